From an optimization exercise on the open Yosys and OpenROAD flow, aimed at small area, a short achievable clock period and few clock cycles per item; shortcuts taken in it are not production practice.
Where RTL was checked, it was by simulation tests only, not by an equivalence proof against the original.
Runs are listed by start time; runs that overlapped did not see each other's results, and the first one shown may already differ from the original design.
Not every run is shown, and edits may drop behaviour that the tests do not exercise.
The RTL of runs 8, 9, 15, 16, 27, 28, 31, 34 and 36 to 38 was laid out without a check of its function.
Power is estimated from default activity; no workload was simulated.

File: flow/run.sh
#!/bin/bash
# synth_recipe.tcl (not shown) runs the flow's synth.tcl, then flattens the netlist and writes it again
# the make line also repeats each setting of config.mk as NAME=value (left out here)
make -C /OpenROAD-flow-scripts/flow DESIGN_CONFIG=/design/flow/config.mk WORK_HOME=/design/flow/orfs CLKGATE_MAP_FILE= SYNTH_SCRIPT=/design/flow/synth_recipe.tcl finish
File: flow/config.mk
export PLATFORM = sky130hd
export DESIGN_NAME = angle_to_cursor_calibrated_mapper_top
export DESIGN_NICKNAME = angle_to_cursor_calibrated_mapper_top
export VERILOG_FILES = /design/flow/design.v
export SDC_FILE = /design/flow/constraint.sdc
export NUM_CORES = 4
export LEC_CHECK = 0
export CAP_MARGIN = 20
export CORE_MARGIN = 2
export CORE_UTILIZATION = 40
export SLEW_MARGIN = 20
File: flow/constraint.sdc
create_clock -name core_clock -period 7.5 [get_ports {clock}]
set_input_delay 1.5000 -clock core_clock [delete_from_list [all_inputs] [get_ports {clock}]]
set_output_delay 1.5000 -clock core_clock [all_outputs]
set_load 0.01 [all_outputs]
File: flow/design.v
`timescale 1ns / 1ps
package acm_pkg;
   localparam int YAW_W       = 9;
   localparam int PITCH_W     = 9;
   localparam int SPAN_W      = 14;
   localparam int MARGIN_W    = 12;
   localparam int POS_W       = 16;
   localparam int EXT_W       = 10;
   localparam int NUM_W       = 25;
   localparam int MAG_W       = 24;
   localparam int REM_W       = 9;
   localparam int STEP_W      = REM_W + MAG_W;
   localparam int DIV_STEPS   = 24;
   localparam int CNT_W       = $clog2(DIV_STEPS);
   localparam int QUEUE_DEPTH = 2;
   localparam int QPTR_W      = $clog2(QUEUE_DEPTH);
   localparam int JOB_W       = 1 + 2 * NUM_W + 2 * EXT_W + 4;
   localparam int ANG_HALF      = 180;
   localparam int ANG_FULL      = 360;
   localparam int SPAN_X_RESET  = 1820;
   localparam int SPAN_Y_RESET  = 980;
   localparam int MARGIN_RESET  = 50;
   localparam int POS_MAX       = 32767;
   localparam int POS_MIN       = -32768;
   typedef enum logic [2:0] {
      KIND_START,
      KIND_CORNER_A,
      KIND_CORNER_B,
      KIND_MOVE,
      KIND_END
   } kind_type;
   typedef enum logic [1:0] {
      ACT_NONE,
      ACT_PRESS,
      ACT_RELEASE
   } act_type;
   typedef enum logic [1:0] {
      CSR_SPAN_X,
      CSR_SPAN_Y,
      CSR_MARGIN_X,
      CSR_MARGIN_Y
   } csr_index_type;
   typedef struct packed {
      logic [2:0]                kind;
      logic [YAW_W-1:0]          yaw;
      logic signed [PITCH_W-1:0] pitch;
      logic                      left_button;
      logic                      right_button;
   } item_type;
   typedef struct packed {
      logic [SPAN_W-1:0]   span_x;
      logic [SPAN_W-1:0]   span_y;
      logic [MARGIN_W-1:0] margin_x;
      logic [MARGIN_W-1:0] margin_y;
   } cfg_type;
   typedef struct packed {
      logic                    pos_valid;
      logic signed [NUM_W-1:0] num_x;
      logic signed [NUM_W-1:0] num_y;
      logic signed [EXT_W-1:0] den_x;
      logic signed [EXT_W-1:0] den_y;
      act_type                 left_action;
      act_type                 right_action;
   } job_type;
   typedef struct packed {
      logic full;
      logic empty;
   } queue_stat_type;
   function automatic logic [YAW_W-1:0] wrap_yaw(input logic [YAW_W-1:0] v);
      logic [YAW_W:0] s;
      s = {1'b0, v} + (YAW_W+1)'(ANG_HALF);
      if (s >= (YAW_W+1)'(ANG_FULL)) begin
         s = s - (YAW_W+1)'(ANG_FULL);
      end
      wrap_yaw = s[YAW_W-1:0];
   endfunction
endpackage
`timescale 1ns / 1ps
module acm_front (
   input  logic                    clock,
   input  logic                    reset,
   input  logic                    req_valid,
   output logic                    req_ready,
   input  acm_pkg::item_type       item,
   input  acm_pkg::cfg_type        cfg,
   input  acm_pkg::queue_stat_type qstat,
   output logic                    push,
   output acm_pkg::job_type        job
);
   typedef enum logic [1:0] {F_IDLE, F_UPD, F_JOB} fstate_type;
   fstate_type state_ff, state_in;
   acm_pkg::item_type item_ff, item_in;
   logic [acm_pkg::YAW_W-1:0] a_yaw_ff, a_yaw_in, b_yaw_ff, b_yaw_in, cur_yaw_ff, cur_yaw_in;
   logic signed [acm_pkg::PITCH_W-1:0] a_pitch_ff, a_pitch_in, b_pitch_ff, b_pitch_in;
   logic signed [acm_pkg::PITCH_W-1:0] cur_pitch_ff, cur_pitch_in;
   logic known_a_ff, known_a_in, known_b_ff, known_b_in, wrap_ff, wrap_in;
   logic prev_l_ff, prev_l_in, prev_r_ff, prev_r_in;
   logic calc_ff, calc_in;
   acm_pkg::act_type la_ff, la_in, ra_ff, ra_in;
   logic signed [acm_pkg::EXT_W-1:0] ex, ey, dx, dy;
   function automatic acm_pkg::act_type button_edge(input logic now, input logic last);
      if (now && !last) begin
         button_edge = acm_pkg::ACT_PRESS;
      end else if (!now && last) begin
         button_edge = acm_pkg::ACT_RELEASE;
      end else begin
         button_edge = acm_pkg::ACT_NONE;
      end
   endfunction
   always_comb begin
      logic [acm_pkg::YAW_W-1:0] yaw_w;
      logic signed [acm_pkg::EXT_W-1:0] diff;
      logic recheck;
      state_in     = state_ff;
      item_in      = item_ff;
      a_yaw_in     = a_yaw_ff;
      b_yaw_in     = b_yaw_ff;
      cur_yaw_in   = cur_yaw_ff;
      a_pitch_in   = a_pitch_ff;
      b_pitch_in   = b_pitch_ff;
      cur_pitch_in = cur_pitch_ff;
      known_a_in   = known_a_ff;
      known_b_in   = known_b_ff;
      wrap_in      = wrap_ff;
      prev_l_in    = prev_l_ff;
      prev_r_in    = prev_r_ff;
      calc_in      = calc_ff;
      la_in        = la_ff;
      ra_in        = ra_ff;
      recheck      = 1'b0;
      yaw_w        = wrap_ff ? acm_pkg::wrap_yaw(item_ff.yaw) : item_ff.yaw;
      diff         = '0;
      case (state_ff)
         F_IDLE: begin
            if (req_valid) begin
               item_in  = item;
               state_in = F_UPD;
            end
         end
         F_UPD: begin
            calc_in  = 1'b0;
            la_in    = acm_pkg::ACT_NONE;
            ra_in    = acm_pkg::ACT_NONE;
            state_in = F_JOB;
            case (item_ff.kind)
               acm_pkg::KIND_START: begin
                  known_a_in = 1'b0;
                  known_b_in = 1'b0;
                  wrap_in    = 1'b0;
               end
               acm_pkg::KIND_CORNER_A: begin
                  a_yaw_in     = yaw_w;
                  a_pitch_in   = item_ff.pitch;
                  cur_yaw_in   = yaw_w;
                  cur_pitch_in = item_ff.pitch;
                  known_a_in   = 1'b1;
                  recheck      = 1'b1;
                  calc_in      = 1'b1;
               end
               acm_pkg::KIND_CORNER_B: begin
                  b_yaw_in     = yaw_w;
                  b_pitch_in   = item_ff.pitch;
                  cur_yaw_in   = yaw_w;
                  cur_pitch_in = item_ff.pitch;
                  known_b_in   = 1'b1;
                  recheck      = 1'b1;
                  calc_in      = 1'b1;
               end
               acm_pkg::KIND_MOVE: begin
                  cur_yaw_in   = yaw_w;
                  cur_pitch_in = item_ff.pitch;
                  calc_in      = 1'b1;
                  la_in        = button_edge(item_ff.left_button, prev_l_ff);
                  ra_in        = button_edge(item_ff.right_button, prev_r_ff);
                  prev_l_in    = item_ff.left_button;
                  prev_r_in    = item_ff.right_button;
               end
               default: begin
               end
            endcase
            if (recheck) begin
               diff = $signed({1'b0, a_yaw_in}) - $signed({1'b0, b_yaw_in});
               if ((diff > acm_pkg::EXT_W'(acm_pkg::ANG_HALF) ||
                    diff < -(acm_pkg::EXT_W'(acm_pkg::ANG_HALF))) && known_a_in && known_b_in) begin
                  wrap_in    = 1'b1;
                  a_yaw_in   = acm_pkg::wrap_yaw(a_yaw_in);
                  b_yaw_in   = acm_pkg::wrap_yaw(b_yaw_in);
                  cur_yaw_in = acm_pkg::wrap_yaw(cur_yaw_in);
               end else begin
                  wrap_in = 1'b0;
               end
            end
         end
         F_JOB: begin
            if (!qstat.full) begin
               state_in = F_IDLE;
            end
         end
         default: begin
            state_in = F_IDLE;
         end
      endcase
   end
   always_ff @(posedge clock) begin
      if (reset) begin
         state_ff     <= F_IDLE;
         a_yaw_ff     <= '0;
         b_yaw_ff     <= '0;
         cur_yaw_ff   <= '0;
         a_pitch_ff   <= '0;
         b_pitch_ff   <= '0;
         cur_pitch_ff <= '0;
         known_a_ff   <= 1'b0;
         known_b_ff   <= 1'b0;
         wrap_ff      <= 1'b0;
         prev_l_ff    <= 1'b0;
         prev_r_ff    <= 1'b0;
      end else begin
         state_ff     <= state_in;
         a_yaw_ff     <= a_yaw_in;
         b_yaw_ff     <= b_yaw_in;
         cur_yaw_ff   <= cur_yaw_in;
         a_pitch_ff   <= a_pitch_in;
         b_pitch_ff   <= b_pitch_in;
         cur_pitch_ff <= cur_pitch_in;
         known_a_ff   <= known_a_in;
         known_b_ff   <= known_b_in;
         wrap_ff      <= wrap_in;
         prev_l_ff    <= prev_l_in;
         prev_r_ff    <= prev_r_in;
      end
      item_ff <= item_in;
      calc_ff <= calc_in;
      la_ff   <= la_in;
      ra_ff   <= ra_in;
   end
   assign ex = $signed({1'b0, b_yaw_ff}) - $signed({1'b0, a_yaw_ff});
   assign ey = $signed({b_pitch_ff[acm_pkg::PITCH_W-1], b_pitch_ff})
             - $signed({a_pitch_ff[acm_pkg::PITCH_W-1], a_pitch_ff});
   assign dx = $signed({1'b0, cur_yaw_ff}) - $signed({1'b0, a_yaw_ff});
   assign dy = $signed({cur_pitch_ff[acm_pkg::PITCH_W-1], cur_pitch_ff})
             - $signed({a_pitch_ff[acm_pkg::PITCH_W-1], a_pitch_ff});
   assign req_ready = (state_ff == F_IDLE);
   assign push      = (state_ff == F_JOB) && !qstat.full;
   always_comb begin
      job.pos_valid    = calc_ff && known_a_ff && known_b_ff && (ex != '0) && (ey != '0);
      job.num_x        = acm_pkg::NUM_W'($signed({1'b0, cfg.span_x})) * acm_pkg::NUM_W'(dx);
      job.num_y        = acm_pkg::NUM_W'($signed({1'b0, cfg.span_y})) * acm_pkg::NUM_W'(dy);
      job.den_x        = ex;
      job.den_y        = ey;
      job.left_action  = la_ff;
      job.right_action = ra_ff;
   end
endmodule
`timescale 1ns / 1ps
module acm_queue (
   input  logic                    clock,
   input  logic                    reset,
   input  logic                    push,
   input  acm_pkg::job_type        push_job,
   input  logic                    pop,
   output acm_pkg::job_type        pop_job,
   output acm_pkg::queue_stat_type qstat
);
   logic [acm_pkg::JOB_W-1:0] entry_ff [0:acm_pkg::QUEUE_DEPTH-1];
   logic [acm_pkg::QPTR_W-1:0] wr_ptr_ff, wr_ptr_in, rd_ptr_ff, rd_ptr_in;
   logic [acm_pkg::QPTR_W:0]   count_ff, count_in;
   always_comb begin
      wr_ptr_in = push ? wr_ptr_ff + 1'b1 : wr_ptr_ff;
      rd_ptr_in = pop ? rd_ptr_ff + 1'b1 : rd_ptr_ff;
      count_in  = count_ff + (acm_pkg::QPTR_W+1)'(push) - (acm_pkg::QPTR_W+1)'(pop);
   end
   always_ff @(posedge clock) begin
      if (reset) begin
         wr_ptr_ff <= '0;
         rd_ptr_ff <= '0;
         count_ff  <= '0;
      end else begin
         wr_ptr_ff <= wr_ptr_in;
         rd_ptr_ff <= rd_ptr_in;
         count_ff  <= count_in;
      end
      if (push) begin
         entry_ff[wr_ptr_ff] <= push_job;
      end
   end
   assign pop_job     = entry_ff[rd_ptr_ff];
   assign qstat.full  = (count_ff == (acm_pkg::QPTR_W+1)'(acm_pkg::QUEUE_DEPTH));
   assign qstat.empty = (count_ff == '0);
endmodule
`timescale 1ns / 1ps
module acm_back (
   input  logic                           clock,
   input  logic                           reset,
   input  acm_pkg::queue_stat_type        qstat,
   input  acm_pkg::job_type               job,
   output logic                           pop,
   input  acm_pkg::cfg_type               cfg,
   output logic                           rsp_valid,
   input  logic                           rsp_ready,
   output logic                           pos_valid,
   output logic signed [acm_pkg::POS_W-1:0] screen_x,
   output logic signed [acm_pkg::POS_W-1:0] screen_y,
   output acm_pkg::act_type               left_action,
   output acm_pkg::act_type               right_action
);
   typedef enum logic [1:0] {B_IDLE, B_DIV, B_OUT} bstate_type;
   bstate_type state_ff, state_in;
   logic [acm_pkg::CNT_W-1:0] cnt_ff, cnt_in;
   logic [acm_pkg::MAG_W-1:0] qx_ff, qx_in, qy_ff, qy_in;
   logic [acm_pkg::REM_W-1:0] rx_ff, rx_in, ry_ff, ry_in;
   logic [acm_pkg::REM_W-1:0] dx_ff, dx_in, dy_ff, dy_in;
   logic negx_ff, negx_in, negy_ff, negy_in;
   logic val_ff, val_in;
   acm_pkg::act_type la_ff, la_in, ra_ff, ra_in;
   logic out_valid_ff, out_valid_in, out_pos_ff, out_pos_in;
   logic signed [acm_pkg::POS_W-1:0] out_x_ff, out_x_in, out_y_ff, out_y_in;
   acm_pkg::act_type out_la_ff, out_la_in, out_ra_ff, out_ra_in;
   logic [acm_pkg::STEP_W-1:0] step_x, step_y;
   function automatic logic [acm_pkg::MAG_W-1:0] mag_num(
      input logic signed [acm_pkg::NUM_W-1:0] v);
      logic [acm_pkg::NUM_W-1:0] m;
      m = v[acm_pkg::NUM_W-1] ? acm_pkg::NUM_W'(-v) : acm_pkg::NUM_W'(v);
      mag_num = m[acm_pkg::MAG_W-1:0];
   endfunction
   function automatic logic [acm_pkg::REM_W-1:0] mag_den(
      input logic signed [acm_pkg::EXT_W-1:0] v);
      logic [acm_pkg::EXT_W-1:0] m;
      m = v[acm_pkg::EXT_W-1] ? acm_pkg::EXT_W'(-v) : acm_pkg::EXT_W'(v);
      mag_den = m[acm_pkg::REM_W-1:0];
   endfunction
   function automatic logic [acm_pkg::STEP_W-1:0] div_step(
      input logic [acm_pkg::REM_W-1:0] r,
      input logic [acm_pkg::MAG_W-1:0] q,
      input logic [acm_pkg::REM_W-1:0] d);
      logic [acm_pkg::REM_W:0] cat;
      logic [acm_pkg::REM_W:0] dif;
      logic ge;
      cat = {r, q[acm_pkg::MAG_W-1]};
      dif = cat - {1'b0, d};
      ge  = (cat >= {1'b0, d});
      div_step = {ge ? dif[acm_pkg::REM_W-1:0] : cat[acm_pkg::REM_W-1:0],
              q[acm_pkg::MAG_W-2:0], ge};
   endfunction
   function automatic logic signed [acm_pkg::POS_W-1:0] finish(
      input logic [acm_pkg::MAG_W-1:0] q, input logic neg,
      input logic [acm_pkg::MARGIN_W-1:0] margin);
      logic signed [acm_pkg::MAG_W+1:0] qs;
      logic signed [acm_pkg::MAG_W+1:0] sum;
      qs  = $signed({2'b00, q});
      qs  = neg ? -qs : qs;
      sum = qs + $signed({(acm_pkg::MAG_W+2-acm_pkg::MARGIN_W)'(0), margin});
      if (sum > (acm_pkg::MAG_W+2)'(acm_pkg::POS_MAX)) begin
         finish = acm_pkg::POS_W'(acm_pkg::POS_MAX);
      end else if (sum < $signed((acm_pkg::MAG_W+2)'(acm_pkg::POS_MIN))) begin
         finish = acm_pkg::POS_W'(acm_pkg::POS_MIN);
      end else begin
         finish = sum[acm_pkg::POS_W-1:0];
      end
   endfunction
   assign step_x = div_step(rx_ff, qx_ff, dx_ff);
   assign step_y = div_step(ry_ff, qy_ff, dy_ff);
   always_comb begin
      state_in     = state_ff;
      cnt_in       = cnt_ff;
      qx_in        = qx_ff;
      qy_in        = qy_ff;
      rx_in        = rx_ff;
      ry_in        = ry_ff;
      dx_in        = dx_ff;
      dy_in        = dy_ff;
      negx_in      = negx_ff;
      negy_in      = negy_ff;
      val_in       = val_ff;
      la_in        = la_ff;
      ra_in        = ra_ff;
      out_valid_in = out_valid_ff && !rsp_ready;
      out_pos_in   = out_pos_ff;
      out_x_in     = out_x_ff;
      out_y_in     = out_y_ff;
      out_la_in    = out_la_ff;
      out_ra_in    = out_ra_ff;
      pop          = 1'b0;
      case (state_ff)
         B_IDLE: begin
            if (!qstat.empty) begin
               pop      = 1'b1;
               qx_in    = mag_num(job.num_x);
               qy_in    = mag_num(job.num_y);
               rx_in    = '0;
               ry_in    = '0;
               dx_in    = mag_den(job.den_x);
               dy_in    = mag_den(job.den_y);
               negx_in  = job.num_x[acm_pkg::NUM_W-1] ^ job.den_x[acm_pkg::EXT_W-1];
               negy_in  = job.num_y[acm_pkg::NUM_W-1] ^ job.den_y[acm_pkg::EXT_W-1];
               val_in   = job.pos_valid;
               la_in    = job.left_action;
               ra_in    = job.right_action;
               cnt_in   = '0;
               state_in = B_DIV;
            end
         end
         B_DIV: begin
            {rx_in, qx_in} = step_x;
            {ry_in, qy_in} = step_y;
            cnt_in = cnt_ff + 1'b1;
            if (cnt_ff == acm_pkg::CNT_W'(acm_pkg::DIV_STEPS - 1)) begin
               state_in = B_OUT;
            end
         end
         B_OUT: begin
            if (!out_valid_ff || rsp_ready) begin
               out_valid_in = 1'b1;
               out_pos_in   = val_ff;
               out_x_in     = val_ff ? finish(qx_ff, negx_ff, cfg.margin_x) : '0;
               out_y_in     = val_ff ? finish(qy_ff, negy_ff, cfg.margin_y) : '0;
               out_la_in    = la_ff;
               out_ra_in    = ra_ff;
               state_in     = B_IDLE;
            end
         end
         default: begin
            state_in = B_IDLE;
         end
      endcase
   end
   always_ff @(posedge clock) begin
      if (reset) begin
         state_ff     <= B_IDLE;
         out_valid_ff <= 1'b0;
      end else begin
         state_ff     <= state_in;
         out_valid_ff <= out_valid_in;
      end
      cnt_ff    <= cnt_in;
      qx_ff     <= qx_in;
      qy_ff     <= qy_in;
      rx_ff     <= rx_in;
      ry_ff     <= ry_in;
      dx_ff     <= dx_in;
      dy_ff     <= dy_in;
      negx_ff   <= negx_in;
      negy_ff   <= negy_in;
      val_ff    <= val_in;
      la_ff     <= la_in;
      ra_ff     <= ra_in;
      out_pos_ff <= out_pos_in;
      out_x_ff  <= out_x_in;
      out_y_ff  <= out_y_in;
      out_la_ff <= out_la_in;
      out_ra_ff <= out_ra_in;
   end
   assign rsp_valid    = out_valid_ff;
   assign pos_valid    = out_pos_ff;
   assign screen_x     = out_x_ff;
   assign screen_y     = out_y_ff;
   assign left_action  = out_la_ff;
   assign right_action = out_ra_ff;
endmodule
`timescale 1ns / 1ps
module angle_to_cursor_calibrated_mapper_top (
   input  logic        clock,
   input  logic        reset,
   input  logic        req_tvalid,
   output logic        req_tready,
   input  logic [23:0] req_tdata,    
   input  logic [2:0]  req_tuser,    
   output logic        rsp_tvalid,
   input  logic        rsp_tready,
   output logic [39:0] rsp_tdata,    
   output logic [0:0]  rsp_tuser,    
   input  logic        csr_we,
   input  logic [1:0]  csr_index,
   input  logic [13:0] csr_wdata
);
   acm_pkg::cfg_type        cfg_ff;
   acm_pkg::item_type       item;
   acm_pkg::job_type        push_job, pop_job;
   acm_pkg::queue_stat_type q_stat;
   logic q_push, q_pop;
   logic pos_valid;
   logic signed [acm_pkg::POS_W-1:0] screen_x, screen_y;
   acm_pkg::act_type left_action, right_action;
   always_ff @(posedge clock) begin
      if (reset) begin
         cfg_ff.span_x   <= acm_pkg::SPAN_W'(acm_pkg::SPAN_X_RESET);
         cfg_ff.span_y   <= acm_pkg::SPAN_W'(acm_pkg::SPAN_Y_RESET);
         cfg_ff.margin_x <= acm_pkg::MARGIN_W'(acm_pkg::MARGIN_RESET);
         cfg_ff.margin_y <= acm_pkg::MARGIN_W'(acm_pkg::MARGIN_RESET);
      end else if (csr_we) begin
         case (csr_index)
            acm_pkg::CSR_SPAN_X:   cfg_ff.span_x   <= csr_wdata;
            acm_pkg::CSR_SPAN_Y:   cfg_ff.span_y   <= csr_wdata;
            acm_pkg::CSR_MARGIN_X: cfg_ff.margin_x <= csr_wdata[acm_pkg::MARGIN_W-1:0];
            acm_pkg::CSR_MARGIN_Y: cfg_ff.margin_y <= csr_wdata[acm_pkg::MARGIN_W-1:0];
            default: begin
            end
         endcase
      end
   end
   assign item.kind         = req_tuser;
   assign item.yaw          = req_tdata[8:0];
   assign item.pitch        = $signed(req_tdata[17:9]);
   assign item.left_button  = req_tdata[18];
   assign item.right_button = req_tdata[19];
   acm_front u_front (
      .clock     (clock),
      .reset     (reset),
      .req_valid (req_tvalid),
      .req_ready (req_tready),
      .item      (item),
      .cfg       (cfg_ff),
      .qstat     (q_stat),
      .push      (q_push),
      .job       (push_job)
   );
   acm_queue u_queue (
      .clock    (clock),
      .reset    (reset),
      .push     (q_push),
      .push_job (push_job),
      .pop      (q_pop),
      .pop_job  (pop_job),
      .qstat    (q_stat)
   );
   acm_back u_back (
      .clock        (clock),
      .reset        (reset),
      .qstat        (q_stat),
      .job          (pop_job),
      .pop          (q_pop),
      .cfg          (cfg_ff),
      .rsp_valid    (rsp_tvalid),
      .rsp_ready    (rsp_tready),
      .pos_valid    (pos_valid),
      .screen_x     (screen_x),
      .screen_y     (screen_y),
      .left_action  (left_action),
      .right_action (right_action)
   );
   assign rsp_tdata = {4'b0000, right_action, left_action, screen_y, screen_x};
   assign rsp_tuser = pos_valid;
endmodule
==> notes.md, run 1 <==
# TYPE chip_impl_metric gauge
chip_impl_info{name="crit_path_frequent_cell",value="a21o_1"} 1
chip_impl_metric{name="hold_slack_final",unit="ns"} 0.420
chip_impl_metric{name="synth-edff-count",unit=""} 311
chip_impl_metric{name="globalRouteMet2Util",unit=""} 0.284
chip_impl_metric{name="post-synth-top-area-fraction",unit=""} 0.270
chip_impl_metric{name="gp_congestion",unit=""} 0.870
chip_impl_info{name="status",value="no timing/DRC/antenna violations"} 1
chip_impl_metric{name="design.final.nets",unit=""} 4199
chip_impl_info{name="crit_path_end_kind",value="flip-flop"} 1
chip_impl_metric{name="max_stage_delay",unit="ns"} 0.56
chip_impl_metric{name="max_ir_drop_vdd",unit="mV"} 0.575
chip_impl_metric{name="die-area",unit="µm²"} 88800
chip_impl_metric{name="async_reset_ff_frac",unit=""} 0
chip_impl_info{name="cts_tree",value="built"} 1
chip_impl_metric{name="worst-endpoint-arrival",unit="ns"} 7.52
chip_impl_metric{name="io-pin-count",unit=""} 91
chip_impl_metric{name="synth_seq_area_share",unit=""} 0.340
chip_impl_metric{name="drt_pre_antenna_iters",unit=""} 5
chip_impl_metric{name="fp.dieW",unit="µm"} 298
chip_impl_metric{name="max_slew.worst_pin.slew",unit="ns"} 0.992
chip_impl_metric{name="p_leak",unit="nW"} 15.7
chip_impl_info{name="global_route.peak_usage_layer",value="met2"} 1
chip_impl_metric{name="synth.ff_latch_count",unit=""} 432
chip_impl_metric{name="gr-usage-met1",unit=""} 0.252
chip_impl_metric{name="placement.io_buffers",unit=""} 82
chip_impl_info{name="synth_flop_cell",value="edfxtp_1"} 1
chip_impl_info{name="ys_top_cells_by_count",value="nand2_1 (435), inv_1 (385), edfxtp_1 (311)"} 1
chip_impl_metric{name="post_synth_inst_count",unit=""} 3648
chip_impl_metric{name="fp.dieH",unit="µm"} 298
chip_impl_metric{name="cts_buffer_depth",unit=""} 3
chip_impl_metric{name="grt_first_pass_wirelength",unit="µm"} 129000
chip_impl_info{name="crit_path_top_delay_cell",value="fa_2"} 1
chip_impl_metric{name="netlist_area_before_placement",unit="µm²"} 34600
chip_impl_metric{name="maximum_capacitance_violations",unit=""} 0
chip_impl_metric{name="drt_wl_total",unit="µm"} 79700
chip_impl_metric{name="post-route-drc-count",unit=""} 0
chip_impl_metric{name="pins_over_their_slew_limit",unit=""} 0
chip_impl_metric{name="groute.layer.met3.usage",unit=""} 0.0261
chip_impl_metric{name="clkLatencyLatePin",unit="ns"} 0.62
chip_impl_metric{name="crit_path_max_fanout",unit=""} 3
chip_impl_info{name="post_synth_main_area_contributors",value="edfxtp_1 (27%), fa_1 (12%), ha_1 (9.3%)"} 1
chip_impl_metric{name="cts.reportedPaths.clkPinSlew",unit="ns"} 0.06
chip_impl_metric{name="final_cell_utilization_of_the_core",unit=""} 0.454
chip_impl_metric{name="vias_per_cell",unit=""} 5.10
chip_impl_metric{name="detail-route-antenna-nets",unit=""} 0
chip_impl_metric{name="placeableCoreArea",unit="µm²"} 85400
chip_impl_metric{name="total_via_count_after_detailed_routing",unit=""} 24900
chip_impl_metric{name="drt-initial-drc-count",unit=""} 1416
chip_impl_metric{name="power-per-cell-area",unit="nW/µm²"} 425
chip_impl_metric{name="synth_cell_type_count",unit=""} 108
chip_impl_metric{name="avg_wl_per_cell",unit="µm"} 16.3
chip_impl_info{name="sort_of_element_at_the_start_of_the_critical_path",value="flip-flop"} 1
chip_impl_metric{name="flow.area_growth_from_synthesis",unit="%"} 12.2
chip_impl_info{name="post-synth-top-area-cell",value="edfxtp_1"} 1
chip_impl_metric{name="place_hpwl",unit="µm"} 60000
chip_impl_metric{name="timing.final.hold_violations",unit=""} 0
chip_impl_metric{name="finalClockSkew",unit="ns"} 0.0346
chip_impl_metric{name="grt_util_all_layers",unit=""} 0.178
chip_impl_metric{name="cts_max_level",unit=""} 2
chip_impl_metric{name="drive_above_1_share",unit=""} 0.0789
chip_impl_metric{name="remaining_global_route_overflow",unit=""} 0
chip_impl_metric{name="setup_viol_count_final",unit=""} 0
chip_impl_metric{name="std_cell_rows",unit=""} 107
chip_impl_info{name="min_path_type",value="reg2reg"} 1
chip_impl_metric{name="crit_required",unit="ns"} 7.83
chip_impl_metric{name="fmax",unit="GHz"} 0.139
chip_impl_metric{name="syn-mean-instance-area",unit="µm²"} 9.48
chip_impl_metric{name="slew-limit-headroom",unit=""} 0.320
chip_impl_info{name="worstSetupPathType",value="reg2reg"} 1
chip_impl_metric{name="period_share",unit=""} 0.959
chip_impl_metric{name="ys_warn_count",unit=""} 4
chip_impl_metric{name="pin_count_of_the_biggest_net_entering_global_routing",unit=""} 85
chip_impl_metric{name="first_global_vias",unit=""} 24100
chip_impl_metric{name="initial_utilization",unit=""} 0.405
chip_impl_metric{name="cts_inserted_buffers",unit=""} 51
chip_impl_metric{name="clock-sinks",unit=""} 432
chip_impl_info{name="synth_most_common_cell",value="nand2_1"} 1
chip_impl_metric{name="antenna_found_initial",unit=""} 1
chip_impl_info{name="cell_at_the_root_of_the_clock_tree",value="clkbuf_16"} 1
chip_impl_metric{name="finalWorstPathRequiredPeriod",unit="ns"} 7.19
==> routing by layer <==
| layer | part of all wire | vias to the layer above |
|---|---|---|
| met4 | 0.019 | 2 |
| met5 | 0.00016 | - |
| met1 | 0.49 | 11900 |
| li1 | - | 12600 |
| met3 | 0.039 | 98 |
| met2 | 0.45 | 400 |
==> area by class of cell <==
cell class              instances  area [µm²]
well taps                    1144        1430
clock inverters                29         338
multi-input cells            2678       21100
fillers                      8237       46600
flip-flops and latches        432       11800
clock buffers                  67        1460
diodes                          2        5.00
repair buffers                141        1260
inverters                     392        1480
==> worst paths after layout <==
path                       start                       to  cells after the start  slack (ns)
max reg2reg  u_front.a_yaw_ff[1]  u_queue.entry_ff[0][72]                     32        0.31
min              u_back.ra_ff[0]      u_back.out_ra_ff[0]                      0        0.42
min reg2reg      u_back.ra_ff[0]      u_back.out_ra_ff[0]                      0        0.42
max          u_front.a_yaw_ff[1]  u_queue.entry_ff[0][72]                     32        0.31
==> logic make-up (layout without fill, tap and decap cells) <==
group,Yosys count,in the layout,synth area share
buffers and inverters,541,629,0.0606
multiplexers,103,103,0.0310
adder cells (fa/ha/maj),455,455,0.208
XOR/XNOR,243,243,0.0618
AND/OR/NAND/NOR,1202,1202,0.171
flip-flops,432,432,0.340
AO/OA/AOI/OAI,671,671,0.128
other,1,6,0.000108
==> power by group <==
group | internal [mW] | switching [mW]
Combinational | 4.24 | 5.53
Sequential | 3.67 | 0.399
Clock | 1.56 | 1.07
==> critical path, delay by kind of cell, from the launching register on <==
family	cells	cell delay (ns)
AOI/OAI and AO/OA	13	2.11
xor gates and xnor gates	1	0.12
buffers and inverters	6	0.41
and+or+nand+nor	5	0.74
adders and majority gates	7	3.22
DFF	1	0.32
==> what timing repair did <==
action                                  4_1_cts  5_1_grt
resized for setup                            12       35
setup buffers                                 0        3
endpoints found under the setup margin        8       18
pin swaps                                     8       19
hold buffers                                  0        0
==> cell usage in the layout (no fill, tap or decap), drive strengths merged, types with 25 or more instances in the layout <==
| master | instances |
|---|---|
| clkdlybuf4s50 | 81 |
| nor3 | 59 |
| a211oi | 26 |
| dfxtp | 121 |
| buf | 60 |
| and3 | 26 |
| inv | 393 |
| xnor2 | 151 |
| a21oi | 211 |
| and2 | 120 |
| o31ai | 27 |
| nor2b | 74 |
| nor2 | 226 |
| or2 | 25 |
| a21o | 59 |
| nand2b | 62 |
| mux2i | 83 |
| nand2 | 435 |
| o21ai | 146 |
| ha | 256 |
| clkbuf | 67 |
| edfxtp | 311 |
| fa | 199 |
| xor2 | 92 |
| nand3 | 52 |
| nand3b | 26 |
==> flip-flops by register name, summed over array words and instances (netlist names), 16 cells and up, named ones only <==
register and cells:
u_queue.entry_ff 150, cfg_ff 52, u_back.qx_ff 24, u_back.qy_ff 24, u_front.item_ff 23, u_back.out_x_ff 16, u_back.out_y_ff 16
==> through the flow <==
stage	setup TNS [ns]	instances	instance area [µm²]	setup WS [ns]	power, mW
after CTS	0	4880	38600	0.00567	16.4
after detailed placement	-0.261	4784	36700	-0.0765	13.3
after global placement	0	4784	36700	0.0160	13.2
final	0	4885	38800	0.307	16.5
after floorplan	0	3651	34600	0.0502	11.1
after global routing	-0.188	4883	38800	-0.0565	18.0
Testbench counts, summed over its fixed seeds: cycles 62,432, items 2,400.
==> run 2, diff against run 1 <==
==> flow/design.v (replaced) <==
`timescale 1ns / 1ps
package acm_pkg;
   localparam int SPAN_X_RESET = 1820;
   localparam int SPAN_Y_RESET = 980;
   localparam int MARGIN_RESET = 50;
   function automatic logic [24:0] div_step(input logic [24:0] w, input logic [8:0] d);
      logic [9:0] x;
      logic [10:0] t;
      x = w[24:15];
      t = {1'b0, x} - {2'b00, d};
      if (!t[10]) div_step = {t[8:0], w[14:0], 1'b1};
      else        div_step = {x[8:0], w[14:0], 1'b0};
   endfunction
   function automatic logic [8:0] half_turn(input logic [8:0] v);
      if (v < 9'd180) half_turn = v + 9'd180;
      else            half_turn = v - 9'd180;
   endfunction
endpackage
`timescale 1ns / 1ps
module acm_front (
   input  logic        clock,
   input  logic        reset,
   input  logic        adv,
   input  logic        req_valid,
   input  logic [23:0] req_data,
   input  logic [2:0]  req_kind,
   output logic        o_v,
   output logic        o_pv,
   output logic        o_sx,
   output logic        o_sy,
   output logic [1:0]  o_la,
   output logic [1:0]  o_ra,
   output logic [8:0]  o_dx,
   output logic [8:0]  o_dy,
   output logic [8:0]  o_ex,
   output logic [8:0]  o_ey
);
   logic       v0_ff;
   logic [2:0] k0_ff;
   logic [8:0] y0_ff, p0_ff;
   logic       lb0_ff, rb0_ff;
   always_ff @(posedge clock) begin
      if (reset) v0_ff <= 1'b0;
      else if (adv) v0_ff <= req_valid;
      if (adv) begin
         k0_ff  <= req_kind;
         y0_ff  <= req_data[8:0];
         p0_ff  <= req_data[17:9];
         lb0_ff <= req_data[18];
         rb0_ff <= req_data[19];
      end
   end
   logic [8:0] a_ff, b_ff, ap_ff, bp_ff;
   logic       ka_ff, kb_ff, sh_ff, pl_ff, pr_ff;
   logic       v1_ff, isa1_ff, isb1_ff, ism1_ff;
   logic [8:0] t1_ff, p1_ff;
   logic [1:0] la1_ff, ra1_ff;
   logic is_a, is_b, is_m, upd;
   logic [8:0] hy, hhy, t, ht, other, hother;
   logic [9:0] dd;
   logic lo, far0, far1, far, wrap;
   always_comb begin
      is_a = (k0_ff == 3'd1);
      is_b = (k0_ff == 3'd2);
      is_m = (k0_ff == 3'd3);
      upd  = adv && v0_ff;
      hy   = acm_pkg::half_turn(y0_ff);
      hhy  = (y0_ff >= 9'd360) ? y0_ff - 9'd360 : y0_ff;
      t    = sh_ff ? hy : y0_ff;           
      ht   = sh_ff ? hhy : hy;             
      other  = is_b ? a_ff : b_ff;
      hother = acm_pkg::half_turn(other);
      dd   = {1'b0, y0_ff} - {1'b0, other};
      lo   = (y0_ff < 9'd180);
      far0 = ($signed(dd) > 10'sd180) || ($signed(dd) < -10'sd180);
      far1 = lo ? (($signed(dd) > 10'sd0) || ($signed(dd) < -10'sd360))
                : (($signed(dd) > 10'sd360) || ($signed(dd) < 10'sd0));
      far  = sh_ff ? far1 : far0;
      wrap = far && (is_a ? kb_ff : ka_ff);
   end
   always_ff @(posedge clock) begin
      if (reset) begin
         ka_ff <= 1'b0;
         kb_ff <= 1'b0;
         sh_ff <= 1'b0;
         pl_ff <= 1'b0;
         pr_ff <= 1'b0;
         v1_ff <= 1'b0;
      end else if (adv) begin
         v1_ff <= v0_ff;
         if (v0_ff) begin
            case (k0_ff)
               3'd0: begin
                  ka_ff <= 1'b0;
                  kb_ff <= 1'b0;
                  sh_ff <= 1'b0;
               end
               3'd1: begin
                  ka_ff <= 1'b1;
                  sh_ff <= wrap;
               end
               3'd2: begin
                  kb_ff <= 1'b1;
                  sh_ff <= wrap;
               end
               3'd3: begin
                  pl_ff <= lb0_ff;
                  pr_ff <= rb0_ff;
               end
               default: begin
               end
            endcase
         end
      end
      if (upd && is_a) begin
         a_ff  <= wrap ? ht : t;
         ap_ff <= p0_ff;
         if (wrap) b_ff <= hother;
      end
      if (upd && is_b) begin
         b_ff  <= wrap ? ht : t;
         bp_ff <= p0_ff;
         if (wrap) a_ff <= hother;
      end
      if (adv) begin
         isa1_ff <= is_a;
         isb1_ff <= is_b;
         ism1_ff <= is_m;
         t1_ff   <= t;
         p1_ff   <= p0_ff;
         la1_ff  <= is_m ? {!lb0_ff && pl_ff, lb0_ff && !pl_ff} : 2'd0;
         ra1_ff  <= is_m ? {!rb0_ff && pr_ff, rb0_ff && !pr_ff} : 2'd0;
      end
   end
   logic [9:0] ex_p, ex_n, dx_p, dx_n, ey_p, ey_n, dy_p, dy_n;
   logic       v2_ff, pv2_ff, sx2_ff, sy2_ff;
   logic [1:0] la2_ff, ra2_ff;
   logic [8:0] dx2_ff, dy2_ff, ex2_ff, ey2_ff;
   logic       exneg, eyneg, dxneg, dyneg;
   logic [8:0] adx, ady, aex, aey;
   always_comb begin
      ex_p = {1'b0, b_ff} - {1'b0, a_ff};
      ex_n = {1'b0, a_ff} - {1'b0, b_ff};
      dx_p = {1'b0, t1_ff} - {1'b0, a_ff};
      dx_n = {1'b0, a_ff} - {1'b0, t1_ff};
      ey_p = {bp_ff[8], bp_ff} - {ap_ff[8], ap_ff};
      ey_n = {ap_ff[8], ap_ff} - {bp_ff[8], bp_ff};
      dy_p = {p1_ff[8], p1_ff} - {ap_ff[8], ap_ff};
      dy_n = {ap_ff[8], ap_ff} - {p1_ff[8], p1_ff};
      exneg = ex_p[9];
      eyneg = ey_p[9];
      aex = exneg ? ex_n[8:0] : ex_p[8:0];
      aey = eyneg ? ey_n[8:0] : ey_p[8:0];
      if (isa1_ff) begin
         dxneg = 1'b0;
         adx   = 9'd0;
      end else if (isb1_ff) begin
         dxneg = exneg;
         adx   = aex;
      end else begin
         dxneg = dx_p[9];
         adx   = dx_p[9] ? dx_n[8:0] : dx_p[8:0];
      end
      dyneg = dy_p[9];
      ady   = dy_p[9] ? dy_n[8:0] : dy_p[8:0];
   end
   always_ff @(posedge clock) begin
      if (reset) v2_ff <= 1'b0;
      else if (adv) v2_ff <= v1_ff;
      if (adv) begin
         pv2_ff <= (isa1_ff || isb1_ff || ism1_ff) && ka_ff && kb_ff
                   && (ex_p != 10'd0) && (ey_p != 10'd0);
         sx2_ff <= dxneg ^ exneg;
         sy2_ff <= dyneg ^ eyneg;
         la2_ff <= la1_ff;
         ra2_ff <= ra1_ff;
         dx2_ff <= adx;
         dy2_ff <= ady;
         ex2_ff <= aex;
         ey2_ff <= aey;
      end
   end
   assign o_v  = v2_ff;
   assign o_pv = pv2_ff;
   assign o_sx = sx2_ff;
   assign o_sy = sy2_ff;
   assign o_la = la2_ff;
   assign o_ra = ra2_ff;
   assign o_dx = dx2_ff;
   assign o_dy = dy2_ff;
   assign o_ex = ex2_ff;
   assign o_ey = ey2_ff;
endmodule
`timescale 1ns / 1ps
module acm_queue (
   input  logic        clock,
   input  logic        reset,
   input  logic        push,
   input  logic [36:0] push_rsp,
   input  logic        rsp_ready,
   output logic        rsp_valid,
   output logic [36:0] rsp,
   output logic        adv
);
   logic        hv_ff, sv_ff, adv_ff;
   logic [36:0] head_ff, skid_ff;
   logic        pop, load_head;
   logic [1:0]  cnt_next;
   assign pop       = hv_ff && rsp_ready;
   assign load_head = pop || !hv_ff;
   assign cnt_next  = 2'(hv_ff) + 2'(sv_ff) + 2'(push) - 2'(pop);
   always_ff @(posedge clock) begin
      if (reset) begin
         hv_ff  <= 1'b0;
         sv_ff  <= 1'b0;
         adv_ff <= 1'b1;
      end else begin
         hv_ff  <= load_head ? (sv_ff || push) : 1'b1;
         sv_ff  <= load_head ? (sv_ff && push) : (sv_ff || push);
         adv_ff <= (cnt_next <= 2'd1);
      end
      if (load_head) head_ff <= sv_ff ? skid_ff : push_rsp;
      if (push && (sv_ff || !load_head)) skid_ff <= push_rsp;
   end
   assign rsp_valid = hv_ff;
   assign rsp       = head_ff;
   assign adv       = adv_ff;
endmodule
`timescale 1ns / 1ps
module acm_back (
   input  logic        clock,
   input  logic        reset,
   input  logic        adv,
   input  logic        i_v,
   input  logic        i_pv,
   input  logic        i_sx,
   input  logic        i_sy,
   input  logic [1:0]  i_la,
   input  logic [1:0]  i_ra,
   input  logic [8:0]  i_dx,
   input  logic [8:0]  i_dy,
   input  logic [8:0]  i_ex,
   input  logic [8:0]  i_ey,
   input  logic [13:0] span_x,
   input  logic [13:0] span_y,
   input  logic [11:0] margin_x,
   input  logic [11:0] margin_y,
   output logic        o_v,
   output logic [36:0] o_rsp       
);
   localparam int NST = 8;
   logic        vm_ff, pvm_ff, sxm_ff, sym_ff;
   logic [1:0]  lam_ff, ram_ff;
   logic [22:0] nxm_ff, nym_ff;
   logic [8:0]  exm_ff, eym_ff;
   always_ff @(posedge clock) begin
      if (reset) vm_ff <= 1'b0;
      else if (adv) vm_ff <= i_v;
      if (adv) begin
         pvm_ff <= i_pv;
         sxm_ff <= i_sx;
         sym_ff <= i_sy;
         lam_ff <= i_la;
         ram_ff <= i_ra;
         nxm_ff <= span_x * i_dx;
         nym_ff <= span_y * i_dy;
         exm_ff <= i_ex;
         eym_ff <= i_ey;
      end
   end
   logic        v_ff  [NST];
   logic        pv_ff [NST];
   logic        sx_ff [NST];
   logic        sy_ff [NST];
   logic [1:0]  la_ff [NST];
   logic [1:0]  ra_ff [NST];
   logic [24:0] wx_ff [NST];
   logic [24:0] wy_ff [NST];
   logic [8:0]  ex_ff [NST];
   logic [8:0]  ey_ff [NST];
   logic ovx, ovy;
   assign ovx = {2'b00, nxm_ff[22:16]} >= exm_ff;
   assign ovy = {2'b00, nym_ff[22:16]} >= eym_ff;
   always_ff @(posedge clock) begin
      if (reset) v_ff[0] <= 1'b0;
      else if (adv) v_ff[0] <= vm_ff;
      if (adv) begin
         pv_ff[0] <= pvm_ff;
         sx_ff[0] <= sxm_ff;
         sy_ff[0] <= sym_ff;
         la_ff[0] <= lam_ff;
         ra_ff[0] <= ram_ff;
         wx_ff[0] <= acm_pkg::div_step(acm_pkg::div_step({2'b00, nxm_ff}, exm_ff), exm_ff)
                     | {23'd0, ovx, ovx};
         wy_ff[0] <= acm_pkg::div_step(acm_pkg::div_step({2'b00, nym_ff}, eym_ff), eym_ff)
                     | {23'd0, ovy, ovy};
         ex_ff[0] <= ovx ? 9'd0 : exm_ff;
         ey_ff[0] <= ovy ? 9'd0 : eym_ff;
      end
   end
   for (genvar s = 1; s < NST; s++) begin : g_div
      always_ff @(posedge clock) begin
         if (reset) v_ff[s] <= 1'b0;
         else if (adv) v_ff[s] <= v_ff[s-1];
         if (adv) begin
            pv_ff[s] <= pv_ff[s-1];
            sx_ff[s] <= sx_ff[s-1];
            sy_ff[s] <= sy_ff[s-1];
            la_ff[s] <= la_ff[s-1];
            ra_ff[s] <= ra_ff[s-1];
            wx_ff[s] <= acm_pkg::div_step(acm_pkg::div_step(wx_ff[s-1], ex_ff[s-1]), ex_ff[s-1]);
            wy_ff[s] <= acm_pkg::div_step(acm_pkg::div_step(wy_ff[s-1], ey_ff[s-1]), ey_ff[s-1]);
            ex_ff[s] <= ex_ff[s-1];
            ey_ff[s] <= ey_ff[s-1];
         end
      end
   end
   function automatic logic [15:0] place(input logic [15:0] q, input logic neg,
                                          input logic [11:0] m);
      logic [17:0] s;
      if (!neg) begin
         s = {2'b00, q} + {6'd0, m};
         place = (s > 18'd32767) ? 16'h7fff : s[15:0];
      end else begin
         s = {6'd0, m} - {2'b00, q};
         place = ($signed(s) < -18'sd32768) ? 16'h8000 : s[15:0];
      end
   endfunction
   logic pv_l;
   assign pv_l = pv_ff[NST-1];
   assign o_v  = v_ff[NST-1];
   assign o_rsp = {pv_l, ra_ff[NST-1], la_ff[NST-1],
                   pv_l ? place(wy_ff[NST-1][15:0], sy_ff[NST-1], margin_y) : 16'd0,
                   pv_l ? place(wx_ff[NST-1][15:0], sx_ff[NST-1], margin_x) : 16'd0};
endmodule
`timescale 1ns / 1ps
module angle_to_cursor_calibrated_mapper_top (
   input  logic        clock,
   input  logic        reset,
   input  logic        req_tvalid,
   output logic        req_tready,
   input  logic [23:0] req_tdata,    
   input  logic [2:0]  req_tuser,    
   output logic        rsp_tvalid,
   input  logic        rsp_tready,
   output logic [39:0] rsp_tdata,    
   output logic [0:0]  rsp_tuser,    
   input  logic        csr_we,
   input  logic [1:0]  csr_index,
   input  logic [13:0] csr_wdata
);
   logic [13:0] span_x_ff, span_y_ff;
   logic [11:0] margin_x_ff, margin_y_ff;
   always_ff @(posedge clock) begin
      if (reset) begin
         span_x_ff   <= 14'(acm_pkg::SPAN_X_RESET);
         span_y_ff   <= 14'(acm_pkg::SPAN_Y_RESET);
         margin_x_ff <= 12'(acm_pkg::MARGIN_RESET);
         margin_y_ff <= 12'(acm_pkg::MARGIN_RESET);
      end else if (csr_we) begin
         case (csr_index)
            2'd0: span_x_ff   <= csr_wdata;
            2'd1: span_y_ff   <= csr_wdata;
            2'd2: margin_x_ff <= csr_wdata[11:0];
            default: margin_y_ff <= csr_wdata[11:0];
         endcase
      end
   end
   logic        adv;
   logic        f_v, f_pv, f_sx, f_sy;
   logic [1:0]  f_la, f_ra;
   logic [8:0]  f_dx, f_dy, f_ex, f_ey;
   logic        b_v;
   logic [36:0] b_rsp, q_rsp;
   acm_front u_front (
      .clock     (clock),
      .reset     (reset),
      .adv       (adv),
      .req_valid (req_tvalid),
      .req_data  (req_tdata),
      .req_kind  (req_tuser),
      .o_v       (f_v),
      .o_pv      (f_pv),
      .o_sx      (f_sx),
      .o_sy      (f_sy),
      .o_la      (f_la),
      .o_ra      (f_ra),
      .o_dx      (f_dx),
      .o_dy      (f_dy),
      .o_ex      (f_ex),
      .o_ey      (f_ey)
   );
   acm_back u_back (
      .clock    (clock),
      .reset    (reset),
      .adv      (adv),
      .i_v      (f_v),
      .i_pv     (f_pv),
      .i_sx     (f_sx),
      .i_sy     (f_sy),
      .i_la     (f_la),
      .i_ra     (f_ra),
      .i_dx     (f_dx),
      .i_dy     (f_dy),
      .i_ex     (f_ex),
      .i_ey     (f_ey),
      .span_x   (span_x_ff),
      .span_y   (span_y_ff),
      .margin_x (margin_x_ff),
      .margin_y (margin_y_ff),
      .o_v      (b_v),
      .o_rsp    (b_rsp)
   );
   acm_queue u_queue (
      .clock     (clock),
      .reset     (reset),
      .push      (adv && b_v),
      .push_rsp  (b_rsp),
      .rsp_ready (rsp_tready),
      .rsp_valid (rsp_tvalid),
      .rsp       (q_rsp),
      .adv       (adv)
   );
   assign req_tready = adv;
   assign rsp_tdata  = {4'b0000, q_rsp[35:0]};
   assign rsp_tuser  = q_rsp[36];
endmodule
==> run 2 against run 1 <==
Effect of this change: clock skew up 0.019 ns; synthesized cell count increased by 41%; clock-buffer cell count grew 51; largest cell class unchanged; cell count increased by 46%; synthesized area increased by 65%; core utilization shrank 0.70 points; critical endpoint is now u_back.nxm_ff[21]; worst hold slack got worse by 0.041 ns; maximum frequency increased by 24%.
==> notes.md, run 2 <==
# TYPE chip_impl_metric gauge
chip_impl_info{name="status",value="no timing/DRC/antenna violations"} 1
chip_impl_metric{name="grt_first_pass_wirelength",unit="µm"} 177000
chip_impl_info{name="cts_tree",value="built"} 1
chip_impl_metric{name="first_global_vias",unit=""} 36100
chip_impl_metric{name="detail-route-antenna-nets",unit=""} 0
chip_impl_metric{name="pin_count_of_the_biggest_net_entering_global_routing",unit=""} 184
chip_impl_metric{name="die-area",unit="µm²"} 146000
chip_impl_metric{name="synth_cell_type_count",unit=""} 86
chip_impl_info{name="crit_path_top_delay_cell",value="edfxtp_1"} 1
chip_impl_info{name="ys_top_cells_by_count",value="edfxtp_1 (827), inv_1 (613), ha_1 (514)"} 1
chip_impl_metric{name="worst-endpoint-arrival",unit="ns"} 6.26
chip_impl_info{name="hold_path.startpoint",value="u_back.wy_ff[0][11]"} 1
chip_impl_metric{name="avg_wl_per_cell",unit="µm"} 14.7
chip_impl_metric{name="synth_compound_gate_area_share",unit=""} 0.101
chip_impl_metric{name="synth-edff-count",unit=""} 827
chip_impl_info{name="synth_comb_area_leader",value="adder cells"} 1
chip_impl_metric{name="post-route-drc-count",unit=""} 0
chip_impl_info{name="crit_path_end_kind",value="flip-flop"} 1
chip_impl_metric{name="placement.io_buffers",unit=""} 82
chip_impl_metric{name="setup_viol_count_final",unit=""} 0
chip_impl_metric{name="timing.final.hold_violations",unit=""} 0
chip_impl_metric{name="crit_path_max_fanout",unit=""} 14
chip_impl_metric{name="synth.ff_latch_count",unit=""} 908
chip_impl_info{name="timing.hold.worst_endpoint",value="u_back.wy_ff[1][13]"} 1
chip_impl_metric{name="drt_wl_total",unit="µm"} 105000
chip_impl_metric{name="async_reset_ff_frac",unit=""} 0
chip_impl_metric{name="timing.setup.tns",unit="ns"} 0
chip_impl_metric{name="maximum_capacitance_violations",unit=""} 0
chip_impl_metric{name="drt-initial-drc-count",unit=""} 1818
chip_impl_info{name="synth_most_common_cell",value="edfxtp_1"} 1
chip_impl_info{name="worstSetupPathType",value="reg2reg"} 1
chip_impl_metric{name="cts_buffer_depth",unit=""} 3
chip_impl_metric{name="cts_inserted_buffers",unit=""} 98
chip_impl_metric{name="placeableCoreArea",unit="µm²"} 142000
chip_impl_metric{name="gp_congestion",unit=""} 0.847
chip_impl_metric{name="max_stage_delay",unit="ns"} 0.67
chip_impl_info{name="layout.cells.most_common",value="edfxtp_1"} 1
chip_impl_metric{name="cts.reportedPaths.clkPinSlew",unit="ns"} 0.06
chip_impl_info{name="crit_path_frequent_cell",value="a21oi_1"} 1
chip_impl_metric{name="fp.dieH",unit="µm"} 382
chip_impl_metric{name="drive_above_1_share",unit=""} 0.0724
chip_impl_metric{name="design.final.nets",unit=""} 5958
chip_impl_metric{name="hold_path_depth",unit=""} 0
chip_impl_info{name="final_cell_mix",value="edfxtp_1 (827), inv_1 (613), ha_1 (514)"} 1
chip_impl_metric{name="place_hpwl",unit="µm"} 79300
chip_impl_info{name="min_path_type",value="reg2reg"} 1
chip_impl_metric{name="max_slew.worst_pin.slew",unit="ns"} 1.07
chip_impl_metric{name="post_cts.resized_instances",unit=""} 0
chip_impl_info{name="rsz0062_at_grt",value="false"} 1
chip_impl_info{name="cell_at_the_root_of_the_clock_tree",value="clkbuf_16"} 1
chip_impl_metric{name="pins_over_their_slew_limit",unit=""} 0
chip_impl_metric{name="clock-sinks",unit=""} 908
chip_impl_info{name="critical_register_to_register_path_endpoint",value="u_back.nxm_ff[21]"} 1
chip_impl_metric{name="syn-mean-instance-area",unit="µm²"} 11.1
chip_impl_metric{name="ff2ff_setup_slack",unit="ns"} 1.68
chip_impl_metric{name="post-synth-top-area-fraction",unit=""} 0.435
chip_impl_metric{name="period_share",unit=""} 0.776
chip_impl_info{name="post-synth-top-area-cell",value="edfxtp_1"} 1
chip_impl_info{name="biggestRegsByFlops",value="u_back.wx_ff: 191 flops, u_back.wy_ff: 191 flops"} 1
chip_impl_metric{name="post_synth_inst_count",unit=""} 5128
chip_impl_metric{name="post-cts-setup-buffer-count",unit=""} 0
chip_impl_metric{name="antenna_found_initial",unit=""} 4
chip_impl_info{name="synth_flop_cell",value="edfxtp_1"} 1
chip_impl_metric{name="remaining_global_route_overflow",unit=""} 0
chip_impl_info{name="sort_of_element_at_the_start_of_the_critical_path",value="flip-flop"} 1
chip_impl_metric{name="crit_required",unit="ns"} 7.95
chip_impl_metric{name="synth_xor_area_frac",unit=""} 0.0412
chip_impl_metric{name="cells_on_worst_reg2reg_path",unit=""} 22
chip_impl_metric{name="fmax",unit="GHz"} 0.172
chip_impl_metric{name="synth-adder-area-share",unit=""} 0.187
chip_impl_info{name="post_synth_main_area_contributors",value="edfxtp_1 (43%), ha_1 (11%), fa_1 (7.5%)"} 1
chip_impl_info{name="crit_path_cell_trace",value="nand2_1 > fa_1 > fa_1 > inv_1 > ha_1 > inv_1 > fa_1 > inv_1 > ha_1 > a21o_1 > a21oi_1 > o21ai_0 > a21oi_1 > o21ai_0 > a21oi_1 > o21bai_1 > a2111o_1 > a31o_2 > a21oi_1 > o21ai_0 > a21oi_1 > xnor2_1"} 1
chip_impl_metric{name="flow.area_growth_from_synthesis",unit="%"} 10.9
chip_impl_metric{name="io-pin-count",unit=""} 91
chip_impl_metric{name="cts_max_level",unit=""} 3
chip_impl_metric{name="ys_warn_count",unit=""} 14
chip_impl_metric{name="fp.dieW",unit="µm"} 382
chip_impl_metric{name="netlist_area_before_placement",unit="µm²"} 57100
chip_impl_metric{name="drt_pre_antenna_iters",unit=""} 5
chip_impl_metric{name="finalWorstPathRequiredPeriod",unit="ns"} 5.82
chip_impl_metric{name="initial_utilization",unit=""} 0.403
chip_impl_metric{name="grt_util_all_layers",unit=""} 0.146
chip_impl_info{name="r2r_start",value="u_front.dx2_ff[0]"} 1
chip_impl_metric{name="simple_gate_share_of_the_synthesized_area",unit=""} 0.109
chip_impl_metric{name="post_synth_mux_area_share",unit=""} 0.0471
chip_impl_metric{name="cts-hold-fix-buffers",unit=""} 0
chip_impl_metric{name="slew-limit-headroom",unit=""} 0.287
chip_impl_metric{name="std_cell_rows",unit=""} 138
chip_impl_metric{name="antenna_cells",unit=""} 0
chip_impl_metric{name="total_via_count_after_detailed_routing",unit=""} 35600
chip_impl_metric{name="clkLatencyLatePin",unit="ns"} 0.72
chip_impl_metric{name="vias_per_cell",unit=""} 4.98
chip_impl_metric{name="synth_seq_area_share",unit=""} 0.463
chip_impl_metric{name="finalClockSkew",unit="ns"} 0.0537
run 2: changes by cell type after synthesis, moves of 26 or more:
cell / delta
mux2_2: +144
nor2_1: +59
inv_1: +228
a21oi_1: +108
dfxtp_1: -40
nand2_1: -26
ha_1: +258
o21ai_0: +105
and2_1: +68
a21o_1: +80
edfxtp_1: +516
nand2b_1: +73
run 2: worst max-delay path by stage:
stage,slack [ns],cells past startpoint,startpoint,endpoint
floorplan,0.48,3,u_queue.adv_ff,u_queue.skid_ff[0]
global placement,1.68,22,u_front.dx2_ff[0],u_back.nxm_ff[21]
detailed placement,1.67,22,u_front.dx2_ff[0],u_back.nxm_ff[21]
CTS,1.66,21,u_front.dy2_ff[2],u_back.nym_ff[22]
global route,1.24,22,u_front.dx2_ff[0],u_back.nxm_ff[21]
finish,1.68,22,u_front.dx2_ff[0],u_back.nxm_ff[21]
run 2: layer usage:
metal	track usage	share of wire	vias to the layer above	wire length, µm
met5	0	0.000086	-	9
met2	0.248	0.48	539	50000
li1	-	-	17800	-
met3	0.0266	0.042	174	4360
met4	0.0448	0.027	2	2860
met1	0.189	0.46	17100	47800
run 2: through the flow:
stage	cell area, µm²	util	hold WS [ns]	setup slack, ns	std cells
after global placement	59900	0.423	0.401	1.68	6971
final	63300	0.447	0.380	1.68	7155
after CTS	63300	0.447	0.370	1.66	7153
after global routing	63300	0.447	0.377	1.24	7155
after floorplan	57100	-	0.400	0.476	5131
after detailed placement	59900	0.423	0.405	1.67	6971
run 2: final cells by class:
class | count | area, µm²
Clock buffer | 118 | 2550
Clock inverter | 64 | 826
Fill cell | 13100 | 78300
Inverter | 617 | 2320
Multi-Input combinational cell | 3453 | 27800
Sequential cell | 908 | 26500
Tap cell | 1890 | 2360
Timing Repair Buffer | 105 | 1050
run 2: logic make-up after synthesis:
logic type | count (synthesis)
AOI/OAI and AO/OA | 937
xor gates and xnor gates | 268
adders and majority gates | 727
buffers and inverters | 770
DFF | 908
muxes | 247
other | 1
and+or+nand+nor | 1270
run 2: critical path: cells and delay by family (launching register included):
kind / cells / cell delay (ns)
fa+ha+maj: 5 / 2.06
xor+xnor: 1 / 0.08
buf+inv: 3 / 0.14
compound gates: 12 / 2.45
simple gates: 1 / 0.17
flops: 1 / 0.67
Testbench counts for the RTL of run 2, summed over its fixed seeds: cycles 2,504, items 2,400.
Power of run 2 is not shown: the default activity estimate is doubtful for this run.
==> run 3, diff against run 2 <==
--- a/flow/config.mk
+++ b/flow/config.mk
@@ -7,2 +7,3 @@
 export LEC_CHECK = 0
+export ABC_CLOCK_PERIOD_IN_PS = 2500
 export CAP_MARGIN = 20
@@ -10,2 +11,3 @@
 export CORE_UTILIZATION = 40
+export SETUP_SLACK_MARGIN = 4
 export SLEW_MARGIN = 20
==> run 3 against run 2 <==
Effect of this change: still clean on timing, DRC and antenna; non-clock buffer count grew 737; synthesized area is the same; setup slack gained 0.74 ns; clock-buffer cell count grew 4; die area is the same; via count grew 10%; clock skew shrank 0.00067 ns; synthesized cell count is the same; global-route usage grew 1.8 points; maximum frequency grew 15%; cell count grew 10%; sequential share of layout area shrank 5.8 points; critical path type unchanged.
==> notes.md, run 3 <==
# TYPE chip_impl_metric gauge
chip_impl_metric{name="crit_required",unit="ns"} 7.93
chip_impl_metric{name="pins_over_their_slew_limit",unit=""} 0
chip_impl_info{name="worstSetupPathType",value="reg2reg"} 1
chip_impl_metric{name="grt_util_all_layers",unit=""} 0.164
chip_impl_metric{name="grt_first_pass_wirelength",unit="µm"} 198000
chip_impl_metric{name="drt_wl_total",unit="µm"} 123000
chip_impl_metric{name="syn-mean-instance-area",unit="µm²"} 11.1
chip_impl_metric{name="first_global_vias",unit=""} 40100
chip_impl_info{name="crit_path_end_kind",value="flip-flop"} 1
chip_impl_metric{name="total_via_count_after_detailed_routing",unit=""} 39300
chip_impl_metric{name="cts.reportedPaths.clkPinSlew",unit="ns"} 0.06
chip_impl_info{name="final_cell_mix",value="edfxtp_1 (827), buf_4 (584), inv_1 (560)"} 1
chip_impl_info{name="ys_top_cells_by_count",value="edfxtp_1 (827), inv_1 (613), ha_1 (514)"} 1
chip_impl_metric{name="fmax",unit="GHz"} 0.197
chip_impl_metric{name="initial_utilization",unit=""} 0.403
chip_impl_metric{name="fp.dieW",unit="µm"} 382
chip_impl_metric{name="timing.final.hold_violations",unit=""} 0
chip_impl_metric{name="remaining_global_route_overflow",unit=""} 0
chip_impl_metric{name="cts_max_level",unit=""} 3
chip_impl_metric{name="post-route-drc-count",unit=""} 0
chip_impl_metric{name="vias_per_cell",unit=""} 4.97
chip_impl_metric{name="synth_cell_type_count",unit=""} 86
chip_impl_metric{name="netlist_area_before_placement",unit="µm²"} 57100
chip_impl_metric{name="antenna_cells",unit=""} 0
chip_impl_metric{name="drt_pre_antenna_iters",unit=""} 6
chip_impl_info{name="post-synth-top-area-cell",value="edfxtp_1"} 1
chip_impl_metric{name="flow.area_growth_from_synthesis",unit="%"} 28.9
chip_impl_metric{name="finalWorstPathRequiredPeriod",unit="ns"} 5.08
chip_impl_metric{name="synth.ff_latch_count",unit=""} 908
chip_impl_metric{name="fillers",unit=""} 12000
chip_impl_info{name="cts_tree",value="built"} 1
chip_impl_metric{name="detail-route-antenna-nets",unit=""} 0
chip_impl_metric{name="place_hpwl",unit="µm"} 77300
chip_impl_info{name="cell_at_the_root_of_the_clock_tree",value="clkbuf_16"} 1
chip_impl_metric{name="post_synth_inst_count",unit=""} 5128
chip_impl_metric{name="cts_inserted_buffers",unit=""} 99
chip_impl_info{name="biggestRegsByFlops",value="u_back.wx_ff: 191 flops, u_back.wy_ff: 191 flops"} 1
chip_impl_metric{name="period_share",unit=""} 0.677
chip_impl_metric{name="slew-limit-headroom",unit=""} 0.217
chip_impl_metric{name="max_slew.worst_pin.slew",unit="ns"} 1.17
chip_impl_metric{name="timing.setup.tns",unit="ns"} 0
chip_impl_metric{name="synth-edff-count",unit=""} 827
chip_impl_metric{name="gp_congestion",unit=""} 0.837
chip_impl_metric{name="worst-endpoint-arrival",unit="ns"} 5.51
chip_impl_metric{name="pin_count_of_the_biggest_net_entering_global_routing",unit=""} 140
chip_impl_metric{name="placement.io_buffers",unit=""} 82
chip_impl_metric{name="post-synth-top-area-fraction",unit=""} 0.435
chip_impl_metric{name="finalClockSkew",unit="ns"} 0.0530
chip_impl_info{name="post_synth_main_area_contributors",value="edfxtp_1 (43%), ha_1 (11%), fa_1 (7.5%)"} 1
chip_impl_metric{name="io-pin-count",unit=""} 91
chip_impl_info{name="layout.cells.most_common",value="edfxtp_1"} 1
chip_impl_info{name="synth_most_common_cell",value="edfxtp_1"} 1
chip_impl_metric{name="avg_wl_per_cell",unit="µm"} 15.5
chip_impl_metric{name="async_reset_ff_frac",unit=""} 0
chip_impl_metric{name="clock-sinks",unit=""} 908
chip_impl_info{name="sort_of_element_at_the_start_of_the_critical_path",value="flip-flop"} 1
chip_impl_metric{name="crit_path_max_fanout",unit=""} 6
chip_impl_info{name="rsz0062_at_grt",value="true"} 1
chip_impl_metric{name="drt-initial-drc-count",unit=""} 2073
chip_impl_info{name="status",value="no timing/DRC/antenna violations"} 1
chip_impl_info{name="synth_flop_cell",value="edfxtp_1"} 1
chip_impl_metric{name="maximum_capacitance_violations",unit=""} 0
chip_impl_metric{name="synth_seq_area_share",unit=""} 0.463
chip_impl_metric{name="antenna_found_initial",unit=""} 5
chip_impl_metric{name="setup_viol_count_final",unit=""} 0
chip_impl_metric{name="ys_warn_count",unit=""} 14
chip_impl_metric{name="design.final.nets",unit=""} 6702
chip_impl_metric{name="cts-hold-fix-buffers",unit=""} 0
chip_impl_metric{name="fp.dieH",unit="µm"} 382
chip_impl_metric{name="drive_above_1_share",unit=""} 0.304
chip_impl_metric{name="placeableCoreArea",unit="µm²"} 142000
chip_impl_info{name="min_path_type",value="reg2reg"} 1
chip_impl_metric{name="clkLatencyLatePin",unit="ns"} 0.71
chip_impl_metric{name="die-area",unit="µm²"} 146000
chip_impl_metric{name="cts_buffer_depth",unit=""} 3
chip_impl_metric{name="std_cell_rows",unit=""} 138
==> run 3: cell counts after synthesis <==
No cell type changed its count.
==> run 3: cell type report <==
| class | instances | area, µm² | area share |
|---|---|---|---|
| timing repair buffer | 842 | 7320 | 0.0994 |
| clock buffer | 122 | 2590 | 0.0352 |
| inverter | 617 | 2340 | 0.0318 |
| clock inverter | 63 | 661 | 0.00898 |
| sequential | 908 | 26500 | 0.360 |
| tap | 1890 | 2360 | 0.0321 |
| multi-input combinational | 3459 | 31800 | 0.432 |
==> run 3: path summary, 6_finish.rpt <==
path	startpoint	to	slack (ns)	cells past startpoint
max reg2reg	u_front.dx2_ff[0]	u_back.nxm_ff[21]	2.42	23
min	u_front.ex2_ff[4]	u_back.exm_ff[4]	0.39	0
max	u_front.dx2_ff[0]	u_back.nxm_ff[21]	2.42	23
min reg2reg	u_front.ex2_ff[4]	u_back.exm_ff[4]	0.39	0
==> run 3: worst max-delay path, stage by stage, from the launching register on <==
cell      delay (ns)
edfxtp_1        0.44
buf_12          0.18
nand2_4         0.06
fa_1            0.42
fa_1            0.50
inv_1           0.04
ha_1            0.27
inv_1           0.05
fa_1            0.51
inv_1           0.05
ha_1            0.26
a21o_1          0.17
a21oi_2         0.18
o21ai_2         0.10
a21oi_4         0.15
o21ai_2         0.07
a21oi_2         0.15
o21bai_1        0.10
a2111o_1        0.40
a31o_2          0.23
a21oi_4         0.16
o21ai_1         0.08
a21oi_1         0.17
xnor2_1         0.10
==> run 3: per-layer routing <==
| layer | global-route usage | vias up | wire (µm) |
|---|---|---|---|
| li1 | - | 19300 | - |
| met1 | 0.213 | 19100 | 54400 |
| met2 | 0.279 | 599 | 60600 |
| met3 | 0.0272 | 213 | 4550 |
| met4 | 0.0507 | 4 | 3120 |
| met5 | 0 | - | 23 |
==> run 3: cell families (layout without fill, tap and decap cells) <==
| group | Yosys count | count (layout) | share of synthesized area |
|---|---|---|---|
| AOI/OAI and AO/OA | 937 | 941 | 0.101 |
| xor gates and xnor gates | 268 | 268 | 0.0412 |
| adders and majority gates | 727 | 727 | 0.187 |
| buffers and inverters | 770 | 1644 | 0.0513 |
| DFF | 908 | 908 | 0.463 |
| muxes | 247 | 247 | 0.0471 |
| other | 1 | 4 | 0.0000657 |
| and+or+nand+nor | 1270 | 1272 | 0.109 |
==> run 3: metrics by stage <==
| step | hold WS, ns | util | cell area [µm²] | setup WS, ns | instances |
|---|---|---|---|---|---|
| 2_1_floorplan | 0.400 | - | 57400 | 0.896 | 5131 |
| 3_3_place_gp | 0.400 | 0.424 | 60000 | 1.80 | 6972 |
| 3_5_place_dp | 0.405 | 0.424 | 60100 | 1.77 | 6972 |
| 4_1_cts | 0.373 | 0.500 | 70800 | 2.34 | 7744 |
| 5_1_grt | 0.380 | 0.520 | 73600 | 2.22 | 7901 |
| 6_report | 0.387 | 0.520 | 73600 | 2.42 | 7901 |
==> run 3: repair_timing <==
item | 4_1_cts | 5_1_grt
gates cloned | 8 | 1
pin swaps | 410 | 316
resized for setup | 816 | 390
endpoints found under the setup margin | 274 | 263
setup buffers | 579 | 155
Power of run 3 is not shown: the default activity estimate is doubtful for this run.
==> run 4, diff against run 3 <==
--- a/flow/config.mk
+++ b/flow/config.mk
@@ -11,3 +11,3 @@
 export CORE_UTILIZATION = 40
-export SETUP_SLACK_MARGIN = 4
+export SETUP_SLACK_MARGIN = 5
 export SLEW_MARGIN = 20
==> run 4 against run 3 <==
Effect of this change: still clean on timing, DRC and antenna; cell area is 2.7% higher; clock-buffer cell count unchanged; via count rose by 2.2%; wire length grew 3.0%; worst hold slack got worse by 0.0026 ns; clock skew rose by 0.0034 ns; sequential cell count did not move; setup slack better by 0.0018 ns; maximum frequency barely moved; synthesized cell count did not move; highest routed layer unchanged.
==> notes.md, run 4 <==
# TYPE chip_impl_metric gauge
chip_impl_info{name="cts_tree",value="built"} 1
chip_impl_metric{name="pins_over_their_slew_limit",unit=""} 0
chip_impl_metric{name="fmax",unit="GHz"} 0.197
chip_impl_metric{name="flow.area_growth_from_synthesis",unit="%"} 32.4
chip_impl_metric{name="post-route-drc-count",unit=""} 0
chip_impl_metric{name="detail-route-antenna-nets",unit=""} 0
chip_impl_info{name="post_synth_main_area_contributors",value="edfxtp_1 (43%), ha_1 (11%), fa_1 (7.5%)"} 1
chip_impl_metric{name="initial_utilization",unit=""} 0.403
chip_impl_metric{name="total_via_count_after_detailed_routing",unit=""} 40200
chip_impl_metric{name="std_cell_rows",unit=""} 138
chip_impl_metric{name="crit_path_max_fanout",unit=""} 6
chip_impl_metric{name="cts_inserted_buffers",unit=""} 99
chip_impl_metric{name="crit_required",unit="ns"} 7.95
chip_impl_metric{name="grt_first_pass_wirelength",unit="µm"} 203000
chip_impl_metric{name="hold_slack_final",unit="ns"} 0.384
chip_impl_metric{name="place_worst_setup_slack",unit="ns"} 1.77
chip_impl_metric{name="io-pin-count",unit=""} 91
chip_impl_metric{name="gp_congestion",unit=""} 0.837
chip_impl_metric{name="final_cells",unit=""} 8028
chip_impl_metric{name="vias_per_cell",unit=""} 5.00
chip_impl_metric{name="first_global_vias",unit=""} 41100
chip_impl_metric{name="cts.reportedPaths.clkPinSlew",unit="ns"} 0.06
chip_impl_metric{name="synth_cell_type_count",unit=""} 86
chip_impl_metric{name="synth.ff_latch_count",unit=""} 908
chip_impl_metric{name="ys_warn_count",unit=""} 14
chip_impl_metric{name="timing.final.hold_violations",unit=""} 0
chip_impl_metric{name="drive_above_1_share",unit=""} 0.342
chip_impl_metric{name="avg_wl_per_cell",unit="µm"} 15.7
chip_impl_info{name="layout.cells.most_common",value="edfxtp_1"} 1
chip_impl_metric{name="cts-hold-fix-buffers",unit=""} 0
chip_impl_metric{name="timing.setup.tns",unit="ns"} 0
chip_impl_metric{name="grt_util_all_layers",unit=""} 0.168
chip_impl_metric{name="max_slew.worst_pin.slew",unit="ns"} 1.22
chip_impl_metric{name="placeableCoreArea",unit="µm²"} 142000
chip_impl_info{name="synth_flop_cell",value="edfxtp_1"} 1
chip_impl_metric{name="pin_count_of_the_biggest_net_entering_global_routing",unit=""} 140
chip_impl_metric{name="clock-sinks",unit=""} 908
chip_impl_metric{name="hold_path_depth",unit=""} 0
chip_impl_metric{name="dp.cells",unit=""} 6972
chip_impl_info{name="ys_top_cells_by_count",value="edfxtp_1 (827), inv_1 (613), ha_1 (514)"} 1
chip_impl_info{name="post-synth-top-area-cell",value="edfxtp_1"} 1
chip_impl_metric{name="die-area",unit="µm²"} 146000
chip_impl_metric{name="remaining_global_route_overflow",unit=""} 0
chip_impl_metric{name="drt_pre_antenna_iters",unit=""} 5
chip_impl_info{name="sort_of_element_at_the_start_of_the_critical_path",value="flip-flop"} 1
chip_impl_info{name="synth_most_common_cell",value="edfxtp_1"} 1
chip_impl_metric{name="cts_buffer_depth",unit=""} 3
chip_impl_info{name="crit_path_end_kind",value="flip-flop"} 1
chip_impl_metric{name="post_synth_inst_count",unit=""} 5128
chip_impl_info{name="timing.hold.worst_endpoint",value="u_back.exm_ff[4]"} 1
chip_impl_info{name="biggestRegsByFlops",value="u_back.wx_ff: 191 flops, u_back.wy_ff: 191 flops"} 1
chip_impl_info{name="min_path_type",value="reg2reg"} 1
chip_impl_metric{name="place_hpwl",unit="µm"} 77300
chip_impl_info{name="cell_at_the_root_of_the_clock_tree",value="clkbuf_16"} 1
chip_impl_metric{name="async_reset_ff_frac",unit=""} 0
chip_impl_metric{name="placement.io_buffers",unit=""} 82
chip_impl_metric{name="antenna_found_initial",unit=""} 3
chip_impl_info{name="r2r_start",value="u_front.dy2_ff[0]"} 1
chip_impl_info{name="final_cell_mix",value="edfxtp_1 (827), buf_4 (634), inv_1 (555)"} 1
chip_impl_metric{name="postLayoutSetupSlackWorst",unit="ns"} 2.42
chip_impl_metric{name="setup_viol_count_final",unit=""} 0
chip_impl_info{name="status",value="no timing/DRC/antenna violations"} 1
chip_impl_metric{name="finalClockSkew",unit="ns"} 0.0564
chip_impl_metric{name="syn-mean-instance-area",unit="µm²"} 11.1
chip_impl_info{name="worstSetupPathType",value="reg2reg"} 1
chip_impl_metric{name="fp.dieH",unit="µm"} 382
chip_impl_metric{name="drt-initial-drc-count",unit=""} 2155
chip_impl_metric{name="netlist_area_before_placement",unit="µm²"} 57100
chip_impl_metric{name="design.final.nets",unit=""} 6828
chip_impl_metric{name="post-synth-top-area-fraction",unit=""} 0.435
chip_impl_metric{name="ff2ff_setup_slack",unit="ns"} 2.42
chip_impl_metric{name="cts_max_level",unit=""} 3
chip_impl_metric{name="synth_seq_area_share",unit=""} 0.463
chip_impl_info{name="critical_register_to_register_path_endpoint",value="u_back.nym_ff[22]"} 1
chip_impl_metric{name="finalWorstPathRequiredPeriod",unit="ns"} 5.08
chip_impl_metric{name="cells_on_worst_reg2reg_path",unit=""} 23
chip_impl_metric{name="slew-limit-headroom",unit=""} 0.189
chip_impl_info{name="hold_path.startpoint",value="u_front.ex2_ff[4]"} 1
chip_impl_info{name="rsz0062_at_grt",value="true"} 1
chip_impl_metric{name="synth-edff-count",unit=""} 827
chip_impl_metric{name="fp.dieW",unit="µm"} 382
chip_impl_metric{name="period_share",unit=""} 0.677
chip_impl_metric{name="drt_wl_total",unit="µm"} 126000
chip_impl_metric{name="clkLatencyLatePin",unit="ns"} 0.71
chip_impl_metric{name="maximum_capacitance_violations",unit=""} 0
chip_impl_metric{name="worst-endpoint-arrival",unit="ns"} 5.53
-- run 4: cell counts after synthesis --
Identical to the previous run, type by type.
-- run 4: metrics by stage --
step / instance area [µm²] / utilization
CTS: 72200 / 0.510
global placement: 60000 / 0.424
finish: 75600 / 0.534
floorplan: 57400 / -
global route: 75600 / 0.534
detailed placement: 60100 / 0.424
-- run 4: cell families (layout without fill, tap and decap cells) --
group / after synthesis / after routing / synth area share
AND/OR/NAND/NOR: 1270 / 1274 / 0.109
multiplexers: 247 / 247 / 0.0471
flip-flops: 908 / 908 / 0.463
adder cells (fa/ha/maj): 727 / 727 / 0.187
AO/OA/AOI/OAI: 937 / 941 / 0.101
other: 1 / 5 / 0.0000657
buffers and inverters: 770 / 1768 / 0.0513
XOR/XNOR: 268 / 268 / 0.0412
-- run 4: cell type report --
| cell class | count | area (µm²) |
|---|---|---|
| fill | 11800 | 66000 |
| multi-input combinational | 3461 | 32700 |
| sequential | 908 | 26500 |
| timing repair buffer | 966 | 8440 |
| clock buffer | 122 | 2590 |
| tap | 1890 | 2360 |
| inverter | 617 | 2350 |
| clock inverter | 63 | 661 |
| antenna | 1 | 2.50 |
-- run 4: worst max-delay path, cell delays in order, from the launching register on --
cell      delay, ns
edfxtp_1       0.48
buf_6          0.19
buf_6          0.11
nand2_4        0.04
fa_1           0.51
inv_1          0.05
fa_1           0.51
inv_1          0.05
fa_1           0.44
fa_1           0.51
inv_2          0.05
ha_4           0.30
o21ai_4        0.07
a21boi_4       0.16
o21ai_2        0.08
a21boi_2       0.16
o21ai_2        0.09
a21oi_2        0.18
nor2_1         0.08
a211oi_2       0.21
o21a_1         0.16
o21a_1         0.16
o41ai_2        0.08
xnor2_1        0.14
-- run 4: repair_timing --
item | 4_1_cts | 5_1_grt
pin swaps | 484 | 368
gates cloned | 10 | 1
setup buffers | 686 | 172
endpoints found under the setup margin | 872 | 439
hold endpoints to repair | 0 | 0
resized for setup | 1148 | 479
-- run 4: per-layer routing --
layer / track usage / vias to the layer above / part of all wire
met3: 0.0272 / 219 / 0.040
met1: 0.217 / 19600 / 0.44
li1: - / 19600 / -
met4: 0.0513 / 2 / 0.025
met5: 0 / - / 0.000071
met2: 0.288 / 731 / 0.50
-- run 4: how the worst max path moves through the flow --
| stage | startpoint | slack [ns] | end | cells after the start |
|---|---|---|---|---|
| floorplan | u_queue.adv_ff | 0.90 | req_tready | 0 |
| global placement | u_front.dy2_ff[2] | 1.80 | u_back.nym_ff[21] | 22 |
| detailed placement | u_back.exm_ff[1] | 1.77 | u_back.wx_ff[0][21] | 24 |
| CTS | u_front.dx2_ff[0] | 2.34 | u_back.nxm_ff[21] | 23 |
| global route | u_front.dx2_ff[0] | 2.21 | u_back.nxm_ff[21] | 23 |
| finish | u_front.dy2_ff[0] | 2.42 | u_back.nym_ff[22] | 23 |
Power of run 4 is not shown: the default activity estimate is doubtful for this run.
==> run 5, diff against run 4 <==
--- a/flow/design.v
+++ b/flow/design.v
@@ -6,8 +6,55 @@
    function automatic logic [24:0] div_step(input logic [24:0] w, input logic [8:0] d);
-      logic [9:0] x;
-      logic [10:0] t;
+      logic [9:0] x, y, g, p, gg, pp, g2, p2, c, t;
+      logic ge;
       x = w[24:15];
-      t = {1'b0, x} - {2'b00, d};
-      if (!t[10]) div_step = {t[8:0], w[14:0], 1'b1};
-      else        div_step = {x[8:0], w[14:0], 1'b0};
+      y = ~{1'b0, d};
+      g = x & y;
+      p = x ^ y;
+      gg = g;
+      pp = p;
+      for (int s = 1; s < 10; s = s * 2) begin
+         g2 = gg;
+         p2 = pp;
+         for (int i = 0; i < 10; i++) begin
+            if (i >= s) begin
+               g2[i] = gg[i] | (pp[i] & gg[i-s]);
+               p2[i] = pp[i] & pp[i-s];
+            end
+         end
+         gg = g2;
+         pp = p2;
+      end
+      c[0] = 1'b1;
+      for (int i = 1; i < 10; i++) c[i] = gg[i-1] | pp[i-1];
+      ge = gg[9] | pp[9];
+      t  = p ^ c;
+      if (ge) div_step = {t[8:0], w[14:0], 1'b1};
+      else    div_step = {x[8:0], w[14:0], 1'b0};
+   endfunction
+   function automatic logic [45:0] csa(input logic [22:0] x, input logic [22:0] y,
+                                       input logic [22:0] z);
+      logic [22:0] s, c;
+      s = x ^ y ^ z;
+      c = ((x & y) | (x & z) | (y & z)) << 1;
+      csa = {s, c};
+   endfunction
+   function automatic logic [45:0] mul_cs(input logic [13:0] span, input logic [8:0] mag);
+      logic [22:0] r0, r1, r2, r3, r4, r5, r6, r7, r8;
+      logic [22:0] a0, a1, a2, a3, a4, a5, b0, b1, b2, b3, c0, c1;
+      r0 = mag[0] ? (23'(span) << 0) : 23'd0;
+      r1 = mag[1] ? (23'(span) << 1) : 23'd0;
+      r2 = mag[2] ? (23'(span) << 2) : 23'd0;
+      r3 = mag[3] ? (23'(span) << 3) : 23'd0;
+      r4 = mag[4] ? (23'(span) << 4) : 23'd0;
+      r5 = mag[5] ? (23'(span) << 5) : 23'd0;
+      r6 = mag[6] ? (23'(span) << 6) : 23'd0;
+      r7 = mag[7] ? (23'(span) << 7) : 23'd0;
+      r8 = mag[8] ? (23'(span) << 8) : 23'd0;
+      {a0, a1} = csa(r0, r1, r2);
+      {a2, a3} = csa(r3, r4, r5);
+      {a4, a5} = csa(r6, r7, r8);
+      {b0, b1} = csa(a0, a1, a2);
+      {b2, b3} = csa(a3, a4, a5);
+      {c0, c1} = csa(b0, b1, b2);
+      mul_cs = csa(c0, c1, b3);
    endfunction
@@ -59,4 +106,9 @@
    logic [8:0] hy, hhy, t, ht, other, hother;
-   logic [9:0] dd;
-   logic lo, far0, far1, far, wrap;
+   logic [9:0] da, db;
+   logic lo, far, wrap;
+   function automatic logic far_from(input logic [9:0] d, input logic lo, input logic sh);
+      if (!sh)     far_from = ($signed(d) > 10'sd180) || ($signed(d) < -10'sd180);
+      else if (lo) far_from = ($signed(d) > 10'sd0)   || ($signed(d) < -10'sd360);
+      else         far_from = ($signed(d) > 10'sd360) || ($signed(d) < 10'sd0);
+   endfunction
    always_comb begin
@@ -72,8 +124,6 @@
       hother = acm_pkg::half_turn(other);
-      dd   = {1'b0, y0_ff} - {1'b0, other};
       lo   = (y0_ff < 9'd180);
-      far0 = ($signed(dd) > 10'sd180) || ($signed(dd) < -10'sd180);
-      far1 = lo ? (($signed(dd) > 10'sd0) || ($signed(dd) < -10'sd360))
-                : (($signed(dd) > 10'sd360) || ($signed(dd) < 10'sd0));
-      far  = sh_ff ? far1 : far0;
+      da   = {1'b0, y0_ff} - {1'b0, a_ff};
+      db   = {1'b0, y0_ff} - {1'b0, b_ff};
+      far  = is_b ? far_from(da, lo, sh_ff) : far_from(db, lo, sh_ff);
       wrap = far && (is_a ? kb_ff : ka_ff);
@@ -251,2 +301,21 @@
    localparam int NST = 8;
+   logic        vc_ff, pvc_ff, sxc_ff, syc_ff;
+   logic [1:0]  lac_ff, rac_ff;
+   logic [22:0] sxs_ff, sxc2_ff, sys_ff, syc2_ff;
+   logic [8:0]  exc_ff, eyc_ff;
+   always_ff @(posedge clock) begin
+      if (reset) vc_ff <= 1'b0;
+      else if (adv) vc_ff <= i_v;
+      if (adv) begin
+         pvc_ff <= i_pv;
+         sxc_ff <= i_sx;
+         syc_ff <= i_sy;
+         lac_ff <= i_la;
+         rac_ff <= i_ra;
+         {sxs_ff, sxc2_ff} <= acm_pkg::mul_cs(span_x, i_dx);
+         {sys_ff, syc2_ff} <= acm_pkg::mul_cs(span_y, i_dy);
+         exc_ff <= i_ex;
+         eyc_ff <= i_ey;
+      end
+   end
    logic        vm_ff, pvm_ff, sxm_ff, sym_ff;
@@ -255,15 +324,18 @@
    logic [8:0]  exm_ff, eym_ff;
+   logic [22:0] nx, ny;
+   assign nx = sxs_ff + sxc2_ff;
+   assign ny = sys_ff + syc2_ff;
    always_ff @(posedge clock) begin
       if (reset) vm_ff <= 1'b0;
-      else if (adv) vm_ff <= i_v;
+      else if (adv) vm_ff <= vc_ff;
       if (adv) begin
-         pvm_ff <= i_pv;
-         sxm_ff <= i_sx;
-         sym_ff <= i_sy;
-         lam_ff <= i_la;
-         ram_ff <= i_ra;
-         nxm_ff <= span_x * i_dx;
-         nym_ff <= span_y * i_dy;
-         exm_ff <= i_ex;
-         eym_ff <= i_ey;
+         pvm_ff <= pvc_ff;
+         sxm_ff <= sxc_ff;
+         sym_ff <= syc_ff;
+         lam_ff <= lac_ff;
+         ram_ff <= rac_ff;
+         nxm_ff <= nx;
+         nym_ff <= ny;
+         exm_ff <= ({2'b00, nx[22:16]} >= exc_ff) ? 9'd0 : exc_ff;
+         eym_ff <= ({2'b00, ny[22:16]} >= eyc_ff) ? 9'd0 : eyc_ff;
       end
@@ -280,5 +352,2 @@
    logic [8:0]  ey_ff [NST];
-   logic ovx, ovy;
-   assign ovx = {2'b00, nxm_ff[22:16]} >= exm_ff;
-   assign ovy = {2'b00, nym_ff[22:16]} >= eym_ff;
    always_ff @(posedge clock) begin
@@ -292,8 +361,6 @@
          ra_ff[0] <= ram_ff;
-         wx_ff[0] <= acm_pkg::div_step(acm_pkg::div_step({2'b00, nxm_ff}, exm_ff), exm_ff)
-                     | {23'd0, ovx, ovx};
-         wy_ff[0] <= acm_pkg::div_step(acm_pkg::div_step({2'b00, nym_ff}, eym_ff), eym_ff)
-                     | {23'd0, ovy, ovy};
-         ex_ff[0] <= ovx ? 9'd0 : exm_ff;
-         ey_ff[0] <= ovy ? 9'd0 : eym_ff;
+         wx_ff[0] <= acm_pkg::div_step(acm_pkg::div_step({2'b00, nxm_ff}, exm_ff), exm_ff);
+         wy_ff[0] <= acm_pkg::div_step(acm_pkg::div_step({2'b00, nym_ff}, eym_ff), eym_ff);
+         ex_ff[0] <= exm_ff;
+         ey_ff[0] <= eym_ff;
       end
--- a/flow/config.mk
+++ b/flow/config.mk
@@ -7,3 +7,2 @@
 export LEC_CHECK = 0
-export ABC_CLOCK_PERIOD_IN_PS = 2500
 export CAP_MARGIN = 20
@@ -11,3 +10,2 @@
 export CORE_UTILIZATION = 40
-export SETUP_SLACK_MARGIN = 5
 export SLEW_MARGIN = 20
==> run 5 against run 4 <==
Effect of this change: critical path type unchanged; still clean on timing, DRC and antenna; die area rose by 4.5%; sequential cell count rose by 108; clock skew rose by 0.0057 ns.
==> notes.md, run 5 <==
# TYPE chip_impl_metric gauge
chip_impl_info{name="sort_of_element_at_the_start_of_the_critical_path",value="flip-flop"} 1
chip_impl_info{name="worstSetupPathType",value="reg2reg"} 1
chip_impl_metric{name="post-route-drc-count",unit=""} 0
chip_impl_metric{name="area.sequential",unit="µm²"} 29700
chip_impl_metric{name="drt-initial-drc-count",unit=""} 1930
chip_impl_metric{name="place_hpwl",unit="µm"} 79600
chip_impl_metric{name="final_cell_utilization_of_the_core",unit=""} 0.448
chip_impl_metric{name="cts_buffer_depth",unit=""} 3
chip_impl_info{name="synth_flop_cell",value="edfxtp_1"} 1
chip_impl_info{name="post_synth_main_area_contributors",value="edfxtp_1 (47%), ha_1 (12%), fa_1 (6.2%)"} 1
chip_impl_info{name="synth_most_common_cell",value="edfxtp_1"} 1
chip_impl_metric{name="maximum_capacitance_violations",unit=""} 0
chip_impl_info{name="status",value="no timing/DRC/antenna violations"} 1
chip_impl_metric{name="cts-hold-fix-buffers",unit=""} 0
chip_impl_info{name="setup.worst_path.start",value="u_back.ey_ff[2][0]"} 1
chip_impl_metric{name="post_synth_inst_count",unit=""} 5071
chip_impl_metric{name="die-area",unit="µm²"} 152000
chip_impl_metric{name="fmax",unit="GHz"} 0.165
chip_impl_metric{name="placement.io_buffers",unit=""} 82
chip_impl_metric{name="syn-mean-instance-area",unit="µm²"} 11.8
chip_impl_metric{name="gp_congestion",unit=""} 0.843
chip_impl_metric{name="synth.ff_latch_count",unit=""} 1016
chip_impl_metric{name="fp.dieW",unit="µm"} 390
chip_impl_metric{name="fillers",unit=""} 13400
chip_impl_metric{name="cts_max_level",unit=""} 3
chip_impl_metric{name="worst-endpoint-arrival",unit="ns"} 6.55
chip_impl_metric{name="max_slew.worst_pin.slew",unit="ns"} 1.12
chip_impl_metric{name="multiInputGateArea",unit="µm²"} 27500
chip_impl_metric{name="cts.reportedPaths.clkPinSlew",unit="ns"} 0.06
chip_impl_info{name="post-synth-top-area-cell",value="edfxtp_1"} 1
chip_impl_metric{name="p_leak",unit="nW"} 28.1
chip_impl_metric{name="netlist_area_before_placement",unit="µm²"} 59700
chip_impl_metric{name="antenna_cells",unit=""} 0
chip_impl_metric{name="initial_utilization",unit=""} 0.403
chip_impl_metric{name="slew-limit-headroom",unit=""} 0.252
chip_impl_metric{name="crit_path_max_fanout",unit=""} 17
chip_impl_metric{name="synth_seq_area_share",unit=""} 0.497
chip_impl_metric{name="post-cts-setup-buffer-count",unit=""} 0
chip_impl_info{name="cell_at_the_root_of_the_clock_tree",value="clkbuf_16"} 1
chip_impl_metric{name="remaining_global_route_overflow",unit=""} 0
chip_impl_metric{name="avg_wl_per_cell",unit="µm"} 14.9
chip_impl_metric{name="pin_count_of_the_biggest_net_entering_global_routing",unit=""} 182
chip_impl_metric{name="finalWorstPathRequiredPeriod",unit="ns"} 6.05
chip_impl_metric{name="cts_inserted_buffers",unit=""} 108
chip_impl_metric{name="detail-route-antenna-nets",unit=""} 0
chip_impl_info{name="biggestRegsByFlops",value="u_back.wx_ff: 191 flops, u_back.wy_ff: 191 flops"} 1
chip_impl_metric{name="clock-sinks",unit=""} 1016
chip_impl_metric{name="period_share",unit=""} 0.807
chip_impl_info{name="final_cell_mix",value="edfxtp_1 (934), ha_1 (550), inv_1 (532)"} 1
chip_impl_info{name="hold_path.startpoint",value="u_back.nym_ff[10]"} 1
chip_impl_info{name="min_path_type",value="reg2reg"} 1
chip_impl_metric{name="async_reset_ff_frac",unit=""} 0
chip_impl_metric{name="grt_util_all_layers",unit=""} 0.142
chip_impl_info{name="crit_path_end_kind",value="flip-flop"} 1
chip_impl_metric{name="setup_viol_count_final",unit=""} 0
chip_impl_metric{name="placeableCoreArea",unit="µm²"} 148000
chip_impl_metric{name="design.final.nets",unit=""} 5942
chip_impl_metric{name="antenna_found_initial",unit=""} 3
chip_impl_metric{name="io-pin-count",unit=""} 91
chip_impl_metric{name="dp.cells",unit=""} 6977
chip_impl_info{name="ys_top_cells_by_count",value="edfxtp_1 (934), ha_1 (550), inv_1 (532)"} 1
chip_impl_metric{name="finalClockSkew",unit="ns"} 0.0621
chip_impl_metric{name="power.total",unit="mW"} 29.1
chip_impl_info{name="r2r_start",value="u_back.ey_ff[2][0]"} 1
chip_impl_info{name="cts_tree",value="built"} 1
chip_impl_metric{name="std_cell_rows",unit=""} 141
chip_impl_metric{name="max_ir_drop_vdd",unit="mV"} 0.263
chip_impl_metric{name="vias_per_cell",unit=""} 5.05
chip_impl_metric{name="drt_pre_antenna_iters",unit=""} 5
chip_impl_metric{name="post-synth-top-area-fraction",unit=""} 0.470
chip_impl_info{name="rsz0062_at_grt",value="false"} 1
chip_impl_metric{name="ys_warn_count",unit=""} 14
chip_impl_metric{name="crit_required",unit="ns"} 8.00
chip_impl_metric{name="drt_wl_total",unit="µm"} 107000
chip_impl_metric{name="final_cells",unit=""} 7184
chip_impl_metric{name="timing.final.hold_violations",unit=""} 0
chip_impl_metric{name="fp.dieH",unit="µm"} 390
chip_impl_metric{name="grt_first_pass_wirelength",unit="µm"} 179000
chip_impl_metric{name="synth_cell_type_count",unit=""} 84
chip_impl_metric{name="synth-edff-count",unit=""} 934
chip_impl_metric{name="post_cts.resized_instances",unit=""} 0
chip_impl_metric{name="drive_above_1_share",unit=""} 0.0818
chip_impl_metric{name="flow.area_growth_from_synthesis",unit="%"} 11.1
chip_impl_metric{name="clkLatencyLatePin",unit="ns"} 0.75
chip_impl_info{name="layout.cells.most_common",value="edfxtp_1"} 1
chip_impl_metric{name="first_global_vias",unit=""} 36100
chip_impl_metric{name="total_via_count_after_detailed_routing",unit=""} 36300
chip_impl_metric{name="pins_over_their_slew_limit",unit=""} 0
chip_impl_metric{name="power-per-cell-area",unit="nW/µm²"} 438
[run 5: worst paths after layout]
| path | endpoint | slack, ns | depth (start not counted) |
|---|---|---|---|
| setup / recovery | u_back.wy_ff[3][17] | 1.45 | 25 |
| hold reg to reg | u_back.wy_ff[0][12] | 0.36 | 0 |
| setup reg to reg | u_back.wy_ff[3][17] | 1.45 | 25 |
| hold / removal | u_back.wy_ff[0][12] | 0.36 | 0 |
[run 5: stage by stage]
stage | setup TNS, ns | cell area, µm² | hold WS (ns) | setup WS, ns
2_1_floorplan | -0.149 | 59800 | 0.400 | -0.143
3_3_place_gp | 0 | 62600 | 0.402 | 1.56
5_1_grt | 0 | 66300 | 0.351 | 0.955
3_5_place_dp | 0 | 62600 | 0.405 | 1.45
6_report | 0 | 66300 | 0.356 | 1.45
4_1_cts | 0 | 66300 | 0.340 | 1.43
[run 5: kinds of logic (layout without fill, tap and decap cells)]
kind of cell               Yosys count  count (layout)  synth area share
and+or+nand+nor                   1335            1335             0.112
DFF                               1016            1016             0.497
buffers and inverters              675             855            0.0438
muxes                              216             216            0.0396
xor gates and xnor gates           165             165            0.0242
other                                1               4         0.0000628
adders and majority gates          736             736             0.178
AOI/OAI and AO/OA                  927             927             0.105
[run 5: cell type report]
class,count,share of cell area
clock buffer,138,0.0432
clock inverter,68,0.0126
inverter,545,0.0308
multi-input combinational,3383,0.414
sequential,1016,0.448
tap,1930,0.0364
timing repair buffer,104,0.0155
[run 5: worst max-delay path, cell delays in order (launching register included)]
cell      delay (ns)
edfxtp_1        0.44
inv_1           0.10
ha_1            0.31
o21a_1          0.19
o21a_1          0.20
o21a_1          0.20
o21a_1          0.20
o21a_1          0.20
o21a_1          0.21
o21a_1          0.20
o21ai_0         0.24
nand2_1         0.34
nor2_1          0.18
a21oi_1         0.08
ha_1            0.36
o21a_1          0.14
o21a_1          0.20
o21a_1          0.20
o21a_1          0.20
o21a_1          0.20
o21a_1          0.20
o21a_1          0.20
o21a_1          0.21
nor3_4          0.47
inv_2           0.08
mux2_2          0.29
[run 5: report_power, final]
part,internal (mW),switching (mW)
Clock,3.15,2.28
Combinational,6.60,7.40
Sequential,8.77,0.876
Total,18.5,10.6
[run 5: per-layer routing]
layer | GRT usage | wire (µm)
met4 | 0.0386 | 2560
met2 | 0.235 | 49400
met3 | 0.0245 | 4130
met1 | 0.191 | 50700
met5 | 0 | 26
Testbench counts for the RTL of run 5, summed over its fixed seeds: cycles 2,512, items 2,400.
==> run 6, diff against run 5 <==
--- a/flow/design.v
+++ b/flow/design.v
@@ -305,2 +305,5 @@
    logic [8:0]  exc_ff, eyc_ff;
+   logic [45:0] mx_cs, my_cs;
+   acm_mul u_mul_x (.span(span_x), .mag(i_dx), .cs(mx_cs));
+   acm_mul u_mul_y (.span(span_y), .mag(i_dy), .cs(my_cs));
    always_ff @(posedge clock) begin
@@ -314,4 +317,4 @@
          rac_ff <= i_ra;
-         {sxs_ff, sxc2_ff} <= acm_pkg::mul_cs(span_x, i_dx);
-         {sys_ff, syc2_ff} <= acm_pkg::mul_cs(span_y, i_dy);
+         {sxs_ff, sxc2_ff} <= mx_cs;
+         {sys_ff, syc2_ff} <= my_cs;
          exc_ff <= i_ex;
@@ -325,4 +328,5 @@
    logic [22:0] nx, ny;
-   assign nx = sxs_ff + sxc2_ff;
-   assign ny = sys_ff + syc2_ff;
+   logic [8:0]  ex0, ey0;
+   acm_cpa u_cpa_x (.s(sxs_ff), .c(sxc2_ff), .e(exc_ff), .n(nx), .e_out(ex0));
+   acm_cpa u_cpa_y (.s(sys_ff), .c(syc2_ff), .e(eyc_ff), .n(ny), .e_out(ey0));
    always_ff @(posedge clock) begin
@@ -338,4 +342,4 @@
          nym_ff <= ny;
-         exm_ff <= ({2'b00, nx[22:16]} >= exc_ff) ? 9'd0 : exc_ff;
-         eym_ff <= ({2'b00, ny[22:16]} >= eyc_ff) ? 9'd0 : eyc_ff;
+         exm_ff <= ex0;
+         eym_ff <= ey0;
       end
@@ -352,2 +356,6 @@
    logic [8:0]  ey_ff [NST];
+   logic [24:0] wx_n [NST];
+   logic [24:0] wy_n [NST];
+   acm_div2 u_div_x0 (.w({2'b00, nxm_ff}), .d(exm_ff), .w_out(wx_n[0]));
+   acm_div2 u_div_y0 (.w({2'b00, nym_ff}), .d(eym_ff), .w_out(wy_n[0]));
    always_ff @(posedge clock) begin
@@ -361,4 +369,4 @@
          ra_ff[0] <= ram_ff;
-         wx_ff[0] <= acm_pkg::div_step(acm_pkg::div_step({2'b00, nxm_ff}, exm_ff), exm_ff);
-         wy_ff[0] <= acm_pkg::div_step(acm_pkg::div_step({2'b00, nym_ff}, eym_ff), eym_ff);
+         wx_ff[0] <= wx_n[0];
+         wy_ff[0] <= wy_n[0];
          ex_ff[0] <= exm_ff;
@@ -368,2 +376,4 @@
    for (genvar s = 1; s < NST; s++) begin : g_div
+      acm_div2 u_div_x (.w(wx_ff[s-1]), .d(ex_ff[s-1]), .w_out(wx_n[s]));
+      acm_div2 u_div_y (.w(wy_ff[s-1]), .d(ey_ff[s-1]), .w_out(wy_n[s]));
       always_ff @(posedge clock) begin
@@ -377,4 +387,4 @@
             ra_ff[s] <= ra_ff[s-1];
-            wx_ff[s] <= acm_pkg::div_step(acm_pkg::div_step(wx_ff[s-1], ex_ff[s-1]), ex_ff[s-1]);
-            wy_ff[s] <= acm_pkg::div_step(acm_pkg::div_step(wy_ff[s-1], ey_ff[s-1]), ey_ff[s-1]);
+            wx_ff[s] <= wx_n[s];
+            wy_ff[s] <= wy_n[s];
             ex_ff[s] <= ex_ff[s-1];
@@ -384,19 +394,50 @@
    end
-   function automatic logic [15:0] place(input logic [15:0] q, input logic neg,
-                                          input logic [11:0] m);
-      logic [17:0] s;
+   logic pv_l;
+   logic [15:0] px, py;
+   acm_place u_place_x (.q(wx_ff[NST-1][15:0]), .neg(sx_ff[NST-1]), .m(margin_x), .p(px));
+   acm_place u_place_y (.q(wy_ff[NST-1][15:0]), .neg(sy_ff[NST-1]), .m(margin_y), .p(py));
+   assign pv_l = pv_ff[NST-1];
+   assign o_v  = v_ff[NST-1];
+   assign o_rsp = {pv_l, ra_ff[NST-1], la_ff[NST-1], pv_l ? py : 16'd0, pv_l ? px : 16'd0};
+endmodule
+module acm_mul (
+   input  logic [13:0] span,
+   input  logic [8:0]  mag,
+   output logic [45:0] cs
+);
+   assign cs = acm_pkg::mul_cs(span, mag);
+endmodule
+module acm_cpa (
+   input  logic [22:0] s,
+   input  logic [22:0] c,
+   input  logic [8:0]  e,
+   output logic [22:0] n,
+   output logic [8:0]  e_out
+);
+   assign n     = s + c;
+   assign e_out = ({2'b00, n[22:16]} >= e) ? 9'd0 : e;
+endmodule
+module acm_div2 (
+   input  logic [24:0] w,
+   input  logic [8:0]  d,
+   output logic [24:0] w_out
+);
+   assign w_out = acm_pkg::div_step(acm_pkg::div_step(w, d), d);
+endmodule
+module acm_place (
+   input  logic [15:0] q,
+   input  logic        neg,
+   input  logic [11:0] m,
+   output logic [15:0] p
+);
+   logic [17:0] s;
+   always_comb begin
       if (!neg) begin
          s = {2'b00, q} + {6'd0, m};
-         place = (s > 18'd32767) ? 16'h7fff : s[15:0];
+         p = (s > 18'd32767) ? 16'h7fff : s[15:0];
       end else begin
          s = {6'd0, m} - {2'b00, q};
-         place = ($signed(s) < -18'sd32768) ? 16'h8000 : s[15:0];
+         p = ($signed(s) < -18'sd32768) ? 16'h8000 : s[15:0];
       end
-   endfunction
-   logic pv_l;
-   assign pv_l = pv_ff[NST-1];
-   assign o_v  = v_ff[NST-1];
-   assign o_rsp = {pv_l, ra_ff[NST-1], la_ff[NST-1],
-                   pv_l ? place(wy_ff[NST-1][15:0], sy_ff[NST-1], margin_y) : 16'd0,
-                   pv_l ? place(wx_ff[NST-1][15:0], sx_ff[NST-1], margin_x) : 16'd0};
+   end
 endmodule
--- a/flow/config.mk
+++ b/flow/config.mk
@@ -11 +11,2 @@
 export SLEW_MARGIN = 20
+export SYNTH_HIERARCHICAL = 1
==> run 6 against run 5 <==
Effect of this change: highest routed layer is now met4; sequential cell count rose by 10; worst hold slack improved by 0.039 ns; via count rose by 10%; cell area rose by 9.3%.
==> notes.md, run 6 <==
# TYPE chip_impl_metric gauge
chip_impl_info{name="setup.worst_path.start",value="u_front.y0_ff[0]"} 1
chip_impl_info{name="crit_path_cell_trace",value="inv_1 > ha_1 > fa_1 > nand2b_1 > a211oi_2 > mux2i_1 > or3_1 > nor4_2 > nor4_1 > or4b_4 > a21boi_4 > mux2i_1 > a31oi_1 > o21ai_0"} 1
chip_impl_metric{name="worst-path-stages",unit=""} 14
chip_impl_metric{name="period_share",unit=""} 0.652
chip_impl_info{name="rsz0062_at_grt",value="false"} 1
chip_impl_metric{name="cts.reportedPaths.clkPinSlew",unit="ns"} 0.06
chip_impl_metric{name="place_hpwl",unit="µm"} 96600
chip_impl_info{name="worstSetupPathType",value="reg2reg"} 1
chip_impl_metric{name="antenna_found_initial",unit=""} 1
chip_impl_metric{name="gp_congestion",unit=""} 0.846
chip_impl_metric{name="fp.dieH",unit="µm"} 415
chip_impl_metric{name="remaining_global_route_overflow",unit=""} 0
chip_impl_metric{name="post_cts.resized_instances",unit=""} 0
chip_impl_metric{name="clkLatencyLatePin",unit="ns"} 0.74
chip_impl_info{name="r2r_start",value="u_front.y0_ff[0]"} 1
chip_impl_info{name="status",value="no timing/DRC/antenna violations"} 1
chip_impl_info{name="final_cell_mix",value="edfxtp_1 (944), ha_1 (564), inv_1 (563)"} 1
chip_impl_info{name="worst_path_dominant_cell_family",value="simple AND/OR/NAND/NOR gates"} 1
chip_impl_metric{name="setup_viol_count_final",unit=""} 0
chip_impl_metric{name="grt_util_all_layers",unit=""} 0.149
chip_impl_info{name="biggestRegsByFlops",value="u_back.wx_ff: 191 flops, u_back.wy_ff: 191 flops"} 1
chip_impl_metric{name="detail-route-antenna-nets",unit=""} 0
chip_impl_metric{name="cells_on_worst_reg2reg_path",unit=""} 14
chip_impl_metric{name="initial_utilization",unit=""} 0.403
chip_impl_metric{name="placeableCoreArea",unit="µm²"} 167000
chip_impl_metric{name="syn-mean-instance-area",unit="µm²"} 11.7
chip_impl_metric{name="post-cts-setup-buffer-count",unit=""} 0
chip_impl_metric{name="detailed_place.area",unit="µm²"} 68700
chip_impl_metric{name="dp.cells",unit=""} 7682
chip_impl_metric{name="grt_first_pass_wirelength",unit="µm"} 212000
chip_impl_info{name="min_path_type",value="reg2reg"} 1
chip_impl_metric{name="avg_wl_per_cell",unit="µm"} 16.2
chip_impl_info{name="cts_tree",value="built"} 1
chip_impl_info{name="crit_end",value="u_front.b_ff[4]"} 1
chip_impl_metric{name="drt_pre_antenna_iters",unit=""} 5
chip_impl_metric{name="cts_buffer_depth",unit=""} 3
chip_impl_metric{name="antenna_cells",unit=""} 0
chip_impl_metric{name="ys_warn_count",unit=""} 35
chip_impl_metric{name="maximum_capacitance_violations",unit=""} 0
chip_impl_metric{name="fmax",unit="GHz"} 0.204
chip_impl_info{name="layout.cells.most_common",value="edfxtp_1"} 1
chip_impl_metric{name="netlist_area_before_placement",unit="µm²"} 67500
chip_impl_metric{name="final_cell_area",unit="µm²"} 72500
chip_impl_metric{name="die-area",unit="µm²"} 172000
chip_impl_metric{name="pins_over_their_slew_limit",unit=""} 0
chip_impl_metric{name="max_slew.worst_pin.slew",unit="ns"} 0.998
chip_impl_metric{name="finalWorstPathRequiredPeriod",unit="ns"} 4.89
chip_impl_metric{name="hold_path_depth",unit=""} 0
chip_impl_metric{name="drive_above_1_share",unit=""} 0.125
chip_impl_metric{name="vias_per_cell",unit=""} 5.07
chip_impl_metric{name="timing.final.hold_violations",unit=""} 0
chip_impl_metric{name="flow.area_growth_from_synthesis",unit="%"} 7.55
chip_impl_metric{name="total_via_count_after_detailed_routing",unit=""} 40000
chip_impl_metric{name="post_synth_inst_count",unit=""} 5742
chip_impl_info{name="sort_of_element_at_the_start_of_the_critical_path",value="flip-flop"} 1
chip_impl_info{name="crit_path_frequent_cell",value="mux2i_1"} 1
chip_impl_info{name="crit_path_end_kind",value="flip-flop"} 1
chip_impl_metric{name="first_global_vias",unit=""} 40900
chip_impl_metric{name="worst-endpoint-arrival",unit="ns"} 5.35
chip_impl_metric{name="drt-initial-drc-count",unit=""} 2095
chip_impl_metric{name="design.final.nets",unit=""} 6389
chip_impl_metric{name="max_stage_delay",unit="ns"} 0.68
chip_impl_metric{name="cts_max_level",unit=""} 3
chip_impl_metric{name="finalClockSkew",unit="ns"} 0.0371
chip_impl_metric{name="slew-limit-headroom",unit=""} 0.329
chip_impl_metric{name="placement.io_buffers",unit=""} 82
chip_impl_metric{name="post-route-drc-count",unit=""} 0
chip_impl_metric{name="final_cells",unit=""} 7891
chip_impl_metric{name="pin_count_of_the_biggest_net_entering_global_routing",unit=""} 197
chip_impl_metric{name="std_cell_rows",unit=""} 150
chip_impl_metric{name="worstPathBufferInverterCount",unit=""} 1
chip_impl_metric{name="io-pin-count",unit=""} 91
chip_impl_metric{name="ff2ff_setup_slack",unit="ns"} 2.61
chip_impl_info{name="cell_at_the_root_of_the_clock_tree",value="clkbuf_16"} 1
chip_impl_metric{name="crit_path_max_fanout",unit=""} 21
chip_impl_metric{name="crit_required",unit="ns"} 7.96
chip_impl_metric{name="cts-hold-fix-buffers",unit=""} 0
chip_impl_metric{name="cts_inserted_buffers",unit=""} 111
chip_impl_metric{name="drt_wl_total",unit="µm"} 128000
chip_impl_info{name="critical_register_to_register_path_endpoint",value="u_front.b_ff[4]"} 1
chip_impl_info{name="crit_path_top_delay_cell",value="a21boi_4"} 1
chip_impl_metric{name="clock-sinks",unit=""} 1026
chip_impl_metric{name="fp.dieW",unit="µm"} 415
-- run 6: area by class of cell --
cell class / instances / area [µm²]
well taps: 2204 / 2760
inverters: 572 / 2150
clock inverters: 71 / 915
flip-flops and latches: 1026 / 30000
clock buffers: 138 / 2910
repair buffers: 105 / 1040
multi-input cells: 3775 / 32800
fillers: 15400 / 94900
-- run 6: per-stage QoR --
| stage | setup slack (ns) | hold slack (ns) | utilization | TNS, ns |
|---|---|---|---|---|
| 6_report | 2.61 | 0.395 | 0.433 | 0 |
| 3_5_place_dp | 2.63 | 0.405 | 0.410 | 0 |
| 2_1_floorplan | -0.808 | 0.400 | - | -30.67 |
| 4_1_cts | 2.61 | 0.382 | 0.433 | 0 |
| 3_3_place_gp | 2.77 | 0.401 | 0.410 | 0 |
| 5_1_grt | 2.22 | 0.394 | 0.433 | 0 |
-- run 6: metal layers --
metal  routed length [µm]  global-route usage  share of wire
met5                    0                   0              0
met4                 4020              0.0468          0.031
met1                57900               0.192           0.45
met2                62100               0.258           0.48
met3                 4090              0.0210          0.032
-- run 6: worst reg2reg max path, stage by stage (launching register included) --
cell and delay (ns):
edfxtp_1 0.39, inv_1 0.14, ha_1 0.23, fa_1 0.49, nand2b_1 0.23, a211oi_2 0.28
mux2i_1 0.11, or3_1 0.49, nor4_2 0.31, nor4_1 0.08, or4b_4 0.50, a21boi_4 0.68
mux2i_1 0.18, a31oi_1 0.36, o21ai_0 0.15
-- run 6: worst min path at each step --
stage                          endpoint  slack [ns]           startpoint
floorplan              u_back.exc_ff[0]        0.40    u_front.ex2_ff[0]
global placement       u_back.exc_ff[3]        0.40    u_front.ex2_ff[3]
detailed placement   u_back.la_ff[3][0]        0.40   u_back.la_ff[2][0]
CTS                  u_back.la_ff[5][1]        0.38   u_back.la_ff[4][1]
global route        u_back.wx_ff[1][14]        0.39  u_back.wx_ff[0][12]
finish               u_back.la_ff[5][1]        0.39   u_back.la_ff[4][1]
Testbench counts for the RTL of run 6, summed over its fixed seeds: cycles 2,512, items 2,400.
Power of run 6 is not shown: the default activity estimate is doubtful for this run.
==> run 7, diff against run 6 <==
--- a/flow/config.mk
+++ b/flow/config.mk
@@ -10,2 +10,3 @@
 export CORE_UTILIZATION = 40
+export SETUP_SLACK_MARGIN = 4
 export SLEW_MARGIN = 20
==> run 7 against run 6 <==
Effect of this change: cell area increased by 11%; first-iteration DRC count is 6.0% higher; via count rose by 6.3%; non-clock buffer count is 437 higher; sequential cell count did not move; highest routed layer unchanged; clock-buffer cell count increased by 21; global-route usage up 1.0 points; still clean; register-to-register slack improved by 0.80 ns.
==> notes.md, run 7 <==
# TYPE chip_impl_metric gauge
chip_impl_metric{name="std_cell_rows",unit=""} 150
chip_impl_metric{name="drt_wl_total",unit="µm"} 139000
chip_impl_metric{name="remaining_global_route_overflow",unit=""} 0
chip_impl_metric{name="timing.final.hold_violations",unit=""} 0
chip_impl_metric{name="drive_above_1_share",unit=""} 0.279
chip_impl_info{name="min_path_type",value="reg2reg"} 1
chip_impl_metric{name="place_hpwl",unit="µm"} 95600
chip_impl_metric{name="detailed_place.area",unit="µm²"} 69000
chip_impl_metric{name="clock-sinks",unit=""} 1026
chip_impl_metric{name="final_cell_area",unit="µm²"} 80700
chip_impl_metric{name="gr-usage-met1",unit=""} 0.198
chip_impl_metric{name="antenna_found_initial",unit=""} 2
chip_impl_metric{name="drt_pre_antenna_iters",unit=""} 5
chip_impl_info{name="layout.cells.most_common",value="edfxtp_1"} 1
chip_impl_metric{name="setup_viol_count_final",unit=""} 0
chip_impl_metric{name="final_cells",unit=""} 8349
chip_impl_metric{name="globalRouteMet2Util",unit=""} 0.289
chip_impl_metric{name="max_stage_delay",unit="ns"} 0.56
chip_impl_metric{name="first_global_vias",unit=""} 43900
chip_impl_metric{name="slew-limit-headroom",unit=""} 0.320
chip_impl_metric{name="grt_first_pass_wirelength",unit="µm"} 227000
chip_impl_info{name="rsz0062_at_grt",value="true"} 1
chip_impl_metric{name="period_share",unit=""} 0.545
chip_impl_metric{name="cts.reportedPaths.clkPinSlew",unit="ns"} 0.06
chip_impl_info{name="biggestRegsByFlops",value="u_back.wx_ff: 191 flops, u_back.wy_ff: 191 flops"} 1
chip_impl_info{name="crit_path_frequent_cell",value="mux2i_1"} 1
chip_impl_metric{name="clkLatencyLatePin",unit="ns"} 0.76
chip_impl_metric{name="cts_max_level",unit=""} 3
chip_impl_metric{name="groute.layer.met3.usage",unit=""} 0.0207
chip_impl_metric{name="cts_buffer_depth",unit=""} 3
chip_impl_info{name="final_cell_mix",value="edfxtp_1 (944), inv_1 (460), buf_4 (397)"} 1
chip_impl_metric{name="max_slew.worst_pin.slew",unit="ns"} 1.02
chip_impl_metric{name="worstPathBufferInverterCount",unit=""} 2
chip_impl_metric{name="crit_path_max_fanout",unit=""} 5
chip_impl_info{name="status",value="no timing/DRC/antenna violations"} 1
chip_impl_metric{name="post-route-drc-count",unit=""} 0
chip_impl_metric{name="post_synth_inst_count",unit=""} 5742
chip_impl_info{name="crit_path_cell_trace",value="ha_4 > fa_2 > nand2b_4 > a211oi_4 > mux2i_1 > or3_4 > buf_6 > nand4b_1 > a211oi_2 > or4b_4 > buf_12 > a21boi_4 > mux2i_1 > mux2i_1 > nor4b_2"} 1
chip_impl_metric{name="gp_congestion",unit=""} 0.834
chip_impl_info{name="sort_of_element_at_the_start_of_the_critical_path",value="flip-flop"} 1
chip_impl_metric{name="pins_over_their_slew_limit",unit=""} 0
chip_impl_metric{name="netlist_area_before_placement",unit="µm²"} 67500
chip_impl_metric{name="vias_per_cell",unit=""} 5.09
chip_impl_metric{name="finalWorstPathRequiredPeriod",unit="ns"} 4.09
chip_impl_info{name="cell_at_the_root_of_the_clock_tree",value="clkbuf_16"} 1
chip_impl_metric{name="total_via_count_after_detailed_routing",unit=""} 42500
chip_impl_info{name="crit_path_top_delay_cell",value="or4b_4"} 1
chip_impl_metric{name="dp.cells",unit=""} 7679
chip_impl_metric{name="finalClockSkew",unit="ns"} 0.0791
chip_impl_info{name="worstSetupPathType",value="reg2reg"} 1
chip_impl_metric{name="cts-hold-fix-buffers",unit=""} 0
chip_impl_metric{name="timing.setup.tns",unit="ns"} 0
chip_impl_metric{name="flow.area_growth_from_synthesis",unit="%"} 19.7
chip_impl_metric{name="design.final.nets",unit=""} 6841
chip_impl_metric{name="placeableCoreArea",unit="µm²"} 167000
chip_impl_metric{name="crit_required",unit="ns"} 7.94
chip_impl_metric{name="fmax",unit="GHz"} 0.245
chip_impl_metric{name="syn-mean-instance-area",unit="µm²"} 11.7
chip_impl_metric{name="fp.dieH",unit="µm"} 415
chip_impl_metric{name="detail-route-antenna-nets",unit=""} 0
chip_impl_metric{name="drt-initial-drc-count",unit=""} 2220
chip_impl_metric{name="die-area",unit="µm²"} 172000
chip_impl_info{name="crit_path_end_kind",value="flip-flop"} 1
chip_impl_metric{name="fp.dieW",unit="µm"} 415
chip_impl_info{name="global_route.peak_usage_layer",value="met2"} 1
chip_impl_metric{name="grt_util_all_layers",unit=""} 0.159
chip_impl_metric{name="maximum_capacitance_violations",unit=""} 0
chip_impl_metric{name="pin_count_of_the_biggest_net_entering_global_routing",unit=""} 178
chip_impl_metric{name="placement.io_buffers",unit=""} 82
chip_impl_metric{name="io-pin-count",unit=""} 91
chip_impl_metric{name="ys_warn_count",unit=""} 35
chip_impl_info{name="cts_tree",value="built"} 1
chip_impl_metric{name="avg_wl_per_cell",unit="µm"} 16.7
chip_impl_info{name="worst_path_dominant_cell_family",value="simple AND/OR/NAND/NOR gates"} 1
chip_impl_metric{name="initial_utilization",unit=""} 0.403
chip_impl_metric{name="worst-endpoint-arrival",unit="ns"} 4.53
chip_impl_metric{name="cts_inserted_buffers",unit=""} 115
[run 7: metal layers]
metal / wire length [µm] / share of wire
met1: 60900 / 0.44
met3: 4170 / 0.030
met4: 3730 / 0.027
met2: 70500 / 0.51
met5: 0 / 0
[run 7: timing repair]
action                     CTS  global route
pin swaps                  216           194
setup buffers              298           141
hold endpoints to repair     0             0
setup endpoints to repair  233           218
resized for setup          520           312
cloned                      11             1
[run 7: per-stage QoR]
step	utilization	worst slack [ns]	hold WS, ns
after floorplan	-	-0.804	0.400
after global routing	0.482	3.35	0.371
final	0.482	3.41	0.359
after global placement	0.412	2.63	0.400
after CTS	0.466	3.49	0.358
after detailed placement	0.412	2.53	0.405
[run 7: final timing paths]
| check | startpoint | end | slack (ns) | cells past startpoint |
|---|---|---|---|---|
| setup / recovery | u_front.b_ff[0] | u_front.b_ff[5] | 3.41 | 15 |
| hold / removal | u_back.pv_ff[3] | u_back.pv_ff[4] | 0.36 | 0 |
| setup reg to reg | u_front.b_ff[0] | u_front.b_ff[5] | 3.41 | 15 |
| hold reg to reg | u_back.pv_ff[3] | u_back.pv_ff[4] | 0.36 | 0 |
[run 7: area by class of cell]
type / instances / area, µm²
inverters: 572 / 2160
clock inverters: 58 / 792
clock buffers: 159 / 3170
fillers: 14700 / 86700
well taps: 2204 / 2760
multi-input cells: 3786 / 37200
diodes: 2 / 5.00
repair buffers: 542 / 4630
flip-flops and latches: 1026 / 30000
Power of run 7 is not shown: the default activity estimate is doubtful for this run.
==> run 8, diff against run 7 <==
--- a/flow/design.v
+++ b/flow/design.v
@@ -105,10 +105,4 @@
    logic is_a, is_b, is_m, upd;
-   logic [8:0] hy, hhy, t, ht, other, hother;
-   logic [9:0] da, db;
-   logic lo, far, wrap;
-   function automatic logic far_from(input logic [9:0] d, input logic lo, input logic sh);
-      if (!sh)     far_from = ($signed(d) > 10'sd180) || ($signed(d) < -10'sd180);
-      else if (lo) far_from = ($signed(d) > 10'sd0)   || ($signed(d) < -10'sd360);
-      else         far_from = ($signed(d) > 10'sd360) || ($signed(d) < 10'sd0);
-   endfunction
+   logic [8:0] t, ht, hother;
+   logic wrap;
    always_comb begin
@@ -118,14 +112,17 @@
       upd  = adv && v0_ff;
-      hy   = acm_pkg::half_turn(y0_ff);
-      hhy  = (y0_ff >= 9'd360) ? y0_ff - 9'd360 : y0_ff;
-      t    = sh_ff ? hy : y0_ff;           
-      ht   = sh_ff ? hhy : hy;             
-      other  = is_b ? a_ff : b_ff;
-      hother = acm_pkg::half_turn(other);
-      lo   = (y0_ff < 9'd180);
-      da   = {1'b0, y0_ff} - {1'b0, a_ff};
-      db   = {1'b0, y0_ff} - {1'b0, b_ff};
-      far  = is_b ? far_from(da, lo, sh_ff) : far_from(db, lo, sh_ff);
-      wrap = far && (is_a ? kb_ff : ka_ff);
    end
+   acm_rec u_rec (
+      .y      (y0_ff),
+      .a      (a_ff),
+      .b      (b_ff),
+      .sh     (sh_ff),
+      .is_a   (is_a),
+      .is_b   (is_b),
+      .ka     (ka_ff),
+      .kb     (kb_ff),
+      .t      (t),
+      .ht     (ht),
+      .hother (hother),
+      .wrap   (wrap)
+   );
    always_ff @(posedge clock) begin
@@ -184,3 +181,2 @@
    end
-   logic [9:0] ex_p, ex_n, dx_p, dx_n, ey_p, ey_n, dy_p, dy_n;
    logic       v2_ff, pv2_ff, sx2_ff, sy2_ff;
@@ -188,30 +184,23 @@
    logic [8:0] dx2_ff, dy2_ff, ex2_ff, ey2_ff;
-   logic       exneg, eyneg, dxneg, dyneg;
+   logic       pv, sx, sy;
    logic [8:0] adx, ady, aex, aey;
-   always_comb begin
-      ex_p = {1'b0, b_ff} - {1'b0, a_ff};
-      ex_n = {1'b0, a_ff} - {1'b0, b_ff};
-      dx_p = {1'b0, t1_ff} - {1'b0, a_ff};
-      dx_n = {1'b0, a_ff} - {1'b0, t1_ff};
-      ey_p = {bp_ff[8], bp_ff} - {ap_ff[8], ap_ff};
-      ey_n = {ap_ff[8], ap_ff} - {bp_ff[8], bp_ff};
-      dy_p = {p1_ff[8], p1_ff} - {ap_ff[8], ap_ff};
-      dy_n = {ap_ff[8], ap_ff} - {p1_ff[8], p1_ff};
-      exneg = ex_p[9];
-      eyneg = ey_p[9];
-      aex = exneg ? ex_n[8:0] : ex_p[8:0];
-      aey = eyneg ? ey_n[8:0] : ey_p[8:0];
-      if (isa1_ff) begin
-         dxneg = 1'b0;
-         adx   = 9'd0;
-      end else if (isb1_ff) begin
-         dxneg = exneg;
-         adx   = aex;
-      end else begin
-         dxneg = dx_p[9];
-         adx   = dx_p[9] ? dx_n[8:0] : dx_p[8:0];
-      end
-      dyneg = dy_p[9];
-      ady   = dy_p[9] ? dy_n[8:0] : dy_p[8:0];
-   end
+   acm_delta u_delta (
+      .a     (a_ff),
+      .b     (b_ff),
+      .ap    (ap_ff),
+      .bp    (bp_ff),
+      .t     (t1_ff),
+      .p     (p1_ff),
+      .is_a  (isa1_ff),
+      .is_b  (isb1_ff),
+      .calc  (isa1_ff || isb1_ff || ism1_ff),
+      .known (ka_ff && kb_ff),
+      .pv    (pv),
+      .sx    (sx),
+      .sy    (sy),
+      .adx   (adx),
+      .ady   (ady),
+      .aex   (aex),
+      .aey   (aey)
+   );
    always_ff @(posedge clock) begin
@@ -220,6 +209,5 @@
       if (adv) begin
-         pv2_ff <= (isa1_ff || isb1_ff || ism1_ff) && ka_ff && kb_ff
-                   && (ex_p != 10'd0) && (ey_p != 10'd0);
-         sx2_ff <= dxneg ^ exneg;
-         sy2_ff <= dyneg ^ eyneg;
+         pv2_ff <= pv;
+         sx2_ff <= sx;
+         sy2_ff <= sy;
          la2_ff <= la1_ff;
@@ -243,2 +231,88 @@
 endmodule
+module acm_rec (
+   input  logic [8:0] y,
+   input  logic [8:0] a,
+   input  logic [8:0] b,
+   input  logic       sh,
+   input  logic       is_a,
+   input  logic       is_b,
+   input  logic       ka,
+   input  logic       kb,
+   output logic [8:0] t,
+   output logic [8:0] ht,
+   output logic [8:0] hother,
+   output logic       wrap
+);
+   logic [8:0] hy, hhy;
+   logic [9:0] da, db;
+   logic lo, far;
+   function automatic logic far_from(input logic [9:0] d, input logic lo, input logic sh);
+      if (!sh)     far_from = ($signed(d) > 10'sd180) || ($signed(d) < -10'sd180);
+      else if (lo) far_from = ($signed(d) > 10'sd0)   || ($signed(d) < -10'sd360);
+      else         far_from = ($signed(d) > 10'sd360) || ($signed(d) < 10'sd0);
+   endfunction
+   always_comb begin
+      hy     = acm_pkg::half_turn(y);
+      hhy    = (y >= 9'd360) ? y - 9'd360 : y;
+      t      = sh ? hy : y;
+      ht     = sh ? hhy : hy;
+      hother = acm_pkg::half_turn(is_b ? a : b);
+      lo     = (y < 9'd180);
+      da     = {1'b0, y} - {1'b0, a};
+      db     = {1'b0, y} - {1'b0, b};
+      far    = is_b ? far_from(da, lo, sh) : far_from(db, lo, sh);
+      wrap   = far && (is_a ? kb : ka);
+   end
+endmodule
+module acm_delta (
+   input  logic [8:0] a,
+   input  logic [8:0] b,
+   input  logic [8:0] ap,
+   input  logic [8:0] bp,
+   input  logic [8:0] t,
+   input  logic [8:0] p,
+   input  logic       is_a,
+   input  logic       is_b,
+   input  logic       calc,
+   input  logic       known,
+   output logic       pv,
+   output logic       sx,
+   output logic       sy,
+   output logic [8:0] adx,
+   output logic [8:0] ady,
+   output logic [8:0] aex,
+   output logic [8:0] aey
+);
+   logic [9:0] ex_p, ex_n, dx_p, dx_n, ey_p, ey_n, dy_p, dy_n;
+   logic exneg, eyneg, dxneg, dyneg;
+   always_comb begin
+      ex_p = {1'b0, b} - {1'b0, a};
+      ex_n = {1'b0, a} - {1'b0, b};
+      dx_p = {1'b0, t} - {1'b0, a};
+      dx_n = {1'b0, a} - {1'b0, t};
+      ey_p = {bp[8], bp} - {ap[8], ap};
+      ey_n = {ap[8], ap} - {bp[8], bp};
+      dy_p = {p[8], p} - {ap[8], ap};
+      dy_n = {ap[8], ap} - {p[8], p};
+      exneg = ex_p[9];
+      eyneg = ey_p[9];
+      aex = exneg ? ex_n[8:0] : ex_p[8:0];
+      aey = eyneg ? ey_n[8:0] : ey_p[8:0];
+      if (is_a) begin
+         dxneg = 1'b0;
+         adx   = 9'd0;
+      end else if (is_b) begin
+         dxneg = exneg;
+         adx   = aex;
+      end else begin
+         dxneg = dx_p[9];
+         adx   = dx_p[9] ? dx_n[8:0] : dx_p[8:0];
+      end
+      dyneg = dy_p[9];
+      ady   = dy_p[9] ? dy_n[8:0] : dy_p[8:0];
+      pv = calc && known && (ex_p != 10'd0) && (ey_p != 10'd0);
+      sx = dxneg ^ exneg;
+      sy = dyneg ^ eyneg;
+   end
+endmodule
 `timescale 1ns / 1ps
==> run 8 against run 7 <==
Effect of this change: setup slack got worse by 0.18 ns; synthesized area is 0.30% lower; die area is 0.30% lower; first-iteration DRC count rose by 10%; maximum frequency shrank 4.2%; global-route usage shrank 0.32 points; critical endpoint is now u_back.wy_ff[1][24]; clock-buffer cell count down 27; sequential cell count unchanged; largest cell class unchanged; sequential share of layout area is 1.0 points higher.
==> notes.md, run 8 <==
# TYPE chip_impl_metric gauge
chip_impl_metric{name="flow.area_growth_from_synthesis",unit="%"} 16.8
chip_impl_info{name="worstSetupPathType",value="reg2reg"} 1
chip_impl_metric{name="cts_buffer_depth",unit=""} 3
chip_impl_metric{name="placeableCoreArea",unit="µm²"} 167000
chip_impl_metric{name="ys_warn_count",unit=""} 37
chip_impl_metric{name="remaining_global_route_overflow",unit=""} 0
chip_impl_metric{name="final_cell_area",unit="µm²"} 78600
chip_impl_info{name="biggestRegsByFlops",value="u_back.wx_ff: 191 flops, u_back.wy_ff: 191 flops"} 1
chip_impl_metric{name="die-area",unit="µm²"} 171000
chip_impl_metric{name="antenna_found_initial",unit=""} 1
chip_impl_metric{name="max_stage_delay",unit="ns"} 0.45
chip_impl_metric{name="netlist_area_before_placement",unit="µm²"} 67200
chip_impl_metric{name="post_synth_inst_count",unit=""} 5739
chip_impl_info{name="sort_of_element_at_the_start_of_the_critical_path",value="flip-flop"} 1
chip_impl_info{name="highest_layer",value="met4"} 1
chip_impl_metric{name="final_cell_utilization_of_the_core",unit=""} 0.470
chip_impl_metric{name="setup_viol_count_final",unit=""} 0
chip_impl_info{name="layout.cells.most_common",value="edfxtp_1"} 1
chip_impl_metric{name="cts_inserted_buffers",unit=""} 109
chip_impl_metric{name="slew-limit-headroom",unit=""} 0.239
chip_impl_metric{name="fp.dieW",unit="µm"} 414
chip_impl_info{name="status",value="no timing/DRC/antenna violations"} 1
chip_impl_metric{name="finalClockSkew",unit="ns"} 0.0360
chip_impl_metric{name="placement.io_buffers",unit=""} 82
chip_impl_metric{name="postLayoutSetupSlackWorst",unit="ns"} 3.23
chip_impl_info{name="critical_register_to_register_path_endpoint",value="u_back.wy_ff[1][24]"} 1
chip_impl_info{name="cts_tree",value="built"} 1
chip_impl_metric{name="hold_path_depth",unit=""} 0
chip_impl_metric{name="fillers",unit=""} 14900
chip_impl_metric{name="worst-endpoint-arrival",unit="ns"} 4.71
chip_impl_info{name="min_path_type",value="reg2reg"} 1
chip_impl_info{name="cell_at_the_root_of_the_clock_tree",value="clkbuf_16"} 1
chip_impl_metric{name="post-route-drc-count",unit=""} 0
chip_impl_metric{name="cells_on_worst_reg2reg_path",unit=""} 16
chip_impl_metric{name="clkLatencyLatePin",unit="ns"} 0.72
chip_impl_metric{name="first_global_vias",unit=""} 42800
chip_impl_metric{name="detailed_place.area",unit="µm²"} 68500
chip_impl_metric{name="syn-mean-instance-area",unit="µm²"} 11.7
chip_impl_metric{name="drt-initial-drc-count",unit=""} 2451
chip_impl_metric{name="total_via_count_after_detailed_routing",unit=""} 42500
chip_impl_metric{name="fmax",unit="GHz"} 0.234
chip_impl_metric{name="antenna_cells",unit=""} 0
chip_impl_metric{name="pins_over_their_slew_limit",unit=""} 0
chip_impl_metric{name="place_worst_setup_slack",unit="ns"} 2.67
chip_impl_metric{name="period_share",unit=""} 0.569
chip_impl_metric{name="sum_of_met3_wire_segment_lengths_after_detailed_routing",unit="µm"} 4140
chip_impl_info{name="timing.hold.worst_endpoint",value="u_back.exc_ff[7]"} 1
chip_impl_metric{name="drt_pre_antenna_iters",unit=""} 6
chip_impl_metric{name="drt_wl_total",unit="µm"} 138000
chip_impl_metric{name="cts.reportedPaths.clkPinSlew",unit="ns"} 0.06
chip_impl_metric{name="crit_required",unit="ns"} 7.94
chip_impl_metric{name="io-pin-count",unit=""} 91
chip_impl_metric{name="finalWorstPathRequiredPeriod",unit="ns"} 4.27
chip_impl_metric{name="timing.setup.tns",unit="ns"} 0
chip_impl_info{name="final_cell_mix",value="edfxtp_1 (944), inv_1 (475), ha_1 (406)"} 1
chip_impl_info{name="crit_path_cell_trace",value="inv_1 > ha_2 > o211ai_1 > a21oi_2 > o32ai_2 > o21a_2 > buf_6 > mux2_4 > inv_2 > ha_4 > o211a_1 > o21a_1 > a311o_2 > o311ai_4 > o2111ai_4 > mux2_4"} 1
chip_impl_info{name="hold_path.startpoint",value="u_front.ex2_ff[7]"} 1
chip_impl_metric{name="place_hpwl",unit="µm"} 96700
chip_impl_metric{name="drive_above_1_share",unit=""} 0.252
chip_impl_metric{name="avg_wl_per_cell",unit="µm"} 16.7
chip_impl_metric{name="vias_per_cell",unit=""} 5.15
chip_impl_metric{name="grt_util_all_layers",unit=""} 0.156
chip_impl_info{name="crit_path_end_kind",value="flip-flop"} 1
chip_impl_metric{name="cts_max_level",unit=""} 3
chip_impl_metric{name="initial_utilization",unit=""} 0.403
chip_impl_metric{name="fp.dieH",unit="µm"} 414
chip_impl_metric{name="timing.final.hold_violations",unit=""} 0
chip_impl_metric{name="crit_path_max_fanout",unit=""} 8
chip_impl_info{name="rsz0062_at_grt",value="true"} 1
chip_impl_metric{name="m1WireLength",unit="µm"} 59400
chip_impl_metric{name="detail-route-antenna-nets",unit=""} 0
chip_impl_info{name="crit_path_top_delay_cell",value="edfxtp_1"} 1
chip_impl_metric{name="detailroute.wirelength.met2",unit="µm"} 69600
chip_impl_metric{name="cts-hold-fix-buffers",unit=""} 0
chip_impl_metric{name="std_cell_rows",unit=""} 150
chip_impl_metric{name="max_slew.worst_pin.slew",unit="ns"} 1.14
chip_impl_info{name="r2r_start",value="u_back.ey_ff[0][0]"} 1
chip_impl_metric{name="ff2ff_setup_slack",unit="ns"} 3.23
chip_impl_metric{name="pin_count_of_the_biggest_net_entering_global_routing",unit=""} 185
chip_impl_metric{name="grt_first_pass_wirelength",unit="µm"} 222000
chip_impl_metric{name="maximum_capacitance_violations",unit=""} 0
chip_impl_metric{name="gp_congestion",unit=""} 0.852
chip_impl_info{name="crit_path_frequent_cell",value="mux2_4"} 1
chip_impl_metric{name="design.final.nets",unit=""} 6768
chip_impl_metric{name="clock-sinks",unit=""} 1026
run 8: cell types whose count changed in the layout (fill, tap and decap cells not counted), sizes merged, moves of 26 or more:
cell / change
a21o: -29
and2: +26
buf: -58
clkbuf: -27
nand2: -29
nor2: -78
nor3: +37
run 8: layout make-up:
class	count	area [µm²]	area share
multi-input cells	3775	35700	0.455
flip-flops and latches	1026	30000	0.382
repair buffers	484	4160	0.0530
clock inverters	68	816	0.0104
well taps	2204	2760	0.0351
clock buffers	132	2910	0.0370
inverters	574	2190	0.0278
run 8: routing by layer:
layer / GRT usage / vias up
met5: 0 / -
li1: - / 20800
met3: 0.0212 / 246
met1: 0.194 / 20800
met4: 0.0543 / 0
met2: 0.277 / 639
run 8: critical path, delay by kind of cell (launching register included):
family	cells	cell delay (ns)
adder cells (fa/ha/maj)	2	0.39
multiplexers	2	0.67
AO/OA/AOI/OAI	9	2.17
flip-flops	1	0.45
buffers and inverters	3	0.30
run 8: metrics by stage:
step	hold WS [ns]	instances
final	0.401	8263
after CTS	0.398	8149
after floorplan	0.400	5755
after global placement	0.401	7672
after global routing	0.415	8263
after detailed placement	0.405	7672
run 8: worst max-delay path by stage:
stage | start | endpoint | slack, ns | cells past startpoint
3_5_place_dp | u_back.ey_ff[5][0] | u_back.wy_ff[6][19] | 2.67 | 13
5_1_grt | u_back.ey_ff[0][0] | u_back.wy_ff[1][24] | 3.10 | 16
4_1_cts | u_back.wy_ff[0][15] | u_back.wy_ff[1][24] | 3.27 | 14
2_1_floorplan | u_queue.adv_ff | u_front.b_ff[1] | 0.06 | 5
6_report | u_back.ey_ff[0][0] | u_back.wy_ff[1][24] | 3.23 | 16
3_3_place_gp | u_back.ex_ff[5][0] | u_back.wx_ff[6][24] | 2.74 | 13
run 8: timing repair:
item | CTS | global route
pin swaps | 257 | 205
cloned | 4 | 2
setup buffers | 273 | 112
resized for setup | 471 | 235
setup endpoints to repair | 245 | 230
Power of run 8 is not shown: the default activity estimate is doubtful for this run.
==> run 9, diff against run 8 <==
--- a/flow/design.v
+++ b/flow/design.v
@@ -85,5 +85,10 @@
    logic       v0_ff;
-   logic [2:0] k0_ff;
+   logic       st0_ff, isa0_ff, isb0_ff, ism0_ff;    
    logic [8:0] y0_ff, p0_ff;
    logic       lb0_ff, rb0_ff;
+   logic signed [10:0] lo0_ff, hi0_ff, lo1_ff, hi1_ff;
+   logic signed [10:0] yq;
+   logic               ylo;
+   assign yq  = $signed({2'b00, req_data[8:0]});
+   assign ylo = (req_data[8:0] < 9'd180);
    always_ff @(posedge clock) begin
@@ -92,3 +97,10 @@
       if (adv) begin
-         k0_ff  <= req_kind;
+         lo0_ff <= yq - 11'sd181;
+         hi0_ff <= yq + 11'sd181;
+         lo1_ff <= ylo ? yq - 11'sd1 : yq - 11'sd361;
+         hi1_ff <= ylo ? yq + 11'sd361 : yq + 11'sd1;
+         st0_ff  <= (req_kind == 3'd0);
+         isa0_ff <= (req_kind == 3'd1);
+         isb0_ff <= (req_kind == 3'd2);
+         ism0_ff <= (req_kind == 3'd3);
          y0_ff  <= req_data[8:0];
@@ -105,8 +117,8 @@
    logic is_a, is_b, is_m, upd;
-   logic [8:0] t, ht, hother;
+   logic [8:0] t, a_n, b_n;
    logic wrap;
    always_comb begin
-      is_a = (k0_ff == 3'd1);
-      is_b = (k0_ff == 3'd2);
-      is_m = (k0_ff == 3'd3);
+      is_a = isa0_ff;
+      is_b = isb0_ff;
+      is_m = ism0_ff;
       upd  = adv && v0_ff;
@@ -115,2 +127,6 @@
       .y      (y0_ff),
+      .lo0    (lo0_ff),
+      .hi0    (hi0_ff),
+      .lo1    (lo1_ff),
+      .hi1    (hi1_ff),
       .a      (a_ff),
@@ -123,4 +139,4 @@
       .t      (t),
-      .ht     (ht),
-      .hother (hother),
+      .a_n    (a_n),
+      .b_n    (b_n),
       .wrap   (wrap)
@@ -138,35 +154,22 @@
          if (v0_ff) begin
-            case (k0_ff)
-               3'd0: begin
-                  ka_ff <= 1'b0;
-                  kb_ff <= 1'b0;
-                  sh_ff <= 1'b0;
-               end
-               3'd1: begin
-                  ka_ff <= 1'b1;
-                  sh_ff <= wrap;
-               end
-               3'd2: begin
-                  kb_ff <= 1'b1;
-                  sh_ff <= wrap;
-               end
-               3'd3: begin
-                  pl_ff <= lb0_ff;
-                  pr_ff <= rb0_ff;
-               end
-               default: begin
-               end
-            endcase
+            if (st0_ff) begin
+               ka_ff <= 1'b0;
+               kb_ff <= 1'b0;
+               sh_ff <= 1'b0;
+            end
+            if (is_a) ka_ff <= 1'b1;
+            if (is_b) kb_ff <= 1'b1;
+            if (is_a || is_b) sh_ff <= wrap;
+            if (is_m) begin
+               pl_ff <= lb0_ff;
+               pr_ff <= rb0_ff;
+            end
          end
       end
-      if (upd && is_a) begin
-         a_ff  <= wrap ? ht : t;
-         ap_ff <= p0_ff;
-         if (wrap) b_ff <= hother;
-      end
-      if (upd && is_b) begin
-         b_ff  <= wrap ? ht : t;
-         bp_ff <= p0_ff;
-         if (wrap) a_ff <= hother;
+      if (upd && (is_a || is_b)) begin
+         a_ff <= a_n;
+         b_ff <= b_n;
       end
+      if (upd && is_a) ap_ff <= p0_ff;
+      if (upd && is_b) bp_ff <= p0_ff;
       if (adv) begin
@@ -232,34 +235,41 @@
 module acm_rec (
-   input  logic [8:0] y,
-   input  logic [8:0] a,
-   input  logic [8:0] b,
-   input  logic       sh,
-   input  logic       is_a,
-   input  logic       is_b,
-   input  logic       ka,
-   input  logic       kb,
-   output logic [8:0] t,
-   output logic [8:0] ht,
-   output logic [8:0] hother,
-   output logic       wrap
+   input  logic [8:0]         y,
+   input  logic signed [10:0] lo0,
+   input  logic signed [10:0] hi0,
+   input  logic signed [10:0] lo1,
+   input  logic signed [10:0] hi1,
+   input  logic [8:0]         a,
+   input  logic [8:0]         b,
+   input  logic               sh,
+   input  logic               is_a,
+   input  logic               is_b,
+   input  logic               ka,
+   input  logic               kb,
+   output logic [8:0]         t,        
+   output logic [8:0]         a_n,      
+   output logic [8:0]         b_n,
+   output logic               wrap
 );
-   logic [8:0] hy, hhy;
-   logic [9:0] da, db;
-   logic lo, far;
-   function automatic logic far_from(input logic [9:0] d, input logic lo, input logic sh);
-      if (!sh)     far_from = ($signed(d) > 10'sd180) || ($signed(d) < -10'sd180);
-      else if (lo) far_from = ($signed(d) > 10'sd0)   || ($signed(d) < -10'sd360);
-      else         far_from = ($signed(d) > 10'sd360) || ($signed(d) < 10'sd0);
-   endfunction
+   logic [8:0] hy, hhy, ht, ha, hb;
+   logic signed [10:0] as, bs;
+   logic far_a, far_b;
    always_comb begin
-      hy     = acm_pkg::half_turn(y);
-      hhy    = (y >= 9'd360) ? y - 9'd360 : y;
-      t      = sh ? hy : y;
-      ht     = sh ? hhy : hy;
-      hother = acm_pkg::half_turn(is_b ? a : b);
-      lo     = (y < 9'd180);
-      da     = {1'b0, y} - {1'b0, a};
-      db     = {1'b0, y} - {1'b0, b};
-      far    = is_b ? far_from(da, lo, sh) : far_from(db, lo, sh);
-      wrap   = far && (is_a ? kb : ka);
+      hy    = acm_pkg::half_turn(y);
+      hhy   = (y >= 9'd360) ? y - 9'd360 : y;
+      t     = sh ? hy : y;
+      ht    = sh ? hhy : hy;
+      ha    = acm_pkg::half_turn(a);
+      hb    = acm_pkg::half_turn(b);
+      as    = $signed({2'b00, a});
+      bs    = $signed({2'b00, b});
+      far_a = sh ? ((lo1 >= as) || (hi1 <= as)) : ((lo0 >= as) || (hi0 <= as));
+      far_b = sh ? ((lo1 >= bs) || (hi1 <= bs)) : ((lo0 >= bs) || (hi0 <= bs));
+      wrap  = is_a ? (far_b && kb) : (far_a && ka);
+      if (is_a) begin
+         a_n = wrap ? ht : t;
+         b_n = wrap ? hb : b;
+      end else begin
+         a_n = wrap ? ha : a;
+         b_n = wrap ? ht : t;
+      end
    end
==> run 9 against run 8 <==
Effect of this change: die area is 3.7% higher; sequential share of layout area rose by 0.23 points; via count grew 4.0%; critical endpoint is now u_back.wy_ff[0][22]; critical path type unchanged; core utilization decreased by 0.32 points; first-iteration DRC count shrank 6.1%; synthesized area increased by 3.7%; clock-buffer cell count down 6; still clean.
==> notes.md, run 9 <==
# TYPE chip_impl_metric gauge
chip_impl_metric{name="cts_inserted_buffers",unit=""} 115
chip_impl_metric{name="ys_warn_count",unit=""} 37
chip_impl_metric{name="drt_wl_total",unit="µm"} 146000
chip_impl_metric{name="gp_congestion",unit=""} 0.869
chip_impl_metric{name="grt_first_pass_wirelength",unit="µm"} 234000
chip_impl_metric{name="final_cell_area",unit="µm²"} 81100
chip_impl_metric{name="cts_max_level",unit=""} 3
chip_impl_info{name="r2r_start",value="u_back.nym_ff[15]"} 1
chip_impl_info{name="crit_path_top_delay_cell",value="a311o_2"} 1
chip_impl_info{name="worstSetupPathType",value="reg2reg"} 1
chip_impl_info{name="crit_path_cell_trace",value="inv_2 > ha_4 > o211ai_1 > a21oi_2 > o32ai_2 > o21a_2 > mux2_4 > ha_4 > a21o_1 > o21a_1 > a311o_2 > o311ai_4 > o2111ai_4 > mux2_4"} 1
chip_impl_metric{name="avg_wl_per_cell",unit="µm"} 17.0
chip_impl_metric{name="cts_buffer_depth",unit=""} 3
chip_impl_info{name="critical_register_to_register_path_endpoint",value="u_back.wy_ff[0][22]"} 1
chip_impl_metric{name="timing.setup.tns",unit="ns"} 0
chip_impl_metric{name="fp.dieH",unit="µm"} 422
chip_impl_metric{name="setup_viol_count_final",unit=""} 0
chip_impl_metric{name="cells_on_worst_reg2reg_path",unit=""} 14
chip_impl_metric{name="drive_above_1_share",unit=""} 0.227
chip_impl_metric{name="flow.area_growth_from_synthesis",unit="%"} 16.3
chip_impl_metric{name="design.final.nets",unit=""} 7049
chip_impl_metric{name="antenna_found_initial",unit=""} 0
chip_impl_metric{name="post_synth_inst_count",unit=""} 5992
chip_impl_info{name="hold_path.startpoint",value="u_front.ey2_ff[5]"} 1
chip_impl_metric{name="pin_count_of_the_biggest_net_entering_global_routing",unit=""} 168
chip_impl_metric{name="detail-route-antenna-nets",unit=""} 0
chip_impl_metric{name="p_leak",unit="nW"} 33.6
chip_impl_metric{name="placement.io_buffers",unit=""} 82
chip_impl_metric{name="groute.layer.met3.usage",unit=""} 0.0214
chip_impl_info{name="crit_path_end_kind",value="flip-flop"} 1
chip_impl_info{name="status",value="no timing/DRC/antenna violations"} 1
chip_impl_metric{name="maximum_capacitance_violations",unit=""} 0
chip_impl_info{name="timing.hold.worst_endpoint",value="u_back.eyc_ff[5]"} 1
chip_impl_metric{name="fmax",unit="GHz"} 0.234
chip_impl_metric{name="pins_over_their_slew_limit",unit=""} 0
chip_impl_metric{name="drt-initial-drc-count",unit=""} 2301
chip_impl_metric{name="total_via_count_after_detailed_routing",unit=""} 44300
chip_impl_metric{name="netlist_area_before_placement",unit="µm²"} 69800
chip_impl_metric{name="post-route-drc-count",unit=""} 0
chip_impl_metric{name="worst-endpoint-arrival",unit="ns"} 4.76
chip_impl_metric{name="dp.cells",unit=""} 8041
chip_impl_metric{name="finalWorstPathRequiredPeriod",unit="ns"} 4.27
chip_impl_metric{name="period_share",unit=""} 0.570
chip_impl_metric{name="max_stage_delay",unit="ns"} 0.44
chip_impl_metric{name="ff2ff_setup_slack",unit="ns"} 3.23
chip_impl_metric{name="finalClockSkew",unit="ns"} 0.0814
chip_impl_metric{name="globalRouteMet2Util",unit=""} 0.288
chip_impl_info{name="layout.cells.most_common",value="edfxtp_1"} 1
chip_impl_metric{name="std_cell_rows",unit=""} 153
chip_impl_metric{name="detailed_place.area",unit="µm²"} 71400
chip_impl_metric{name="timing.final.hold_violations",unit=""} 0
chip_impl_info{name="rsz0062_at_grt",value="true"} 1
chip_impl_metric{name="hold_path_depth",unit=""} 0
chip_impl_metric{name="first_global_vias",unit=""} 44500
chip_impl_metric{name="clkLatencyLatePin",unit="ns"} 0.77
chip_impl_metric{name="clock-sinks",unit=""} 1062
chip_impl_metric{name="cts.reportedPaths.clkPinSlew",unit="ns"} 0.05
chip_impl_metric{name="max_slew.worst_pin.slew",unit="ns"} 1.13
chip_impl_metric{name="slew-limit-headroom",unit=""} 0.246
chip_impl_metric{name="place_hpwl",unit="µm"} 104000
chip_impl_metric{name="power-per-cell-area",unit="nW/µm²"} 441
chip_impl_metric{name="remaining_global_route_overflow",unit=""} 0
chip_impl_metric{name="crit_path_max_fanout",unit=""} 8
chip_impl_metric{name="drt_pre_antenna_iters",unit=""} 5
chip_impl_metric{name="max_ir_drop_vdd",unit="mV"} 0.248
chip_impl_info{name="final_cell_mix",value="edfxtp_1 (989), inv_1 (504), ha_1 (483)"} 1
chip_impl_info{name="global_route.peak_usage_layer",value="met2"} 1
chip_impl_metric{name="vias_per_cell",unit=""} 5.14
chip_impl_metric{name="final_cells",unit=""} 8612
chip_impl_metric{name="fp.dieW",unit="µm"} 422
chip_impl_metric{name="die-area",unit="µm²"} 178000
chip_impl_info{name="biggestRegsByFlops",value="u_back.wx_ff: 191 flops, u_back.wy_ff: 191 flops"} 1
chip_impl_info{name="cts_tree",value="built"} 1
chip_impl_info{name="cell_at_the_root_of_the_clock_tree",value="clkbuf_16"} 1
chip_impl_metric{name="crit_required",unit="ns"} 7.99
chip_impl_metric{name="grt_util_all_layers",unit=""} 0.160
chip_impl_metric{name="initial_utilization",unit=""} 0.402
chip_impl_metric{name="io-pin-count",unit=""} 91
chip_impl_metric{name="syn-mean-instance-area",unit="µm²"} 11.6
chip_impl_info{name="sort_of_element_at_the_start_of_the_critical_path",value="flip-flop"} 1
chip_impl_metric{name="placeableCoreArea",unit="µm²"} 174000
chip_impl_info{name="min_path_type",value="reg2reg"} 1
chip_impl_metric{name="gr-usage-met1",unit=""} 0.199
## run 9: per-stage QoR
step           worst slack (ns)   util  power, mW  hold slack [ns]
4_1_cts                    3.21  0.458       35.0            0.357
3_5_place_dp               2.67  0.411       26.0            0.405
5_1_grt                    3.06  0.467       38.4            0.380
3_3_place_gp               2.72  0.411       25.6            0.401
2_1_floorplan            -0.320      -       23.6            0.400
6_report                   3.23  0.467       35.8            0.370
## run 9: worst max-delay path, delay by kind of cell (launching register included)
family	cells	cell delay, ns
AO/OA/AOI/OAI	9	2.34
multiplexers	2	0.72
adder cells (fa/ha/maj)	2	0.44
flip-flops	1	0.41
buffers and inverters	1	0.10
## run 9: how the worst max path moves through the flow
stage                        startpoint                  end  slack, ns  depth (start not counted)
finish                u_back.nym_ff[15]  u_back.wy_ff[0][22]       3.23                         14
global route          u_back.nym_ff[15]  u_back.wy_ff[0][22]       3.06                         14
CTS                 u_back.wx_ff[4][15]  u_back.wx_ff[5][18]       3.21                         15
detailed placement   u_back.ey_ff[4][0]  u_back.wy_ff[5][20]       2.67                         13
global placement     u_back.ey_ff[4][0]  u_back.wy_ff[5][18]       2.72                         13
floorplan                u_queue.adv_ff      u_front.a_ff[0]      -0.32                          3
## run 9: final cells by class
class / instances / area, µm²
antenna: 2 / 5.00
clock buffer: 126 / 2960
clock inverter: 86 / 1150
fill: 15500 / 92500
inverter: 588 / 2230
multi-input combinational: 3969 / 36800
sequential: 1062 / 31200
tap: 2325 / 2910
timing repair buffer: 454 / 3910
## run 9: what timing repair did
action | in CTS | in global routing
pin swaps | 202 | 172
gates cloned | 5 | 0
setup endpoints to repair | 384 | 366
setup buffers | 263 | 88
resized for setup | 393 | 190
hold buffers | 0 | 0
## run 9: per-layer routing
metal	vias to the layer above	wire length, µm	part of all wire
met3	241	4390	0.030
li1	21700	-	-
met4	0	3990	0.027
met5	-	0	0
met1	21700	63000	0.43
met2	659	74900	0.51
## run 9: power breakdown
group          switching [mW]  total, mW  internal [mW]
combinational            9.43       20.0           10.6
sequential              0.845       9.70           8.86
clock                    2.44       6.07           3.62
total                    12.7       35.8           23.1
==> run 10, diff against run 9 <==
--- a/flow/design.v
+++ b/flow/design.v
@@ -442,4 +442,4 @@
    logic [24:0] wy_n [NST];
-   acm_div2 u_div_x0 (.w({2'b00, nxm_ff}), .d(exm_ff), .w_out(wx_n[0]));
-   acm_div2 u_div_y0 (.w({2'b00, nym_ff}), .d(eym_ff), .w_out(wy_n[0]));
+   acm_div4 u_div_x0 (.w({2'b00, nxm_ff}), .d(exm_ff), .w_out(wx_n[0]));
+   acm_div4 u_div_y0 (.w({2'b00, nym_ff}), .d(eym_ff), .w_out(wy_n[0]));
    always_ff @(posedge clock) begin
@@ -460,4 +460,4 @@
    for (genvar s = 1; s < NST; s++) begin : g_div
-      acm_div2 u_div_x (.w(wx_ff[s-1]), .d(ex_ff[s-1]), .w_out(wx_n[s]));
-      acm_div2 u_div_y (.w(wy_ff[s-1]), .d(ey_ff[s-1]), .w_out(wy_n[s]));
+      acm_div4 u_div_x (.w(wx_ff[s-1]), .d(ex_ff[s-1]), .w_out(wx_n[s]));
+      acm_div4 u_div_y (.w(wy_ff[s-1]), .d(ey_ff[s-1]), .w_out(wy_n[s]));
       always_ff @(posedge clock) begin
@@ -503,3 +503,3 @@
 endmodule
-module acm_div2 (
+module acm_div4 (
    input  logic [24:0] w,
@@ -508,3 +508,20 @@
 );
-   assign w_out = acm_pkg::div_step(acm_pkg::div_step(w, d), d);
+   logic [11:0] x, nd1, nd2, cs_s, cs_c, u1, u2, u3;
+   logic [8:0]  r;
+   logic [1:0]  q;
+   always_comb begin
+      x    = {1'b0, w[24:14]};
+      nd1  = ~{3'b000, d};
+      nd2  = ~{2'b00, d, 1'b0};
+      cs_s = x ^ nd1 ^ nd2;
+      cs_c = {(x[10:0] & nd1[10:0]) | (x[10:0] & nd2[10:0]) | (nd1[10:0] & nd2[10:0]), 1'b0};
+      u1   = x + nd1 + 12'd1;
+      u2   = x + nd2 + 12'd1;
+      u3   = cs_s + cs_c + 12'd2;
+      if (!u3[11])      begin q = 2'd3; r = u3[8:0]; end
+      else if (!u2[11]) begin q = 2'd2; r = u2[8:0]; end
+      else if (!u1[11]) begin q = 2'd1; r = u1[8:0]; end
+      else              begin q = 2'd0; r = x[8:0];  end
+      w_out = {r, w[13:0], q};
+   end
 endmodule
==> run 10 against run 9 <==
Effect of this change: worst hold slack gained 0.029 ns; clock skew shrank 0.055 ns; still clean; first-iteration DRC count grew 34%; die area grew 18%; wire length grew 22%; sequential power is essentially flat; setup slack gained 0.76 ns; via count grew 23%; cell count grew 20%; sequential cell count is the same; critical path type unchanged.
==> notes.md, run 10 <==
# TYPE chip_impl_metric gauge
chip_impl_info{name="crit_path_top_delay_cell",value="a2111oi_4"} 1
chip_impl_metric{name="pin_count_of_the_biggest_net_entering_global_routing",unit=""} 205
chip_impl_metric{name="ys_warn_count",unit=""} 37
chip_impl_metric{name="cts.reportedPaths.clkPinSlew",unit="ns"} 0.06
chip_impl_metric{name="pins_over_their_slew_limit",unit=""} 0
chip_impl_metric{name="timing.final.hold_violations",unit=""} 0
chip_impl_metric{name="die-area",unit="µm²"} 211000
chip_impl_metric{name="power-per-cell-area",unit="nW/µm²"} 430
chip_impl_info{name="timing.hold.worst_endpoint",value="u_back.wy_ff[2][4]"} 1
chip_impl_info{name="critical_register_to_register_path_endpoint",value="u_queue.head_ff[17]"} 1
chip_impl_metric{name="hold_path_depth",unit=""} 0
chip_impl_info{name="layout.cells.most_common",value="edfxtp_1"} 1
chip_impl_info{name="crit_path_end_kind",value="flip-flop"} 1
chip_impl_info{name="cts_tree",value="built"} 1
chip_impl_metric{name="cts_inserted_buffers",unit=""} 113
chip_impl_metric{name="cells_on_worst_reg2reg_path",unit=""} 13
chip_impl_info{name="cell_at_the_root_of_the_clock_tree",value="clkbuf_16"} 1
chip_impl_metric{name="maximum_capacitance_violations",unit=""} 0
chip_impl_info{name="min_path_type",value="reg2reg"} 1
chip_impl_metric{name="power.total",unit="mW"} 39.1
chip_impl_metric{name="first_global_vias",unit=""} 55000
chip_impl_metric{name="fp.dieH",unit="µm"} 459
chip_impl_metric{name="total_via_count_after_detailed_routing",unit=""} 54600
chip_impl_metric{name="drt_wl_total",unit="µm"} 178000
chip_impl_metric{name="p_leak",unit="nW"} 39.1
chip_impl_metric{name="vias_per_cell",unit=""} 5.28
chip_impl_metric{name="std_cell_rows",unit=""} 166
chip_impl_metric{name="gp_congestion",unit=""} 0.881
chip_impl_metric{name="ff2ff_setup_slack",unit="ns"} 3.98
chip_impl_metric{name="max_stage_delay",unit="ns"} 0.46
chip_impl_metric{name="worstPathBufferInverterCount",unit=""} 2
chip_impl_metric{name="drive_above_1_share",unit=""} 0.114
chip_impl_info{name="biggestRegsByFlops",value="u_back.wx_ff: 191 flops, u_back.wy_ff: 191 flops"} 1
chip_impl_metric{name="cts-hold-fix-buffers",unit=""} 0
chip_impl_metric{name="cts_max_level",unit=""} 3
chip_impl_metric{name="clkLatencyLatePin",unit="ns"} 0.74
chip_impl_metric{name="post-route-drc-count",unit=""} 0
chip_impl_info{name="hold_path.startpoint",value="u_back.wy_ff[1][2]"} 1
chip_impl_info{name="r2r_start",value="u_back.wy_ff[7][0]"} 1
chip_impl_info{name="worstSetupPathType",value="reg2reg"} 1
chip_impl_metric{name="final_cell_utilization_of_the_core",unit=""} 0.444
chip_impl_metric{name="max_ir_drop_vdd",unit="mV"} 0.271
chip_impl_metric{name="fmax",unit="GHz"} 0.284
chip_impl_metric{name="fp.dieW",unit="µm"} 459
chip_impl_metric{name="worst-endpoint-arrival",unit="ns"} 4.00
chip_impl_metric{name="timing.setup.tns",unit="ns"} 0
chip_impl_info{name="final_cell_mix",value="edfxtp_1 (989), inv_1 (949), ha_1 (891)"} 1
chip_impl_metric{name="io-pin-count",unit=""} 91
chip_impl_info{name="crit_path_cell_trace",value="ha_2 > inv_2 > fa_2 > o21bai_4 > a211o_1 > a2111oi_4 > o311ai_4 > a2111o_1 > buf_4 > a21boi_2 > o22ai_1 > and2_1 > mux2_2"} 1
chip_impl_info{name="worst_path_dominant_cell_family",value="compound AO/OA/AOI/OAI gates"} 1
chip_impl_metric{name="crit_path_max_fanout",unit=""} 3
chip_impl_metric{name="post_synth_inst_count",unit=""} 7576
chip_impl_metric{name="flow.area_growth_from_synthesis",unit="%"} 10.0
chip_impl_info{name="rsz0062_at_grt",value="true"} 1
chip_impl_metric{name="avg_wl_per_cell",unit="µm"} 17.2
chip_impl_metric{name="period_share",unit=""} 0.469
chip_impl_metric{name="slew-limit-headroom",unit=""} 0.247
chip_impl_metric{name="initial_utilization",unit=""} 0.403
chip_impl_metric{name="antenna_found_initial",unit=""} 0
chip_impl_metric{name="remaining_global_route_overflow",unit=""} 0
chip_impl_metric{name="grt_first_pass_wirelength",unit="µm"} 287000
chip_impl_metric{name="syn-mean-instance-area",unit="µm²"} 10.9
chip_impl_info{name="setup.worst_path.start",value="u_back.wy_ff[7][0]"} 1
chip_impl_metric{name="netlist_area_before_placement",unit="µm²"} 82800
chip_impl_metric{name="drt_pre_antenna_iters",unit=""} 6
chip_impl_metric{name="crit_required",unit="ns"} 7.99
chip_impl_metric{name="setup_viol_count_final",unit=""} 0
chip_impl_info{name="sort_of_element_at_the_start_of_the_critical_path",value="flip-flop"} 1
chip_impl_metric{name="design.final.nets",unit=""} 8871
chip_impl_metric{name="finalWorstPathRequiredPeriod",unit="ns"} 3.52
chip_impl_metric{name="placement.io_buffers",unit=""} 82
chip_impl_metric{name="detail-route-antenna-nets",unit=""} 0
chip_impl_metric{name="cts_buffer_depth",unit=""} 3
chip_impl_metric{name="placeableCoreArea",unit="µm²"} 205000
chip_impl_metric{name="finalClockSkew",unit="ns"} 0.0263
chip_impl_metric{name="drt-initial-drc-count",unit=""} 3075
chip_impl_metric{name="place_hpwl",unit="µm"} 133000
chip_impl_metric{name="clock-sinks",unit=""} 1062
chip_impl_metric{name="grt_util_all_layers",unit=""} 0.164
chip_impl_metric{name="max_slew.worst_pin.slew",unit="ns"} 1.13
chip_impl_info{name="status",value="no timing/DRC/antenna violations"} 1
[run 10: cell count changes in the layout (fill, tap and decap cells not counted), moves of 92 or more]
cell     before  now
fa_1        178  351
a21oi_1     194  331
ha_4        103   11
inv_1       504  949
ha_1        483  891
mux2_2      191   41
buf_4       309  123
[run 10: worst max-delay path by stage]
stage / endpoint / slack [ns] / cells past startpoint
6_report: u_queue.head_ff[17] / 3.98 / 13
5_1_grt: u_queue.head_ff[28] / 3.85 / 13
4_1_cts: u_front.a_ff[6] / 3.90 / 11
3_5_place_dp: u_front.lo1_ff[9] / 2.89 / 9
3_3_place_gp: u_front.lo1_ff[9] / 2.93 / 9
2_1_floorplan: u_front.a_ff[0] / -0.32 / 3
[run 10: per-layer routing]
layer  part of all wire  GRT usage  routed length (µm)  vias up
met5                  0          0                   0        -
li1                   -          -                   -    26800
met2               0.49      0.283               87100      727
met3              0.030     0.0208                5350      224
met4              0.021     0.0370                3670        0
met1               0.46      0.219               81900    26800
[run 10: metrics by stage]
step	instances	hold slack [ns]	instance area [µm²]	setup WS (ns)
2_1_floorplan	7613	0.400	83000	-0.320
3_3_place_gp	9985	0.400	84400	2.93
3_5_place_dp	9985	0.405	84400	2.89
4_1_cts	10200	0.400	89400	3.90
5_1_grt	10300	0.404	91100	3.85
6_report	10300	0.399	91100	3.98
[run 10: layout make-up]
type | instances | area (µm²)
inverter | 968 | 3640
timing repair buffer | 219 | 1950
clock inverter | 78 | 987
fill | 19000 | 114000
tap | 2688 | 3360
multi-input combinational | 5190 | 47000
clock buffer | 130 | 2940
antenna | 2 | 5.00
sequential | 1062 | 31200
[run 10: repair_timing]
action	CTS	global route
endpoints found under the hold margin	0	0
resized for setup	102	166
pin swaps	47	72
cloned	7	11
setup buffers	48	75
endpoints found under the setup margin	208	176
[run 10: report_power, final]
part	switching, mW	total, mW	leakage, nW	internal [mW]
Sequential	1.25	10.0	11.1	8.79
Clock	2.39	5.90	1.92	3.50
Combinational	12.7	23.2	26.2	10.4
Total	16.4	39.1	39.1	22.7
Testbench counts for the RTL of run 10, summed over its fixed seeds: cycles 2,512, items 2,400.
==> run 11, diff against run 10 <==
--- a/flow/config.mk
+++ b/flow/config.mk
@@ -10,3 +10,3 @@
 export CORE_UTILIZATION = 40
-export SETUP_SLACK_MARGIN = 4
+export SETUP_SLACK_MARGIN = 4.5
 export SLEW_MARGIN = 20
==> run 11 against run 10 <==
Effect of this change: register-to-register slack got worse by 0.09 ns; clock skew increased by 0.026 ns; cell area grew 10%; via count increased by 4.8%; cell count is 4.2% higher.
==> notes.md, run 11 <==
# TYPE chip_impl_metric gauge
chip_impl_info{name="status",value="no timing/DRC/antenna violations"} 1
chip_impl_metric{name="detail-route-antenna-nets",unit=""} 0
chip_impl_metric{name="drive_above_1_share",unit=""} 0.256
chip_impl_metric{name="pin_count_of_the_biggest_net_entering_global_routing",unit=""} 168
chip_impl_metric{name="hold_slack_final",unit="ns"} 0.394
chip_impl_metric{name="std_cell_rows",unit=""} 166
chip_impl_metric{name="grt_first_pass_wirelength",unit="µm"} 310000
chip_impl_metric{name="maximum_capacitance_violations",unit=""} 0
chip_impl_info{name="worstSetupPathType",value="reg2reg"} 1
chip_impl_info{name="layout.cells.most_common",value="edfxtp_1"} 1
chip_impl_metric{name="total_via_count_after_detailed_routing",unit=""} 57200
chip_impl_metric{name="place_hpwl",unit="µm"} 136000
chip_impl_info{name="crit_path_end_kind",value="flip-flop"} 1
chip_impl_metric{name="syn-mean-instance-area",unit="µm²"} 10.9
chip_impl_metric{name="fmax",unit="GHz"} 0.278
chip_impl_metric{name="placeableCoreArea",unit="µm²"} 205000
chip_impl_metric{name="area.sequential",unit="µm²"} 31200
chip_impl_metric{name="drt_pre_antenna_iters",unit=""} 6
chip_impl_metric{name="die-area",unit="µm²"} 211000
chip_impl_metric{name="clkLatencyLatePin",unit="ns"} 0.76
chip_impl_metric{name="antenna_found_initial",unit=""} 4
chip_impl_info{name="timing.hold.worst_endpoint",value="u_back.pv_ff[3]"} 1
chip_impl_metric{name="io-pin-count",unit=""} 91
chip_impl_metric{name="cts_inserted_buffers",unit=""} 115
chip_impl_metric{name="cts-hold-fix-buffers",unit=""} 0
chip_impl_metric{name="crit_path_max_fanout",unit=""} 9
chip_impl_metric{name="cells_on_worst_reg2reg_path",unit=""} 14
chip_impl_info{name="min_path_type",value="reg2reg"} 1
chip_impl_metric{name="placement.io_buffers",unit=""} 82
chip_impl_metric{name="first_global_vias",unit=""} 58400
chip_impl_info{name="sort_of_element_at_the_start_of_the_critical_path",value="flip-flop"} 1
chip_impl_metric{name="grt_util_all_layers",unit=""} 0.179
chip_impl_metric{name="flow.area_growth_from_synthesis",unit="%"} 21.1
chip_impl_metric{name="period_share",unit=""} 0.480
chip_impl_metric{name="post-route-drc-count",unit=""} 0
chip_impl_metric{name="initial_utilization",unit=""} 0.403
chip_impl_metric{name="vias_per_cell",unit=""} 5.31
chip_impl_metric{name="timing.final.hold_violations",unit=""} 0
chip_impl_metric{name="detailed_place.area",unit="µm²"} 84600
chip_impl_metric{name="multiInputGateArea",unit="µm²"} 52100
chip_impl_metric{name="setup_viol_count_final",unit=""} 0
chip_impl_metric{name="drt-initial-drc-count",unit=""} 3396
chip_impl_info{name="hold_path.startpoint",value="u_back.pv_ff[2]"} 1
chip_impl_metric{name="ys_warn_count",unit=""} 37
chip_impl_metric{name="max_slew.worst_pin.slew",unit="ns"} 1.00
chip_impl_info{name="r2r_start",value="u_back.wy_ff[7][4]"} 1
chip_impl_metric{name="finalWorstPathRequiredPeriod",unit="ns"} 3.60
chip_impl_metric{name="pins_over_their_slew_limit",unit=""} 0
chip_impl_info{name="final_cell_mix",value="edfxtp_1 (989), inv_1 (831), ha_1 (660)"} 1
chip_impl_metric{name="finalClockSkew",unit="ns"} 0.0521
chip_impl_metric{name="cts.reportedPaths.clkPinSlew",unit="ns"} 0.07
chip_impl_metric{name="remaining_global_route_overflow",unit=""} 0
chip_impl_metric{name="fp.dieH",unit="µm"} 459
chip_impl_metric{name="fillers",unit=""} 18000
chip_impl_metric{name="design.final.nets",unit=""} 9306
chip_impl_metric{name="fp.dieW",unit="µm"} 459
chip_impl_metric{name="avg_wl_per_cell",unit="µm"} 18.0
chip_impl_metric{name="cts_max_level",unit=""} 3
chip_impl_metric{name="cts_buffer_depth",unit=""} 3
chip_impl_info{name="rsz0062_at_grt",value="true"} 1
chip_impl_metric{name="netlist_area_before_placement",unit="µm²"} 82800
chip_impl_metric{name="ff2ff_setup_slack",unit="ns"} 3.90
chip_impl_metric{name="worst-endpoint-arrival",unit="ns"} 4.11
chip_impl_info{name="cts_tree",value="built"} 1
chip_impl_metric{name="gp_congestion",unit=""} 0.876
chip_impl_metric{name="clock-sinks",unit=""} 1062
chip_impl_metric{name="slew-limit-headroom",unit=""} 0.331
chip_impl_metric{name="drt_wl_total",unit="µm"} 194000
chip_impl_metric{name="crit_required",unit="ns"} 8.01
chip_impl_metric{name="hold_path_depth",unit=""} 0
chip_impl_metric{name="final_cell_area",unit="µm²"} 100000
chip_impl_info{name="biggestRegsByFlops",value="u_back.wx_ff: 191 flops, u_back.wy_ff: 191 flops"} 1
chip_impl_metric{name="post_synth_inst_count",unit=""} 7576
chip_impl_info{name="cell_at_the_root_of_the_clock_tree",value="clkbuf_16"} 1
chip_impl_info{name="critical_register_to_register_path_endpoint",value="u_queue.head_ff[17]"} 1
==> run 11: changes by cell type in the layout (fill, tap and decap cells not counted), sizes merged, moves of 7 or more <==
cell,delta
buf,+434
clkdlybuf4s50,-43
clkdlybuf4s15,+25
clkbuf,+21
bufinv,-11
dlygate4sd2,+9
clkinvlp,+8
clkinv,-7
==> run 11: worst max-delay path by stage <==
stage	slack, ns	endpoint	from
final	3.90	u_queue.head_ff[17]	u_back.wy_ff[7][4]
after global routing	3.79	u_queue.head_ff[17]	u_back.wy_ff[7][0]
after CTS	3.87	u_queue.head_ff[23]	u_back.wy_ff[7][0]
after detailed placement	2.87	u_front.lo1_ff[9]	req_tdata[4]
after global placement	2.98	u_front.lo1_ff[9]	req_tdata[4]
after floorplan	-0.32	u_front.a_ff[0]	u_queue.adv_ff
==> run 11: through the flow <==
stage / worst slack (ns) / instances / util / TNS, ns
detailed placement: 2.87 / 9991 / 0.412 / 0
finish: 3.90 / 10800 / 0.489 / 0
global placement: 2.98 / 9991 / 0.412 / 0
global route: 3.79 / 10800 / 0.489 / 0
CTS: 3.87 / 10600 / 0.474 / 0
floorplan: -0.320 / 7613 / - / -13.62
==> run 11: worst max-delay path, cell delays in order (launching register included) <==
cell       delay (ns)
edfxtp_1         0.36
inv_1            0.05
ha_2             0.42
nor2_1           0.10
a211o_1          0.36
a2111oi_4        0.34
buf_4            0.19
o311ai_4         0.12
a2111o_1         0.38
buf_4            0.16
buf_4            0.13
a21boi_4         0.18
o22ai_2          0.10
and2_4           0.21
mux2_2           0.26
==> run 11: layer usage <==
layer  global-route usage  wire [µm]
met3               0.0192       6250
met4               0.0516       5480
met5                    0          0
met1                0.235      85700
met2                0.312      96700
==> run 11: cell type report <==
type	instances	share of cell area
antenna	1	0.0000250
clock buffer	143	0.0310
clock inverter	71	0.00745
inverter	968	0.0364
multi-input combinational	5189	0.520
sequential	1062	0.311
tap	2688	0.0335
timing repair buffer	653	0.0606
==> run 11: repair_timing <==
item                                    CTS  global route
setup buffers                           390           150
cloned                                   24             5
endpoints found under the setup margin  592           411
gates resized for setup                 972           429
pin swaps                               496           357
Power of run 11 is not shown: the default activity estimate is doubtful for this run.
==> run 12, diff against run 11 <==
--- a/flow/config.mk
+++ b/flow/config.mk
@@ -10,3 +10,3 @@
 export CORE_UTILIZATION = 40
-export SETUP_SLACK_MARGIN = 4.5
+export SETUP_SLACK_MARGIN = 5
 export SLEW_MARGIN = 20
==> run 12 against run 11 <==
Effect of this change: global-route usage grew 0.18 points; critical path depth is the same; cell area grew 1.9%; setup slack lost 0.0028 ns; worst hold slack gained 0.011 ns; maximum frequency is essentially flat; sequential share of layout area shrank 0.59 points; critical endpoint unchanged.
==> notes.md, run 12 <==
# TYPE chip_impl_metric gauge
chip_impl_info{name="worstSetupPathType",value="reg2reg"} 1
chip_impl_metric{name="io-pin-count",unit=""} 91
chip_impl_metric{name="place_hpwl",unit="µm"} 136000
chip_impl_info{name="r2r_start",value="u_back.wy_ff[7][4]"} 1
chip_impl_metric{name="post_synth_inst_count",unit=""} 7576
chip_impl_info{name="crit_path_end_kind",value="flip-flop"} 1
chip_impl_metric{name="cts_max_level",unit=""} 3
chip_impl_metric{name="vias_per_cell",unit=""} 5.31
chip_impl_metric{name="drt_pre_antenna_iters",unit=""} 5
chip_impl_info{name="status",value="no timing/DRC/antenna violations"} 1
chip_impl_metric{name="final_cell_area",unit="µm²"} 102000
chip_impl_metric{name="ff2ff_setup_slack",unit="ns"} 3.90
chip_impl_info{name="worst_path_dominant_cell_family",value="compound AO/OA/AOI/OAI gates"} 1
chip_impl_metric{name="die-area",unit="µm²"} 211000
chip_impl_metric{name="slew-limit-headroom",unit=""} 0.336
chip_impl_metric{name="remaining_global_route_overflow",unit=""} 0
chip_impl_metric{name="syn-mean-instance-area",unit="µm²"} 10.9
chip_impl_metric{name="fillers",unit=""} 17800
chip_impl_metric{name="setup_viol_count_final",unit=""} 0
chip_impl_metric{name="dp.cells",unit=""} 9991
chip_impl_info{name="layout.cells.most_common",value="edfxtp_1"} 1
chip_impl_info{name="biggestRegsByFlops",value="u_back.wx_ff: 191 flops, u_back.wy_ff: 191 flops"} 1
chip_impl_metric{name="finalWorstPathRequiredPeriod",unit="ns"} 3.60
chip_impl_metric{name="detail-route-antenna-nets",unit=""} 0
chip_impl_metric{name="fp.dieH",unit="µm"} 459
chip_impl_info{name="cts_tree",value="built"} 1
chip_impl_metric{name="timing.setup.tns",unit="ns"} 0
chip_impl_metric{name="initial_utilization",unit=""} 0.403
chip_impl_metric{name="antenna_found_initial",unit=""} 4
chip_impl_info{name="rsz0062_at_grt",value="true"} 1
chip_impl_metric{name="total_via_count_after_detailed_routing",unit=""} 57800
chip_impl_metric{name="gp_congestion",unit=""} 0.876
chip_impl_metric{name="grt_first_pass_wirelength",unit="µm"} 313000
chip_impl_metric{name="avg_wl_per_cell",unit="µm"} 18.2
chip_impl_metric{name="drt-initial-drc-count",unit=""} 3554
chip_impl_metric{name="clkLatencyLatePin",unit="ns"} 0.76
chip_impl_info{name="min_path_type",value="reg2reg"} 1
chip_impl_metric{name="max_slew.worst_pin.slew",unit="ns"} 0.995
chip_impl_metric{name="drt_wl_total",unit="µm"} 198000
chip_impl_metric{name="final_cells",unit=""} 10900
chip_impl_metric{name="grt_util_all_layers",unit=""} 0.181
chip_impl_metric{name="cts-hold-fix-buffers",unit=""} 0
chip_impl_info{name="hold_path.startpoint",value="u_back.wx_ff[3][1]"} 1
chip_impl_metric{name="ys_warn_count",unit=""} 37
chip_impl_metric{name="period_share",unit=""} 0.481
chip_impl_metric{name="timing.final.hold_violations",unit=""} 0
chip_impl_metric{name="detailed_place.area",unit="µm²"} 84600
chip_impl_metric{name="fp.dieW",unit="µm"} 459
chip_impl_metric{name="fmax",unit="GHz"} 0.277
chip_impl_info{name="cell_at_the_root_of_the_clock_tree",value="clkbuf_16"} 1
chip_impl_metric{name="flow.area_growth_from_synthesis",unit="%"} 23.5
chip_impl_metric{name="worstPathBufferInverterCount",unit=""} 4
chip_impl_info{name="crit_path_cell_trace",value="inv_1 > ha_2 > nor2_1 > a211o_1 > a2111oi_4 > buf_4 > o311ai_4 > a2111o_1 > buf_4 > buf_4 > a21boi_4 > o22ai_2 > and2_4 > mux2_2"} 1
chip_impl_info{name="sort_of_element_at_the_start_of_the_critical_path",value="flip-flop"} 1
chip_impl_metric{name="crit_required",unit="ns"} 8.01
chip_impl_metric{name="design.final.nets",unit=""} 9401
chip_impl_metric{name="cts.reportedPaths.clkPinSlew",unit="ns"} 0.06
chip_impl_metric{name="cts_buffer_depth",unit=""} 3
chip_impl_metric{name="worst-endpoint-arrival",unit="ns"} 4.12
chip_impl_info{name="crit_path_top_delay_cell",value="ha_2"} 1
chip_impl_info{name="crit_path_frequent_cell",value="buf_4"} 1
chip_impl_metric{name="clock-sinks",unit=""} 1062
chip_impl_metric{name="crit_path_max_fanout",unit=""} 9
chip_impl_metric{name="maximum_capacitance_violations",unit=""} 0
chip_impl_metric{name="cts_inserted_buffers",unit=""} 115
chip_impl_info{name="setup.worst_path.start",value="u_back.wy_ff[7][4]"} 1
chip_impl_metric{name="drive_above_1_share",unit=""} 0.289
chip_impl_metric{name="first_global_vias",unit=""} 59000
chip_impl_metric{name="post-route-drc-count",unit=""} 0
chip_impl_metric{name="placeableCoreArea",unit="µm²"} 205000
chip_impl_metric{name="pin_count_of_the_biggest_net_entering_global_routing",unit=""} 168
chip_impl_metric{name="pins_over_their_slew_limit",unit=""} 0
chip_impl_info{name="final_cell_mix",value="edfxtp_1 (989), inv_1 (809), ha_1 (620)"} 1
chip_impl_metric{name="placement.io_buffers",unit=""} 82
chip_impl_metric{name="netlist_area_before_placement",unit="µm²"} 82800
chip_impl_metric{name="finalClockSkew",unit="ns"} 0.0501
chip_impl_metric{name="max_stage_delay",unit="ns"} 0.42
chip_impl_metric{name="std_cell_rows",unit=""} 166
==> run 12: cell count changes in the layout (fill, tap and decap cells not counted), sizes merged, moves of 2 or more <==
| cell | before | now |
|---|---|---|
| clkdlybuf4s15 | 25 | 1 |
| clkbuf | 151 | 148 |
| clkdlybuf4s50 | 35 | 33 |
| buf | 572 | 706 |
| dlygate4sd2 | 12 | 0 |
==> run 12: final timing paths <==
check,to,cells past startpoint
worst min-delay path,u_back.wx_ff[4][3],0
worst min register to register,u_back.wx_ff[4][3],0
worst max-delay path,u_queue.head_ff[17],14
worst max register to register,u_queue.head_ff[17],14
==> run 12: worst reg2reg max path, delay by kind of cell (launching register included) <==
family / cells / cell delay, ns
compound gates: 6 / 1.50
buf+inv: 4 / 0.53
fa+ha+maj: 1 / 0.42
flops: 1 / 0.35
simple gates: 2 / 0.31
mux: 1 / 0.26
==> run 12: area by class of cell <==
class	instances	area, µm²	share of cell area
Antenna cell	1	2.50	0.0000245
Clock buffer	143	3110	0.0304
Clock inverter	71	747	0.00731
Inverter	968	3660	0.0358
Multi-Input combinational cell	5191	53200	0.521
Sequential cell	1062	31200	0.305
Tap cell	2688	3360	0.0329
Timing Repair Buffer	746	6900	0.0675
==> run 12: metal layers <==
metal / share of wire / up-vias / routed length, µm / track usage
met3: 0.031 / 310 / 6120 / 0.0201
li1: - / 27900 / - / -
met2: 0.50 / 946 / 98700 / 0.315
met4: 0.029 / 2 / 5830 / 0.0548
met5: 0.000066 / - / 13 / 0
met1: 0.44 / 28600 / 87100 / 0.236
==> run 12: timing repair <==
action,CTS,global route
pin swaps,572,442
cloned,26,4
gates resized for setup,1260,533
setup endpoints to repair,661,564
setup buffers,436,198
==> run 12: metrics by stage <==
step | utilization | hold slack [ns] | setup WS (ns)
2_1_floorplan | - | 0.400 | -0.320
3_3_place_gp | 0.412 | 0.401 | 2.98
3_5_place_dp | 0.412 | 0.405 | 2.87
4_1_cts | 0.479 | 0.398 | 3.87
5_1_grt | 0.498 | 0.416 | 3.79
6_report | 0.498 | 0.405 | 3.90
Power of run 12 is not shown: the default activity estimate is doubtful for this run.
==> run 13, diff against run 12 <==
--- a/flow/config.mk
+++ b/flow/config.mk
@@ -9,4 +9,5 @@
 export CORE_MARGIN = 2
-export CORE_UTILIZATION = 40
-export SETUP_SLACK_MARGIN = 5
+export CORE_UTILIZATION = 55
+export PLACE_DENSITY = 0.8
+export SETUP_SLACK_MARGIN = 4
 export SLEW_MARGIN = 20
==> run 13 against run 12 <==
Effect of this change: wire length is 11% lower; register-to-register slack improved by 0.09 ns; maximum frequency grew 2.6%; setup slack better by 0.091 ns; synthesized cell count is the same; sequential share of layout area grew 4.1 points; non-clock buffer count fell by 496.
==> notes.md, run 13 <==
# TYPE chip_impl_metric gauge
chip_impl_metric{name="timing.final.hold_violations",unit=""} 0
chip_impl_info{name="rsz0062_at_grt",value="true"} 1
chip_impl_metric{name="die-area",unit="µm²"} 154000
chip_impl_metric{name="design.final.nets",unit=""} 8890
chip_impl_metric{name="flow.area_growth_from_synthesis",unit="%"} 8.67
chip_impl_metric{name="pins_over_their_slew_limit",unit=""} 0
chip_impl_metric{name="post-route-drc-count",unit=""} 0
chip_impl_info{name="sort_of_element_at_the_start_of_the_critical_path",value="flip-flop"} 1
chip_impl_metric{name="avg_wl_per_cell",unit="µm"} 18.2
chip_impl_metric{name="first_global_vias",unit=""} 56000
chip_impl_metric{name="dp.cells",unit=""} 9311
chip_impl_metric{name="clkLatencyLatePin",unit="ns"} 0.73
chip_impl_metric{name="initial_utilization",unit=""} 0.553
chip_impl_info{name="worstSetupPathType",value="reg2reg"} 1
chip_impl_metric{name="worst-endpoint-arrival",unit="ns"} 3.99
chip_impl_metric{name="drt_wl_total",unit="µm"} 177000
chip_impl_metric{name="placement.io_buffers",unit=""} 82
chip_impl_metric{name="power-per-cell-area",unit="nW/µm²"} 433
chip_impl_metric{name="cts_buffer_depth",unit=""} 3
chip_impl_metric{name="antenna_found_initial",unit=""} 1
chip_impl_metric{name="cts_max_level",unit=""} 3
chip_impl_metric{name="slew-limit-headroom",unit=""} 0.283
chip_impl_metric{name="remaining_global_route_overflow",unit=""} 0
chip_impl_metric{name="crit_required",unit="ns"} 7.98
chip_impl_metric{name="cts.reportedPaths.clkPinSlew",unit="ns"} 0.06
chip_impl_metric{name="ys_warn_count",unit=""} 37
chip_impl_metric{name="crit_path_max_fanout",unit=""} 7
chip_impl_info{name="biggestRegsByFlops",value="u_back.wx_ff: 191 flops, u_back.wy_ff: 191 flops"} 1
chip_impl_metric{name="hold_path_depth",unit=""} 0
chip_impl_metric{name="syn-mean-instance-area",unit="µm²"} 10.9
chip_impl_metric{name="vias_per_cell",unit=""} 5.80
chip_impl_metric{name="power.total",unit="mW"} 38.9
chip_impl_metric{name="place_hpwl",unit="µm"} 131000
chip_impl_metric{name="netlist_area_before_placement",unit="µm²"} 82800
chip_impl_metric{name="pin_count_of_the_biggest_net_entering_global_routing",unit=""} 184
chip_impl_metric{name="max_slew.worst_pin.slew",unit="ns"} 1.07
chip_impl_metric{name="drive_above_1_share",unit=""} 0.114
chip_impl_metric{name="grt_first_pass_wirelength",unit="µm"} 284000
chip_impl_metric{name="finalClockSkew",unit="ns"} 0.0307
chip_impl_metric{name="period_share",unit=""} 0.468
chip_impl_metric{name="final_cells",unit=""} 9684
chip_impl_metric{name="drt-initial-drc-count",unit=""} 3695
chip_impl_metric{name="io-pin-count",unit=""} 91
chip_impl_metric{name="fmax",unit="GHz"} 0.285
chip_impl_metric{name="clock-sinks",unit=""} 1062
chip_impl_metric{name="maximum_capacitance_violations",unit=""} 0
chip_impl_metric{name="p_leak",unit="nW"} 39.0
chip_impl_info{name="cell_at_the_root_of_the_clock_tree",value="clkbuf_16"} 1
chip_impl_metric{name="max_ir_drop_vdd",unit="mV"} 0.279
chip_impl_info{name="layout.cells.most_common",value="edfxtp_1"} 1
chip_impl_metric{name="grt_util_all_layers",unit=""} 0.224
chip_impl_metric{name="placeableCoreArea",unit="µm²"} 150000
chip_impl_metric{name="drt_pre_antenna_iters",unit=""} 6
chip_impl_metric{name="setup_viol_count_final",unit=""} 0
chip_impl_metric{name="gp_congestion",unit=""} 0.930
chip_impl_info{name="crit_path_end_kind",value="flip-flop"} 1
chip_impl_metric{name="final_cell_utilization_of_the_core",unit=""} 0.601
chip_impl_metric{name="post_synth_inst_count",unit=""} 7576
chip_impl_metric{name="finalWorstPathRequiredPeriod",unit="ns"} 3.51
chip_impl_metric{name="cells_on_worst_reg2reg_path",unit=""} 13
chip_impl_metric{name="detail-route-antenna-nets",unit=""} 0
chip_impl_info{name="cts_tree",value="built"} 1
chip_impl_metric{name="cts_inserted_buffers",unit=""} 106
chip_impl_metric{name="std_cell_rows",unit=""} 142
chip_impl_info{name="status",value="no timing/DRC/antenna violations"} 1
chip_impl_info{name="min_path_type",value="reg2reg"} 1
chip_impl_metric{name="total_via_count_after_detailed_routing",unit=""} 56200
chip_impl_metric{name="fp.dieW",unit="µm"} 392
chip_impl_metric{name="fp.dieH",unit="µm"} 392
chip_impl_info{name="final_cell_mix",value="edfxtp_1 (989), inv_1 (953), ha_1 (878)"} 1
chip_impl_metric{name="timing.setup.tns",unit="ns"} 0
## run 13: critical path, cell delays in order (launching register included)
cell and delay, ns:
edfxtp_1 0.42, ha_2 0.21, inv_2 0.05, fa_2 0.24, o21bai_4 0.07, a211o_1 0.31
a2111oi_4 0.40, o311ai_4 0.16, a2111o_1 0.39, and2_4 0.24, a2111oi_4 0.22, a41oi_2 0.08
and2_4 0.20, mux2_4 0.26
## run 13: area by class of cell
| type | instances | area, µm² |
|---|---|---|
| Antenna cell | 1 | 2.50 |
| Clock buffer | 125 | 2830 |
| Clock inverter | 77 | 737 |
| Fill cell | 11800 | 59600 |
| Inverter | 968 | 3640 |
| Multi-Input combinational cell | 5185 | 46900 |
| Sequential cell | 1062 | 31200 |
| Tap cell | 2016 | 2520 |
| Timing Repair Buffer | 250 | 2160 |
## run 13: final timing paths
kind	start	endpoint	slack (ns)
max	u_back.wx_ff[7][0]	u_queue.head_ff[7]	3.99
min	u_back.wx_ff[5][7]	u_back.wx_ff[6][9]	0.40
max reg2reg	u_back.wx_ff[7][0]	u_queue.head_ff[7]	3.99
min reg2reg	u_back.wx_ff[5][7]	u_back.wx_ff[6][9]	0.40
## run 13: report_power, final
part	leakage (nW)	switching, mW	internal, mW	total, mW
Clock	1.72	2.38	3.01	5.39
Combinational	26.2	12.9	10.6	23.5
Sequential	11.1	1.25	8.79	10.0
## run 13: what timing repair did
item | CTS | global route
gates cloned | 2 | 11
hold buffers | 0 | 0
setup buffers | 63 | 94
pin swaps | 51 | 57
hold endpoints to repair | 0 | 0
resized for setup | 89 | 154
endpoints found under the setup margin | 195 | 164
## run 13: metrics by stage
step           cell area (µm²)  setup slack (ns)  hold slack, ns
2_1_floorplan            83000            -0.320           0.400
3_3_place_gp             83600              2.98           0.400
3_5_place_dp             83600              2.97           0.405
4_1_cts                  88200              3.92           0.402
5_1_grt                  90000              3.87           0.412
6_report                 90000              3.99           0.404
## run 13: layer usage
metal | routed length (µm) | vias to the layer above | GRT usage
met5 | 0 | - | 0
met4 | 6150 | 0 | 0.0765
met3 | 7350 | 345 | 0.0278
met2 | 87900 | 1354 | 0.389
met1 | 75100 | 27600 | 0.290
li1 | - | 26900 | -
==> run 14, diff against run 13 <==
--- a/flow/config.mk
+++ b/flow/config.mk
@@ -9,5 +9,4 @@
 export CORE_MARGIN = 2
-export CORE_UTILIZATION = 55
-export PLACE_DENSITY = 0.8
-export SETUP_SLACK_MARGIN = 4
+export CORE_UTILIZATION = 40
+export SETUP_SLACK_MARGIN = 3.5
 export SLEW_MARGIN = 20
==> run 14 against run 13 <==
Effect of this change: still clean on timing, DRC and antenna; setup slack worse by 0.36 ns; via count shrank 3.7%; maximum frequency decreased by 9.3%; core utilization decreased by 17 points; die area increased by 37%; cell area down 1.7%; clock skew grew 0.032 ns; wire length is 2.0% lower; synthesized area is the same; combinational power decreased by 11%; synthesized cell count is the same; global-route usage decreased by 6.3 points.
==> notes.md, run 14 <==
# TYPE chip_impl_metric gauge
chip_impl_metric{name="detailed_place.area",unit="µm²"} 84400
chip_impl_info{name="biggestRegsByFlops",value="u_back.wx_ff: 191 flops, u_back.wy_ff: 191 flops"} 1
chip_impl_metric{name="period_share",unit=""} 0.516
chip_impl_metric{name="pins_over_their_slew_limit",unit=""} 0
chip_impl_metric{name="max_slew.worst_pin.slew",unit="ns"} 1.07
chip_impl_metric{name="sequentialPowerShare",unit=""} 0.275
chip_impl_metric{name="placeableCoreArea",unit="µm²"} 205000
chip_impl_info{name="cts_tree",value="built"} 1
chip_impl_metric{name="post_synth_inst_count",unit=""} 7576
chip_impl_metric{name="final_cell_utilization_of_the_core",unit=""} 0.431
chip_impl_metric{name="globalRouteMet2Util",unit=""} 0.277
chip_impl_metric{name="slew-limit-headroom",unit=""} 0.288
chip_impl_metric{name="hold_slack_final",unit="ns"} 0.373
chip_impl_metric{name="syn-mean-instance-area",unit="µm²"} 10.9
chip_impl_metric{name="netlist_area_before_placement",unit="µm²"} 82800
chip_impl_metric{name="vias_per_cell",unit=""} 5.30
chip_impl_info{name="rsz0062_at_grt",value="true"} 1
chip_impl_metric{name="clock-sinks",unit=""} 1062
chip_impl_info{name="timing.hold.worst_endpoint",value="u_back.wx_ff[2][14]"} 1
chip_impl_info{name="r2r_start",value="u_back.wx_ff[7][6]"} 1
chip_impl_info{name="global_route.peak_usage_layer",value="met2"} 1
chip_impl_metric{name="drt_pre_antenna_iters",unit=""} 7
chip_impl_metric{name="ff2ff_setup_slack",unit="ns"} 3.63
chip_impl_metric{name="sw_frac_of_total",unit=""} 0.417
chip_impl_metric{name="max_ir_drop_vdd",unit="mV"} 0.381
chip_impl_metric{name="worst-endpoint-arrival",unit="ns"} 4.37
chip_impl_info{name="final_cell_mix",value="edfxtp_1 (989), inv_1 (959), ha_1 (913)"} 1
chip_impl_metric{name="io-pin-count",unit=""} 91
chip_impl_metric{name="hold_path_depth",unit=""} 0
chip_impl_metric{name="gp_congestion",unit=""} 0.883
chip_impl_metric{name="crit_required",unit="ns"} 8.00
chip_impl_info{name="hold_path.startpoint",value="u_back.wx_ff[1][12]"} 1
chip_impl_info{name="layout.cells.most_common",value="edfxtp_1"} 1
chip_impl_metric{name="crit_path_max_fanout",unit=""} 12
chip_impl_metric{name="design.final.nets",unit=""} 8745
chip_impl_metric{name="fmax",unit="GHz"} 0.258
chip_impl_metric{name="total_via_count_after_detailed_routing",unit=""} 54100
chip_impl_metric{name="grt_first_pass_wirelength",unit="µm"} 283000
chip_impl_info{name="status",value="no timing/DRC/antenna violations"} 1
chip_impl_metric{name="p_comb_frac",unit=""} 0.573
chip_impl_metric{name="drt_wl_total",unit="µm"} 173000
chip_impl_metric{name="die-area",unit="µm²"} 211000
chip_impl_metric{name="first_global_vias",unit=""} 54600
chip_impl_info{name="cell_at_the_root_of_the_clock_tree",value="clkbuf_16"} 1
chip_impl_metric{name="placement.io_buffers",unit=""} 82
chip_impl_metric{name="final_cell_area",unit="µm²"} 88500
chip_impl_metric{name="groute.layer.met3.usage",unit=""} 0.0196
chip_impl_metric{name="cells_on_worst_reg2reg_path",unit=""} 12
chip_impl_info{name="critical_register_to_register_path_endpoint",value="u_queue.head_ff[7]"} 1
chip_impl_metric{name="cts_max_level",unit=""} 3
chip_impl_metric{name="remaining_global_route_overflow",unit=""} 0
chip_impl_metric{name="ys_warn_count",unit=""} 37
chip_impl_metric{name="post-route-drc-count",unit=""} 0
chip_impl_info{name="crit_path_end_kind",value="flip-flop"} 1
chip_impl_metric{name="grt_util_all_layers",unit=""} 0.162
chip_impl_metric{name="timing.setup.tns",unit="ns"} 0
chip_impl_info{name="sort_of_element_at_the_start_of_the_critical_path",value="flip-flop"} 1
chip_impl_metric{name="antenna_found_initial",unit=""} 3
chip_impl_metric{name="finalWorstPathRequiredPeriod",unit="ns"} 3.87
chip_impl_metric{name="cts.reportedPaths.clkPinSlew",unit="ns"} 0.07
chip_impl_metric{name="netSwitchingPower",unit="mW"} 15.3
chip_impl_metric{name="avg_wl_per_cell",unit="µm"} 17.0
chip_impl_metric{name="timing.final.hold_violations",unit=""} 0
chip_impl_metric{name="std_cell_rows",unit=""} 166
chip_impl_metric{name="p_leak",unit="nW"} 38.2
chip_impl_metric{name="gr-usage-met1",unit=""} 0.218
chip_impl_metric{name="cts_inserted_buffers",unit=""} 110
chip_impl_metric{name="pwr-share-clk",unit=""} 0.152
chip_impl_metric{name="flow.area_growth_from_synthesis",unit="%"} 6.85
chip_impl_metric{name="place_hpwl",unit="µm"} 134000
chip_impl_metric{name="cts_buffer_depth",unit=""} 3
chip_impl_metric{name="clkLatencyLatePin",unit="ns"} 0.76
chip_impl_metric{name="fp.dieH",unit="µm"} 459
chip_impl_metric{name="power-per-cell-area",unit="nW/µm²"} 414
chip_impl_metric{name="setup_viol_count_final",unit=""} 0
chip_impl_info{name="worstSetupPathType",value="reg2reg"} 1
chip_impl_metric{name="finalClockSkew",unit="ns"} 0.0625
chip_impl_metric{name="fp.dieW",unit="µm"} 459
chip_impl_metric{name="cellInternalPower",unit="mW"} 21.3
chip_impl_metric{name="pin_count_of_the_biggest_net_entering_global_routing",unit=""} 191
chip_impl_metric{name="drive_above_1_share",unit=""} 0.0785
chip_impl_info{name="min_path_type",value="reg2reg"} 1
chip_impl_metric{name="detail-route-antenna-nets",unit=""} 0
chip_impl_metric{name="maximum_capacitance_violations",unit=""} 0
chip_impl_metric{name="initial_utilization",unit=""} 0.403
chip_impl_metric{name="drt-initial-drc-count",unit=""} 3164
## run 14: worst max path at each step
stage,start,end,slack [ns],cells after the start
after floorplan,u_queue.adv_ff,u_front.a_ff[0],-0.32,3
after global placement,req_tdata[4],u_front.lo1_ff[9],2.96,9
after detailed placement,req_tdata[4],u_front.lo1_ff[9],2.93,9
after CTS,u_front.b_ff[4],u_front.a_ff[6],3.35,11
after global routing,u_front.b_ff[4],u_front.a_ff[6],3.45,11
final,u_back.wx_ff[7][6],u_queue.head_ff[7],3.63,12
## run 14: critical path, cell delays in order, from the launching register on
cell and delay [ns]:
edfxtp_1 0.36, inv_1 0.05, ha_1 0.41, a2111oi_0 0.59, a211oi_1 0.11, o21ai_1 0.20, a21oi_1 0.14, o21ai_1 0.52
nor2_2 0.30, a2111oi_4 0.41, a41oi_2 0.07, and2_1 0.20, mux2_2 0.26
## run 14: final cells by class
cell class | count | area, µm²
fillers | 19200 | 117000
multi-input cells | 5174 | 45500
flip-flops and latches | 1062 | 31200
inverters | 968 | 3630
well taps | 2688 | 3360
clock buffers | 134 | 2930
repair buffers | 112 | 1100
clock inverters | 69 | 803
diodes | 1 | 2.50
## run 14: power groups by stage
stage / Combinational (mW) / Clock [mW] / Sequential (mW)
after floorplan: 17.7 / 0 / 9.58
after global placement: 20.4 / 0 / 10.2
after detailed placement: 20.9 / 0 / 10.2
after CTS: 21.1 / 5.77 / 10.1
after global routing: 23.8 / 6.00 / 10.2
final: 21.0 / 5.58 / 10.1
## run 14: through the flow
step	instances	total power, mW	worst slack [ns]
after floorplan	7613	27.3	-0.320
after global placement	9984	30.6	2.96
after detailed placement	9984	31.1	2.93
after CTS	10200	37.0	3.35
after global routing	10200	40.0	3.45
final	10200	36.6	3.63
## run 14: metal layers
metal,up-vias,part of all wire
li1,26600,-
met1,26400,0.46
met2,874,0.48
met5,-,0.000040
met4,2,0.021
met3,241,0.032
## run 14: what timing repair did
action,CTS,global route
setup buffers,3,14
resized for setup,6,17
pin swaps,1,7
hold buffers,0,0
endpoints found under the setup margin,28,34
cloned,1,1
==> run 15, diff against run 14 <==
--- a/flow/design.v
+++ b/flow/design.v
@@ -84,2 +84,13 @@
 );
+   logic        vr_ff;
+   logic [23:0] dr_ff;
+   logic [2:0]  kr_ff;
+   always_ff @(posedge clock) begin
+      if (reset) vr_ff <= 1'b0;
+      else if (adv) vr_ff <= req_valid;
+      if (adv) begin
+         dr_ff <= req_data;
+         kr_ff <= req_kind;
+      end
+   end
    logic       v0_ff;
@@ -91,7 +102,7 @@
    logic               ylo;
-   assign yq  = $signed({2'b00, req_data[8:0]});
-   assign ylo = (req_data[8:0] < 9'd180);
+   assign yq  = $signed({2'b00, dr_ff[8:0]});
+   assign ylo = (dr_ff[8:0] < 9'd180);
    always_ff @(posedge clock) begin
       if (reset) v0_ff <= 1'b0;
-      else if (adv) v0_ff <= req_valid;
+      else if (adv) v0_ff <= vr_ff;
       if (adv) begin
@@ -101,10 +112,10 @@
          hi1_ff <= ylo ? yq + 11'sd361 : yq + 11'sd1;
-         st0_ff  <= (req_kind == 3'd0);
-         isa0_ff <= (req_kind == 3'd1);
-         isb0_ff <= (req_kind == 3'd2);
-         ism0_ff <= (req_kind == 3'd3);
-         y0_ff  <= req_data[8:0];
-         p0_ff  <= req_data[17:9];
-         lb0_ff <= req_data[18];
-         rb0_ff <= req_data[19];
+         st0_ff  <= (kr_ff == 3'd0);
+         isa0_ff <= (kr_ff == 3'd1);
+         isb0_ff <= (kr_ff == 3'd2);
+         ism0_ff <= (kr_ff == 3'd3);
+         y0_ff  <= dr_ff[8:0];
+         p0_ff  <= dr_ff[17:9];
+         lb0_ff <= dr_ff[18];
+         rb0_ff <= dr_ff[19];
       end
@@ -412,5 +423,4 @@
    logic [22:0] nx, ny;
-   logic [8:0]  ex0, ey0;
-   acm_cpa u_cpa_x (.s(sxs_ff), .c(sxc2_ff), .e(exc_ff), .n(nx), .e_out(ex0));
-   acm_cpa u_cpa_y (.s(sys_ff), .c(syc2_ff), .e(eyc_ff), .n(ny), .e_out(ey0));
+   assign nx = sxs_ff + sxc2_ff;
+   assign ny = sys_ff + syc2_ff;
    always_ff @(posedge clock) begin
@@ -426,4 +436,4 @@
          nym_ff <= ny;
-         exm_ff <= ex0;
-         eym_ff <= ey0;
+         exm_ff <= exc_ff;
+         eym_ff <= eyc_ff;
       end
@@ -442,2 +452,5 @@
    logic [24:0] wy_n [NST];
+   logic ovx, ovy;
+   assign ovx = ({2'b00, nxm_ff[22:16]} >= exm_ff);
+   assign ovy = ({2'b00, nym_ff[22:16]} >= eym_ff);
    acm_div4 u_div_x0 (.w({2'b00, nxm_ff}), .d(exm_ff), .w_out(wx_n[0]));
@@ -453,6 +466,6 @@
          ra_ff[0] <= ram_ff;
-         wx_ff[0] <= wx_n[0];
-         wy_ff[0] <= wy_n[0];
-         ex_ff[0] <= exm_ff;
-         ey_ff[0] <= eym_ff;
+         wx_ff[0] <= wx_n[0] | {23'd0, ovx, ovx};
+         wy_ff[0] <= wy_n[0] | {23'd0, ovy, ovy};
+         ex_ff[0] <= ovx ? 9'd0 : exm_ff;
+         ey_ff[0] <= ovy ? 9'd0 : eym_ff;
       end
@@ -482,5 +495,12 @@
    acm_place u_place_y (.q(wy_ff[NST-1][15:0]), .neg(sy_ff[NST-1]), .m(margin_y), .p(py));
+   logic        fv_ff;
+   logic [36:0] frsp_ff;
    assign pv_l = pv_ff[NST-1];
-   assign o_v  = v_ff[NST-1];
-   assign o_rsp = {pv_l, ra_ff[NST-1], la_ff[NST-1], pv_l ? py : 16'd0, pv_l ? px : 16'd0};
+   always_ff @(posedge clock) begin
+      if (reset) fv_ff <= 1'b0;
+      else if (adv) fv_ff <= v_ff[NST-1];
+      if (adv) frsp_ff <= {pv_l, ra_ff[NST-1], la_ff[NST-1], pv_l ? py : 16'd0, pv_l ? px : 16'd0};
+   end
+   assign o_v   = fv_ff;
+   assign o_rsp = frsp_ff;
 endmodule
@@ -493,12 +513,2 @@
 endmodule
-module acm_cpa (
-   input  logic [22:0] s,
-   input  logic [22:0] c,
-   input  logic [8:0]  e,
-   output logic [22:0] n,
-   output logic [8:0]  e_out
-);
-   assign n     = s + c;
-   assign e_out = ({2'b00, n[22:16]} >= e) ? 9'd0 : e;
-endmodule
 module acm_div4 (
--- a/flow/config.mk
+++ b/flow/config.mk
@@ -10,3 +10,3 @@
 export CORE_UTILIZATION = 40
-export SETUP_SLACK_MARGIN = 3.5
+export SETUP_SLACK_MARGIN = 4
 export SLEW_MARGIN = 20
==> run 15 against run 14 <==
Effect of this change: still clean on timing, DRC and antenna; non-clock buffer count up 147; synthesized area grew 2.2%; clock-buffer cell count increased by 10; synthesized cell count is 0.78% higher; highest routed layer is now met4.
==> notes.md, run 15 <==
# TYPE chip_impl_metric gauge
chip_impl_info{name="min_path_type",value="reg2reg"} 1
chip_impl_metric{name="final_cell_utilization_of_the_core",unit=""} 0.443
chip_impl_metric{name="fp.dieW",unit="µm"} 464
chip_impl_metric{name="sw_frac_of_total",unit=""} 0.405
chip_impl_info{name="timing.hold.worst_endpoint",value="u_back.wx_ff[4][15]"} 1
chip_impl_metric{name="max_stage_delay",unit="ns"} 0.52
chip_impl_info{name="rsz0062_at_grt",value="true"} 1
chip_impl_metric{name="pins_over_their_slew_limit",unit=""} 0
chip_impl_metric{name="grt_first_pass_wirelength",unit="µm"} 292000
chip_impl_metric{name="maximum_capacitance_violations",unit=""} 0
chip_impl_metric{name="ys_warn_count",unit=""} 37
chip_impl_metric{name="post_synth_inst_count",unit=""} 7635
chip_impl_metric{name="remaining_global_route_overflow",unit=""} 0
chip_impl_metric{name="syn-mean-instance-area",unit="µm²"} 11.1
chip_impl_metric{name="setup_viol_count_final",unit=""} 0
chip_impl_metric{name="timing.final.hold_violations",unit=""} 0
chip_impl_metric{name="period_share",unit=""} 0.465
chip_impl_metric{name="cellInternalPower",unit="mW"} 22.2
chip_impl_metric{name="clkLatencyLatePin",unit="ns"} 0.77
chip_impl_info{name="cts_tree",value="built"} 1
chip_impl_metric{name="finalWorstPathRequiredPeriod",unit="ns"} 3.49
chip_impl_info{name="crit_path_top_delay_cell",value="edfxtp_1"} 1
chip_impl_metric{name="dp.cells",unit=""} 10200
chip_impl_metric{name="cts_inserted_buffers",unit=""} 118
chip_impl_info{name="worstSetupPathType",value="reg2reg"} 1
chip_impl_metric{name="detail-route-antenna-nets",unit=""} 0
chip_impl_metric{name="initial_utilization",unit=""} 0.403
chip_impl_metric{name="post-route-drc-count",unit=""} 0
chip_impl_info{name="final_cell_mix",value="edfxtp_1 (1049), inv_1 (959), ha_1 (890)"} 1
chip_impl_metric{name="worst-endpoint-arrival",unit="ns"} 3.93
chip_impl_metric{name="cts.reportedPaths.clkPinSlew",unit="ns"} 0.06
chip_impl_metric{name="final_cells",unit=""} 10600
chip_impl_metric{name="drt_wl_total",unit="µm"} 180000
chip_impl_metric{name="sequentialPowerShare",unit=""} 0.273
chip_impl_metric{name="std_cell_rows",unit=""} 168
chip_impl_info{name="r2r_start",value="u_front.a_ff[8]"} 1
chip_impl_info{name="cell_at_the_root_of_the_clock_tree",value="clkbuf_16"} 1
chip_impl_info{name="status",value="no timing/DRC/antenna violations"} 1
chip_impl_metric{name="max_slew.worst_pin.slew",unit="ns"} 1.07
chip_impl_metric{name="hold_path_depth",unit=""} 0
chip_impl_metric{name="power.total",unit="mW"} 37.3
chip_impl_metric{name="die-area",unit="µm²"} 215000
chip_impl_info{name="biggestRegsByFlops",value="u_back.wx_ff: 191 flops, u_back.wy_ff: 191 flops"} 1
chip_impl_metric{name="grt_util_all_layers",unit=""} 0.163
chip_impl_metric{name="crit_required",unit="ns"} 7.94
chip_impl_info{name="worst_path_dominant_cell_family",value="compound AO/OA/AOI/OAI gates"} 1
chip_impl_metric{name="power-per-cell-area",unit="nW/µm²"} 401
chip_impl_metric{name="pin_count_of_the_biggest_net_entering_global_routing",unit=""} 162
chip_impl_metric{name="cts_max_level",unit=""} 3
chip_impl_metric{name="detailed_place.area",unit="µm²"} 86500
chip_impl_metric{name="antenna_found_initial",unit=""} 2
chip_impl_metric{name="design.final.nets",unit=""} 8971
chip_impl_metric{name="drt_pre_antenna_iters",unit=""} 6
chip_impl_metric{name="drive_above_1_share",unit=""} 0.106
chip_impl_info{name="critical_register_to_register_path_endpoint",value="u_front.a_ff[6]"} 1
chip_impl_info{name="crit_path_cell_trace",value="clkinvlp_4 > buf_4 > ha_1 > a211oi_1 > a21oi_4 > o2111a_2 > nor2_4 > inv_4 > o311ai_1 > a2111oi_2"} 1
chip_impl_metric{name="netlist_area_before_placement",unit="µm²"} 84600
chip_impl_metric{name="cells_on_worst_reg2reg_path",unit=""} 10
chip_impl_metric{name="place_hpwl",unit="µm"} 135000
chip_impl_metric{name="postLayoutSetupSlackWorst",unit="ns"} 4.01
chip_impl_metric{name="flow.area_growth_from_synthesis",unit="%"} 10.0
chip_impl_metric{name="placement.io_buffers",unit=""} 82
chip_impl_metric{name="hold_slack_final",unit="ns"} 0.380
chip_impl_metric{name="avg_wl_per_cell",unit="µm"} 17.0
chip_impl_metric{name="placeableCoreArea",unit="µm²"} 210000
chip_impl_metric{name="gp_congestion",unit=""} 0.877
chip_impl_metric{name="vias_per_cell",unit=""} 5.27
chip_impl_metric{name="total_via_count_after_detailed_routing",unit=""} 55600
chip_impl_metric{name="fp.dieH",unit="µm"} 464
chip_impl_metric{name="fmax",unit="GHz"} 0.287
chip_impl_info{name="hold_path.startpoint",value="u_back.wx_ff[3][13]"} 1
chip_impl_metric{name="finalClockSkew",unit="ns"} 0.0459
chip_impl_metric{name="max_ir_drop_vdd",unit="mV"} 0.595
chip_impl_info{name="crit_path_end_kind",value="flip-flop"} 1
chip_impl_info{name="layout.cells.most_common",value="edfxtp_1"} 1
chip_impl_metric{name="fillers",unit=""} 19300
chip_impl_metric{name="slew-limit-headroom",unit=""} 0.284
chip_impl_metric{name="netSwitchingPower",unit="mW"} 15.1
chip_impl_metric{name="worstPathBufferInverterCount",unit=""} 3
chip_impl_info{name="sort_of_element_at_the_start_of_the_critical_path",value="flip-flop"} 1
chip_impl_metric{name="timing.setup.tns",unit="ns"} 0
chip_impl_metric{name="p_leak",unit="nW"} 40.2
chip_impl_metric{name="io-pin-count",unit=""} 91
chip_impl_metric{name="first_global_vias",unit=""} 56300
chip_impl_metric{name="clock-sinks",unit=""} 1124
chip_impl_metric{name="p_comb_frac",unit=""} 0.561
chip_impl_metric{name="final_cell_area",unit="µm²"} 93100
chip_impl_metric{name="cts_buffer_depth",unit=""} 3
chip_impl_metric{name="crit_path_max_fanout",unit=""} 13
chip_impl_metric{name="place_worst_setup_slack",unit="ns"} 3.16
chip_impl_metric{name="pwr-share-clk",unit=""} 0.166
chip_impl_metric{name="drt-initial-drc-count",unit=""} 3293
chip_impl_metric{name="ff2ff_setup_slack",unit="ns"} 4.01
[run 15: changes by cell type in the layout (fill, tap and decap cells not counted), sizes merged, moves of 7 or more]
| cell | delta |
|---|---|
| buf | +146 |
| edfxtp | +60 |
| a21o | +14 |
| o21a | -12 |
| clkbuf | +11 |
| xnor2 | +9 |
| clkinv | +7 |
[run 15: power by group through the flow]
stage	Sequential, mW	Clock, mW	Combinational [mW]
3_3_place_gp	10.3	0	18.6
3_5_place_dp	10.4	0	19.0
2_1_floorplan	9.79	0	16.2
5_1_grt	10.4	6.61	23.5
6_report	10.2	6.19	20.9
4_1_cts	10.2	6.39	19.7
[run 15: worst register-to-register path: stages (launching register included)]
cell        delay, ns
edfxtp_1         0.52
clkinvlp_4       0.31
buf_4            0.22
ha_1             0.30
a211oi_1         0.43
a21oi_4          0.17
o2111a_2         0.35
nor2_4           0.23
inv_4            0.15
o311ai_1         0.41
a2111oi_2        0.10
[run 15: layout make-up]
| class | instances | area (µm²) | area share |
|---|---|---|---|
| antenna | 2 | 5.00 | 0.0000538 |
| clock buffer | 144 | 3170 | 0.0341 |
| clock inverter | 79 | 978 | 0.0105 |
| inverter | 974 | 3660 | 0.0393 |
| multi-input combinational | 5177 | 46500 | 0.499 |
| sequential | 1124 | 33000 | 0.355 |
| tap | 2805 | 3510 | 0.0377 |
| timing repair buffer | 259 | 2270 | 0.0244 |
[run 15: how the worst max path moves through the flow]
stage	startpoint	end	slack [ns]	cells after the start
finish	u_front.a_ff[8]	u_front.a_ff[6]	4.01	10
global route	u_front.b_ff[3]	u_front.a_ff[6]	3.90	11
CTS	u_front.a_ff[8]	u_front.a_ff[6]	3.91	11
detailed placement	u_front.b_ff[4]	u_front.a_ff[6]	3.16	10
global placement	u_front.b_ff[4]	u_front.a_ff[6]	3.16	10
floorplan	u_queue.adv_ff	u_front.a_ff[0]	-0.78	3
[run 15: metal layers]
layer	vias up	global-route usage	wire, µm
met2	942	0.281	88100
met1	27200	0.214	81400
met4	0	0.0432	4870
li1	27200	-	-
met5	-	0	0
met3	278	0.0197	5730
[run 15: repair_timing]
action,in CTS,in global routing
resized for setup,62,94
pin swaps,29,71
hold buffers,0,0
endpoints found under the hold margin,0,0
cloned,2,9
setup buffers,72,84
setup endpoints to repair,224,208
==> run 16, diff against run 15 <==
--- a/flow/config.mk
+++ b/flow/config.mk
@@ -10,3 +10,3 @@
 export CORE_UTILIZATION = 40
-export SETUP_SLACK_MARGIN = 4
+export SETUP_SLACK_MARGIN = 4.3
 export SLEW_MARGIN = 20
==> run 16 against run 15 <==
Effect of this change: die area did not move; synthesized cell count did not move; via count up 2.9%; setup slack gained 0.14 ns; total power rose by 15%; first-iteration DRC count up 5.6%; core utilization is 3.1 points higher; worst hold slack improved by 0.0078 ns; wire length up 6.0%; cell area grew 7.0%; highest routed layer unchanged.
==> notes.md, run 16 <==
# TYPE chip_impl_metric gauge
chip_impl_metric{name="max_slew.worst_pin.slew",unit="ns"} 1.11
chip_impl_metric{name="maximum_capacitance_violations",unit=""} 0
chip_impl_metric{name="grt_first_pass_wirelength",unit="µm"} 307000
chip_impl_metric{name="clkLatencyLatePin",unit="ns"} 0.78
chip_impl_metric{name="die-area",unit="µm²"} 215000
chip_impl_metric{name="fmax",unit="GHz"} 0.298
chip_impl_metric{name="finalWorstPathRequiredPeriod",unit="ns"} 3.35
chip_impl_metric{name="placement.io_buffers",unit=""} 82
chip_impl_metric{name="remaining_global_route_overflow",unit=""} 0
chip_impl_info{name="crit_path_cell_trace",value="fa_1 > inv_2 > ha_4 > ha_4 > a21o_1 > a221oi_4 > a21oi_2 > xor2_2 > buf_6 > a21o_1 > or3b_4"} 1
chip_impl_metric{name="period_share",unit=""} 0.447
chip_impl_metric{name="slew-limit-headroom",unit=""} 0.257
chip_impl_info{name="min_path_type",value="reg2reg"} 1
chip_impl_metric{name="design.final.nets",unit=""} 9268
chip_impl_metric{name="cts_inserted_buffers",unit=""} 119
chip_impl_metric{name="pin_count_of_the_biggest_net_entering_global_routing",unit=""} 160
chip_impl_info{name="layout.cells.most_common",value="edfxtp_1"} 1
chip_impl_metric{name="flow.area_growth_from_synthesis",unit="%"} 17.8
chip_impl_metric{name="worstPathBufferInverterCount",unit=""} 2
chip_impl_metric{name="place_worst_setup_slack",unit="ns"} 3.10
chip_impl_metric{name="first_global_vias",unit=""} 58200
chip_impl_metric{name="final_cells",unit=""} 10900
chip_impl_metric{name="detail-route-antenna-nets",unit=""} 0
chip_impl_info{name="crit_path_end_kind",value="flip-flop"} 1
chip_impl_metric{name="total_via_count_after_detailed_routing",unit=""} 57200
chip_impl_metric{name="drt_wl_total",unit="µm"} 191000
chip_impl_metric{name="fp.dieW",unit="µm"} 464
chip_impl_metric{name="max_stage_delay",unit="ns"} 0.58
chip_impl_metric{name="max_ir_drop_vdd",unit="mV"} 0.379
chip_impl_metric{name="gp_congestion",unit=""} 0.887
chip_impl_metric{name="finalClockSkew",unit="ns"} 0.0590
chip_impl_info{name="worstSetupPathType",value="reg2reg"} 1
chip_impl_metric{name="vias_per_cell",unit=""} 5.27
chip_impl_metric{name="cts_buffer_depth",unit=""} 3
chip_impl_metric{name="setup_viol_count_final",unit=""} 0
chip_impl_metric{name="netlist_area_before_placement",unit="µm²"} 84600
chip_impl_info{name="cell_at_the_root_of_the_clock_tree",value="clkbuf_16"} 1
chip_impl_metric{name="drive_above_1_share",unit=""} 0.198
chip_impl_metric{name="p_comb_frac",unit=""} 0.624
chip_impl_info{name="sort_of_element_at_the_start_of_the_critical_path",value="flip-flop"} 1
chip_impl_metric{name="std_cell_rows",unit=""} 168
chip_impl_metric{name="cts_max_level",unit=""} 3
chip_impl_info{name="cts_tree",value="built"} 1
chip_impl_info{name="final_cell_mix",value="edfxtp_1 (1049), inv_1 (894), ha_1 (713)"} 1
chip_impl_info{name="crit_path_top_delay_cell",value="fa_1"} 1
chip_impl_metric{name="post_synth_inst_count",unit=""} 7635
chip_impl_metric{name="p_leak",unit="nW"} 42.2
chip_impl_metric{name="drt_pre_antenna_iters",unit=""} 6
chip_impl_metric{name="ys_warn_count",unit=""} 37
chip_impl_metric{name="crit_required",unit="ns"} 8.02
chip_impl_metric{name="io-pin-count",unit=""} 91
chip_impl_metric{name="initial_utilization",unit=""} 0.403
chip_impl_metric{name="drt-initial-drc-count",unit=""} 3479
chip_impl_metric{name="fp.dieH",unit="µm"} 464
chip_impl_metric{name="antenna_found_initial",unit=""} 2
chip_impl_metric{name="sw_frac_of_total",unit=""} 0.407
chip_impl_metric{name="avg_wl_per_cell",unit="µm"} 17.6
chip_impl_metric{name="timing.final.hold_violations",unit=""} 0
chip_impl_info{name="biggestRegsByFlops",value="u_back.wx_ff: 191 flops, u_back.wy_ff: 191 flops"} 1
chip_impl_metric{name="sequentialPowerShare",unit=""} 0.234
chip_impl_metric{name="dp.cells",unit=""} 10200
chip_impl_metric{name="cellInternalPower",unit="mW"} 25.4
chip_impl_metric{name="cts.reportedPaths.clkPinSlew",unit="ns"} 0.06
chip_impl_info{name="worst_path_dominant_cell_family",value="adder cells"} 1
chip_impl_metric{name="placeableCoreArea",unit="µm²"} 210000
chip_impl_metric{name="grt_util_all_layers",unit=""} 0.172
chip_impl_metric{name="postLayoutSetupSlackWorst",unit="ns"} 4.15
chip_impl_info{name="rsz0062_at_grt",value="true"} 1
chip_impl_metric{name="post-route-drc-count",unit=""} 0
chip_impl_metric{name="pins_over_their_slew_limit",unit=""} 0
chip_impl_metric{name="place_hpwl",unit="µm"} 135000
chip_impl_metric{name="pwr-share-clk",unit=""} 0.142
chip_impl_metric{name="worst-endpoint-arrival",unit="ns"} 3.87
chip_impl_metric{name="power-per-cell-area",unit="nW/µm²"} 429
chip_impl_info{name="status",value="no timing/DRC/antenna violations"} 1
chip_impl_metric{name="crit_path_max_fanout",unit=""} 5
chip_impl_metric{name="netSwitchingPower",unit="mW"} 17.4
chip_impl_metric{name="clock-sinks",unit=""} 1124
chip_impl_metric{name="syn-mean-instance-area",unit="µm²"} 11.1
[run 16: layout make-up]
| class | instances | area [µm²] |
|---|---|---|
| Antenna cell | 2 | 5.00 |
| Clock inverter | 65 | 790 |
| Tap cell | 2805 | 3510 |
| Clock buffer | 157 | 3260 |
| Sequential cell | 1124 | 33000 |
| Fill cell | 18800 | 110000 |
| Timing Repair Buffer | 548 | 4940 |
| Multi-Input combinational cell | 5184 | 50500 |
| Inverter | 974 | 3660 |
[run 16: metrics by stage]
| stage | TNS (ns) | utilization | total power, mW | hold slack (ns) | cell area, µm² |
|---|---|---|---|---|---|
| final | 0 | 0.475 | 42.7 | 0.388 | 99700 |
| after detailed placement | 0 | 0.413 | 29.5 | 0.405 | 86800 |
| after CTS | 0 | 0.458 | 39.9 | 0.389 | 96100 |
| after global placement | 0 | 0.413 | 29.0 | 0.401 | 86800 |
| after global routing | 0 | 0.475 | 46.0 | 0.398 | 99700 |
| after floorplan | -54.94 | - | 26.1 | 0.400 | 85100 |
[run 16: repair_timing]
action | in CTS | in global routing
endpoints found under the setup margin | 336 | 331
setup buffers | 288 | 157
hold buffers | 0 | 0
pin swaps | 195 | 307
cloned | 19 | 1
resized for setup | 428 | 418
[run 16: worst register-to-register path, stage by stage (launching register included)]
cell and delay (ns):
edfxtp_1 0.54, fa_1 0.58, inv_2 0.05, ha_4 0.25, ha_4 0.23, a21o_1 0.19
a221oi_4 0.32, a21oi_2 0.12, xor2_2 0.16, buf_6 0.14, a21o_1 0.18, or3b_4 0.37
[run 16: worst paths after layout]
path / startpoint / slack [ns] / depth (start not counted) / end
max reg2reg: u_back.exm_ff[2] / 4.15 / 11 / u_back.wx_ff[0][0]
min reg2reg: u_back.sy_ff[2] / 0.39 / 0 / u_back.sy_ff[3]
max: u_back.exm_ff[2] / 4.15 / 11 / u_back.wx_ff[0][0]
min: u_back.sy_ff[2] / 0.39 / 0 / u_back.sy_ff[3]
[run 16: layer usage]
layer  GRT usage  up-vias  part of all wire
met5           0        -                 0
met4      0.0461        0             0.023
met3      0.0191      282             0.032
met2       0.300     1033              0.50
met1       0.226    28100              0.44
li1            -    27800                 -
[run 16: power by group through the flow]
stage / combinational (mW) / clock (mW) / sequential (mW)
2_1_floorplan: 16.3 / 0 / 9.79
3_3_place_gp: 18.7 / 0 / 10.3
3_5_place_dp: 19.2 / 0 / 10.4
4_1_cts: 23.6 / 6.26 / 10.1
5_1_grt: 29.3 / 6.51 / 10.2
6_report: 26.7 / 6.08 / 10.0
==> run 17, diff against run 16 <==
==> flow/design.v: back to that of run 10 <==
--- a/flow/config.mk
+++ b/flow/config.mk
@@ -10,3 +10,3 @@
 export CORE_UTILIZATION = 40
-export SETUP_SLACK_MARGIN = 4.3
+export SETUP_SLACK_MARGIN = 4.2
 export SLEW_MARGIN = 20
==> run 17 against run 16 <==
Effect of this change: global-route usage is 0.53 points lower; register-to-register slack lost 0.20 ns; sequential share of layout area fell by 0.28 points; cell area shrank 4.8%; clock skew down 0.016 ns; worst hold slack worse by 0.0028 ns; sequential power barely moved; first-iteration DRC count shrank 6.4%; critical path type unchanged; critical endpoint is now u_queue.head_ff[6]; largest power group unchanged.
==> notes.md, run 17 <==
# TYPE chip_impl_metric gauge
chip_impl_metric{name="pins_over_their_slew_limit",unit=""} 0
chip_impl_metric{name="post_synth_inst_count",unit=""} 7576
chip_impl_metric{name="ys_warn_count",unit=""} 37
chip_impl_metric{name="drive_above_1_share",unit=""} 0.170
chip_impl_metric{name="power.total",unit="mW"} 41.8
chip_impl_metric{name="total_via_count_after_detailed_routing",unit=""} 56100
chip_impl_metric{name="fp.dieH",unit="µm"} 459
chip_impl_info{name="biggestRegsByFlops",value="u_back.wx_ff: 191 flops, u_back.wy_ff: 191 flops"} 1
chip_impl_metric{name="cts_inserted_buffers",unit=""} 110
chip_impl_metric{name="period_share",unit=""} 0.474
chip_impl_metric{name="max_ir_drop_vdd",unit="mV"} 0.271
chip_impl_metric{name="maximum_capacitance_violations",unit=""} 0
chip_impl_metric{name="max_slew.worst_pin.slew",unit="ns"} 1.04
chip_impl_metric{name="drt_pre_antenna_iters",unit=""} 6
chip_impl_metric{name="setup_viol_count_final",unit=""} 0
chip_impl_info{name="status",value="no timing/DRC/antenna violations"} 1
chip_impl_metric{name="cts_buffer_depth",unit=""} 3
chip_impl_info{name="worstSetupPathType",value="reg2reg"} 1
chip_impl_metric{name="final_cell_utilization_of_the_core",unit=""} 0.462
chip_impl_metric{name="detail-route-antenna-nets",unit=""} 0
chip_impl_metric{name="worst-endpoint-arrival",unit="ns"} 4.03
chip_impl_metric{name="remaining_global_route_overflow",unit=""} 0
chip_impl_info{name="cts_tree",value="built"} 1
chip_impl_metric{name="place_hpwl",unit="µm"} 134000
chip_impl_metric{name="hold_slack_final",unit="ns"} 0.385
chip_impl_metric{name="finalWorstPathRequiredPeriod",unit="ns"} 3.55
chip_impl_info{name="crit_path_end_kind",value="flip-flop"} 1
chip_impl_metric{name="design.final.nets",unit=""} 9127
chip_impl_info{name="layout.cells.most_common",value="edfxtp_1"} 1
chip_impl_metric{name="crit_required",unit="ns"} 7.98
chip_impl_metric{name="gp_congestion",unit=""} 0.884
chip_impl_metric{name="avg_wl_per_cell",unit="µm"} 17.2
chip_impl_metric{name="timing.final.hold_violations",unit=""} 0
chip_impl_info{name="final_cell_mix",value="edfxtp_1 (989), inv_1 (927), ha_1 (759)"} 1
chip_impl_metric{name="fmax",unit="GHz"} 0.282
chip_impl_info{name="cell_at_the_root_of_the_clock_tree",value="clkbuf_16"} 1
chip_impl_metric{name="cts.reportedPaths.clkPinSlew",unit="ns"} 0.06
chip_impl_metric{name="grt_util_all_layers",unit=""} 0.167
chip_impl_metric{name="netlist_area_before_placement",unit="µm²"} 82800
chip_impl_info{name="rsz0062_at_grt",value="true"} 1
chip_impl_metric{name="placeableCoreArea",unit="µm²"} 205000
chip_impl_metric{name="hold_path_depth",unit=""} 0
chip_impl_metric{name="pin_count_of_the_biggest_net_entering_global_routing",unit=""} 176
chip_impl_metric{name="crit_path_max_fanout",unit=""} 5
chip_impl_info{name="min_path_type",value="reg2reg"} 1
chip_impl_metric{name="initial_utilization",unit=""} 0.403
chip_impl_metric{name="drt_wl_total",unit="µm"} 182000
chip_impl_metric{name="grt_first_pass_wirelength",unit="µm"} 291000
chip_impl_metric{name="flow.area_growth_from_synthesis",unit="%"} 14.6
chip_impl_metric{name="cells_on_worst_reg2reg_path",unit=""} 15
chip_impl_metric{name="slew-limit-headroom",unit=""} 0.308
chip_impl_metric{name="p_leak",unit="nW"} 40.3
chip_impl_metric{name="die-area",unit="µm²"} 211000
chip_impl_metric{name="io-pin-count",unit=""} 91
chip_impl_metric{name="cts_max_level",unit=""} 3
chip_impl_metric{name="finalClockSkew",unit="ns"} 0.0432
chip_impl_metric{name="fp.dieW",unit="µm"} 459
chip_impl_metric{name="syn-mean-instance-area",unit="µm²"} 10.9
chip_impl_metric{name="std_cell_rows",unit=""} 166
chip_impl_metric{name="clkLatencyLatePin",unit="ns"} 0.75
chip_impl_metric{name="power-per-cell-area",unit="nW/µm²"} 440
chip_impl_metric{name="clock-sinks",unit=""} 1062
chip_impl_metric{name="drt-initial-drc-count",unit=""} 3257
chip_impl_info{name="sort_of_element_at_the_start_of_the_critical_path",value="flip-flop"} 1
chip_impl_metric{name="placement.io_buffers",unit=""} 82
chip_impl_metric{name="post-route-drc-count",unit=""} 0
chip_impl_metric{name="antenna_found_initial",unit=""} 1
chip_impl_metric{name="first_global_vias",unit=""} 55900
chip_impl_metric{name="vias_per_cell",unit=""} 5.30
-- run 17: area by class of cell --
| type | count | area, µm² |
|---|---|---|
| well taps | 2688 | 3360 |
| fillers | 18700 | 110000 |
| repair buffers | 484 | 4160 |
| flip-flops and latches | 1062 | 31200 |
| diodes | 3 | 7.51 |
| multi-input cells | 5184 | 48900 |
| inverters | 968 | 3640 |
| clock inverters | 67 | 753 |
| clock buffers | 134 | 2880 |
-- run 17: power breakdown --
group | leakage, nW | switching [mW] | internal, mW
combinational | 27.5 | 13.8 | 12.5
sequential | 11.1 | 1.14 | 8.79
clock | 1.77 | 2.35 | 3.19
-- run 17: final timing paths --
kind | startpoint | end | slack, ns
setup reg to reg | u_back.wx_ff[7][0] | u_queue.head_ff[6] | 3.95
hold / removal | u_back.wx_ff[4][2] | u_back.wx_ff[5][4] | 0.38
hold reg to reg | u_back.wx_ff[4][2] | u_back.wx_ff[5][4] | 0.38
setup / recovery | u_back.wx_ff[7][0] | u_queue.head_ff[6] | 3.95
-- run 17: stage by stage --
| stage | setup TNS [ns] | instance area [µm²] | std cells | setup WS [ns] |
|---|---|---|---|---|
| after floorplan | -13.62 | 83100 | 7613 | -0.320 |
| after global placement | 0 | 84500 | 9988 | 2.98 |
| after detailed placement | 0 | 84500 | 9988 | 2.98 |
| after CTS | 0 | 91500 | 10400 | 3.83 |
| after global routing | 0 | 94900 | 10600 | 3.83 |
| final | 0 | 94900 | 10600 | 3.95 |
-- run 17: per-layer routing --
layer,vias up,global-route usage,part of all wire
met2,898,0.285,0.49
met4,0,0.0450,0.027
li1,27400,-,-
met5,-,0,0
met3,294,0.0198,0.032
met1,27600,0.223,0.46
-- run 17: timing repair --
action	CTS	global route
hold buffers	0	0
setup buffers	203	181
pin swaps	123	208
resized for setup	246	300
cloned	10	3
setup endpoints to repair	258	307
-- run 17: worst max-delay path: stages, from the launching register on --
cell and delay [ns]:
edfxtp_1 0.43, ha_2 0.21, inv_2 0.05, fa_2 0.24, o21bai_4 0.06, a211o_1 0.32
a2111oi_4 0.46, o311ai_4 0.16, a2111o_1 0.35, buf_6 0.14, nand2_4 0.08, buf_6 0.11
buf_6 0.10, nand3_1 0.12, and2_1 0.21, mux2_2 0.27
Testbench counts for the RTL of run 17, summed over its fixed seeds: cycles 2,512, items 2,400.
==> run 18, diff against run 17 <==
--- a/flow/config.mk
+++ b/flow/config.mk
@@ -10,3 +10,4 @@
 export CORE_UTILIZATION = 40
-export SETUP_SLACK_MARGIN = 4.2
+export CTS_BUF_LIST = sky130_fd_sc_hd__clkbuf_8
+export SETUP_SLACK_MARGIN = 4
 export SLEW_MARGIN = 20
==> run 18 against run 17 <==
Effect of this change: global-route usage shrank 0.16 points; cell area down 4.5%; setup slack got worse by 0.0056 ns; highest routed layer unchanged.
==> notes.md, run 18 <==
# TYPE chip_impl_metric gauge
chip_impl_metric{name="die-area",unit="µm²"} 211000
chip_impl_metric{name="remaining_global_route_overflow",unit=""} 0
chip_impl_metric{name="std_cell_rows",unit=""} 166
chip_impl_metric{name="cts.reportedPaths.clkPinSlew",unit="ns"} 0.06
chip_impl_metric{name="max_slew.worst_pin.slew",unit="ns"} 1.11
chip_impl_metric{name="fp.dieH",unit="µm"} 459
chip_impl_metric{name="final_cell_utilization_of_the_core",unit=""} 0.441
chip_impl_metric{name="p_leak",unit="nW"} 39.2
chip_impl_info{name="timing.hold.worst_endpoint",value="u_back.wx_ff[6][12]"} 1
chip_impl_info{name="critical_register_to_register_path_endpoint",value="u_queue.head_ff[11]"} 1
chip_impl_metric{name="fp.dieW",unit="µm"} 459
chip_impl_metric{name="sum_of_met3_wire_segment_lengths_after_detailed_routing",unit="µm"} 5640
chip_impl_metric{name="design.final.nets",unit=""} 8940
chip_impl_metric{name="first_global_vias",unit=""} 55600
chip_impl_metric{name="p_comb_frac",unit=""} 0.603
chip_impl_metric{name="drive_above_1_share",unit=""} 0.118
chip_impl_info{name="cts_tree",value="built"} 1
chip_impl_metric{name="antenna_found_initial",unit=""} 5
chip_impl_metric{name="fmax",unit="GHz"} 0.281
chip_impl_info{name="biggestRegsByFlops",value="u_back.wx_ff: 191 flops, u_back.wy_ff: 191 flops"} 1
chip_impl_metric{name="total_via_count_after_detailed_routing",unit=""} 55000
chip_impl_metric{name="flow.area_growth_from_synthesis",unit="%"} 9.43
chip_impl_metric{name="slew-limit-headroom",unit=""} 0.257
chip_impl_info{name="r2r_start",value="u_back.wx_ff[7][0]"} 1
chip_impl_metric{name="cts_inserted_buffers",unit=""} 175
chip_impl_metric{name="crit_required",unit="ns"} 8.16
chip_impl_metric{name="drt_pre_antenna_iters",unit=""} 5
chip_impl_metric{name="initial_utilization",unit=""} 0.403
chip_impl_metric{name="netSwitchingPower",unit="mW"} 16.4
chip_impl_info{name="highest_layer",value="met4"} 1
chip_impl_info{name="layout.cells.most_common",value="inv_1"} 1
chip_impl_metric{name="cts_max_level",unit=""} 4
chip_impl_metric{name="power-per-cell-area",unit="nW/µm²"} 424
chip_impl_info{name="crit_path_end_kind",value="flip-flop"} 1
chip_impl_metric{name="vias_per_cell",unit=""} 5.27
chip_impl_metric{name="ys_warn_count",unit=""} 37
chip_impl_metric{name="drt_wl_total",unit="µm"} 179000
chip_impl_metric{name="post-route-drc-count",unit=""} 0
chip_impl_metric{name="grt_first_pass_wirelength",unit="µm"} 289000
chip_impl_info{name="crit_path_cell_trace",value="ha_2 > inv_2 > fa_2 > o21bai_4 > a211o_1 > a2111oi_4 > o311ai_4 > a2111o_1 > and2_4 > buf_4 > a2111oi_4 > a31oi_1 > and2_1 > mux2_2"} 1
chip_impl_metric{name="hold_path_depth",unit=""} 0
chip_impl_metric{name="final_cell_area",unit="µm²"} 90600
chip_impl_metric{name="setup_viol_count_final",unit=""} 0
chip_impl_metric{name="maximum_capacitance_violations",unit=""} 0
chip_impl_metric{name="placeableCoreArea",unit="µm²"} 205000
chip_impl_info{name="cell_at_the_root_of_the_clock_tree",value="clkbuf_8"} 1
chip_impl_metric{name="io-pin-count",unit=""} 91
chip_impl_metric{name="syn-mean-instance-area",unit="µm²"} 10.9
chip_impl_info{name="rsz0062_at_grt",value="true"} 1
chip_impl_info{name="worstSetupPathType",value="reg2reg"} 1
chip_impl_metric{name="grt_util_all_layers",unit=""} 0.165
chip_impl_metric{name="netlist_area_before_placement",unit="µm²"} 82800
chip_impl_metric{name="max_ir_drop_vdd",unit="mV"} 0.389
chip_impl_metric{name="cells_on_worst_reg2reg_path",unit=""} 14
chip_impl_metric{name="max_stage_delay",unit="ns"} 0.41
chip_impl_metric{name="detailroute.wirelength.met2",unit="µm"} 87000
chip_impl_metric{name="pwr-share-clk",unit=""} 0.135
chip_impl_metric{name="avg_wl_per_cell",unit="µm"} 17.1
chip_impl_metric{name="crit_path_max_fanout",unit=""} 7
chip_impl_metric{name="clkLatencyLatePin",unit="ns"} 0.91
chip_impl_info{name="crit_path_top_delay_cell",value="edfxtp_1"} 1
chip_impl_info{name="sort_of_element_at_the_start_of_the_critical_path",value="flip-flop"} 1
chip_impl_metric{name="detailed_place.area",unit="µm²"} 84400
chip_impl_metric{name="period_share",unit=""} 0.474
chip_impl_metric{name="m1WireLength",unit="µm"} 82300
chip_impl_metric{name="pins_over_their_slew_limit",unit=""} 0
chip_impl_metric{name="worst-endpoint-arrival",unit="ns"} 4.21
chip_impl_metric{name="timing.setup.tns",unit="ns"} 0
chip_impl_metric{name="sequentialPowerShare",unit=""} 0.262
chip_impl_metric{name="detail-route-antenna-nets",unit=""} 0
chip_impl_metric{name="place_hpwl",unit="µm"} 133000
chip_impl_info{name="status",value="no timing/DRC/antenna violations"} 1
chip_impl_metric{name="finalClockSkew",unit="ns"} 0.0357
chip_impl_metric{name="placement.io_buffers",unit=""} 82
chip_impl_info{name="crit_path_frequent_cell",value="a2111oi_4"} 1
chip_impl_metric{name="drt-initial-drc-count",unit=""} 2997
chip_impl_metric{name="clock-sinks",unit=""} 1062
chip_impl_metric{name="cts_buffer_depth",unit=""} 3
chip_impl_metric{name="post_synth_inst_count",unit=""} 7576
chip_impl_info{name="final_cell_mix",value="inv_1 (994), edfxtp_1 (989), ha_1 (893)"} 1
chip_impl_info{name="min_path_type",value="reg2reg"} 1
chip_impl_info{name="hold_path.startpoint",value="u_back.wx_ff[5][10]"} 1
chip_impl_metric{name="gp_congestion",unit=""} 0.881
chip_impl_metric{name="pin_count_of_the_biggest_net_entering_global_routing",unit=""} 205
chip_impl_metric{name="ff2ff_setup_slack",unit="ns"} 3.94
chip_impl_metric{name="timing.final.hold_violations",unit=""} 0
chip_impl_metric{name="cellInternalPower",unit="mW"} 22.0
chip_impl_metric{name="finalWorstPathRequiredPeriod",unit="ns"} 3.56
chip_impl_metric{name="sw_frac_of_total",unit=""} 0.427
[run 18: area by class of cell]
class / instances / area [µm²]
inverter: 968 / 3640
antenna: 5 / 12.5
timing repair buffer: 229 / 2040
multi-input combinational: 5187 / 46800
fill: 19100 / 115000
sequential: 1062 / 31200
tap: 2688 / 3360
clock buffer: 180 / 2480
clock inverter: 134 / 1050
[run 18: routing by layer]
layer / up-vias / track usage
li1: 27000 / -
met1: 27000 / 0.219
met2: 795 / 0.282
met3: 258 / 0.0236
met4: 0 / 0.0431
met5: - / 0
[run 18: critical path, delay by kind of cell, from the launching register on]
kind                       cells  cell delay, ns
muxes                          1            0.25
DFF                            1            0.41
adders and majority gates      2            0.43
buffers and inverters          2            0.20
and+or+nand+nor                2            0.39
AOI/OAI and AO/OA              7            1.61
[run 18: through the flow]
step	hold slack (ns)	power (mW)	instances	worst slack, ns
3_5_place_dp	0.405	31.1	9985	2.89
2_1_floorplan	0.400	27.3	7613	-0.320
4_1_cts	0.388	37.3	10400	3.87
5_1_grt	0.408	41.8	10500	3.84
6_report	0.398	38.4	10500	3.94
3_3_place_gp	0.400	30.6	9985	2.93
[run 18: worst max-delay path by stage]
stage	slack [ns]	from	cells after the start	endpoint
after detailed placement	2.89	req_tdata[4]	9	u_front.lo1_ff[9]
after CTS	3.87	u_back.wx_ff[7][0]	14	u_queue.head_ff[8]
final	3.94	u_back.wx_ff[7][0]	14	u_queue.head_ff[11]
after global placement	2.93	req_tdata[4]	9	u_front.lo1_ff[9]
after global routing	3.84	u_back.wx_ff[7][0]	14	u_queue.head_ff[11]
after floorplan	-0.32	u_queue.adv_ff	3	u_front.a_ff[0]
[run 18: repair_timing]
item	in CTS	in global routing
gates resized for setup	98	148
cloned	6	9
hold buffers	0	0
setup buffers	58	75
endpoints found under the hold margin	0	0
pin swaps	42	56
setup endpoints to repair	206	187
[run 18: power by group through the flow]
stage | Combinational (mW) | Clock [mW] | Sequential, mW
CTS | 21.8 | 5.39 | 10.1
global route | 25.9 | 5.66 | 10.2
finish | 23.2 | 5.20 | 10.0
floorplan | 17.7 | 0 | 9.58
detailed placement | 20.9 | 0 | 10.2
global placement | 20.4 | 0 | 10.2
==> run 19, diff against run 18 <==
--- a/flow/config.mk
+++ b/flow/config.mk
@@ -10,3 +10,3 @@
 export CORE_UTILIZATION = 40
-export CTS_BUF_LIST = sky130_fd_sc_hd__clkbuf_8
+export CTS_BUF_LIST = sky130_fd_sc_hd__clkbuf_4 sky130_fd_sc_hd__clkbuf_8
 export SETUP_SLACK_MARGIN = 4
==> run 19 against run 18 <==
Effect of this change: highest routed layer unchanged; sequential share of layout area fell by 0.067 points; largest power group unchanged; wire length barely moved; still clean; total power rose by 0.59%.
==> notes.md, run 19 <==
# TYPE chip_impl_metric gauge
chip_impl_metric{name="power-per-cell-area",unit="nW/µm²"} 426
chip_impl_metric{name="die-area",unit="µm²"} 211000
chip_impl_metric{name="cellInternalPower",unit="mW"} 22.2
chip_impl_metric{name="sw_frac_of_total",unit=""} 0.424
chip_impl_info{name="worst_path_dominant_cell_family",value="compound AO/OA/AOI/OAI gates"} 1
chip_impl_metric{name="gp_congestion",unit=""} 0.881
chip_impl_metric{name="netlist_area_before_placement",unit="µm²"} 82800
chip_impl_info{name="cts_tree",value="built"} 1
chip_impl_metric{name="cts_max_level",unit=""} 4
chip_impl_metric{name="finalClockSkew",unit="ns"} 0.0361
chip_impl_metric{name="design.final.nets",unit=""} 8940
chip_impl_metric{name="fp.dieH",unit="µm"} 459
chip_impl_info{name="final_cell_mix",value="edfxtp_1 (989), inv_1 (948), ha_1 (893)"} 1
chip_impl_metric{name="cts.reportedPaths.clkPinSlew",unit="ns"} 0.07
chip_impl_metric{name="fp.dieW",unit="µm"} 459
chip_impl_metric{name="drt_wl_total",unit="µm"} 179000
chip_impl_metric{name="crit_required",unit="ns"} 8.15
chip_impl_metric{name="sequentialPowerShare",unit=""} 0.260
chip_impl_metric{name="avg_wl_per_cell",unit="µm"} 17.1
chip_impl_metric{name="pwr-share-clk",unit=""} 0.140
chip_impl_info{name="min_path_type",value="reg2reg"} 1
chip_impl_metric{name="slew-limit-headroom",unit=""} 0.263
chip_impl_info{name="crit_path_end_kind",value="flip-flop"} 1
chip_impl_metric{name="worstPathBufferInverterCount",unit=""} 2
chip_impl_metric{name="total_via_count_after_detailed_routing",unit=""} 55100
chip_impl_metric{name="placeableCoreArea",unit="µm²"} 205000
chip_impl_metric{name="post_synth_inst_count",unit=""} 7576
chip_impl_metric{name="pin_count_of_the_biggest_net_entering_global_routing",unit=""} 205
chip_impl_metric{name="detail-route-antenna-nets",unit=""} 0
chip_impl_metric{name="netSwitchingPower",unit="mW"} 16.4
chip_impl_metric{name="drt_pre_antenna_iters",unit=""} 5
chip_impl_metric{name="crit_path_max_fanout",unit=""} 7
chip_impl_metric{name="cts-hold-fix-buffers",unit=""} 0
chip_impl_metric{name="drive_above_1_share",unit=""} 0.123
chip_impl_metric{name="max_stage_delay",unit="ns"} 0.41
chip_impl_metric{name="remaining_global_route_overflow",unit=""} 0
chip_impl_metric{name="flow.area_growth_from_synthesis",unit="%"} 9.65
chip_impl_metric{name="placement.io_buffers",unit=""} 82
chip_impl_metric{name="finalWorstPathRequiredPeriod",unit="ns"} 3.55
chip_impl_info{name="sort_of_element_at_the_start_of_the_critical_path",value="flip-flop"} 1
chip_impl_metric{name="clkLatencyLatePin",unit="ns"} 0.90
chip_impl_info{name="crit_path_cell_trace",value="ha_2 > inv_2 > fa_2 > o21bai_4 > a211o_1 > a2111oi_4 > o311ai_4 > a2111o_1 > and2_4 > buf_4 > a2111oi_4 > a31oi_1 > and2_1 > mux2_2"} 1
chip_impl_metric{name="max_ir_drop_vdd",unit="mV"} 0.389
chip_impl_metric{name="grt_util_all_layers",unit=""} 0.165
chip_impl_metric{name="detailed_place.area",unit="µm²"} 84400
chip_impl_metric{name="pins_over_their_slew_limit",unit=""} 0
chip_impl_metric{name="place_hpwl",unit="µm"} 133000
chip_impl_metric{name="timing.final.hold_violations",unit=""} 0
chip_impl_metric{name="antenna_found_initial",unit=""} 5
chip_impl_metric{name="fmax",unit="GHz"} 0.281
chip_impl_metric{name="cts_inserted_buffers",unit=""} 175
chip_impl_metric{name="maximum_capacitance_violations",unit=""} 0
chip_impl_metric{name="period_share",unit=""} 0.474
chip_impl_info{name="layout.cells.most_common",value="edfxtp_1"} 1
chip_impl_info{name="crit_path_frequent_cell",value="a2111oi_4"} 1
chip_impl_metric{name="cts_buffer_depth",unit=""} 3
chip_impl_info{name="status",value="no timing/DRC/antenna violations"} 1
chip_impl_metric{name="setup_viol_count_final",unit=""} 0
chip_impl_metric{name="clock-sinks",unit=""} 1062
chip_impl_metric{name="p_leak",unit="nW"} 39.2
chip_impl_info{name="biggestRegsByFlops",value="u_back.wx_ff: 191 flops, u_back.wy_ff: 191 flops"} 1
chip_impl_metric{name="syn-mean-instance-area",unit="µm²"} 10.9
chip_impl_metric{name="first_global_vias",unit=""} 55700
chip_impl_metric{name="vias_per_cell",unit=""} 5.27
chip_impl_metric{name="worst-endpoint-arrival",unit="ns"} 4.21
chip_impl_metric{name="io-pin-count",unit=""} 91
chip_impl_metric{name="initial_utilization",unit=""} 0.403
chip_impl_info{name="rsz0062_at_grt",value="true"} 1
chip_impl_metric{name="post-route-drc-count",unit=""} 0
chip_impl_metric{name="std_cell_rows",unit=""} 166
chip_impl_metric{name="p_comb_frac",unit=""} 0.600
chip_impl_metric{name="hold_slack_final",unit="ns"} 0.397
chip_impl_metric{name="max_slew.worst_pin.slew",unit="ns"} 1.10
chip_impl_info{name="crit_path_top_delay_cell",value="edfxtp_1"} 1
chip_impl_metric{name="grt_first_pass_wirelength",unit="µm"} 289000
chip_impl_metric{name="final_cell_area",unit="µm²"} 90800
chip_impl_metric{name="ys_warn_count",unit=""} 37
chip_impl_metric{name="power.total",unit="mW"} 38.6
chip_impl_info{name="worstSetupPathType",value="reg2reg"} 1
chip_impl_info{name="cell_at_the_root_of_the_clock_tree",value="clkbuf_8"} 1
chip_impl_metric{name="drt-initial-drc-count",unit=""} 3024
-- run 19: timing repair --
action                                  4_1_cts  5_1_grt
pin swaps                                    42       56
setup buffers                                58       75
gates cloned                                  6        9
endpoints found under the hold margin         0        0
endpoints found under the setup margin      206      184
resized for setup                            98      148
-- run 19: area by class of cell --
type                            instances  area (µm²)
Antenna cell                            7        17.5
Clock buffer                          226        2820
Clock inverter                         88         875
Fill cell                           19100      114000
Inverter                              968        3640
Multi-Input combinational cell       5187       46800
Sequential cell                      1062       31200
Tap cell                             2688        3360
Timing Repair Buffer                  229        2040
-- run 19: worst paths after layout --
kind                      startpoint  slack [ns]                  end  cells after the start
setup / recovery  u_back.wx_ff[7][0]        3.95  u_queue.head_ff[11]                     14
setup reg to reg  u_back.wx_ff[7][0]        3.95  u_queue.head_ff[11]                     14
hold reg to reg   u_back.wx_ff[3][9]        0.40  u_back.wx_ff[4][11]                      0
hold / removal    u_back.wx_ff[3][9]        0.40  u_back.wx_ff[4][11]                      0
-- run 19: power by group through the flow --
| stage | clock (mW) | combinational (mW) | sequential (mW) |
|---|---|---|---|
| finish | 5.42 | 23.2 | 10.0 |
| global route | 5.88 | 25.9 | 10.2 |
| CTS | 5.61 | 21.8 | 10.1 |
| detailed placement | 0 | 20.9 | 10.2 |
| global placement | 0 | 20.4 | 10.2 |
| floorplan | 0 | 17.7 | 9.58 |
-- run 19: per-stage QoR --
step | util | TNS [ns] | cells | worst slack [ns]
2_1_floorplan | - | -13.62 | 7613 | -0.320
3_3_place_gp | 0.411 | 0 | 9985 | 2.93
3_5_place_dp | 0.411 | 0 | 9985 | 2.89
4_1_cts | 0.435 | 0 | 10400 | 3.87
5_1_grt | 0.442 | 0 | 10500 | 3.84
6_report | 0.442 | 0 | 10500 | 3.95
-- run 19: per-layer routing --
metal / wire, µm / track usage / vias up
li1: - / - / 27000
met1: 82000 / 0.219 / 26900
met2: 87200 / 0.282 / 839
met3: 5800 / 0.0236 / 256
met4: 3820 / 0.0429 / 0
met5: 0 / 0 / -
==> run 20, diff against run 19 <==
--- a/flow/config.mk
+++ b/flow/config.mk
@@ -7,8 +7,7 @@
 export LEC_CHECK = 0
-export CAP_MARGIN = 20
+export CAP_MARGIN = 0
 export CORE_MARGIN = 2
 export CORE_UTILIZATION = 40
-export CTS_BUF_LIST = sky130_fd_sc_hd__clkbuf_4 sky130_fd_sc_hd__clkbuf_8
 export SETUP_SLACK_MARGIN = 4
-export SLEW_MARGIN = 20
+export SLEW_MARGIN = 0
 export SYNTH_HIERARCHICAL = 1
==> run 20 against run 19 <==
Effect of this change: via count shrank 0.87%; non-clock buffer count is 10 lower; clock skew decreased by 0.0085 ns; worst hold slack gained 0.0024 ns; clock-buffer cell count fell by 96; synthesized cell count stayed put; largest cell class unchanged; maximum frequency grew 0.45%; global-route usage is 0.10 points lower; largest power group unchanged; cell count decreased by 1.1%; critical path depth down 1; combinational power about the same; clock power up 8.9%.
==> notes.md, run 20 <==
# TYPE chip_impl_metric gauge
chip_impl_info{name="status",value="no timing/DRC/antenna violations"} 1
chip_impl_info{name="cts_tree",value="built"} 1
chip_impl_metric{name="grt_util_all_layers",unit=""} 0.164
chip_impl_metric{name="max_ir_drop_vdd",unit="mV"} 0.272
chip_impl_metric{name="drt_pre_antenna_iters",unit=""} 7
chip_impl_metric{name="ys_warn_count",unit=""} 37
chip_impl_info{name="biggestRegsByFlops",value="u_back.wx_ff: 191 flops, u_back.wy_ff: 191 flops"} 1
chip_impl_metric{name="drt-initial-drc-count",unit=""} 3102
chip_impl_metric{name="cts.reportedPaths.clkPinSlew",unit="ns"} 0.06
chip_impl_metric{name="die-area",unit="µm²"} 211000
chip_impl_metric{name="netlist_area_before_placement",unit="µm²"} 82800
chip_impl_metric{name="crit_required",unit="ns"} 7.99
chip_impl_info{name="crit_path_cell_trace",value="ha_2 > inv_2 > fa_2 > o21bai_4 > a211o_1 > a2111oi_4 > o311ai_4 > a2111o_1 > buf_4 > a21boi_2 > o22ai_1 > and2_1 > mux2_2"} 1
chip_impl_metric{name="placement.io_buffers",unit=""} 82
chip_impl_info{name="worst_path_dominant_cell_family",value="compound AO/OA/AOI/OAI gates"} 1
chip_impl_metric{name="timing.setup.tns",unit="ns"} 0
chip_impl_metric{name="antenna_found_initial",unit=""} 0
chip_impl_info{name="setup.worst_path.start",value="u_back.wy_ff[7][0]"} 1
chip_impl_metric{name="cts_buffer_depth",unit=""} 3
chip_impl_metric{name="post_synth_inst_count",unit=""} 7576
chip_impl_metric{name="pins_over_their_slew_limit",unit=""} 0
chip_impl_metric{name="finalClockSkew",unit="ns"} 0.0276
chip_impl_metric{name="place_worst_setup_slack",unit="ns"} 2.89
chip_impl_info{name="worstSetupPathType",value="reg2reg"} 1
chip_impl_metric{name="final_cell_area",unit="µm²"} 91100
chip_impl_metric{name="drt_wl_total",unit="µm"} 178000
chip_impl_metric{name="first_global_vias",unit=""} 55000
chip_impl_metric{name="total_via_count_after_detailed_routing",unit=""} 54600
chip_impl_metric{name="hold_slack_final",unit="ns"} 0.399
chip_impl_metric{name="pin_count_of_the_biggest_net_entering_global_routing",unit=""} 205
chip_impl_metric{name="detail-route-antenna-nets",unit=""} 0
chip_impl_metric{name="gp_congestion",unit=""} 0.881
chip_impl_metric{name="timing.final.hold_violations",unit=""} 0
chip_impl_metric{name="period_share",unit=""} 0.472
chip_impl_metric{name="setup_viol_count_final",unit=""} 0
chip_impl_metric{name="fp.dieH",unit="µm"} 459
chip_impl_metric{name="avg_wl_per_cell",unit="µm"} 17.2
chip_impl_metric{name="maximum_capacitance_violations",unit=""} 0
chip_impl_metric{name="cts_max_level",unit=""} 3
chip_impl_metric{name="io-pin-count",unit=""} 91
chip_impl_metric{name="p_leak",unit="nW"} 39.1
chip_impl_info{name="hold_path.startpoint",value="u_back.wy_ff[1][2]"} 1
chip_impl_metric{name="power-per-cell-area",unit="nW/µm²"} 430
chip_impl_metric{name="place_hpwl",unit="µm"} 133000
chip_impl_metric{name="crit_path_max_fanout",unit=""} 3
chip_impl_info{name="r2r_start",value="u_back.wy_ff[7][0]"} 1
chip_impl_info{name="min_path_type",value="reg2reg"} 1
chip_impl_metric{name="post-route-drc-count",unit=""} 0
chip_impl_info{name="crit_path_top_delay_cell",value="a2111oi_4"} 1
chip_impl_metric{name="flow.area_growth_from_synthesis",unit="%"} 10.0
chip_impl_info{name="layout.cells.most_common",value="edfxtp_1"} 1
chip_impl_metric{name="drive_above_1_share",unit=""} 0.113
chip_impl_metric{name="remaining_global_route_overflow",unit=""} 0
chip_impl_metric{name="detailed_place.area",unit="µm²"} 84400
chip_impl_metric{name="placeableCoreArea",unit="µm²"} 205000
chip_impl_info{name="sort_of_element_at_the_start_of_the_critical_path",value="flip-flop"} 1
chip_impl_metric{name="grt_first_pass_wirelength",unit="µm"} 287000
chip_impl_metric{name="cts-hold-fix-buffers",unit=""} 0
chip_impl_metric{name="fp.dieW",unit="µm"} 459
chip_impl_metric{name="max_stage_delay",unit="ns"} 0.46
chip_impl_metric{name="worstPathBufferInverterCount",unit=""} 2
chip_impl_metric{name="vias_per_cell",unit=""} 5.28
chip_impl_metric{name="finalWorstPathRequiredPeriod",unit="ns"} 3.54
chip_impl_info{name="crit_path_end_kind",value="flip-flop"} 1
chip_impl_metric{name="postLayoutSetupSlackWorst",unit="ns"} 3.96
chip_impl_metric{name="fmax",unit="GHz"} 0.283
chip_impl_info{name="cell_at_the_root_of_the_clock_tree",value="clkbuf_16"} 1
chip_impl_metric{name="worst-endpoint-arrival",unit="ns"} 4.02
chip_impl_metric{name="final_cell_utilization_of_the_core",unit=""} 0.444
chip_impl_metric{name="initial_utilization",unit=""} 0.403
chip_impl_metric{name="clkLatencyLatePin",unit="ns"} 0.75
chip_impl_info{name="final_cell_mix",value="edfxtp_1 (989), inv_1 (949), ha_1 (892)"} 1
chip_impl_info{name="rsz0062_at_grt",value="true"} 1
chip_impl_metric{name="cts_inserted_buffers",unit=""} 113
chip_impl_metric{name="clock-sinks",unit=""} 1062
chip_impl_metric{name="max_slew.worst_pin.slew",unit="ns"} 1.13
chip_impl_metric{name="syn-mean-instance-area",unit="µm²"} 10.9
chip_impl_metric{name="design.final.nets",unit=""} 8871
chip_impl_metric{name="std_cell_rows",unit=""} 166
chip_impl_metric{name="slew-limit-headroom",unit=""} 0.244
==> run 20: cell count changes in the layout (fill, tap and decap cells not counted), moves of 6 or more <==
cell	previous run	this run
clkinv_1	33	16
clkbuf_4	46	0
buf_4	131	122
clkbuf_8	180	5
bufinv_16	14	20
a21oi_1	337	331
clkbuf_1	0	12
clkinv_4	1	7
clkbuf_16	0	113
==> run 20: final timing paths <==
| check | to | slack (ns) | cells after the start |
|---|---|---|---|
| worst min-delay path | u_back.wy_ff[2][4] | 0.40 | 0 |
| worst min register to register | u_back.wy_ff[2][4] | 0.40 | 0 |
| worst max-delay path | u_queue.head_ff[17] | 3.96 | 13 |
| worst max register to register | u_queue.head_ff[17] | 3.96 | 13 |
==> run 20: through the flow <==
| step | cells | power, mW |
|---|---|---|
| after floorplan | 7613 | 27.3 |
| after global placement | 9985 | 30.6 |
| after detailed placement | 9985 | 31.1 |
| after CTS | 10200 | 38.1 |
| after global routing | 10300 | 42.5 |
| final | 10300 | 39.1 |
==> run 20: timing repair <==
action                     4_1_cts  5_1_grt
setup endpoints to repair      208      176
pin swaps                       47       54
gates resized for setup        102      162
cloned                           7       11
hold endpoints to repair         0        0
setup buffers                   48       76
==> run 20: final cells by class <==
cell class / count / area [µm²]
Fill cell: 19000 / 114000
Multi-Input combinational cell: 5190 / 47000
Sequential cell: 1062 / 31200
Inverter: 968 / 3640
Tap cell: 2688 / 3360
Clock buffer: 130 / 2940
Timing Repair Buffer: 219 / 1960
Clock inverter: 78 / 987
Antenna cell: 2 / 5.00
==> run 20: power by group <==
group	internal (mW)	total, mW	switching, mW
clock network	3.50	5.90	2.39
logic	10.5	23.2	12.7
registers	8.79	10.1	1.26
==> run 20: worst register-to-register path, cell delays in order (launching register included) <==
cell and delay (ns):
edfxtp_1 0.41, ha_2 0.21, inv_2 0.06, fa_2 0.23
o21bai_4 0.08, a211o_1 0.30, a2111oi_4 0.46, o311ai_4 0.17
a2111o_1 0.39, buf_4 0.17, a21boi_2 0.21, o22ai_1 0.12
and2_1 0.23, mux2_2 0.27
==> run 20: per-layer routing <==
metal	global-route usage	up-vias	wire length [µm]
met5	0	-	0
met4	0.0370	0	3730
met3	0.0208	225	5520
met2	0.283	753	86900
met1	0.219	26700	81800
li1	-	26900	-
==> run 21, diff against run 20 <==
--- a/flow/config.mk
+++ b/flow/config.mk
@@ -7,7 +7,8 @@
 export LEC_CHECK = 0
-export CAP_MARGIN = 0
+export CAP_MARGIN = 20
 export CORE_MARGIN = 2
 export CORE_UTILIZATION = 40
-export SETUP_SLACK_MARGIN = 4
-export SLEW_MARGIN = 0
+export SETUP_SLACK_MARGIN = 3.9
+export SLEW_MARGIN = 20
 export SYNTH_HIERARCHICAL = 1
+export TNS_END_PERCENT = 20
==> run 21 against run 20 <==
Effect of this change: sequential power is essentially flat; cell area shrank 1.8%; sequential cell count is the same; worst hold slack lost 0.027 ns; still clean on timing, DRC and antenna; critical path depth is the same; synthesized cell count is the same.
==> notes.md, run 21 <==
# TYPE chip_impl_metric gauge
chip_impl_info{name="status",value="no timing/DRC/antenna violations"} 1
chip_impl_metric{name="grt_util_all_layers",unit=""} 0.163
chip_impl_metric{name="clock-sinks",unit=""} 1062
chip_impl_info{name="sort_of_element_at_the_start_of_the_critical_path",value="flip-flop"} 1
chip_impl_metric{name="remaining_global_route_overflow",unit=""} 0
chip_impl_metric{name="grt_first_pass_wirelength",unit="µm"} 284000
chip_impl_metric{name="max_stage_delay",unit="ns"} 0.48
chip_impl_metric{name="max_slew.worst_pin.slew",unit="ns"} 1.08
chip_impl_metric{name="cts-hold-fix-buffers",unit=""} 0
chip_impl_info{name="crit_path_cell_trace",value="ha_2 > inv_2 > fa_2 > o21bai_4 > a211o_1 > a2111oi_4 > o311ai_4 > a2111o_1 > and2_4 > a311oi_1 > o21ai_1 > and2_1 > mux2_2"} 1
chip_impl_metric{name="fp.dieW",unit="µm"} 459
chip_impl_metric{name="gp_congestion",unit=""} 0.883
chip_impl_metric{name="placement.io_buffers",unit=""} 82
chip_impl_metric{name="drive_above_1_share",unit=""} 0.0918
chip_impl_info{name="cts_tree",value="built"} 1
chip_impl_metric{name="cts_max_level",unit=""} 3
chip_impl_metric{name="drt_pre_antenna_iters",unit=""} 5
chip_impl_info{name="rsz0062_at_grt",value="true"} 1
chip_impl_metric{name="design.final.nets",unit=""} 8804
chip_impl_metric{name="cells_on_worst_reg2reg_path",unit=""} 13
chip_impl_metric{name="worstPathBufferInverterCount",unit=""} 1
chip_impl_metric{name="worst-endpoint-arrival",unit="ns"} 4.22
chip_impl_info{name="hold_path.startpoint",value="u_back.wx_ff[1][12]"} 1
chip_impl_metric{name="post_synth_inst_count",unit=""} 7576
chip_impl_metric{name="period_share",unit=""} 0.495
chip_impl_metric{name="drt-initial-drc-count",unit=""} 3240
chip_impl_metric{name="first_global_vias",unit=""} 54800
chip_impl_metric{name="netlist_area_before_placement",unit="µm²"} 82800
chip_impl_metric{name="fp.dieH",unit="µm"} 459
chip_impl_metric{name="cts_buffer_depth",unit=""} 3
chip_impl_metric{name="timing.setup.tns",unit="ns"} 0
chip_impl_info{name="worst_path_dominant_cell_family",value="compound AO/OA/AOI/OAI gates"} 1
chip_impl_metric{name="power-per-cell-area",unit="nW/µm²"} 421
chip_impl_metric{name="drt_wl_total",unit="µm"} 175000
chip_impl_metric{name="detail-route-antenna-nets",unit=""} 0
chip_impl_metric{name="crit_path_max_fanout",unit=""} 7
chip_impl_metric{name="ff2ff_setup_slack",unit="ns"} 3.78
chip_impl_info{name="biggestRegsByFlops",value="u_back.wx_ff: 191 flops, u_back.wy_ff: 191 flops"} 1
chip_impl_metric{name="ys_warn_count",unit=""} 37
chip_impl_metric{name="hold_slack_final",unit="ns"} 0.372
chip_impl_metric{name="p_leak",unit="nW"} 38.6
chip_impl_metric{name="post-route-drc-count",unit=""} 0
chip_impl_metric{name="place_hpwl",unit="µm"} 134000
chip_impl_metric{name="clkLatencyLatePin",unit="ns"} 0.76
chip_impl_metric{name="place_worst_setup_slack",unit="ns"} 2.93
chip_impl_metric{name="placeableCoreArea",unit="µm²"} 205000
chip_impl_metric{name="fmax",unit="GHz"} 0.269
chip_impl_metric{name="worst-path-stages",unit=""} 13
chip_impl_metric{name="timing.final.hold_violations",unit=""} 0
chip_impl_metric{name="setup_viol_count_final",unit=""} 0
chip_impl_metric{name="crit_required",unit="ns"} 8.00
chip_impl_metric{name="initial_utilization",unit=""} 0.403
chip_impl_metric{name="syn-mean-instance-area",unit="µm²"} 10.9
chip_impl_metric{name="antenna_found_initial",unit=""} 3
chip_impl_metric{name="total_via_count_after_detailed_routing",unit=""} 54300
chip_impl_metric{name="max_ir_drop_vdd",unit="mV"} 0.537
chip_impl_metric{name="slew-limit-headroom",unit=""} 0.280
chip_impl_info{name="setup.worst_path.start",value="u_back.wx_ff[7][0]"} 1
chip_impl_metric{name="fillers",unit=""} 19100
chip_impl_metric{name="final_cells",unit=""} 10300
chip_impl_metric{name="pins_over_their_slew_limit",unit=""} 0
chip_impl_metric{name="avg_wl_per_cell",unit="µm"} 17.1
chip_impl_metric{name="io-pin-count",unit=""} 91
chip_impl_metric{name="dp.cells",unit=""} 9984
chip_impl_info{name="min_path_type",value="reg2reg"} 1
chip_impl_metric{name="std_cell_rows",unit=""} 166
chip_impl_metric{name="cts_inserted_buffers",unit=""} 110
chip_impl_info{name="worstSetupPathType",value="reg2reg"} 1
chip_impl_metric{name="flow.area_growth_from_synthesis",unit="%"} 8.02
chip_impl_metric{name="vias_per_cell",unit=""} 5.29
chip_impl_metric{name="die-area",unit="µm²"} 211000
chip_impl_info{name="cell_at_the_root_of_the_clock_tree",value="clkbuf_16"} 1
chip_impl_metric{name="hold_path_depth",unit=""} 0
chip_impl_info{name="layout.cells.most_common",value="edfxtp_1"} 1
chip_impl_metric{name="finalWorstPathRequiredPeriod",unit="ns"} 3.72
chip_impl_metric{name="maximum_capacitance_violations",unit=""} 0
chip_impl_info{name="r2r_start",value="u_back.wx_ff[7][0]"} 1
chip_impl_metric{name="cts.reportedPaths.clkPinSlew",unit="ns"} 0.06
chip_impl_metric{name="finalClockSkew",unit="ns"} 0.0630
chip_impl_metric{name="power.total",unit="mW"} 37.7
chip_impl_metric{name="pin_count_of_the_biggest_net_entering_global_routing",unit=""} 191
chip_impl_info{name="final_cell_mix",value="edfxtp_1 (989), inv_1 (955), ha_1 (908)"} 1
chip_impl_metric{name="postLayoutSetupSlackWorst",unit="ns"} 3.78
chip_impl_info{name="crit_path_top_delay_cell",value="a2111oi_4"} 1
chip_impl_info{name="crit_path_end_kind",value="flip-flop"} 1
==> run 21: layout make-up <==
cell class | count | area (µm²) | area share
Multi-Input combinational cell | 5180 | 46000 | 0.514
Sequential cell | 1062 | 31200 | 0.349
Inverter | 968 | 3640 | 0.0407
Tap cell | 2688 | 3360 | 0.0376
Clock buffer | 134 | 2930 | 0.0327
Timing Repair Buffer | 165 | 1530 | 0.0171
Clock inverter | 69 | 803 | 0.00898
Antenna cell | 2 | 5.00 | 0.0000560
==> run 21: timing repair <==
action,4_1_cts,5_1_grt
gates resized for setup,41,68
pin swaps,17,24
endpoints found under the setup margin,140,193
gates cloned,2,6
setup buffers,32,38
==> run 21: per-stage QoR <==
step	area [µm²]	util
2_1_floorplan	82900	-
3_3_place_gp	84400	0.411
3_5_place_dp	84400	0.411
4_1_cts	88600	0.432
5_1_grt	89400	0.436
6_report	89400	0.436
==> run 21: worst paths after layout <==
path	to
setup / recovery	u_queue.head_ff[12]
hold / removal	u_back.wx_ff[2][14]
setup reg to reg	u_queue.head_ff[12]
hold reg to reg	u_back.wx_ff[2][14]
==> run 21: power by group <==
| part | internal (mW) | switching, mW | leakage (nW) |
|---|---|---|---|
| sequential | 8.79 | 1.27 | 11.1 |
| clock | 3.21 | 2.37 | 1.79 |
| combinational | 9.93 | 12.1 | 25.8 |
| total | 21.9 | 15.7 | 38.6 |
==> run 21: layer usage <==
metal	global-route usage	up-vias	wire length, µm
li1	-	26700	-
met1	0.219	26500	81000
met2	0.278	792	85000
met3	0.0193	239	5340
met4	0.0381	2	3960
met5	0	-	7
==> run 22, diff against run 21 <==
--- a/flow/config.mk
+++ b/flow/config.mk
@@ -7,2 +7,3 @@
 export LEC_CHECK = 0
+export ABC_AREA = 1
 export CAP_MARGIN = 20
@@ -10,5 +11,4 @@
 export CORE_UTILIZATION = 40
-export SETUP_SLACK_MARGIN = 3.9
+export SETUP_SLACK_MARGIN = 4
 export SLEW_MARGIN = 20
 export SYNTH_HIERARCHICAL = 1
-export TNS_END_PERCENT = 20
==> run 22 against run 21 <==
Effect of this change: die area is 7.6% higher; sequential cell count stayed put; core utilization shrank 0.72 points; wire length up 13%; global-route usage grew 1.4 points; via count is 20% higher; highest routed layer is now met4; first-iteration DRC count is 9.0% higher; synthesized area increased by 7.6%; clock skew is 0.023 ns lower; sequential power hardly changed; clock power up 14%; setup slack improved by 0.32 ns; critical endpoint is now req_tready.
==> notes.md, run 22 <==
# TYPE chip_impl_metric gauge
chip_impl_metric{name="placeableCoreArea",unit="µm²"} 222000
chip_impl_info{name="biggestRegsByFlops",value="u_back.wx_ff: 191 flops, u_back.wy_ff: 191 flops"} 1
chip_impl_metric{name="netlist_area_before_placement",unit="µm²"} 89100
chip_impl_info{name="cell_at_the_root_of_the_clock_tree",value="clkbuf_16"} 1
chip_impl_metric{name="p_leak",unit="nW"} 49.4
chip_impl_metric{name="period_share",unit=""} 0.453
chip_impl_metric{name="syn-mean-instance-area",unit="µm²"} 8.20
chip_impl_metric{name="fp.dieW",unit="µm"} 476
chip_impl_metric{name="remaining_global_route_overflow",unit=""} 0
chip_impl_metric{name="max_stage_delay",unit="ns"} 0.60
chip_impl_metric{name="maximum_capacitance_violations",unit=""} 0
chip_impl_metric{name="placement.io_buffers",unit=""} 82
chip_impl_info{name="sort_of_element_at_the_start_of_the_critical_path",value="flip-flop"} 1
chip_impl_metric{name="avg_wl_per_cell",unit="µm"} 14.4
chip_impl_info{name="r2r_start",value="u_front.dy2_ff[0]"} 1
chip_impl_metric{name="drive_above_1_share",unit=""} 0.0675
chip_impl_metric{name="fmax",unit="GHz"} 0.295
chip_impl_metric{name="drt-initial-drc-count",unit=""} 3533
chip_impl_metric{name="slew-limit-headroom",unit=""} 0.358
chip_impl_info{name="critical_register_to_register_path_endpoint",value="u_back.sys_ff[8]"} 1
chip_impl_metric{name="drt_wl_total",unit="µm"} 199000
chip_impl_metric{name="total_via_count_after_detailed_routing",unit=""} 65200
chip_impl_metric{name="max_ir_drop_vdd",unit="mV"} 0.280
chip_impl_metric{name="hold_slack_final",unit="ns"} 0.403
chip_impl_info{name="rsz0062_at_grt",value="false"} 1
chip_impl_metric{name="worst-endpoint-arrival",unit="ns"} 1.89
chip_impl_metric{name="ys_warn_count",unit=""} 37
chip_impl_info{name="hold_path.startpoint",value="u_back.wx_ff[1][4]"} 1
chip_impl_metric{name="fp.dieH",unit="µm"} 476
chip_impl_info{name="crit_path_cell_trace",value="clkdlybuf4s50_1"} 1
chip_impl_info{name="min_path_type",value="reg2reg"} 1
chip_impl_metric{name="clock-sinks",unit=""} 1062
chip_impl_info{name="status",value="no timing/DRC/antenna violations"} 1
chip_impl_metric{name="max_slew.worst_pin.slew",unit="ns"} 0.962
chip_impl_metric{name="cts_inserted_buffers",unit=""} 130
chip_impl_metric{name="final_cells",unit=""} 13800
chip_impl_metric{name="hold_path_depth",unit=""} 0
chip_impl_metric{name="io-pin-count",unit=""} 91
chip_impl_metric{name="cells_on_worst_reg2reg_path",unit=""} 6
chip_impl_metric{name="std_cell_rows",unit=""} 173
chip_impl_metric{name="detail-route-antenna-nets",unit=""} 0
chip_impl_metric{name="finalClockSkew",unit="ns"} 0.0397
chip_impl_metric{name="gp_congestion",unit=""} 0.913
chip_impl_metric{name="clkLatencyLatePin",unit="ns"} 0.77
chip_impl_metric{name="worst-path-stages",unit=""} 1
chip_impl_metric{name="pins_over_their_slew_limit",unit=""} 0
chip_impl_metric{name="initial_utilization",unit=""} 0.402
chip_impl_info{name="worstSetupPathType",value="reg2out"} 1
chip_impl_info{name="crit_path_top_delay_cell",value="clkdlybuf4s50_1"} 1
chip_impl_metric{name="ff2ff_setup_slack",unit="ns"} 4.20
chip_impl_metric{name="flow.area_growth_from_synthesis",unit="%"} 6.71
chip_impl_metric{name="crit_required",unit="ns"} 6.00
chip_impl_metric{name="cts.reportedPaths.clkPinSlew",unit="ns"} 0.06
chip_impl_metric{name="cts_buffer_depth",unit=""} 3
chip_impl_metric{name="vias_per_cell",unit=""} 4.72
chip_impl_metric{name="post_synth_inst_count",unit=""} 10900
chip_impl_metric{name="die-area",unit="µm²"} 227000
chip_impl_metric{name="pin_count_of_the_biggest_net_entering_global_routing",unit=""} 138
chip_impl_info{name="cts_tree",value="built"} 1
chip_impl_info{name="layout.cells.most_common",value="nand2_1"} 1
chip_impl_metric{name="grt_util_all_layers",unit=""} 0.177
chip_impl_metric{name="cts_max_level",unit=""} 4
chip_impl_metric{name="power-per-cell-area",unit="nW/µm²"} 411
chip_impl_info{name="worst_path_dominant_cell_family",value="buffers and inverters"} 1
chip_impl_metric{name="post-route-drc-count",unit=""} 0
chip_impl_metric{name="finalWorstPathRequiredPeriod",unit="ns"} 3.39
chip_impl_metric{name="place_hpwl",unit="µm"} 158000
chip_impl_metric{name="detailed_place.area",unit="µm²"} 90700
chip_impl_metric{name="antenna_found_initial",unit=""} 2
chip_impl_metric{name="dp.cells",unit=""} 13600
chip_impl_metric{name="worstPathBufferInverterCount",unit=""} 1
chip_impl_metric{name="drt_pre_antenna_iters",unit=""} 6
chip_impl_metric{name="design.final.nets",unit=""} 12000
chip_impl_info{name="final_cell_mix",value="nand2_1 (2967), inv_1 (2137), edfxtp_1 (989)"} 1
chip_impl_metric{name="timing.final.hold_violations",unit=""} 0
chip_impl_info{name="crit_path_end_kind",value="primary output"} 1
chip_impl_metric{name="grt_first_pass_wirelength",unit="µm"} 328000
chip_impl_metric{name="setup_viol_count_final",unit=""} 0
chip_impl_metric{name="final_cell_area",unit="µm²"} 95100
chip_impl_info{name="timing.hold.worst_endpoint",value="u_back.wx_ff[2][6]"} 1
chip_impl_metric{name="crit_path_max_fanout",unit=""} 5
chip_impl_metric{name="first_global_vias",unit=""} 64900
-- run 22: layout make-up --
cell class                 count  area, µm²
antenna                        1       2.50
clock buffer                 150       3430
clock inverter                83        913
fill                       21900     127000
inverter                    2230       8460
multi-input combinational   7191      46400
sequential                  1062      31200
tap                         2975       3720
timing repair buffer         108       1040
-- run 22: worst max path at each step --
stage,start,end,slack [ns]
after floorplan,u_queue.adv_ff,u_front.a_ff[0],-0.82
after global placement,req_tdata[7],u_front.hi1_ff[8],2.87
after detailed placement,req_tdata[7],u_front.hi1_ff[8],2.89
after CTS,req_tdata[7],u_front.hi1_ff[8],4.01
after global routing,u_front.a_ff[7],u_front.b_ff[6],4.00
final,u_queue.adv_ff,req_tready,4.11
-- run 22: timing repair --
item,in CTS,in global routing
setup buffers,0,1
gates cloned,0,0
endpoints found under the setup margin,12,29
gates resized for setup,2,7
hold buffers,0,0
-- run 22: stage by stage --
step / power, mW / util / setup TNS [ns] / setup slack [ns]
5_1_grt: 43.5 / 0.429 / 0 / 4.00
4_1_cts: 39.5 / 0.428 / 0 / 4.01
6_report: 39.0 / 0.429 / 0 / 4.11
3_3_place_gp: 32.2 / 0.409 / 0 / 2.87
2_1_floorplan: 28.5 / - / -42.01 / -0.821
3_5_place_dp: 32.8 / 0.409 / 0 / 2.89
-- run 22: report_power, final --
group	switching [mW]	internal, mW	leakage (nW)
combinational	14.2	8.55	36.1
clock	2.59	3.79	2.10
sequential	1.17	8.79	11.2
total	17.9	21.1	49.4
-- run 22: routing by layer --
metal | part of all wire | track usage
met5 | 0 | 0
met4 | 0.030 | 0.0579
met3 | 0.033 | 0.0215
met2 | 0.47 | 0.300
met1 | 0.47 | 0.233
==> run 23, diff against run 22 <==
--- a/flow/config.mk
+++ b/flow/config.mk
@@ -11,3 +11,3 @@
 export CORE_UTILIZATION = 40
-export SETUP_SLACK_MARGIN = 4
+export SETUP_SLACK_MARGIN = 5
 export SLEW_MARGIN = 20
==> run 23 against run 22 <==
Effect of this change: sequential cell count unchanged; worst hold slack worse by 0.019 ns; cell count up 4.9%; synthesized cell count unchanged; sequential share of layout area down 4.3 points; register-to-register slack better by 0.27 ns; cell area up 15%; wire length up 12%.
==> notes.md, run 23 <==
# TYPE chip_impl_metric gauge
chip_impl_info{name="status",value="no timing/DRC/antenna violations"} 1
chip_impl_metric{name="fp.dieH",unit="µm"} 476
chip_impl_info{name="crit_path_end_kind",value="flip-flop"} 1
chip_impl_metric{name="fp.dieW",unit="µm"} 476
chip_impl_metric{name="cts_max_level",unit=""} 3
chip_impl_metric{name="grt_util_all_layers",unit=""} 0.191
chip_impl_metric{name="period_share",unit=""} 0.405
chip_impl_info{name="cts_tree",value="built"} 1
chip_impl_metric{name="netlist_area_before_placement",unit="µm²"} 89100
chip_impl_metric{name="die-area",unit="µm²"} 227000
chip_impl_metric{name="design.final.nets",unit=""} 12700
chip_impl_metric{name="detail-route-antenna-nets",unit=""} 0
chip_impl_info{name="rsz0062_at_grt",value="true"} 1
chip_impl_metric{name="fmax",unit="GHz"} 0.330
chip_impl_metric{name="avg_wl_per_cell",unit="µm"} 15.4
chip_impl_metric{name="placeableCoreArea",unit="µm²"} 222000
chip_impl_info{name="sort_of_element_at_the_start_of_the_critical_path",value="flip-flop"} 1
chip_impl_metric{name="final_cells",unit=""} 14500
chip_impl_metric{name="initial_utilization",unit=""} 0.402
chip_impl_metric{name="drt_pre_antenna_iters",unit=""} 6
chip_impl_metric{name="syn-mean-instance-area",unit="µm²"} 8.20
chip_impl_info{name="worstSetupPathType",value="reg2reg"} 1
chip_impl_metric{name="flow.area_growth_from_synthesis",unit="%"} 23.1
chip_impl_metric{name="gp_congestion",unit=""} 0.895
chip_impl_metric{name="antenna_found_initial",unit=""} 3
chip_impl_metric{name="max_stage_delay",unit="ns"} 0.54
chip_impl_info{name="crit_path_cell_trace",value="buf_6 > nand2_2 > inv_2 > fa_1 > inv_2 > fa_1 > fa_1 > inv_1 > fa_2"} 1
chip_impl_info{name="final_cell_mix",value="nand2_1 (2545), inv_1 (1843), edfxtp_1 (989)"} 1
chip_impl_metric{name="finalWorstPathRequiredPeriod",unit="ns"} 3.03
chip_impl_metric{name="pins_over_their_slew_limit",unit=""} 0
chip_impl_metric{name="final_cell_area",unit="µm²"} 110000
chip_impl_metric{name="drt-initial-drc-count",unit=""} 3888
chip_impl_info{name="min_path_type",value="reg2reg"} 1
chip_impl_metric{name="maximum_capacitance_violations",unit=""} 0
chip_impl_metric{name="timing.final.hold_violations",unit=""} 0
chip_impl_metric{name="post_synth_inst_count",unit=""} 10900
chip_impl_metric{name="total_via_count_after_detailed_routing",unit=""} 69400
chip_impl_metric{name="post-route-drc-count",unit=""} 0
chip_impl_metric{name="fillers",unit=""} 20500
chip_impl_metric{name="clock-sinks",unit=""} 1062
chip_impl_metric{name="placement.io_buffers",unit=""} 82
chip_impl_info{name="biggestRegsByFlops",value="u_back.wx_ff: 191 flops, u_back.wy_ff: 191 flops"} 1
chip_impl_metric{name="slew-limit-headroom",unit=""} 0.330
chip_impl_info{name="crit_path_frequent_cell",value="fa_1"} 1
chip_impl_metric{name="std_cell_rows",unit=""} 173
chip_impl_metric{name="drt_wl_total",unit="µm"} 223000
chip_impl_metric{name="crit_path_max_fanout",unit=""} 5
chip_impl_metric{name="crit_required",unit="ns"} 8.04
chip_impl_metric{name="remaining_global_route_overflow",unit=""} 0
chip_impl_info{name="layout.cells.most_common",value="nand2_1"} 1
chip_impl_metric{name="worst-endpoint-arrival",unit="ns"} 3.57
chip_impl_metric{name="drive_above_1_share",unit=""} 0.267
chip_impl_metric{name="vias_per_cell",unit=""} 4.80
chip_impl_metric{name="place_hpwl",unit="µm"} 158000
chip_impl_metric{name="ys_warn_count",unit=""} 37
chip_impl_metric{name="finalClockSkew",unit="ns"} 0.0658
chip_impl_metric{name="clkLatencyLatePin",unit="ns"} 0.80
chip_impl_info{name="cell_at_the_root_of_the_clock_tree",value="clkbuf_16"} 1
chip_impl_metric{name="pin_count_of_the_biggest_net_entering_global_routing",unit=""} 113
chip_impl_metric{name="io-pin-count",unit=""} 91
chip_impl_metric{name="dp.cells",unit=""} 13600
chip_impl_metric{name="max_slew.worst_pin.slew",unit="ns"} 1.00
chip_impl_metric{name="cts_inserted_buffers",unit=""} 121
chip_impl_metric{name="first_global_vias",unit=""} 68700
chip_impl_metric{name="cts_buffer_depth",unit=""} 3
chip_impl_metric{name="hold_slack_final",unit="ns"} 0.384
chip_impl_info{name="crit_path_top_delay_cell",value="fa_1"} 1
chip_impl_metric{name="grt_first_pass_wirelength",unit="µm"} 353000
chip_impl_metric{name="setup_viol_count_final",unit=""} 0
chip_impl_metric{name="cts.reportedPaths.clkPinSlew",unit="ns"} 0.06
chip_impl_metric{name="detailed_place.area",unit="µm²"} 90800
-- run 23: path summary, 6_finish.rpt --
path | startpoint | endpoint | slack [ns] | cells after the start
max | u_front.dx2_ff[8] | u_back.sxs_ff[13] | 4.47 | 9
min reg2reg | u_back.sy_ff[0] | u_back.sy_ff[1] | 0.38 | 0
max reg2reg | u_front.dx2_ff[8] | u_back.sxs_ff[13] | 4.47 | 9
min | u_back.sy_ff[0] | u_back.sy_ff[1] | 0.38 | 0
-- run 23: what timing repair did --
action,in CTS,in global routing
setup buffers,430,223
pin swaps,706,690
gates resized for setup,1394,1013
hold buffers,0,0
gates cloned,32,2
endpoints found under the setup margin,880,710
-- run 23: per-stage QoR --
stage,setup TNS [ns],util,setup slack [ns]
detailed placement,0,0.409,3.07
floorplan,-42.01,-,-0.821
CTS,0,0.469,4.39
global route,0,0.494,4.39
global placement,0,0.409,3.12
finish,0,0.494,4.47
-- run 23: critical path: cells and delay by family (launching register included) --
kind | cells | cell delay, ns
fa+ha+maj | 4 | 1.90
simple gates | 1 | 0.07
flops | 1 | 0.47
buf+inv | 4 | 0.35
-- run 23: routing by layer --
metal | wire, µm | part of all wire | track usage | vias up
met5 | 0 | 0 | 0 | -
met4 | 6220 | 0.028 | 0.0570 | 0
met3 | 7560 | 0.034 | 0.0209 | 325
met1 | 100000 | 0.45 | 0.251 | 32900
li1 | - | - | - | 35000
met2 | 109000 | 0.49 | 0.330 | 1148
-- run 23: area by class of cell --
type,instances,area (µm²),share of cell area
diodes,1,2.50,0.0000228
inverters,2230,8500,0.0775
flip-flops and latches,1062,31200,0.285
clock inverters,90,1040,0.00944
clock buffers,140,3100,0.0283
multi-input cells,7214,55400,0.505
repair buffers,764,6730,0.0614
well taps,2975,3720,0.0339
Power of run 23 is not shown: the default activity estimate is doubtful for this run.
==> run 24, diff against run 23 <==
--- a/flow/config.mk
+++ b/flow/config.mk
@@ -11,3 +11,3 @@
 export CORE_UTILIZATION = 40
-export SETUP_SLACK_MARGIN = 5
+export SETUP_SLACK_MARGIN = 4.6
 export SLEW_MARGIN = 20
==> run 24 against run 23 <==
Effect of this change: register-to-register slack got worse by 0.02 ns; sequential cell count did not move; non-clock buffer count fell by 235; wire length fell by 4.9%; synthesized area did not move; sequential share of layout area rose by 1.6 points; core utilization fell by 2.6 points; clock skew fell by 0.029 ns; setup slack got worse by 0.020 ns; cell area fell by 5.3%; worst hold slack barely moved; synthesized cell count did not move; largest cell class unchanged.
==> notes.md, run 24 <==
# TYPE chip_impl_metric gauge
chip_impl_metric{name="flow.area_growth_from_synthesis",unit="%"} 16.6
chip_impl_metric{name="place_hpwl",unit="µm"} 157000
chip_impl_metric{name="pin_count_of_the_biggest_net_entering_global_routing",unit=""} 157
chip_impl_metric{name="setup_viol_count_final",unit=""} 0
chip_impl_metric{name="final_cell_utilization_of_the_core",unit=""} 0.468
chip_impl_metric{name="drt_pre_antenna_iters",unit=""} 6
chip_impl_metric{name="die-area",unit="µm²"} 227000
chip_impl_info{name="timing.hold.worst_endpoint",value="u_back.pvm_ff"} 1
chip_impl_metric{name="cts_max_level",unit=""} 4
chip_impl_metric{name="clock-sinks",unit=""} 1062
chip_impl_info{name="sort_of_element_at_the_start_of_the_critical_path",value="flip-flop"} 1
chip_impl_metric{name="grt_util_all_layers",unit=""} 0.181
chip_impl_metric{name="max_slew.worst_pin.slew",unit="ns"} 1.02
chip_impl_metric{name="total_via_count_after_detailed_routing",unit=""} 67900
chip_impl_metric{name="design.final.nets",unit=""} 12500
chip_impl_metric{name="vias_per_cell",unit=""} 4.76
chip_impl_metric{name="timing.setup.tns",unit="ns"} 0
chip_impl_metric{name="syn-mean-instance-area",unit="µm²"} 8.20
chip_impl_metric{name="post_synth_inst_count",unit=""} 10900
chip_impl_metric{name="cts_inserted_buffers",unit=""} 133
chip_impl_info{name="worstSetupPathType",value="reg2reg"} 1
chip_impl_metric{name="cts_buffer_depth",unit=""} 3
chip_impl_metric{name="fp.dieW",unit="µm"} 476
chip_impl_info{name="final_cell_mix",value="nand2_1 (2779), inv_1 (1975), edfxtp_1 (989)"} 1
chip_impl_metric{name="placement.io_buffers",unit=""} 82
chip_impl_metric{name="detail-route-antenna-nets",unit=""} 0
chip_impl_metric{name="initial_utilization",unit=""} 0.402
chip_impl_metric{name="placeableCoreArea",unit="µm²"} 222000
chip_impl_metric{name="crit_required",unit="ns"} 8.02
chip_impl_metric{name="drt-initial-drc-count",unit=""} 3606
chip_impl_metric{name="drive_above_1_share",unit=""} 0.187
chip_impl_metric{name="detailed_place.area",unit="µm²"} 90800
chip_impl_metric{name="io-pin-count",unit=""} 91
chip_impl_metric{name="ff2ff_setup_slack",unit="ns"} 4.45
chip_impl_metric{name="grt_first_pass_wirelength",unit="µm"} 335000
chip_impl_info{name="status",value="no timing/DRC/antenna violations"} 1
chip_impl_metric{name="ys_warn_count",unit=""} 37
chip_impl_metric{name="slew-limit-headroom",unit=""} 0.318
chip_impl_info{name="critical_register_to_register_path_endpoint",value="u_back.sys_ff[8]"} 1
chip_impl_metric{name="first_global_vias",unit=""} 66200
chip_impl_metric{name="remaining_global_route_overflow",unit=""} 0
chip_impl_metric{name="cells_on_worst_reg2reg_path",unit=""} 9
chip_impl_metric{name="cts.reportedPaths.clkPinSlew",unit="ns"} 0.07
chip_impl_metric{name="finalClockSkew",unit="ns"} 0.0367
chip_impl_metric{name="clkLatencyLatePin",unit="ns"} 0.79
chip_impl_metric{name="fmax",unit="GHz"} 0.327
chip_impl_info{name="layout.cells.most_common",value="nand2_1"} 1
chip_impl_metric{name="fp.dieH",unit="µm"} 476
chip_impl_metric{name="avg_wl_per_cell",unit="µm"} 14.9
chip_impl_info{name="r2r_start",value="u_front.dy2_ff[3]"} 1
chip_impl_metric{name="crit_path_max_fanout",unit=""} 5
chip_impl_info{name="rsz0062_at_grt",value="true"} 1
chip_impl_info{name="crit_path_end_kind",value="flip-flop"} 1
chip_impl_metric{name="timing.final.hold_violations",unit=""} 0
chip_impl_info{name="cell_at_the_root_of_the_clock_tree",value="clkbuf_16"} 1
chip_impl_metric{name="antenna_found_initial",unit=""} 2
chip_impl_metric{name="worst-endpoint-arrival",unit="ns"} 3.57
chip_impl_metric{name="std_cell_rows",unit=""} 173
chip_impl_metric{name="final_cell_area",unit="µm²"} 104000
chip_impl_metric{name="post-route-drc-count",unit=""} 0
chip_impl_metric{name="finalWorstPathRequiredPeriod",unit="ns"} 3.05
chip_impl_metric{name="netlist_area_before_placement",unit="µm²"} 89100
chip_impl_info{name="min_path_type",value="reg2reg"} 1
chip_impl_metric{name="period_share",unit=""} 0.407
chip_impl_info{name="biggestRegsByFlops",value="u_back.wx_ff: 191 flops, u_back.wy_ff: 191 flops"} 1
chip_impl_metric{name="maximum_capacitance_violations",unit=""} 0
chip_impl_metric{name="gp_congestion",unit=""} 0.908
chip_impl_info{name="cts_tree",value="built"} 1
chip_impl_metric{name="pins_over_their_slew_limit",unit=""} 0
chip_impl_info{name="hold_path.startpoint",value="u_back.pvc_ff"} 1
chip_impl_metric{name="drt_wl_total",unit="µm"} 212000
chip_impl_metric{name="hold_path_depth",unit=""} 0
run 24: worst max-delay path by stage:
stage / slack, ns / endpoint / cells past startpoint / startpoint
after floorplan: -0.82 / u_front.a_ff[0] / 2 / u_queue.adv_ff
after global routing: 4.37 / u_back.sys_ff[15] / 9 / u_front.dy2_ff[8]
final: 4.45 / u_back.sys_ff[8] / 9 / u_front.dy2_ff[3]
after global placement: 3.15 / u_front.lo1_ff[7] / 13 / req_tdata[7]
after CTS: 4.38 / req_tready / 1 / u_queue.adv_ff
after detailed placement: 3.14 / u_front.hi1_ff[8] / 12 / req_tdata[7]
run 24: worst max-delay path, stage by stage (launching register included):
cell      delay (ns)
edfxtp_1        0.42
buf_6           0.14
buf_6           0.11
buf_6           0.13
nand2_2         0.07
fa_1            0.44
fa_2            0.55
fa_1            0.41
inv_1           0.09
fa_2            0.43
run 24: cell type report:
| type | count | area (µm²) |
|---|---|---|
| diodes | 2 | 5.00 |
| clock buffers | 150 | 3400 |
| clock inverters | 94 | 1200 |
| fillers | 21000 | 118000 |
| inverters | 2230 | 8490 |
| multi-input cells | 7205 | 51500 |
| flip-flops and latches | 1062 | 31200 |
| well taps | 2975 | 3720 |
| repair buffers | 529 | 4430 |
run 24: per-layer routing:
layer  wire (µm)  track usage
met1       96100        0.236
met2      103000        0.314
met3        7230       0.0228
met4        5650       0.0521
met5           0            0
run 24: metrics by stage:
| stage | setup slack, ns | instances | hold slack [ns] |
|---|---|---|---|
| 6_report | 4.45 | 14200 | 0.384 |
| 5_1_grt | 4.37 | 14200 | 0.407 |
| 4_1_cts | 4.38 | 14000 | 0.381 |
| 3_5_place_dp | 3.14 | 13600 | 0.405 |
| 3_3_place_gp | 3.15 | 13600 | 0.402 |
| 2_1_floorplan | -0.821 | 10900 | 0.400 |
run 24: what timing repair did:
action	4_1_cts	5_1_grt
pin swaps	89	397
hold buffers	0	0
endpoints found under the setup margin	525	615
cloned	12	7
gates resized for setup	451	831
setup buffers	211	213
Power of run 24 is not shown: the default activity estimate is doubtful for this run.
==> run 25, diff against run 24 <==
--- a/flow/config.mk
+++ b/flow/config.mk
@@ -11,3 +11,3 @@
 export CORE_UTILIZATION = 40
-export SETUP_SLACK_MARGIN = 4.6
+export SETUP_SLACK_MARGIN = 4.3
 export SLEW_MARGIN = 20
==> run 25 against run 24 <==
Effect of this change: setup slack worse by 0.062 ns; cell count down 2.6%; wire length down 6.1%; via count down 3.4%; non-clock buffer count down 345; die area unchanged; still clean; clock-buffer cell count unchanged; first-iteration DRC count down 3.7%; sequential share of layout area up 2.5 points; cell area down 7.7%; global-route usage down 0.40 points.
==> notes.md, run 25 <==
# TYPE chip_impl_metric gauge
chip_impl_metric{name="period_share",unit=""} 0.415
chip_impl_metric{name="place_hpwl",unit="µm"} 158000
chip_impl_metric{name="avg_wl_per_cell",unit="µm"} 14.4
chip_impl_metric{name="crit_path_max_fanout",unit=""} 1
chip_impl_metric{name="netSwitchingPower",unit="mW"} 18.0
chip_impl_metric{name="sequentialPowerShare",unit=""} 0.251
chip_impl_metric{name="placement.io_buffers",unit=""} 82
chip_impl_metric{name="crit_required",unit="ns"} 6.00
chip_impl_metric{name="grt_first_pass_wirelength",unit="µm"} 328000
chip_impl_metric{name="fp.dieW",unit="µm"} 476
chip_impl_metric{name="power-per-cell-area",unit="nW/µm²"} 410
chip_impl_metric{name="cts_buffer_depth",unit=""} 3
chip_impl_metric{name="p_leak",unit="nW"} 50.1
chip_impl_metric{name="slew-limit-headroom",unit=""} 0.363
chip_impl_info{name="hold_path.startpoint",value="u_back.pvm_ff"} 1
chip_impl_metric{name="flow.area_growth_from_synthesis",unit="%"} 7.61
chip_impl_info{name="cell_at_the_root_of_the_clock_tree",value="clkbuf_16"} 1
chip_impl_metric{name="cellInternalPower",unit="mW"} 21.3
chip_impl_metric{name="pin_count_of_the_biggest_net_entering_global_routing",unit=""} 138
chip_impl_metric{name="clkLatencyLatePin",unit="ns"} 0.77
chip_impl_metric{name="netlist_area_before_placement",unit="µm²"} 89100
chip_impl_metric{name="dp.cells",unit=""} 13600
chip_impl_metric{name="drt_pre_antenna_iters",unit=""} 8
chip_impl_metric{name="vias_per_cell",unit=""} 4.72
chip_impl_metric{name="drt-initial-drc-count",unit=""} 3474
chip_impl_metric{name="hold_path_depth",unit=""} 0
chip_impl_metric{name="cells_on_worst_reg2reg_path",unit=""} 6
chip_impl_info{name="cts_tree",value="built"} 1
chip_impl_metric{name="setup_viol_count_final",unit=""} 0
chip_impl_info{name="min_path_type",value="reg2reg"} 1
chip_impl_metric{name="first_global_vias",unit=""} 65000
chip_impl_info{name="rsz0062_at_grt",value="true"} 1
chip_impl_metric{name="total_via_count_after_detailed_routing",unit=""} 65500
chip_impl_metric{name="cts.reportedPaths.clkPinSlew",unit="ns"} 0.06
chip_impl_metric{name="worstPathBufferInverterCount",unit=""} 1
chip_impl_metric{name="max_ir_drop_vdd",unit="mV"} 0.279
chip_impl_info{name="worstSetupPathType",value="reg2out"} 1
chip_impl_metric{name="timing.final.hold_violations",unit=""} 0
chip_impl_metric{name="initial_utilization",unit=""} 0.402
chip_impl_metric{name="max_stage_delay",unit="ns"} 0.53
chip_impl_metric{name="drive_above_1_share",unit=""} 0.0779
chip_impl_info{name="worst_path_dominant_cell_family",value="buffers and inverters"} 1
chip_impl_metric{name="gp_congestion",unit=""} 0.913
chip_impl_info{name="crit_path_end_kind",value="primary output"} 1
chip_impl_metric{name="io-pin-count",unit=""} 91
chip_impl_metric{name="design.final.nets",unit=""} 12100
chip_impl_metric{name="grt_util_all_layers",unit=""} 0.177
chip_impl_metric{name="pins_over_their_slew_limit",unit=""} 0
chip_impl_metric{name="clock-sinks",unit=""} 1062
chip_impl_metric{name="cts_max_level",unit=""} 4
chip_impl_metric{name="die-area",unit="µm²"} 227000
chip_impl_info{name="status",value="no timing/DRC/antenna violations"} 1
chip_impl_info{name="sort_of_element_at_the_start_of_the_critical_path",value="flip-flop"} 1
chip_impl_info{name="critical_register_to_register_path_endpoint",value="u_back.sxs_ff[8]"} 1
chip_impl_metric{name="std_cell_rows",unit=""} 173
chip_impl_metric{name="placeableCoreArea",unit="µm²"} 222000
chip_impl_info{name="timing.hold.worst_endpoint",value="u_back.pv_ff[0]"} 1
chip_impl_metric{name="drt_wl_total",unit="µm"} 199000
chip_impl_metric{name="remaining_global_route_overflow",unit=""} 0
chip_impl_info{name="crit_path_cell_trace",value="clkdlybuf4s50_1"} 1
chip_impl_metric{name="finalClockSkew",unit="ns"} 0.0396
chip_impl_metric{name="detail-route-antenna-nets",unit=""} 0
chip_impl_metric{name="p_comb_frac",unit=""} 0.586
chip_impl_info{name="final_cell_mix",value="nand2_1 (2962), inv_1 (2132), edfxtp_1 (989)"} 1
chip_impl_metric{name="post_synth_inst_count",unit=""} 10900
chip_impl_metric{name="final_cells",unit=""} 13900
chip_impl_metric{name="post-route-drc-count",unit=""} 0
chip_impl_info{name="r2r_start",value="span_x_ff[5]"} 1
chip_impl_info{name="biggestRegsByFlops",value="u_back.wx_ff: 191 flops, u_back.wy_ff: 191 flops"} 1
chip_impl_info{name="layout.cells.most_common",value="nand2_1"} 1
chip_impl_metric{name="pwr-share-clk",unit=""} 0.162
chip_impl_metric{name="antenna_found_initial",unit=""} 2
chip_impl_metric{name="sw_frac_of_total",unit=""} 0.458
chip_impl_metric{name="maximum_capacitance_violations",unit=""} 0
chip_impl_metric{name="syn-mean-instance-area",unit="µm²"} 8.20
chip_impl_metric{name="worst-endpoint-arrival",unit="ns"} 1.62
chip_impl_metric{name="fmax",unit="GHz"} 0.321
chip_impl_metric{name="final_cell_utilization_of_the_core",unit=""} 0.432
chip_impl_metric{name="max_slew.worst_pin.slew",unit="ns"} 0.955
chip_impl_metric{name="finalWorstPathRequiredPeriod",unit="ns"} 3.12
chip_impl_info{name="crit_path_top_delay_cell",value="clkdlybuf4s50_1"} 1
chip_impl_metric{name="ff2ff_setup_slack",unit="ns"} 4.41
chip_impl_metric{name="ys_warn_count",unit=""} 37
chip_impl_metric{name="fp.dieH",unit="µm"} 476
chip_impl_metric{name="cts_inserted_buffers",unit=""} 130
run 25: how the worst max path moves through the flow:
| stage | depth (start not counted) | slack, ns | to | start |
|---|---|---|---|---|
| global route | 16 | 4.30 | u_back.wy_ff[1][23] | u_back.wy_ff[0][19] |
| global placement | 12 | 2.87 | u_front.hi1_ff[8] | req_tdata[7] |
| detailed placement | 12 | 2.89 | u_front.hi1_ff[8] | req_tdata[7] |
| floorplan | 2 | -0.82 | u_front.a_ff[0] | u_queue.adv_ff |
| finish | 1 | 4.38 | rsp_tdata[18] | u_queue.head_ff[18] |
| CTS | 4 | 4.26 | u_back.wy_ff[6][20] | u_queue.adv_ff |
run 25: cell type report:
cell class,instances,area (µm²)
clock inverters,83,913
well taps,2975,3720
flip-flops and latches,1062,31200
inverters,2230,8460
fillers,21800,126000
multi-input cells,7191,46600
clock buffers,150,3430
repair buffers,184,1630
diodes,1,2.50
run 25: metrics by stage:
step                setup WS [ns]  area, µm²  total power, mW  hold WS (ns)  TNS, ns
finish                       4.38      95900             39.3         0.401        0
global route                 4.30      95900             43.7         0.408        0
CTS                          4.26      95300             39.5         0.404        0
detailed placement           2.89      90700             32.8         0.405        0
global placement             2.87      90700             32.2         0.400        0
floorplan                  -0.821      89200             28.5         0.400   -42.01
run 25: power groups by stage:
stage	clock, mW	combinational, mW	sequential (mW)
after floorplan	0	18.9	9.54
after global placement	0	22.2	10.1
after detailed placement	0	22.7	10.1
after CTS	6.60	23.0	9.93
after global routing	6.81	26.8	10.1
final	6.38	23.0	9.87
run 25: metal layers:
layer | track usage | share of wire | vias to the layer above
met5 | 0 | 0 | -
met4 | 0.0581 | 0.029 | 0
met3 | 0.0215 | 0.036 | 305
met2 | 0.301 | 0.47 | 1062
met1 | 0.234 | 0.46 | 30500
li1 | - | - | 33700
run 25: timing repair:
| item | 4_1_cts | 5_1_grt |
|---|---|---|
| setup buffers | 33 | 44 |
| gates resized for setup | 48 | 66 |
| setup endpoints to repair | 241 | 388 |
| gates cloned | 0 | 0 |
| hold buffers | 0 | 0 |
| pin swaps | 0 | 2 |
==> run 26, diff against run 25 <==
--- a/flow/config.mk
+++ b/flow/config.mk
@@ -11,3 +11,3 @@
 export CORE_UTILIZATION = 40
-export SETUP_SLACK_MARGIN = 4.3
+export SETUP_SLACK_MARGIN = 4.4
 export SLEW_MARGIN = 20
==> run 26 against run 25 <==
Effect of this change: cell area rose by 1.8%; maximum frequency is 1.4% higher; total power up 3.2%; non-clock buffer count up 111; largest power group unchanged; global-route usage decreased by 0.14 points; sequential share of layout area shrank 0.57 points; worst hold slack lost 0.034 ns; clock-buffer cell count decreased by 16; clock skew rose by 0.029 ns; first-iteration DRC count grew 1.1%; combinational power increased by 7%; critical endpoint is now u_back.sxs_ff[15]; largest cell class unchanged; still clean; setup slack gained 0.042 ns; highest routed layer unchanged.
==> notes.md, run 26 <==
# TYPE chip_impl_metric gauge
chip_impl_info{name="status",value="no timing/DRC/antenna violations"} 1
chip_impl_metric{name="drt_pre_antenna_iters",unit=""} 6
chip_impl_metric{name="initial_utilization",unit=""} 0.402
chip_impl_info{name="sort_of_element_at_the_start_of_the_critical_path",value="flip-flop"} 1
chip_impl_metric{name="antenna_found_initial",unit=""} 3
chip_impl_metric{name="worst-endpoint-arrival",unit="ns"} 3.58
chip_impl_metric{name="post_synth_inst_count",unit=""} 10900
chip_impl_info{name="min_path_type",value="reg2reg"} 1
chip_impl_metric{name="sw_frac_of_total",unit=""} 0.458
chip_impl_metric{name="finalClockSkew",unit="ns"} 0.0687
chip_impl_metric{name="pin_count_of_the_biggest_net_entering_global_routing",unit=""} 166
chip_impl_metric{name="cts.reportedPaths.clkPinSlew",unit="ns"} 0.06
chip_impl_metric{name="clkLatencyLatePin",unit="ns"} 0.79
chip_impl_metric{name="max_slew.worst_pin.slew",unit="ns"} 1.08
chip_impl_metric{name="period_share",unit=""} 0.410
chip_impl_info{name="global_route.peak_usage_layer",value="met2"} 1
chip_impl_metric{name="dp.cells",unit=""} 13600
chip_impl_metric{name="hold_path_depth",unit=""} 0
chip_impl_metric{name="gr-usage-met1",unit=""} 0.237
chip_impl_info{name="rsz0062_at_grt",value="true"} 1
chip_impl_metric{name="timing.final.hold_violations",unit=""} 0
chip_impl_metric{name="drive_above_1_share",unit=""} 0.103
chip_impl_metric{name="globalRouteMet2Util",unit=""} 0.301
chip_impl_metric{name="cts-hold-fix-buffers",unit=""} 0
chip_impl_metric{name="std_cell_rows",unit=""} 173
chip_impl_metric{name="setup_viol_count_final",unit=""} 0
chip_impl_info{name="biggestRegsByFlops",value="u_back.wx_ff: 191 flops, u_back.wy_ff: 191 flops"} 1
chip_impl_metric{name="syn-mean-instance-area",unit="µm²"} 8.20
chip_impl_metric{name="pins_over_their_slew_limit",unit=""} 0
chip_impl_metric{name="gp_congestion",unit=""} 0.893
chip_impl_metric{name="p_leak",unit="nW"} 50.5
chip_impl_metric{name="netSwitchingPower",unit="mW"} 18.5
chip_impl_metric{name="fp.dieW",unit="µm"} 476
chip_impl_metric{name="power-per-cell-area",unit="nW/µm²"} 415
chip_impl_metric{name="io-pin-count",unit=""} 91
chip_impl_info{name="worstSetupPathType",value="reg2reg"} 1
chip_impl_metric{name="design.final.nets",unit=""} 12200
chip_impl_metric{name="p_comb_frac",unit=""} 0.603
chip_impl_metric{name="fmax",unit="GHz"} 0.325
chip_impl_metric{name="final_cells",unit=""} 14000
chip_impl_metric{name="final_cell_area",unit="µm²"} 97600
chip_impl_metric{name="drt-initial-drc-count",unit=""} 3512
chip_impl_metric{name="place_hpwl",unit="µm"} 157000
chip_impl_metric{name="crit_path_max_fanout",unit=""} 6
chip_impl_metric{name="first_global_vias",unit=""} 64800
chip_impl_metric{name="die-area",unit="µm²"} 227000
chip_impl_metric{name="finalWorstPathRequiredPeriod",unit="ns"} 3.07
chip_impl_metric{name="detail-route-antenna-nets",unit=""} 0
chip_impl_info{name="final_cell_mix",value="nand2_1 (2944), inv_1 (2109), edfxtp_1 (989)"} 1
chip_impl_metric{name="fp.dieH",unit="µm"} 476
chip_impl_metric{name="clock-sinks",unit=""} 1062
chip_impl_metric{name="flow.area_growth_from_synthesis",unit="%"} 9.56
chip_impl_info{name="cell_at_the_root_of_the_clock_tree",value="clkbuf_16"} 1
chip_impl_metric{name="cells_on_worst_reg2reg_path",unit=""} 8
chip_impl_metric{name="grt_first_pass_wirelength",unit="µm"} 327000
chip_impl_metric{name="ys_warn_count",unit=""} 37
chip_impl_info{name="cts_tree",value="built"} 1
chip_impl_metric{name="cts_buffer_depth",unit=""} 3
chip_impl_metric{name="final_cell_utilization_of_the_core",unit=""} 0.440
chip_impl_metric{name="cts_inserted_buffers",unit=""} 121
chip_impl_metric{name="groute.layer.met3.usage",unit=""} 0.0196
chip_impl_metric{name="remaining_global_route_overflow",unit=""} 0
chip_impl_metric{name="slew-limit-headroom",unit=""} 0.283
chip_impl_metric{name="max_ir_drop_vdd",unit="mV"} 0.238
chip_impl_metric{name="fillers",unit=""} 21800
chip_impl_metric{name="placeableCoreArea",unit="µm²"} 222000
chip_impl_info{name="crit_path_end_kind",value="flip-flop"} 1
chip_impl_metric{name="crit_required",unit="ns"} 8.01
chip_impl_metric{name="avg_wl_per_cell",unit="µm"} 14.4
chip_impl_metric{name="cellInternalPower",unit="mW"} 22.0
chip_impl_metric{name="detailed_place.area",unit="µm²"} 90800
chip_impl_metric{name="placement.io_buffers",unit=""} 82
chip_impl_metric{name="netlist_area_before_placement",unit="µm²"} 89100
chip_impl_metric{name="sequentialPowerShare",unit=""} 0.243
chip_impl_metric{name="maximum_capacitance_violations",unit=""} 0
chip_impl_metric{name="cts_max_level",unit=""} 3
chip_impl_metric{name="drt_wl_total",unit="µm"} 202000
chip_impl_metric{name="vias_per_cell",unit=""} 4.73
chip_impl_metric{name="grt_util_all_layers",unit=""} 0.176
chip_impl_metric{name="total_via_count_after_detailed_routing",unit=""} 66200
chip_impl_metric{name="pwr-share-clk",unit=""} 0.153
chip_impl_metric{name="post-route-drc-count",unit=""} 0
chip_impl_info{name="layout.cells.most_common",value="nand2_1"} 1
==> run 26: repair_timing <==
item / 4_1_cts / 5_1_grt
cloned: 0 / 8
setup buffers: 50 / 137
pin swaps: 0 / 53
resized for setup: 72 / 235
setup endpoints to repair: 124 / 416
==> run 26: power groups by stage <==
stage / sequential [mW] / clock, mW / combinational, mW
2_1_floorplan: 9.54 / 0 / 19.0
3_3_place_gp: 10.1 / 0 / 22.2
3_5_place_dp: 10.1 / 0 / 22.7
4_1_cts: 9.90 / 6.43 / 23.0
5_1_grt: 10.0 / 6.64 / 28.2
6_report: 9.87 / 6.22 / 24.5
==> run 26: routing by layer <==
metal,up-vias,part of all wire
met5,-,0
met4,0,0.023
met3,253,0.033
met2,988,0.48
met1,31000,0.47
li1,34000,-
==> run 26: stage by stage <==
| step | hold WS [ns] | total power [mW] | setup TNS [ns] | setup slack (ns) |
|---|---|---|---|---|
| global placement | 0.402 | 32.3 | 0 | 2.86 |
| floorplan | 0.400 | 28.5 | -42.01 | -0.821 |
| finish | 0.367 | 40.5 | 0 | 4.43 |
| global route | 0.373 | 44.9 | 0 | 4.35 |
| detailed placement | 0.405 | 32.8 | 0 | 2.89 |
| CTS | 0.374 | 39.4 | 0 | 4.37 |
==> run 26: worst paths after layout <==
| check | start | end | slack, ns |
|---|---|---|---|
| worst max-delay path | u_front.dx2_ff[4] | u_back.sxs_ff[15] | 4.43 |
| worst min-delay path | u_back.syc_ff | u_back.sym_ff | 0.37 |
| worst max register to register | u_front.dx2_ff[4] | u_back.sxs_ff[15] | 4.43 |
| worst min register to register | u_back.syc_ff | u_back.sym_ff | 0.37 |
==> run 26: final cells by class <==
class | count | area [µm²] | area share
Clock buffer | 134 | 3100 | 0.0317
Antenna cell | 1 | 2.50 | 0.0000256
Clock inverter | 97 | 1140 | 0.0116
Multi-Input combinational cell | 7197 | 47500 | 0.486
Sequential cell | 1062 | 31200 | 0.320
Timing Repair Buffer | 295 | 2540 | 0.0260
Inverter | 2230 | 8460 | 0.0867
Tap cell | 2975 | 3720 | 0.0381
==> run 26: worst max-delay path, cell delays in order (launching register included) <==
cell and delay [ns]:
edfxtp_1 0.44, buf_12 0.17, buf_4 0.13, nand2_1 0.08, fa_1 0.44, fa_1 0.48, fa_1 0.55, inv_1 0.05
fa_1 0.47
==> run 27, diff against run 26 <==
--- a/flow/design.v
+++ b/flow/design.v
@@ -442,4 +442,4 @@
    logic [24:0] wy_n [NST];
-   acm_div4 u_div_x0 (.w({2'b00, nxm_ff}), .d(exm_ff), .w_out(wx_n[0]));
-   acm_div4 u_div_y0 (.w({2'b00, nym_ff}), .d(eym_ff), .w_out(wy_n[0]));
+   acm_div2 u_div_x0 (.w({2'b00, nxm_ff}), .d(exm_ff), .w_out(wx_n[0]));
+   acm_div2 u_div_y0 (.w({2'b00, nym_ff}), .d(eym_ff), .w_out(wy_n[0]));
    always_ff @(posedge clock) begin
@@ -460,4 +460,4 @@
    for (genvar s = 1; s < NST; s++) begin : g_div
-      acm_div4 u_div_x (.w(wx_ff[s-1]), .d(ex_ff[s-1]), .w_out(wx_n[s]));
-      acm_div4 u_div_y (.w(wy_ff[s-1]), .d(ey_ff[s-1]), .w_out(wy_n[s]));
+      acm_div2 u_div_x (.w(wx_ff[s-1]), .d(ex_ff[s-1]), .w_out(wx_n[s]));
+      acm_div2 u_div_y (.w(wy_ff[s-1]), .d(ey_ff[s-1]), .w_out(wy_n[s]));
       always_ff @(posedge clock) begin
@@ -503,3 +503,3 @@
 endmodule
-module acm_div4 (
+module acm_div2 (
    input  logic [24:0] w,
@@ -508,20 +508,3 @@
 );
-   logic [11:0] x, nd1, nd2, cs_s, cs_c, u1, u2, u3;
-   logic [8:0]  r;
-   logic [1:0]  q;
-   always_comb begin
-      x    = {1'b0, w[24:14]};
-      nd1  = ~{3'b000, d};
-      nd2  = ~{2'b00, d, 1'b0};
-      cs_s = x ^ nd1 ^ nd2;
-      cs_c = {(x[10:0] & nd1[10:0]) | (x[10:0] & nd2[10:0]) | (nd1[10:0] & nd2[10:0]), 1'b0};
-      u1   = x + nd1 + 12'd1;
-      u2   = x + nd2 + 12'd1;
-      u3   = cs_s + cs_c + 12'd2;
-      if (!u3[11])      begin q = 2'd3; r = u3[8:0]; end
-      else if (!u2[11]) begin q = 2'd2; r = u2[8:0]; end
-      else if (!u1[11]) begin q = 2'd1; r = u1[8:0]; end
-      else              begin q = 2'd0; r = x[8:0];  end
-      w_out = {r, w[13:0], q};
-   end
+   assign w_out = acm_pkg::div_step(acm_pkg::div_step(w, d), d);
 endmodule
--- a/flow/config.mk
+++ b/flow/config.mk
@@ -11,3 +11,3 @@
 export CORE_UTILIZATION = 40
-export SETUP_SLACK_MARGIN = 4.4
+export SETUP_SLACK_MARGIN = 4.0
 export SLEW_MARGIN = 20
==> run 27 against run 26 <==
Effect of this change: die area shrank 11%; largest cell class unchanged; largest power group unchanged; sequential share of layout area rose by 3.6 points; highest routed layer unchanged; still clean on timing, DRC and antenna; wire length decreased by 8.8%; clock skew fell by 0.015 ns.
==> notes.md, run 27 <==
# TYPE chip_impl_metric gauge
chip_impl_info{name="status",value="no timing/DRC/antenna violations"} 1
chip_impl_metric{name="io-pin-count",unit=""} 91
chip_impl_metric{name="max_ir_drop_vdd",unit="mV"} 0.259
chip_impl_metric{name="syn-mean-instance-area",unit="µm²"} 8.28
chip_impl_metric{name="post-route-drc-count",unit=""} 0
chip_impl_metric{name="final_cell_utilization_of_the_core",unit=""} 0.445
chip_impl_metric{name="placement.io_buffers",unit=""} 82
chip_impl_metric{name="maximum_capacitance_violations",unit=""} 0
chip_impl_metric{name="drive_above_1_share",unit=""} 0.108
chip_impl_metric{name="placeableCoreArea",unit="µm²"} 197000
chip_impl_info{name="crit_path_top_delay_cell",value="edfxtp_1"} 1
chip_impl_info{name="setup.worst_path.start",value="u_back.wx_ff[4][19]"} 1
chip_impl_metric{name="vias_per_cell",unit=""} 4.82
chip_impl_metric{name="std_cell_rows",unit=""} 163
chip_impl_info{name="hold_path.startpoint",value="u_back.nym_ff[6]"} 1
chip_impl_metric{name="netlist_area_before_placement",unit="µm²"} 79100
chip_impl_metric{name="initial_utilization",unit=""} 0.402
chip_impl_metric{name="dp.cells",unit=""} 11900
chip_impl_metric{name="grt_first_pass_wirelength",unit="µm"} 297000
chip_impl_metric{name="fp.dieH",unit="µm"} 449
chip_impl_metric{name="design.final.nets",unit=""} 10400
chip_impl_metric{name="clock-sinks",unit=""} 1062
chip_impl_metric{name="cts.reportedPaths.clkPinSlew",unit="ns"} 0.06
chip_impl_metric{name="remaining_global_route_overflow",unit=""} 0
chip_impl_metric{name="fmax",unit="GHz"} 0.296
chip_impl_info{name="rsz0062_at_grt",value="true"} 1
chip_impl_info{name="biggestRegsByFlops",value="u_back.wx_ff: 191 flops, u_back.wy_ff: 191 flops"} 1
chip_impl_metric{name="crit_path_max_fanout",unit=""} 5
chip_impl_metric{name="p_leak",unit="nW"} 43.9
chip_impl_metric{name="period_share",unit=""} 0.451
chip_impl_info{name="sort_of_element_at_the_start_of_the_critical_path",value="flip-flop"} 1
chip_impl_metric{name="power-per-cell-area",unit="nW/µm²"} 438
chip_impl_metric{name="cts_max_level",unit=""} 3
chip_impl_metric{name="grt_util_all_layers",unit=""} 0.178
chip_impl_metric{name="timing.setup.tns",unit="ns"} 0
chip_impl_metric{name="ys_warn_count",unit=""} 37
chip_impl_metric{name="cts_inserted_buffers",unit=""} 116
chip_impl_info{name="crit_path_end_kind",value="flip-flop"} 1
chip_impl_metric{name="drt_pre_antenna_iters",unit=""} 8
chip_impl_metric{name="max_stage_delay",unit="ns"} 0.42
chip_impl_metric{name="finalWorstPathRequiredPeriod",unit="ns"} 3.38
chip_impl_info{name="crit_path_cell_trace",value="ha_1 > nand2_4 > inv_1 > nand2_1 > nand2_2 > nand2_2 > nand4_4 > nand2_1 > clkinv_1 > nor2_4 > ha_1 > nand2_1 > inv_1 > nand2_1 > nand2_1 > nand2_1 > nand3_4 > a21oi_4 > nand3_4 > nand2_1 > nand2_1"} 1
chip_impl_metric{name="place_hpwl",unit="µm"} 139000
chip_impl_metric{name="die-area",unit="µm²"} 201000
chip_impl_metric{name="detailed_place.area",unit="µm²"} 80400
chip_impl_info{name="final_cell_mix",value="nand2_1 (2860), inv_1 (1634), edfxtp_1 (989)"} 1
chip_impl_metric{name="cts_buffer_depth",unit=""} 3
chip_impl_metric{name="clkLatencyLatePin",unit="ns"} 0.78
chip_impl_metric{name="total_via_count_after_detailed_routing",unit=""} 59200
chip_impl_info{name="cts_tree",value="built"} 1
chip_impl_metric{name="slew-limit-headroom",unit=""} 0.268
chip_impl_metric{name="gp_congestion",unit=""} 0.891
chip_impl_metric{name="postLayoutSetupSlackWorst",unit="ns"} 4.12
chip_impl_metric{name="pin_count_of_the_biggest_net_entering_global_routing",unit=""} 183
chip_impl_metric{name="detail-route-antenna-nets",unit=""} 0
chip_impl_metric{name="worst-endpoint-arrival",unit="ns"} 3.89
chip_impl_info{name="cell_at_the_root_of_the_clock_tree",value="clkbuf_16"} 1
chip_impl_metric{name="max_slew.worst_pin.slew",unit="ns"} 1.10
chip_impl_metric{name="final_cells",unit=""} 12300
chip_impl_metric{name="setup_viol_count_final",unit=""} 0
chip_impl_metric{name="flow.area_growth_from_synthesis",unit="%"} 10.9
chip_impl_metric{name="final_cell_area",unit="µm²"} 87700
chip_impl_metric{name="pins_over_their_slew_limit",unit=""} 0
chip_impl_info{name="r2r_start",value="u_back.wx_ff[4][19]"} 1
chip_impl_metric{name="post_synth_inst_count",unit=""} 9558
chip_impl_info{name="min_path_type",value="reg2reg"} 1
chip_impl_info{name="crit_path_frequent_cell",value="nand2_1"} 1
chip_impl_metric{name="antenna_found_initial",unit=""} 3
chip_impl_metric{name="avg_wl_per_cell",unit="µm"} 15.0
chip_impl_metric{name="timing.final.hold_violations",unit=""} 0
chip_impl_metric{name="place_worst_setup_slack",unit="ns"} 2.90
chip_impl_info{name="layout.cells.most_common",value="nand2_1"} 1
chip_impl_info{name="worstSetupPathType",value="reg2reg"} 1
chip_impl_metric{name="drt-initial-drc-count",unit=""} 3561
chip_impl_metric{name="drt_wl_total",unit="µm"} 184000
chip_impl_metric{name="crit_required",unit="ns"} 8.00
chip_impl_metric{name="finalClockSkew",unit="ns"} 0.0535
chip_impl_metric{name="first_global_vias",unit=""} 58300
chip_impl_metric{name="fp.dieW",unit="µm"} 449
==> run 27: worst paths after layout <==
path | cells past startpoint | slack [ns] | end
worst max-delay path | 21 | 4.12 | u_back.wx_ff[5][16]
worst min-delay path | 0 | 0.38 | u_back.wy_ff[0][8]
worst max register to register | 21 | 4.12 | u_back.wx_ff[5][16]
worst min register to register | 0 | 0.38 | u_back.wy_ff[0][8]
==> run 27: area by class of cell <==
cell class	count	area, µm²
timing repair buffer	226	1960
clock buffer	149	3140
multi-input combinational	6403	40800
inverter	1740	6540
antenna	2	5.00
sequential	1062	31200
fill	19400	109000
clock inverter	69	853
tap	2640	3300
==> run 27: critical path, delay by kind of cell, from the launching register on <==
kind                       cells  cell delay (ns)
and+or+nand+nor               15             1.55
DFF                            1             0.42
adders and majority gates      2             0.68
buffers and inverters          3             0.19
AOI/OAI and AO/OA              1             0.26
==> run 27: where the power goes <==
part | internal [mW] | switching [mW]
registers | 8.91 | 1.02
logic | 8.58 | 14.0
clock network | 3.43 | 2.49
total | 20.9 | 17.5
==> run 27: through the flow <==
stage / power (mW) / hold WS [ns]
2_1_floorplan: 26.7 / 0.400
3_3_place_gp: 30.0 / 0.402
3_5_place_dp: 30.3 / 0.405
4_1_cts: 36.7 / 0.381
5_1_grt: 42.1 / 0.393
6_report: 38.4 / 0.379
==> run 27: what timing repair did <==
item,in CTS,in global routing
cloned,2,22
pin swaps,13,82
hold buffers,0,0
setup buffers,28,96
resized for setup,54,347
endpoints found under the setup margin,151,169
==> run 27: layer usage <==
metal,wire length [µm],vias to the layer above,track usage
li1,-,30300,-
met2,88100,1014,0.304
met3,5930,267,0.0192
met4,5310,0,0.0527
met1,85000,27700,0.236
met5,0,-,0
==> run 28, diff against run 27 <==
--- a/flow/config.mk
+++ b/flow/config.mk
@@ -11,3 +11,3 @@
 export CORE_UTILIZATION = 40
-export SETUP_SLACK_MARGIN = 4.0
+export SETUP_SLACK_MARGIN = 4.3
 export SLEW_MARGIN = 20
==> run 28 against run 27 <==
Effect of this change: clock skew increased by 0.0016 ns; critical path depth decreased by 2; setup slack improved by 0.14 ns; synthesized area unchanged; sequential share of layout area decreased by 2.6 points; cell count increased by 3.2%; via count increased by 4.7%; global-route usage increased by 0.74 points; wire length increased by 5.9%; non-clock buffer count increased by 392; die area unchanged; critical path type unchanged; critical endpoint is now u_back.wy_ff[1][23]; largest cell class unchanged.
==> notes.md, run 28 <==
# TYPE chip_impl_metric gauge
chip_impl_metric{name="first_global_vias",unit=""} 60200
chip_impl_metric{name="cts-hold-fix-buffers",unit=""} 0
chip_impl_metric{name="die-area",unit="µm²"} 201000
chip_impl_metric{name="fp.dieW",unit="µm"} 449
chip_impl_info{name="cts_tree",value="built"} 1
chip_impl_metric{name="pins_over_their_slew_limit",unit=""} 0
chip_impl_metric{name="avg_wl_per_cell",unit="µm"} 15.4
chip_impl_metric{name="design.final.nets",unit=""} 10800
chip_impl_info{name="layout.cells.most_common",value="nand2_1"} 1
chip_impl_metric{name="crit_required",unit="ns"} 8.00
chip_impl_info{name="min_path_type",value="reg2reg"} 1
chip_impl_metric{name="pin_count_of_the_biggest_net_entering_global_routing",unit=""} 183
chip_impl_info{name="final_cell_mix",value="nand2_1 (2610), inv_1 (1513), edfxtp_1 (989)"} 1
chip_impl_metric{name="initial_utilization",unit=""} 0.402
chip_impl_metric{name="grt_first_pass_wirelength",unit="µm"} 309000
chip_impl_metric{name="timing.final.hold_violations",unit=""} 0
chip_impl_info{name="worst_path_dominant_cell_family",value="simple AND/OR/NAND/NOR gates"} 1
chip_impl_info{name="worstSetupPathType",value="reg2reg"} 1
chip_impl_metric{name="std_cell_rows",unit=""} 163
chip_impl_metric{name="clock-sinks",unit=""} 1062
chip_impl_metric{name="finalWorstPathRequiredPeriod",unit="ns"} 3.24
chip_impl_metric{name="vias_per_cell",unit=""} 4.89
chip_impl_metric{name="remaining_global_route_overflow",unit=""} 0
chip_impl_metric{name="clkLatencyLatePin",unit="ns"} 0.79
chip_impl_metric{name="drt_pre_antenna_iters",unit=""} 6
chip_impl_metric{name="maximum_capacitance_violations",unit=""} 0
chip_impl_metric{name="io-pin-count",unit=""} 91
chip_impl_info{name="crit_path_top_delay_cell",value="edfxtp_1"} 1
chip_impl_metric{name="cts_buffer_depth",unit=""} 3
chip_impl_metric{name="cts_inserted_buffers",unit=""} 116
chip_impl_metric{name="finalClockSkew",unit="ns"} 0.0551
chip_impl_metric{name="crit_path_max_fanout",unit=""} 7
chip_impl_metric{name="setup_viol_count_final",unit=""} 0
chip_impl_metric{name="drt-initial-drc-count",unit=""} 3771
chip_impl_metric{name="hold_slack_final",unit="ns"} 0.382
chip_impl_info{name="crit_path_end_kind",value="flip-flop"} 1
chip_impl_metric{name="max_stage_delay",unit="ns"} 0.47
chip_impl_metric{name="post_synth_inst_count",unit=""} 9558
chip_impl_metric{name="gp_congestion",unit=""} 0.891
chip_impl_metric{name="slew-limit-headroom",unit=""} 0.259
chip_impl_metric{name="period_share",unit=""} 0.433
chip_impl_metric{name="syn-mean-instance-area",unit="µm²"} 8.28
chip_impl_metric{name="drive_above_1_share",unit=""} 0.208
chip_impl_metric{name="worstPathBufferInverterCount",unit=""} 2
chip_impl_metric{name="cts.reportedPaths.clkPinSlew",unit="ns"} 0.06
chip_impl_metric{name="placeableCoreArea",unit="µm²"} 197000
chip_impl_metric{name="antenna_found_initial",unit=""} 3
chip_impl_metric{name="post-route-drc-count",unit=""} 0
chip_impl_info{name="status",value="no timing/DRC/antenna violations"} 1
chip_impl_metric{name="postLayoutSetupSlackWorst",unit="ns"} 4.26
chip_impl_metric{name="detail-route-antenna-nets",unit=""} 0
chip_impl_info{name="cell_at_the_root_of_the_clock_tree",value="clkbuf_16"} 1
chip_impl_metric{name="fmax",unit="GHz"} 0.308
chip_impl_metric{name="total_via_count_after_detailed_routing",unit=""} 62000
chip_impl_metric{name="grt_util_all_layers",unit=""} 0.185
chip_impl_metric{name="drt_wl_total",unit="µm"} 195000
chip_impl_metric{name="worst-endpoint-arrival",unit="ns"} 3.74
chip_impl_metric{name="netlist_area_before_placement",unit="µm²"} 79100
chip_impl_metric{name="ys_warn_count",unit=""} 37
chip_impl_metric{name="cts_max_level",unit=""} 3
chip_impl_metric{name="fp.dieH",unit="µm"} 449
chip_impl_metric{name="max_slew.worst_pin.slew",unit="ns"} 1.11
chip_impl_metric{name="place_worst_setup_slack",unit="ns"} 2.90
chip_impl_info{name="crit_path_cell_trace",value="ha_4 > nand2_4 > nor2_4 > nand3_4 > nand4_4 > buf_6 > nor2_4 > nor2_4 > ha_4 > nand2_4 > inv_2 > nand2_1 > nand2_1 > nand2_2 > nand3_4 > a21oi_4 > nand3_4 > nand2_2 > nand2_2"} 1
chip_impl_info{name="rsz0062_at_grt",value="true"} 1
chip_impl_metric{name="place_hpwl",unit="µm"} 139000
chip_impl_metric{name="flow.area_growth_from_synthesis",unit="%"} 19.7
chip_impl_metric{name="placement.io_buffers",unit=""} 82
chip_impl_metric{name="timing.setup.tns",unit="ns"} 0
chip_impl_info{name="sort_of_element_at_the_start_of_the_critical_path",value="flip-flop"} 1
chip_impl_info{name="biggestRegsByFlops",value="u_back.wx_ff: 191 flops, u_back.wy_ff: 191 flops"} 1
chip_impl_metric{name="final_cell_utilization_of_the_core",unit=""} 0.481
run 28: per-layer routing:
metal | routed length [µm] | GRT usage | vias to the layer above
li1 | - | - | 31100
met1 | 87600 | 0.243 | 29300
met2 | 94800 | 0.319 | 1250
met3 | 6500 | 0.0193 | 348
met4 | 6330 | 0.0603 | 0
met5 | 0 | 0 | -
run 28: through the flow:
stage               area [µm²]  instances
global route             94700      12700
CTS                      89200      12400
finish                   94800      12700
global placement         80400      11900
floorplan                79200       9583
detailed placement       80400      11900
run 28: worst paths after layout:
kind | start | endpoint | slack [ns] | cells after the start
hold / removal | u_back.ra_ff[0][0] | u_back.ra_ff[1][0] | 0.38 | 0
setup / recovery | u_back.wy_ff[0][21] | u_back.wy_ff[1][23] | 4.26 | 19
setup reg to reg | u_back.wy_ff[0][21] | u_back.wy_ff[1][23] | 4.26 | 19
hold reg to reg | u_back.ra_ff[0][0] | u_back.ra_ff[1][0] | 0.38 | 0
run 28: cell type report:
class                      count  area [µm²]
antenna                        2        5.00
clock buffer                 149        3140
clock inverter                69         853
fill                       18500      102000
inverter                    1740        6570
multi-input combinational   6407       44500
sequential                  1062       31200
tap                         2640        3300
timing repair buffer         618        5160
run 28: repair_timing:
action                     4_1_cts  5_1_grt
gates resized for setup        516      755
pin swaps                      123      393
setup buffers                  184      332
gates cloned                    27        1
setup endpoints to repair      259      225
Power of run 28 is not shown: the default activity estimate is doubtful for this run.
==> run 29, diff against run 28 <==
--- a/flow/design.v
+++ b/flow/design.v
@@ -442,4 +442,4 @@
    logic [24:0] wy_n [NST];
-   acm_div2 u_div_x0 (.w({2'b00, nxm_ff}), .d(exm_ff), .w_out(wx_n[0]));
-   acm_div2 u_div_y0 (.w({2'b00, nym_ff}), .d(eym_ff), .w_out(wy_n[0]));
+   acm_div4 u_div_x0 (.w({2'b00, nxm_ff}), .d(exm_ff), .w_out(wx_n[0]));
+   acm_div4 u_div_y0 (.w({2'b00, nym_ff}), .d(eym_ff), .w_out(wy_n[0]));
    always_ff @(posedge clock) begin
@@ -460,4 +460,4 @@
    for (genvar s = 1; s < NST; s++) begin : g_div
-      acm_div2 u_div_x (.w(wx_ff[s-1]), .d(ex_ff[s-1]), .w_out(wx_n[s]));
-      acm_div2 u_div_y (.w(wy_ff[s-1]), .d(ey_ff[s-1]), .w_out(wy_n[s]));
+      acm_div4 u_div_x (.w(wx_ff[s-1]), .d(ex_ff[s-1]), .w_out(wx_n[s]));
+      acm_div4 u_div_y (.w(wy_ff[s-1]), .d(ey_ff[s-1]), .w_out(wy_n[s]));
       always_ff @(posedge clock) begin
@@ -503,3 +503,3 @@
 endmodule
-module acm_div2 (
+module acm_div4 (
    input  logic [24:0] w,
@@ -508,3 +508,20 @@
 );
-   assign w_out = acm_pkg::div_step(acm_pkg::div_step(w, d), d);
+   logic [11:0] x, nd1, nd2, cs_s, cs_c, u1, u2, u3;
+   logic [8:0]  r;
+   logic [1:0]  q;
+   always_comb begin
+      x    = {1'b0, w[24:14]};
+      nd1  = ~{3'b000, d};
+      nd2  = ~{2'b00, d, 1'b0};
+      cs_s = x ^ nd1 ^ nd2;
+      cs_c = {(x[10:0] & nd1[10:0]) | (x[10:0] & nd2[10:0]) | (nd1[10:0] & nd2[10:0]), 1'b0};
+      u1   = x + nd1 + 12'd1;
+      u2   = x + nd2 + 12'd1;
+      u3   = cs_s + cs_c + 12'd2;
+      if (!u3[11])      begin q = 2'd3; r = u3[8:0]; end
+      else if (!u2[11]) begin q = 2'd2; r = u2[8:0]; end
+      else if (!u1[11]) begin q = 2'd1; r = u1[8:0]; end
+      else              begin q = 2'd0; r = x[8:0];  end
+      w_out = {r, w[13:0], q};
+   end
 endmodule
--- a/flow/config.mk
+++ b/flow/config.mk
@@ -11,2 +11,3 @@
 export CORE_UTILIZATION = 40
+export CTS_BUF_LIST = sky130_fd_sc_hd__clkbuf_8
 export SETUP_SLACK_MARGIN = 4.3
==> run 29 against run 28 <==
Effect of this change: still clean; critical path depth is 13 lower; clock-buffer cell count is 46 higher; cell area is 0.88% higher; sequential share of layout area is 0.28 points lower; synthesized cell count is 14% higher; die area is 13% higher; setup slack better by 0.16 ns; critical path type unchanged; highest routed layer unchanged.
==> notes.md, run 29 <==
# TYPE chip_impl_metric gauge
chip_impl_metric{name="gp_congestion",unit=""} 0.913
chip_impl_info{name="crit_path_end_kind",value="flip-flop"} 1
chip_impl_metric{name="cts_inserted_buffers",unit=""} 188
chip_impl_metric{name="power-per-cell-area",unit="nW/µm²"} 404
chip_impl_info{name="biggestRegsByFlops",value="u_back.wx_ff: 191 flops, u_back.wy_ff: 191 flops"} 1
chip_impl_metric{name="hold_path_depth",unit=""} 0
chip_impl_metric{name="drive_above_1_share",unit=""} 0.0831
chip_impl_metric{name="first_global_vias",unit=""} 65500
chip_impl_metric{name="design.final.nets",unit=""} 12200
chip_impl_info{name="r2r_start",value="span_x_ff[5]"} 1
chip_impl_metric{name="period_share",unit=""} 0.411
chip_impl_metric{name="max_stage_delay",unit="ns"} 0.58
chip_impl_info{name="cell_at_the_root_of_the_clock_tree",value="clkbuf_8"} 1
chip_impl_metric{name="pins_over_their_slew_limit",unit=""} 0
chip_impl_metric{name="crit_required",unit="ns"} 8.16
chip_impl_metric{name="final_cells",unit=""} 14000
chip_impl_info{name="crit_path_cell_trace",value="nand2_1 > fa_1 > fa_1 > fa_1 > inv_1 > fa_1"} 1
chip_impl_metric{name="flow.area_growth_from_synthesis",unit="%"} 7.26
chip_impl_metric{name="timing.final.hold_violations",unit=""} 0
chip_impl_metric{name="dp.cells",unit=""} 13600
chip_impl_info{name="cts_tree",value="built"} 1
chip_impl_metric{name="initial_utilization",unit=""} 0.402
chip_impl_info{name="worst_path_dominant_cell_family",value="adder cells"} 1
chip_impl_metric{name="fmax",unit="GHz"} 0.324
chip_impl_metric{name="cts.reportedPaths.clkPinSlew",unit="ns"} 0.06
chip_impl_metric{name="cts_buffer_depth",unit=""} 3
chip_impl_info{name="critical_register_to_register_path_endpoint",value="u_back.sxs_ff[8]"} 1
chip_impl_metric{name="setup_viol_count_final",unit=""} 0
chip_impl_metric{name="placement.io_buffers",unit=""} 82
chip_impl_info{name="crit_path_frequent_cell",value="fa_1"} 1
chip_impl_metric{name="ys_warn_count",unit=""} 37
chip_impl_metric{name="cts-hold-fix-buffers",unit=""} 0
chip_impl_metric{name="die-area",unit="µm²"} 227000
chip_impl_metric{name="std_cell_rows",unit=""} 173
chip_impl_metric{name="antenna_found_initial",unit=""} 3
chip_impl_metric{name="multiInputGateArea",unit="µm²"} 46600
chip_impl_info{name="timing.hold.worst_endpoint",value="u_back.wx_ff[2][6]"} 1
chip_impl_metric{name="finalClockSkew",unit="ns"} 0.0688
chip_impl_metric{name="avg_wl_per_cell",unit="µm"} 14.3
chip_impl_metric{name="max_ir_drop_vdd",unit="mV"} 0.252
chip_impl_info{name="rsz0062_at_grt",value="true"} 1
chip_impl_metric{name="area.sequential",unit="µm²"} 31200
chip_impl_metric{name="syn-mean-instance-area",unit="µm²"} 8.20
chip_impl_metric{name="io-pin-count",unit=""} 91
chip_impl_metric{name="post-route-drc-count",unit=""} 0
chip_impl_metric{name="grt_first_pass_wirelength",unit="µm"} 329000
chip_impl_info{name="status",value="no timing/DRC/antenna violations"} 1
chip_impl_metric{name="fp.dieH",unit="µm"} 476
chip_impl_metric{name="finalWorstPathRequiredPeriod",unit="ns"} 3.09
chip_impl_info{name="min_path_type",value="reg2reg"} 1
chip_impl_metric{name="p_leak",unit="nW"} 50.0
chip_impl_info{name="hold_path.startpoint",value="u_back.wx_ff[1][4]"} 1
chip_impl_metric{name="post_synth_inst_count",unit=""} 10900
chip_impl_metric{name="total_via_count_after_detailed_routing",unit=""} 65800
chip_impl_metric{name="grt_util_all_layers",unit=""} 0.177
chip_impl_info{name="sort_of_element_at_the_start_of_the_critical_path",value="flip-flop"} 1
chip_impl_metric{name="drt-initial-drc-count",unit=""} 3461
chip_impl_metric{name="worstPathBufferInverterCount",unit=""} 1
chip_impl_metric{name="fillers",unit=""} 21900
chip_impl_metric{name="fp.dieW",unit="µm"} 476
chip_impl_metric{name="clock-sinks",unit=""} 1062
chip_impl_metric{name="netlist_area_before_placement",unit="µm²"} 89100
chip_impl_metric{name="worst-endpoint-arrival",unit="ns"} 3.75
chip_impl_metric{name="ff2ff_setup_slack",unit="ns"} 4.41
chip_impl_metric{name="maximum_capacitance_violations",unit=""} 0
chip_impl_info{name="final_cell_mix",value="nand2_1 (2960), inv_1 (2190), edfxtp_1 (989)"} 1
chip_impl_metric{name="crit_path_max_fanout",unit=""} 10
chip_impl_metric{name="drt_pre_antenna_iters",unit=""} 8
chip_impl_metric{name="detail-route-antenna-nets",unit=""} 0
chip_impl_metric{name="placeableCoreArea",unit="µm²"} 222000
chip_impl_info{name="layout.cells.most_common",value="nand2_1"} 1
chip_impl_metric{name="pin_count_of_the_biggest_net_entering_global_routing",unit=""} 138
chip_impl_metric{name="clkLatencyLatePin",unit="ns"} 0.93
chip_impl_metric{name="cts_max_level",unit=""} 4
chip_impl_metric{name="drt_wl_total",unit="µm"} 200000
chip_impl_metric{name="cells_on_worst_reg2reg_path",unit=""} 6
chip_impl_metric{name="remaining_global_route_overflow",unit=""} 0
chip_impl_metric{name="vias_per_cell",unit=""} 4.71
chip_impl_metric{name="place_hpwl",unit="µm"} 158000
chip_impl_metric{name="max_slew.worst_pin.slew",unit="ns"} 0.961
chip_impl_info{name="worstSetupPathType",value="reg2reg"} 1
chip_impl_info{name="crit_path_top_delay_cell",value="dfxtp_1"} 1
chip_impl_metric{name="power.total",unit="mW"} 38.6
chip_impl_metric{name="slew-limit-headroom",unit=""} 0.358
-- run 29: cell types whose count changed in the layout (fill, tap and decap cells not counted), moves of 215 or more --
cell	change
inv_1	+677
ha_1	+519
buf_4	-409
nand2_1	+350
nor2_1	+273
ha_4	-215
-- run 29: worst reg2reg max path: stages (launching register included) --
cell and delay [ns]:
dfxtp_1 0.58, nand2_1 0.15, fa_1 0.56, fa_1 0.44, fa_1 0.56, inv_1 0.06
fa_1 0.47
-- run 29: layer usage --
| metal | track usage | wire [µm] | vias up |
|---|---|---|---|
| li1 | - | - | 33900 |
| met4 | 0.0549 | 5030 | 0 |
| met3 | 0.0237 | 7640 | 285 |
| met2 | 0.301 | 94700 | 1074 |
| met5 | 0 | 0 | - |
| met1 | 0.233 | 92300 | 30600 |
-- run 29: worst max-delay path by stage --
| stage | from | to | slack, ns | cells past startpoint |
|---|---|---|---|---|
| after detailed placement | req_tdata[7] | u_front.hi1_ff[8] | 2.89 | 12 |
| after global routing | u_back.wx_ff[1][21] | u_back.wx_ff[2][16] | 4.29 | 14 |
| final | span_x_ff[5] | u_back.sxs_ff[8] | 4.41 | 6 |
| after global placement | req_tdata[7] | u_front.hi1_ff[8] | 2.87 | 12 |
| after CTS | u_queue.adv_ff | req_tready | 4.19 | 1 |
| after floorplan | u_queue.adv_ff | u_front.a_ff[0] | -0.82 | 2 |
-- run 29: where the power goes --
group          internal (mW)  total (mW)  switching, mW
Clock                   3.14        5.69           2.55
Combinational           8.73        23.1           14.4
Sequential              8.79        9.86           1.07
-- run 29: area by class of cell --
type                            count  area share
Sequential cell                  1062       0.326
Clock inverter                    155      0.0135
Multi-Input combinational cell   7192       0.488
Inverter                         2230      0.0885
Tap cell                         2975      0.0389
Clock buffer                      195      0.0281
Timing Repair Buffer              179      0.0170
Antenna cell                        6    0.000157
-- run 29: what timing repair did --
item / 4_1_cts / 5_1_grt
setup buffers: 38 / 34
gates resized for setup: 94 / 74
cloned: 0 / 1
pin swaps: 0 / 4
setup endpoints to repair: 278 / 379
-- run 29: stage by stage --
step | setup WS, ns | hold WS (ns) | utilization | TNS, ns | area [µm²]
final | 4.41 | 0.388 | 0.431 | 0 | 95600
after CTS | 4.19 | 0.389 | 0.428 | 0 | 95000
after global placement | 2.87 | 0.400 | 0.409 | 0 | 90700
after global routing | 4.29 | 0.393 | 0.431 | 0 | 95600
after floorplan | -0.821 | 0.400 | - | -42.01 | 89200
after detailed placement | 2.89 | 0.405 | 0.409 | 0 | 90700
Testbench counts for the RTL of run 29, summed over its fixed seeds: cycles 2,512, items 2,400.
==> run 30, diff against run 29 <==
--- a/flow/config.mk
+++ b/flow/config.mk
@@ -11,3 +11,3 @@
 export CORE_UTILIZATION = 40
-export CTS_BUF_LIST = sky130_fd_sc_hd__clkbuf_8
+export PLACE_DENSITY = 0.72
 export SETUP_SLACK_MARGIN = 4.3
==> run 30 against run 29 <==
Effect of this change: critical path depth decreased by 5; first-iteration DRC count is 19% higher; combinational power shrank 2%; highest routed layer unchanged; die area stayed put; clock power up 5.4%; maximum frequency decreased by 0.67%; critical path type is now reg2out; cell area down 0.12%; core utilization fell by 0.052 points; sequential power barely moved; still clean.
==> notes.md, run 30 <==
# TYPE chip_impl_metric gauge
chip_impl_metric{name="vias_per_cell",unit=""} 4.69
chip_impl_info{name="final_cell_mix",value="nand2_1 (2965), inv_1 (2135), edfxtp_1 (989)"} 1
chip_impl_metric{name="crit_required",unit="ns"} 6.00
chip_impl_info{name="worstSetupPathType",value="reg2out"} 1
chip_impl_metric{name="netlist_area_before_placement",unit="µm²"} 89100
chip_impl_metric{name="p_leak",unit="nW"} 49.8
chip_impl_info{name="layout.cells.most_common",value="nand2_1"} 1
chip_impl_metric{name="first_global_vias",unit=""} 62400
chip_impl_metric{name="pins_over_their_slew_limit",unit=""} 0
chip_impl_metric{name="final_cell_area",unit="µm²"} 95500
chip_impl_metric{name="worst-endpoint-arrival",unit="ns"} 1.61
chip_impl_metric{name="cts_buffer_depth",unit=""} 3
chip_impl_metric{name="remaining_global_route_overflow",unit=""} 0
chip_impl_metric{name="grt_first_pass_wirelength",unit="µm"} 308000
chip_impl_metric{name="io-pin-count",unit=""} 91
chip_impl_metric{name="clkLatencyLatePin",unit="ns"} 0.78
chip_impl_metric{name="fp.dieH",unit="µm"} 476
chip_impl_metric{name="final_cells",unit=""} 13800
chip_impl_metric{name="dp.cells",unit=""} 13600
chip_impl_metric{name="pin_count_of_the_biggest_net_entering_global_routing",unit=""} 173
chip_impl_metric{name="die-area",unit="µm²"} 227000
chip_impl_metric{name="finalClockSkew",unit="ns"} 0.0663
chip_impl_metric{name="fillers",unit=""} 21600
chip_impl_metric{name="max_stage_delay",unit="ns"} 0.53
chip_impl_metric{name="ys_warn_count",unit=""} 37
chip_impl_info{name="crit_path_end_kind",value="primary output"} 1
chip_impl_metric{name="power-per-cell-area",unit="nW/µm²"} 404
chip_impl_metric{name="detailed_place.area",unit="µm²"} 90700
chip_impl_metric{name="placeableCoreArea",unit="µm²"} 222000
chip_impl_metric{name="clock-sinks",unit=""} 1062
chip_impl_info{name="cts_tree",value="built"} 1
chip_impl_metric{name="slew-limit-headroom",unit=""} 0.286
chip_impl_metric{name="drt-initial-drc-count",unit=""} 4128
chip_impl_metric{name="drt_pre_antenna_iters",unit=""} 5
chip_impl_metric{name="fp.dieW",unit="µm"} 476
chip_impl_info{name="min_path_type",value="reg2reg"} 1
chip_impl_metric{name="detail-route-antenna-nets",unit=""} 0
chip_impl_metric{name="multiInputGateArea",unit="µm²"} 46500
chip_impl_metric{name="period_share",unit=""} 0.414
chip_impl_metric{name="timing.final.hold_violations",unit=""} 0
chip_impl_metric{name="finalWorstPathRequiredPeriod",unit="ns"} 3.11
chip_impl_metric{name="fmax",unit="GHz"} 0.322
chip_impl_metric{name="grt_util_all_layers",unit=""} 0.164
chip_impl_info{name="status",value="no timing/DRC/antenna violations"} 1
chip_impl_metric{name="design.final.nets",unit=""} 12100
chip_impl_info{name="rsz0062_at_grt",value="false"} 1
chip_impl_metric{name="postLayoutSetupSlackWorst",unit="ns"} 4.39
chip_impl_info{name="crit_path_top_delay_cell",value="clkdlybuf4s50_1"} 1
chip_impl_metric{name="max_ir_drop_vdd",unit="mV"} 0.251
chip_impl_metric{name="initial_utilization",unit=""} 0.402
chip_impl_metric{name="placement.io_buffers",unit=""} 82
chip_impl_metric{name="gp_congestion",unit=""} 0.908
chip_impl_metric{name="post_synth_inst_count",unit=""} 10900
chip_impl_metric{name="drt_wl_total",unit="µm"} 187000
chip_impl_metric{name="drive_above_1_share",unit=""} 0.0746
chip_impl_info{name="biggestRegsByFlops",value="u_back.wx_ff: 191 flops, u_back.wy_ff: 191 flops"} 1
chip_impl_info{name="worst_path_dominant_cell_family",value="buffers and inverters"} 1
chip_impl_metric{name="place_worst_setup_slack",unit="ns"} 2.99
chip_impl_metric{name="flow.area_growth_from_synthesis",unit="%"} 7.13
chip_impl_metric{name="maximum_capacitance_violations",unit=""} 0
chip_impl_info{name="sort_of_element_at_the_start_of_the_critical_path",value="flip-flop"} 1
chip_impl_metric{name="antenna_found_initial",unit=""} 3
chip_impl_metric{name="cts_inserted_buffers",unit=""} 114
chip_impl_metric{name="worstPathBufferInverterCount",unit=""} 1
chip_impl_metric{name="max_slew.worst_pin.slew",unit="ns"} 1.07
chip_impl_metric{name="cts_max_level",unit=""} 3
chip_impl_metric{name="avg_wl_per_cell",unit="µm"} 13.5
chip_impl_metric{name="cts.reportedPaths.clkPinSlew",unit="ns"} 0.06
chip_impl_metric{name="final_cell_utilization_of_the_core",unit=""} 0.430
chip_impl_metric{name="area.sequential",unit="µm²"} 31200
chip_impl_metric{name="std_cell_rows",unit=""} 173
chip_impl_metric{name="place_hpwl",unit="µm"} 146000
chip_impl_info{name="cell_at_the_root_of_the_clock_tree",value="clkbuf_16"} 1
chip_impl_metric{name="total_via_count_after_detailed_routing",unit=""} 64900
chip_impl_info{name="crit_path_cell_trace",value="clkdlybuf4s50_1"} 1
chip_impl_metric{name="post-route-drc-count",unit=""} 0
chip_impl_metric{name="setup_viol_count_final",unit=""} 0
chip_impl_metric{name="syn-mean-instance-area",unit="µm²"} 8.20
chip_impl_metric{name="crit_path_max_fanout",unit=""} 1
[run 30: where the power goes]
| group | switching (mW) | total, mW | internal (mW) |
|---|---|---|---|
| Combinational | 14.0 | 22.7 | 8.65 |
| Clock | 2.52 | 6.00 | 3.48 |
| Sequential | 1.07 | 9.85 | 8.78 |
| Total | 17.6 | 38.5 | 20.9 |
[run 30: layer usage]
metal,share of wire,up-vias,track usage,wire [µm]
li1,-,33700,-,-
met1,0.46,29800,0.219,86200
met2,0.47,1145,0.279,88300
met3,0.040,255,0.0188,7470
met4,0.026,0,0.0500,4880
met5,0,-,0,0
[run 30: worst paths after layout]
| check | to | slack [ns] | start | depth (start not counted) |
|---|---|---|---|---|
| setup / recovery | rsp_tdata[25] | 4.39 | u_queue.head_ff[25] | 1 |
| hold / removal | u_back.wy_ff[1][14] | 0.38 | u_back.wy_ff[0][12] | 0 |
| setup reg to reg | u_back.sys_ff[12] | 4.40 | span_y_ff[12] | 6 |
| hold reg to reg | u_back.wy_ff[1][14] | 0.38 | u_back.wy_ff[0][12] | 0 |
[run 30: area by class of cell]
cell class,count,area share
Multi-Input combinational cell,7191,0.487
Inverter,2230,0.0886
Sequential cell,1062,0.327
Tap cell,2975,0.0390
Antenna cell,4,0.000105
Timing Repair Buffer,169,0.0163
Clock buffer,129,0.0305
Clock inverter,86,0.0117
[run 30: timing repair]
| item | CTS | global route |
|---|---|---|
| resized for setup | 41 | 59 |
| endpoints found under the setup margin | 80 | 162 |
| hold buffers | 0 | 0 |
| pin swaps | 0 | 2 |
| setup buffers | 19 | 51 |
| endpoints found under the hold margin | 0 | 0 |
[run 30: per-stage QoR]
| stage | total power, mW | hold WS, ns | setup TNS [ns] |
|---|---|---|---|
| floorplan | 28.5 | 0.400 | -42.01 |
| global placement | 31.9 | 0.401 | 0 |
| detailed placement | 32.4 | 0.405 | 0 |
| CTS | 38.6 | 0.377 | 0 |
| global route | 42.8 | 0.386 | 0 |
| finish | 38.5 | 0.385 | 0 |
==> run 31, diff against run 30 <==
--- a/flow/design.v
+++ b/flow/design.v
@@ -533,11 +533,7 @@
 );
-   logic [17:0] s;
+   logic signed [17:0] s;
    always_comb begin
-      if (!neg) begin
-         s = {2'b00, q} + {6'd0, m};
-         p = (s > 18'd32767) ? 16'h7fff : s[15:0];
-      end else begin
-         s = {6'd0, m} - {2'b00, q};
-         p = ($signed(s) < -18'sd32768) ? 16'h8000 : s[15:0];
-      end
+      s = $signed({6'd0, m}) + $signed({2'b00, q} ^ {18{neg}}) + $signed({17'd0, neg});
+      if (!neg) p = (s > 18'sd32767)  ? 16'h7fff : s[15:0];
+      else      p = (s < -18'sd32768) ? 16'h8000 : s[15:0];
    end
--- a/flow/config.mk
+++ b/flow/config.mk
@@ -11,3 +11,2 @@
 export CORE_UTILIZATION = 40
-export PLACE_DENSITY = 0.72
 export SETUP_SLACK_MARGIN = 4.3
==> run 31 against run 30 <==
Effect of this change: wire length up 3.5%; clock skew increased by 0.00078 ns; first-iteration DRC count fell by 15%; cell area down 1.4%; global-route usage is 1.1 points higher; maximum frequency increased by 0.22%; cell count fell by 3.3%; critical path type is now reg2reg; largest cell class unchanged; largest power group unchanged.
==> notes.md, run 31 <==
# TYPE chip_impl_metric gauge
chip_impl_metric{name="finalClockSkew",unit="ns"} 0.0671
chip_impl_metric{name="max_ir_drop_vdd",unit="mV"} 0.239
chip_impl_metric{name="fp.dieW",unit="µm"} 471
chip_impl_metric{name="max_stage_delay",unit="ns"} 0.60
chip_impl_metric{name="vias_per_cell",unit=""} 4.73
chip_impl_metric{name="remaining_global_route_overflow",unit=""} 0
chip_impl_metric{name="crit_path_max_fanout",unit=""} 10
chip_impl_metric{name="ys_warn_count",unit=""} 37
chip_impl_metric{name="cts_max_level",unit=""} 3
chip_impl_metric{name="cts_inserted_buffers",unit=""} 121
chip_impl_info{name="rsz0062_at_grt",value="true"} 1
chip_impl_metric{name="postLayoutSetupSlackWorst",unit="ns"} 4.40
chip_impl_metric{name="timing.final.hold_violations",unit=""} 0
chip_impl_info{name="cell_at_the_root_of_the_clock_tree",value="clkbuf_16"} 1
chip_impl_metric{name="netlist_area_before_placement",unit="µm²"} 87200
chip_impl_metric{name="grt_first_pass_wirelength",unit="µm"} 320000
chip_impl_info{name="min_path_type",value="reg2reg"} 1
chip_impl_metric{name="drt_pre_antenna_iters",unit=""} 5
chip_impl_metric{name="post_synth_inst_count",unit=""} 10500
chip_impl_metric{name="cts.reportedPaths.clkPinSlew",unit="ns"} 0.07
chip_impl_metric{name="period_share",unit=""} 0.413
chip_impl_info{name="biggestRegsByFlops",value="u_back.wx_ff: 191 flops, u_back.wy_ff: 191 flops"} 1
chip_impl_metric{name="max_slew.worst_pin.slew",unit="ns"} 1.06
chip_impl_info{name="crit_path_cell_trace",value="nand2_1 > fa_1 > fa_1 > fa_1 > inv_1 > fa_1"} 1
chip_impl_metric{name="fp.dieH",unit="µm"} 471
chip_impl_metric{name="placeableCoreArea",unit="µm²"} 217000
chip_impl_metric{name="total_via_count_after_detailed_routing",unit=""} 63400
chip_impl_metric{name="pin_count_of_the_biggest_net_entering_global_routing",unit=""} 192
chip_impl_metric{name="clock-sinks",unit=""} 1062
chip_impl_metric{name="antenna_found_initial",unit=""} 7
chip_impl_metric{name="cells_on_worst_reg2reg_path",unit=""} 6
chip_impl_info{name="status",value="no timing/DRC/antenna violations"} 1
chip_impl_info{name="worst_path_dominant_cell_family",value="adder cells"} 1
chip_impl_metric{name="initial_utilization",unit=""} 0.402
chip_impl_info{name="sort_of_element_at_the_start_of_the_critical_path",value="flip-flop"} 1
chip_impl_metric{name="worstPathBufferInverterCount",unit=""} 1
chip_impl_metric{name="detail-route-antenna-nets",unit=""} 0
chip_impl_info{name="r2r_start",value="span_x_ff[10]"} 1
chip_impl_metric{name="p_leak",unit="nW"} 48.8
chip_impl_metric{name="setup_viol_count_final",unit=""} 0
chip_impl_metric{name="fmax",unit="GHz"} 0.323
chip_impl_metric{name="io-pin-count",unit=""} 91
chip_impl_metric{name="gp_congestion",unit=""} 0.870
chip_impl_metric{name="finalWorstPathRequiredPeriod",unit="ns"} 3.10
chip_impl_metric{name="clkLatencyLatePin",unit="ns"} 0.80
chip_impl_metric{name="crit_required",unit="ns"} 8.04
chip_impl_metric{name="place_hpwl",unit="µm"} 152000
chip_impl_metric{name="ff2ff_setup_slack",unit="ns"} 4.40
chip_impl_metric{name="post-route-drc-count",unit=""} 0
chip_impl_metric{name="die-area",unit="µm²"} 222000
chip_impl_metric{name="syn-mean-instance-area",unit="µm²"} 8.32
chip_impl_info{name="crit_path_frequent_cell",value="fa_1"} 1
chip_impl_metric{name="grt_util_all_layers",unit=""} 0.175
chip_impl_info{name="cts_tree",value="built"} 1
chip_impl_metric{name="design.final.nets",unit=""} 11700
chip_impl_metric{name="worst-endpoint-arrival",unit="ns"} 3.64
chip_impl_metric{name="cts-hold-fix-buffers",unit=""} 0
chip_impl_info{name="final_cell_mix",value="nand2_1 (2811), inv_1 (2044), edfxtp_1 (989)"} 1
chip_impl_metric{name="fillers",unit=""} 21300
chip_impl_info{name="crit_path_end_kind",value="flip-flop"} 1
chip_impl_info{name="worstSetupPathType",value="reg2reg"} 1
chip_impl_metric{name="pins_over_their_slew_limit",unit=""} 0
chip_impl_metric{name="slew-limit-headroom",unit=""} 0.293
chip_impl_metric{name="place_worst_setup_slack",unit="ns"} 2.81
chip_impl_metric{name="maximum_capacitance_violations",unit=""} 0
chip_impl_info{name="critical_register_to_register_path_endpoint",value="u_back.sxs_ff[11]"} 1
chip_impl_info{name="crit_path_top_delay_cell",value="dfxtp_1"} 1
chip_impl_metric{name="first_global_vias",unit=""} 63200
chip_impl_metric{name="flow.area_growth_from_synthesis",unit="%"} 7.87
chip_impl_metric{name="cts_buffer_depth",unit=""} 3
chip_impl_metric{name="drive_above_1_share",unit=""} 0.0827
chip_impl_metric{name="std_cell_rows",unit=""} 171
chip_impl_metric{name="power-per-cell-area",unit="nW/µm²"} 413
chip_impl_info{name="timing.hold.worst_endpoint",value="u_back.sx_ff[1]"} 1
chip_impl_metric{name="drt_wl_total",unit="µm"} 193000
chip_impl_info{name="hold_path.startpoint",value="u_back.sx_ff[0]"} 1
chip_impl_metric{name="placement.io_buffers",unit=""} 82
chip_impl_metric{name="drt-initial-drc-count",unit=""} 3513
chip_impl_metric{name="hold_slack_final",unit="ns"} 0.386
chip_impl_info{name="layout.cells.most_common",value="nand2_1"} 1
chip_impl_metric{name="avg_wl_per_cell",unit="µm"} 14.4
chip_impl_metric{name="hold_path_depth",unit=""} 0
run 31: power by group:
group / internal [mW] / total [mW] / switching [mW]
clock: 3.63 / 6.24 / 2.60
combinational: 8.66 / 22.7 / 14.1
sequential: 8.78 / 9.83 / 1.04
total: 21.1 / 38.8 / 17.7
run 31: stage by stage:
| step | TNS (ns) | total power, mW | instance area, µm² | instances | utilization |
|---|---|---|---|---|---|
| after detailed placement | 0 | 32.4 | 88800 | 13100 | 0.409 |
| final | 0 | 38.8 | 94100 | 13400 | 0.434 |
| after global placement | 0 | 31.9 | 88800 | 13100 | 0.409 |
| after global routing | 0 | 43.2 | 94100 | 13400 | 0.434 |
| after CTS | 0 | 39.0 | 93500 | 13300 | 0.431 |
| after floorplan | -42.01 | 28.2 | 87300 | 10500 | - |
run 31: timing repair:
action,in CTS,in global routing
setup buffers,41,52
pin swaps,0,6
gates cloned,0,1
setup endpoints to repair,164,153
gates resized for setup,58,67
run 31: how the worst max path moves through the flow:
stage,startpoint,cells past startpoint,endpoint
after floorplan,u_queue.adv_ff,2,u_front.a_ff[0]
after global placement,req_tdata[7],12,u_front.hi1_ff[8]
after detailed placement,req_tdata[7],12,u_front.hi1_ff[8]
after CTS,u_queue.adv_ff,1,req_tready
after global routing,req_tdata[5],12,u_front.hi1_ff[8]
final,span_x_ff[10],6,u_back.sxs_ff[11]
run 31: cell type report:
cell class	count	area, µm²	area share
Antenna cell	1	2.50	0.0000266
Clock buffer	134	3130	0.0332
Clock inverter	95	1150	0.0122
Inverter	2136	8110	0.0861
Multi-Input combinational cell	6918	45300	0.481
Sequential cell	1062	31200	0.331
Tap cell	2854	3570	0.0380
Timing Repair Buffer	190	1690	0.0180
run 31: worst register-to-register path, stage by stage, from the launching register on:
cell     delay (ns)
dfxtp_1        0.60
nand2_1        0.14
fa_1           0.50
fa_1           0.52
fa_1           0.57
inv_1          0.06
fa_1           0.48
run 31: layer usage:
layer | GRT usage | part of all wire
met5 | 0 | 0.00017
met4 | 0.0412 | 0.021
met3 | 0.0225 | 0.036
met2 | 0.302 | 0.48
met1 | 0.231 | 0.46
==> run 32, diff against run 31 <==
--- a/flow/design.v
+++ b/flow/design.v
@@ -88,7 +88,2 @@
    logic       lb0_ff, rb0_ff;
-   logic signed [10:0] lo0_ff, hi0_ff, lo1_ff, hi1_ff;
-   logic signed [10:0] yq;
-   logic               ylo;
-   assign yq  = $signed({2'b00, req_data[8:0]});
-   assign ylo = (req_data[8:0] < 9'd180);
    always_ff @(posedge clock) begin
@@ -97,6 +92,2 @@
       if (adv) begin
-         lo0_ff <= yq - 11'sd181;
-         hi0_ff <= yq + 11'sd181;
-         lo1_ff <= ylo ? yq - 11'sd1 : yq - 11'sd361;
-         hi1_ff <= ylo ? yq + 11'sd361 : yq + 11'sd1;
          st0_ff  <= (req_kind == 3'd0);
@@ -127,6 +118,2 @@
       .y      (y0_ff),
-      .lo0    (lo0_ff),
-      .hi0    (hi0_ff),
-      .lo1    (lo1_ff),
-      .hi1    (hi1_ff),
       .a      (a_ff),
@@ -235,22 +222,23 @@
 module acm_rec (
-   input  logic [8:0]         y,
-   input  logic signed [10:0] lo0,
-   input  logic signed [10:0] hi0,
-   input  logic signed [10:0] lo1,
-   input  logic signed [10:0] hi1,
-   input  logic [8:0]         a,
-   input  logic [8:0]         b,
-   input  logic               sh,
-   input  logic               is_a,
-   input  logic               is_b,
-   input  logic               ka,
-   input  logic               kb,
-   output logic [8:0]         t,        
-   output logic [8:0]         a_n,      
-   output logic [8:0]         b_n,
-   output logic               wrap
+   input  logic [8:0] y,
+   input  logic [8:0] a,
+   input  logic [8:0] b,
+   input  logic       sh,
+   input  logic       is_a,
+   input  logic       is_b,
+   input  logic       ka,
+   input  logic       kb,
+   output logic [8:0] t,        
+   output logic [8:0] a_n,      
+   output logic [8:0] b_n,
+   output logic       wrap
 );
    logic [8:0] hy, hhy, ht, ha, hb;
-   logic signed [10:0] as, bs;
-   logic far_a, far_b;
+   logic [9:0] da, db;
+   logic lo, far_a, far_b;
+   function automatic logic far_from(input logic [9:0] d, input logic lo, input logic sh);
+      if (!sh)     far_from = ($signed(d) > 10'sd180) || ($signed(d) < -10'sd180);
+      else if (lo) far_from = ($signed(d) > 10'sd0)   || ($signed(d) < -10'sd360);
+      else         far_from = ($signed(d) > 10'sd360) || ($signed(d) < 10'sd0);
+   endfunction
    always_comb begin
@@ -262,6 +250,7 @@
       hb    = acm_pkg::half_turn(b);
-      as    = $signed({2'b00, a});
-      bs    = $signed({2'b00, b});
-      far_a = sh ? ((lo1 >= as) || (hi1 <= as)) : ((lo0 >= as) || (hi0 <= as));
-      far_b = sh ? ((lo1 >= bs) || (hi1 <= bs)) : ((lo0 >= bs) || (hi0 <= bs));
+      lo    = (y < 9'd180);
+      da    = {1'b0, y} - {1'b0, a};
+      db    = {1'b0, y} - {1'b0, b};
+      far_a = far_from(da, lo, sh);
+      far_b = far_from(db, lo, sh);
       wrap  = is_a ? (far_b && kb) : (far_a && ka);
==> run 32 against run 31 <==
Effect of this change: clock power shrank 5.4%; maximum frequency shrank 1.2%; total power shrank 1.2%; cell count shrank 1.1%; largest cell class unchanged.
==> notes.md, run 32 <==
# TYPE chip_impl_metric gauge
chip_impl_metric{name="clock-sinks",unit=""} 1027
chip_impl_metric{name="initial_utilization",unit=""} 0.402
chip_impl_metric{name="hold_path_depth",unit=""} 0
chip_impl_metric{name="first_global_vias",unit=""} 61100
chip_impl_metric{name="max_slew.worst_pin.slew",unit="ns"} 1.08
chip_impl_metric{name="slew-limit-headroom",unit=""} 0.280
chip_impl_metric{name="period_share",unit=""} 0.418
chip_impl_metric{name="netlist_area_before_placement",unit="µm²"} 85200
chip_impl_metric{name="max_ir_drop_vdd",unit="mV"} 0.279
chip_impl_metric{name="cts-hold-fix-buffers",unit=""} 0
chip_impl_info{name="layout.cells.most_common",value="nand2_1"} 1
chip_impl_metric{name="drt-initial-drc-count",unit=""} 3534
chip_impl_metric{name="fmax",unit="GHz"} 0.319
chip_impl_metric{name="fp.dieH",unit="µm"} 466
chip_impl_metric{name="cts_inserted_buffers",unit=""} 115
chip_impl_info{name="rsz0062_at_grt",value="true"} 1
chip_impl_metric{name="power-per-cell-area",unit="nW/µm²"} 415
chip_impl_info{name="final_cell_mix",value="nand2_1 (2821), inv_1 (2065), edfxtp_1 (954)"} 1
chip_impl_info{name="min_path_type",value="reg2reg"} 1
chip_impl_metric{name="multiInputGateArea",unit="µm²"} 44300
chip_impl_metric{name="timing.setup.tns",unit="ns"} 0
chip_impl_metric{name="sequentialPowerShare",unit=""} 0.251
chip_impl_metric{name="pwr-share-clk",unit=""} 0.154
chip_impl_metric{name="fp.dieW",unit="µm"} 466
chip_impl_metric{name="post-route-drc-count",unit=""} 0
chip_impl_info{name="hold_path.startpoint",value="u_back.wx_ff[3][6]"} 1
chip_impl_metric{name="crit_path_max_fanout",unit=""} 10
chip_impl_metric{name="cts_max_level",unit=""} 3
chip_impl_metric{name="setup_viol_count_final",unit=""} 0
chip_impl_metric{name="cells_on_worst_reg2reg_path",unit=""} 6
chip_impl_metric{name="place_hpwl",unit="µm"} 146000
chip_impl_metric{name="m1WireLength",unit="µm"} 87400
chip_impl_metric{name="crit_required",unit="ns"} 7.97
chip_impl_metric{name="fillers",unit=""} 20900
chip_impl_metric{name="grt_first_pass_wirelength",unit="µm"} 307000
chip_impl_info{name="setup.worst_path.start",value="span_y_ff[5]"} 1
chip_impl_metric{name="vias_per_cell",unit=""} 4.70
chip_impl_metric{name="detail-route-antenna-nets",unit=""} 0
chip_impl_metric{name="placeableCoreArea",unit="µm²"} 212000
chip_impl_metric{name="total_via_count_after_detailed_routing",unit=""} 62300
chip_impl_metric{name="detailroute.wirelength.met2",unit="µm"} 87100
chip_impl_metric{name="std_cell_rows",unit=""} 169
chip_impl_info{name="biggestRegsByFlops",value="u_back.wx_ff: 191 flops, u_back.wy_ff: 191 flops"} 1
chip_impl_metric{name="drt_pre_antenna_iters",unit=""} 6
chip_impl_metric{name="design.final.nets",unit=""} 11500
chip_impl_metric{name="maximum_capacitance_violations",unit=""} 0
chip_impl_metric{name="finalClockSkew",unit="ns"} 0.0396
chip_impl_metric{name="flow.area_growth_from_synthesis",unit="%"} 8.34
chip_impl_metric{name="netSwitchingPower",unit="mW"} 17.7
chip_impl_metric{name="grt_util_all_layers",unit=""} 0.171
chip_impl_metric{name="timing.final.hold_violations",unit=""} 0
chip_impl_metric{name="cellInternalPower",unit="mW"} 20.7
chip_impl_metric{name="gp_congestion",unit=""} 0.904
chip_impl_metric{name="cts_buffer_depth",unit=""} 3
chip_impl_metric{name="io-pin-count",unit=""} 91
chip_impl_metric{name="p_leak",unit="nW"} 48.2
chip_impl_metric{name="finalWorstPathRequiredPeriod",unit="ns"} 3.14
chip_impl_metric{name="placement.io_buffers",unit=""} 82
chip_impl_metric{name="p_comb_frac",unit=""} 0.596
chip_impl_info{name="sort_of_element_at_the_start_of_the_critical_path",value="flip-flop"} 1
chip_impl_metric{name="area.sequential",unit="µm²"} 30100
chip_impl_info{name="status",value="no timing/DRC/antenna violations"} 1
chip_impl_metric{name="cts.reportedPaths.clkPinSlew",unit="ns"} 0.07
chip_impl_info{name="cell_at_the_root_of_the_clock_tree",value="clkbuf_16"} 1
chip_impl_metric{name="worst-endpoint-arrival",unit="ns"} 3.61
chip_impl_metric{name="post_synth_inst_count",unit=""} 10300
chip_impl_metric{name="sw_frac_of_total",unit=""} 0.461
chip_impl_metric{name="pin_count_of_the_biggest_net_entering_global_routing",unit=""} 189
chip_impl_metric{name="place_worst_setup_slack",unit="ns"} 3.85
chip_impl_info{name="cts_tree",value="built"} 1
chip_impl_metric{name="postLayoutSetupSlackWorst",unit="ns"} 4.36
chip_impl_info{name="crit_path_end_kind",value="flip-flop"} 1
chip_impl_metric{name="remaining_global_route_overflow",unit=""} 0
chip_impl_metric{name="drt_wl_total",unit="µm"} 186000
chip_impl_metric{name="antenna_found_initial",unit=""} 15
chip_impl_info{name="highest_layer",value="met4"} 1
chip_impl_metric{name="drive_above_1_share",unit=""} 0.0901
chip_impl_metric{name="clkLatencyLatePin",unit="ns"} 0.77
chip_impl_metric{name="die-area",unit="µm²"} 217000
chip_impl_info{name="worstSetupPathType",value="reg2reg"} 1
chip_impl_metric{name="syn-mean-instance-area",unit="µm²"} 8.25
chip_impl_metric{name="sum_of_met3_wire_segment_lengths_after_detailed_routing",unit="µm"} 6450
chip_impl_info{name="r2r_start",value="span_y_ff[5]"} 1
chip_impl_metric{name="pins_over_their_slew_limit",unit=""} 0
chip_impl_metric{name="ys_warn_count",unit=""} 37
chip_impl_metric{name="avg_wl_per_cell",unit="µm"} 14.0
run 32: timing repair:
action	in CTS	in global routing
cloned	0	2
endpoints found under the setup margin	176	141
pin swaps	3	16
resized for setup	30	111
setup buffers	54	73
run 32: final timing paths:
| check | to | slack (ns) |
|---|---|---|
| max | u_back.sys_ff[8] | 4.36 |
| min reg2reg | u_back.wx_ff[4][8] | 0.39 |
| min | u_back.wx_ff[4][8] | 0.39 |
| max reg2reg | u_back.sys_ff[8] | 4.36 |
run 32: critical path, cell delays in order (launching register included):
cell and delay [ns]:
dfxtp_1 0.60, nand2_1 0.15, fa_1 0.56, fa_1 0.45, fa_1 0.55, inv_1 0.06, fa_1 0.47
run 32: layer usage:
metal  vias to the layer above  GRT usage
met5                         -          0
met4                         0     0.0505
met3                       263     0.0198
met2                       976      0.288
met1                     29000      0.231
li1                      32000          -
run 32: power by group through the flow:
stage	logic [mW]	clock network, mW	registers [mW]
finish	22.8	5.90	9.60
global route	26.6	6.31	9.77
CTS	22.7	6.10	9.63
detailed placement	22.4	0	9.83
global placement	21.9	0	9.82
floorplan	18.7	0	9.27
run 32: cell type report:
class                           count  share of cell area
Sequential cell                  1027               0.326
Clock inverter                     85              0.0112
Tap cell                         2821              0.0382
Clock buffer                      133              0.0320
Inverter                         2160              0.0889
Multi-Input combinational cell   6780               0.480
Timing Repair Buffer              227              0.0228
Antenna cell                        6            0.000163
run 32: through the flow:
| stage | power (mW) | utilization | cell area (µm²) | instances | hold slack, ns |
|---|---|---|---|---|---|
| floorplan | 27.9 | - | 85300 | 10400 | 0.400 |
| global placement | 31.7 | 0.410 | 86800 | 12900 | 0.400 |
| detailed placement | 32.2 | 0.410 | 86800 | 12900 | 0.405 |
| CTS | 38.4 | 0.431 | 91300 | 13200 | 0.390 |
| global route | 42.7 | 0.436 | 92300 | 13200 | 0.398 |
| finish | 38.3 | 0.436 | 92300 | 13200 | 0.387 |
Testbench counts for the RTL of run 32, summed over its fixed seeds: cycles 2,512, items 2,400.
==> run 33, diff against run 32 <==
--- a/flow/config.mk
+++ b/flow/config.mk
@@ -11,2 +11,3 @@
 export CORE_UTILIZATION = 40
+export CTS_BUF_LIST = sky130_fd_sc_hd__clkbuf_8
 export SETUP_SLACK_MARGIN = 4.3
==> run 33 against run 32 <==
Effect of this change: core utilization down 0.21 points; cell count up 0.93%; still clean on timing, DRC and antenna; synthesized cell count unchanged; global-route usage up 0.13 points; combinational power about the same; sequential share of layout area up 0.15 points; worst hold slack better by 0.0054 ns; sequential cell count unchanged.
==> notes.md, run 33 <==
# TYPE chip_impl_metric gauge
chip_impl_metric{name="maximum_capacitance_violations",unit=""} 0
chip_impl_metric{name="worstPathBufferInverterCount",unit=""} 1
chip_impl_info{name="rsz0062_at_grt",value="true"} 1
chip_impl_metric{name="fp.dieH",unit="µm"} 466
chip_impl_metric{name="pin_count_of_the_biggest_net_entering_global_routing",unit=""} 189
chip_impl_metric{name="gp_congestion",unit=""} 0.904
chip_impl_info{name="biggestRegsByFlops",value="u_back.wx_ff: 191 flops, u_back.wy_ff: 191 flops"} 1
chip_impl_metric{name="netlist_area_before_placement",unit="µm²"} 85200
chip_impl_metric{name="sequentialPowerShare",unit=""} 0.256
chip_impl_metric{name="place_hpwl",unit="µm"} 146000
chip_impl_metric{name="io-pin-count",unit=""} 91
chip_impl_metric{name="cts_max_level",unit=""} 4
chip_impl_info{name="worst_path_dominant_cell_family",value="flip-flops"} 1
chip_impl_metric{name="timing.setup.tns",unit="ns"} 0
chip_impl_info{name="status",value="no timing/DRC/antenna violations"} 1
chip_impl_metric{name="std_cell_rows",unit=""} 169
chip_impl_metric{name="total_via_count_after_detailed_routing",unit=""} 62800
chip_impl_metric{name="initial_utilization",unit=""} 0.402
chip_impl_metric{name="detailed_place.area",unit="µm²"} 86800
chip_impl_metric{name="placement.io_buffers",unit=""} 82
chip_impl_metric{name="fmax",unit="GHz"} 0.319
chip_impl_metric{name="final_cell_area",unit="µm²"} 91900
chip_impl_info{name="layout.cells.most_common",value="nand2_1"} 1
chip_impl_info{name="sort_of_element_at_the_start_of_the_critical_path",value="flip-flop"} 1
chip_impl_metric{name="cellInternalPower",unit="mW"} 19.9
chip_impl_info{name="critical_register_to_register_path_endpoint",value="u_back.sys_ff[8]"} 1
chip_impl_metric{name="cts_inserted_buffers",unit=""} 182
chip_impl_metric{name="max_slew.worst_pin.slew",unit="ns"} 1.13
chip_impl_metric{name="crit_path_max_fanout",unit=""} 1
chip_impl_metric{name="postLayoutSetupSlackWorst",unit="ns"} 4.37
chip_impl_info{name="min_path_type",value="reg2reg"} 1
chip_impl_metric{name="final_cell_utilization_of_the_core",unit=""} 0.434
chip_impl_metric{name="detail-route-antenna-nets",unit=""} 0
chip_impl_metric{name="drt-initial-drc-count",unit=""} 3333
chip_impl_metric{name="drt_pre_antenna_iters",unit=""} 6
chip_impl_metric{name="timing.final.hold_violations",unit=""} 0
chip_impl_metric{name="ys_warn_count",unit=""} 37
chip_impl_metric{name="cts.reportedPaths.clkPinSlew",unit="ns"} 0.06
chip_impl_metric{name="fp.dieW",unit="µm"} 466
chip_impl_info{name="crit_path_top_delay_cell",value="edfxtp_1"} 1
chip_impl_metric{name="avg_wl_per_cell",unit="µm"} 14.0
chip_impl_metric{name="setup_viol_count_final",unit=""} 0
chip_impl_metric{name="cts-hold-fix-buffers",unit=""} 0
chip_impl_metric{name="slew-limit-headroom",unit=""} 0.246
chip_impl_metric{name="cells_on_worst_reg2reg_path",unit=""} 6
chip_impl_metric{name="finalClockSkew",unit="ns"} 0.0649
chip_impl_metric{name="syn-mean-instance-area",unit="µm²"} 8.25
chip_impl_metric{name="post_synth_inst_count",unit=""} 10300
chip_impl_info{name="global_route.peak_usage_layer",value="met2"} 1
chip_impl_metric{name="vias_per_cell",unit=""} 4.70
chip_impl_metric{name="first_global_vias",unit=""} 61700
chip_impl_metric{name="crit_required",unit="ns"} 6.00
chip_impl_metric{name="finalWorstPathRequiredPeriod",unit="ns"} 3.13
chip_impl_info{name="final_cell_mix",value="nand2_1 (2816), inv_1 (2108), edfxtp_1 (954)"} 1
chip_impl_info{name="cell_at_the_root_of_the_clock_tree",value="clkbuf_8"} 1
chip_impl_metric{name="drive_above_1_share",unit=""} 0.0984
chip_impl_metric{name="grt_util_all_layers",unit=""} 0.172
chip_impl_metric{name="sw_frac_of_total",unit=""} 0.470
chip_impl_info{name="crit_path_end_kind",value="primary output"} 1
chip_impl_info{name="crit_path_cell_trace",value="buf_6"} 1
chip_impl_metric{name="post-route-drc-count",unit=""} 0
chip_impl_metric{name="globalRouteMet2Util",unit=""} 0.288
chip_impl_metric{name="max_stage_delay",unit="ns"} 0.53
chip_impl_info{name="r2r_start",value="span_y_ff[5]"} 1
chip_impl_metric{name="design.final.nets",unit=""} 11600
chip_impl_metric{name="pins_over_their_slew_limit",unit=""} 0
chip_impl_metric{name="dp.cells",unit=""} 12900
chip_impl_info{name="hold_path.startpoint",value="u_back.la_ff[3][0]"} 1
chip_impl_metric{name="final_cells",unit=""} 13400
chip_impl_metric{name="power.total",unit="mW"} 37.6
chip_impl_metric{name="max_ir_drop_vdd",unit="mV"} 0.242
chip_impl_metric{name="period_share",unit=""} 0.418
chip_impl_metric{name="pwr-share-clk",unit=""} 0.136
chip_impl_metric{name="netSwitchingPower",unit="mW"} 17.7
chip_impl_metric{name="p_leak",unit="nW"} 48.1
chip_impl_metric{name="antenna_found_initial",unit=""} 13
chip_impl_metric{name="p_comb_frac",unit=""} 0.608
chip_impl_metric{name="remaining_global_route_overflow",unit=""} 0
chip_impl_info{name="worstSetupPathType",value="reg2out"} 1
chip_impl_metric{name="flow.area_growth_from_synthesis",unit="%"} 7.82
chip_impl_metric{name="hold_slack_final",unit="ns"} 0.392
chip_impl_metric{name="drt_wl_total",unit="µm"} 187000
chip_impl_metric{name="die-area",unit="µm²"} 217000
chip_impl_metric{name="power-per-cell-area",unit="nW/µm²"} 409
chip_impl_info{name="cts_tree",value="built"} 1
chip_impl_metric{name="place_worst_setup_slack",unit="ns"} 3.85
chip_impl_metric{name="worst-endpoint-arrival",unit="ns"} 1.63
chip_impl_metric{name="ff2ff_setup_slack",unit="ns"} 4.37
chip_impl_metric{name="clock-sinks",unit=""} 1027
chip_impl_metric{name="groute.layer.met3.usage",unit=""} 0.0242
chip_impl_metric{name="placeableCoreArea",unit="µm²"} 212000
chip_impl_metric{name="grt_first_pass_wirelength",unit="µm"} 309000
chip_impl_metric{name="cts_buffer_depth",unit=""} 3
chip_impl_metric{name="hold_path_depth",unit=""} 0
chip_impl_info{name="timing.hold.worst_endpoint",value="u_back.la_ff[4][0]"} 1
chip_impl_metric{name="gr-usage-met1",unit=""} 0.231
chip_impl_metric{name="clkLatencyLatePin",unit="ns"} 0.92
[run 33: power groups by stage]
stage	Combinational (mW)	Sequential, mW	Clock (mW)
after CTS	22.7	9.65	5.33
final	22.8	9.60	5.12
after detailed placement	22.4	9.83	0
after global placement	21.9	9.82	0
after floorplan	18.7	9.27	0
after global routing	26.6	9.77	5.58
[run 33: per-layer routing]
metal,up-vias,share of wire
li1,32200,-
met1,29200,0.47
met2,1028,0.47
met3,284,0.038
met4,0,0.027
met5,-,0
[run 33: how the worst max path moves through the flow]
stage,from,end,cells past startpoint
floorplan,u_queue.adv_ff,u_queue.skid_ff[0],4
global placement,csr_index[0],span_y_ff[5],5
detailed placement,csr_index[0],span_y_ff[12],5
CTS,u_queue.adv_ff,req_tready,1
global route,u_queue.head_ff[20],rsp_tdata[20],1
finish,u_queue.head_ff[21],rsp_tdata[21],1
[run 33: area by class of cell]
cell class	count	area [µm²]
Clock inverter	152	1010
Timing Repair Buffer	226	2070
Antenna cell	9	22.5
Inverter	2160	8200
Fill cell	21000	120000
Tap cell	2821	3530
Clock buffer	187	2570
Multi-Input combinational cell	6780	44300
Sequential cell	1027	30100
[run 33: timing repair]
| item | 4_1_cts | 5_1_grt |
|---|---|---|
| pin swaps | 4 | 13 |
| gates resized for setup | 107 | 118 |
| setup buffers | 47 | 78 |
| gates cloned | 0 | 3 |
| setup endpoints to repair | 177 | 434 |
==> run 34, diff against run 33 <==
--- a/flow/design.v
+++ b/flow/design.v
@@ -431,4 +431,4 @@
    logic [24:0] wy_n [NST];
-   acm_div4 u_div_x0 (.w({2'b00, nxm_ff}), .d(exm_ff), .w_out(wx_n[0]));
-   acm_div4 u_div_y0 (.w({2'b00, nym_ff}), .d(eym_ff), .w_out(wy_n[0]));
+   acm_div2 u_div_x0 (.w({2'b00, nxm_ff}), .d(exm_ff), .w_out(wx_n[0]));
+   acm_div2 u_div_y0 (.w({2'b00, nym_ff}), .d(eym_ff), .w_out(wy_n[0]));
    always_ff @(posedge clock) begin
@@ -449,4 +449,4 @@
    for (genvar s = 1; s < NST; s++) begin : g_div
-      acm_div4 u_div_x (.w(wx_ff[s-1]), .d(ex_ff[s-1]), .w_out(wx_n[s]));
-      acm_div4 u_div_y (.w(wy_ff[s-1]), .d(ey_ff[s-1]), .w_out(wy_n[s]));
+      acm_div2 u_div_x (.w(wx_ff[s-1]), .d(ex_ff[s-1]), .w_out(wx_n[s]));
+      acm_div2 u_div_y (.w(wy_ff[s-1]), .d(ey_ff[s-1]), .w_out(wy_n[s]));
       always_ff @(posedge clock) begin
@@ -492,3 +492,3 @@
 endmodule
-module acm_div4 (
+module acm_div2 (
    input  logic [24:0] w,
@@ -497,20 +497,3 @@
 );
-   logic [11:0] x, nd1, nd2, cs_s, cs_c, u1, u2, u3;
-   logic [8:0]  r;
-   logic [1:0]  q;
-   always_comb begin
-      x    = {1'b0, w[24:14]};
-      nd1  = ~{3'b000, d};
-      nd2  = ~{2'b00, d, 1'b0};
-      cs_s = x ^ nd1 ^ nd2;
-      cs_c = {(x[10:0] & nd1[10:0]) | (x[10:0] & nd2[10:0]) | (nd1[10:0] & nd2[10:0]), 1'b0};
-      u1   = x + nd1 + 12'd1;
-      u2   = x + nd2 + 12'd1;
-      u3   = cs_s + cs_c + 12'd2;
-      if (!u3[11])      begin q = 2'd3; r = u3[8:0]; end
-      else if (!u2[11]) begin q = 2'd2; r = u2[8:0]; end
-      else if (!u1[11]) begin q = 2'd1; r = u1[8:0]; end
-      else              begin q = 2'd0; r = x[8:0];  end
-      w_out = {r, w[13:0], q};
-   end
+   assign w_out = acm_pkg::div_step(acm_pkg::div_step(w, d), d);
 endmodule
--- a/flow/config.mk
+++ b/flow/config.mk
@@ -12,3 +12,3 @@
 export CTS_BUF_LIST = sky130_fd_sc_hd__clkbuf_8
-export SETUP_SLACK_MARGIN = 4.3
+export SETUP_SLACK_MARGIN = 4.0
 export SLEW_MARGIN = 20
==> run 34 against run 33 <==
Effect of this change: sequential cell count stayed put; first-iteration DRC count is 2.9% higher; global-route usage is 0.10 points higher; register-to-register slack worse by 0.24 ns; via count is 10% lower; cell area is 8.5% lower; core utilization is 1.5 points higher; critical path type is now reg2reg; highest routed layer unchanged.
==> notes.md, run 34 <==
# TYPE chip_impl_metric gauge
chip_impl_metric{name="antenna_found_initial",unit=""} 2
chip_impl_metric{name="design.final.nets",unit=""} 9925
chip_impl_metric{name="worst-endpoint-arrival",unit="ns"} 4.04
chip_impl_info{name="rsz0062_at_grt",value="true"} 1
chip_impl_metric{name="finalWorstPathRequiredPeriod",unit="ns"} 3.37
chip_impl_metric{name="place_hpwl",unit="µm"} 128000
chip_impl_metric{name="drt-initial-drc-count",unit=""} 3431
chip_impl_info{name="biggestRegsByFlops",value="u_back.wx_ff: 191 flops, u_back.wy_ff: 191 flops"} 1
chip_impl_metric{name="finalClockSkew",unit="ns"} 0.0445
chip_impl_metric{name="drt_wl_total",unit="µm"} 171000
chip_impl_metric{name="crit_path_max_fanout",unit=""} 5
chip_impl_info{name="layout.cells.most_common",value="nand2_1"} 1
chip_impl_metric{name="post-route-drc-count",unit=""} 0
chip_impl_info{name="cell_at_the_root_of_the_clock_tree",value="clkbuf_8"} 1
chip_impl_metric{name="cts.reportedPaths.clkPinSlew",unit="ns"} 0.06
chip_impl_info{name="crit_path_end_kind",value="flip-flop"} 1
chip_impl_metric{name="std_cell_rows",unit=""} 159
chip_impl_metric{name="cts_max_level",unit=""} 4
chip_impl_metric{name="placement.io_buffers",unit=""} 82
chip_impl_metric{name="gp_congestion",unit=""} 0.907
chip_impl_metric{name="die-area",unit="µm²"} 191000
chip_impl_metric{name="total_via_count_after_detailed_routing",unit=""} 56300
chip_impl_metric{name="ys_warn_count",unit=""} 37
chip_impl_metric{name="multiInputGateArea",unit="µm²"} 38400
chip_impl_metric{name="cts_inserted_buffers",unit=""} 182
chip_impl_metric{name="fmax",unit="GHz"} 0.296
chip_impl_metric{name="clock-sinks",unit=""} 1027
chip_impl_metric{name="syn-mean-instance-area",unit="µm²"} 8.34
chip_impl_metric{name="placeableCoreArea",unit="µm²"} 187000
chip_impl_metric{name="vias_per_cell",unit=""} 4.77
chip_impl_metric{name="drt_pre_antenna_iters",unit=""} 6
chip_impl_info{name="sort_of_element_at_the_start_of_the_critical_path",value="flip-flop"} 1
chip_impl_metric{name="io-pin-count",unit=""} 91
chip_impl_metric{name="slew-limit-headroom",unit=""} 0.303
chip_impl_metric{name="clkLatencyLatePin",unit="ns"} 0.92
chip_impl_metric{name="initial_utilization",unit=""} 0.402
chip_impl_metric{name="setup_viol_count_final",unit=""} 0
chip_impl_metric{name="maximum_capacitance_violations",unit=""} 0
chip_impl_metric{name="first_global_vias",unit=""} 54500
chip_impl_info{name="status",value="no timing/DRC/antenna violations"} 1
chip_impl_metric{name="fillers",unit=""} 18000
chip_impl_metric{name="crit_required",unit="ns"} 8.16
chip_impl_metric{name="pin_count_of_the_biggest_net_entering_global_routing",unit=""} 202
chip_impl_info{name="cts_tree",value="built"} 1
chip_impl_metric{name="timing.setup.tns",unit="ns"} 0
chip_impl_metric{name="remaining_global_route_overflow",unit=""} 0
chip_impl_metric{name="period_share",unit=""} 0.450
chip_impl_metric{name="area.sequential",unit="µm²"} 30100
chip_impl_metric{name="netlist_area_before_placement",unit="µm²"} 75200
chip_impl_metric{name="fp.dieW",unit="µm"} 438
chip_impl_metric{name="pins_over_their_slew_limit",unit=""} 0
chip_impl_info{name="min_path_type",value="reg2reg"} 1
chip_impl_metric{name="grt_util_all_layers",unit=""} 0.173
chip_impl_metric{name="max_slew.worst_pin.slew",unit="ns"} 1.05
chip_impl_metric{name="fp.dieH",unit="µm"} 438
chip_impl_metric{name="cts_buffer_depth",unit=""} 3
chip_impl_metric{name="drive_above_1_share",unit=""} 0.130
chip_impl_metric{name="cts-hold-fix-buffers",unit=""} 0
chip_impl_metric{name="detail-route-antenna-nets",unit=""} 0
chip_impl_metric{name="avg_wl_per_cell",unit="µm"} 14.5
chip_impl_metric{name="grt_first_pass_wirelength",unit="µm"} 273000
chip_impl_metric{name="timing.final.hold_violations",unit=""} 0
chip_impl_info{name="final_cell_mix",value="nand2_1 (2732), inv_1 (1619), edfxtp_1 (954)"} 1
chip_impl_metric{name="post_synth_inst_count",unit=""} 9018
chip_impl_metric{name="flow.area_growth_from_synthesis",unit="%"} 11.8
chip_impl_info{name="worstSetupPathType",value="reg2reg"} 1
-- run 34: through the flow --
stage                util  hold WS (ns)  cells  instance area, µm²  setup WS, ns
floorplan               -         0.400   9040               75300        0.0367
global placement    0.409         0.400  11300               76500          3.67
detailed placement  0.409         0.405  11300               76500          3.63
CTS                 0.432         0.402  11600               80800          3.92
global route        0.449         0.414  11800               84100          3.93
finish              0.449         0.407  11800               84100          4.13
-- run 34: area by class of cell --
cell class / count / area share
tap: 2495 / 0.0371
sequential: 1027 / 0.358
clock buffer: 193 / 0.0316
clock inverter: 144 / 0.0129
inverter: 1673 / 0.0749
antenna: 3 / 0.0000893
timing repair buffer: 275 / 0.0278
multi-input combinational: 5992 / 0.457
-- run 34: worst max-delay path, stage by stage (launching register included) --
cell and delay, ns:
edfxtp_1 0.41, inv_2 0.11, ha_2 0.31, nand2_1 0.08, nand2_1 0.09, nand2_1 0.10, nand2_2 0.08, a21oi_2 0.28
nand4_1 0.17, nand2_2 0.11, ha_1 0.27, a21oi_1 0.23, nand2_1 0.08, nand2_1 0.11, nand3_4 0.12, a21oi_4 0.28
nand3_4 0.14, buf_4 0.17
-- run 34: worst paths after layout --
| check | start | to | slack [ns] | depth (start not counted) |
|---|---|---|---|---|
| hold reg to reg | u_back.wx_ff[1][3] | u_back.wx_ff[2][5] | 0.41 | 0 |
| setup / recovery | u_back.ex_ff[3][3] | u_back.wx_ff[4][0] | 4.13 | 17 |
| hold / removal | u_back.wx_ff[1][3] | u_back.wx_ff[2][5] | 0.41 | 0 |
| setup reg to reg | u_back.ex_ff[3][3] | u_back.wx_ff[4][0] | 4.13 | 17 |
-- run 34: repair_timing --
| action | 4_1_cts | 5_1_grt |
|---|---|---|
| gates cloned | 2 | 23 |
| resized for setup | 62 | 348 |
| pin swaps | 14 | 89 |
| setup endpoints to repair | 160 | 202 |
| setup buffers | 31 | 144 |
| hold endpoints to repair | 0 | 0 |
-- run 34: layer usage --
| metal | GRT usage | share of wire |
|---|---|---|
| met3 | 0.0242 | 0.036 |
| met4 | 0.0613 | 0.030 |
| met1 | 0.220 | 0.44 |
| met2 | 0.301 | 0.49 |
| met5 | 0 | 0 |
Power of run 34 is not shown: the default activity estimate is doubtful for this run.
==> run 35, diff against run 34 <==
--- a/flow/design.v
+++ b/flow/design.v
@@ -431,4 +431,4 @@
    logic [24:0] wy_n [NST];
-   acm_div2 u_div_x0 (.w({2'b00, nxm_ff}), .d(exm_ff), .w_out(wx_n[0]));
-   acm_div2 u_div_y0 (.w({2'b00, nym_ff}), .d(eym_ff), .w_out(wy_n[0]));
+   acm_div4 u_div_x0 (.w({2'b00, nxm_ff}), .d(exm_ff), .w_out(wx_n[0]));
+   acm_div4 u_div_y0 (.w({2'b00, nym_ff}), .d(eym_ff), .w_out(wy_n[0]));
    always_ff @(posedge clock) begin
@@ -449,4 +449,4 @@
    for (genvar s = 1; s < NST; s++) begin : g_div
-      acm_div2 u_div_x (.w(wx_ff[s-1]), .d(ex_ff[s-1]), .w_out(wx_n[s]));
-      acm_div2 u_div_y (.w(wy_ff[s-1]), .d(ey_ff[s-1]), .w_out(wy_n[s]));
+      acm_div4 u_div_x (.w(wx_ff[s-1]), .d(ex_ff[s-1]), .w_out(wx_n[s]));
+      acm_div4 u_div_y (.w(wy_ff[s-1]), .d(ey_ff[s-1]), .w_out(wy_n[s]));
       always_ff @(posedge clock) begin
@@ -492,3 +492,3 @@
 endmodule
-module acm_div2 (
+module acm_div4 (
    input  logic [24:0] w,
@@ -497,3 +497,20 @@
 );
-   assign w_out = acm_pkg::div_step(acm_pkg::div_step(w, d), d);
+   logic [11:0] x, nd1, nd2, cs_s, cs_c, u1, u2, u3;
+   logic [8:0]  r;
+   logic [1:0]  q;
+   always_comb begin
+      x    = {1'b0, w[24:14]};
+      nd1  = ~{3'b000, d};
+      nd2  = ~{2'b00, d, 1'b0};
+      cs_s = x ^ nd1 ^ nd2;
+      cs_c = {(x[10:0] & nd1[10:0]) | (x[10:0] & nd2[10:0]) | (nd1[10:0] & nd2[10:0]), 1'b0};
+      u1   = x + nd1 + 12'd1;
+      u2   = x + nd2 + 12'd1;
+      u3   = cs_s + cs_c + 12'd2;
+      if (!u3[11])      begin q = 2'd3; r = u3[8:0]; end
+      else if (!u2[11]) begin q = 2'd2; r = u2[8:0]; end
+      else if (!u1[11]) begin q = 2'd1; r = u1[8:0]; end
+      else              begin q = 2'd0; r = x[8:0];  end
+      w_out = {r, w[13:0], q};
+   end
 endmodule
--- a/flow/config.mk
+++ b/flow/config.mk
@@ -12,3 +12,3 @@
 export CTS_BUF_LIST = sky130_fd_sc_hd__clkbuf_8
-export SETUP_SLACK_MARGIN = 4.0
+export SETUP_SLACK_MARGIN = 4.4
 export SLEW_MARGIN = 20
==> run 35 against run 34 <==
Effect of this change: sequential share of layout area is 3.8 points lower; register-to-register slack better by 0.22 ns; critical path depth shrank 7; cell area grew 12%; synthesized cell count increased by 15%; critical path type unchanged; highest routed layer is now met5.
==> notes.md, run 35 <==
# TYPE chip_impl_metric gauge
chip_impl_metric{name="io-pin-count",unit=""} 91
chip_impl_metric{name="period_share",unit=""} 0.421
chip_impl_metric{name="cts_buffer_depth",unit=""} 3
chip_impl_info{name="biggestRegsByFlops",value="u_back.wx_ff: 191 flops, u_back.wy_ff: 191 flops"} 1
chip_impl_metric{name="gp_congestion",unit=""} 0.904
chip_impl_metric{name="fp.dieH",unit="µm"} 466
chip_impl_info{name="layout.cells.most_common",value="nand2_1"} 1
chip_impl_metric{name="cts_inserted_buffers",unit=""} 182
chip_impl_metric{name="drt_pre_antenna_iters",unit=""} 6
chip_impl_metric{name="grt_util_all_layers",unit=""} 0.173
chip_impl_info{name="sort_of_element_at_the_start_of_the_critical_path",value="flip-flop"} 1
chip_impl_info{name="min_path_type",value="reg2reg"} 1
chip_impl_metric{name="first_global_vias",unit=""} 61800
chip_impl_info{name="worstSetupPathType",value="reg2reg"} 1
chip_impl_metric{name="ys_warn_count",unit=""} 37
chip_impl_info{name="cts_tree",value="built"} 1
chip_impl_metric{name="finalClockSkew",unit="ns"} 0.0648
chip_impl_metric{name="netlist_area_before_placement",unit="µm²"} 85200
chip_impl_metric{name="vias_per_cell",unit=""} 4.71
chip_impl_metric{name="post-route-drc-count",unit=""} 0
chip_impl_metric{name="crit_path_max_fanout",unit=""} 5
chip_impl_metric{name="max_ir_drop_vdd",unit="mV"} 0.296
chip_impl_metric{name="cts.reportedPaths.clkPinSlew",unit="ns"} 0.06
chip_impl_metric{name="p_leak",unit="nW"} 48.8
chip_impl_metric{name="fp.dieW",unit="µm"} 466
chip_impl_metric{name="cts_max_level",unit=""} 4
chip_impl_info{name="status",value="no timing/DRC/antenna violations"} 1
chip_impl_metric{name="pins_over_their_slew_limit",unit=""} 0
chip_impl_metric{name="ff2ff_setup_slack",unit="ns"} 4.34
chip_impl_metric{name="drt_wl_total",unit="µm"} 191000
chip_impl_metric{name="post_synth_inst_count",unit=""} 10300
chip_impl_metric{name="pin_count_of_the_biggest_net_entering_global_routing",unit=""} 189
chip_impl_info{name="rsz0062_at_grt",value="true"} 1
chip_impl_metric{name="power-per-cell-area",unit="nW/µm²"} 415
chip_impl_metric{name="remaining_global_route_overflow",unit=""} 0
chip_impl_metric{name="worst-endpoint-arrival",unit="ns"} 3.81
chip_impl_metric{name="place_hpwl",unit="µm"} 146000
chip_impl_metric{name="cts-hold-fix-buffers",unit=""} 0
chip_impl_metric{name="dp.cells",unit=""} 12900
chip_impl_metric{name="slew-limit-headroom",unit=""} 0.275
chip_impl_metric{name="placement.io_buffers",unit=""} 82
chip_impl_metric{name="drive_above_1_share",unit=""} 0.132
chip_impl_metric{name="crit_required",unit="ns"} 8.16
chip_impl_metric{name="timing.final.hold_violations",unit=""} 0
chip_impl_metric{name="initial_utilization",unit=""} 0.402
chip_impl_info{name="final_cell_mix",value="nand2_1 (2774), inv_1 (2064), edfxtp_1 (954)"} 1
chip_impl_metric{name="antenna_found_initial",unit=""} 13
chip_impl_metric{name="clkLatencyLatePin",unit="ns"} 0.92
chip_impl_metric{name="placeableCoreArea",unit="µm²"} 212000
chip_impl_info{name="cell_at_the_root_of_the_clock_tree",value="clkbuf_8"} 1
chip_impl_metric{name="maximum_capacitance_violations",unit=""} 0
chip_impl_metric{name="grt_first_pass_wirelength",unit="µm"} 310000
chip_impl_metric{name="die-area",unit="µm²"} 217000
chip_impl_metric{name="finalWorstPathRequiredPeriod",unit="ns"} 3.16
chip_impl_metric{name="timing.setup.tns",unit="ns"} 0
chip_impl_metric{name="final_cells",unit=""} 13500
chip_impl_metric{name="std_cell_rows",unit=""} 169
chip_impl_metric{name="design.final.nets",unit=""} 11700
chip_impl_metric{name="setup_viol_count_final",unit=""} 0
chip_impl_metric{name="flow.area_growth_from_synthesis",unit="%"} 10.3
chip_impl_metric{name="avg_wl_per_cell",unit="µm"} 14.2
chip_impl_metric{name="syn-mean-instance-area",unit="µm²"} 8.25
chip_impl_metric{name="drt-initial-drc-count",unit=""} 3594
chip_impl_metric{name="total_via_count_after_detailed_routing",unit=""} 63500
chip_impl_metric{name="max_slew.worst_pin.slew",unit="ns"} 1.09
chip_impl_metric{name="detail-route-antenna-nets",unit=""} 0
chip_impl_info{name="crit_path_end_kind",value="flip-flop"} 1
chip_impl_metric{name="fmax",unit="GHz"} 0.317
chip_impl_metric{name="clock-sinks",unit=""} 1027
-- run 35: path summary, 6_finish.rpt --
kind | cells after the start | end | startpoint
worst min register to register | 0 | u_back.la_ff[4][0] | u_back.la_ff[3][0]
worst max-delay path | 10 | u_back.sxs_ff[9] | u_front.dx2_ff[6]
worst max register to register | 10 | u_back.sxs_ff[9] | u_front.dx2_ff[6]
worst min-delay path | 0 | u_back.la_ff[4][0] | u_back.la_ff[3][0]
-- run 35: layer usage --
metal | up-vias | global-route usage | wire [µm]
met1 | 29600 | 0.231 | 88900
met5 | - | 0 | 46
met3 | 293 | 0.0240 | 7430
li1 | 32500 | - | -
met2 | 1078 | 0.288 | 89400
met4 | 4 | 0.0537 | 5410
-- run 35: layout make-up --
| class | instances | area (µm²) |
|---|---|---|
| inverter | 2160 | 8200 |
| clock buffer | 187 | 2570 |
| sequential | 1027 | 30100 |
| fill | 20800 | 118000 |
| timing repair buffer | 347 | 3060 |
| multi-input combinational | 6791 | 45500 |
| clock inverter | 152 | 1010 |
| antenna | 8 | 20.0 |
| tap | 2821 | 3530 |
-- run 35: report_power, final --
| group | switching, mW | leakage, nW | internal [mW] |
|---|---|---|---|
| Combinational | 14.7 | 36.0 | 9.59 |
| Sequential | 1.04 | 10.8 | 8.54 |
| Clock | 2.46 | 1.97 | 2.67 |
| Total | 18.2 | 48.8 | 20.8 |
-- run 35: worst max-delay path, cell delays in order, from the launching register on --
cell	delay [ns]
edfxtp_1	0.50
buf_12	0.20
buf_12	0.12
nand2_2	0.05
inv_2	0.04
fa_1	0.47
inv_1	0.05
fa_1	0.47
fa_1	0.52
inv_1	0.05
fa_1	0.43
-- run 35: repair_timing --
| item | in CTS | in global routing |
|---|---|---|
| pin swaps | 7 | 136 |
| setup buffers | 63 | 179 |
| hold endpoints to repair | 0 | 0 |
| setup endpoints to repair | 246 | 597 |
| resized for setup | 174 | 363 |
| gates cloned | 0 | 18 |
-- run 35: metrics by stage --
stage | utilization | power, mW | instance area, µm² | setup WS, ns | hold WS [ns]
after floorplan | - | 27.9 | 85300 | 0.0367 | 0.400
after global placement | 0.410 | 31.7 | 86800 | 3.90 | 0.400
after detailed placement | 0.410 | 32.2 | 86800 | 3.85 | 0.405
after CTS | 0.429 | 37.7 | 90900 | 4.23 | 0.379
after global routing | 0.444 | 43.4 | 94000 | 4.25 | 0.402
final | 0.444 | 39.0 | 94000 | 4.34 | 0.389
Testbench counts for the RTL of run 35, summed over its fixed seeds: cycles 2,512, items 2,400.
==> run 36, diff against run 35 <==
--- a/flow/design.v
+++ b/flow/design.v
@@ -431,4 +431,4 @@
    logic [24:0] wy_n [NST];
-   acm_div4 u_div_x0 (.w({2'b00, nxm_ff}), .d(exm_ff), .w_out(wx_n[0]));
-   acm_div4 u_div_y0 (.w({2'b00, nym_ff}), .d(eym_ff), .w_out(wy_n[0]));
+   acm_div2 u_div_x0 (.w({2'b00, nxm_ff}), .d(exm_ff), .w_out(wx_n[0]));
+   acm_div2 u_div_y0 (.w({2'b00, nym_ff}), .d(eym_ff), .w_out(wy_n[0]));
    always_ff @(posedge clock) begin
@@ -449,4 +449,4 @@
    for (genvar s = 1; s < NST; s++) begin : g_div
-      acm_div4 u_div_x (.w(wx_ff[s-1]), .d(ex_ff[s-1]), .w_out(wx_n[s]));
-      acm_div4 u_div_y (.w(wy_ff[s-1]), .d(ey_ff[s-1]), .w_out(wy_n[s]));
+      acm_div2 u_div_x (.w(wx_ff[s-1]), .d(ex_ff[s-1]), .w_out(wx_n[s]));
+      acm_div2 u_div_y (.w(wy_ff[s-1]), .d(ey_ff[s-1]), .w_out(wy_n[s]));
       always_ff @(posedge clock) begin
@@ -492,3 +492,3 @@
 endmodule
-module acm_div4 (
+module acm_div2 (
    input  logic [24:0] w,
@@ -497,20 +497,3 @@
 );
-   logic [11:0] x, nd1, nd2, cs_s, cs_c, u1, u2, u3;
-   logic [8:0]  r;
-   logic [1:0]  q;
-   always_comb begin
-      x    = {1'b0, w[24:14]};
-      nd1  = ~{3'b000, d};
-      nd2  = ~{2'b00, d, 1'b0};
-      cs_s = x ^ nd1 ^ nd2;
-      cs_c = {(x[10:0] & nd1[10:0]) | (x[10:0] & nd2[10:0]) | (nd1[10:0] & nd2[10:0]), 1'b0};
-      u1   = x + nd1 + 12'd1;
-      u2   = x + nd2 + 12'd1;
-      u3   = cs_s + cs_c + 12'd2;
-      if (!u3[11])      begin q = 2'd3; r = u3[8:0]; end
-      else if (!u2[11]) begin q = 2'd2; r = u2[8:0]; end
-      else if (!u1[11]) begin q = 2'd1; r = u1[8:0]; end
-      else              begin q = 2'd0; r = x[8:0];  end
-      w_out = {r, w[13:0], q};
-   end
+   assign w_out = acm_pkg::div_step(acm_pkg::div_step(w, d), d);
 endmodule
--- a/flow/config.mk
+++ b/flow/config.mk
@@ -12,3 +12,3 @@
 export CTS_BUF_LIST = sky130_fd_sc_hd__clkbuf_8
-export SETUP_SLACK_MARGIN = 4.4
+export SETUP_SLACK_MARGIN = 4.2
 export SLEW_MARGIN = 20
==> run 36 against run 35 <==
Effect of this change: still clean; setup slack lost 0.070 ns; synthesized area down 12%; synthesized cell count fell by 13%; sequential share of layout area is 2.0 points higher; worst hold slack better by 0.012 ns; sequential cell count did not move; first-iteration DRC count rose by 1.6%; cell area decreased by 6.0%; non-clock buffer count rose by 153; critical path depth grew 8; register-to-register slack lost 0.07 ns; clock-buffer cell count increased by 6; critical path type unchanged; critical endpoint is now u_back.wy_ff[4][24].
==> notes.md, run 36 <==
# TYPE chip_impl_metric gauge
chip_impl_info{name="status",value="no timing/DRC/antenna violations"} 1
chip_impl_info{name="crit_path_cell_trace",value="ha_4 > nand2_2 > nor2_4 > nand3_4 > nand4_4 > nor2_2 > nor2_4 > ha_4 > nand2_1 > inv_1 > nand2_1 > nand2_1 > nand2_2 > nand3_4 > a21oi_4 > nand3_4 > nand2_1 > nand2_1"} 1
chip_impl_metric{name="gp_congestion",unit=""} 0.907
chip_impl_metric{name="max_slew.worst_pin.slew",unit="ns"} 1.03
chip_impl_metric{name="total_via_count_after_detailed_routing",unit=""} 57700
chip_impl_metric{name="vias_per_cell",unit=""} 4.80
chip_impl_metric{name="fillers",unit=""} 17500
chip_impl_metric{name="finalWorstPathRequiredPeriod",unit="ns"} 3.23
chip_impl_metric{name="grt_first_pass_wirelength",unit="µm"} 281000
chip_impl_metric{name="cts-hold-fix-buffers",unit=""} 0
chip_impl_metric{name="fp.dieH",unit="µm"} 438
chip_impl_metric{name="cts_inserted_buffers",unit=""} 182
chip_impl_metric{name="io-pin-count",unit=""} 91
chip_impl_metric{name="post_synth_inst_count",unit=""} 9018
chip_impl_metric{name="first_global_vias",unit=""} 55600
chip_impl_info{name="crit_path_frequent_cell",value="nand2_1"} 1
chip_impl_metric{name="place_hpwl",unit="µm"} 128000
chip_impl_metric{name="remaining_global_route_overflow",unit=""} 0
chip_impl_metric{name="drt-initial-drc-count",unit=""} 3651
chip_impl_metric{name="fmax",unit="GHz"} 0.310
chip_impl_metric{name="die-area",unit="µm²"} 191000
chip_impl_info{name="biggestRegsByFlops",value="u_back.wx_ff: 191 flops, u_back.wy_ff: 191 flops"} 1
chip_impl_metric{name="final_cell_utilization_of_the_core",unit=""} 0.472
chip_impl_metric{name="cts_max_level",unit=""} 4
chip_impl_metric{name="placeableCoreArea",unit="µm²"} 187000
chip_impl_metric{name="final_cells",unit=""} 12000
chip_impl_info{name="rsz0062_at_grt",value="true"} 1
chip_impl_info{name="layout.cells.most_common",value="nand2_1"} 1
chip_impl_info{name="cell_at_the_root_of_the_clock_tree",value="clkbuf_8"} 1
chip_impl_metric{name="flow.area_growth_from_synthesis",unit="%"} 17.5
chip_impl_info{name="sort_of_element_at_the_start_of_the_critical_path",value="flip-flop"} 1
chip_impl_metric{name="grt_util_all_layers",unit=""} 0.178
chip_impl_metric{name="drt_pre_antenna_iters",unit=""} 6
chip_impl_metric{name="finalClockSkew",unit="ns"} 0.0433
chip_impl_metric{name="fp.dieW",unit="µm"} 438
chip_impl_metric{name="std_cell_rows",unit=""} 159
chip_impl_metric{name="slew-limit-headroom",unit=""} 0.311
chip_impl_metric{name="multiInputGateArea",unit="µm²"} 40800
chip_impl_metric{name="dp.cells",unit=""} 11300
chip_impl_metric{name="maximum_capacitance_violations",unit=""} 0
chip_impl_info{name="final_cell_mix",value="nand2_1 (2639), inv_1 (1531), edfxtp_1 (954)"} 1
chip_impl_metric{name="worst-endpoint-arrival",unit="ns"} 3.85
chip_impl_metric{name="pins_over_their_slew_limit",unit=""} 0
chip_impl_metric{name="crit_required",unit="ns"} 8.12
chip_impl_info{name="cts_tree",value="built"} 1
chip_impl_info{name="crit_path_end_kind",value="flip-flop"} 1
chip_impl_metric{name="drive_above_1_share",unit=""} 0.192
chip_impl_metric{name="ys_warn_count",unit=""} 37
chip_impl_metric{name="clock-sinks",unit=""} 1027
chip_impl_metric{name="detail-route-antenna-nets",unit=""} 0
chip_impl_info{name="min_path_type",value="reg2reg"} 1
chip_impl_metric{name="max_stage_delay",unit="ns"} 0.49
chip_impl_metric{name="placement.io_buffers",unit=""} 82
chip_impl_metric{name="crit_path_max_fanout",unit=""} 6
chip_impl_metric{name="avg_wl_per_cell",unit="µm"} 14.8
chip_impl_metric{name="timing.setup.tns",unit="ns"} 0
chip_impl_metric{name="syn-mean-instance-area",unit="µm²"} 8.34
chip_impl_metric{name="setup_viol_count_final",unit=""} 0
chip_impl_metric{name="cts_buffer_depth",unit=""} 3
chip_impl_metric{name="initial_utilization",unit=""} 0.402
chip_impl_metric{name="timing.final.hold_violations",unit=""} 0
chip_impl_metric{name="design.final.nets",unit=""} 10200
chip_impl_metric{name="drt_wl_total",unit="µm"} 178000
chip_impl_metric{name="clkLatencyLatePin",unit="ns"} 0.91
chip_impl_metric{name="netlist_area_before_placement",unit="µm²"} 75200
chip_impl_info{name="crit_path_top_delay_cell",value="edfxtp_1"} 1
chip_impl_metric{name="period_share",unit=""} 0.430
chip_impl_metric{name="pin_count_of_the_biggest_net_entering_global_routing",unit=""} 202
chip_impl_metric{name="cts.reportedPaths.clkPinSlew",unit="ns"} 0.06
chip_impl_info{name="worstSetupPathType",value="reg2reg"} 1
chip_impl_metric{name="antenna_found_initial",unit=""} 2
chip_impl_metric{name="area.sequential",unit="µm²"} 30100
chip_impl_metric{name="post-route-drc-count",unit=""} 0
## run 36: cell types whose count changed in the layout (fill, tap and decap cells not counted), sizes merged, moves of 34 or more
cell / previous run / this run
buf: 297 / 423
nand2: 3071 / 2979
dlygate4sd2: 0 / 34
inv: 2174 / 1717
xor2: 240 / 201
xnor2: 25 / 69
fa: 356 / 184
clkinv: 115 / 77
ha: 828 / 542
a21oi: 316 / 237
nand4: 162 / 202
nand3: 704 / 767
nor2: 782 / 501
## run 36: routing by layer
metal / vias to the layer above / part of all wire / track usage / wire (µm)
met5: - / 0 / 0 / 0
met4: 0 / 0.033 / 0.0646 / 5910
met1: 27000 / 0.44 / 0.225 / 77600
li1: 29300 / - / - / -
met2: 1154 / 0.49 / 0.310 / 87700
met3: 306 / 0.036 / 0.0246 / 6410
## run 36: repair_timing
| item | 4_1_cts | 5_1_grt |
|---|---|---|
| cloned | 24 | 4 |
| setup endpoints to repair | 243 | 220 |
| setup buffers | 110 | 290 |
| resized for setup | 315 | 637 |
| hold endpoints to repair | 0 | 0 |
| pin swaps | 65 | 207 |
## run 36: through the flow
stage | hold slack, ns | worst slack (ns) | instance area, µm²
final | 0.401 | 4.27 | 88300
after global routing | 0.415 | 4.09 | 88300
after CTS | 0.402 | 4.13 | 82800
after detailed placement | 0.405 | 3.63 | 76500
after global placement | 0.400 | 3.67 | 76500
after floorplan | 0.400 | 0.0367 | 75300
## run 36: layout make-up
class | instances | share of cell area
diodes | 3 | 0.0000850
clock buffers | 193 | 0.0301
clock inverters | 144 | 0.0123
inverters | 1673 | 0.0714
multi-input cells | 5995 | 0.462
flip-flops and latches | 1027 | 0.341
well taps | 2495 | 0.0353
repair buffers | 500 | 0.0475
## run 36: worst paths after layout
check | startpoint | end | slack [ns] | depth (start not counted)
min | u_back.wx_ff[4][7] | u_back.wx_ff[5][9] | 0.40 | 0
min reg2reg | u_back.wx_ff[4][7] | u_back.wx_ff[5][9] | 0.40 | 0
max reg2reg | u_back.wy_ff[3][21] | u_back.wy_ff[4][24] | 4.27 | 18
max | u_back.wy_ff[3][21] | u_back.wy_ff[4][24] | 4.27 | 18
## run 36: critical path: cells and delay by family (launching register included)
kind | cells | cell delay (ns)
and+or+nand+nor | 14 | 1.58
DFF | 1 | 0.49
adders and majority gates | 2 | 0.57
AOI/OAI and AO/OA | 1 | 0.23
buffers and inverters | 1 | 0.07
Power of run 36 is not shown: the default activity estimate is doubtful for this run.
==> run 37, diff against run 36 <==
--- a/flow/config.mk
+++ b/flow/config.mk
@@ -12,3 +12,3 @@
 export CTS_BUF_LIST = sky130_fd_sc_hd__clkbuf_8
-export SETUP_SLACK_MARGIN = 4.2
+export SETUP_SLACK_MARGIN = 3.8
 export SLEW_MARGIN = 20
==> run 37 against run 36 <==
Effect of this change: critical path type is now reg2out; sequential share of layout area rose by 2.9 points; clock skew increased by 0.0010 ns; worst hold slack improved by 0.0049 ns; sequential cell count unchanged.
==> notes.md, run 37 <==
# TYPE chip_impl_metric gauge
chip_impl_metric{name="timing.setup.tns",unit="ns"} 0
chip_impl_metric{name="cts_buffer_depth",unit=""} 3
chip_impl_metric{name="ff2ff_setup_slack",unit="ns"} 4.02
chip_impl_metric{name="power.total",unit="mW"} 35.5
chip_impl_info{name="min_path_type",value="reg2reg"} 1
chip_impl_metric{name="place_hpwl",unit="µm"} 128000
chip_impl_metric{name="die-area",unit="µm²"} 191000
chip_impl_metric{name="cts-hold-fix-buffers",unit=""} 0
chip_impl_metric{name="placeableCoreArea",unit="µm²"} 187000
chip_impl_metric{name="syn-mean-instance-area",unit="µm²"} 8.34
chip_impl_metric{name="cts_max_level",unit=""} 4
chip_impl_metric{name="max_ir_drop_vdd",unit="mV"} 0.181
chip_impl_metric{name="std_cell_rows",unit=""} 159
chip_impl_info{name="rsz0062_at_grt",value="false"} 1
chip_impl_metric{name="grt_first_pass_wirelength",unit="µm"} 272000
chip_impl_metric{name="max_stage_delay",unit="ns"} 0.61
chip_impl_metric{name="pin_count_of_the_biggest_net_entering_global_routing",unit=""} 202
chip_impl_metric{name="fillers",unit=""} 18300
chip_impl_info{name="critical_register_to_register_path_endpoint",value="u_back.wx_ff[5][0]"} 1
chip_impl_info{name="biggestRegsByFlops",value="u_back.wx_ff: 191 flops, u_back.wy_ff: 191 flops"} 1
chip_impl_metric{name="p_leak",unit="nW"} 41.5
chip_impl_metric{name="clkLatencyLatePin",unit="ns"} 0.91
chip_impl_metric{name="remaining_global_route_overflow",unit=""} 0
chip_impl_metric{name="crit_required",unit="ns"} 6.00
chip_impl_metric{name="final_cell_utilization_of_the_core",unit=""} 0.434
chip_impl_metric{name="antenna_found_initial",unit=""} 2
chip_impl_info{name="layout.cells.most_common",value="nand2_1"} 1
chip_impl_info{name="worst_path_dominant_cell_family",value="buffers and inverters"} 1
chip_impl_metric{name="drt_pre_antenna_iters",unit=""} 6
chip_impl_metric{name="initial_utilization",unit=""} 0.402
chip_impl_metric{name="drive_above_1_share",unit=""} 0.0925
chip_impl_metric{name="place_worst_setup_slack",unit="ns"} 3.63
chip_impl_metric{name="gp_congestion",unit=""} 0.907
chip_impl_metric{name="drt-initial-drc-count",unit=""} 3324
chip_impl_metric{name="ys_warn_count",unit=""} 37
chip_impl_metric{name="post_synth_inst_count",unit=""} 9018
chip_impl_info{name="r2r_start",value="u_back.ex_ff[4][5]"} 1
chip_impl_info{name="crit_path_top_delay_cell",value="clkdlybuf4s50_1"} 1
chip_impl_metric{name="sw_frac_of_total",unit=""} 0.459
chip_impl_metric{name="multiInputGateArea",unit="µm²"} 36600
chip_impl_info{name="cell_at_the_root_of_the_clock_tree",value="clkbuf_8"} 1
chip_impl_metric{name="dp.cells",unit=""} 11300
chip_impl_metric{name="flow.area_growth_from_synthesis",unit="%"} 8.11
chip_impl_metric{name="crit_path_max_fanout",unit=""} 3
chip_impl_metric{name="period_share",unit=""} 0.468
chip_impl_metric{name="sequentialPowerShare",unit=""} 0.270
chip_impl_metric{name="finalClockSkew",unit="ns"} 0.0443
chip_impl_info{name="timing.hold.worst_endpoint",value="u_back.wx_ff[5][9]"} 1
chip_impl_metric{name="cells_on_worst_reg2reg_path",unit=""} 18
chip_impl_info{name="cts_tree",value="built"} 1
chip_impl_metric{name="total_via_count_after_detailed_routing",unit=""} 55200
chip_impl_metric{name="max_slew.worst_pin.slew",unit="ns"} 1.04
chip_impl_metric{name="slew-limit-headroom",unit=""} 0.309
chip_impl_info{name="crit_path_end_kind",value="primary output"} 1
chip_impl_metric{name="vias_per_cell",unit=""} 4.74
chip_impl_metric{name="hold_path_depth",unit=""} 0
chip_impl_metric{name="pins_over_their_slew_limit",unit=""} 0
chip_impl_metric{name="maximum_capacitance_violations",unit=""} 0
chip_impl_metric{name="clock-sinks",unit=""} 1027
chip_impl_metric{name="cts_inserted_buffers",unit=""} 182
chip_impl_metric{name="final_cells",unit=""} 11700
chip_impl_metric{name="postLayoutSetupSlackWorst",unit="ns"} 3.99
chip_impl_metric{name="first_global_vias",unit=""} 54200
chip_impl_metric{name="grt_util_all_layers",unit=""} 0.172
chip_impl_info{name="worstSetupPathType",value="reg2out"} 1
chip_impl_info{name="status",value="no timing/DRC/antenna violations"} 1
chip_impl_info{name="final_cell_mix",value="nand2_1 (2781), inv_1 (1684), edfxtp_1 (954)"} 1
chip_impl_metric{name="fp.dieW",unit="µm"} 438
chip_impl_metric{name="pwr-share-clk",unit=""} 0.149
chip_impl_metric{name="timing.final.hold_violations",unit=""} 0
chip_impl_info{name="crit_path_cell_trace",value="clkdlybuf4s50_1"} 1
chip_impl_metric{name="fmax",unit="GHz"} 0.285
chip_impl_metric{name="design.final.nets",unit=""} 9782
chip_impl_metric{name="avg_wl_per_cell",unit="µm"} 14.2
chip_impl_metric{name="p_comb_frac",unit=""} 0.581
chip_impl_metric{name="drt_wl_total",unit="µm"} 166000
chip_impl_metric{name="worst-endpoint-arrival",unit="ns"} 2.01
chip_impl_metric{name="netSwitchingPower",unit="mW"} 16.3
chip_impl_metric{name="post-route-drc-count",unit=""} 0
chip_impl_metric{name="netlist_area_before_placement",unit="µm²"} 75200
chip_impl_metric{name="io-pin-count",unit=""} 91
chip_impl_info{name="sort_of_element_at_the_start_of_the_critical_path",value="flip-flop"} 1
chip_impl_metric{name="fp.dieH",unit="µm"} 438
chip_impl_info{name="hold_path.startpoint",value="u_back.wx_ff[4][7]"} 1
chip_impl_metric{name="finalWorstPathRequiredPeriod",unit="ns"} 3.51
chip_impl_metric{name="area.sequential",unit="µm²"} 30100
chip_impl_metric{name="power-per-cell-area",unit="nW/µm²"} 437
chip_impl_metric{name="worstPathBufferInverterCount",unit=""} 1
chip_impl_metric{name="placement.io_buffers",unit=""} 82
chip_impl_metric{name="setup_viol_count_final",unit=""} 0
chip_impl_metric{name="detail-route-antenna-nets",unit=""} 0
chip_impl_metric{name="cts.reportedPaths.clkPinSlew",unit="ns"} 0.06
chip_impl_metric{name="cellInternalPower",unit="mW"} 19.2
-- run 37: cell type report --
type | count | share of cell area
Inverter | 1673 | 0.0775
Antenna cell | 3 | 0.0000924
Clock inverter | 144 | 0.0133
Tap cell | 2495 | 0.0384
Multi-Input combinational cell | 5975 | 0.451
Sequential cell | 1027 | 0.370
Timing Repair Buffer | 149 | 0.0167
Clock buffer | 193 | 0.0327
-- run 37: how the worst max path moves through the flow --
stage	startpoint	end	cells after the start	slack (ns)
2_1_floorplan	u_queue.adv_ff	u_queue.skid_ff[0]	4	0.04
3_3_place_gp	rsp_tready	u_queue.skid_ff[13]	6	3.67
3_5_place_dp	rsp_tready	u_queue.skid_ff[7]	6	3.63
4_1_cts	u_queue.adv_ff	req_tready	1	3.77
5_1_grt	u_back.ey_ff[2][4]	u_back.wy_ff[3][17]	22	3.77
6_report	u_queue.hv_ff	rsp_tvalid	1	3.99
-- run 37: power groups by stage --
stage / clock, mW / sequential (mW) / combinational, mW
after global routing: 5.73 / 9.74 / 23.7
final: 5.29 / 9.58 / 20.6
after detailed placement: 0 / 9.70 / 19.9
after global placement: 0 / 9.67 / 19.6
after CTS: 5.51 / 9.60 / 20.1
after floorplan: 0 / 9.23 / 16.9
-- run 37: stage by stage --
stage	area (µm²)	hold WS, ns
floorplan	75300	0.400
global placement	76500	0.400
detailed placement	76500	0.405
CTS	80300	0.402
global route	81300	0.415
finish	81300	0.406
-- run 37: repair_timing --
item | 4_1_cts | 5_1_grt
cloned | 0 | 8
pin swaps | 0 | 26
setup endpoints to repair | 62 | 174
resized for setup | 10 | 93
setup buffers | 0 | 49
-- run 37: layer usage --
layer	global-route usage	part of all wire
met2	0.299	0.48
met3	0.0239	0.035
met4	0.0603	0.031
met1	0.219	0.45
met5	0	0
==> run 38, diff against run 37 <==
--- a/flow/config.mk
+++ b/flow/config.mk
@@ -10,5 +10,6 @@
 export CORE_MARGIN = 2
-export CORE_UTILIZATION = 40
+export CORE_UTILIZATION = 60
 export CTS_BUF_LIST = sky130_fd_sc_hd__clkbuf_8
-export SETUP_SLACK_MARGIN = 3.8
+export PLACE_DENSITY = 0.72
+export SETUP_SLACK_MARGIN = 3.9
 export SLEW_MARGIN = 20
==> run 38 against run 37 <==
Effect of this change: core utilization grew 22 points; still clean; critical endpoint is now u_back.wx_ff[0][20]; critical path depth grew 17; wire length shrank 5.7%; clock skew shrank 0.0051 ns; critical path type is now reg2reg; sequential share of layout area grew 0.35 points; synthesized area is the same; first-iteration DRC count grew 30%; cell count shrank 7.3%; highest routed layer is now met5.
==> notes.md, run 38 <==
# TYPE chip_impl_metric gauge
chip_impl_metric{name="final_cell_utilization_of_the_core",unit=""} 0.650
chip_impl_metric{name="pin_count_of_the_biggest_net_entering_global_routing",unit=""} 190
chip_impl_metric{name="crit_path_max_fanout",unit=""} 7
chip_impl_metric{name="vias_per_cell",unit=""} 5.19
chip_impl_metric{name="std_cell_rows",unit=""} 129
chip_impl_metric{name="antenna_found_initial",unit=""} 5
chip_impl_metric{name="cts_inserted_buffers",unit=""} 170
chip_impl_metric{name="pins_over_their_slew_limit",unit=""} 0
chip_impl_metric{name="clkLatencyLatePin",unit="ns"} 0.89
chip_impl_metric{name="hold_slack_final",unit="ns"} 0.387
chip_impl_metric{name="total_via_count_after_detailed_routing",unit=""} 56100
chip_impl_metric{name="flow.area_growth_from_synthesis",unit="%"} 7.11
chip_impl_metric{name="crit_required",unit="ns"} 8.13
chip_impl_metric{name="gp_congestion",unit=""} 0.926
chip_impl_metric{name="placement.io_buffers",unit=""} 82
chip_impl_info{name="status",value="no timing/DRC/antenna violations"} 1
chip_impl_metric{name="first_global_vias",unit=""} 52800
chip_impl_metric{name="finalClockSkew",unit="ns"} 0.0391
chip_impl_metric{name="post-route-drc-count",unit=""} 0
chip_impl_metric{name="period_share",unit=""} 0.465
chip_impl_metric{name="detail-route-antenna-nets",unit=""} 0
chip_impl_metric{name="fp.dieH",unit="µm"} 358
chip_impl_metric{name="fp.dieW",unit="µm"} 358
chip_impl_metric{name="fillers",unit=""} 10300
chip_impl_info{name="rsz0062_at_grt",value="true"} 1
chip_impl_metric{name="max_slew.worst_pin.slew",unit="ns"} 1.06
chip_impl_info{name="cts_tree",value="built"} 1
chip_impl_info{name="min_path_type",value="reg2reg"} 1
chip_impl_metric{name="ys_warn_count",unit=""} 37
chip_impl_metric{name="worst-endpoint-arrival",unit="ns"} 4.12
chip_impl_metric{name="timing.setup.tns",unit="ns"} 0
chip_impl_metric{name="die-area",unit="µm²"} 128000
chip_impl_metric{name="maximum_capacitance_violations",unit=""} 0
chip_impl_metric{name="clock-sinks",unit=""} 1027
chip_impl_metric{name="syn-mean-instance-area",unit="µm²"} 8.34
chip_impl_metric{name="place_hpwl",unit="µm"} 118000
chip_impl_info{name="worstSetupPathType",value="reg2reg"} 1
chip_impl_metric{name="netlist_area_before_placement",unit="µm²"} 75200
chip_impl_info{name="layout.cells.most_common",value="nand2_1"} 1
chip_impl_metric{name="post_synth_inst_count",unit=""} 9018
chip_impl_metric{name="cts.reportedPaths.clkPinSlew",unit="ns"} 0.06
chip_impl_metric{name="fmax",unit="GHz"} 0.286
chip_impl_metric{name="grt_util_all_layers",unit=""} 0.242
chip_impl_metric{name="cts_max_level",unit=""} 4
chip_impl_metric{name="grt_first_pass_wirelength",unit="µm"} 255000
chip_impl_metric{name="finalWorstPathRequiredPeriod",unit="ns"} 3.49
chip_impl_metric{name="drt-initial-drc-count",unit=""} 4305
chip_impl_metric{name="design.final.nets",unit=""} 9813
chip_impl_metric{name="placeableCoreArea",unit="µm²"} 124000
chip_impl_info{name="sort_of_element_at_the_start_of_the_critical_path",value="flip-flop"} 1
chip_impl_metric{name="detailed_place.area",unit="µm²"} 75400
chip_impl_info{name="cell_at_the_root_of_the_clock_tree",value="clkbuf_8"} 1
chip_impl_info{name="biggestRegsByFlops",value="u_back.wx_ff: 191 flops, u_back.wy_ff: 191 flops"} 1
chip_impl_metric{name="setup_viol_count_final",unit=""} 0
chip_impl_metric{name="final_cell_area",unit="µm²"} 80500
chip_impl_metric{name="drive_above_1_share",unit=""} 0.0993
chip_impl_metric{name="drt_pre_antenna_iters",unit=""} 6
chip_impl_metric{name="io-pin-count",unit=""} 91
chip_impl_metric{name="drt_wl_total",unit="µm"} 157000
chip_impl_metric{name="timing.final.hold_violations",unit=""} 0
chip_impl_metric{name="avg_wl_per_cell",unit="µm"} 14.5
chip_impl_metric{name="cts_buffer_depth",unit=""} 3
chip_impl_info{name="crit_path_end_kind",value="flip-flop"} 1
chip_impl_metric{name="slew-limit-headroom",unit=""} 0.291
chip_impl_info{name="final_cell_mix",value="nand2_1 (2767), inv_1 (1657), edfxtp_1 (954)"} 1
chip_impl_metric{name="initial_utilization",unit=""} 0.607
chip_impl_metric{name="remaining_global_route_overflow",unit=""} 0
run 38: path summary, 6_finish.rpt:
| path | startpoint | to | slack [ns] | cells past startpoint |
|---|---|---|---|---|
| worst max-delay path | u_back.exm_ff[6] | u_back.wx_ff[0][20] | 4.01 | 18 |
| worst min-delay path | u_back.wy_ff[1][12] | u_back.wy_ff[2][14] | 0.39 | 0 |
| worst max register to register | u_back.exm_ff[6] | u_back.wx_ff[0][20] | 4.01 | 18 |
| worst min register to register | u_back.wy_ff[1][12] | u_back.wy_ff[2][14] | 0.39 | 0 |
run 38: final cells by class:
| cell class | count | area [µm²] | area share |
|---|---|---|---|
| multi-input combinational | 5983 | 37200 | 0.462 |
| sequential | 1027 | 30100 | 0.374 |
| inverter | 1673 | 6300 | 0.0782 |
| clock buffer | 178 | 2450 | 0.0304 |
| tap | 1637 | 2050 | 0.0254 |
| timing repair buffer | 184 | 1670 | 0.0207 |
| clock inverter | 126 | 773 | 0.00960 |
| antenna | 3 | 7.51 | 0.0000932 |
run 38: routing by layer:
metal / vias up / track usage / routed length (µm)
li1: 28500 / - / -
met1: 25900 / 0.329 / 70900
met2: 1424 / 0.397 / 72800
met3: 299 / 0.0377 / 8930
met4: 4 / 0.0784 / 4010
met5: - / 0 / 21
run 38: critical path, stage by stage, from the launching register on:
cell	delay, ns
edfxtp_1	0.42
inv_1	0.13
ha_1	0.39
nand2_2	0.11
nor2_4	0.20
nand3_4	0.16
nand4_4	0.17
buf_4	0.15
nand3_2	0.05
nand2_1	0.13
ha_4	0.23
nand2_1	0.08
inv_1	0.04
a21oi_1	0.20
nand3_2	0.17
a21oi_4	0.25
nand3_2	0.19
nand2_1	0.10
nand2_1	0.05
run 38: repair_timing:
item,CTS,global route
cloned,0,16
gates resized for setup,14,165
setup endpoints to repair,128,195
setup buffers,7,78
pin swaps,4,38
endpoints found under the hold margin,0,0
hold buffers,0,0
run 38: per-stage QoR:
stage	setup WS, ns	std cells
6_report	4.01	10800
5_1_grt	3.79	10800
4_1_cts	3.89	10700
3_5_place_dp	3.74	10400
3_3_place_gp	3.83	10400
2_1_floorplan	0.0367	9040
Power of run 38 is not shown: the default activity estimate is doubtful for this run.
==> run 39, diff against run 38 <==
--- a/flow/design.v
+++ b/flow/design.v
@@ -431,4 +431,4 @@
    logic [24:0] wy_n [NST];
-   acm_div2 u_div_x0 (.w({2'b00, nxm_ff}), .d(exm_ff), .w_out(wx_n[0]));
-   acm_div2 u_div_y0 (.w({2'b00, nym_ff}), .d(eym_ff), .w_out(wy_n[0]));
+   acm_div4 u_div_x0 (.w({2'b00, nxm_ff}), .d(exm_ff), .w_out(wx_n[0]));
+   acm_div4 u_div_y0 (.w({2'b00, nym_ff}), .d(eym_ff), .w_out(wy_n[0]));
    always_ff @(posedge clock) begin
@@ -449,4 +449,4 @@
    for (genvar s = 1; s < NST; s++) begin : g_div
-      acm_div2 u_div_x (.w(wx_ff[s-1]), .d(ex_ff[s-1]), .w_out(wx_n[s]));
-      acm_div2 u_div_y (.w(wy_ff[s-1]), .d(ey_ff[s-1]), .w_out(wy_n[s]));
+      acm_div4 u_div_x (.w(wx_ff[s-1]), .d(ex_ff[s-1]), .w_out(wx_n[s]));
+      acm_div4 u_div_y (.w(wy_ff[s-1]), .d(ey_ff[s-1]), .w_out(wy_n[s]));
       always_ff @(posedge clock) begin
@@ -492,3 +492,3 @@
 endmodule
-module acm_div2 (
+module acm_div4 (
    input  logic [24:0] w,
@@ -497,3 +497,20 @@
 );
-   assign w_out = acm_pkg::div_step(acm_pkg::div_step(w, d), d);
+   logic [11:0] x, nd1, nd2, cs_s, cs_c, u1, u2, u3;
+   logic [8:0]  r;
+   logic [1:0]  q;
+   always_comb begin
+      x    = {1'b0, w[24:14]};
+      nd1  = ~{3'b000, d};
+      nd2  = ~{2'b00, d, 1'b0};
+      cs_s = x ^ nd1 ^ nd2;
+      cs_c = {(x[10:0] & nd1[10:0]) | (x[10:0] & nd2[10:0]) | (nd1[10:0] & nd2[10:0]), 1'b0};
+      u1   = x + nd1 + 12'd1;
+      u2   = x + nd2 + 12'd1;
+      u3   = cs_s + cs_c + 12'd2;
+      if (!u3[11])      begin q = 2'd3; r = u3[8:0]; end
+      else if (!u2[11]) begin q = 2'd2; r = u2[8:0]; end
+      else if (!u1[11]) begin q = 2'd1; r = u1[8:0]; end
+      else              begin q = 2'd0; r = x[8:0];  end
+      w_out = {r, w[13:0], q};
+   end
 endmodule
--- a/flow/config.mk
+++ b/flow/config.mk
@@ -13,3 +13,3 @@
 export PLACE_DENSITY = 0.72
-export SETUP_SLACK_MARGIN = 3.9
+export SETUP_SLACK_MARGIN = 4.3
 export SLEW_MARGIN = 20
==> run 39 against run 38 <==
Effect of this change: still clean; sequential cell count unchanged; setup slack better by 0.39 ns; clock skew up 0.022 ns; core utilization down 0.94 points; synthesized cell count up 15%; maximum frequency up 12%; critical path type unchanged.
==> notes.md, run 39 <==
# TYPE chip_impl_metric gauge
chip_impl_info{name="hold_path.startpoint",value="u_back.wy_ff[3][10]"} 1
chip_impl_metric{name="first_global_vias",unit=""} 61000
chip_impl_metric{name="max_stage_delay",unit="ns"} 0.59
chip_impl_info{name="timing.hold.worst_endpoint",value="u_back.wy_ff[4][12]"} 1
chip_impl_metric{name="antenna_found_initial",unit=""} 10
chip_impl_metric{name="fp.dieW",unit="µm"} 381
chip_impl_metric{name="finalWorstPathRequiredPeriod",unit="ns"} 3.10
chip_impl_metric{name="drive_above_1_share",unit=""} 0.0917
chip_impl_metric{name="timing.setup.tns",unit="ns"} 0
chip_impl_metric{name="initial_utilization",unit=""} 0.603
chip_impl_info{name="crit_path_end_kind",value="flip-flop"} 1
chip_impl_info{name="cts_tree",value="built"} 1
chip_impl_info{name="final_cell_mix",value="nand2_1 (2818), inv_1 (2115), edfxtp_1 (954)"} 1
chip_impl_metric{name="cts_max_level",unit=""} 4
chip_impl_metric{name="pins_over_their_slew_limit",unit=""} 0
chip_impl_metric{name="timing.final.hold_violations",unit=""} 0
chip_impl_metric{name="vias_per_cell",unit=""} 5.10
chip_impl_info{name="critical_register_to_register_path_endpoint",value="u_back.sxs_ff[8]"} 1
chip_impl_metric{name="hold_slack_final",unit="ns"} 0.379
chip_impl_metric{name="maximum_capacitance_violations",unit=""} 0
chip_impl_metric{name="detail-route-antenna-nets",unit=""} 0
chip_impl_metric{name="clock-sinks",unit=""} 1027
chip_impl_metric{name="power-per-cell-area",unit="nW/µm²"} 418
chip_impl_metric{name="crit_required",unit="ns"} 8.12
chip_impl_metric{name="cells_on_worst_reg2reg_path",unit=""} 6
chip_impl_metric{name="fp.dieH",unit="µm"} 381
chip_impl_metric{name="cts.reportedPaths.clkPinSlew",unit="ns"} 0.06
chip_impl_metric{name="cts_buffer_depth",unit=""} 3
chip_impl_metric{name="finalClockSkew",unit="ns"} 0.0608
chip_impl_metric{name="max_ir_drop_vdd",unit="mV"} 0.248
chip_impl_info{name="r2r_start",value="span_x_ff[5]"} 1
chip_impl_metric{name="cts-hold-fix-buffers",unit=""} 0
chip_impl_metric{name="placement.io_buffers",unit=""} 82
chip_impl_metric{name="fmax",unit="GHz"} 0.322
chip_impl_metric{name="design.final.nets",unit=""} 11600
chip_impl_metric{name="max_slew.worst_pin.slew",unit="ns"} 1.03
chip_impl_metric{name="area.sequential",unit="µm²"} 30100
chip_impl_metric{name="drt_wl_total",unit="µm"} 185000
chip_impl_metric{name="die-area",unit="µm²"} 145000
chip_impl_metric{name="final_cell_area",unit="µm²"} 90400
chip_impl_metric{name="avg_wl_per_cell",unit="µm"} 14.9
chip_impl_metric{name="hold_path_depth",unit=""} 0
chip_impl_info{name="rsz0062_at_grt",value="false"} 1
chip_impl_metric{name="multiInputGateArea",unit="µm²"} 44300
chip_impl_metric{name="ys_warn_count",unit=""} 37
chip_impl_info{name="status",value="no timing/DRC/antenna violations"} 1
chip_impl_metric{name="std_cell_rows",unit=""} 138
chip_impl_metric{name="setup_viol_count_final",unit=""} 0
chip_impl_metric{name="post-route-drc-count",unit=""} 0
chip_impl_metric{name="netlist_area_before_placement",unit="µm²"} 85200
chip_impl_metric{name="remaining_global_route_overflow",unit=""} 0
chip_impl_metric{name="post_synth_inst_count",unit=""} 10300
chip_impl_metric{name="fillers",unit=""} 12200
chip_impl_metric{name="clkLatencyLatePin",unit="ns"} 0.92
chip_impl_metric{name="crit_path_max_fanout",unit=""} 10
chip_impl_info{name="biggestRegsByFlops",value="u_back.wx_ff: 191 flops, u_back.wy_ff: 191 flops"} 1
chip_impl_metric{name="p_leak",unit="nW"} 48.1
chip_impl_info{name="sort_of_element_at_the_start_of_the_critical_path",value="flip-flop"} 1
chip_impl_metric{name="postLayoutSetupSlackWorst",unit="ns"} 4.40
chip_impl_info{name="worstSetupPathType",value="reg2reg"} 1
chip_impl_metric{name="place_worst_setup_slack",unit="ns"} 3.95
chip_impl_metric{name="gp_congestion",unit=""} 0.925
chip_impl_metric{name="cts_inserted_buffers",unit=""} 174
chip_impl_metric{name="power.total",unit="mW"} 37.8
chip_impl_info{name="layout.cells.most_common",value="nand2_1"} 1
chip_impl_metric{name="ff2ff_setup_slack",unit="ns"} 4.40
chip_impl_metric{name="period_share",unit=""} 0.414
chip_impl_info{name="cell_at_the_root_of_the_clock_tree",value="clkbuf_8"} 1
chip_impl_info{name="min_path_type",value="reg2reg"} 1
chip_impl_metric{name="drt-initial-drc-count",unit=""} 4371
chip_impl_metric{name="total_via_count_after_detailed_routing",unit=""} 63200
chip_impl_metric{name="placeableCoreArea",unit="µm²"} 141000
chip_impl_metric{name="grt_util_all_layers",unit=""} 0.254
chip_impl_info{name="crit_path_frequent_cell",value="fa_1"} 1
chip_impl_metric{name="flow.area_growth_from_synthesis",unit="%"} 6.14
chip_impl_metric{name="final_cell_utilization_of_the_core",unit=""} 0.640
chip_impl_metric{name="place_hpwl",unit="µm"} 143000
chip_impl_metric{name="pin_count_of_the_biggest_net_entering_global_routing",unit=""} 186
chip_impl_info{name="crit_path_top_delay_cell",value="dfxtp_1"} 1
chip_impl_metric{name="worst-endpoint-arrival",unit="ns"} 3.73
chip_impl_metric{name="detailed_place.area",unit="µm²"} 85600
chip_impl_metric{name="io-pin-count",unit=""} 91
chip_impl_metric{name="syn-mean-instance-area",unit="µm²"} 8.25
chip_impl_info{name="crit_path_cell_trace",value="nand2_1 > fa_1 > fa_1 > fa_1 > inv_1 > fa_1"} 1
chip_impl_metric{name="slew-limit-headroom",unit=""} 0.315
chip_impl_metric{name="drt_pre_antenna_iters",unit=""} 7
chip_impl_metric{name="dp.cells",unit=""} 12000
chip_impl_metric{name="final_cells",unit=""} 12400
chip_impl_metric{name="grt_first_pass_wirelength",unit="µm"} 301000
run 39: cell type report:
type                    instances  area share
diodes                          4    0.000111
clock buffers                 184      0.0280
repair buffers                214      0.0210
clock inverters               139      0.0114
inverters                    2160      0.0907
flip-flops and latches       1027       0.333
multi-input cells            6784       0.490
well taps                    1890      0.0261
run 39: how the worst max path moves through the flow:
stage	start	endpoint
2_1_floorplan	u_queue.adv_ff	u_queue.skid_ff[0]
3_3_place_gp	u_back.sx_ff[7]	u_queue.head_ff[0]
3_5_place_dp	u_back.sx_ff[7]	u_queue.head_ff[0]
4_1_cts	u_back.syc2_ff[0]	u_back.eym_ff[5]
5_1_grt	u_back.wx_ff[2][18]	u_back.wx_ff[3][16]
6_report	span_x_ff[5]	u_back.sxs_ff[8]
run 39: what timing repair did:
action / CTS / global route
endpoints found under the setup margin: 144 / 137
setup buffers: 28 / 86
resized for setup: 53 / 82
pin swaps: 1 / 12
gates cloned: 1 / 4
run 39: critical path, delay by kind of cell (launching register included):
kind          cells  cell delay (ns)
fa+ha+maj         4             2.02
simple gates      1             0.16
flops             1             0.59
buf+inv           1             0.05
run 39: report_power, final:
| group | switching, mW | total [mW] | leakage, nW | internal [mW] |
|---|---|---|---|---|
| registers | 1.09 | 9.64 | 10.8 | 8.54 |
| clock network | 2.36 | 5.19 | 1.98 | 2.83 |
| logic | 14.3 | 22.9 | 35.3 | 8.67 |
run 39: per-layer routing:
| metal | track usage | up-vias | wire length, µm |
|---|---|---|---|
| li1 | - | 32200 | - |
| met1 | 0.344 | 29400 | 83900 |
| met2 | 0.425 | 1358 | 87300 |
| met3 | 0.0322 | 282 | 8760 |
| met4 | 0.0780 | 0 | 4750 |
| met5 | 0 | - | 0 |
Testbench counts for the RTL of run 39, summed over its fixed seeds: cycles 2,512, items 2,400.
==> run 40, diff against run 39 <==
--- a/flow/design.v
+++ b/flow/design.v
@@ -5,30 +5,2 @@
    localparam int MARGIN_RESET = 50;
-   function automatic logic [24:0] div_step(input logic [24:0] w, input logic [8:0] d);
-      logic [9:0] x, y, g, p, gg, pp, g2, p2, c, t;
-      logic ge;
-      x = w[24:15];
-      y = ~{1'b0, d};
-      g = x & y;
-      p = x ^ y;
-      gg = g;
-      pp = p;
-      for (int s = 1; s < 10; s = s * 2) begin
-         g2 = gg;
-         p2 = pp;
-         for (int i = 0; i < 10; i++) begin
-            if (i >= s) begin
-               g2[i] = gg[i] | (pp[i] & gg[i-s]);
-               p2[i] = pp[i] & pp[i-s];
-            end
-         end
-         gg = g2;
-         pp = p2;
-      end
-      c[0] = 1'b1;
-      for (int i = 1; i < 10; i++) c[i] = gg[i-1] | pp[i-1];
-      ge = gg[9] | pp[9];
-      t  = p ^ c;
-      if (ge) div_step = {t[8:0], w[14:0], 1'b1};
-      else    div_step = {x[8:0], w[14:0], 1'b0};
-   endfunction
    function automatic logic [45:0] csa(input logic [22:0] x, input logic [22:0] y,
==> run 40 against run 39 <==
Effect of this change: total power is the same; critical endpoint unchanged; still clean; clock skew did not move; register-to-register slack hardly changed; die area unchanged; worst hold slack did not move; clock-buffer cell count is the same; highest routed layer unchanged; synthesized cell count did not move; wire length unchanged.
==> notes.md, run 40 <==
# TYPE chip_impl_metric gauge
chip_impl_info{name="cts_tree",value="built"} 1
chip_impl_metric{name="cellInternalPower",unit="mW"} 20.0
chip_impl_info{name="crit_path_end_kind",value="flip-flop"} 1
chip_impl_metric{name="antenna_found_initial",unit=""} 10
chip_impl_metric{name="vias_per_cell",unit=""} 5.10
chip_impl_metric{name="detailed_place.area",unit="µm²"} 85600
chip_impl_metric{name="max_stage_delay",unit="ns"} 0.59
chip_impl_metric{name="die-area",unit="µm²"} 145000
chip_impl_metric{name="fmax",unit="GHz"} 0.322
chip_impl_metric{name="flow.area_growth_from_synthesis",unit="%"} 6.14
chip_impl_metric{name="placement.io_buffers",unit=""} 82
chip_impl_info{name="r2r_start",value="span_x_ff[5]"} 1
chip_impl_metric{name="crit_required",unit="ns"} 8.12
chip_impl_metric{name="sw_frac_of_total",unit=""} 0.469
chip_impl_metric{name="grt_util_all_layers",unit=""} 0.254
chip_impl_info{name="biggestRegsByFlops",value="u_back.wx_ff: 191 flops, u_back.wy_ff: 191 flops"} 1
chip_impl_metric{name="setup_viol_count_final",unit=""} 0
chip_impl_metric{name="detail-route-antenna-nets",unit=""} 0
chip_impl_info{name="final_cell_mix",value="nand2_1 (2818), inv_1 (2115), edfxtp_1 (954)"} 1
chip_impl_metric{name="fillers",unit=""} 12200
chip_impl_metric{name="final_cell_area",unit="µm²"} 90400
chip_impl_metric{name="cts_max_level",unit=""} 4
chip_impl_info{name="rsz0062_at_grt",value="false"} 1
chip_impl_metric{name="placeableCoreArea",unit="µm²"} 141000
chip_impl_metric{name="first_global_vias",unit=""} 61000
chip_impl_metric{name="final_cell_utilization_of_the_core",unit=""} 0.640
chip_impl_metric{name="avg_wl_per_cell",unit="µm"} 14.9
chip_impl_metric{name="finalWorstPathRequiredPeriod",unit="ns"} 3.10
chip_impl_info{name="min_path_type",value="reg2reg"} 1
chip_impl_info{name="worstSetupPathType",value="reg2reg"} 1
chip_impl_metric{name="crit_path_max_fanout",unit=""} 10
chip_impl_metric{name="drive_above_1_share",unit=""} 0.0917
chip_impl_metric{name="netlist_area_before_placement",unit="µm²"} 85200
chip_impl_metric{name="remaining_global_route_overflow",unit=""} 0
chip_impl_metric{name="slew-limit-headroom",unit=""} 0.315
chip_impl_metric{name="place_hpwl",unit="µm"} 143000
chip_impl_metric{name="worst-endpoint-arrival",unit="ns"} 3.73
chip_impl_metric{name="drt-initial-drc-count",unit=""} 4371
chip_impl_metric{name="grt_first_pass_wirelength",unit="µm"} 301000
chip_impl_metric{name="drt_wl_total",unit="µm"} 185000
chip_impl_metric{name="post_synth_inst_count",unit=""} 10300
chip_impl_metric{name="post-route-drc-count",unit=""} 0
chip_impl_metric{name="pin_count_of_the_biggest_net_entering_global_routing",unit=""} 186
chip_impl_info{name="hold_path.startpoint",value="u_back.wy_ff[3][10]"} 1
chip_impl_metric{name="drt_pre_antenna_iters",unit=""} 7
chip_impl_metric{name="place_worst_setup_slack",unit="ns"} 3.95
chip_impl_metric{name="dp.cells",unit=""} 12000
chip_impl_metric{name="power.total",unit="mW"} 37.8
chip_impl_metric{name="io-pin-count",unit=""} 91
chip_impl_info{name="sort_of_element_at_the_start_of_the_critical_path",value="flip-flop"} 1
chip_impl_metric{name="cts.reportedPaths.clkPinSlew",unit="ns"} 0.06
chip_impl_metric{name="fp.dieW",unit="µm"} 381
chip_impl_metric{name="clkLatencyLatePin",unit="ns"} 0.92
chip_impl_metric{name="gp_congestion",unit=""} 0.925
chip_impl_metric{name="p_comb_frac",unit=""} 0.607
chip_impl_info{name="crit_path_cell_trace",value="nand2_1 > fa_1 > fa_1 > fa_1 > inv_1 > fa_1"} 1
chip_impl_metric{name="timing.final.hold_violations",unit=""} 0
chip_impl_metric{name="netSwitchingPower",unit="mW"} 17.7
chip_impl_metric{name="cts_buffer_depth",unit=""} 3
chip_impl_info{name="crit_path_top_delay_cell",value="dfxtp_1"} 1
chip_impl_metric{name="total_via_count_after_detailed_routing",unit=""} 63200
chip_impl_metric{name="ys_warn_count",unit=""} 37
chip_impl_metric{name="maximum_capacitance_violations",unit=""} 0
chip_impl_metric{name="sequentialPowerShare",unit=""} 0.255
chip_impl_metric{name="timing.setup.tns",unit="ns"} 0
chip_impl_metric{name="clock-sinks",unit=""} 1027
chip_impl_metric{name="cts_inserted_buffers",unit=""} 174
chip_impl_metric{name="power-per-cell-area",unit="nW/µm²"} 418
chip_impl_metric{name="initial_utilization",unit=""} 0.603
chip_impl_metric{name="max_slew.worst_pin.slew",unit="ns"} 1.03
chip_impl_metric{name="pwr-share-clk",unit=""} 0.137
chip_impl_info{name="layout.cells.most_common",value="nand2_1"} 1
chip_impl_metric{name="p_leak",unit="nW"} 48.1
chip_impl_metric{name="postLayoutSetupSlackWorst",unit="ns"} 4.40
chip_impl_info{name="status",value="no timing/DRC/antenna violations"} 1
chip_impl_metric{name="std_cell_rows",unit=""} 138
chip_impl_info{name="crit_path_frequent_cell",value="fa_1"} 1
chip_impl_metric{name="final_cells",unit=""} 12400
chip_impl_metric{name="max_ir_drop_vdd",unit="mV"} 0.248
chip_impl_metric{name="syn-mean-instance-area",unit="µm²"} 8.25
chip_impl_metric{name="fp.dieH",unit="µm"} 381
chip_impl_metric{name="pins_over_their_slew_limit",unit=""} 0
chip_impl_metric{name="period_share",unit=""} 0.414
chip_impl_metric{name="cts-hold-fix-buffers",unit=""} 0
chip_impl_metric{name="finalClockSkew",unit="ns"} 0.0608
chip_impl_info{name="cell_at_the_root_of_the_clock_tree",value="clkbuf_8"} 1
chip_impl_metric{name="design.final.nets",unit=""} 11600
chip_impl_metric{name="hold_slack_final",unit="ns"} 0.379
chip_impl_info{name="setup.worst_path.start",value="span_x_ff[5]"} 1
## run 40: power groups by stage
stage	logic (mW)	clock network (mW)	registers, mW
floorplan	18.7	0	9.27
global placement	21.8	0	9.83
detailed placement	22.4	0	9.84
CTS	22.7	5.34	9.69
global route	26.5	5.57	9.79
finish	22.9	5.19	9.64
## run 40: final timing paths
| kind | to | slack [ns] | depth (start not counted) |
|---|---|---|---|
| min | u_back.wy_ff[4][12] | 0.38 | 0 |
| max reg2reg | u_back.sxs_ff[8] | 4.40 | 6 |
| min reg2reg | u_back.wy_ff[4][12] | 0.38 | 0 |
| max | u_back.sxs_ff[8] | 4.40 | 6 |
## run 40: layout make-up
cell class	count	area (µm²)	area share
antenna	4	10.0	0.000111
clock buffer	184	2530	0.0280
sequential	1027	30100	0.333
clock inverter	139	1030	0.0114
inverter	2160	8200	0.0907
multi-input combinational	6784	44300	0.490
tap	1890	2360	0.0261
timing repair buffer	214	1900	0.0210
## run 40: worst max-delay path, delay by kind of cell, from the launching register on
family	cells	cell delay, ns
adders and majority gates	4	2.02
buffers and inverters	1	0.05
DFF	1	0.59
and+or+nand+nor	1	0.16
## run 40: timing repair
item                                    4_1_cts  5_1_grt
gates resized for setup                      53       82
endpoints found under the hold margin         0        0
setup buffers                                28       86
gates cloned                                  1        4
endpoints found under the setup margin      144      137
pin swaps                                     1       12
## run 40: per-layer routing
metal | vias to the layer above | share of wire | track usage
met5 | - | 0 | 0
met4 | 0 | 0.026 | 0.0780
met3 | 282 | 0.047 | 0.0322
met2 | 1358 | 0.47 | 0.425
met1 | 29400 | 0.45 | 0.344
li1 | 32200 | - | -
Testbench counts for the RTL of run 40, summed over its fixed seeds: cycles 2,512, items 2,400.
==> run 41, diff against run 40 <==
--- a/flow/config.mk
+++ b/flow/config.mk
@@ -12,3 +12,3 @@
 export CTS_BUF_LIST = sky130_fd_sc_hd__clkbuf_8
-export PLACE_DENSITY = 0.72
+export PLACE_DENSITY = 0.8
 export SETUP_SLACK_MARGIN = 4.3
==> run 41 against run 40 <==
Effect of this change: critical path type unchanged; clock skew shrank 0.011 ns; setup slack worse by 0.033 ns; first-iteration DRC count decreased by 0.14%; cell count hardly changed; register-to-register slack lost 0.03 ns; global-route usage shrank 0.45 points; largest cell class unchanged; cell area fell by 0.25%; worst hold slack better by 0.029 ns; via count increased by 0.99%; still clean.
==> notes.md, run 41 <==
# TYPE chip_impl_metric gauge
chip_impl_metric{name="post_synth_inst_count",unit=""} 10300
chip_impl_metric{name="flow.area_growth_from_synthesis",unit="%"} 5.88
chip_impl_info{name="crit_path_cell_trace",value="nand2_1 > inv_1 > fa_1 > inv_1 > fa_1 > fa_1 > inv_1 > fa_1"} 1
chip_impl_info{name="cell_at_the_root_of_the_clock_tree",value="clkbuf_8"} 1
chip_impl_metric{name="fp.dieW",unit="µm"} 381
chip_impl_metric{name="multiInputGateArea",unit="µm²"} 44100
chip_impl_info{name="crit_path_top_delay_cell",value="edfxtp_1"} 1
chip_impl_metric{name="crit_required",unit="ns"} 8.11
chip_impl_metric{name="die-area",unit="µm²"} 145000
chip_impl_metric{name="avg_wl_per_cell",unit="µm"} 14.7
chip_impl_info{name="sort_of_element_at_the_start_of_the_critical_path",value="flip-flop"} 1
chip_impl_metric{name="design.final.nets",unit=""} 11600
chip_impl_info{name="crit_path_end_kind",value="flip-flop"} 1
chip_impl_metric{name="cts.reportedPaths.clkPinSlew",unit="ns"} 0.07
chip_impl_metric{name="gp_congestion",unit=""} 0.947
chip_impl_info{name="setup.worst_path.start",value="u_front.dx2_ff[8]"} 1
chip_impl_metric{name="drt-initial-drc-count",unit=""} 4365
chip_impl_metric{name="crit_path_max_fanout",unit=""} 14
chip_impl_metric{name="post-route-drc-count",unit=""} 0
chip_impl_info{name="rsz0062_at_grt",value="true"} 1
chip_impl_metric{name="cts_buffer_depth",unit=""} 3
chip_impl_metric{name="cts_inserted_buffers",unit=""} 173
chip_impl_metric{name="std_cell_rows",unit=""} 138
chip_impl_metric{name="fillers",unit=""} 11800
chip_impl_metric{name="pin_count_of_the_biggest_net_entering_global_routing",unit=""} 215
chip_impl_info{name="status",value="no timing/DRC/antenna violations"} 1
chip_impl_metric{name="pins_over_their_slew_limit",unit=""} 0
chip_impl_metric{name="vias_per_cell",unit=""} 5.15
chip_impl_metric{name="maximum_capacitance_violations",unit=""} 0
chip_impl_metric{name="finalClockSkew",unit="ns"} 0.0493
chip_impl_metric{name="slew-limit-headroom",unit=""} 0.303
chip_impl_metric{name="period_share",unit=""} 0.418
chip_impl_metric{name="worstPathBufferInverterCount",unit=""} 3
chip_impl_metric{name="remaining_global_route_overflow",unit=""} 0
chip_impl_info{name="worst_path_dominant_cell_family",value="adder cells"} 1
chip_impl_info{name="min_path_type",value="reg2reg"} 1
chip_impl_metric{name="grt_first_pass_wirelength",unit="µm"} 299000
chip_impl_metric{name="initial_utilization",unit=""} 0.603
chip_impl_metric{name="clock-sinks",unit=""} 1027
chip_impl_info{name="r2r_start",value="u_front.dx2_ff[8]"} 1
chip_impl_metric{name="drt_wl_total",unit="µm"} 182000
chip_impl_metric{name="cts_max_level",unit=""} 4
chip_impl_metric{name="timing.final.hold_violations",unit=""} 0
chip_impl_metric{name="placeableCoreArea",unit="µm²"} 141000
chip_impl_metric{name="fmax",unit="GHz"} 0.319
chip_impl_info{name="final_cell_mix",value="nand2_1 (2827), inv_1 (2120), edfxtp_1 (954)"} 1
chip_impl_metric{name="first_global_vias",unit=""} 62700
chip_impl_info{name="worstSetupPathType",value="reg2reg"} 1
chip_impl_metric{name="timing.setup.tns",unit="ns"} 0
chip_impl_metric{name="grt_util_all_layers",unit=""} 0.249
chip_impl_metric{name="placement.io_buffers",unit=""} 82
chip_impl_metric{name="setup_viol_count_final",unit=""} 0
chip_impl_metric{name="drive_above_1_share",unit=""} 0.0901
chip_impl_metric{name="area.sequential",unit="µm²"} 30100
chip_impl_metric{name="detail-route-antenna-nets",unit=""} 0
chip_impl_metric{name="max_stage_delay",unit="ns"} 0.62
chip_impl_metric{name="netlist_area_before_placement",unit="µm²"} 85200
chip_impl_metric{name="finalWorstPathRequiredPeriod",unit="ns"} 3.14
chip_impl_metric{name="drt_pre_antenna_iters",unit=""} 7
chip_impl_metric{name="io-pin-count",unit=""} 91
chip_impl_info{name="biggestRegsByFlops",value="u_back.wx_ff: 191 flops, u_back.wy_ff: 191 flops"} 1
chip_impl_metric{name="fp.dieH",unit="µm"} 381
chip_impl_metric{name="clkLatencyLatePin",unit="ns"} 0.89
chip_impl_info{name="hold_path.startpoint",value="u_back.wy_ff[1][3]"} 1
chip_impl_metric{name="worst-endpoint-arrival",unit="ns"} 3.75
chip_impl_metric{name="max_slew.worst_pin.slew",unit="ns"} 1.05
chip_impl_metric{name="total_via_count_after_detailed_routing",unit=""} 63900
chip_impl_metric{name="ys_warn_count",unit=""} 37
chip_impl_metric{name="syn-mean-instance-area",unit="µm²"} 8.25
chip_impl_info{name="layout.cells.most_common",value="nand2_1"} 1
chip_impl_info{name="cts_tree",value="built"} 1
chip_impl_metric{name="antenna_found_initial",unit=""} 2
chip_impl_metric{name="cts-hold-fix-buffers",unit=""} 0
chip_impl_info{name="crit_path_frequent_cell",value="fa_1"} 1
chip_impl_metric{name="place_hpwl",unit="µm"} 141000
==> run 41: final timing paths <==
path	endpoint	slack [ns]	cells after the start
worst max-delay path	u_back.sxs_ff[12]	4.36	8
worst min-delay path	u_back.wy_ff[2][5]	0.41	0
worst max register to register	u_back.sxs_ff[12]	4.36	8
worst min register to register	u_back.wy_ff[2][5]	0.41	0
==> run 41: worst register-to-register path, stage by stage, from the launching register on <==
cell and delay [ns]:
edfxtp_1 0.62, nand2_1 0.17, inv_1 0.06, fa_1 0.47, inv_1 0.05, fa_1 0.49, fa_1 0.51, inv_1 0.06
fa_1 0.47
==> run 41: per-stage QoR <==
stage	hold slack, ns	utilization	std cells	instance area [µm²]	worst slack [ns]
2_1_floorplan	0.400	-	10400	85300	0.0367
3_3_place_gp	0.400	0.606	12000	85600	3.92
3_5_place_dp	0.405	0.606	12000	85600	3.87
4_1_cts	0.401	0.633	12300	89400	4.15
5_1_grt	0.404	0.639	12400	90200	4.27
6_report	0.407	0.639	12400	90200	4.36
==> run 41: what timing repair did <==
item | in CTS | in global routing
hold endpoints to repair | 0 | 0
pin swaps | 1 | 7
resized for setup | 43 | 60
setup buffers | 38 | 78
endpoints found under the setup margin | 139 | 122
==> run 41: area by class of cell <==
| class | count | area share |
|---|---|---|
| clock buffer | 183 | 0.0279 |
| timing repair buffer | 213 | 0.0214 |
| antenna | 2 | 0.0000555 |
| clock inverter | 140 | 0.0103 |
| multi-input combinational | 6779 | 0.489 |
| tap | 1890 | 0.0262 |
| sequential | 1027 | 0.334 |
| inverter | 2160 | 0.0909 |
==> run 41: layer usage <==
metal,global-route usage,up-vias,wire [µm]
li1,-,32200,-
met1,0.325,29800,78800
met2,0.426,1506,88300
met3,0.0321,347,9160
met4,0.0900,2,5700
met5,0,-,16
Power of run 41 is not shown: the default activity estimate is doubtful for this run.
==> run 42, diff against run 41 <==
--- a/flow/config.mk
+++ b/flow/config.mk
@@ -12,4 +12,4 @@
 export CTS_BUF_LIST = sky130_fd_sc_hd__clkbuf_8
-export PLACE_DENSITY = 0.8
-export SETUP_SLACK_MARGIN = 4.3
+export PLACE_DENSITY = 0.72
+export SETUP_SLACK_MARGIN = 4.2
 export SLEW_MARGIN = 20
==> run 42 against run 41 <==
Effect of this change: still clean; core utilization decreased by 0.25 points; register-to-register slack got worse by 0.05 ns; die area is the same; worst hold slack got worse by 0.028 ns; clock-buffer cell count up 1; clock skew grew 0.015 ns; global-route usage up 0.39 points; wire length rose by 0.87%; cell area decreased by 0.39%; first-iteration DRC count fell by 2.7%; non-clock buffer count decreased by 47; critical endpoint is now u_back.sxs_ff[13].
==> notes.md, run 42 <==
# TYPE chip_impl_metric gauge
chip_impl_metric{name="gr-usage-met1",unit=""} 0.343
chip_impl_metric{name="clock-sinks",unit=""} 1027
chip_impl_metric{name="finalClockSkew",unit="ns"} 0.0644
chip_impl_metric{name="cts_inserted_buffers",unit=""} 174
chip_impl_info{name="biggestRegsByFlops",value="u_back.wx_ff: 191 flops, u_back.wy_ff: 191 flops"} 1
chip_impl_metric{name="groute.layer.met3.usage",unit=""} 0.0327
chip_impl_metric{name="remaining_global_route_overflow",unit=""} 0
chip_impl_info{name="timing.hold.worst_endpoint",value="u_back.wy_ff[4][12]"} 1
chip_impl_info{name="status",value="no timing/DRC/antenna violations"} 1
chip_impl_metric{name="placeableCoreArea",unit="µm²"} 141000
chip_impl_metric{name="cts.reportedPaths.clkPinSlew",unit="ns"} 0.06
chip_impl_metric{name="setup_viol_count_final",unit=""} 0
chip_impl_metric{name="post-route-drc-count",unit=""} 0
chip_impl_info{name="crit_path_end_kind",value="flip-flop"} 1
chip_impl_metric{name="power.total",unit="mW"} 37.6
chip_impl_info{name="hold_path.startpoint",value="u_back.wy_ff[3][10]"} 1
chip_impl_metric{name="place_hpwl",unit="µm"} 143000
chip_impl_metric{name="power-per-cell-area",unit="nW/µm²"} 418
chip_impl_metric{name="std_cell_rows",unit=""} 138
chip_impl_metric{name="vias_per_cell",unit=""} 5.10
chip_impl_metric{name="first_global_vias",unit=""} 60900
chip_impl_info{name="sort_of_element_at_the_start_of_the_critical_path",value="flip-flop"} 1
chip_impl_metric{name="ff2ff_setup_slack",unit="ns"} 4.31
chip_impl_metric{name="crit_required",unit="ns"} 8.14
chip_impl_metric{name="clkLatencyLatePin",unit="ns"} 0.92
chip_impl_metric{name="final_cell_utilization_of_the_core",unit=""} 0.636
chip_impl_metric{name="final_cells",unit=""} 12400
chip_impl_metric{name="max_slew.worst_pin.slew",unit="ns"} 1.03
chip_impl_info{name="global_route.peak_usage_layer",value="met2"} 1
chip_impl_info{name="worstSetupPathType",value="reg2reg"} 1
chip_impl_metric{name="timing.setup.tns",unit="ns"} 0
chip_impl_metric{name="slew-limit-headroom",unit=""} 0.314
chip_impl_metric{name="grt_util_all_layers",unit=""} 0.253
chip_impl_metric{name="postLayoutSetupSlackWorst",unit="ns"} 4.31
chip_impl_info{name="layout.cells.most_common",value="nand2_1"} 1
chip_impl_metric{name="design.final.nets",unit=""} 11500
chip_impl_metric{name="netlist_area_before_placement",unit="µm²"} 85200
chip_impl_metric{name="timing.final.hold_violations",unit=""} 0
chip_impl_metric{name="placement.io_buffers",unit=""} 82
chip_impl_info{name="r2r_start",value="u_front.dx2_ff[8]"} 1
chip_impl_metric{name="grt_first_pass_wirelength",unit="µm"} 300000
chip_impl_metric{name="antenna_found_initial",unit=""} 9
chip_impl_metric{name="max_ir_drop_vdd",unit="mV"} 0.249
chip_impl_metric{name="hold_path_depth",unit=""} 0
chip_impl_metric{name="pins_over_their_slew_limit",unit=""} 0
chip_impl_metric{name="initial_utilization",unit=""} 0.603
chip_impl_info{name="critical_register_to_register_path_endpoint",value="u_back.sxs_ff[13]"} 1
chip_impl_metric{name="finalWorstPathRequiredPeriod",unit="ns"} 3.19
chip_impl_metric{name="post_synth_inst_count",unit=""} 10300
chip_impl_metric{name="fmax",unit="GHz"} 0.314
chip_impl_metric{name="detail-route-antenna-nets",unit=""} 0
chip_impl_info{name="rsz0062_at_grt",value="false"} 1
chip_impl_metric{name="gp_congestion",unit=""} 0.925
chip_impl_metric{name="ys_warn_count",unit=""} 37
chip_impl_metric{name="maximum_capacitance_violations",unit=""} 0
chip_impl_info{name="cts_tree",value="built"} 1
chip_impl_metric{name="die-area",unit="µm²"} 145000
chip_impl_metric{name="syn-mean-instance-area",unit="µm²"} 8.25
chip_impl_metric{name="io-pin-count",unit=""} 91
chip_impl_metric{name="globalRouteMet2Util",unit=""} 0.424
chip_impl_metric{name="cells_on_worst_reg2reg_path",unit=""} 8
chip_impl_metric{name="crit_path_max_fanout",unit=""} 14
chip_impl_metric{name="cts_max_level",unit=""} 4
chip_impl_metric{name="drive_above_1_share",unit=""} 0.0832
chip_impl_metric{name="fp.dieW",unit="µm"} 381
chip_impl_metric{name="avg_wl_per_cell",unit="µm"} 14.9
chip_impl_metric{name="fp.dieH",unit="µm"} 381
chip_impl_metric{name="place_worst_setup_slack",unit="ns"} 3.95
chip_impl_metric{name="cts_buffer_depth",unit=""} 3
chip_impl_metric{name="drt-initial-drc-count",unit=""} 4247
chip_impl_metric{name="p_leak",unit="nW"} 47.9
chip_impl_metric{name="drt_wl_total",unit="µm"} 184000
chip_impl_metric{name="total_via_count_after_detailed_routing",unit=""} 63000
chip_impl_metric{name="pin_count_of_the_biggest_net_entering_global_routing",unit=""} 186
chip_impl_metric{name="drt_pre_antenna_iters",unit=""} 8
chip_impl_info{name="cell_at_the_root_of_the_clock_tree",value="clkbuf_8"} 1
chip_impl_metric{name="cts-hold-fix-buffers",unit=""} 0
chip_impl_metric{name="period_share",unit=""} 0.425
chip_impl_metric{name="flow.area_growth_from_synthesis",unit="%"} 5.46
chip_impl_metric{name="dp.cells",unit=""} 12000
chip_impl_info{name="min_path_type",value="reg2reg"} 1
chip_impl_info{name="final_cell_mix",value="nand2_1 (2826), inv_1 (2120), edfxtp_1 (954)"} 1
chip_impl_metric{name="worst-endpoint-arrival",unit="ns"} 3.82
-- run 42: area by class of cell --
cell class                 count  area (µm²)
antenna                        4        10.0
fill                       12200       51400
inverter                    2160        8200
tap                         1890        2360
timing repair buffer         166        1530
sequential                  1027       30100
multi-input combinational   6783       44100
clock buffer                 184        2530
clock inverter               139        1030
-- run 42: worst max-delay path, stage by stage (launching register included) --
cell	delay, ns
edfxtp_1	0.63
nand2_1	0.15
inv_1	0.06
fa_1	0.47
inv_1	0.05
fa_1	0.49
fa_1	0.49
inv_1	0.06
fa_1	0.49
-- run 42: how the worst max path moves through the flow --
stage	from	end	cells after the start	slack, ns
final	u_front.dx2_ff[8]	u_back.sxs_ff[13]	8	4.31
after global routing	u_front.y0_ff[2]	u_front.b_ff[6]	21	4.19
after CTS	u_queue.adv_ff	req_tready	1	4.06
after detailed placement	u_back.sx_ff[7]	u_queue.head_ff[0]	14	3.95
after global placement	u_back.sx_ff[7]	u_queue.head_ff[0]	14	4.01
after floorplan	u_queue.adv_ff	u_queue.skid_ff[0]	4	0.04
-- run 42: metal layers --
| metal | share of wire | vias up | routed length (µm) |
|---|---|---|---|
| li1 | - | 32100 | - |
| met1 | 0.46 | 29200 | 83700 |
| met2 | 0.47 | 1354 | 86600 |
| met3 | 0.046 | 295 | 8420 |
| met4 | 0.026 | 0 | 4850 |
| met5 | 0 | - | 0 |
-- run 42: power by group --
group,switching [mW],internal [mW],leakage (nW)
Combinational,14.2,8.54,35.1
Sequential,1.12,8.54,10.8
Clock,2.36,2.83,1.98
Total,17.6,19.9,47.9
-- run 42: metrics by stage --
| stage | instance area, µm² | hold WS [ns] |
|---|---|---|
| after floorplan | 85300 | 0.400 |
| after global placement | 85600 | 0.400 |
| after detailed placement | 85600 | 0.405 |
| after CTS | 89300 | 0.383 |
| after global routing | 89900 | 0.401 |
| final | 89900 | 0.379 |
-- run 42: timing repair --
item / CTS / global route
pin swaps: 0 / 7
resized for setup: 39 / 24
endpoints found under the setup margin: 120 / 101
setup buffers: 11 / 55
cloned: 0 / 4

port drivers added, routing unchanged:
No port has a modelled driver above. Below, the same layouts with a new extraction and two added sets of constraints. Step 1 sets driving cells, clkbuf_16 on the clock port and buf_2 on the other inputs (assumed; they add their load-dependent delay and slew). Step 2 also shifts input and output timing later by t, the mid clock arrival at the registers, as if the neighbouring blocks saw the same clock. Slacks: ideal / step 1 / step 2; pairs: ideal / step 1.
| run | t, ns | slack for setup (ns) | latest minus earliest clock arrival (ns) | worst slew at a driven data input, ns | cell pins on the clock port's net |
|---|---|---|---|---|---|
| run 1 | 0.666 | 0.307 / 0.307 / 0.307 | 0.035 / 0.034 | 0.05 | 1 |
| run 2 | 0.767 | 1.683 / 1.683 / 1.683 | 0.062 / 0.062 | 0.20 | 1 |
| run 3 | 0.758 | 2.420 / 2.420 / 2.420 | 0.057 / 0.057 | 0.24 | 1 |
| run 4 | 0.758 | 2.422 / 2.422 / 2.422 | 0.059 / 0.059 | 0.23 | 1 |
| run 5 | 0.791 | 1.447 / 1.447 / 1.447 | 0.066 / 0.066 | 0.09 | 1 |
| run 6 | 0.790 | 2.608 / 2.608 / 2.608 | 0.038 / 0.037 | 0.10 | 1 |
| run 7 | 0.793 | 3.412 / 3.412 / 3.412 | 0.083 / 0.084 | 0.17 | 1 |
| run 8 | 0.774 | 3.232 / 3.232 / 3.232 | 0.043 / 0.044 | 0.05 | 1 |
| run 9 | 0.795 | 3.228 / 3.228 / 3.228 | 0.086 / 0.087 | 0.07 | 1 |
| run 10 | 0.810 | 3.985 / 3.985 / 3.332 | 0.034 / 0.034 | 0.07 | 1 |
| run 11 | 0.818 | 3.899 / 3.899 / 3.721 | 0.059 / 0.059 | 0.07 | 1 |
| run 12 | 0.820 | 3.896 / 3.896 / 3.896 | 0.057 / 0.057 | 0.13 | 1 |
| run 13 | 0.788 | 3.987 / 3.987 / 3.408 | 0.033 / 0.033 | 0.07 | 1 |
| run 14 | 0.805 | 3.626 / 3.626 / 2.875 | 0.063 / 0.063 | 0.08 | 1 |
| run 15 | 0.827 | 4.010 / 4.010 / 4.010 | 0.047 / 0.047 | 0.05 | 1 |
| run 16 | 0.830 | 4.149 / 4.149 / 4.097 | 0.063 / 0.063 | 0.05 | 1 |
| run 17 | 0.807 | 3.948 / 3.948 / 3.617 | 0.048 / 0.047 | 0.09 | 1 |
| run 18 | 0.970 | 3.943 / 3.943 / 3.173 | 0.047 / 0.047 | 0.07 | 1 |
| run 19 | 0.967 | 3.946 / 3.946 / 3.179 | 0.048 / 0.048 | 0.07 | 1 |
| run 20 | 0.813 | 3.962 / 3.962 / 3.334 | 0.035 / 0.036 | 0.07 | 1 |
| run 21 | 0.808 | 3.785 / 3.785 / 3.145 | 0.063 / 0.063 | 0.08 | 1 |
| run 22 | 0.828 | 4.106 / 4.032 / 3.417 | 0.044 / 0.044 | 0.05 | 1 |
| run 23 | 0.859 | 4.465 / 4.415 / 4.237 | 0.077 / 0.078 | 0.06 | 1 |
| run 24 | 0.867 | 4.445 / 4.427 / 3.869 | 0.052 / 0.052 | 0.04 | 1 |
| run 25 | 0.827 | 4.384 / 4.311 / 3.637 | 0.045 / 0.045 | 0.05 | 1 |
| run 26 | 0.825 | 4.426 / 4.426 / 3.661 | 0.068 / 0.069 | 0.06 | 1 |
| run 27 | 0.835 | 4.118 / 4.118 / 3.488 | 0.059 / 0.059 | 0.05 | 1 |
| run 28 | 0.840 | 4.256 / 4.256 / 3.682 | 0.064 / 0.064 | 0.05 | 1 |
| run 29 | 0.970 | 4.414 / 4.360 / 3.580 | 0.071 / 0.072 | 0.05 | 1 |
| run 30 | 0.850 | 4.393 / 4.298 / 3.664 | 0.077 / 0.077 | 0.13 | 1 |
| run 31 | 0.845 | 4.400 / 4.348 / 3.596 | 0.072 / 0.071 | 0.16 | 1 |
| run 32 | 0.826 | 4.362 / 4.308 / 3.712 | 0.042 / 0.042 | 0.16 | 1 |
| run 33 | 0.965 | 4.366 / 4.292 / 3.726 | 0.068 / 0.069 | 0.16 | 1 |
| run 34 | 0.982 | 4.125 / 4.079 / 3.698 | 0.044 / 0.045 | 0.20 | 1 |
| run 35 | 0.981 | 4.342 / 4.276 / 3.720 | 0.071 / 0.071 | 0.16 | 1 |
| run 36 | 0.976 | 4.271 / 4.271 / 3.622 | 0.044 / 0.045 | 0.20 | 1 |
| run 37 | 0.979 | 3.992 / 3.905 / 3.667 | 0.044 / 0.044 | 0.20 | 1 |
| run 38 | 0.939 | 4.009 / 4.009 / 3.867 | 0.046 / 0.045 | 0.16 | 1 |
| run 39 | 0.963 | 4.397 / 4.340 / 3.842 | 0.067 / 0.067 | 0.16 | 1 |
| run 40 | 0.963 | 4.397 / 4.340 / 3.842 | 0.067 / 0.067 | 0.16 | 1 |
| run 41 | 0.940 | 4.364 / 4.342 / 3.757 | 0.056 / 0.055 | 0.08 | 1 |
| run 42 | 0.963 | 4.314 / 4.308 / 3.821 | 0.070 / 0.069 | 0.16 | 1 |
After both steps setup and hold are still met in every run listed. The setup slack of run 29, which loses most, moves by -0.054 ns with the drivers and by -0.834 ns with both steps.
